Context: an optimization exercise on an open-source flow, tuned for small area, a short achievable clock period and few clock cycles per item. The choices shown serve that exercise and are no tape-out recipe. Where RTL was checked, it was by simulation tests only, not by an equivalence proof against the original. Order is by start time. A run may have started before the one above it ended, and the first run may already hold edits. The series may have gaps, and a smaller design here may also do less where the tests do not look. The RTL of runs 1 to 3, 7, 8, 16 to 23, 25 and 27 was laid out without a check of its function. No activity file was given, so power comes from the tool's default toggle rates.

$ cat design/flow/config.mk
export PLATFORM = sky130hd
export DESIGN_NAME = conv_pe_top
export DESIGN_NICKNAME = conv_pe_top
export VERILOG_FILES = /design/flow/design.v
export SDC_FILE = /design/flow/constraint.sdc
export NUM_CORES = 4
export LEC_CHECK = 0
export CAP_MARGIN = 20
export CORE_MARGIN = 2
export CORE_UTILIZATION = 40
export SLEW_MARGIN = 20
$ cat design/flow/constraint.sdc
create_clock -name core_clock -period 5.0 [get_ports {clk}]
set_input_delay 1.0000 -clock core_clock [delete_from_list [all_inputs] [get_ports {clk}]]
set_output_delay 1.0000 -clock core_clock [all_outputs]
set_load 0.01 [all_outputs]
$ cat design/flow/design.v
`timescale 1ns/100ps
module conv_pe_top (
    input  logic        clk,
    input  logic        rst,
    input  logic        wght_valid_i,
    input  logic [63:0] wght_i,
    output logic        wght_ready_o,
    input  logic        act_valid_i,
    input  logic [63:0] act_i,
    output logic        act_ready_o,
    output logic [23:0] result_o,
    output logic        result_valid_o
);
    logic [3:0] ph_q;       
    logic [3:0] wait_q;     
    logic       rdy_q;
    logic       wght_acc;
    logic       act_acc;
    assign wght_ready_o = rdy_q;
    assign act_ready_o = rdy_q;
    assign wght_acc = wght_valid_i & rdy_q;
    assign act_acc = act_valid_i & rdy_q;
    logic       fresh_q;
    always_ff @(posedge clk) begin
        if (rst) begin
            ph_q <= 4'd0;
            rdy_q <= 1'b1;
            fresh_q <= 1'b1;
        end else if (fresh_q && !wght_valid_i) begin
            ph_q <= 4'd0;
        end else begin
            fresh_q <= 1'b0;
            ph_q <= (ph_q == 4'd8) ? 4'd0 : ph_q + 4'd1;
            rdy_q <= rdy_q ? (wght_valid_i | act_valid_i) : (wait_q == 4'd1);
        end
        wait_q <= rdy_q ? 4'd8 : wait_q - 4'd1;
    end
    logic [63:0] wring [9];
    always_ff @(posedge clk) begin
        wring[8] <= wght_acc ? wght_i : wring[0];
        for (int k = 0; k < 8; k++) begin
            wring[k] <= wring[k + 1];
        end
    end
    logic [63:0] aq;
    logic [63:0] wr;
    always_ff @(posedge clk) begin
        aq <= act_i & {64{act_acc}};
    end
    assign wr = wring[8];
    logic [7:1] fst_t;
    logic [7:1] lst_t;
    logic fst;
    always_ff @(posedge clk) begin
        fst_t <= {fst_t[6:1], act_acc & (ph_q == 4'd0)};
        if (rst) begin
            lst_t <= '0;
        end else begin
            lst_t <= {lst_t[6:1], act_acc & (ph_q == 4'd8)};
        end
    end
    assign fst = fst_t[4];
    logic [23:0] acc_s;
    logic [23:0] acc_c;
    logic [164:0] r1;
    logic [59:0] r2;
    logic [28:0] r3;
    logic fs0;
    logic fc0;
    logic fs1;
    logic fc1;
    logic fs2;
    logic fc2;
    logic fs3;
    logic fc3;
    logic fs4;
    logic fc4;
    logic fs5;
    logic fc5;
    logic fs6;
    logic fc6;
    logic fs7;
    logic fc7;
    logic fs8;
    logic fc8;
    logic fs9;
    logic fc9;
    logic fs10;
    logic fc10;
    logic fs11;
    logic fc11;
    logic fs12;
    logic fc12;
    logic fs13;
    logic fc13;
    logic fs14;
    logic fc14;
    logic fs15;
    logic fc15;
    logic fs16;
    logic fc16;
    logic fs17;
    logic fc17;
    logic fs18;
    logic fc18;
    logic fs19;
    logic fc19;
    logic fs20;
    logic fc20;
    logic fs21;
    logic fc21;
    logic fs22;
    logic fc22;
    logic fs23;
    logic fc23;
    logic fs24;
    logic fc24;
    logic fs25;
    logic fc25;
    logic fs26;
    logic fc26;
    logic fs27;
    logic fc27;
    logic fs28;
    logic fc28;
    logic fs29;
    logic fc29;
    logic fs30;
    logic fc30;
    logic fs31;
    logic fc31;
    logic fs32;
    logic fc32;
    logic fs33;
    logic fc33;
    logic fs34;
    logic fc34;
    logic fs35;
    logic fc35;
    logic fs36;
    logic fc36;
    logic fs37;
    logic fc37;
    logic fs38;
    logic fc38;
    logic fs39;
    logic fc39;
    logic fs40;
    logic fc40;
    logic fs41;
    logic fc41;
    logic fs42;
    logic fc42;
    logic fs43;
    logic fc43;
    logic fs44;
    logic fc44;
    logic fs45;
    logic fc45;
    logic fs46;
    logic fc46;
    logic fs47;
    logic fc47;
    logic fs48;
    logic fc48;
    logic fs49;
    logic fc49;
    logic fs50;
    logic fc50;
    logic fs51;
    logic fc51;
    logic fs52;
    logic fc52;
    logic fs53;
    logic fc53;
    logic fs54;
    logic fc54;
    logic fs55;
    logic fc55;
    logic fs56;
    logic fc56;
    logic fs57;
    logic fc57;
    logic fs58;
    logic fc58;
    logic fs59;
    logic fc59;
    logic fs60;
    logic fc60;
    logic fs61;
    logic fc61;
    logic fs62;
    logic fc62;
    logic fs63;
    logic fc63;
    logic fs64;
    logic fc64;
    logic fs65;
    logic fc65;
    logic fs66;
    logic fc66;
    logic fs67;
    logic fc67;
    logic fs68;
    logic fc68;
    logic fs69;
    logic fc69;
    logic fs70;
    logic fc70;
    logic fs71;
    logic fc71;
    logic fs72;
    logic fc72;
    logic fs73;
    logic fc73;
    logic fs74;
    logic fc74;
    logic fs75;
    logic fc75;
    logic fs76;
    logic fc76;
    logic fs77;
    logic fc77;
    logic fs78;
    logic fc78;
    logic fs79;
    logic fc79;
    logic fs80;
    logic fc80;
    logic fs81;
    logic fc81;
    logic fs82;
    logic fc82;
    logic fs83;
    logic fc83;
    logic fs84;
    logic fc84;
    logic fs85;
    logic fc85;
    logic fs86;
    logic fc86;
    logic fs87;
    logic fc87;
    logic fs88;
    logic fc88;
    logic fs89;
    logic fc89;
    logic fs90;
    logic fc90;
    logic fs91;
    logic fc91;
    logic fs92;
    logic fc92;
    logic fs93;
    logic fc93;
    logic fs94;
    logic fc94;
    logic fs95;
    logic fc95;
    logic fs96;
    logic fc96;
    logic fs97;
    logic fc97;
    logic fs98;
    logic fc98;
    logic fs99;
    logic fc99;
    logic fs100;
    logic fc100;
    logic fs101;
    logic fc101;
    logic fs102;
    logic fc102;
    logic fs103;
    logic fc103;
    logic fs104;
    logic fc104;
    logic fs105;
    logic fc105;
    logic fs106;
    logic fc106;
    logic fs107;
    logic fc107;
    logic fs108;
    logic fc108;
    logic fs109;
    logic fc109;
    logic fs110;
    logic fc110;
    logic fs111;
    logic fc111;
    logic fs112;
    logic fc112;
    logic fs113;
    logic fc113;
    logic fs114;
    logic fc114;
    logic fs115;
    logic fc115;
    logic fs116;
    logic fc116;
    logic fs117;
    logic fc117;
    logic fs118;
    logic fc118;
    logic fs119;
    logic fc119;
    logic fs120;
    logic fc120;
    logic fs121;
    logic fc121;
    logic fs122;
    logic fc122;
    logic fs123;
    logic fc123;
    logic fs124;
    logic fc124;
    logic fs125;
    logic fc125;
    logic fs126;
    logic fc126;
    logic fs127;
    logic fc127;
    logic fs128;
    logic fc128;
    logic fs129;
    logic fc129;
    logic fs130;
    logic fc130;
    logic fs131;
    logic fc131;
    logic fs132;
    logic fc132;
    logic fs133;
    logic fc133;
    logic fs134;
    logic fc134;
    logic fs135;
    logic fc135;
    logic fs136;
    logic fc136;
    logic fs137;
    logic fc137;
    logic fs138;
    logic fc138;
    logic fs139;
    logic fc139;
    logic fs140;
    logic fc140;
    logic fs141;
    logic fc141;
    logic fs142;
    logic fc142;
    logic fs143;
    logic fc143;
    logic fs144;
    logic fc144;
    logic fs145;
    logic fc145;
    logic fs146;
    logic fc146;
    logic fs147;
    logic fc147;
    logic fs148;
    logic fc148;
    logic fs149;
    logic fc149;
    logic fs150;
    logic fc150;
    logic fs151;
    logic fc151;
    logic fs152;
    logic fc152;
    logic fs153;
    logic fc153;
    logic fs154;
    logic fc154;
    logic fs155;
    logic fc155;
    logic fs156;
    logic fc156;
    logic fs157;
    logic fc157;
    logic fs158;
    logic fc158;
    logic fs159;
    logic fc159;
    logic fs160;
    logic fc160;
    logic fs161;
    logic fc161;
    logic fs162;
    logic fc162;
    logic fs163;
    logic fc163;
    logic fs164;
    logic fc164;
    logic fs165;
    logic fc165;
    logic fs166;
    logic fc166;
    logic fs167;
    logic fc167;
    logic fs168;
    logic fc168;
    logic fs169;
    logic fc169;
    logic fs170;
    logic fc170;
    logic fs171;
    logic fc171;
    logic fs172;
    logic fc172;
    logic fs173;
    logic fc173;
    logic fs174;
    logic fc174;
    logic fs175;
    logic fc175;
    logic fs176;
    logic fc176;
    logic fs177;
    logic fc177;
    logic fs178;
    logic fc178;
    logic fs179;
    logic fc179;
    logic fs180;
    logic fc180;
    logic fs181;
    logic fc181;
    logic fs182;
    logic fc182;
    logic fs183;
    logic fc183;
    logic fs184;
    logic fc184;
    logic fs185;
    logic fc185;
    logic fs186;
    logic fc186;
    logic fs187;
    logic fc187;
    logic fs188;
    logic fc188;
    logic fs189;
    logic fc189;
    logic fs190;
    logic fc190;
    logic fs191;
    logic fc191;
    logic fs192;
    logic fc192;
    logic fs193;
    logic fc193;
    logic fs194;
    logic fc194;
    logic fs195;
    logic fc195;
    logic fs196;
    logic fc196;
    logic fs197;
    logic fc197;
    logic fs198;
    logic fc198;
    logic fs199;
    logic fc199;
    logic fs200;
    logic fc200;
    logic fs201;
    logic fc201;
    logic fs202;
    logic fc202;
    logic fs203;
    logic fc203;
    logic fs204;
    logic fc204;
    logic fs205;
    logic fc205;
    logic fs206;
    logic fc206;
    logic fs207;
    logic fc207;
    logic fs208;
    logic fc208;
    logic fs209;
    logic fc209;
    logic fs210;
    logic fc210;
    logic fs211;
    logic fc211;
    logic fs212;
    logic fc212;
    logic fs213;
    logic fc213;
    logic fs214;
    logic fc214;
    logic fs215;
    logic fc215;
    logic fs216;
    logic fc216;
    logic fs217;
    logic fc217;
    logic fs218;
    logic fc218;
    logic fs219;
    logic fc219;
    logic fs220;
    logic fc220;
    logic fs221;
    logic fc221;
    logic fs222;
    logic fc222;
    logic fs223;
    logic fc223;
    logic fs224;
    logic fc224;
    logic fs225;
    logic fc225;
    logic fs226;
    logic fc226;
    logic fs227;
    logic fc227;
    logic fs228;
    logic fc228;
    logic fs229;
    logic fc229;
    logic fs230;
    logic fc230;
    logic fs231;
    logic fc231;
    logic fs232;
    logic fc232;
    logic fs233;
    logic fc233;
    logic fs234;
    logic fc234;
    logic fs235;
    logic fc235;
    logic fs236;
    logic fc236;
    logic fs237;
    logic fc237;
    logic fs238;
    logic fc238;
    logic fs239;
    logic fc239;
    logic fs240;
    logic fc240;
    logic fs241;
    logic fc241;
    logic fs242;
    logic fc242;
    logic fs243;
    logic fc243;
    logic fs244;
    logic fc244;
    logic fs245;
    logic fc245;
    logic fs246;
    logic fc246;
    logic fs247;
    logic fc247;
    logic fs248;
    logic fc248;
    logic fs249;
    logic fc249;
    logic fs250;
    logic fc250;
    logic fs251;
    logic fc251;
    logic fs252;
    logic fc252;
    logic fs253;
    logic fc253;
    logic fs254;
    logic fc254;
    logic fs255;
    logic fc255;
    logic fs256;
    logic fc256;
    logic fs257;
    logic fc257;
    logic fs258;
    logic fc258;
    logic fs259;
    logic fc259;
    logic fs260;
    logic fc260;
    logic fs261;
    logic fc261;
    logic fs262;
    logic fc262;
    logic fs263;
    logic fc263;
    logic fs264;
    logic fc264;
    logic fs265;
    logic fc265;
    logic fs266;
    logic fc266;
    logic fs267;
    logic fc267;
    logic fs268;
    logic fc268;
    logic fs269;
    logic fc269;
    logic fs270;
    logic fc270;
    logic fs271;
    logic fc271;
    logic fs272;
    logic fc272;
    logic fs273;
    logic fc273;
    logic fs274;
    logic fc274;
    logic fs275;
    logic fc275;
    logic fs276;
    logic fc276;
    logic fs277;
    logic fc277;
    logic fs278;
    logic fc278;
    logic fs279;
    logic fc279;
    logic fs280;
    logic fc280;
    logic fs281;
    logic fc281;
    logic fs282;
    logic fc282;
    logic fs283;
    logic fc283;
    logic fs284;
    logic fc284;
    logic fs285;
    logic fc285;
    logic fs286;
    logic fc286;
    logic fs287;
    logic fc287;
    logic fs288;
    logic fc288;
    logic fs289;
    logic fc289;
    logic fs290;
    logic fc290;
    logic fs291;
    logic fc291;
    logic fs292;
    logic fc292;
    logic fs293;
    logic fc293;
    logic fs294;
    logic fc294;
    logic fs295;
    logic fc295;
    logic fs296;
    logic fc296;
    logic fs297;
    logic fc297;
    logic fs298;
    logic fc298;
    logic fs299;
    logic fc299;
    logic fs300;
    logic fc300;
    logic fs301;
    logic fc301;
    logic fs302;
    logic fc302;
    logic fs303;
    logic fc303;
    logic fs304;
    logic fc304;
    logic fs305;
    logic fc305;
    logic fs306;
    logic fc306;
    logic fs307;
    logic fc307;
    logic fs308;
    logic fc308;
    logic fs309;
    logic fc309;
    logic fs310;
    logic fc310;
    logic fs311;
    logic fc311;
    logic fs312;
    logic fc312;
    logic fs313;
    logic fc313;
    logic fs314;
    logic fc314;
    logic fs315;
    logic fc315;
    logic fs316;
    logic fc316;
    logic fs317;
    logic fc317;
    logic fs318;
    logic fc318;
    logic fs319;
    logic fc319;
    logic fs320;
    logic fc320;
    logic fs321;
    logic fc321;
    logic fs322;
    logic fc322;
    logic fs323;
    logic fc323;
    logic fs324;
    logic fc324;
    logic fs325;
    logic fc325;
    logic fs326;
    logic fc326;
    logic fs327;
    logic fc327;
    logic fs328;
    logic fc328;
    logic fs329;
    logic fc329;
    logic fs330;
    logic fc330;
    logic fs331;
    logic fc331;
    logic fs332;
    logic fc332;
    logic fs333;
    logic fc333;
    logic fs334;
    logic fc334;
    logic fs335;
    logic fc335;
    logic fs336;
    logic fc336;
    logic fs337;
    logic fc337;
    logic fs338;
    logic fc338;
    logic fs339;
    logic fc339;
    logic fs340;
    logic fc340;
    logic fs341;
    logic fc341;
    logic fs342;
    logic fc342;
    logic fs343;
    logic fc343;
    logic fs344;
    logic fc344;
    logic fs345;
    logic fc345;
    logic fs346;
    logic fc346;
    logic fs347;
    logic fc347;
    logic fs348;
    logic fc348;
    logic fs349;
    logic fc349;
    logic fs350;
    logic fc350;
    logic fs351;
    logic fc351;
    logic fs352;
    logic fc352;
    logic fs353;
    logic fc353;
    logic fs354;
    logic fc354;
    logic fs355;
    logic fc355;
    logic fs356;
    logic fc356;
    logic fs357;
    logic fc357;
    logic fs358;
    logic fc358;
    logic fs359;
    logic fc359;
    logic fs360;
    logic fc360;
    logic fs361;
    logic fc361;
    logic fs362;
    logic fc362;
    logic fs363;
    logic fc363;
    logic fs364;
    logic fc364;
    logic fs365;
    logic fc365;
    logic fs366;
    logic fc366;
    logic fs367;
    logic fc367;
    logic fs368;
    logic fc368;
    logic fs369;
    logic fc369;
    logic fs370;
    logic fc370;
    logic fs371;
    logic fc371;
    logic fs372;
    logic fc372;
    logic fs373;
    logic fc373;
    logic fs374;
    logic fc374;
    logic fs375;
    logic fc375;
    logic fs376;
    logic fc376;
    logic fs377;
    logic fc377;
    logic fs378;
    logic fc378;
    logic fs379;
    logic fc379;
    logic fs380;
    logic fc380;
    logic fs381;
    logic fc381;
    logic fs382;
    logic fc382;
    logic fs383;
    logic fc383;
    logic fs384;
    logic fc384;
    logic fs385;
    logic fc385;
    logic fs386;
    logic fc386;
    logic fs387;
    logic fc387;
    logic fs388;
    logic fc388;
    logic fs389;
    logic fc389;
    logic fs390;
    logic fc390;
    logic fs391;
    logic fc391;
    logic fs392;
    logic fc392;
    logic fs393;
    logic fc393;
    logic fs394;
    logic fc394;
    logic fs395;
    logic fc395;
    logic fs396;
    logic fc396;
    logic fs397;
    logic fc397;
    logic fs398;
    logic fc398;
    logic fs399;
    logic fc399;
    logic fs400;
    logic fc400;
    logic fs401;
    logic fc401;
    logic fs402;
    logic fc402;
    logic fs403;
    logic fc403;
    logic fs404;
    logic fc404;
    logic fs405;
    logic fc405;
    logic fs406;
    logic fc406;
    logic fs407;
    logic fc407;
    logic fs408;
    logic fc408;
    logic fs409;
    logic fc409;
    logic fs410;
    logic fc410;
    logic fs411;
    logic fc411;
    logic fs412;
    logic fc412;
    logic fs413;
    logic fc413;
    logic fs414;
    logic fc414;
    logic fs415;
    logic fc415;
    logic fs416;
    logic fc416;
    logic fs417;
    logic fc417;
    logic fs418;
    logic fc418;
    logic fs419;
    logic fc419;
    logic fs420;
    logic fc420;
    logic fs421;
    logic fc421;
    logic fs422;
    logic fc422;
    logic fs423;
    logic fc423;
    logic fs424;
    logic fc424;
    logic fs425;
    logic fc425;
    logic fs426;
    logic fc426;
    logic fs427;
    logic fc427;
    logic fs428;
    logic fc428;
    logic fs429;
    logic fc429;
    logic fs430;
    logic fc430;
    logic fs431;
    logic fc431;
    logic fs432;
    logic fc432;
    logic fs433;
    logic fc433;
    logic fs434;
    logic fc434;
    logic fs435;
    logic fc435;
    logic fs436;
    logic fc436;
    logic fs437;
    logic fc437;
    logic fs438;
    logic fc438;
    logic fs439;
    logic fc439;
    logic fs440;
    logic fc440;
    logic fs441;
    logic fc441;
    logic fs442;
    logic fc442;
    logic fs443;
    logic fc443;
    logic fs444;
    logic fc444;
    logic fs445;
    logic fc445;
    logic fs446;
    logic fc446;
    logic fs447;
    logic fc447;
    logic fs448;
    logic fc448;
    logic fs449;
    logic fc449;
    logic fs450;
    logic fc450;
    logic fs451;
    logic fc451;
    logic fs452;
    logic fc452;
    logic fs453;
    logic fc453;
    logic fs454;
    logic fc454;
    logic fs455;
    logic fc455;
    logic fs456;
    logic fc456;
    logic fs457;
    logic fc457;
    logic fs458;
    logic fc458;
    logic fs459;
    logic fc459;
    logic fs460;
    logic fc460;
    logic hs461;
    logic hc461;
    logic fs462;
    logic fc462;
    logic fs463;
    logic fc463;
    logic fs464;
    logic fc464;
    logic fs465;
    logic fc465;
    logic fs466;
    logic fc466;
    logic fs467;
    logic fc467;
    logic fs468;
    logic fc468;
    logic fs469;
    logic fc469;
    logic fs470;
    logic fc470;
    logic fs471;
    logic fc471;
    logic fs472;
    logic fc472;
    logic hs473;
    logic hc473;
    logic fs474;
    logic fc474;
    logic fs475;
    logic fc475;
    logic fs476;
    logic fc476;
    logic fs477;
    logic fc477;
    logic fs478;
    logic fc478;
    logic fs479;
    logic fc479;
    logic fs480;
    logic fc480;
    logic fs481;
    logic fc481;
    logic fs482;
    logic fc482;
    logic fs483;
    logic fc483;
    logic fs484;
    logic fc484;
    logic fs485;
    logic fc485;
    logic fs486;
    logic fc486;
    logic fs487;
    logic fc487;
    logic fs488;
    logic fc488;
    logic fs489;
    logic fc489;
    logic fs490;
    logic fc490;
    logic fs491;
    logic fc491;
    logic fs492;
    logic fc492;
    logic fs493;
    logic fc493;
    logic hs494;
    logic hc494;
    logic fs495;
    logic fc495;
    logic fs496;
    logic fc496;
    logic fs497;
    logic fc497;
    logic hs498;
    logic hc498;
    logic fs499;
    logic fc499;
    logic fs500;
    logic fc500;
    logic fs501;
    logic fc501;
    logic fs502;
    logic fc502;
    logic fs503;
    logic fc503;
    logic fs504;
    logic fc504;
    logic fs505;
    logic fc505;
    logic fs506;
    logic fc506;
    logic fs507;
    logic fc507;
    logic fs508;
    logic fc508;
    logic fs509;
    logic fc509;
    logic fs510;
    logic fc510;
    logic fs511;
    logic fc511;
    logic fs512;
    logic fc512;
    logic fs513;
    logic fc513;
    logic fs514;
    logic fc514;
    logic fs515;
    logic fc515;
    logic fs516;
    logic fc516;
    logic fs517;
    logic fc517;
    logic fs518;
    logic fc518;
    logic fs519;
    logic fc519;
    logic fs520;
    logic fc520;
    logic fs521;
    logic fc521;
    logic hs522;
    logic hc522;
    logic fs523;
    logic fc523;
    logic fs524;
    logic fc524;
    logic fs525;
    logic fc525;
    logic hs526;
    logic hc526;
    logic fs527;
    logic fc527;
    logic fs528;
    logic fc528;
    logic fs529;
    logic fc529;
    logic hs530;
    logic hc530;
    assign fs0 = (aq[0] & wr[0]) ^ (aq[8] & wr[8]) ^ (aq[16] & wr[16]);
    assign fc0 = ((aq[0] & wr[0]) & (aq[8] & wr[8])) | ((aq[0] & wr[0]) & (aq[16] & wr[16])) | ((aq[8] & wr[8]) & (aq[16] & wr[16]));
    assign fs1 = (aq[24] & wr[24]) ^ (aq[32] & wr[32]) ^ (aq[40] & wr[40]);
    assign fc1 = ((aq[24] & wr[24]) & (aq[32] & wr[32])) | ((aq[24] & wr[24]) & (aq[40] & wr[40])) | ((aq[32] & wr[32]) & (aq[40] & wr[40]));
    assign fs2 = (aq[48] & wr[48]) ^ (aq[56] & wr[56]) ^ fs0;
    assign fc2 = ((aq[48] & wr[48]) & (aq[56] & wr[56])) | ((aq[48] & wr[48]) & fs0) | ((aq[56] & wr[56]) & fs0);
    assign fs3 = (aq[1] & wr[0]) ^ (aq[0] & wr[1]) ^ (aq[9] & wr[8]);
    assign fc3 = ((aq[1] & wr[0]) & (aq[0] & wr[1])) | ((aq[1] & wr[0]) & (aq[9] & wr[8])) | ((aq[0] & wr[1]) & (aq[9] & wr[8]));
    assign fs4 = (aq[8] & wr[9]) ^ (aq[17] & wr[16]) ^ (aq[16] & wr[17]);
    assign fc4 = ((aq[8] & wr[9]) & (aq[17] & wr[16])) | ((aq[8] & wr[9]) & (aq[16] & wr[17])) | ((aq[17] & wr[16]) & (aq[16] & wr[17]));
    assign fs5 = (aq[25] & wr[24]) ^ (aq[24] & wr[25]) ^ (aq[33] & wr[32]);
    assign fc5 = ((aq[25] & wr[24]) & (aq[24] & wr[25])) | ((aq[25] & wr[24]) & (aq[33] & wr[32])) | ((aq[24] & wr[25]) & (aq[33] & wr[32]));
    assign fs6 = (aq[32] & wr[33]) ^ (aq[41] & wr[40]) ^ (aq[40] & wr[41]);
    assign fc6 = ((aq[32] & wr[33]) & (aq[41] & wr[40])) | ((aq[32] & wr[33]) & (aq[40] & wr[41])) | ((aq[41] & wr[40]) & (aq[40] & wr[41]));
    assign fs7 = (aq[49] & wr[48]) ^ (aq[48] & wr[49]) ^ (aq[57] & wr[56]);
    assign fc7 = ((aq[49] & wr[48]) & (aq[48] & wr[49])) | ((aq[49] & wr[48]) & (aq[57] & wr[56])) | ((aq[48] & wr[49]) & (aq[57] & wr[56]));
    assign fs8 = (aq[56] & wr[57]) ^ fc0 ^ fc1;
    assign fc8 = ((aq[56] & wr[57]) & fc0) | ((aq[56] & wr[57]) & fc1) | (fc0 & fc1);
    assign fs9 = fs3 ^ fs4 ^ fs5;
    assign fc9 = (fs3 & fs4) | (fs3 & fs5) | (fs4 & fs5);
    assign fs10 = fs6 ^ fs7 ^ fc2;
    assign fc10 = (fs6 & fs7) | (fs6 & fc2) | (fs7 & fc2);
    assign fs11 = (aq[2] & wr[0]) ^ (aq[1] & wr[1]) ^ (aq[0] & wr[2]);
    assign fc11 = ((aq[2] & wr[0]) & (aq[1] & wr[1])) | ((aq[2] & wr[0]) & (aq[0] & wr[2])) | ((aq[1] & wr[1]) & (aq[0] & wr[2]));
    assign fs12 = (aq[10] & wr[8]) ^ (aq[9] & wr[9]) ^ (aq[8] & wr[10]);
    assign fc12 = ((aq[10] & wr[8]) & (aq[9] & wr[9])) | ((aq[10] & wr[8]) & (aq[8] & wr[10])) | ((aq[9] & wr[9]) & (aq[8] & wr[10]));
    assign fs13 = (aq[18] & wr[16]) ^ (aq[17] & wr[17]) ^ (aq[16] & wr[18]);
    assign fc13 = ((aq[18] & wr[16]) & (aq[17] & wr[17])) | ((aq[18] & wr[16]) & (aq[16] & wr[18])) | ((aq[17] & wr[17]) & (aq[16] & wr[18]));
    assign fs14 = (aq[26] & wr[24]) ^ (aq[25] & wr[25]) ^ (aq[24] & wr[26]);
    assign fc14 = ((aq[26] & wr[24]) & (aq[25] & wr[25])) | ((aq[26] & wr[24]) & (aq[24] & wr[26])) | ((aq[25] & wr[25]) & (aq[24] & wr[26]));
    assign fs15 = (aq[34] & wr[32]) ^ (aq[33] & wr[33]) ^ (aq[32] & wr[34]);
    assign fc15 = ((aq[34] & wr[32]) & (aq[33] & wr[33])) | ((aq[34] & wr[32]) & (aq[32] & wr[34])) | ((aq[33] & wr[33]) & (aq[32] & wr[34]));
    assign fs16 = (aq[42] & wr[40]) ^ (aq[41] & wr[41]) ^ (aq[40] & wr[42]);
    assign fc16 = ((aq[42] & wr[40]) & (aq[41] & wr[41])) | ((aq[42] & wr[40]) & (aq[40] & wr[42])) | ((aq[41] & wr[41]) & (aq[40] & wr[42]));
    assign fs17 = (aq[50] & wr[48]) ^ (aq[49] & wr[49]) ^ (aq[48] & wr[50]);
    assign fc17 = ((aq[50] & wr[48]) & (aq[49] & wr[49])) | ((aq[50] & wr[48]) & (aq[48] & wr[50])) | ((aq[49] & wr[49]) & (aq[48] & wr[50]));
    assign fs18 = (aq[58] & wr[56]) ^ (aq[57] & wr[57]) ^ (aq[56] & wr[58]);
    assign fc18 = ((aq[58] & wr[56]) & (aq[57] & wr[57])) | ((aq[58] & wr[56]) & (aq[56] & wr[58])) | ((aq[57] & wr[57]) & (aq[56] & wr[58]));
    assign fs19 = fc3 ^ fc4 ^ fc5;
    assign fc19 = (fc3 & fc4) | (fc3 & fc5) | (fc4 & fc5);
    assign fs20 = fc6 ^ fc7 ^ fs11;
    assign fc20 = (fc6 & fc7) | (fc6 & fs11) | (fc7 & fs11);
    assign fs21 = fs12 ^ fs13 ^ fs14;
    assign fc21 = (fs12 & fs13) | (fs12 & fs14) | (fs13 & fs14);
    assign fs22 = fs15 ^ fs16 ^ fs17;
    assign fc22 = (fs15 & fs16) | (fs15 & fs17) | (fs16 & fs17);
    assign fs23 = fs18 ^ fc8 ^ fc9;
    assign fc23 = (fs18 & fc8) | (fs18 & fc9) | (fc8 & fc9);
    assign fs24 = fs19 ^ fs20 ^ fs21;
    assign fc24 = (fs19 & fs20) | (fs19 & fs21) | (fs20 & fs21);
    assign fs25 = (aq[3] & wr[0]) ^ (aq[2] & wr[1]) ^ (aq[1] & wr[2]);
    assign fc25 = ((aq[3] & wr[0]) & (aq[2] & wr[1])) | ((aq[3] & wr[0]) & (aq[1] & wr[2])) | ((aq[2] & wr[1]) & (aq[1] & wr[2]));
    assign fs26 = (aq[0] & wr[3]) ^ (aq[11] & wr[8]) ^ (aq[10] & wr[9]);
    assign fc26 = ((aq[0] & wr[3]) & (aq[11] & wr[8])) | ((aq[0] & wr[3]) & (aq[10] & wr[9])) | ((aq[11] & wr[8]) & (aq[10] & wr[9]));
    assign fs27 = (aq[9] & wr[10]) ^ (aq[8] & wr[11]) ^ (aq[19] & wr[16]);
    assign fc27 = ((aq[9] & wr[10]) & (aq[8] & wr[11])) | ((aq[9] & wr[10]) & (aq[19] & wr[16])) | ((aq[8] & wr[11]) & (aq[19] & wr[16]));
    assign fs28 = (aq[18] & wr[17]) ^ (aq[17] & wr[18]) ^ (aq[16] & wr[19]);
    assign fc28 = ((aq[18] & wr[17]) & (aq[17] & wr[18])) | ((aq[18] & wr[17]) & (aq[16] & wr[19])) | ((aq[17] & wr[18]) & (aq[16] & wr[19]));
    assign fs29 = (aq[27] & wr[24]) ^ (aq[26] & wr[25]) ^ (aq[25] & wr[26]);
    assign fc29 = ((aq[27] & wr[24]) & (aq[26] & wr[25])) | ((aq[27] & wr[24]) & (aq[25] & wr[26])) | ((aq[26] & wr[25]) & (aq[25] & wr[26]));
    assign fs30 = (aq[24] & wr[27]) ^ (aq[35] & wr[32]) ^ (aq[34] & wr[33]);
    assign fc30 = ((aq[24] & wr[27]) & (aq[35] & wr[32])) | ((aq[24] & wr[27]) & (aq[34] & wr[33])) | ((aq[35] & wr[32]) & (aq[34] & wr[33]));
    assign fs31 = (aq[33] & wr[34]) ^ (aq[32] & wr[35]) ^ (aq[43] & wr[40]);
    assign fc31 = ((aq[33] & wr[34]) & (aq[32] & wr[35])) | ((aq[33] & wr[34]) & (aq[43] & wr[40])) | ((aq[32] & wr[35]) & (aq[43] & wr[40]));
    assign fs32 = (aq[42] & wr[41]) ^ (aq[41] & wr[42]) ^ (aq[40] & wr[43]);
    assign fc32 = ((aq[42] & wr[41]) & (aq[41] & wr[42])) | ((aq[42] & wr[41]) & (aq[40] & wr[43])) | ((aq[41] & wr[42]) & (aq[40] & wr[43]));
    assign fs33 = (aq[51] & wr[48]) ^ (aq[50] & wr[49]) ^ (aq[49] & wr[50]);
    assign fc33 = ((aq[51] & wr[48]) & (aq[50] & wr[49])) | ((aq[51] & wr[48]) & (aq[49] & wr[50])) | ((aq[50] & wr[49]) & (aq[49] & wr[50]));
    assign fs34 = (aq[48] & wr[51]) ^ (aq[59] & wr[56]) ^ (aq[58] & wr[57]);
    assign fc34 = ((aq[48] & wr[51]) & (aq[59] & wr[56])) | ((aq[48] & wr[51]) & (aq[58] & wr[57])) | ((aq[59] & wr[56]) & (aq[58] & wr[57]));
    assign fs35 = (aq[57] & wr[58]) ^ (aq[56] & wr[59]) ^ fc11;
    assign fc35 = ((aq[57] & wr[58]) & (aq[56] & wr[59])) | ((aq[57] & wr[58]) & fc11) | ((aq[56] & wr[59]) & fc11);
    assign fs36 = fc12 ^ fc13 ^ fc14;
    assign fc36 = (fc12 & fc13) | (fc12 & fc14) | (fc13 & fc14);
    assign fs37 = fc15 ^ fc16 ^ fc17;
    assign fc37 = (fc15 & fc16) | (fc15 & fc17) | (fc16 & fc17);
    assign fs38 = fc18 ^ fs25 ^ fs26;
    assign fc38 = (fc18 & fs25) | (fc18 & fs26) | (fs25 & fs26);
    assign fs39 = fs27 ^ fs28 ^ fs29;
    assign fc39 = (fs27 & fs28) | (fs27 & fs29) | (fs28 & fs29);
    assign fs40 = fs30 ^ fs31 ^ fs32;
    assign fc40 = (fs30 & fs31) | (fs30 & fs32) | (fs31 & fs32);
    assign fs41 = fs33 ^ fs34 ^ fs35;
    assign fc41 = (fs33 & fs34) | (fs33 & fs35) | (fs34 & fs35);
    assign fs42 = fc19 ^ fc20 ^ fc21;
    assign fc42 = (fc19 & fc20) | (fc19 & fc21) | (fc20 & fc21);
    assign fs43 = fc22 ^ fs36 ^ fs37;
    assign fc43 = (fc22 & fs36) | (fc22 & fs37) | (fs36 & fs37);
    assign fs44 = fs38 ^ fs39 ^ fs40;
    assign fc44 = (fs38 & fs39) | (fs38 & fs40) | (fs39 & fs40);
    assign fs45 = (aq[4] & wr[0]) ^ (aq[3] & wr[1]) ^ (aq[2] & wr[2]);
    assign fc45 = ((aq[4] & wr[0]) & (aq[3] & wr[1])) | ((aq[4] & wr[0]) & (aq[2] & wr[2])) | ((aq[3] & wr[1]) & (aq[2] & wr[2]));
    assign fs46 = (aq[1] & wr[3]) ^ (aq[0] & wr[4]) ^ (aq[12] & wr[8]);
    assign fc46 = ((aq[1] & wr[3]) & (aq[0] & wr[4])) | ((aq[1] & wr[3]) & (aq[12] & wr[8])) | ((aq[0] & wr[4]) & (aq[12] & wr[8]));
    assign fs47 = (aq[11] & wr[9]) ^ (aq[10] & wr[10]) ^ (aq[9] & wr[11]);
    assign fc47 = ((aq[11] & wr[9]) & (aq[10] & wr[10])) | ((aq[11] & wr[9]) & (aq[9] & wr[11])) | ((aq[10] & wr[10]) & (aq[9] & wr[11]));
    assign fs48 = (aq[8] & wr[12]) ^ (aq[20] & wr[16]) ^ (aq[19] & wr[17]);
    assign fc48 = ((aq[8] & wr[12]) & (aq[20] & wr[16])) | ((aq[8] & wr[12]) & (aq[19] & wr[17])) | ((aq[20] & wr[16]) & (aq[19] & wr[17]));
    assign fs49 = (aq[18] & wr[18]) ^ (aq[17] & wr[19]) ^ (aq[16] & wr[20]);
    assign fc49 = ((aq[18] & wr[18]) & (aq[17] & wr[19])) | ((aq[18] & wr[18]) & (aq[16] & wr[20])) | ((aq[17] & wr[19]) & (aq[16] & wr[20]));
    assign fs50 = (aq[28] & wr[24]) ^ (aq[27] & wr[25]) ^ (aq[26] & wr[26]);
    assign fc50 = ((aq[28] & wr[24]) & (aq[27] & wr[25])) | ((aq[28] & wr[24]) & (aq[26] & wr[26])) | ((aq[27] & wr[25]) & (aq[26] & wr[26]));
    assign fs51 = (aq[25] & wr[27]) ^ (aq[24] & wr[28]) ^ (aq[36] & wr[32]);
    assign fc51 = ((aq[25] & wr[27]) & (aq[24] & wr[28])) | ((aq[25] & wr[27]) & (aq[36] & wr[32])) | ((aq[24] & wr[28]) & (aq[36] & wr[32]));
    assign fs52 = (aq[35] & wr[33]) ^ (aq[34] & wr[34]) ^ (aq[33] & wr[35]);
    assign fc52 = ((aq[35] & wr[33]) & (aq[34] & wr[34])) | ((aq[35] & wr[33]) & (aq[33] & wr[35])) | ((aq[34] & wr[34]) & (aq[33] & wr[35]));
    assign fs53 = (aq[32] & wr[36]) ^ (aq[44] & wr[40]) ^ (aq[43] & wr[41]);
    assign fc53 = ((aq[32] & wr[36]) & (aq[44] & wr[40])) | ((aq[32] & wr[36]) & (aq[43] & wr[41])) | ((aq[44] & wr[40]) & (aq[43] & wr[41]));
    assign fs54 = (aq[42] & wr[42]) ^ (aq[41] & wr[43]) ^ (aq[40] & wr[44]);
    assign fc54 = ((aq[42] & wr[42]) & (aq[41] & wr[43])) | ((aq[42] & wr[42]) & (aq[40] & wr[44])) | ((aq[41] & wr[43]) & (aq[40] & wr[44]));
    assign fs55 = (aq[52] & wr[48]) ^ (aq[51] & wr[49]) ^ (aq[50] & wr[50]);
    assign fc55 = ((aq[52] & wr[48]) & (aq[51] & wr[49])) | ((aq[52] & wr[48]) & (aq[50] & wr[50])) | ((aq[51] & wr[49]) & (aq[50] & wr[50]));
    assign fs56 = (aq[49] & wr[51]) ^ (aq[48] & wr[52]) ^ (aq[60] & wr[56]);
    assign fc56 = ((aq[49] & wr[51]) & (aq[48] & wr[52])) | ((aq[49] & wr[51]) & (aq[60] & wr[56])) | ((aq[48] & wr[52]) & (aq[60] & wr[56]));
    assign fs57 = (aq[59] & wr[57]) ^ (aq[58] & wr[58]) ^ (aq[57] & wr[59]);
    assign fc57 = ((aq[59] & wr[57]) & (aq[58] & wr[58])) | ((aq[59] & wr[57]) & (aq[57] & wr[59])) | ((aq[58] & wr[58]) & (aq[57] & wr[59]));
    assign fs58 = (aq[56] & wr[60]) ^ fc25 ^ fc26;
    assign fc58 = ((aq[56] & wr[60]) & fc25) | ((aq[56] & wr[60]) & fc26) | (fc25 & fc26);
    assign fs59 = fc27 ^ fc28 ^ fc29;
    assign fc59 = (fc27 & fc28) | (fc27 & fc29) | (fc28 & fc29);
    assign fs60 = fc30 ^ fc31 ^ fc32;
    assign fc60 = (fc30 & fc31) | (fc30 & fc32) | (fc31 & fc32);
    assign fs61 = fc33 ^ fc34 ^ fs45;
    assign fc61 = (fc33 & fc34) | (fc33 & fs45) | (fc34 & fs45);
    assign fs62 = fs46 ^ fs47 ^ fs48;
    assign fc62 = (fs46 & fs47) | (fs46 & fs48) | (fs47 & fs48);
    assign fs63 = fs49 ^ fs50 ^ fs51;
    assign fc63 = (fs49 & fs50) | (fs49 & fs51) | (fs50 & fs51);
    assign fs64 = fs52 ^ fs53 ^ fs54;
    assign fc64 = (fs52 & fs53) | (fs52 & fs54) | (fs53 & fs54);
    assign fs65 = fs55 ^ fs56 ^ fs57;
    assign fc65 = (fs55 & fs56) | (fs55 & fs57) | (fs56 & fs57);
    assign fs66 = fc35 ^ fc36 ^ fc37;
    assign fc66 = (fc35 & fc36) | (fc35 & fc37) | (fc36 & fc37);
    assign fs67 = fc38 ^ fc39 ^ fc40;
    assign fc67 = (fc38 & fc39) | (fc38 & fc40) | (fc39 & fc40);
    assign fs68 = fs58 ^ fs59 ^ fs60;
    assign fc68 = (fs58 & fs59) | (fs58 & fs60) | (fs59 & fs60);
    assign fs69 = fs61 ^ fs62 ^ fs63;
    assign fc69 = (fs61 & fs62) | (fs61 & fs63) | (fs62 & fs63);
    assign fs70 = (aq[5] & wr[0]) ^ (aq[4] & wr[1]) ^ (aq[3] & wr[2]);
    assign fc70 = ((aq[5] & wr[0]) & (aq[4] & wr[1])) | ((aq[5] & wr[0]) & (aq[3] & wr[2])) | ((aq[4] & wr[1]) & (aq[3] & wr[2]));
    assign fs71 = (aq[2] & wr[3]) ^ (aq[1] & wr[4]) ^ (aq[0] & wr[5]);
    assign fc71 = ((aq[2] & wr[3]) & (aq[1] & wr[4])) | ((aq[2] & wr[3]) & (aq[0] & wr[5])) | ((aq[1] & wr[4]) & (aq[0] & wr[5]));
    assign fs72 = (aq[13] & wr[8]) ^ (aq[12] & wr[9]) ^ (aq[11] & wr[10]);
    assign fc72 = ((aq[13] & wr[8]) & (aq[12] & wr[9])) | ((aq[13] & wr[8]) & (aq[11] & wr[10])) | ((aq[12] & wr[9]) & (aq[11] & wr[10]));
    assign fs73 = (aq[10] & wr[11]) ^ (aq[9] & wr[12]) ^ (aq[8] & wr[13]);
    assign fc73 = ((aq[10] & wr[11]) & (aq[9] & wr[12])) | ((aq[10] & wr[11]) & (aq[8] & wr[13])) | ((aq[9] & wr[12]) & (aq[8] & wr[13]));
    assign fs74 = (aq[21] & wr[16]) ^ (aq[20] & wr[17]) ^ (aq[19] & wr[18]);
    assign fc74 = ((aq[21] & wr[16]) & (aq[20] & wr[17])) | ((aq[21] & wr[16]) & (aq[19] & wr[18])) | ((aq[20] & wr[17]) & (aq[19] & wr[18]));
    assign fs75 = (aq[18] & wr[19]) ^ (aq[17] & wr[20]) ^ (aq[16] & wr[21]);
    assign fc75 = ((aq[18] & wr[19]) & (aq[17] & wr[20])) | ((aq[18] & wr[19]) & (aq[16] & wr[21])) | ((aq[17] & wr[20]) & (aq[16] & wr[21]));
    assign fs76 = (aq[29] & wr[24]) ^ (aq[28] & wr[25]) ^ (aq[27] & wr[26]);
    assign fc76 = ((aq[29] & wr[24]) & (aq[28] & wr[25])) | ((aq[29] & wr[24]) & (aq[27] & wr[26])) | ((aq[28] & wr[25]) & (aq[27] & wr[26]));
    assign fs77 = (aq[26] & wr[27]) ^ (aq[25] & wr[28]) ^ (aq[24] & wr[29]);
    assign fc77 = ((aq[26] & wr[27]) & (aq[25] & wr[28])) | ((aq[26] & wr[27]) & (aq[24] & wr[29])) | ((aq[25] & wr[28]) & (aq[24] & wr[29]));
    assign fs78 = (aq[37] & wr[32]) ^ (aq[36] & wr[33]) ^ (aq[35] & wr[34]);
    assign fc78 = ((aq[37] & wr[32]) & (aq[36] & wr[33])) | ((aq[37] & wr[32]) & (aq[35] & wr[34])) | ((aq[36] & wr[33]) & (aq[35] & wr[34]));
    assign fs79 = (aq[34] & wr[35]) ^ (aq[33] & wr[36]) ^ (aq[32] & wr[37]);
    assign fc79 = ((aq[34] & wr[35]) & (aq[33] & wr[36])) | ((aq[34] & wr[35]) & (aq[32] & wr[37])) | ((aq[33] & wr[36]) & (aq[32] & wr[37]));
    assign fs80 = (aq[45] & wr[40]) ^ (aq[44] & wr[41]) ^ (aq[43] & wr[42]);
    assign fc80 = ((aq[45] & wr[40]) & (aq[44] & wr[41])) | ((aq[45] & wr[40]) & (aq[43] & wr[42])) | ((aq[44] & wr[41]) & (aq[43] & wr[42]));
    assign fs81 = (aq[42] & wr[43]) ^ (aq[41] & wr[44]) ^ (aq[40] & wr[45]);
    assign fc81 = ((aq[42] & wr[43]) & (aq[41] & wr[44])) | ((aq[42] & wr[43]) & (aq[40] & wr[45])) | ((aq[41] & wr[44]) & (aq[40] & wr[45]));
    assign fs82 = (aq[53] & wr[48]) ^ (aq[52] & wr[49]) ^ (aq[51] & wr[50]);
    assign fc82 = ((aq[53] & wr[48]) & (aq[52] & wr[49])) | ((aq[53] & wr[48]) & (aq[51] & wr[50])) | ((aq[52] & wr[49]) & (aq[51] & wr[50]));
    assign fs83 = (aq[50] & wr[51]) ^ (aq[49] & wr[52]) ^ (aq[48] & wr[53]);
    assign fc83 = ((aq[50] & wr[51]) & (aq[49] & wr[52])) | ((aq[50] & wr[51]) & (aq[48] & wr[53])) | ((aq[49] & wr[52]) & (aq[48] & wr[53]));
    assign fs84 = (aq[61] & wr[56]) ^ (aq[60] & wr[57]) ^ (aq[59] & wr[58]);
    assign fc84 = ((aq[61] & wr[56]) & (aq[60] & wr[57])) | ((aq[61] & wr[56]) & (aq[59] & wr[58])) | ((aq[60] & wr[57]) & (aq[59] & wr[58]));
    assign fs85 = (aq[58] & wr[59]) ^ (aq[57] & wr[60]) ^ (aq[56] & wr[61]);
    assign fc85 = ((aq[58] & wr[59]) & (aq[57] & wr[60])) | ((aq[58] & wr[59]) & (aq[56] & wr[61])) | ((aq[57] & wr[60]) & (aq[56] & wr[61]));
    assign fs86 = fc45 ^ fc46 ^ fc47;
    assign fc86 = (fc45 & fc46) | (fc45 & fc47) | (fc46 & fc47);
    assign fs87 = fc48 ^ fc49 ^ fc50;
    assign fc87 = (fc48 & fc49) | (fc48 & fc50) | (fc49 & fc50);
    assign fs88 = fc51 ^ fc52 ^ fc53;
    assign fc88 = (fc51 & fc52) | (fc51 & fc53) | (fc52 & fc53);
    assign fs89 = fc54 ^ fc55 ^ fc56;
    assign fc89 = (fc54 & fc55) | (fc54 & fc56) | (fc55 & fc56);
    assign fs90 = fc57 ^ fs70 ^ fs71;
    assign fc90 = (fc57 & fs70) | (fc57 & fs71) | (fs70 & fs71);
    assign fs91 = fs72 ^ fs73 ^ fs74;
    assign fc91 = (fs72 & fs73) | (fs72 & fs74) | (fs73 & fs74);
    assign fs92 = fs75 ^ fs76 ^ fs77;
    assign fc92 = (fs75 & fs76) | (fs75 & fs77) | (fs76 & fs77);
    assign fs93 = fs78 ^ fs79 ^ fs80;
    assign fc93 = (fs78 & fs79) | (fs78 & fs80) | (fs79 & fs80);
    assign fs94 = fs81 ^ fs82 ^ fs83;
    assign fc94 = (fs81 & fs82) | (fs81 & fs83) | (fs82 & fs83);
    assign fs95 = fs84 ^ fs85 ^ fc58;
    assign fc95 = (fs84 & fs85) | (fs84 & fc58) | (fs85 & fc58);
    assign fs96 = fc59 ^ fc60 ^ fc61;
    assign fc96 = (fc59 & fc60) | (fc59 & fc61) | (fc60 & fc61);
    assign fs97 = fc62 ^ fc63 ^ fc64;
    assign fc97 = (fc62 & fc63) | (fc62 & fc64) | (fc63 & fc64);
    assign fs98 = fc65 ^ fs86 ^ fs87;
    assign fc98 = (fc65 & fs86) | (fc65 & fs87) | (fs86 & fs87);
    assign fs99 = fs88 ^ fs89 ^ fs90;
    assign fc99 = (fs88 & fs89) | (fs88 & fs90) | (fs89 & fs90);
    assign fs100 = fs91 ^ fs92 ^ fs93;
    assign fc100 = (fs91 & fs92) | (fs91 & fs93) | (fs92 & fs93);
    assign fs101 = (aq[6] & wr[0]) ^ (aq[5] & wr[1]) ^ (aq[4] & wr[2]);
    assign fc101 = ((aq[6] & wr[0]) & (aq[5] & wr[1])) | ((aq[6] & wr[0]) & (aq[4] & wr[2])) | ((aq[5] & wr[1]) & (aq[4] & wr[2]));
    assign fs102 = (aq[3] & wr[3]) ^ (aq[2] & wr[4]) ^ (aq[1] & wr[5]);
    assign fc102 = ((aq[3] & wr[3]) & (aq[2] & wr[4])) | ((aq[3] & wr[3]) & (aq[1] & wr[5])) | ((aq[2] & wr[4]) & (aq[1] & wr[5]));
    assign fs103 = (aq[0] & wr[6]) ^ (aq[14] & wr[8]) ^ (aq[13] & wr[9]);
    assign fc103 = ((aq[0] & wr[6]) & (aq[14] & wr[8])) | ((aq[0] & wr[6]) & (aq[13] & wr[9])) | ((aq[14] & wr[8]) & (aq[13] & wr[9]));
    assign fs104 = (aq[12] & wr[10]) ^ (aq[11] & wr[11]) ^ (aq[10] & wr[12]);
    assign fc104 = ((aq[12] & wr[10]) & (aq[11] & wr[11])) | ((aq[12] & wr[10]) & (aq[10] & wr[12])) | ((aq[11] & wr[11]) & (aq[10] & wr[12]));
    assign fs105 = (aq[9] & wr[13]) ^ (aq[8] & wr[14]) ^ (aq[22] & wr[16]);
    assign fc105 = ((aq[9] & wr[13]) & (aq[8] & wr[14])) | ((aq[9] & wr[13]) & (aq[22] & wr[16])) | ((aq[8] & wr[14]) & (aq[22] & wr[16]));
    assign fs106 = (aq[21] & wr[17]) ^ (aq[20] & wr[18]) ^ (aq[19] & wr[19]);
    assign fc106 = ((aq[21] & wr[17]) & (aq[20] & wr[18])) | ((aq[21] & wr[17]) & (aq[19] & wr[19])) | ((aq[20] & wr[18]) & (aq[19] & wr[19]));
    assign fs107 = (aq[18] & wr[20]) ^ (aq[17] & wr[21]) ^ (aq[16] & wr[22]);
    assign fc107 = ((aq[18] & wr[20]) & (aq[17] & wr[21])) | ((aq[18] & wr[20]) & (aq[16] & wr[22])) | ((aq[17] & wr[21]) & (aq[16] & wr[22]));
    assign fs108 = (aq[30] & wr[24]) ^ (aq[29] & wr[25]) ^ (aq[28] & wr[26]);
    assign fc108 = ((aq[30] & wr[24]) & (aq[29] & wr[25])) | ((aq[30] & wr[24]) & (aq[28] & wr[26])) | ((aq[29] & wr[25]) & (aq[28] & wr[26]));
    assign fs109 = (aq[27] & wr[27]) ^ (aq[26] & wr[28]) ^ (aq[25] & wr[29]);
    assign fc109 = ((aq[27] & wr[27]) & (aq[26] & wr[28])) | ((aq[27] & wr[27]) & (aq[25] & wr[29])) | ((aq[26] & wr[28]) & (aq[25] & wr[29]));
    assign fs110 = (aq[24] & wr[30]) ^ (aq[38] & wr[32]) ^ (aq[37] & wr[33]);
    assign fc110 = ((aq[24] & wr[30]) & (aq[38] & wr[32])) | ((aq[24] & wr[30]) & (aq[37] & wr[33])) | ((aq[38] & wr[32]) & (aq[37] & wr[33]));
    assign fs111 = (aq[36] & wr[34]) ^ (aq[35] & wr[35]) ^ (aq[34] & wr[36]);
    assign fc111 = ((aq[36] & wr[34]) & (aq[35] & wr[35])) | ((aq[36] & wr[34]) & (aq[34] & wr[36])) | ((aq[35] & wr[35]) & (aq[34] & wr[36]));
    assign fs112 = (aq[33] & wr[37]) ^ (aq[32] & wr[38]) ^ (aq[46] & wr[40]);
    assign fc112 = ((aq[33] & wr[37]) & (aq[32] & wr[38])) | ((aq[33] & wr[37]) & (aq[46] & wr[40])) | ((aq[32] & wr[38]) & (aq[46] & wr[40]));
    assign fs113 = (aq[45] & wr[41]) ^ (aq[44] & wr[42]) ^ (aq[43] & wr[43]);
    assign fc113 = ((aq[45] & wr[41]) & (aq[44] & wr[42])) | ((aq[45] & wr[41]) & (aq[43] & wr[43])) | ((aq[44] & wr[42]) & (aq[43] & wr[43]));
    assign fs114 = (aq[42] & wr[44]) ^ (aq[41] & wr[45]) ^ (aq[40] & wr[46]);
    assign fc114 = ((aq[42] & wr[44]) & (aq[41] & wr[45])) | ((aq[42] & wr[44]) & (aq[40] & wr[46])) | ((aq[41] & wr[45]) & (aq[40] & wr[46]));
    assign fs115 = (aq[54] & wr[48]) ^ (aq[53] & wr[49]) ^ (aq[52] & wr[50]);
    assign fc115 = ((aq[54] & wr[48]) & (aq[53] & wr[49])) | ((aq[54] & wr[48]) & (aq[52] & wr[50])) | ((aq[53] & wr[49]) & (aq[52] & wr[50]));
    assign fs116 = (aq[51] & wr[51]) ^ (aq[50] & wr[52]) ^ (aq[49] & wr[53]);
    assign fc116 = ((aq[51] & wr[51]) & (aq[50] & wr[52])) | ((aq[51] & wr[51]) & (aq[49] & wr[53])) | ((aq[50] & wr[52]) & (aq[49] & wr[53]));
    assign fs117 = (aq[48] & wr[54]) ^ (aq[62] & wr[56]) ^ (aq[61] & wr[57]);
    assign fc117 = ((aq[48] & wr[54]) & (aq[62] & wr[56])) | ((aq[48] & wr[54]) & (aq[61] & wr[57])) | ((aq[62] & wr[56]) & (aq[61] & wr[57]));
    assign fs118 = (aq[60] & wr[58]) ^ (aq[59] & wr[59]) ^ (aq[58] & wr[60]);
    assign fc118 = ((aq[60] & wr[58]) & (aq[59] & wr[59])) | ((aq[60] & wr[58]) & (aq[58] & wr[60])) | ((aq[59] & wr[59]) & (aq[58] & wr[60]));
    assign fs119 = (aq[57] & wr[61]) ^ (aq[56] & wr[62]) ^ fc70;
    assign fc119 = ((aq[57] & wr[61]) & (aq[56] & wr[62])) | ((aq[57] & wr[61]) & fc70) | ((aq[56] & wr[62]) & fc70);
    assign fs120 = fc71 ^ fc72 ^ fc73;
    assign fc120 = (fc71 & fc72) | (fc71 & fc73) | (fc72 & fc73);
    assign fs121 = fc74 ^ fc75 ^ fc76;
    assign fc121 = (fc74 & fc75) | (fc74 & fc76) | (fc75 & fc76);
    assign fs122 = fc77 ^ fc78 ^ fc79;
    assign fc122 = (fc77 & fc78) | (fc77 & fc79) | (fc78 & fc79);
    assign fs123 = fc80 ^ fc81 ^ fc82;
    assign fc123 = (fc80 & fc81) | (fc80 & fc82) | (fc81 & fc82);
    assign fs124 = fc83 ^ fc84 ^ fc85;
    assign fc124 = (fc83 & fc84) | (fc83 & fc85) | (fc84 & fc85);
    assign fs125 = fs101 ^ fs102 ^ fs103;
    assign fc125 = (fs101 & fs102) | (fs101 & fs103) | (fs102 & fs103);
    assign fs126 = fs104 ^ fs105 ^ fs106;
    assign fc126 = (fs104 & fs105) | (fs104 & fs106) | (fs105 & fs106);
    assign fs127 = fs107 ^ fs108 ^ fs109;
    assign fc127 = (fs107 & fs108) | (fs107 & fs109) | (fs108 & fs109);
    assign fs128 = fs110 ^ fs111 ^ fs112;
    assign fc128 = (fs110 & fs111) | (fs110 & fs112) | (fs111 & fs112);
    assign fs129 = fs113 ^ fs114 ^ fs115;
    assign fc129 = (fs113 & fs114) | (fs113 & fs115) | (fs114 & fs115);
    assign fs130 = fs116 ^ fs117 ^ fs118;
    assign fc130 = (fs116 & fs117) | (fs116 & fs118) | (fs117 & fs118);
    assign fs131 = fs119 ^ fc86 ^ fc87;
    assign fc131 = (fs119 & fc86) | (fs119 & fc87) | (fc86 & fc87);
    assign fs132 = fc88 ^ fc89 ^ fc90;
    assign fc132 = (fc88 & fc89) | (fc88 & fc90) | (fc89 & fc90);
    assign fs133 = fc91 ^ fc92 ^ fc93;
    assign fc133 = (fc91 & fc92) | (fc91 & fc93) | (fc92 & fc93);
    assign fs134 = fc94 ^ fs120 ^ fs121;
    assign fc134 = (fc94 & fs120) | (fc94 & fs121) | (fs120 & fs121);
    assign fs135 = fs122 ^ fs123 ^ fs124;
    assign fc135 = (fs122 & fs123) | (fs122 & fs124) | (fs123 & fs124);
    assign fs136 = fs125 ^ fs126 ^ fs127;
    assign fc136 = (fs125 & fs126) | (fs125 & fs127) | (fs126 & fs127);
    assign fs137 = fs128 ^ fs129 ^ fs130;
    assign fc137 = (fs128 & fs129) | (fs128 & fs130) | (fs129 & fs130);
    assign fs138 = (aq[7] & wr[0]) ^ (aq[6] & wr[1]) ^ (aq[5] & wr[2]);
    assign fc138 = ((aq[7] & wr[0]) & (aq[6] & wr[1])) | ((aq[7] & wr[0]) & (aq[5] & wr[2])) | ((aq[6] & wr[1]) & (aq[5] & wr[2]));
    assign fs139 = (aq[4] & wr[3]) ^ (aq[3] & wr[4]) ^ (aq[2] & wr[5]);
    assign fc139 = ((aq[4] & wr[3]) & (aq[3] & wr[4])) | ((aq[4] & wr[3]) & (aq[2] & wr[5])) | ((aq[3] & wr[4]) & (aq[2] & wr[5]));
    assign fs140 = (aq[1] & wr[6]) ^ ~(aq[0] & wr[7]) ^ (aq[15] & wr[8]);
    assign fc140 = ((aq[1] & wr[6]) & ~(aq[0] & wr[7])) | ((aq[1] & wr[6]) & (aq[15] & wr[8])) | (~(aq[0] & wr[7]) & (aq[15] & wr[8]));
    assign fs141 = (aq[14] & wr[9]) ^ (aq[13] & wr[10]) ^ (aq[12] & wr[11]);
    assign fc141 = ((aq[14] & wr[9]) & (aq[13] & wr[10])) | ((aq[14] & wr[9]) & (aq[12] & wr[11])) | ((aq[13] & wr[10]) & (aq[12] & wr[11]));
    assign fs142 = (aq[11] & wr[12]) ^ (aq[10] & wr[13]) ^ (aq[9] & wr[14]);
    assign fc142 = ((aq[11] & wr[12]) & (aq[10] & wr[13])) | ((aq[11] & wr[12]) & (aq[9] & wr[14])) | ((aq[10] & wr[13]) & (aq[9] & wr[14]));
    assign fs143 = ~(aq[8] & wr[15]) ^ (aq[23] & wr[16]) ^ (aq[22] & wr[17]);
    assign fc143 = (~(aq[8] & wr[15]) & (aq[23] & wr[16])) | (~(aq[8] & wr[15]) & (aq[22] & wr[17])) | ((aq[23] & wr[16]) & (aq[22] & wr[17]));
    assign fs144 = (aq[21] & wr[18]) ^ (aq[20] & wr[19]) ^ (aq[19] & wr[20]);
    assign fc144 = ((aq[21] & wr[18]) & (aq[20] & wr[19])) | ((aq[21] & wr[18]) & (aq[19] & wr[20])) | ((aq[20] & wr[19]) & (aq[19] & wr[20]));
    assign fs145 = (aq[18] & wr[21]) ^ (aq[17] & wr[22]) ^ ~(aq[16] & wr[23]);
    assign fc145 = ((aq[18] & wr[21]) & (aq[17] & wr[22])) | ((aq[18] & wr[21]) & ~(aq[16] & wr[23])) | ((aq[17] & wr[22]) & ~(aq[16] & wr[23]));
    assign fs146 = (aq[31] & wr[24]) ^ (aq[30] & wr[25]) ^ (aq[29] & wr[26]);
    assign fc146 = ((aq[31] & wr[24]) & (aq[30] & wr[25])) | ((aq[31] & wr[24]) & (aq[29] & wr[26])) | ((aq[30] & wr[25]) & (aq[29] & wr[26]));
    assign fs147 = (aq[28] & wr[27]) ^ (aq[27] & wr[28]) ^ (aq[26] & wr[29]);
    assign fc147 = ((aq[28] & wr[27]) & (aq[27] & wr[28])) | ((aq[28] & wr[27]) & (aq[26] & wr[29])) | ((aq[27] & wr[28]) & (aq[26] & wr[29]));
    assign fs148 = (aq[25] & wr[30]) ^ ~(aq[24] & wr[31]) ^ (aq[39] & wr[32]);
    assign fc148 = ((aq[25] & wr[30]) & ~(aq[24] & wr[31])) | ((aq[25] & wr[30]) & (aq[39] & wr[32])) | (~(aq[24] & wr[31]) & (aq[39] & wr[32]));
    assign fs149 = (aq[38] & wr[33]) ^ (aq[37] & wr[34]) ^ (aq[36] & wr[35]);
    assign fc149 = ((aq[38] & wr[33]) & (aq[37] & wr[34])) | ((aq[38] & wr[33]) & (aq[36] & wr[35])) | ((aq[37] & wr[34]) & (aq[36] & wr[35]));
    assign fs150 = (aq[35] & wr[36]) ^ (aq[34] & wr[37]) ^ (aq[33] & wr[38]);
    assign fc150 = ((aq[35] & wr[36]) & (aq[34] & wr[37])) | ((aq[35] & wr[36]) & (aq[33] & wr[38])) | ((aq[34] & wr[37]) & (aq[33] & wr[38]));
    assign fs151 = ~(aq[32] & wr[39]) ^ (aq[47] & wr[40]) ^ (aq[46] & wr[41]);
    assign fc151 = (~(aq[32] & wr[39]) & (aq[47] & wr[40])) | (~(aq[32] & wr[39]) & (aq[46] & wr[41])) | ((aq[47] & wr[40]) & (aq[46] & wr[41]));
    assign fs152 = (aq[45] & wr[42]) ^ (aq[44] & wr[43]) ^ (aq[43] & wr[44]);
    assign fc152 = ((aq[45] & wr[42]) & (aq[44] & wr[43])) | ((aq[45] & wr[42]) & (aq[43] & wr[44])) | ((aq[44] & wr[43]) & (aq[43] & wr[44]));
    assign fs153 = (aq[42] & wr[45]) ^ (aq[41] & wr[46]) ^ ~(aq[40] & wr[47]);
    assign fc153 = ((aq[42] & wr[45]) & (aq[41] & wr[46])) | ((aq[42] & wr[45]) & ~(aq[40] & wr[47])) | ((aq[41] & wr[46]) & ~(aq[40] & wr[47]));
    assign fs154 = (aq[55] & wr[48]) ^ (aq[54] & wr[49]) ^ (aq[53] & wr[50]);
    assign fc154 = ((aq[55] & wr[48]) & (aq[54] & wr[49])) | ((aq[55] & wr[48]) & (aq[53] & wr[50])) | ((aq[54] & wr[49]) & (aq[53] & wr[50]));
    assign fs155 = (aq[52] & wr[51]) ^ (aq[51] & wr[52]) ^ (aq[50] & wr[53]);
    assign fc155 = ((aq[52] & wr[51]) & (aq[51] & wr[52])) | ((aq[52] & wr[51]) & (aq[50] & wr[53])) | ((aq[51] & wr[52]) & (aq[50] & wr[53]));
    assign fs156 = (aq[49] & wr[54]) ^ ~(aq[48] & wr[55]) ^ (aq[63] & wr[56]);
    assign fc156 = ((aq[49] & wr[54]) & ~(aq[48] & wr[55])) | ((aq[49] & wr[54]) & (aq[63] & wr[56])) | (~(aq[48] & wr[55]) & (aq[63] & wr[56]));
    assign fs157 = (aq[62] & wr[57]) ^ (aq[61] & wr[58]) ^ (aq[60] & wr[59]);
    assign fc157 = ((aq[62] & wr[57]) & (aq[61] & wr[58])) | ((aq[62] & wr[57]) & (aq[60] & wr[59])) | ((aq[61] & wr[58]) & (aq[60] & wr[59]));
    assign fs158 = (aq[59] & wr[60]) ^ (aq[58] & wr[61]) ^ (aq[57] & wr[62]);
    assign fc158 = ((aq[59] & wr[60]) & (aq[58] & wr[61])) | ((aq[59] & wr[60]) & (aq[57] & wr[62])) | ((aq[58] & wr[61]) & (aq[57] & wr[62]));
    assign fs159 = ~(aq[56] & wr[63]) ^ fc101 ^ fc102;
    assign fc159 = (~(aq[56] & wr[63]) & fc101) | (~(aq[56] & wr[63]) & fc102) | (fc101 & fc102);
    assign fs160 = fc103 ^ fc104 ^ fc105;
    assign fc160 = (fc103 & fc104) | (fc103 & fc105) | (fc104 & fc105);
    assign fs161 = fc106 ^ fc107 ^ fc108;
    assign fc161 = (fc106 & fc107) | (fc106 & fc108) | (fc107 & fc108);
    assign fs162 = fc109 ^ fc110 ^ fc111;
    assign fc162 = (fc109 & fc110) | (fc109 & fc111) | (fc110 & fc111);
    assign fs163 = fc112 ^ fc113 ^ fc114;
    assign fc163 = (fc112 & fc113) | (fc112 & fc114) | (fc113 & fc114);
    assign fs164 = fc115 ^ fc116 ^ fc117;
    assign fc164 = (fc115 & fc116) | (fc115 & fc117) | (fc116 & fc117);
    assign fs165 = fc118 ^ fs138 ^ fs139;
    assign fc165 = (fc118 & fs138) | (fc118 & fs139) | (fs138 & fs139);
    assign fs166 = fs140 ^ fs141 ^ fs142;
    assign fc166 = (fs140 & fs141) | (fs140 & fs142) | (fs141 & fs142);
    assign fs167 = fs143 ^ fs144 ^ fs145;
    assign fc167 = (fs143 & fs144) | (fs143 & fs145) | (fs144 & fs145);
    assign fs168 = fs146 ^ fs147 ^ fs148;
    assign fc168 = (fs146 & fs147) | (fs146 & fs148) | (fs147 & fs148);
    assign fs169 = fs149 ^ fs150 ^ fs151;
    assign fc169 = (fs149 & fs150) | (fs149 & fs151) | (fs150 & fs151);
    assign fs170 = fs152 ^ fs153 ^ fs154;
    assign fc170 = (fs152 & fs153) | (fs152 & fs154) | (fs153 & fs154);
    assign fs171 = fs155 ^ fs156 ^ fs157;
    assign fc171 = (fs155 & fs156) | (fs155 & fs157) | (fs156 & fs157);
    assign fs172 = fs158 ^ fc119 ^ fc120;
    assign fc172 = (fs158 & fc119) | (fs158 & fc120) | (fc119 & fc120);
    assign fs173 = fc121 ^ fc122 ^ fc123;
    assign fc173 = (fc121 & fc122) | (fc121 & fc123) | (fc122 & fc123);
    assign fs174 = fc124 ^ fc125 ^ fc126;
    assign fc174 = (fc124 & fc125) | (fc124 & fc126) | (fc125 & fc126);
    assign fs175 = fc127 ^ fc128 ^ fc129;
    assign fc175 = (fc127 & fc128) | (fc127 & fc129) | (fc128 & fc129);
    assign fs176 = fc130 ^ fs159 ^ fs160;
    assign fc176 = (fc130 & fs159) | (fc130 & fs160) | (fs159 & fs160);
    assign fs177 = fs161 ^ fs162 ^ fs163;
    assign fc177 = (fs161 & fs162) | (fs161 & fs163) | (fs162 & fs163);
    assign fs178 = fs164 ^ fs165 ^ fs166;
    assign fc178 = (fs164 & fs165) | (fs164 & fs166) | (fs165 & fs166);
    assign fs179 = fs167 ^ fs168 ^ fs169;
    assign fc179 = (fs167 & fs168) | (fs167 & fs169) | (fs168 & fs169);
    assign fs180 = (aq[7] & wr[1]) ^ (aq[6] & wr[2]) ^ (aq[5] & wr[3]);
    assign fc180 = ((aq[7] & wr[1]) & (aq[6] & wr[2])) | ((aq[7] & wr[1]) & (aq[5] & wr[3])) | ((aq[6] & wr[2]) & (aq[5] & wr[3]));
    assign fs181 = (aq[4] & wr[4]) ^ (aq[3] & wr[5]) ^ (aq[2] & wr[6]);
    assign fc181 = ((aq[4] & wr[4]) & (aq[3] & wr[5])) | ((aq[4] & wr[4]) & (aq[2] & wr[6])) | ((aq[3] & wr[5]) & (aq[2] & wr[6]));
    assign fs182 = ~(aq[1] & wr[7]) ^ (aq[15] & wr[9]) ^ (aq[14] & wr[10]);
    assign fc182 = (~(aq[1] & wr[7]) & (aq[15] & wr[9])) | (~(aq[1] & wr[7]) & (aq[14] & wr[10])) | ((aq[15] & wr[9]) & (aq[14] & wr[10]));
    assign fs183 = (aq[13] & wr[11]) ^ (aq[12] & wr[12]) ^ (aq[11] & wr[13]);
    assign fc183 = ((aq[13] & wr[11]) & (aq[12] & wr[12])) | ((aq[13] & wr[11]) & (aq[11] & wr[13])) | ((aq[12] & wr[12]) & (aq[11] & wr[13]));
    assign fs184 = (aq[10] & wr[14]) ^ ~(aq[9] & wr[15]) ^ (aq[23] & wr[17]);
    assign fc184 = ((aq[10] & wr[14]) & ~(aq[9] & wr[15])) | ((aq[10] & wr[14]) & (aq[23] & wr[17])) | (~(aq[9] & wr[15]) & (aq[23] & wr[17]));
    assign fs185 = (aq[22] & wr[18]) ^ (aq[21] & wr[19]) ^ (aq[20] & wr[20]);
    assign fc185 = ((aq[22] & wr[18]) & (aq[21] & wr[19])) | ((aq[22] & wr[18]) & (aq[20] & wr[20])) | ((aq[21] & wr[19]) & (aq[20] & wr[20]));
    assign fs186 = (aq[19] & wr[21]) ^ (aq[18] & wr[22]) ^ ~(aq[17] & wr[23]);
    assign fc186 = ((aq[19] & wr[21]) & (aq[18] & wr[22])) | ((aq[19] & wr[21]) & ~(aq[17] & wr[23])) | ((aq[18] & wr[22]) & ~(aq[17] & wr[23]));
    assign fs187 = (aq[31] & wr[25]) ^ (aq[30] & wr[26]) ^ (aq[29] & wr[27]);
    assign fc187 = ((aq[31] & wr[25]) & (aq[30] & wr[26])) | ((aq[31] & wr[25]) & (aq[29] & wr[27])) | ((aq[30] & wr[26]) & (aq[29] & wr[27]));
    assign fs188 = (aq[28] & wr[28]) ^ (aq[27] & wr[29]) ^ (aq[26] & wr[30]);
    assign fc188 = ((aq[28] & wr[28]) & (aq[27] & wr[29])) | ((aq[28] & wr[28]) & (aq[26] & wr[30])) | ((aq[27] & wr[29]) & (aq[26] & wr[30]));
    assign fs189 = ~(aq[25] & wr[31]) ^ (aq[39] & wr[33]) ^ (aq[38] & wr[34]);
    assign fc189 = (~(aq[25] & wr[31]) & (aq[39] & wr[33])) | (~(aq[25] & wr[31]) & (aq[38] & wr[34])) | ((aq[39] & wr[33]) & (aq[38] & wr[34]));
    assign fs190 = (aq[37] & wr[35]) ^ (aq[36] & wr[36]) ^ (aq[35] & wr[37]);
    assign fc190 = ((aq[37] & wr[35]) & (aq[36] & wr[36])) | ((aq[37] & wr[35]) & (aq[35] & wr[37])) | ((aq[36] & wr[36]) & (aq[35] & wr[37]));
    assign fs191 = (aq[34] & wr[38]) ^ ~(aq[33] & wr[39]) ^ (aq[47] & wr[41]);
    assign fc191 = ((aq[34] & wr[38]) & ~(aq[33] & wr[39])) | ((aq[34] & wr[38]) & (aq[47] & wr[41])) | (~(aq[33] & wr[39]) & (aq[47] & wr[41]));
    assign fs192 = (aq[46] & wr[42]) ^ (aq[45] & wr[43]) ^ (aq[44] & wr[44]);
    assign fc192 = ((aq[46] & wr[42]) & (aq[45] & wr[43])) | ((aq[46] & wr[42]) & (aq[44] & wr[44])) | ((aq[45] & wr[43]) & (aq[44] & wr[44]));
    assign fs193 = (aq[43] & wr[45]) ^ (aq[42] & wr[46]) ^ ~(aq[41] & wr[47]);
    assign fc193 = ((aq[43] & wr[45]) & (aq[42] & wr[46])) | ((aq[43] & wr[45]) & ~(aq[41] & wr[47])) | ((aq[42] & wr[46]) & ~(aq[41] & wr[47]));
    assign fs194 = (aq[55] & wr[49]) ^ (aq[54] & wr[50]) ^ (aq[53] & wr[51]);
    assign fc194 = ((aq[55] & wr[49]) & (aq[54] & wr[50])) | ((aq[55] & wr[49]) & (aq[53] & wr[51])) | ((aq[54] & wr[50]) & (aq[53] & wr[51]));
    assign fs195 = (aq[52] & wr[52]) ^ (aq[51] & wr[53]) ^ (aq[50] & wr[54]);
    assign fc195 = ((aq[52] & wr[52]) & (aq[51] & wr[53])) | ((aq[52] & wr[52]) & (aq[50] & wr[54])) | ((aq[51] & wr[53]) & (aq[50] & wr[54]));
    assign fs196 = ~(aq[49] & wr[55]) ^ (aq[63] & wr[57]) ^ (aq[62] & wr[58]);
    assign fc196 = (~(aq[49] & wr[55]) & (aq[63] & wr[57])) | (~(aq[49] & wr[55]) & (aq[62] & wr[58])) | ((aq[63] & wr[57]) & (aq[62] & wr[58]));
    assign fs197 = (aq[61] & wr[59]) ^ (aq[60] & wr[60]) ^ (aq[59] & wr[61]);
    assign fc197 = ((aq[61] & wr[59]) & (aq[60] & wr[60])) | ((aq[61] & wr[59]) & (aq[59] & wr[61])) | ((aq[60] & wr[60]) & (aq[59] & wr[61]));
    assign fs198 = (aq[58] & wr[62]) ^ ~(aq[57] & wr[63]) ^ fc138;
    assign fc198 = ((aq[58] & wr[62]) & ~(aq[57] & wr[63])) | ((aq[58] & wr[62]) & fc138) | (~(aq[57] & wr[63]) & fc138);
    assign fs199 = fc139 ^ fc140 ^ fc141;
    assign fc199 = (fc139 & fc140) | (fc139 & fc141) | (fc140 & fc141);
    assign fs200 = fc142 ^ fc143 ^ fc144;
    assign fc200 = (fc142 & fc143) | (fc142 & fc144) | (fc143 & fc144);
    assign fs201 = fc145 ^ fc146 ^ fc147;
    assign fc201 = (fc145 & fc146) | (fc145 & fc147) | (fc146 & fc147);
    assign fs202 = fc148 ^ fc149 ^ fc150;
    assign fc202 = (fc148 & fc149) | (fc148 & fc150) | (fc149 & fc150);
    assign fs203 = fc151 ^ fc152 ^ fc153;
    assign fc203 = (fc151 & fc152) | (fc151 & fc153) | (fc152 & fc153);
    assign fs204 = fc154 ^ fc155 ^ fc156;
    assign fc204 = (fc154 & fc155) | (fc154 & fc156) | (fc155 & fc156);
    assign fs205 = fc157 ^ fc158 ^ fs180;
    assign fc205 = (fc157 & fc158) | (fc157 & fs180) | (fc158 & fs180);
    assign fs206 = fs181 ^ fs182 ^ fs183;
    assign fc206 = (fs181 & fs182) | (fs181 & fs183) | (fs182 & fs183);
    assign fs207 = fs184 ^ fs185 ^ fs186;
    assign fc207 = (fs184 & fs185) | (fs184 & fs186) | (fs185 & fs186);
    assign fs208 = fs187 ^ fs188 ^ fs189;
    assign fc208 = (fs187 & fs188) | (fs187 & fs189) | (fs188 & fs189);
    assign fs209 = fs190 ^ fs191 ^ fs192;
    assign fc209 = (fs190 & fs191) | (fs190 & fs192) | (fs191 & fs192);
    assign fs210 = fs193 ^ fs194 ^ fs195;
    assign fc210 = (fs193 & fs194) | (fs193 & fs195) | (fs194 & fs195);
    assign fs211 = fs196 ^ fs197 ^ fs198;
    assign fc211 = (fs196 & fs197) | (fs196 & fs198) | (fs197 & fs198);
    assign fs212 = fc159 ^ fc160 ^ fc161;
    assign fc212 = (fc159 & fc160) | (fc159 & fc161) | (fc160 & fc161);
    assign fs213 = fc162 ^ fc163 ^ fc164;
    assign fc213 = (fc162 & fc163) | (fc162 & fc164) | (fc163 & fc164);
    assign fs214 = fc165 ^ fc166 ^ fc167;
    assign fc214 = (fc165 & fc166) | (fc165 & fc167) | (fc166 & fc167);
    assign fs215 = fc168 ^ fc169 ^ fc170;
    assign fc215 = (fc168 & fc169) | (fc168 & fc170) | (fc169 & fc170);
    assign fs216 = fc171 ^ fs199 ^ fs200;
    assign fc216 = (fc171 & fs199) | (fc171 & fs200) | (fs199 & fs200);
    assign fs217 = fs201 ^ fs202 ^ fs203;
    assign fc217 = (fs201 & fs202) | (fs201 & fs203) | (fs202 & fs203);
    assign fs218 = fs204 ^ fs205 ^ fs206;
    assign fc218 = (fs204 & fs205) | (fs204 & fs206) | (fs205 & fs206);
    assign fs219 = fs207 ^ fs208 ^ fs209;
    assign fc219 = (fs207 & fs208) | (fs207 & fs209) | (fs208 & fs209);
    assign fs220 = (aq[7] & wr[2]) ^ (aq[6] & wr[3]) ^ (aq[5] & wr[4]);
    assign fc220 = ((aq[7] & wr[2]) & (aq[6] & wr[3])) | ((aq[7] & wr[2]) & (aq[5] & wr[4])) | ((aq[6] & wr[3]) & (aq[5] & wr[4]));
    assign fs221 = (aq[4] & wr[5]) ^ (aq[3] & wr[6]) ^ ~(aq[2] & wr[7]);
    assign fc221 = ((aq[4] & wr[5]) & (aq[3] & wr[6])) | ((aq[4] & wr[5]) & ~(aq[2] & wr[7])) | ((aq[3] & wr[6]) & ~(aq[2] & wr[7]));
    assign fs222 = (aq[15] & wr[10]) ^ (aq[14] & wr[11]) ^ (aq[13] & wr[12]);
    assign fc222 = ((aq[15] & wr[10]) & (aq[14] & wr[11])) | ((aq[15] & wr[10]) & (aq[13] & wr[12])) | ((aq[14] & wr[11]) & (aq[13] & wr[12]));
    assign fs223 = (aq[12] & wr[13]) ^ (aq[11] & wr[14]) ^ ~(aq[10] & wr[15]);
    assign fc223 = ((aq[12] & wr[13]) & (aq[11] & wr[14])) | ((aq[12] & wr[13]) & ~(aq[10] & wr[15])) | ((aq[11] & wr[14]) & ~(aq[10] & wr[15]));
    assign fs224 = (aq[23] & wr[18]) ^ (aq[22] & wr[19]) ^ (aq[21] & wr[20]);
    assign fc224 = ((aq[23] & wr[18]) & (aq[22] & wr[19])) | ((aq[23] & wr[18]) & (aq[21] & wr[20])) | ((aq[22] & wr[19]) & (aq[21] & wr[20]));
    assign fs225 = (aq[20] & wr[21]) ^ (aq[19] & wr[22]) ^ ~(aq[18] & wr[23]);
    assign fc225 = ((aq[20] & wr[21]) & (aq[19] & wr[22])) | ((aq[20] & wr[21]) & ~(aq[18] & wr[23])) | ((aq[19] & wr[22]) & ~(aq[18] & wr[23]));
    assign fs226 = (aq[31] & wr[26]) ^ (aq[30] & wr[27]) ^ (aq[29] & wr[28]);
    assign fc226 = ((aq[31] & wr[26]) & (aq[30] & wr[27])) | ((aq[31] & wr[26]) & (aq[29] & wr[28])) | ((aq[30] & wr[27]) & (aq[29] & wr[28]));
    assign fs227 = (aq[28] & wr[29]) ^ (aq[27] & wr[30]) ^ ~(aq[26] & wr[31]);
    assign fc227 = ((aq[28] & wr[29]) & (aq[27] & wr[30])) | ((aq[28] & wr[29]) & ~(aq[26] & wr[31])) | ((aq[27] & wr[30]) & ~(aq[26] & wr[31]));
    assign fs228 = (aq[39] & wr[34]) ^ (aq[38] & wr[35]) ^ (aq[37] & wr[36]);
    assign fc228 = ((aq[39] & wr[34]) & (aq[38] & wr[35])) | ((aq[39] & wr[34]) & (aq[37] & wr[36])) | ((aq[38] & wr[35]) & (aq[37] & wr[36]));
    assign fs229 = (aq[36] & wr[37]) ^ (aq[35] & wr[38]) ^ ~(aq[34] & wr[39]);
    assign fc229 = ((aq[36] & wr[37]) & (aq[35] & wr[38])) | ((aq[36] & wr[37]) & ~(aq[34] & wr[39])) | ((aq[35] & wr[38]) & ~(aq[34] & wr[39]));
    assign fs230 = (aq[47] & wr[42]) ^ (aq[46] & wr[43]) ^ (aq[45] & wr[44]);
    assign fc230 = ((aq[47] & wr[42]) & (aq[46] & wr[43])) | ((aq[47] & wr[42]) & (aq[45] & wr[44])) | ((aq[46] & wr[43]) & (aq[45] & wr[44]));
    assign fs231 = (aq[44] & wr[45]) ^ (aq[43] & wr[46]) ^ ~(aq[42] & wr[47]);
    assign fc231 = ((aq[44] & wr[45]) & (aq[43] & wr[46])) | ((aq[44] & wr[45]) & ~(aq[42] & wr[47])) | ((aq[43] & wr[46]) & ~(aq[42] & wr[47]));
    assign fs232 = (aq[55] & wr[50]) ^ (aq[54] & wr[51]) ^ (aq[53] & wr[52]);
    assign fc232 = ((aq[55] & wr[50]) & (aq[54] & wr[51])) | ((aq[55] & wr[50]) & (aq[53] & wr[52])) | ((aq[54] & wr[51]) & (aq[53] & wr[52]));
    assign fs233 = (aq[52] & wr[53]) ^ (aq[51] & wr[54]) ^ ~(aq[50] & wr[55]);
    assign fc233 = ((aq[52] & wr[53]) & (aq[51] & wr[54])) | ((aq[52] & wr[53]) & ~(aq[50] & wr[55])) | ((aq[51] & wr[54]) & ~(aq[50] & wr[55]));
    assign fs234 = (aq[63] & wr[58]) ^ (aq[62] & wr[59]) ^ (aq[61] & wr[60]);
    assign fc234 = ((aq[63] & wr[58]) & (aq[62] & wr[59])) | ((aq[63] & wr[58]) & (aq[61] & wr[60])) | ((aq[62] & wr[59]) & (aq[61] & wr[60]));
    assign fs235 = (aq[60] & wr[61]) ^ (aq[59] & wr[62]) ^ ~(aq[58] & wr[63]);
    assign fc235 = ((aq[60] & wr[61]) & (aq[59] & wr[62])) | ((aq[60] & wr[61]) & ~(aq[58] & wr[63])) | ((aq[59] & wr[62]) & ~(aq[58] & wr[63]));
    assign fs236 = fc180 ^ fc181 ^ fc182;
    assign fc236 = (fc180 & fc181) | (fc180 & fc182) | (fc181 & fc182);
    assign fs237 = fc183 ^ fc184 ^ fc185;
    assign fc237 = (fc183 & fc184) | (fc183 & fc185) | (fc184 & fc185);
    assign fs238 = fc186 ^ fc187 ^ fc188;
    assign fc238 = (fc186 & fc187) | (fc186 & fc188) | (fc187 & fc188);
    assign fs239 = fc189 ^ fc190 ^ fc191;
    assign fc239 = (fc189 & fc190) | (fc189 & fc191) | (fc190 & fc191);
    assign fs240 = fc192 ^ fc193 ^ fc194;
    assign fc240 = (fc192 & fc193) | (fc192 & fc194) | (fc193 & fc194);
    assign fs241 = fc195 ^ fc196 ^ fc197;
    assign fc241 = (fc195 & fc196) | (fc195 & fc197) | (fc196 & fc197);
    assign fs242 = fs220 ^ fs221 ^ fs222;
    assign fc242 = (fs220 & fs221) | (fs220 & fs222) | (fs221 & fs222);
    assign fs243 = fs223 ^ fs224 ^ fs225;
    assign fc243 = (fs223 & fs224) | (fs223 & fs225) | (fs224 & fs225);
    assign fs244 = fs226 ^ fs227 ^ fs228;
    assign fc244 = (fs226 & fs227) | (fs226 & fs228) | (fs227 & fs228);
    assign fs245 = fs229 ^ fs230 ^ fs231;
    assign fc245 = (fs229 & fs230) | (fs229 & fs231) | (fs230 & fs231);
    assign fs246 = fs232 ^ fs233 ^ fs234;
    assign fc246 = (fs232 & fs233) | (fs232 & fs234) | (fs233 & fs234);
    assign fs247 = fs235 ^ fc198 ^ fc199;
    assign fc247 = (fs235 & fc198) | (fs235 & fc199) | (fc198 & fc199);
    assign fs248 = fc200 ^ fc201 ^ fc202;
    assign fc248 = (fc200 & fc201) | (fc200 & fc202) | (fc201 & fc202);
    assign fs249 = fc203 ^ fc204 ^ fc205;
    assign fc249 = (fc203 & fc204) | (fc203 & fc205) | (fc204 & fc205);
    assign fs250 = fc206 ^ fc207 ^ fc208;
    assign fc250 = (fc206 & fc207) | (fc206 & fc208) | (fc207 & fc208);
    assign fs251 = fc209 ^ fc210 ^ fs236;
    assign fc251 = (fc209 & fc210) | (fc209 & fs236) | (fc210 & fs236);
    assign fs252 = fs237 ^ fs238 ^ fs239;
    assign fc252 = (fs237 & fs238) | (fs237 & fs239) | (fs238 & fs239);
    assign fs253 = fs240 ^ fs241 ^ fs242;
    assign fc253 = (fs240 & fs241) | (fs240 & fs242) | (fs241 & fs242);
    assign fs254 = fs243 ^ fs244 ^ fs245;
    assign fc254 = (fs243 & fs244) | (fs243 & fs245) | (fs244 & fs245);
    assign fs255 = 1'b1 ^ (aq[7] & wr[3]) ^ (aq[6] & wr[4]);
    assign fc255 = (1'b1 & (aq[7] & wr[3])) | (1'b1 & (aq[6] & wr[4])) | ((aq[7] & wr[3]) & (aq[6] & wr[4]));
    assign fs256 = (aq[5] & wr[5]) ^ (aq[4] & wr[6]) ^ ~(aq[3] & wr[7]);
    assign fc256 = ((aq[5] & wr[5]) & (aq[4] & wr[6])) | ((aq[5] & wr[5]) & ~(aq[3] & wr[7])) | ((aq[4] & wr[6]) & ~(aq[3] & wr[7]));
    assign fs257 = (aq[15] & wr[11]) ^ (aq[14] & wr[12]) ^ (aq[13] & wr[13]);
    assign fc257 = ((aq[15] & wr[11]) & (aq[14] & wr[12])) | ((aq[15] & wr[11]) & (aq[13] & wr[13])) | ((aq[14] & wr[12]) & (aq[13] & wr[13]));
    assign fs258 = (aq[12] & wr[14]) ^ ~(aq[11] & wr[15]) ^ (aq[23] & wr[19]);
    assign fc258 = ((aq[12] & wr[14]) & ~(aq[11] & wr[15])) | ((aq[12] & wr[14]) & (aq[23] & wr[19])) | (~(aq[11] & wr[15]) & (aq[23] & wr[19]));
    assign fs259 = (aq[22] & wr[20]) ^ (aq[21] & wr[21]) ^ (aq[20] & wr[22]);
    assign fc259 = ((aq[22] & wr[20]) & (aq[21] & wr[21])) | ((aq[22] & wr[20]) & (aq[20] & wr[22])) | ((aq[21] & wr[21]) & (aq[20] & wr[22]));
    assign fs260 = ~(aq[19] & wr[23]) ^ (aq[31] & wr[27]) ^ (aq[30] & wr[28]);
    assign fc260 = (~(aq[19] & wr[23]) & (aq[31] & wr[27])) | (~(aq[19] & wr[23]) & (aq[30] & wr[28])) | ((aq[31] & wr[27]) & (aq[30] & wr[28]));
    assign fs261 = (aq[29] & wr[29]) ^ (aq[28] & wr[30]) ^ ~(aq[27] & wr[31]);
    assign fc261 = ((aq[29] & wr[29]) & (aq[28] & wr[30])) | ((aq[29] & wr[29]) & ~(aq[27] & wr[31])) | ((aq[28] & wr[30]) & ~(aq[27] & wr[31]));
    assign fs262 = (aq[39] & wr[35]) ^ (aq[38] & wr[36]) ^ (aq[37] & wr[37]);
    assign fc262 = ((aq[39] & wr[35]) & (aq[38] & wr[36])) | ((aq[39] & wr[35]) & (aq[37] & wr[37])) | ((aq[38] & wr[36]) & (aq[37] & wr[37]));
    assign fs263 = (aq[36] & wr[38]) ^ ~(aq[35] & wr[39]) ^ (aq[47] & wr[43]);
    assign fc263 = ((aq[36] & wr[38]) & ~(aq[35] & wr[39])) | ((aq[36] & wr[38]) & (aq[47] & wr[43])) | (~(aq[35] & wr[39]) & (aq[47] & wr[43]));
    assign fs264 = (aq[46] & wr[44]) ^ (aq[45] & wr[45]) ^ (aq[44] & wr[46]);
    assign fc264 = ((aq[46] & wr[44]) & (aq[45] & wr[45])) | ((aq[46] & wr[44]) & (aq[44] & wr[46])) | ((aq[45] & wr[45]) & (aq[44] & wr[46]));
    assign fs265 = ~(aq[43] & wr[47]) ^ (aq[55] & wr[51]) ^ (aq[54] & wr[52]);
    assign fc265 = (~(aq[43] & wr[47]) & (aq[55] & wr[51])) | (~(aq[43] & wr[47]) & (aq[54] & wr[52])) | ((aq[55] & wr[51]) & (aq[54] & wr[52]));
    assign fs266 = (aq[53] & wr[53]) ^ (aq[52] & wr[54]) ^ ~(aq[51] & wr[55]);
    assign fc266 = ((aq[53] & wr[53]) & (aq[52] & wr[54])) | ((aq[53] & wr[53]) & ~(aq[51] & wr[55])) | ((aq[52] & wr[54]) & ~(aq[51] & wr[55]));
    assign fs267 = (aq[63] & wr[59]) ^ (aq[62] & wr[60]) ^ (aq[61] & wr[61]);
    assign fc267 = ((aq[63] & wr[59]) & (aq[62] & wr[60])) | ((aq[63] & wr[59]) & (aq[61] & wr[61])) | ((aq[62] & wr[60]) & (aq[61] & wr[61]));
    assign fs268 = (aq[60] & wr[62]) ^ ~(aq[59] & wr[63]) ^ fc220;
    assign fc268 = ((aq[60] & wr[62]) & ~(aq[59] & wr[63])) | ((aq[60] & wr[62]) & fc220) | (~(aq[59] & wr[63]) & fc220);
    assign fs269 = fc221 ^ fc222 ^ fc223;
    assign fc269 = (fc221 & fc222) | (fc221 & fc223) | (fc222 & fc223);
    assign fs270 = fc224 ^ fc225 ^ fc226;
    assign fc270 = (fc224 & fc225) | (fc224 & fc226) | (fc225 & fc226);
    assign fs271 = fc227 ^ fc228 ^ fc229;
    assign fc271 = (fc227 & fc228) | (fc227 & fc229) | (fc228 & fc229);
    assign fs272 = fc230 ^ fc231 ^ fc232;
    assign fc272 = (fc230 & fc231) | (fc230 & fc232) | (fc231 & fc232);
    assign fs273 = fc233 ^ fc234 ^ fc235;
    assign fc273 = (fc233 & fc234) | (fc233 & fc235) | (fc234 & fc235);
    assign fs274 = fs255 ^ fs256 ^ fs257;
    assign fc274 = (fs255 & fs256) | (fs255 & fs257) | (fs256 & fs257);
    assign fs275 = fs258 ^ fs259 ^ fs260;
    assign fc275 = (fs258 & fs259) | (fs258 & fs260) | (fs259 & fs260);
    assign fs276 = fs261 ^ fs262 ^ fs263;
    assign fc276 = (fs261 & fs262) | (fs261 & fs263) | (fs262 & fs263);
    assign fs277 = fs264 ^ fs265 ^ fs266;
    assign fc277 = (fs264 & fs265) | (fs264 & fs266) | (fs265 & fs266);
    assign fs278 = fs267 ^ fs268 ^ fc236;
    assign fc278 = (fs267 & fs268) | (fs267 & fc236) | (fs268 & fc236);
    assign fs279 = fc237 ^ fc238 ^ fc239;
    assign fc279 = (fc237 & fc238) | (fc237 & fc239) | (fc238 & fc239);
    assign fs280 = fc240 ^ fc241 ^ fc242;
    assign fc280 = (fc240 & fc241) | (fc240 & fc242) | (fc241 & fc242);
    assign fs281 = fc243 ^ fc244 ^ fc245;
    assign fc281 = (fc243 & fc244) | (fc243 & fc245) | (fc244 & fc245);
    assign fs282 = fc246 ^ fs269 ^ fs270;
    assign fc282 = (fc246 & fs269) | (fc246 & fs270) | (fs269 & fs270);
    assign fs283 = fs271 ^ fs272 ^ fs273;
    assign fc283 = (fs271 & fs272) | (fs271 & fs273) | (fs272 & fs273);
    assign fs284 = fs274 ^ fs275 ^ fs276;
    assign fc284 = (fs274 & fs275) | (fs274 & fs276) | (fs275 & fs276);
    assign fs285 = (aq[7] & wr[4]) ^ (aq[6] & wr[5]) ^ (aq[5] & wr[6]);
    assign fc285 = ((aq[7] & wr[4]) & (aq[6] & wr[5])) | ((aq[7] & wr[4]) & (aq[5] & wr[6])) | ((aq[6] & wr[5]) & (aq[5] & wr[6]));
    assign fs286 = ~(aq[4] & wr[7]) ^ (aq[15] & wr[12]) ^ (aq[14] & wr[13]);
    assign fc286 = (~(aq[4] & wr[7]) & (aq[15] & wr[12])) | (~(aq[4] & wr[7]) & (aq[14] & wr[13])) | ((aq[15] & wr[12]) & (aq[14] & wr[13]));
    assign fs287 = (aq[13] & wr[14]) ^ ~(aq[12] & wr[15]) ^ (aq[23] & wr[20]);
    assign fc287 = ((aq[13] & wr[14]) & ~(aq[12] & wr[15])) | ((aq[13] & wr[14]) & (aq[23] & wr[20])) | (~(aq[12] & wr[15]) & (aq[23] & wr[20]));
    assign fs288 = (aq[22] & wr[21]) ^ (aq[21] & wr[22]) ^ ~(aq[20] & wr[23]);
    assign fc288 = ((aq[22] & wr[21]) & (aq[21] & wr[22])) | ((aq[22] & wr[21]) & ~(aq[20] & wr[23])) | ((aq[21] & wr[22]) & ~(aq[20] & wr[23]));
    assign fs289 = (aq[31] & wr[28]) ^ (aq[30] & wr[29]) ^ (aq[29] & wr[30]);
    assign fc289 = ((aq[31] & wr[28]) & (aq[30] & wr[29])) | ((aq[31] & wr[28]) & (aq[29] & wr[30])) | ((aq[30] & wr[29]) & (aq[29] & wr[30]));
    assign fs290 = ~(aq[28] & wr[31]) ^ (aq[39] & wr[36]) ^ (aq[38] & wr[37]);
    assign fc290 = (~(aq[28] & wr[31]) & (aq[39] & wr[36])) | (~(aq[28] & wr[31]) & (aq[38] & wr[37])) | ((aq[39] & wr[36]) & (aq[38] & wr[37]));
    assign fs291 = (aq[37] & wr[38]) ^ ~(aq[36] & wr[39]) ^ (aq[47] & wr[44]);
    assign fc291 = ((aq[37] & wr[38]) & ~(aq[36] & wr[39])) | ((aq[37] & wr[38]) & (aq[47] & wr[44])) | (~(aq[36] & wr[39]) & (aq[47] & wr[44]));
    assign fs292 = (aq[46] & wr[45]) ^ (aq[45] & wr[46]) ^ ~(aq[44] & wr[47]);
    assign fc292 = ((aq[46] & wr[45]) & (aq[45] & wr[46])) | ((aq[46] & wr[45]) & ~(aq[44] & wr[47])) | ((aq[45] & wr[46]) & ~(aq[44] & wr[47]));
    assign fs293 = (aq[55] & wr[52]) ^ (aq[54] & wr[53]) ^ (aq[53] & wr[54]);
    assign fc293 = ((aq[55] & wr[52]) & (aq[54] & wr[53])) | ((aq[55] & wr[52]) & (aq[53] & wr[54])) | ((aq[54] & wr[53]) & (aq[53] & wr[54]));
    assign fs294 = ~(aq[52] & wr[55]) ^ (aq[63] & wr[60]) ^ (aq[62] & wr[61]);
    assign fc294 = (~(aq[52] & wr[55]) & (aq[63] & wr[60])) | (~(aq[52] & wr[55]) & (aq[62] & wr[61])) | ((aq[63] & wr[60]) & (aq[62] & wr[61]));
    assign fs295 = (aq[61] & wr[62]) ^ ~(aq[60] & wr[63]) ^ fc255;
    assign fc295 = ((aq[61] & wr[62]) & ~(aq[60] & wr[63])) | ((aq[61] & wr[62]) & fc255) | (~(aq[60] & wr[63]) & fc255);
    assign fs296 = fc256 ^ fc257 ^ fc258;
    assign fc296 = (fc256 & fc257) | (fc256 & fc258) | (fc257 & fc258);
    assign fs297 = fc259 ^ fc260 ^ fc261;
    assign fc297 = (fc259 & fc260) | (fc259 & fc261) | (fc260 & fc261);
    assign fs298 = fc262 ^ fc263 ^ fc264;
    assign fc298 = (fc262 & fc263) | (fc262 & fc264) | (fc263 & fc264);
    assign fs299 = fc265 ^ fc266 ^ fc267;
    assign fc299 = (fc265 & fc266) | (fc265 & fc267) | (fc266 & fc267);
    assign fs300 = fs285 ^ fs286 ^ fs287;
    assign fc300 = (fs285 & fs286) | (fs285 & fs287) | (fs286 & fs287);
    assign fs301 = fs288 ^ fs289 ^ fs290;
    assign fc301 = (fs288 & fs289) | (fs288 & fs290) | (fs289 & fs290);
    assign fs302 = fs291 ^ fs292 ^ fs293;
    assign fc302 = (fs291 & fs292) | (fs291 & fs293) | (fs292 & fs293);
    assign fs303 = fs294 ^ fc268 ^ fs295;
    assign fc303 = (fs294 & fc268) | (fs294 & fs295) | (fc268 & fs295);
    assign fs304 = fc269 ^ fc270 ^ fc271;
    assign fc304 = (fc269 & fc270) | (fc269 & fc271) | (fc270 & fc271);
    assign fs305 = fc272 ^ fc273 ^ fc274;
    assign fc305 = (fc272 & fc273) | (fc272 & fc274) | (fc273 & fc274);
    assign fs306 = fc275 ^ fc276 ^ fc277;
    assign fc306 = (fc275 & fc276) | (fc275 & fc277) | (fc276 & fc277);
    assign fs307 = fs296 ^ fs297 ^ fs298;
    assign fc307 = (fs296 & fs297) | (fs296 & fs298) | (fs297 & fs298);
    assign fs308 = fs299 ^ fs300 ^ fs301;
    assign fc308 = (fs299 & fs300) | (fs299 & fs301) | (fs300 & fs301);
    assign fs309 = (aq[7] & wr[5]) ^ (aq[6] & wr[6]) ^ ~(aq[5] & wr[7]);
    assign fc309 = ((aq[7] & wr[5]) & (aq[6] & wr[6])) | ((aq[7] & wr[5]) & ~(aq[5] & wr[7])) | ((aq[6] & wr[6]) & ~(aq[5] & wr[7]));
    assign fs310 = (aq[15] & wr[13]) ^ (aq[14] & wr[14]) ^ ~(aq[13] & wr[15]);
    assign fc310 = ((aq[15] & wr[13]) & (aq[14] & wr[14])) | ((aq[15] & wr[13]) & ~(aq[13] & wr[15])) | ((aq[14] & wr[14]) & ~(aq[13] & wr[15]));
    assign fs311 = (aq[23] & wr[21]) ^ (aq[22] & wr[22]) ^ ~(aq[21] & wr[23]);
    assign fc311 = ((aq[23] & wr[21]) & (aq[22] & wr[22])) | ((aq[23] & wr[21]) & ~(aq[21] & wr[23])) | ((aq[22] & wr[22]) & ~(aq[21] & wr[23]));
    assign fs312 = (aq[31] & wr[29]) ^ (aq[30] & wr[30]) ^ ~(aq[29] & wr[31]);
    assign fc312 = ((aq[31] & wr[29]) & (aq[30] & wr[30])) | ((aq[31] & wr[29]) & ~(aq[29] & wr[31])) | ((aq[30] & wr[30]) & ~(aq[29] & wr[31]));
    assign fs313 = (aq[39] & wr[37]) ^ (aq[38] & wr[38]) ^ ~(aq[37] & wr[39]);
    assign fc313 = ((aq[39] & wr[37]) & (aq[38] & wr[38])) | ((aq[39] & wr[37]) & ~(aq[37] & wr[39])) | ((aq[38] & wr[38]) & ~(aq[37] & wr[39]));
    assign fs314 = (aq[47] & wr[45]) ^ (aq[46] & wr[46]) ^ ~(aq[45] & wr[47]);
    assign fc314 = ((aq[47] & wr[45]) & (aq[46] & wr[46])) | ((aq[47] & wr[45]) & ~(aq[45] & wr[47])) | ((aq[46] & wr[46]) & ~(aq[45] & wr[47]));
    assign fs315 = (aq[55] & wr[53]) ^ (aq[54] & wr[54]) ^ ~(aq[53] & wr[55]);
    assign fc315 = ((aq[55] & wr[53]) & (aq[54] & wr[54])) | ((aq[55] & wr[53]) & ~(aq[53] & wr[55])) | ((aq[54] & wr[54]) & ~(aq[53] & wr[55]));
    assign fs316 = (aq[63] & wr[61]) ^ (aq[62] & wr[62]) ^ ~(aq[61] & wr[63]);
    assign fc316 = ((aq[63] & wr[61]) & (aq[62] & wr[62])) | ((aq[63] & wr[61]) & ~(aq[61] & wr[63])) | ((aq[62] & wr[62]) & ~(aq[61] & wr[63]));
    assign fs317 = fc285 ^ fc286 ^ fc287;
    assign fc317 = (fc285 & fc286) | (fc285 & fc287) | (fc286 & fc287);
    assign fs318 = fc288 ^ fc289 ^ fc290;
    assign fc318 = (fc288 & fc289) | (fc288 & fc290) | (fc289 & fc290);
    assign fs319 = fc291 ^ fc292 ^ fc293;
    assign fc319 = (fc291 & fc292) | (fc291 & fc293) | (fc292 & fc293);
    assign fs320 = fc294 ^ fs309 ^ fs310;
    assign fc320 = (fc294 & fs309) | (fc294 & fs310) | (fs309 & fs310);
    assign fs321 = fs311 ^ fs312 ^ fs313;
    assign fc321 = (fs311 & fs312) | (fs311 & fs313) | (fs312 & fs313);
    assign fs322 = fs314 ^ fs315 ^ fs316;
    assign fc322 = (fs314 & fs315) | (fs314 & fs316) | (fs315 & fs316);
    assign fs323 = fc295 ^ fc296 ^ fc297;
    assign fc323 = (fc295 & fc296) | (fc295 & fc297) | (fc296 & fc297);
    assign fs324 = fc298 ^ fc299 ^ fc300;
    assign fc324 = (fc298 & fc299) | (fc298 & fc300) | (fc299 & fc300);
    assign fs325 = fc301 ^ fc302 ^ fs317;
    assign fc325 = (fc301 & fc302) | (fc301 & fs317) | (fc302 & fs317);
    assign fs326 = fs318 ^ fs319 ^ fs320;
    assign fc326 = (fs318 & fs319) | (fs318 & fs320) | (fs319 & fs320);
    assign fs327 = (aq[7] & wr[6]) ^ ~(aq[6] & wr[7]) ^ (aq[15] & wr[14]);
    assign fc327 = ((aq[7] & wr[6]) & ~(aq[6] & wr[7])) | ((aq[7] & wr[6]) & (aq[15] & wr[14])) | (~(aq[6] & wr[7]) & (aq[15] & wr[14]));
    assign fs328 = ~(aq[14] & wr[15]) ^ (aq[23] & wr[22]) ^ ~(aq[22] & wr[23]);
    assign fc328 = (~(aq[14] & wr[15]) & (aq[23] & wr[22])) | (~(aq[14] & wr[15]) & ~(aq[22] & wr[23])) | ((aq[23] & wr[22]) & ~(aq[22] & wr[23]));
    assign fs329 = (aq[31] & wr[30]) ^ ~(aq[30] & wr[31]) ^ (aq[39] & wr[38]);
    assign fc329 = ((aq[31] & wr[30]) & ~(aq[30] & wr[31])) | ((aq[31] & wr[30]) & (aq[39] & wr[38])) | (~(aq[30] & wr[31]) & (aq[39] & wr[38]));
    assign fs330 = ~(aq[38] & wr[39]) ^ (aq[47] & wr[46]) ^ ~(aq[46] & wr[47]);
    assign fc330 = (~(aq[38] & wr[39]) & (aq[47] & wr[46])) | (~(aq[38] & wr[39]) & ~(aq[46] & wr[47])) | ((aq[47] & wr[46]) & ~(aq[46] & wr[47]));
    assign fs331 = (aq[55] & wr[54]) ^ ~(aq[54] & wr[55]) ^ (aq[63] & wr[62]);
    assign fc331 = ((aq[55] & wr[54]) & ~(aq[54] & wr[55])) | ((aq[55] & wr[54]) & (aq[63] & wr[62])) | (~(aq[54] & wr[55]) & (aq[63] & wr[62]));
    assign fs332 = ~(aq[62] & wr[63]) ^ fc309 ^ fc310;
    assign fc332 = (~(aq[62] & wr[63]) & fc309) | (~(aq[62] & wr[63]) & fc310) | (fc309 & fc310);
    assign fs333 = fc311 ^ fc312 ^ fc313;
    assign fc333 = (fc311 & fc312) | (fc311 & fc313) | (fc312 & fc313);
    assign fs334 = fc314 ^ fc315 ^ fc316;
    assign fc334 = (fc314 & fc315) | (fc314 & fc316) | (fc315 & fc316);
    assign fs335 = fs327 ^ fs328 ^ fs329;
    assign fc335 = (fs327 & fs328) | (fs327 & fs329) | (fs328 & fs329);
    assign fs336 = fs330 ^ fs331 ^ fc317;
    assign fc336 = (fs330 & fs331) | (fs330 & fc317) | (fs331 & fc317);
    assign fs337 = fc318 ^ fc319 ^ fc320;
    assign fc337 = (fc318 & fc319) | (fc318 & fc320) | (fc319 & fc320);
    assign fs338 = fc321 ^ fc322 ^ fs332;
    assign fc338 = (fc321 & fc322) | (fc321 & fs332) | (fc322 & fs332);
    assign fs339 = fs333 ^ fs334 ^ fs335;
    assign fc339 = (fs333 & fs334) | (fs333 & fs335) | (fs334 & fs335);
    assign fs340 = ~(aq[7] & wr[7]) ^ ~(aq[15] & wr[15]) ^ ~(aq[23] & wr[23]);
    assign fc340 = (~(aq[7] & wr[7]) & ~(aq[15] & wr[15])) | (~(aq[7] & wr[7]) & ~(aq[23] & wr[23])) | (~(aq[15] & wr[15]) & ~(aq[23] & wr[23]));
    assign fs341 = ~(aq[31] & wr[31]) ^ ~(aq[39] & wr[39]) ^ ~(aq[47] & wr[47]);
    assign fc341 = (~(aq[31] & wr[31]) & ~(aq[39] & wr[39])) | (~(aq[31] & wr[31]) & ~(aq[47] & wr[47])) | (~(aq[39] & wr[39]) & ~(aq[47] & wr[47]));
    assign fs342 = ~(aq[55] & wr[55]) ^ ~(aq[63] & wr[63]) ^ fc327;
    assign fc342 = (~(aq[55] & wr[55]) & ~(aq[63] & wr[63])) | (~(aq[55] & wr[55]) & fc327) | (~(aq[63] & wr[63]) & fc327);
    assign fs343 = fc328 ^ fc329 ^ fc330;
    assign fc343 = (fc328 & fc329) | (fc328 & fc330) | (fc329 & fc330);
    assign fs344 = fc331 ^ fs340 ^ fs341;
    assign fc344 = (fc331 & fs340) | (fc331 & fs341) | (fs340 & fs341);
    assign fs345 = fs342 ^ fc332 ^ fc333;
    assign fc345 = (fs342 & fc332) | (fs342 & fc333) | (fc332 & fc333);
    assign fs346 = fc334 ^ fc335 ^ fs343;
    assign fc346 = (fc334 & fc335) | (fc334 & fs343) | (fc335 & fs343);
    assign fs347 = fc340 ^ fc341 ^ fc342;
    assign fc347 = (fc340 & fc341) | (fc340 & fc342) | (fc341 & fc342);
    assign fs348 = r1[2] ^ r1[3] ^ r1[4];
    assign fc348 = (r1[2] & r1[3]) | (r1[2] & r1[4]) | (r1[3] & r1[4]);
    assign fs349 = r1[5] ^ r1[6] ^ r1[7];
    assign fc349 = (r1[5] & r1[6]) | (r1[5] & r1[7]) | (r1[6] & r1[7]);
    assign fs350 = r1[8] ^ fc348 ^ fs349;
    assign fc350 = (r1[8] & fc348) | (r1[8] & fs349) | (fc348 & fs349);
    assign fs351 = r1[9] ^ r1[10] ^ r1[11];
    assign fc351 = (r1[9] & r1[10]) | (r1[9] & r1[11]) | (r1[10] & r1[11]);
    assign fs352 = r1[12] ^ r1[13] ^ r1[14];
    assign fc352 = (r1[12] & r1[13]) | (r1[12] & r1[14]) | (r1[13] & r1[14]);
    assign fs353 = fc349 ^ fs351 ^ fs352;
    assign fc353 = (fc349 & fs351) | (fc349 & fs352) | (fs351 & fs352);
    assign fs354 = r1[15] ^ r1[16] ^ r1[17];
    assign fc354 = (r1[15] & r1[16]) | (r1[15] & r1[17]) | (r1[16] & r1[17]);
    assign fs355 = r1[18] ^ r1[19] ^ r1[20];
    assign fc355 = (r1[18] & r1[19]) | (r1[18] & r1[20]) | (r1[19] & r1[20]);
    assign fs356 = r1[21] ^ r1[22] ^ r1[23];
    assign fc356 = (r1[21] & r1[22]) | (r1[21] & r1[23]) | (r1[22] & r1[23]);
    assign fs357 = r1[24] ^ fc351 ^ fc352;
    assign fc357 = (r1[24] & fc351) | (r1[24] & fc352) | (fc351 & fc352);
    assign fs358 = fs354 ^ fs355 ^ fs356;
    assign fc358 = (fs354 & fs355) | (fs354 & fs356) | (fs355 & fs356);
    assign fs359 = fc353 ^ fs357 ^ fs358;
    assign fc359 = (fc353 & fs357) | (fc353 & fs358) | (fs357 & fs358);
    assign fs360 = r1[25] ^ r1[26] ^ r1[27];
    assign fc360 = (r1[25] & r1[26]) | (r1[25] & r1[27]) | (r1[26] & r1[27]);
    assign fs361 = r1[28] ^ r1[29] ^ r1[30];
    assign fc361 = (r1[28] & r1[29]) | (r1[28] & r1[30]) | (r1[29] & r1[30]);
    assign fs362 = r1[31] ^ r1[32] ^ r1[33];
    assign fc362 = (r1[31] & r1[32]) | (r1[31] & r1[33]) | (r1[32] & r1[33]);
    assign fs363 = r1[34] ^ r1[35] ^ fc354;
    assign fc363 = (r1[34] & r1[35]) | (r1[34] & fc354) | (r1[35] & fc354);
    assign fs364 = fc355 ^ fc356 ^ fs360;
    assign fc364 = (fc355 & fc356) | (fc355 & fs360) | (fc356 & fs360);
    assign fs365 = fs361 ^ fs362 ^ fs363;
    assign fc365 = (fs361 & fs362) | (fs361 & fs363) | (fs362 & fs363);
    assign fs366 = fc357 ^ fc358 ^ fs364;
    assign fc366 = (fc357 & fc358) | (fc357 & fs364) | (fc358 & fs364);
    assign fs367 = r1[36] ^ r1[37] ^ r1[38];
    assign fc367 = (r1[36] & r1[37]) | (r1[36] & r1[38]) | (r1[37] & r1[38]);
    assign fs368 = r1[39] ^ r1[40] ^ r1[41];
    assign fc368 = (r1[39] & r1[40]) | (r1[39] & r1[41]) | (r1[40] & r1[41]);
    assign fs369 = r1[42] ^ r1[43] ^ r1[44];
    assign fc369 = (r1[42] & r1[43]) | (r1[42] & r1[44]) | (r1[43] & r1[44]);
    assign fs370 = r1[45] ^ r1[46] ^ r1[47];
    assign fc370 = (r1[45] & r1[46]) | (r1[45] & r1[47]) | (r1[46] & r1[47]);
    assign fs371 = r1[48] ^ fc360 ^ fc361;
    assign fc371 = (r1[48] & fc360) | (r1[48] & fc361) | (fc360 & fc361);
    assign fs372 = fc362 ^ fs367 ^ fs368;
    assign fc372 = (fc362 & fs367) | (fc362 & fs368) | (fs367 & fs368);
    assign fs373 = fs369 ^ fs370 ^ fc363;
    assign fc373 = (fs369 & fs370) | (fs369 & fc363) | (fs370 & fc363);
    assign fs374 = fc364 ^ fs371 ^ fs372;
    assign fc374 = (fc364 & fs371) | (fc364 & fs372) | (fs371 & fs372);
    assign fs375 = r1[49] ^ r1[50] ^ r1[51];
    assign fc375 = (r1[49] & r1[50]) | (r1[49] & r1[51]) | (r1[50] & r1[51]);
    assign fs376 = r1[52] ^ r1[53] ^ r1[54];
    assign fc376 = (r1[52] & r1[53]) | (r1[52] & r1[54]) | (r1[53] & r1[54]);
    assign fs377 = r1[55] ^ r1[56] ^ r1[57];
    assign fc377 = (r1[55] & r1[56]) | (r1[55] & r1[57]) | (r1[56] & r1[57]);
    assign fs378 = r1[58] ^ r1[59] ^ r1[60];
    assign fc378 = (r1[58] & r1[59]) | (r1[58] & r1[60]) | (r1[59] & r1[60]);
    assign fs379 = r1[61] ^ r1[62] ^ r1[63];
    assign fc379 = (r1[61] & r1[62]) | (r1[61] & r1[63]) | (r1[62] & r1[63]);
    assign fs380 = r1[64] ^ r1[65] ^ fc367;
    assign fc380 = (r1[64] & r1[65]) | (r1[64] & fc367) | (r1[65] & fc367);
    assign fs381 = fc368 ^ fc369 ^ fc370;
    assign fc381 = (fc368 & fc369) | (fc368 & fc370) | (fc369 & fc370);
    assign fs382 = fs375 ^ fs376 ^ fs377;
    assign fc382 = (fs375 & fs376) | (fs375 & fs377) | (fs376 & fs377);
    assign fs383 = fs378 ^ fs379 ^ fs380;
    assign fc383 = (fs378 & fs379) | (fs378 & fs380) | (fs379 & fs380);
    assign fs384 = fc371 ^ fc372 ^ fs381;
    assign fc384 = (fc371 & fc372) | (fc371 & fs381) | (fc372 & fs381);
    assign fs385 = r1[66] ^ r1[67] ^ r1[68];
    assign fc385 = (r1[66] & r1[67]) | (r1[66] & r1[68]) | (r1[67] & r1[68]);
    assign fs386 = r1[69] ^ r1[70] ^ r1[71];
    assign fc386 = (r1[69] & r1[70]) | (r1[69] & r1[71]) | (r1[70] & r1[71]);
    assign fs387 = r1[72] ^ r1[73] ^ r1[74];
    assign fc387 = (r1[72] & r1[73]) | (r1[72] & r1[74]) | (r1[73] & r1[74]);
    assign fs388 = r1[75] ^ r1[76] ^ r1[77];
    assign fc388 = (r1[75] & r1[76]) | (r1[75] & r1[77]) | (r1[76] & r1[77]);
    assign fs389 = r1[78] ^ r1[79] ^ r1[80];
    assign fc389 = (r1[78] & r1[79]) | (r1[78] & r1[80]) | (r1[79] & r1[80]);
    assign fs390 = r1[81] ^ r1[82] ^ r1[83];
    assign fc390 = (r1[81] & r1[82]) | (r1[81] & r1[83]) | (r1[82] & r1[83]);
    assign fs391 = fc375 ^ fc376 ^ fc377;
    assign fc391 = (fc375 & fc376) | (fc375 & fc377) | (fc376 & fc377);
    assign fs392 = fc378 ^ fc379 ^ fs385;
    assign fc392 = (fc378 & fc379) | (fc378 & fs385) | (fc379 & fs385);
    assign fs393 = fs386 ^ fs387 ^ fs388;
    assign fc393 = (fs386 & fs387) | (fs386 & fs388) | (fs387 & fs388);
    assign fs394 = fs389 ^ fs390 ^ fc380;
    assign fc394 = (fs389 & fs390) | (fs389 & fc380) | (fs390 & fc380);
    assign fs395 = fc381 ^ fc382 ^ fs391;
    assign fc395 = (fc381 & fc382) | (fc381 & fs391) | (fc382 & fs391);
    assign fs396 = fs392 ^ fs393 ^ fc383;
    assign fc396 = (fs392 & fs393) | (fs392 & fc383) | (fs393 & fc383);
    assign fs397 = r1[84] ^ r1[85] ^ r1[86];
    assign fc397 = (r1[84] & r1[85]) | (r1[84] & r1[86]) | (r1[85] & r1[86]);
    assign fs398 = r1[87] ^ r1[88] ^ r1[89];
    assign fc398 = (r1[87] & r1[88]) | (r1[87] & r1[89]) | (r1[88] & r1[89]);
    assign fs399 = r1[90] ^ r1[91] ^ r1[92];
    assign fc399 = (r1[90] & r1[91]) | (r1[90] & r1[92]) | (r1[91] & r1[92]);
    assign fs400 = r1[93] ^ r1[94] ^ r1[95];
    assign fc400 = (r1[93] & r1[94]) | (r1[93] & r1[95]) | (r1[94] & r1[95]);
    assign fs401 = r1[96] ^ r1[97] ^ r1[98];
    assign fc401 = (r1[96] & r1[97]) | (r1[96] & r1[98]) | (r1[97] & r1[98]);
    assign fs402 = r1[99] ^ r1[100] ^ r1[101];
    assign fc402 = (r1[99] & r1[100]) | (r1[99] & r1[101]) | (r1[100] & r1[101]);
    assign fs403 = fc385 ^ fc386 ^ fc387;
    assign fc403 = (fc385 & fc386) | (fc385 & fc387) | (fc386 & fc387);
    assign fs404 = fc388 ^ fc389 ^ fc390;
    assign fc404 = (fc388 & fc389) | (fc388 & fc390) | (fc389 & fc390);
    assign fs405 = fs397 ^ fs398 ^ fs399;
    assign fc405 = (fs397 & fs398) | (fs397 & fs399) | (fs398 & fs399);
    assign fs406 = fs400 ^ fs401 ^ fs402;
    assign fc406 = (fs400 & fs401) | (fs400 & fs402) | (fs401 & fs402);
    assign fs407 = fc391 ^ fc392 ^ fc393;
    assign fc407 = (fc391 & fc392) | (fc391 & fc393) | (fc392 & fc393);
    assign fs408 = fs403 ^ fs404 ^ fs405;
    assign fc408 = (fs403 & fs404) | (fs403 & fs405) | (fs404 & fs405);
    assign fs409 = r1[102] ^ r1[103] ^ r1[104];
    assign fc409 = (r1[102] & r1[103]) | (r1[102] & r1[104]) | (r1[103] & r1[104]);
    assign fs410 = r1[105] ^ r1[106] ^ r1[107];
    assign fc410 = (r1[105] & r1[106]) | (r1[105] & r1[107]) | (r1[106] & r1[107]);
    assign fs411 = r1[108] ^ r1[109] ^ r1[110];
    assign fc411 = (r1[108] & r1[109]) | (r1[108] & r1[110]) | (r1[109] & r1[110]);
    assign fs412 = r1[111] ^ r1[112] ^ r1[113];
    assign fc412 = (r1[111] & r1[112]) | (r1[111] & r1[113]) | (r1[112] & r1[113]);
    assign fs413 = r1[114] ^ r1[115] ^ r1[116];
    assign fc413 = (r1[114] & r1[115]) | (r1[114] & r1[116]) | (r1[115] & r1[116]);
    assign fs414 = r1[117] ^ fc397 ^ fc398;
    assign fc414 = (r1[117] & fc397) | (r1[117] & fc398) | (fc397 & fc398);
    assign fs415 = fc399 ^ fc400 ^ fc401;
    assign fc415 = (fc399 & fc400) | (fc399 & fc401) | (fc400 & fc401);
    assign fs416 = fc402 ^ fs409 ^ fs410;
    assign fc416 = (fc402 & fs409) | (fc402 & fs410) | (fs409 & fs410);
    assign fs417 = fs411 ^ fs412 ^ fs413;
    assign fc417 = (fs411 & fs412) | (fs411 & fs413) | (fs412 & fs413);
    assign fs418 = fc403 ^ fc404 ^ fc405;
    assign fc418 = (fc403 & fc404) | (fc403 & fc405) | (fc404 & fc405);
    assign fs419 = fc406 ^ fs414 ^ fs415;
    assign fc419 = (fc406 & fs414) | (fc406 & fs415) | (fs414 & fs415);
    assign fs420 = r1[118] ^ r1[119] ^ r1[120];
    assign fc420 = (r1[118] & r1[119]) | (r1[118] & r1[120]) | (r1[119] & r1[120]);
    assign fs421 = r1[121] ^ r1[122] ^ r1[123];
    assign fc421 = (r1[121] & r1[122]) | (r1[121] & r1[123]) | (r1[122] & r1[123]);
    assign fs422 = r1[124] ^ r1[125] ^ r1[126];
    assign fc422 = (r1[124] & r1[125]) | (r1[124] & r1[126]) | (r1[125] & r1[126]);
    assign fs423 = r1[127] ^ r1[128] ^ r1[129];
    assign fc423 = (r1[127] & r1[128]) | (r1[127] & r1[129]) | (r1[128] & r1[129]);
    assign fs424 = r1[130] ^ r1[131] ^ fc409;
    assign fc424 = (r1[130] & r1[131]) | (r1[130] & fc409) | (r1[131] & fc409);
    assign fs425 = fc410 ^ fc411 ^ fc412;
    assign fc425 = (fc410 & fc411) | (fc410 & fc412) | (fc411 & fc412);
    assign fs426 = fc413 ^ fs420 ^ fs421;
    assign fc426 = (fc413 & fs420) | (fc413 & fs421) | (fs420 & fs421);
    assign fs427 = fs422 ^ fs423 ^ fs424;
    assign fc427 = (fs422 & fs423) | (fs422 & fs424) | (fs423 & fs424);
    assign fs428 = fc414 ^ fc415 ^ fc416;
    assign fc428 = (fc414 & fc415) | (fc414 & fc416) | (fc415 & fc416);
    assign fs429 = fc417 ^ fs425 ^ fs426;
    assign fc429 = (fc417 & fs425) | (fc417 & fs426) | (fs425 & fs426);
    assign fs430 = r1[132] ^ r1[133] ^ r1[134];
    assign fc430 = (r1[132] & r1[133]) | (r1[132] & r1[134]) | (r1[133] & r1[134]);
    assign fs431 = r1[135] ^ r1[136] ^ r1[137];
    assign fc431 = (r1[135] & r1[136]) | (r1[135] & r1[137]) | (r1[136] & r1[137]);
    assign fs432 = r1[138] ^ r1[139] ^ r1[140];
    assign fc432 = (r1[138] & r1[139]) | (r1[138] & r1[140]) | (r1[139] & r1[140]);
    assign fs433 = r1[141] ^ r1[142] ^ r1[143];
    assign fc433 = (r1[141] & r1[142]) | (r1[141] & r1[143]) | (r1[142] & r1[143]);
    assign fs434 = fc420 ^ fc421 ^ fc422;
    assign fc434 = (fc420 & fc421) | (fc420 & fc422) | (fc421 & fc422);
    assign fs435 = fc423 ^ fs430 ^ fs431;
    assign fc435 = (fc423 & fs430) | (fc423 & fs431) | (fs430 & fs431);
    assign fs436 = fs432 ^ fs433 ^ fc424;
    assign fc436 = (fs432 & fs433) | (fs432 & fc424) | (fs433 & fc424);
    assign fs437 = fc425 ^ fc426 ^ fs434;
    assign fc437 = (fc425 & fc426) | (fc425 & fs434) | (fc426 & fs434);
    assign fs438 = r1[144] ^ r1[145] ^ r1[146];
    assign fc438 = (r1[144] & r1[145]) | (r1[144] & r1[146]) | (r1[145] & r1[146]);
    assign fs439 = r1[147] ^ r1[148] ^ r1[149];
    assign fc439 = (r1[147] & r1[148]) | (r1[147] & r1[149]) | (r1[148] & r1[149]);
    assign fs440 = r1[150] ^ r1[151] ^ fc430;
    assign fc440 = (r1[150] & r1[151]) | (r1[150] & fc430) | (r1[151] & fc430);
    assign fs441 = fc431 ^ fc432 ^ fc433;
    assign fc441 = (fc431 & fc432) | (fc431 & fc433) | (fc432 & fc433);
    assign fs442 = fs438 ^ fs439 ^ fs440;
    assign fc442 = (fs438 & fs439) | (fs438 & fs440) | (fs439 & fs440);
    assign fs443 = fc434 ^ fc435 ^ fs441;
    assign fc443 = (fc434 & fc435) | (fc434 & fs441) | (fc435 & fs441);
    assign fs444 = r1[152] ^ r1[153] ^ r1[154];
    assign fc444 = (r1[152] & r1[153]) | (r1[152] & r1[154]) | (r1[153] & r1[154]);
    assign fs445 = r1[155] ^ r1[156] ^ r1[157];
    assign fc445 = (r1[155] & r1[156]) | (r1[155] & r1[157]) | (r1[156] & r1[157]);
    assign fs446 = r1[158] ^ fc438 ^ fc439;
    assign fc446 = (r1[158] & fc438) | (r1[158] & fc439) | (fc438 & fc439);
    assign fs447 = fs444 ^ fs445 ^ fc440;
    assign fc447 = (fs444 & fs445) | (fs444 & fc440) | (fs445 & fc440);
    assign fs448 = fc441 ^ fs446 ^ fc442;
    assign fc448 = (fc441 & fs446) | (fc441 & fc442) | (fs446 & fc442);
    assign fs449 = r1[159] ^ r1[160] ^ r1[161];
    assign fc449 = (r1[159] & r1[160]) | (r1[159] & r1[161]) | (r1[160] & r1[161]);
    assign fs450 = r1[162] ^ r1[163] ^ fc444;
    assign fc450 = (r1[162] & r1[163]) | (r1[162] & fc444) | (r1[163] & fc444);
    assign fs451 = fc445 ^ fs449 ^ fs450;
    assign fc451 = (fc445 & fs449) | (fc445 & fs450) | (fs449 & fs450);
    assign fs452 = r1[164] ^ fc449 ^ fc450;
    assign fc452 = (r1[164] & fc449) | (r1[164] & fc450) | (fc449 & fc450);
    assign fs453 = r2[7] ^ r2[8] ^ r2[9];
    assign fc453 = (r2[7] & r2[8]) | (r2[7] & r2[9]) | (r2[8] & r2[9]);
    assign fs454 = r2[10] ^ r2[11] ^ r2[12];
    assign fc454 = (r2[10] & r2[11]) | (r2[10] & r2[12]) | (r2[11] & r2[12]);
    assign fs455 = r2[13] ^ fc453 ^ fs454;
    assign fc455 = (r2[13] & fc453) | (r2[13] & fs454) | (fc453 & fs454);
    assign fs456 = r2[14] ^ r2[15] ^ r2[16];
    assign fc456 = (r2[14] & r2[15]) | (r2[14] & r2[16]) | (r2[15] & r2[16]);
    assign fs457 = r2[17] ^ r2[18] ^ fc454;
    assign fc457 = (r2[17] & r2[18]) | (r2[17] & fc454) | (r2[18] & fc454);
    assign fs458 = fs456 ^ fs457 ^ fc455;
    assign fc458 = (fs456 & fs457) | (fs456 & fc455) | (fs457 & fc455);
    assign fs459 = r2[19] ^ r2[20] ^ r2[21];
    assign fc459 = (r2[19] & r2[20]) | (r2[19] & r2[21]) | (r2[20] & r2[21]);
    assign fs460 = r2[22] ^ fc456 ^ fs459;
    assign fc460 = (r2[22] & fc456) | (r2[22] & fs459) | (fc456 & fs459);
    assign hs461 = fc457 ^ fs460;
    assign hc461 = fc457 & fs460;
    assign fs462 = r2[23] ^ r2[24] ^ r2[25];
    assign fc462 = (r2[23] & r2[24]) | (r2[23] & r2[25]) | (r2[24] & r2[25]);
    assign fs463 = r2[26] ^ r2[27] ^ r2[28];
    assign fc463 = (r2[26] & r2[27]) | (r2[26] & r2[28]) | (r2[27] & r2[28]);
    assign fs464 = fc459 ^ fs462 ^ fs463;
    assign fc464 = (fc459 & fs462) | (fc459 & fs463) | (fs462 & fs463);
    assign fs465 = fc460 ^ fs464 ^ hc461;
    assign fc465 = (fc460 & fs464) | (fc460 & hc461) | (fs464 & hc461);
    assign fs466 = r2[29] ^ r2[30] ^ r2[31];
    assign fc466 = (r2[29] & r2[30]) | (r2[29] & r2[31]) | (r2[30] & r2[31]);
    assign fs467 = r2[32] ^ r2[33] ^ r2[34];
    assign fc467 = (r2[32] & r2[33]) | (r2[32] & r2[34]) | (r2[33] & r2[34]);
    assign fs468 = fc462 ^ fc463 ^ fs466;
    assign fc468 = (fc462 & fc463) | (fc462 & fs466) | (fc463 & fs466);
    assign fs469 = fs467 ^ fc464 ^ fs468;
    assign fc469 = (fs467 & fc464) | (fs467 & fs468) | (fc464 & fs468);
    assign fs470 = r2[35] ^ r2[36] ^ r2[37];
    assign fc470 = (r2[35] & r2[36]) | (r2[35] & r2[37]) | (r2[36] & r2[37]);
    assign fs471 = r2[38] ^ r2[39] ^ fc466;
    assign fc471 = (r2[38] & r2[39]) | (r2[38] & fc466) | (r2[39] & fc466);
    assign fs472 = fc467 ^ fs470 ^ fs471;
    assign fc472 = (fc467 & fs470) | (fc467 & fs471) | (fs470 & fs471);
    assign hs473 = fc468 ^ fs472;
    assign hc473 = fc468 & fs472;
    assign fs474 = r2[40] ^ r2[41] ^ r2[42];
    assign fc474 = (r2[40] & r2[41]) | (r2[40] & r2[42]) | (r2[41] & r2[42]);
    assign fs475 = r2[43] ^ r2[44] ^ r2[45];
    assign fc475 = (r2[43] & r2[44]) | (r2[43] & r2[45]) | (r2[44] & r2[45]);
    assign fs476 = fc470 ^ fs474 ^ fs475;
    assign fc476 = (fc470 & fs474) | (fc470 & fs475) | (fs474 & fs475);
    assign fs477 = fc471 ^ fs476 ^ fc472;
    assign fc477 = (fc471 & fs476) | (fc471 & fc472) | (fs476 & fc472);
    assign fs478 = r2[46] ^ r2[47] ^ r2[48];
    assign fc478 = (r2[46] & r2[47]) | (r2[46] & r2[48]) | (r2[47] & r2[48]);
    assign fs479 = r2[49] ^ fc474 ^ fc475;
    assign fc479 = (r2[49] & fc474) | (r2[49] & fc475) | (fc474 & fc475);
    assign fs480 = fs478 ^ fc476 ^ fs479;
    assign fc480 = (fs478 & fc476) | (fs478 & fs479) | (fc476 & fs479);
    assign fs481 = r2[50] ^ r2[51] ^ r2[52];
    assign fc481 = (r2[50] & r2[51]) | (r2[50] & r2[52]) | (r2[51] & r2[52]);
    assign fs482 = fc478 ^ fs481 ^ fc479;
    assign fc482 = (fc478 & fs481) | (fc478 & fc479) | (fs481 & fc479);
    assign fs483 = r2[53] ^ r2[54] ^ r2[55];
    assign fc483 = (r2[53] & r2[54]) | (r2[53] & r2[55]) | (r2[54] & r2[55]);
    assign fs484 = r2[56] ^ fc481 ^ fs483;
    assign fc484 = (r2[56] & fc481) | (r2[56] & fs483) | (fc481 & fs483);
    assign fs485 = r2[57] ^ r2[58] ^ fc483;
    assign fc485 = (r2[57] & r2[58]) | (r2[57] & fc483) | (r2[58] & fc483);
    assign fs486 = r3[0] ^ r3[1] ^ (acc_s[0] & ~fst);
    assign fc486 = (r3[0] & r3[1]) | (r3[0] & (acc_s[0] & ~fst)) | (r3[1] & (acc_s[0] & ~fst));
    assign fs487 = r3[2] ^ (acc_s[1] & ~fst) ^ (acc_c[1] & ~fst);
    assign fc487 = (r3[2] & (acc_s[1] & ~fst)) | (r3[2] & (acc_c[1] & ~fst)) | ((acc_s[1] & ~fst) & (acc_c[1] & ~fst));
    assign fs488 = r3[3] ^ (acc_s[2] & ~fst) ^ (acc_c[2] & ~fst);
    assign fc488 = (r3[3] & (acc_s[2] & ~fst)) | (r3[3] & (acc_c[2] & ~fst)) | ((acc_s[2] & ~fst) & (acc_c[2] & ~fst));
    assign fs489 = r3[4] ^ r3[5] ^ (acc_s[3] & ~fst);
    assign fc489 = (r3[4] & r3[5]) | (r3[4] & (acc_s[3] & ~fst)) | (r3[5] & (acc_s[3] & ~fst));
    assign fs490 = (acc_c[3] & ~fst) ^ fs489 ^ fc488;
    assign fc490 = ((acc_c[3] & ~fst) & fs489) | ((acc_c[3] & ~fst) & fc488) | (fs489 & fc488);
    assign fs491 = r3[6] ^ (acc_s[4] & ~fst) ^ (acc_c[4] & ~fst);
    assign fc491 = (r3[6] & (acc_s[4] & ~fst)) | (r3[6] & (acc_c[4] & ~fst)) | ((acc_s[4] & ~fst) & (acc_c[4] & ~fst));
    assign fs492 = fc489 ^ fs491 ^ fc490;
    assign fc492 = (fc489 & fs491) | (fc489 & fc490) | (fs491 & fc490);
    assign fs493 = r3[7] ^ (acc_s[5] & ~fst) ^ (acc_c[5] & ~fst);
    assign fc493 = (r3[7] & (acc_s[5] & ~fst)) | (r3[7] & (acc_c[5] & ~fst)) | ((acc_s[5] & ~fst) & (acc_c[5] & ~fst));
    assign hs494 = fc491 ^ fs493;
    assign hc494 = fc491 & fs493;
    assign fs495 = r3[8] ^ (acc_s[6] & ~fst) ^ (acc_c[6] & ~fst);
    assign fc495 = (r3[8] & (acc_s[6] & ~fst)) | (r3[8] & (acc_c[6] & ~fst)) | ((acc_s[6] & ~fst) & (acc_c[6] & ~fst));
    assign fs496 = fc493 ^ fs495 ^ hc494;
    assign fc496 = (fc493 & fs495) | (fc493 & hc494) | (fs495 & hc494);
    assign fs497 = r3[9] ^ (acc_s[7] & ~fst) ^ (acc_c[7] & ~fst);
    assign fc497 = (r3[9] & (acc_s[7] & ~fst)) | (r3[9] & (acc_c[7] & ~fst)) | ((acc_s[7] & ~fst) & (acc_c[7] & ~fst));
    assign hs498 = fc495 ^ fs497;
    assign hc498 = fc495 & fs497;
    assign fs499 = r3[10] ^ r3[11] ^ (acc_s[8] & ~fst);
    assign fc499 = (r3[10] & r3[11]) | (r3[10] & (acc_s[8] & ~fst)) | (r3[11] & (acc_s[8] & ~fst));
    assign fs500 = (acc_c[8] & ~fst) ^ fs499 ^ fc497;
    assign fc500 = ((acc_c[8] & ~fst) & fs499) | ((acc_c[8] & ~fst) & fc497) | (fs499 & fc497);
    assign fs501 = r3[12] ^ (acc_s[9] & ~fst) ^ (acc_c[9] & ~fst);
    assign fc501 = (r3[12] & (acc_s[9] & ~fst)) | (r3[12] & (acc_c[9] & ~fst)) | ((acc_s[9] & ~fst) & (acc_c[9] & ~fst));
    assign fs502 = fc499 ^ fs501 ^ fc500;
    assign fc502 = (fc499 & fs501) | (fc499 & fc500) | (fs501 & fc500);
    assign fs503 = r3[13] ^ r3[14] ^ (acc_s[10] & ~fst);
    assign fc503 = (r3[13] & r3[14]) | (r3[13] & (acc_s[10] & ~fst)) | (r3[14] & (acc_s[10] & ~fst));
    assign fs504 = (acc_c[10] & ~fst) ^ fs503 ^ fc501;
    assign fc504 = ((acc_c[10] & ~fst) & fs503) | ((acc_c[10] & ~fst) & fc501) | (fs503 & fc501);
    assign fs505 = r3[15] ^ r3[16] ^ (acc_s[11] & ~fst);
    assign fc505 = (r3[15] & r3[16]) | (r3[15] & (acc_s[11] & ~fst)) | (r3[16] & (acc_s[11] & ~fst));
    assign fs506 = (acc_c[11] & ~fst) ^ fc503 ^ fs505;
    assign fc506 = ((acc_c[11] & ~fst) & fc503) | ((acc_c[11] & ~fst) & fs505) | (fc503 & fs505);
    assign fs507 = r3[17] ^ r3[18] ^ (acc_s[12] & ~fst);
    assign fc507 = (r3[17] & r3[18]) | (r3[17] & (acc_s[12] & ~fst)) | (r3[18] & (acc_s[12] & ~fst));
    assign fs508 = (acc_c[12] & ~fst) ^ fc505 ^ fs507;
    assign fc508 = ((acc_c[12] & ~fst) & fc505) | ((acc_c[12] & ~fst) & fs507) | (fc505 & fs507);
    assign fs509 = r3[19] ^ r3[20] ^ (acc_s[13] & ~fst);
    assign fc509 = (r3[19] & r3[20]) | (r3[19] & (acc_s[13] & ~fst)) | (r3[20] & (acc_s[13] & ~fst));
    assign fs510 = (acc_c[13] & ~fst) ^ fc507 ^ fs509;
    assign fc510 = ((acc_c[13] & ~fst) & fc507) | ((acc_c[13] & ~fst) & fs509) | (fc507 & fs509);
    assign fs511 = r3[21] ^ r3[22] ^ (acc_s[14] & ~fst);
    assign fc511 = (r3[21] & r3[22]) | (r3[21] & (acc_s[14] & ~fst)) | (r3[22] & (acc_s[14] & ~fst));
    assign fs512 = (acc_c[14] & ~fst) ^ fc509 ^ fs511;
    assign fc512 = ((acc_c[14] & ~fst) & fc509) | ((acc_c[14] & ~fst) & fs511) | (fc509 & fs511);
    assign fs513 = r3[23] ^ r3[24] ^ (acc_s[15] & ~fst);
    assign fc513 = (r3[23] & r3[24]) | (r3[23] & (acc_s[15] & ~fst)) | (r3[24] & (acc_s[15] & ~fst));
    assign fs514 = (acc_c[15] & ~fst) ^ fc511 ^ fs513;
    assign fc514 = ((acc_c[15] & ~fst) & fc511) | ((acc_c[15] & ~fst) & fs513) | (fc511 & fs513);
    assign fs515 = r3[25] ^ r3[26] ^ (acc_s[16] & ~fst);
    assign fc515 = (r3[25] & r3[26]) | (r3[25] & (acc_s[16] & ~fst)) | (r3[26] & (acc_s[16] & ~fst));
    assign fs516 = (acc_c[16] & ~fst) ^ fc513 ^ fs515;
    assign fc516 = ((acc_c[16] & ~fst) & fc513) | ((acc_c[16] & ~fst) & fs515) | (fc513 & fs515);
    assign fs517 = r3[27] ^ r3[28] ^ (acc_s[17] & ~fst);
    assign fc517 = (r3[27] & r3[28]) | (r3[27] & (acc_s[17] & ~fst)) | (r3[28] & (acc_s[17] & ~fst));
    assign fs518 = (acc_c[17] & ~fst) ^ fc515 ^ fs517;
    assign fc518 = ((acc_c[17] & ~fst) & fc515) | ((acc_c[17] & ~fst) & fs517) | (fc515 & fs517);
    assign fs519 = 1'b1 ^ (acc_s[18] & ~fst) ^ (acc_c[18] & ~fst);
    assign fc519 = (1'b1 & (acc_s[18] & ~fst)) | (1'b1 & (acc_c[18] & ~fst)) | ((acc_s[18] & ~fst) & (acc_c[18] & ~fst));
    assign fs520 = fc517 ^ fs519 ^ fc518;
    assign fc520 = (fc517 & fs519) | (fc517 & fc518) | (fs519 & fc518);
    assign fs521 = 1'b1 ^ (acc_s[19] & ~fst) ^ (acc_c[19] & ~fst);
    assign fc521 = (1'b1 & (acc_s[19] & ~fst)) | (1'b1 & (acc_c[19] & ~fst)) | ((acc_s[19] & ~fst) & (acc_c[19] & ~fst));
    assign hs522 = fc519 ^ fs521;
    assign hc522 = fc519 & fs521;
    assign fs523 = 1'b1 ^ (acc_s[20] & ~fst) ^ (acc_c[20] & ~fst);
    assign fc523 = (1'b1 & (acc_s[20] & ~fst)) | (1'b1 & (acc_c[20] & ~fst)) | ((acc_s[20] & ~fst) & (acc_c[20] & ~fst));
    assign fs524 = fc521 ^ fs523 ^ hc522;
    assign fc524 = (fc521 & fs523) | (fc521 & hc522) | (fs523 & hc522);
    assign fs525 = 1'b1 ^ (acc_s[21] & ~fst) ^ (acc_c[21] & ~fst);
    assign fc525 = (1'b1 & (acc_s[21] & ~fst)) | (1'b1 & (acc_c[21] & ~fst)) | ((acc_s[21] & ~fst) & (acc_c[21] & ~fst));
    assign hs526 = fc523 ^ fs525;
    assign hc526 = fc523 & fs525;
    assign fs527 = 1'b1 ^ (acc_s[22] & ~fst) ^ (acc_c[22] & ~fst);
    assign fc527 = (1'b1 & (acc_s[22] & ~fst)) | (1'b1 & (acc_c[22] & ~fst)) | ((acc_s[22] & ~fst) & (acc_c[22] & ~fst));
    assign fs528 = fc525 ^ fs527 ^ hc526;
    assign fc528 = (fc525 & fs527) | (fc525 & hc526) | (fs527 & hc526);
    assign fs529 = 1'b1 ^ (acc_s[23] & ~fst) ^ (acc_c[23] & ~fst);
    assign fc529 = (1'b1 & (acc_s[23] & ~fst)) | (1'b1 & (acc_c[23] & ~fst)) | ((acc_s[23] & ~fst) & (acc_c[23] & ~fst));
    assign hs530 = fc527 ^ fs529;
    assign hc530 = fc527 & fs529;
    always_ff @(posedge clk) begin
        r1[0] <= fs1;
        r1[1] <= fs2;
        r1[2] <= fs8;
        r1[3] <= fs9;
        r1[4] <= fs10;
        r1[5] <= fs22;
        r1[6] <= fc10;
        r1[7] <= fs23;
        r1[8] <= fs24;
        r1[9] <= fs41;
        r1[10] <= fc23;
        r1[11] <= fc24;
        r1[12] <= fs42;
        r1[13] <= fs43;
        r1[14] <= fs44;
        r1[15] <= fs64;
        r1[16] <= fs65;
        r1[17] <= fc41;
        r1[18] <= fc42;
        r1[19] <= fc43;
        r1[20] <= fc44;
        r1[21] <= fs66;
        r1[22] <= fs67;
        r1[23] <= fs68;
        r1[24] <= fs69;
        r1[25] <= fs94;
        r1[26] <= fs95;
        r1[27] <= fc66;
        r1[28] <= fc67;
        r1[29] <= fc68;
        r1[30] <= fc69;
        r1[31] <= fs96;
        r1[32] <= fs97;
        r1[33] <= fs98;
        r1[34] <= fs99;
        r1[35] <= fs100;
        r1[36] <= fc95;
        r1[37] <= fc96;
        r1[38] <= fc97;
        r1[39] <= fc98;
        r1[40] <= fc99;
        r1[41] <= fc100;
        r1[42] <= fs131;
        r1[43] <= fs132;
        r1[44] <= fs133;
        r1[45] <= fs134;
        r1[46] <= fs135;
        r1[47] <= fs136;
        r1[48] <= fs137;
        r1[49] <= fs170;
        r1[50] <= fs171;
        r1[51] <= fs172;
        r1[52] <= fc131;
        r1[53] <= fc132;
        r1[54] <= fc133;
        r1[55] <= fc134;
        r1[56] <= fc135;
        r1[57] <= fc136;
        r1[58] <= fc137;
        r1[59] <= fs173;
        r1[60] <= fs174;
        r1[61] <= fs175;
        r1[62] <= fs176;
        r1[63] <= fs177;
        r1[64] <= fs178;
        r1[65] <= fs179;
        r1[66] <= fs210;
        r1[67] <= fs211;
        r1[68] <= fc172;
        r1[69] <= fc173;
        r1[70] <= fc174;
        r1[71] <= fc175;
        r1[72] <= fc176;
        r1[73] <= fc177;
        r1[74] <= fc178;
        r1[75] <= fc179;
        r1[76] <= fs212;
        r1[77] <= fs213;
        r1[78] <= fs214;
        r1[79] <= fs215;
        r1[80] <= fs216;
        r1[81] <= fs217;
        r1[82] <= fs218;
        r1[83] <= fs219;
        r1[84] <= fs246;
        r1[85] <= fc211;
        r1[86] <= fs247;
        r1[87] <= fc212;
        r1[88] <= fc213;
        r1[89] <= fc214;
        r1[90] <= fc215;
        r1[91] <= fc216;
        r1[92] <= fc217;
        r1[93] <= fc218;
        r1[94] <= fc219;
        r1[95] <= fs248;
        r1[96] <= fs249;
        r1[97] <= fs250;
        r1[98] <= fs251;
        r1[99] <= fs252;
        r1[100] <= fs253;
        r1[101] <= fs254;
        r1[102] <= fs277;
        r1[103] <= fc247;
        r1[104] <= fs278;
        r1[105] <= fc248;
        r1[106] <= fc249;
        r1[107] <= fc250;
        r1[108] <= fc251;
        r1[109] <= fc252;
        r1[110] <= fc253;
        r1[111] <= fc254;
        r1[112] <= fs279;
        r1[113] <= fs280;
        r1[114] <= fs281;
        r1[115] <= fs282;
        r1[116] <= fs283;
        r1[117] <= fs284;
        r1[118] <= fs302;
        r1[119] <= fc278;
        r1[120] <= fs303;
        r1[121] <= fc279;
        r1[122] <= fc280;
        r1[123] <= fc281;
        r1[124] <= fc282;
        r1[125] <= fc283;
        r1[126] <= fc284;
        r1[127] <= fs304;
        r1[128] <= fs305;
        r1[129] <= fs306;
        r1[130] <= fs307;
        r1[131] <= fs308;
        r1[132] <= fs321;
        r1[133] <= fs322;
        r1[134] <= fc303;
        r1[135] <= fc304;
        r1[136] <= fc305;
        r1[137] <= fc306;
        r1[138] <= fc307;
        r1[139] <= fc308;
        r1[140] <= fs323;
        r1[141] <= fs324;
        r1[142] <= fs325;
        r1[143] <= fs326;
        r1[144] <= fs336;
        r1[145] <= fc323;
        r1[146] <= fc324;
        r1[147] <= fc325;
        r1[148] <= fc326;
        r1[149] <= fs337;
        r1[150] <= fs338;
        r1[151] <= fs339;
        r1[152] <= fs344;
        r1[153] <= fc336;
        r1[154] <= fc337;
        r1[155] <= fc338;
        r1[156] <= fc339;
        r1[157] <= fs345;
        r1[158] <= fs346;
        r1[159] <= fc343;
        r1[160] <= fc344;
        r1[161] <= fc345;
        r1[162] <= fc346;
        r1[163] <= fs347;
        r1[164] <= fc347;
    end
    always_ff @(posedge clk) begin
        r2[0] <= r1[0];
        r2[1] <= r1[1];
        r2[2] <= fs348;
        r2[3] <= fs350;
        r2[4] <= fc350;
        r2[5] <= fs353;
        r2[6] <= fs359;
        r2[7] <= fs365;
        r2[8] <= fc359;
        r2[9] <= fs366;
        r2[10] <= fc365;
        r2[11] <= fs373;
        r2[12] <= fc366;
        r2[13] <= fs374;
        r2[14] <= fs382;
        r2[15] <= fc373;
        r2[16] <= fs383;
        r2[17] <= fc374;
        r2[18] <= fs384;
        r2[19] <= fs394;
        r2[20] <= fc384;
        r2[21] <= fs395;
        r2[22] <= fs396;
        r2[23] <= fs406;
        r2[24] <= fc394;
        r2[25] <= fc395;
        r2[26] <= fs407;
        r2[27] <= fc396;
        r2[28] <= fs408;
        r2[29] <= fs416;
        r2[30] <= fs417;
        r2[31] <= fc407;
        r2[32] <= fc408;
        r2[33] <= fs418;
        r2[34] <= fs419;
        r2[35] <= fs427;
        r2[36] <= fc418;
        r2[37] <= fc419;
        r2[38] <= fs428;
        r2[39] <= fs429;
        r2[40] <= fs435;
        r2[41] <= fc427;
        r2[42] <= fs436;
        r2[43] <= fc428;
        r2[44] <= fc429;
        r2[45] <= fs437;
        r2[46] <= fc436;
        r2[47] <= fs442;
        r2[48] <= fc437;
        r2[49] <= fs443;
        r2[50] <= fs447;
        r2[51] <= fc443;
        r2[52] <= fs448;
        r2[53] <= fc446;
        r2[54] <= fc447;
        r2[55] <= fc448;
        r2[56] <= fs451;
        r2[57] <= fc451;
        r2[58] <= fs452;
        r2[59] <= fc452;
    end
    always_ff @(posedge clk) begin
        r3[0] <= r2[0];
        r3[1] <= r2[1];
        r3[2] <= r2[2];
        r3[3] <= r2[3];
        r3[4] <= r2[4];
        r3[5] <= r2[5];
        r3[6] <= r2[6];
        r3[7] <= fs453;
        r3[8] <= fs455;
        r3[9] <= fs458;
        r3[10] <= fc458;
        r3[11] <= hs461;
        r3[12] <= fs465;
        r3[13] <= fc465;
        r3[14] <= fs469;
        r3[15] <= fc469;
        r3[16] <= hs473;
        r3[17] <= hc473;
        r3[18] <= fs477;
        r3[19] <= fc477;
        r3[20] <= fs480;
        r3[21] <= fc480;
        r3[22] <= fs482;
        r3[23] <= fc482;
        r3[24] <= fs484;
        r3[25] <= fc484;
        r3[26] <= fs485;
        r3[27] <= r2[59];
        r3[28] <= fc485;
    end
    always_ff @(posedge clk) begin
        acc_s[0] <= fs486;
        acc_c[0] <= 1'b0;
        acc_s[1] <= fc486;
        acc_c[1] <= fs487;
        acc_s[2] <= fc487;
        acc_c[2] <= fs488;
        acc_s[3] <= fs490;
        acc_c[3] <= 1'b0;
        acc_s[4] <= fs492;
        acc_c[4] <= 1'b0;
        acc_s[5] <= fc492;
        acc_c[5] <= hs494;
        acc_s[6] <= fs496;
        acc_c[6] <= 1'b0;
        acc_s[7] <= fc496;
        acc_c[7] <= hs498;
        acc_s[8] <= hc498;
        acc_c[8] <= fs500;
        acc_s[9] <= fs502;
        acc_c[9] <= 1'b0;
        acc_s[10] <= fc502;
        acc_c[10] <= fs504;
        acc_s[11] <= fc504;
        acc_c[11] <= fs506;
        acc_s[12] <= fc506;
        acc_c[12] <= fs508;
        acc_s[13] <= fc508;
        acc_c[13] <= fs510;
        acc_s[14] <= fc510;
        acc_c[14] <= fs512;
        acc_s[15] <= fc512;
        acc_c[15] <= fs514;
        acc_s[16] <= fc514;
        acc_c[16] <= fs516;
        acc_s[17] <= fc516;
        acc_c[17] <= fs518;
        acc_s[18] <= fs520;
        acc_c[18] <= 1'b0;
        acc_s[19] <= fc520;
        acc_c[19] <= hs522;
        acc_s[20] <= fs524;
        acc_c[20] <= 1'b0;
        acc_s[21] <= fc524;
        acc_c[21] <= hs526;
        acc_s[22] <= fs528;
        acc_c[22] <= 1'b0;
        acc_s[23] <= fc528;
        acc_c[23] <= hs530;
    end
    logic [23:0] sum_q;
    always_ff @(posedge clk) begin
        sum_q <= acc_s + {acc_c[23:1], 1'b0};
        result_o <= sum_q[23] ? '0 : sum_q;
    end
    assign result_valid_o = lst_t[7];
endmodule
$ cat design/flow/run.sh
#!/bin/bash
# synth_recipe.tcl (not shown) runs the flow's synth.tcl, then flattens the netlist and writes it again
# the make line also repeats each setting of config.mk as NAME=value (left out here)
make -C /OpenROAD-flow-scripts/flow DESIGN_CONFIG=/design/flow/config.mk WORK_HOME=/design/flow/orfs CLKGATE_MAP_FILE= SYNTH_SCRIPT=/design/flow/synth_recipe.tcl finish
==> out/qor.csv, run 1 <==
stage,metric,value,unit
worst_setup_path,required,4.00,ns
power,switchingPower,7.98,mW
cts,clock_latency,0.68,ns
synthesis,syn_inst,3000,
detailed_routing,postRouteAntennaNets,0,
detailed_routing,viasPerCell,4.44,
power,ir_drop,0.000286,V
synthesis,yosysSeqAreaShare,0.527,
sta,setup_viol,0,
floorplanning,die_h,312,um
sta,drv_slew,0,
worst_setup_path,slowest_stage,clkdlybuf4s50_1,
floorplanning,io_pins,159,
cts,htree_levels,3,
place,hpwl,67800,um
synthesis,ys_types,48,
place,place_inst,4387,
detailed_routing,drt_iter0_markers,1279,
hold_path,holdCritPathClass,flop to flop,
floorplanning,num_rows,113,
layout,area_delta_synth_final,17.0,%
cts,cts_hold_buffers,0,
sta,max_freq,366,MHz
global_routing,antenna_found_initial,0,
global_routing,gr-total-overflow,0,
worst_setup_path,critPathMaxStageDelay,0.60,ns
synthesis,yosys.area_share.simple,0.0985,
power,powerDensity,577,nW/um^2
worst_setup_path,critPathCaptureType,output port,
power,intPower,17.7,mW
synthesis,synth_comb_area_leader,adder cells,
power,seq_power_share,0.430,
worst_setup_path,crit_type,flop to output port,
synthesis,ys_ff_latch,1002,
synthesis,syn_avg_cell_area,12.7,sq um
power,clkPwrFrac,0.301,
worst_setup_path,worstPathArrival,1.73,ns
cts,post_cts_buffers,0,
detailed_routing,wl_per_cell,18.9,um
global_routing,track_usage,0.183,
worst_setup_path,crit_path_start,rdy_q,
cts,cts_resized,0,
cts,cts_tree,built,
sta,finalSetupTns,0,ns
synthesis,synth_xor_area_frac,0.00529,
sta,rsz0062_at_grt,no,
global_routing,grt_pass1_vias,21500,
synthesis,synth-async-reset-ratio,0,
floorplanning,die-area,97600,sq um
synthesis,synth_compound_area_frac,0.0105,
layout,final-instance-count-excl-fill,4568,
layout,num-fill-cells,8534,
sta,post-route-min-period,2.73,ns
synthesis,synth_top_area_share,0.527,
worst_setup_path,timing.rr.start,wring[8][37],
cts,cts.sinks,1002,
sta,hold_viol_final,0,
sta,tightest_slew,0.749,ns
detailed_routing,vias,20300,
worst_setup_path,crit_buf_inv,1,
cts,clock_path_buffers,3,
worst_setup_path,crit_fanout,15,
layout,drive_above_1_share,0.0718,
cts,clock-root-buffer,clkbuf_16,
floorplanning,die_w,312,um
worst_setup_path,path_cells,clkdlybuf4s50_1,
floorplanning,coreArea,94600,sq um
worst_setup_path,critPathTopFamily,buffers and inverters,
synthesis,yosys.area.top_type,dfxtp_1,
worst_setup_path,start_kind,flop,
power,leakagePower,20.0,nW
global_routing,grt_pass1_wl,133000,um
synthesis,synthAdderAreaFrac,0.281,
cts,cts_buffers,98,
synthesis,synth-edff-count,0,
synthesis,synth_area_leaders,"dfxtp_1 53%, fa_1 27%, inv_1 5.4%",
place,port_buffers,157,
sta,clock_skew,0.0415,ns
synthesis,synth_mux_area_frac,0.0192,
synthesis,syn_area,38100,sq um
detailed_routing,drc,0,
detailed_routing,first_pass_iters,5,
sta,max-slew-margin-rel,0.500,
global_routing,grt_max_degree,61,
synthesis,ys.warnings.count,2,
sta,fin_crit_sh,0.546,
floorplanning,initial_core_util,0.402,
detailed_routing,wirelength,86500,um
run_status,status,"complete, no violations",
run,cap_violations,0,
cts,clkTransAtPathRegs,0.06,ns
power,sw_frac_of_total,0.311,
worst_setup_path,ff2ff_setup_slack,2.35,ns
hold_path,holdCritStartpoint,wring[6][53],
place,place.gp.congestion,0.896,
power,combPwrFrac,0.269,
layout,final_nets,3900,
synthesis,ys.flop_type,dfxtp_1,
==> logic make-up after synthesis <==
family          after synthesis
flops                      1002
simple gates                715
buf+inv                     590
fa+ha+maj                   546
mux                          65
compound gates               58
xor+xnor                     23
other cells                   1
==> worst paths after layout <==
path              cells past startpoint           end
setup / recovery                      1   act_ready_o
hold / removal                        0  wring[5][53]
setup reg to reg                      5       r1[101]
hold reg to reg                       0  wring[5][53]
==> placed cells by master, fill, tap and decap left out, types with 11 or more instances in the layout <==
cell type,synthesis,routed
a21oi_1,16,16
and2_1,264,264
and3_1,64,64
bufinv_16,0,15
clkbuf_1,32,22
clkbuf_16,0,100
clkbuf_8,0,12
clkdlybuf4s50_1,0,156
clkinv_2,0,16
dfxtp_1,1002,1001
fa_1,514,514
ha_1,32,32
inv_1,550,550
mux2_2,64,64
nand2_1,267,266
nand2b_1,23,23
nor2_1,18,18
nor2b_1,50,50
o21ai_0,11,11
xnor2_1,14,14
==> power by group through the flow <==
| stage | registers, mW | logic [mW] | clock network, mW |
|---|---|---|---|
| after floorplan | 10.7 | 4.63 | 0 |
| after global placement | 11.2 | 6.82 | 0 |
| after detailed placement | 11.2 | 7.01 | 0 |
| after CTS | 11.1 | 7.02 | 7.94 |
| after global routing | 11.2 | 8.13 | 8.27 |
| final | 11.0 | 6.90 | 7.74 |
==> routing by layer <==
| metal | track usage | routed length [um] | vias to the layer above |
|---|---|---|---|
| li1 | - | - | 9270 |
| met1 | 0.262 | 40600 | 10200 |
| met2 | 0.278 | 37800 | 667 |
| met3 | 0.0351 | 5560 | 164 |
| met4 | 0.0636 | 2550 | 0 |
| met5 | 0 | 0 | - |
==> synth_stat cells, drive strengths merged, types with 12 or more instances <==
cell type / count
a21oi: 16
fa: 514
nor2b: 50
xnor2: 14
o21ai: 12
nand2b: 23
clkbuf: 32
nor2: 18
nand2: 267
and3: 64
dfxtp: 1002
and2: 264
inv: 550
mux2: 64
ha: 32
==> cell type report <==
type                            count  area [sq um]  share of cell area
Antenna cell                        1          2.50           0.0000562
Timing Repair Buffer              162          1600              0.0360
Inverter                          550          2060              0.0464
Clock inverter                     46           692              0.0155
Multi-Input combinational cell   1408         15800               0.354
Clock buffer                      134          2750              0.0618
Tap cell                         1265          1580              0.0355
Sequential cell                  1002         20100               0.450
==> per-stage QoR <==
step           instance area [sq um]  setup WS (ns)  hold WS [ns]  utilization  power (mW)
2_1_floorplan                  38100           2.74         0.310            -        15.4
3_3_place_gp                   41100           2.05         0.310        0.434        18.0
3_5_place_dp                   41100           2.03         0.312        0.434        18.2
4_1_cts                        44500           2.20         0.280        0.471        26.0
5_1_grt                        44500           2.18         0.289        0.471        27.6
6_report                       44500           2.27         0.293        0.471        25.7
==> state kept, by name, summed over array words and instances, names as in the netlist, 7 cells and up <==
signal    flops
result_o     23
aq           64
r3           29
r1          165
acc_c        16
wring       576
acc_s        24
r2           60
sum_q        24
lst_t         7
## Run 2: large edit since run 1, in outline
design/flow/design.v: 2508 -> 1999 lines; modules unchanged: 0
  csa_fa: new, 10 lines
  conv_pe_top: edited, 2507 -> 1987 lines, shown in part
  code outside the modules changed too, not shown
==> module csa_fa as of run 2 <==
module csa_fa (
    input  logic a,
    input  logic b,
    input  logic c,
    output logic s,
    output logic co
);
    assign s = a ^ b ^ c;
    assign co = (a & b) | (a & c) | (b & c);
endmodule
==> module conv_pe_top, changes in run 2, first 48 of 1705 lines <==
@@ -13,13 +13,13 @@
     logic [3:0] ph_q;       
     logic [3:0] wait_q;     
     logic       rdy_q;
+    logic       fresh_q;    
     logic       wght_acc;
     logic       act_acc;
     assign wght_ready_o = rdy_q;
     assign act_ready_o = rdy_q;
     assign wght_acc = wght_valid_i & rdy_q;
     assign act_acc = act_valid_i & rdy_q;
-    logic       fresh_q;
     always_ff @(posedge clk) begin
         if (rst) begin
             ph_q <= 4'd0;
@@ -44,13 +44,16 @@
     logic [63:0] aq;
     logic [63:0] wr;
     always_ff @(posedge clk) begin
-        aq <= act_i & {64{act_acc}};
+        aq <= act_i;
     end
     assign wr = wring[8];
+    logic [7:1] vld_t;
     logic [7:1] fst_t;
     logic [7:1] lst_t;
+    logic vld;
     logic fst;
     always_ff @(posedge clk) begin
+        vld_t <= {vld_t[6:1], act_acc};
         fst_t <= {fst_t[6:1], act_acc & (ph_q == 4'd0)};
         if (rst) begin
             lst_t <= '0;
@@ -58,6 +61,7 @@
             lst_t <= {lst_t[6:1], act_acc & (ph_q == 4'd8)};
         end
     end
+    assign vld = vld_t[4];
     assign fst = fst_t[4];
     logic [23:0] acc_s;
     logic [23:0] acc_c;
@@ -1126,1068 +1130,544 @@
     logic fc529;
     logic hs530;
     logic hc530;
-    assign fs0 = (aq[0] & wr[0]) ^ (aq[8] & wr[8]) ^ (aq[16] & wr[16]);
-    assign fc0 = ((aq[0] & wr[0]) & (aq[8] & wr[8])) | ((aq[0] & wr[0]) & (aq[16] & wr[16])) | ((aq[8] & wr[8]) & (aq[16] & wr[16]));
-    assign fs1 = (aq[24] & wr[24]) ^ (aq[32] & wr[32]) ^ (aq[40] & wr[40]);
--- a/design/flow/config.mk
+++ b/design/flow/config.mk
@@ -9,3 +9,5 @@
 export CORE_MARGIN = 2
 export CORE_UTILIZATION = 40
 export SLEW_MARGIN = 20
+export SYNTH_HIERARCHICAL = 1
+export SYNTH_MINIMUM_KEEP_SIZE = 0
==> run 2 against run 1 <==
Compared with the run above:
- still clean on timing, DRC and antenna
- clock-buffer cell count down 5
- global-route usage rose by 0.34 points
- non-clock buffer count fell by 2
- synthesized cell count decreased by 14%
- area after synthesis is 5.2% lower
- sequential share of layout area rose by 2.6 points
- sequential cell count up 4
- critical endpoint unchanged
- largest power group unchanged
==> out/qor.csv, run 2 <==
stage,metric,value,unit
floorplanning,io_pins,159,
floorplanning,initial_core_util,0.402,
floorplanning,num_rows,110,
worst_setup_path,critPathCaptureType,output port,
layout,num-fill-cells,7844,
cts,cts_tree,built,
worst_setup_path,crit_fanout,10,
power,powerDensity,655,nW/um^2
sta,drv_slew,0,
detailed_routing,first_pass_iters,7,
synthesis,ys_ff_latch,1006,
layout,multi_input_area,15200,sq um
floorplanning,die-area,92700,sq um
synthesis,yosys.area.top_type,dfxtp_1,
synthesis,yosysSeqAreaShare,0.558,
detailed_routing,drc,0,
layout,layout_commonest_cell,dfxtp_1,
synthesis,synth-edff-count,0,
place,port_buffers,157,
worst_setup_path,critPathTopFamily,buffers and inverters,
sta,fin_crit_sh,0.566,
sta,max_freq,354,MHz
synthesis,ys.warnings.count,8,
place,place.gp.congestion,0.960,
synthesis,ys.flop_type,dfxtp_1,
detailed_routing,postRouteAntennaNets,0,
detailed_routing,drt_iter0_markers,1220,
synthesis,synth-async-reset-ratio,0,
worst_setup_path,slowest_stage,clkdlybuf4s50_1,
global_routing,gr-total-overflow,0,
sta,tightest_slew,0.737,ns
layout,drive_above_1_share,0.107,
sta,finalSetupTns,0,ns
run,cap_violations,0,
cts,cts_hold_buffers,0,
cts,clock_latency,0.70,ns
sta,hold_viol_final,0,
worst_setup_path,crit_buf_inv,1,
cts,clock-root-buffer,clkbuf_16,
sta,post-route-min-period,2.83,ns
layout,regMostFlops,wring,
cts,clkTransAtPathRegs,0.06,ns
cts,cts_buffers,100,
floorplanning,coreArea,89700,sq um
cts,post_cts_buffers,0,
global_routing,antenna_found_initial,2,
synthesis,synth.most_common_cell,dfxtp_1,
detailed_routing,wirelength,84400,um
synthesis,syn_avg_cell_area,14.0,sq um
layout,seqCellArea,20100,sq um
layout,area_delta_synth_final,17.2,%
hold_path,holdCritPathClass,flop to flop,
detailed_routing,wl_per_cell,21.3,um
cts,cts_resized,0,
sta,rsz0062_at_grt,no,
synthesis,synth_area_leaders,"dfxtp_1 56%, fa_1 29%, nand2_1 4.8%",
sta,clock_skew,0.0590,ns
cts,clock_path_buffers,3,
floorplanning,die_w,304,um
power,leakagePower,16.5,nW
place,place_area,38600,sq um
layout,antenna_cells,0,
sta,setup_viol,0,
worst_setup_path,ff2ff_setup_slack,2.31,ns
worst_setup_path,start_kind,flop,
global_routing,grt_pass1_wl,128000,um
worst_setup_path,critPathMaxStageDelay,0.61,ns
detailed_routing,vias,18400,
global_routing,grt_max_degree,65,
synthesis,synth_top_area_share,0.558,
worst_setup_path,worstPathArrival,1.83,ns
synthesis,syn_inst,2569,
worst_setup_path,path_cells,clkdlybuf4s50_1,
detailed_routing,viasPerCell,4.66,
layout,final_cell_mix,"1006 x dfxtp_1, 525 x fa_1, 458 x nand2_1, 157 x clkdlybuf4s50_1, 100 x clkbuf_16",
layout,final_nets,3379,
layout,utilization,0.471,
power,ir_drop,0.000336,V
cts,htree_levels,3,
layout,final_area,42300,sq um
synthesis,ys_types,45,
synthesis,syn_area,36100,sq um
layout,reg_top3,"wring: 576 flops, r1: 165 flops, aq: 64 flops",
run_status,status,"complete, no violations",
worst_setup_path,crit_type,flop to output port,
worst_setup_path,required,4.00,ns
layout,largest_reg_flops,576,
cts,cts.sinks,1006,
place,hpwl,66700,um
global_routing,grt_pass1_vias,20800,
synthesis,yosys-top-cells-count,"1006 x dfxtp_1, 525 x fa_1, 459 x nand2_1",
floorplanning,die_h,304,um
sta,max-slew-margin-rel,0.508,
global_routing,track_usage,0.186,
-- run 2: cell count changes in the layout (fill, tap and decap cells not counted), sizes merged, moves of 8 or more --
| cell | previous run | this run |
|---|---|---|
| inv | 553 | 78 |
| and2 | 264 | 65 |
| nand2 | 267 | 459 |
| and3 | 64 | 1 |
| or2 | 4 | 43 |
| nor2b | 50 | 34 |
| fa | 514 | 525 |
| conb | 1 | 9 |
| nand3 | 9 | 1 |
-- run 2: through the flow --
step / power [mW] / hold slack (ns) / setup WS, ns / instances
2_1_floorplan: 16.5 / 0.310 / 2.66 / 2576
3_3_place_gp: 19.6 / 0.310 / 2.35 / 3770
3_5_place_dp: 19.9 / 0.312 / 2.28 / 3770
4_1_cts: 28.1 / 0.301 / 2.09 / 3954
5_1_grt: 29.7 / 0.324 / 2.06 / 3955
6_report: 27.7 / 0.311 / 2.17 / 3955
-- run 2: area by class of cell --
class | instances | area share
inverters | 71 | 0.00630
clock inverters | 55 | 0.0196
multi-input cells | 1358 | 0.359
flip-flops and latches | 1006 | 0.476
clock buffers | 129 | 0.0665
repair buffers | 160 | 0.0382
well taps | 1176 | 0.0348
-- run 2: logic make-up after synthesis --
logic type	share of synthesized area
AOI/OAI and AO/OA	0.00953
xor gates and xnor gates	0.00607
adders and majority gates	0.300
buffers and inverters	0.0226
DFF	0.558
muxes	0.0208
other	0.000208
and+or+nand+nor	0.0829
-- run 2: per-layer routing --
metal | GRT usage | vias to the layer above | share of wire
li1 | - | 8049 | -
met4 | 0.0691 | 0 | 0.032
met3 | 0.0416 | 180 | 0.070
met2 | 0.315 | 675 | 0.49
met5 | 0 | - | 0
met1 | 0.234 | 9524 | 0.41
-- run 2: worst paths after layout --
kind / endpoint / startpoint / cells after the start
max: act_ready_o / rdy_q / 1
min: r3[5] / r2[5] / 0
max reg2reg: r1[117] / wring[8][11] / 4
min reg2reg: r3[5] / r2[5] / 0
-- run 2: per-module statistics from Yosys, one instance, submodules excluded --
module	flops+latches	cell area, sq um	copies in the design
conv_pe_top	1006	25600	1
csa_fa	0	20.0	524
-- run 2: where the power goes --
group / leakage (nW) / total [mW] / internal (mW) / switching (mW)
combinational: 6.29 / 8.13 / 3.88 / 4.25
clock: 1.77 / 8.02 / 4.80 / 3.22
sequential: 8.47 / 11.5 / 10.2 / 1.30
==> run 3: changes to the inputs <==
--- a/design/flow/config.mk
+++ b/design/flow/config.mk
@@ -8,6 +8,7 @@
 export CAP_MARGIN = 20
 export CORE_MARGIN = 2
 export CORE_UTILIZATION = 40
+export SETUP_SLACK_MARGIN = 2.7
 export SLEW_MARGIN = 20
 export SYNTH_HIERARCHICAL = 1
 export SYNTH_MINIMUM_KEEP_SIZE = 0
==> run 3 against run 2 <==
Compared with the run above:
- design area up 1.9%
- clock skew down 0.016 ns
- power down 2.0%
- area after synthesis unchanged
- via count up 0.93%
- worst hold slack about the same
- critical path type is now flop to flop
- highest routed layer unchanged
==> out/qor.csv, run 3 <==
stage,metric,value,unit
synthesis,yosys-top-cells-count,"1006 x dfxtp_1, 525 x fa_1, 459 x nand2_1",
cts,clock_latency,0.68,ns
run,cap_violations,0,
sta,finalSetupTns,0,ns
detailed_routing,wirelength,85200,um
global_routing,antenna_found_initial,3,
cts,cts_hold_buffers,0,
detailed_routing,drc,0,
place,hpwl,65000,um
synthesis,syn_inst,2569,
layout,antenna_cells,0,
detailed_routing,wl_per_cell,21.3,um
floorplanning,num_rows,110,
layout,final_nets,3426,
cts,cts_buffers,99,
global_routing,busiest_layer,met2,
cts,cts.sinks,1006,
layout,regMostFlops,wring,
layout,reg_top3,"wring: 576 flops, r1: 165 flops, aq: 64 flops",
worst_setup_path,critPathCaptureType,flop,
synthesis,synth-edff-count,0,
worst_setup_path,crit_type,flop to flop,
power,leakagePower,16.8,nW
detailed_routing,viasPerCell,4.65,
worst_setup_path,crit_fanout,2,
global_routing,track_usage,0.182,
sta,tightest_slew,0.759,ns
run_status,status,"complete, no violations",
cts,cts_tree,built,
sta,hold_viol_final,0,
detailed_routing,first_pass_iters,5,
synthesis,synth_area_leaders,"dfxtp_1 56%, fa_1 29%, nand2_1 4.8%",
floorplanning,die_w,304,um
sta,drv_slew,0,
sta,rsz0062_at_grt,yes,
sta,post-route-min-period,2.37,ns
floorplanning,die-area,92700,sq um
synthesis,synth_top_area_share,0.558,
detailed_routing,vias,18600,
synthesis,yosysSeqAreaShare,0.558,
power,powerDensity,630,nW/um^2
layout,drive_above_1_share,0.181,
synthesis,ys_ff_latch,1006,
synthesis,ys.flop_type,dfxtp_1,
floorplanning,coreArea,89700,sq um
place,port_buffers,157,
synthesis,synth-async-reset-ratio,0,
layout,multi_input_area,15300,sq um
synthesis,syn_area,36100,sq um
cts,clkTransAtPathRegs,0.06,ns
detailed_routing,drt_iter0_markers,1064,
layout,seqCellArea,20600,sq um
synthesis,ys_types,45,
layout,largest_reg_flops,576,
sta,setup_viol,0,
hold_path,holdCritPathClass,flop to flop,
synthesis,ys.warnings.count,8,
floorplanning,initial_core_util,0.402,
worst_setup_path,required,5.52,ns
worst_setup_path,start_kind,flop,
floorplanning,io_pins,159,
synthesis,syn_avg_cell_area,14.0,sq um
worst_setup_path,worstPathArrival,2.89,ns
global_routing,gr-total-overflow,0,
layout,area_delta_synth_final,19.4,%
place,place.gp.congestion,0.934,
power,finalPower,27.1,mW
global_routing,use_met1,0.230,
floorplanning,die_h,304,um
cts,clock-root-buffer,clkbuf_16,
cts,clock_path_buffers,3,
global_routing,met2_usage,0.307,
global_routing,grt_max_degree,41,
sta,max-slew-margin-rel,0.494,
cts,htree_levels,3,
global_routing,grt_pass1_vias,20900,
detailed_routing,postRouteAntennaNets,0,
synthesis,yosys.area.top_type,dfxtp_1,
global_routing,grt_util_met3,0.0426,
global_routing,grt_pass1_wl,126000,um
synthesis,synth.most_common_cell,dfxtp_1,
layout,num-fill-cells,7758,
layout,final_cell_mix,"872 x dfxtp_1, 498 x fa_1, 456 x nand2_1, 131 x clkdlybuf4s50_1, 121 x dfxtp_4",
sta,clock_skew,0.0433,ns
sta,max_freq,421,MHz
sta,fin_crit_sh,0.475,
power,ir_drop,0.000318,V
layout,layout_commonest_cell,dfxtp_1,
run 3: cell counts after synthesis:
Identical to the previous run, type by type.
run 3: report_power, final:
group | internal (mW) | total [mW] | switching, mW
logic | 3.96 | 8.26 | 4.30
registers | 10.2 | 11.5 | 1.25
clock network | 4.30 | 7.39 | 3.09
total | 18.5 | 27.1 | 8.64
run 3: what timing repair did:
action / in CTS / in global routing
setup buffers: 7 / 41
setup endpoints to repair: 200 / 56
pin swaps: 5 / 35
resized for setup: 242 / 112
run 3: kinds of logic (layout without fill, tap and decap cells):
kind of cell	after synthesis	after routing	synth area share
buffers and inverters	212	461	0.0226
adder cells (fa/ha/maj)	550	550	0.300
AND/OR/NAND/NOR	662	662	0.0829
multiplexers	67	67	0.0208
other	2	9	0.000208
AO/OA/AOI/OAI	45	45	0.00953
flip-flops	1006	1006	0.558
XOR/XNOR	25	25	0.00607
run 3: worst paths after layout:
kind,cells after the start,to,slack [ns],startpoint
worst max-delay path,10,sum_q[23],2.63,acc_c[1]
worst min-delay path,0,wring[2][0],0.31,wring[3][0]
worst max register to register,10,sum_q[23],2.63,acc_c[1]
worst min register to register,0,wring[2][0],0.31,wring[3][0]
run 3: final cells by class:
class,count,share of cell area
Clock buffer,137,0.0657
Clock inverter,45,0.0110
Inverter,71,0.00618
Multi-Input combinational cell,1358,0.356
Sequential cell,1006,0.478
Tap cell,1176,0.0341
Timing Repair Buffer,208,0.0486
run 3: routing by layer:
layer	wire length [um]	vias up
li1	-	8139
met1	34500	9516
met2	41100	712
met3	5950	233
met4	3690	0
met5	0	-
run 3: modules after synthesis (local to each module, per instance):
module | cell area (sq um) | copies in the design | flops+latches
csa_fa | 20.0 | 524 | 0
conv_pe_top | 25600 | 1 | 1006
run 3: critical path, stage by stage, from the launching register on:
cell	delay [ns]
dfxtp_2	0.32
inv_2	0.06
ha_4	0.13
inv_2	0.04
fa_2	0.38
nor4b_4	0.33
a211oi_4	0.14
o31ai_4	0.23
nor4b_4	0.29
mux2i_1	0.22
o311ai_1	0.10
run 3: per-stage QoR:
step | instances | area (sq um) | hold WS (ns) | util | setup WS [ns]
after floorplan | 2576 | 36100 | 0.310 | - | 2.73
after global placement | 3771 | 38600 | 0.310 | 0.431 | 1.98
after detailed placement | 3771 | 38600 | 0.312 | 0.431 | 1.93
after CTS | 3960 | 42400 | 0.310 | 0.472 | 2.55
after global routing | 4001 | 43100 | 0.322 | 0.480 | 2.46
final | 4001 | 43100 | 0.310 | 0.480 | 2.63
==> run 4: changes to the inputs <==
--- a/design/flow/design.v
+++ b/design/flow/design.v
@@ -75,8 +75,8 @@
     end
     assign vld = vld_t[4];
     assign fst = fst_t[4];
-    logic [23:0] acc_s;
-    logic [23:0] acc_c;
+    logic [22:0] acc_s;
+    logic [22:0] acc_c;
     logic [164:0] r1;
     logic [59:0] r2;
     logic [28:0] r3;
@@ -1138,10 +1138,6 @@
     logic fc527;
     logic fs528;
     logic fc528;
-    logic fs529;
-    logic fc529;
-    logic hs530;
-    logic hc530;
     assign hs461 = ~(fc457 ^ fs460);
     assign hc461 = fc457 | fs460;
     assign hs473 = ~(fc468 ^ fs472);
@@ -1154,8 +1150,6 @@
     assign hc522 = fc519 | fs521;
     assign hs526 = ~(fc523 ^ fs525);
     assign hc526 = fc523 | fs525;
-    assign hs530 = ~(fc527 ^ fs529);
-    assign hc530 = fc527 | fs529;
     csa_fa u_fa0 (.a(~(aq[0] & wr[0])), .b(~(aq[8] & wr[8])), .c(~(aq[16] & wr[16])), .s(fs0), .co(fc0));
     csa_fa u_fa1 (.a(~(aq[24] & wr[24])), .b(~(aq[32] & wr[32])), .c(~(aq[40] & wr[40])), .s(fs1), .co(fc1));
     csa_fa u_fa2 (.a(~(aq[48] & wr[48])), .b(~(aq[56] & wr[56])), .c(fs0), .s(fs2), .co(fc2));
@@ -1679,7 +1673,6 @@
     csa_fa u_fa525 (.a(~vld), .b((acc_s[21] | fst)), .c((acc_c[21] | fst)), .s(fs525), .co(fc525));
     csa_fa u_fa527 (.a(~vld), .b((acc_s[22] | fst)), .c((acc_c[22] | fst)), .s(fs527), .co(fc527));
     csa_fa u_fa528 (.a(fc525), .b(fs527), .c(hc526), .s(fs528), .co(fc528));
-    csa_fa u_fa529 (.a(~vld), .b((acc_s[23] | fst)), .c((acc_c[23] | fst)), .s(fs529), .co(fc529));
     always_ff @(posedge clk) begin
         r1[0] <= fs1;
         r1[1] <= fs2;
@@ -1987,13 +1980,18 @@
         acc_c[21] <= hs526;
         acc_s[22] <= fs528;
         acc_c[22] <= 1'b1;
-        acc_s[23] <= fc528;
-        acc_c[23] <= hs530;
     end
-    logic [23:0] sum_q;
+    logic [12:0] lo_q;      
+    logic [10:0] hi_q;      
+    logic [22:0] sum;
     always_ff @(posedge clk) begin
-        sum_q <= (~acc_s) + {~acc_c[23:1], 1'b0};
-        result_o <= sum_q[23] ? '0 : sum_q;
+        lo_q <= {1'b0, ~acc_s[11:0]} + {1'b0, ~acc_c[11:1], 1'b0};
+        hi_q <= (~acc_s[22:12]) + (~acc_c[22:12]);
+    end
+    assign sum[11:0] = lo_q[11:0];
+    assign sum[22:12] = hi_q + {10'd0, lo_q[12]};
+    always_ff @(posedge clk) begin
+        result_o <= sum[22] ? 24'd0 : {1'b0, sum[22:0]};
     end
     assign result_valid_o = lst_t[7];
 endmodule
--- a/design/flow/config.mk
+++ b/design/flow/config.mk
@@ -7,8 +7,10 @@
 export LEC_CHECK = 0
 export CAP_MARGIN = 20
 export CORE_MARGIN = 2
-export CORE_UTILIZATION = 40
-export SETUP_SLACK_MARGIN = 2.7
+export CORE_UTILIZATION = 65
+export CTS_BUF_LIST = sky130_fd_sc_hd__clkbuf_4 sky130_fd_sc_hd__clkbuf_8
+export CTS_CLUSTER_SIZE = 30
+export SETUP_SLACK_MARGIN = 2.8
 export SLEW_MARGIN = 20
 export SYNTH_HIERARCHICAL = 1
 export SYNTH_MINIMUM_KEEP_SIZE = 0
==> run 4 against run 3 <==
Compared with the run above:
- critical endpoint is now r1[14]
- register-to-register slack better by 0.08 ns
- largest cell class unchanged
- still clean
- sequential power hardly changed
- sequential share of layout area is 0.10 points higher
- setup slack better by 0.075 ns
- clock-buffer cell count is 92 higher
==> out/qor.csv, run 4 <==
stage,metric,value,unit
run_status,status,"complete, no violations",
run,cap_violations,0,
sta,finalSetupTns,0,ns
global_routing,gr-total-overflow,0,
power,ir_drop,0.000426,V
detailed_routing,first_pass_iters,5,
global_routing,antenna_found_initial,1,
global_routing,grt_pass1_vias,21300,
worst_setup_path,crit_fanout,8,
floorplanning,coreArea,55000,sq um
cts,cts_tree,built,
place,place_area,38100,sq um
cts,clock_path_buffers,3,
layout,largest_reg_flops,576,
floorplanning,die-area,57400,sq um
power,sw_frac_of_total,0.322,
sta,setup_viol,0,
sta,post-route-min-period,2.30,ns
synthesis,yosys.area.top_type,dfxtp_1,
synthesis,ys.warnings.count,8,
synthesis,ys.flop_type,dfxtp_1,
power,leakagePower,16.9,nW
floorplanning,die_w,239,um
synthesis,yosys-top-cells-count,"1003 x dfxtp_1, 525 x fa_1, 458 x nand2_1",
cts,clock-root-buffer,clkbuf_8,
synthesis,synth.most_common_cell,dfxtp_1,
power,intPower,18.2,mW
power,switchingPower,8.64,mW
layout,layout_commonest_cell,dfxtp_1,
floorplanning,num_rows,86,
power,clkPwrFrac,0.266,
worst_setup_path,crit_buf_inv,1,
synthesis,synth-async-reset-ratio,0,
sta,max_freq,435,MHz
layout,reg_top3,"wring: 576 flops, r1: 165 flops, aq: 64 flops",
global_routing,track_usage,0.306,
worst_setup_path,crit_type,flop to flop,
place,place_ws,1.97,ns
detailed_routing,drc,0,
cts,htree_levels,4,
synthesis,synth_area_leaders,"dfxtp_1 56%, fa_1 29%, nand2_1 4.8%",
worst_setup_path,path_cells,"buf_4, nand2_1, fa_2, fa_2, fa_2",
detailed_routing,wl_per_cell,23.1,um
synthesis,synth-edff-count,0,
sta,rsz0062_at_grt,yes,
synthesis,ys_ff_latch,1003,
worst_setup_path,critPathMaxStageDelay,0.56,ns
global_routing,grt_max_degree,39,
layout,antenna_cells,0,
floorplanning,io_pins,159,
detailed_routing,wirelength,85100,um
layout,num-fill-cells,3166,
worst_setup_path,worstPathArrival,3.03,ns
worst_setup_path,start_kind,flop,
hold_path,holdCritPathClass,flop to flop,
layout,drive_above_1_share,0.255,
worst_setup_path,critPathMostFrequentCell,fa_2,
layout,area_delta_synth_final,18.9,%
sta,clock_skew,0.0422,ns
layout,regMostFlops,wring,
power,seq_power_share,0.427,
sta,fin_ws,2.70,ns
cts,clkTransAtPathRegs,0.07,ns
synthesis,yosysSeqAreaShare,0.557,
place,hpwl,60200,um
synthesis,syn_area,36000,sq um
layout,final_nets,3509,
sta,drv_slew,0,
cts,clock_latency,0.79,ns
sta,fin_crit_sh,0.460,
floorplanning,initial_core_util,0.656,
synthesis,synth_top_area_share,0.557,
power,combPwrFrac,0.307,
cts,cts_buffers,150,
layout,final_area,42900,sq um
floorplanning,die_h,239,um
cts,cts_hold_buffers,0,
worst_setup_path,critPathCaptureType,flop,
worst_setup_path,required,5.73,ns
detailed_routing,postRouteAntennaNets,0,
global_routing,grt_pass1_wl,126000,um
worst_setup_path,critPathTopFamily,adder cells,
detailed_routing,viasPerCell,5.25,
power,powerDensity,626,nW/um^2
place,port_buffers,156,
sta,max-slew-margin-rel,0.633,
synthesis,syn_inst,2575,
sta,hold_viol_final,0,
detailed_routing,drt_iter0_markers,1488,
synthesis,syn_avg_cell_area,14.0,sq um
detailed_routing,vias,19300,
sta,tightest_slew,0.551,ns
place,place.gp.congestion,0.941,
layout,final_cell_mix,"863 x dfxtp_1, 441 x nand2_1, 417 x fa_1, 189 x clkbuf_8, 131 x clkdlybuf4s50_1",
worst_setup_path,slowest_stage,fa_2,
synthesis,ys_types,50,
cts,cts.sinks,1003,
## run 4: area by class of cell
type / instances / area (sq um) / share of cell area
Sequential cell: 1003 / 20500 / 0.479
Multi-Input combinational cell: 1371 / 15500 / 0.362
Clock buffer: 229 / 2900 / 0.0675
Timing Repair Buffer: 229 / 2290 / 0.0533
Tap cell: 748 / 936 / 0.0218
Clock inverter: 35 / 407 / 0.00948
Inverter: 70 / 263 / 0.00613
## run 4: final timing paths
kind	start	to	slack, ns	cells after the start
hold / removal	wring[2][7]	wring[1][7]	0.30	0
hold reg to reg	wring[2][7]	wring[1][7]	0.30	0
setup reg to reg	wring[8][43]	r1[14]	2.70	5
setup / recovery	wring[8][43]	r1[14]	2.70	5
## run 4: repair_timing
action / 4_1_cts / 5_1_grt
endpoints found under the setup margin: 212 / 113
setup buffers: 47 / 24
pin swaps: 33 / 62
resized for setup: 418 / 125
## run 4: per-stage QoR
step	util	hold slack (ns)	power [mW]	cells
after detailed placement	0.692	0.312	19.5	3350
after CTS	0.770	0.300	26.7	3661
after global placement	0.692	0.310	19.1	3350
final	0.780	0.301	26.9	3685
after floorplan	-	0.310	16.4	2583
after global routing	0.780	0.299	28.7	3685
## run 4: kinds of logic after synthesis
| family | count (synthesis) | share of synthesized area |
|---|---|---|
| AOI/OAI and AO/OA | 37 | 0.00687 |
| adders and majority gates | 552 | 0.301 |
| xor gates and xnor gates | 24 | 0.00604 |
| and+or+nand+nor | 683 | 0.0861 |
| buffers and inverters | 209 | 0.0225 |
| other | 2 | 0.000208 |
| DFF | 1003 | 0.557 |
| muxes | 65 | 0.0203 |
## run 4: metal layers
layer / vias up / global-route usage / wire length [um]
met5: - / 0 / 0
met4: 0 / 0.119 / 3220
met3: 248 / 0.0925 / 7450
met2: 894 / 0.495 / 41000
met1: 9847 / 0.390 / 33400
li1: 8339 / - / -
## run 4: power by group through the flow
stage / Sequential (mW) / Clock [mW] / Combinational, mW
4_1_cts: 11.5 / 7.24 / 8.03
3_5_place_dp: 11.6 / 0 / 7.82
3_3_place_gp: 11.6 / 0 / 7.55
6_report: 11.5 / 7.15 / 8.24
2_1_floorplan: 11.0 / 0 / 5.39
5_1_grt: 11.7 / 7.63 / 9.39
## run 4: per-module statistics from Yosys, one instance, submodules excluded
module,times used,area (sq um),cells,flops+latches
conv_pe_top,1,25600,2052,1003
csa_fa,523,20.0,1,0
Testbench counts for the RTL of run 4, summed over its fixed seeds: cycles 8,884, windows 900.
==> run 5: changes to the inputs <==
--- a/design/flow/config.mk
+++ b/design/flow/config.mk
@@ -7,9 +7,7 @@
 export LEC_CHECK = 0
 export CAP_MARGIN = 20
 export CORE_MARGIN = 2
-export CORE_UTILIZATION = 65
-export CTS_BUF_LIST = sky130_fd_sc_hd__clkbuf_4 sky130_fd_sc_hd__clkbuf_8
-export CTS_CLUSTER_SIZE = 30
+export CORE_UTILIZATION = 40
 export SETUP_SLACK_MARGIN = 2.8
 export SLEW_MARGIN = 20
 export SYNTH_HIERARCHICAL = 1
==> run 5 against run 4 <==
Compared with the run above:
- critical path depth did not move
- utilization fell by 30 points
- synthesized cell count did not move
- clock-buffer cell count fell by 99
- routed wire length fell by 0.53%
- global-route usage fell by 12 points
- sequential share of layout area fell by 0.070 points
- setup slack got worse by 0.0064 ns
- clock power rose by 3.5%
- design area rose by 0.19%
- critical endpoint is now r1[8]
==> out/qor.csv, run 5 <==
stage,metric,value,unit
synthesis,ys.flop_type,dfxtp_1,
power,ir_drop,0.000286,V
detailed_routing,wl_per_cell,21.1,um
layout,final_cell_mix,"868 x dfxtp_1, 445 x nand2_1, 444 x fa_1, 131 x clkdlybuf4s50_1, 124 x dfxtp_4",
place,place.gp.congestion,0.932,
sta,drv_slew,0,
layout,final-instance-count-excl-fill,4005,
detailed_routing,postRouteAntennaNets,0,
floorplanning,num_rows,110,
layout,drive_above_1_share,0.206,
sta,fin_hold_ws,0.312,ns
layout,num-fill-cells,7698,
global_routing,gr-total-overflow,0,
synthesis,ys.warnings.count,8,
synthesis,syn_inst,2575,
synthesis,yosys-top-cells-count,"1003 x dfxtp_1, 525 x fa_1, 458 x nand2_1",
cts,clkTransAtPathRegs,0.06,ns
worst_setup_path,crit_type,flop to flop,
global_routing,grt_pass1_vias,20800,
layout,reg_top3,"wring: 576 flops, r1: 165 flops, aq: 64 flops",
run_status,status,"complete, no violations",
place,port_buffers,156,
cts,htree_levels,3,
global_routing,grt_pass1_wl,128000,um
cts,cts_tree,built,
sta,max_freq,434,MHz
layout,regMostFlops,wring,
detailed_routing,drc,0,
floorplanning,io_pins,159,
synthesis,synth.most_common_cell,dfxtp_1,
power,powerDensity,634,nW/um^2
power,sw_frac_of_total,0.319,
worst_setup_path,required,5.53,ns
power,leakagePower,16.6,nW
worst_setup_path,crit_fanout,4,
sta,clock_skew,0.0456,ns
cts,clock_latency,0.66,ns
floorplanning,die_h,304,um
layout,multi_input_area,15500,sq um
global_routing,grt_max_degree,41,
layout,area_delta_synth_final,19.2,%
synthesis,synth-edff-count,0,
power,intPower,18.5,mW
worst_setup_path,ff2ff_setup_slack,2.70,ns
place,place_inst,3779,
worst_setup_path,critPathCaptureType,flop,
sta,rsz0062_at_grt,yes,
detailed_routing,viasPerCell,4.64,
sta,post-route-min-period,2.30,ns
detailed_routing,first_pass_iters,6,
synthesis,ys_types,50,
hold_path,holdCritPathClass,flop to flop,
synthesis,yosys.area.top_type,dfxtp_1,
layout,seqCellArea,20600,sq um
synthesis,yosysSeqAreaShare,0.557,
cts,cts.sinks,1003,
synthesis,synth-async-reset-ratio,0,
worst_setup_path,worstPathArrival,2.83,ns
power,seq_power_share,0.422,
floorplanning,die_w,304,um
floorplanning,coreArea,89600,sq um
place,hpwl,64300,um
synthesis,syn_area,36000,sq um
floorplanning,die-area,92500,sq um
cts,cts_buffers,99,
sta,hold_viol_final,0,
run,cap_violations,0,
power,switchingPower,8.69,mW
layout,layout_commonest_cell,dfxtp_1,
sta,finalSetupTns,0,ns
sta,max-slew-margin-rel,0.644,
layout,final_area,43000,sq um
synthesis,syn_avg_cell_area,14.0,sq um
global_routing,track_usage,0.185,
cts,clock_path_buffers,3,
synthesis,synth_top_area_share,0.557,
layout,largest_reg_flops,576,
layout,utilization,0.479,
detailed_routing,vias,18600,
detailed_routing,wirelength,84600,um
global_routing,antenna_found_initial,0,
detailed_routing,drt_iter0_markers,1120,
synthesis,ys_ff_latch,1003,
cts,clock-root-buffer,clkbuf_16,
worst_setup_path,start_kind,flop,
sta,setup_viol,0,
place,place_area,38600,sq um
layout,final_nets,3433,
floorplanning,initial_core_util,0.402,
synthesis,synth_area_leaders,"dfxtp_1 56%, fa_1 29%, nand2_1 4.8%",
sta,tightest_slew,0.533,ns
power,clkPwrFrac,0.272,
sta,fin_crit_sh,0.461,
power,combPwrFrac,0.306,
cts,cts_hold_buffers,0,
## run 5: cell count changes in the layout (fill, tap and decap cells not counted), sizes merged
| cell | before | now |
|---|---|---|
| clkinv | 16 | 30 |
| clkbuf | 230 | 130 |
| clkinvlp | 3 | 1 |
| bufinv | 4 | 7 |
| diode | 0 | 1 |
| buf | 97 | 73 |
## run 5: cells by family after synthesis
group | share of synthesized area
buf+inv | 0.0225
mux | 0.0203
compound gates | 0.00687
xor+xnor | 0.00604
other cells | 0.000208
fa+ha+maj | 0.301
simple gates | 0.0861
flops | 0.557
## run 5: layer usage
| metal | routed length (um) | vias to the layer above | GRT usage |
|---|---|---|---|
| li1 | - | 8178 | - |
| met1 | 35000 | 9481 | 0.234 |
| met2 | 40700 | 699 | 0.308 |
| met3 | 5680 | 221 | 0.0432 |
| met4 | 3180 | 0 | 0.0712 |
| met5 | 0 | - | 0 |
## run 5: per-module statistics from Yosys, one instance, submodules excluded
| module | times used | cells | cell area [sq um] |
|---|---|---|---|
| conv_pe_top | 1 | 2052 | 25600 |
| csa_fa | 523 | 1 | 20.0 |
## run 5: cell type report
cell class,instances,share of cell area
clock buffer,130,0.0637
antenna,1,0.0000583
inverter,70,0.00620
timing repair buffer,204,0.0440
sequential,1003,0.479
tap,1176,0.0343
clock inverter,50,0.0130
multi-input combinational,1371,0.360
## run 5: worst paths after layout
kind / from / end / cells past startpoint
max reg2reg: wring[8][9] / r1[8] / 5
min reg2reg: wring[6][54] / wring[5][54] / 0
max: wring[8][9] / r1[8] / 5
min: wring[6][54] / wring[5][54] / 0
## run 5: stage by stage
step	total power, mW	setup slack (ns)
6_report	27.2	2.70
5_1_grt	29.2	2.67
4_1_cts	27.4	2.71
3_5_place_dp	19.8	2.03
3_3_place_gp	19.5	2.03
2_1_floorplan	16.4	2.79
## run 5: power by group through the flow
stage          Clock (mW)  Combinational (mW)  Sequential [mW]
5_1_grt              7.94                9.61             11.7
4_1_cts              7.60                8.26             11.5
3_3_place_gp            0                7.87             11.6
6_report             7.40                8.34             11.5
2_1_floorplan           0                5.39             11.0
3_5_place_dp            0                8.14             11.7
## run 5: critical path: stages, from the launching register on
cell and delay (ns):
dfxtp_4 0.42, buf_12 0.13, nand2_2 0.05, fa_1 0.48, fa_2 0.61, fa_2 0.48
## run 5: repair_timing
| action | 4_1_cts | 5_1_grt |
|---|---|---|
| gates cloned | 0 | 0 |
| setup buffers | 29 | 16 |
| setup endpoints to repair | 217 | 93 |
| gates resized for setup | 415 | 68 |
| pin swaps | 58 | 38 |
==> run 6: changes to the inputs <==
==> design/flow/flow/run.sh (new file) <==
#!/bin/bash
# The standard layout, with two resizer settings changed: cells may be
# swapped for ones of another footprint during repair, and the port buffers
# are plain buffers instead of the smallest-area (delay) buffer.
set -euo pipefail
bash standard.sh MATCH_CELL_FOOTPRINT=0 "BUFFER_PORTS_ARGS=-buffer_cell sky130_fd_sc_hd__buf_2" finish > make.log 2>&1
==> design/flow/standard.sh (new file) <==
#!/bin/bash
# synth_recipe.tcl (not shown) runs the flow's synth.tcl, then flattens the netlist and writes it again
# the make line also repeats each setting of config.mk as NAME=value (left out here)
make -C /OpenROAD-flow-scripts/flow DESIGN_CONFIG=/design/flow/config.mk WORK_HOME=/design/flow/orfs CLKGATE_MAP_FILE= SYNTH_SCRIPT=/design/flow/synth_recipe.tcl "${@:-finish}"
removed: design/flow/run.sh
==> run 6 against run 5 <==
Compared with the run above:
- still clean
- global-route usage down 0.11 points
- sequential cell count unchanged
- largest power group unchanged
- synthesized cell count unchanged
- critical endpoint unchanged
==> out/qor.csv, run 6 <==
stage,metric,value,unit
cts,cts_tree,built,
sta,fin_hold_ws,0.321,ns
layout,reg_top3,"wring: 576 flops, r1: 165 flops, aq: 64 flops",
worst_setup_path,crit_path_start,wring[8][8],
floorplanning,die-area,92500,sq um
cts,htree_levels,3,
cts,clock_latency,0.66,ns
worst_setup_path,r2r_end,r1[8],
synthesis,syn_avg_cell_area,14.0,sq um
worst_setup_path,critical_path_depth,4,
synthesis,syn_inst,2575,
synthesis,yosys-top-cells-count,"1003 x dfxtp_1, 525 x fa_1, 458 x nand2_1",
worst_setup_path,critPathMaxStageDelay,0.62,ns
power,powerDensity,642,nW/um^2
sta,rsz0062_at_grt,yes,
layout,drive_above_1_share,0.254,
synthesis,ys.warnings.count,8,
sta,finalSetupTns,0,ns
detailed_routing,drc,0,
place,place_inst,3779,
floorplanning,initial_core_util,0.402,
synthesis,ys.flop_type,dfxtp_1,
global_routing,grt_max_degree,43,
layout,area_delta_synth_final,18.1,%
place,hpwl,64900,um
floorplanning,die_h,304,um
detailed_routing,vias,18600,
synthesis,yosysSeqAreaShare,0.557,
sta,clock_skew,0.0247,ns
worst_setup_path,required,5.52,ns
power,leakagePower,16.8,nW
sta,hold_viol_final,0,
global_routing,gr-total-overflow,0,
worst_setup_path,crit_fanout,7,
worst_setup_path,start_kind,flop,
floorplanning,die_w,304,um
sta,post-route-min-period,2.29,ns
layout,final_nets,3441,
worst_setup_path,reg2regPathDepth,4,
synthesis,ys_ff_latch,1003,
power,clkPwrFrac,0.282,
run,cap_violations,0,
global_routing,grt_pass1_wl,127000,um
layout,regMostFlops,wring,
detailed_routing,viasPerCell,4.63,
sta,max_freq,436,MHz
cts,cts_buffers,98,
sta,drv_slew,0,
cts,clock_path_buffers,3,
synthesis,synth_area_leaders,"dfxtp_1 56%, fa_1 29%, nand2_1 4.8%",
detailed_routing,wl_per_cell,20.9,um
power,switchingPower,8.57,mW
sta,max-slew-margin-rel,0.523,
detailed_routing,wirelength,84000,um
hold_path,holdCritPathClass,flop to flop,
synthesis,syn_area,36000,sq um
layout,final-instance-count-excl-fill,4017,
synthesis,synth_top_area_share,0.557,
worst_setup_path,path_cells,"nand2_1, fa_1, fa_2, fa_1",
worst_setup_path,worstPathArrival,2.81,ns
floorplanning,num_rows,110,
place,port_buffers,156,
worst_setup_path,crit_type,flop to flop,
cts,cts_hold_buffers,0,
global_routing,antenna_found_initial,2,
power,combPwrFrac,0.299,
synthesis,synth-async-reset-ratio,0,
run_status,status,"complete, no violations",
synthesis,yosys.area.top_type,dfxtp_1,
worst_setup_path,critPathMostFrequentCell,fa_1,
synthesis,ys_types,50,
hold_path,hold_depth,0,
power,intPower,18.8,mW
cts,clkTransAtPathRegs,0.06,ns
detailed_routing,drt_iter0_markers,1134,
detailed_routing,postRouteAntennaNets,0,
cts,cts.sinks,1003,
worst_setup_path,critPathCaptureType,flop,
worst_setup_path,crit_buf_inv,0,
floorplanning,io_pins,159,
synthesis,synth-edff-count,0,
worst_setup_path,timing.rr.start,wring[8][8],
detailed_routing,first_pass_iters,7,
global_routing,track_usage,0.184,
worst_setup_path,slowest_stage,fa_2,
power,finalPower,27.3,mW
sta,setup_viol,0,
layout,utilization,0.475,
place,place.gp.congestion,0.930,
sta,fin_crit_sh,0.459,
worst_setup_path,endpoint,r1[8],
power,sw_frac_of_total,0.313,
floorplanning,coreArea,89600,sq um
layout,largest_reg_flops,576,
layout,final_cell_mix,"871 x dfxtp_1, 452 x fa_1, 443 x nand2_1, 156 x buf_2, 127 x dfxtp_4",
worst_setup_path,critPathTopFamily,adder cells,
layout,layout_commonest_cell,dfxtp_1,
worst_setup_path,ff2ff_setup_slack,2.71,ns
power,seq_power_share,0.419,
synthesis,synth.most_common_cell,dfxtp_1,
cts,clock-root-buffer,clkbuf_16,
power,ir_drop,0.000333,V
sta,tightest_slew,0.716,ns
global_routing,grt_pass1_vias,20900,
-- run 6: cell counts after synthesis --
No cell type changed its count.
-- run 6: area by class of cell --
cell class | instances | area, sq um
flip-flops and latches | 1003 | 20600
fillers | 7689 | 47000
inverters | 70 | 267
diodes | 1 | 2.50
multi-input cells | 1371 | 15500
repair buffers | 213 | 1350
clock buffers | 137 | 2850
well taps | 1176 | 1470
clock inverters | 46 | 613
-- run 6: power groups by stage --
stage	clock (mW)	combinational [mW]	sequential, mW
floorplan	0	5.39	11.0
global placement	0	7.72	11.6
detailed placement	0	8.05	11.6
CTS	7.90	8.16	11.5
global route	8.23	9.40	11.7
finish	7.71	8.17	11.5
-- run 6: cells by family after synthesis --
group	share of synthesized area
DFF	0.557
and+or+nand+nor	0.0861
adders and majority gates	0.301
buffers and inverters	0.0225
muxes	0.0203
AOI/OAI and AO/OA	0.00687
xor gates and xnor gates	0.00604
other	0.000208
-- run 6: how the worst min path moves through the flow --
stage,start,to
after floorplan,fst_t[0],fst_t[1]
after global placement,wring[1][16],wring[0][16]
after detailed placement,wring[1][2],wring[0][2]
after CTS,r2[0],r3[0]
after global routing,wring[1][27],wring[0][27]
final,wring[2][21],wring[1][21]
-- run 6: repair_timing --
item	CTS	global route
pin swaps	36	52
resized for setup	302	74
setup endpoints to repair	158	90
setup buffers	29	22
cloned	0	3
-- run 6: metrics by stage --
stage / worst slack (ns) / area, sq um
floorplan: 2.80 / 36100
global placement: 2.32 / 37800
detailed placement: 2.30 / 37800
CTS: 2.74 / 42100
global route: 2.70 / 42600
finish: 2.71 / 42600
-- run 6: layer usage --
metal | part of all wire | GRT usage | up-vias
met5 | 0.00021 | 0 | -
met4 | 0.032 | 0.0657 | 2
met3 | 0.065 | 0.0409 | 214
met2 | 0.48 | 0.308 | 672
met1 | 0.42 | 0.234 | 9514
li1 | - | - | 8198
-- run 6: worst reg2reg max path, stage by stage, from the launching register on --
cell     delay [ns]
dfxtp_4        0.44
nand2_1        0.11
fa_1           0.53
fa_2           0.62
fa_1           0.47
-- run 6: Yosys stat by module (local to each module, per instance) --
module / flops+latches / cells / cell area, sq um
conv_pe_top: 1003 / 2052 / 25600
csa_fa: 0 / 1 / 20.0
==> run 7: changes to the inputs <==
--- a/design/flow/design.v
+++ b/design/flow/design.v
@@ -55,26 +55,24 @@
     end
     logic [63:0] aq;
     logic [63:0] wr;
-    always_ff @(posedge clk) begin
-        aq <= act_i;
-    end
-    assign wr = wring[8];
-    logic [7:1] vld_t;
-    logic [7:1] fst_t;
-    logic [7:1] lst_t;
+    assign aq = act_i;
+    assign wr = wring[0];
+    logic [6:1] vld_t;
+    logic [6:1] fst_t;
+    logic [6:1] lst_t;
     logic vld;
     logic fst;
     always_ff @(posedge clk) begin
-        vld_t <= {vld_t[6:1], act_acc};
-        fst_t <= {fst_t[6:1], act_acc & (ph_q == 4'd0)};
+        vld_t <= {vld_t[5:1], act_acc};
+        fst_t <= {fst_t[5:1], act_acc & (ph_q == 4'd0)};
         if (rst) begin
             lst_t <= '0;
         end else begin
-            lst_t <= {lst_t[6:1], act_acc & (ph_q == 4'd8)};
+            lst_t <= {lst_t[5:1], act_acc & (ph_q == 4'd8)};
         end
     end
-    assign vld = vld_t[4];
-    assign fst = fst_t[4];
+    assign vld = vld_t[3];
+    assign fst = fst_t[3];
     logic [22:0] acc_s;
     logic [22:0] acc_c;
     logic [164:0] r1;
@@ -1993,5 +1991,5 @@
     always_ff @(posedge clk) begin
         result_o <= sum[22] ? 24'd0 : {1'b0, sum[22:0]};
     end
-    assign result_valid_o = lst_t[7];
+    assign result_valid_o = lst_t[6];
 endmodule
==> run 7 against run 6 <==
Compared with the run above:
- still clean
- combinational power increased by 13%
- worst hold slack got worse by 0.027 ns
- clock-buffer cell count fell by 18
- die area down 3.5%
- area after synthesis down 3.6%
- largest cell class unchanged
==> out/qor.csv, run 7 <==
stage,metric,value,unit
worst_setup_path,worstPathArrival,2.91,ns
power,powerDensity,630,nW/um^2
cts,clkTransAtPathRegs,0.06,ns
worst_setup_path,crit_type,primary input to flop,
sta,hold_viol_final,0,
floorplanning,coreArea,86500,sq um
detailed_routing,first_pass_iters,5,
cts,htree_levels,3,
hold_path,holdCritStartpoint,vld_t[0],
synthesis,yosysSeqAreaShare,0.539,
synthesis,synth_top_area_share,0.539,
layout,area_delta_synth_final,24.3,%
global_routing,grt_pass1_vias,20500,
detailed_routing,postRouteAntennaNets,0,
layout,largest_reg_flops,576,
place,hpwl,67100,um
cts,clock_path_buffers,3,
synthesis,synth-edff-count,0,
synthesis,syn_avg_cell_area,13.8,sq um
global_routing,grt_pass1_wl,131000,um
worst_setup_path,required,5.60,ns
layout,antenna_cells,0,
floorplanning,num_rows,108,
power,ir_drop,0.000410,V
worst_setup_path,critPathCaptureType,flop,
floorplanning,initial_core_util,0.402,
cts,cts_buffers,92,
detailed_routing,drc,0,
cts,cts.sinks,936,
global_routing,grt_max_degree,43,
run_status,status,"complete, no violations",
detailed_routing,wl_per_cell,22.8,um
sta,max_freq,433,MHz
hold_path,holdCritPathClass,flop to flop,
sta,drv_slew,0,
detailed_routing,viasPerCell,4.65,
cts,clock-root-buffer,clkbuf_16,
floorplanning,die_w,299,um
cts,cts_hold_buffers,0,
worst_setup_path,reg2regPathDepth,5,
sta,max-slew-margin-rel,0.463,
layout,regMostFlops,wring,
cts,clock_latency,0.68,ns
layout,final_nets,3435,
worst_setup_path,r2r_end,r1[35],
global_routing,track_usage,0.202,
sta,fin_crit_sh,0.462,
sta,post-route-min-period,2.31,ns
layout,final-instance-count-excl-fill,3977,
synthesis,ys.flop_type,dfxtp_1,
synthesis,synth.most_common_cell,dfxtp_1,
place,place_ws,1.80,ns
worst_setup_path,crit_fanout,8,
synthesis,ys_ff_latch,936,
floorplanning,die-area,89300,sq um
run,cap_violations,0,
sta,fin_hold_ws,0.293,ns
synthesis,yosys.area.top_type,dfxtp_1,
worst_setup_path,timing.rr.start,wring[0][26],
hold_path,hold_depth,0,
layout,drive_above_1_share,0.396,
synthesis,syn_inst,2517,
synthesis,ys_types,50,
place,port_buffers,156,
hold_path,min_to,vld_t[1],
cts,cts_tree,built,
layout,reg_top3,"wring: 576 flops, r1: 165 flops, r2: 60 flops",
global_routing,antenna_found_initial,4,
layout,layout_commonest_cell,dfxtp_1,
floorplanning,die_h,299,um
synthesis,synth_area_leaders,"dfxtp_1 54%, fa_1 30%, nand2_1 4.9%",
synthesis,ys.warnings.count,8,
sta,clock_skew,0.0409,ns
sta,tightest_slew,0.805,ns
synthesis,synth-async-reset-ratio,0,
layout,final_cell_mix,"867 x dfxtp_1, 310 x fa_2, 306 x nand2_1, 215 x fa_1, 101 x nand2_2",
floorplanning,io_pins,159,
sta,finalSetupTns,0,ns
sta,setup_viol,0,
global_routing,gr-total-overflow,0,
worst_setup_path,ff2ff_setup_slack,2.72,ns
worst_setup_path,start_kind,primary input,
power,leakagePower,16.9,nW
detailed_routing,wirelength,90500,um
place,place_inst,3696,
synthesis,syn_area,34800,sq um
detailed_routing,vias,18500,
synthesis,yosys-top-cells-count,"936 x dfxtp_1, 525 x fa_1, 455 x nand2_1",
sta,fin_ws,2.69,ns
sta,rsz0062_at_grt,yes,
place,place.gp.congestion,0.906,
detailed_routing,drt_iter0_markers,1026,
## run 7: cell types whose count changed after synthesis, sizes merged, moves of 4 or more
cell and change:
nor2b -5, dfxtp -67, nor3 +4, clkbuf +4
## run 7: kinds of logic after synthesis
group / share of synthesized area
multiplexers: 0.0207
AO/OA/AOI/OAI: 0.00742
other: 0.000216
flip-flops: 0.539
AND/OR/NAND/NOR: 0.0901
XOR/XNOR: 0.00630
adder cells (fa/ha/maj): 0.312
buffers and inverters: 0.0239
## run 7: per-module statistics from Yosys, one instance, submodules excluded
module       cells inside  flip-flops and latches
csa_fa                  1                       0
conv_pe_top          1994                     936
## run 7: worst max path at each step
stage                 start      end  slack [ns]  depth (start not counted)
2_1_floorplan     act_i[42]  r1[101]        2.19                          5
3_3_place_gp      act_i[58]   r1[48]        1.81                          5
3_5_place_dp      act_i[58]   r1[48]        1.80                          5
4_1_cts        wring[0][38]  r1[151]        2.75                          5
5_1_grt        wring[0][26]   r1[47]        2.70                          5
6_report          act_i[28]   r1[35]        2.69                          5
## run 7: final cells by class
class                      instances  area [sq um]
clock inverter                    46           649
tap                             1155          1450
fill                            7398         43300
clock buffer                     119          2570
sequential                       936         19000
multi-input combinational       1375         16700
inverter                          72           274
timing repair buffer             274          2520
## run 7: worst max-delay path, stage by stage
cell     delay, ns
buf_4         0.15
nand2_1       0.11
fa_2          0.60
fa_2          0.48
fa_2          0.56
## run 7: metrics by stage
stage	instance area [sq um]	total power, mW	util
after global placement	37800	19.5	0.438
after floorplan	36800	16.1	-
final	43200	27.2	0.500
after CTS	42700	27.4	0.493
after detailed placement	37800	19.8	0.438
after global routing	43200	29.2	0.500
## run 7: per-layer routing
layer  share of wire  routed length [um]  global-route usage  vias up
met2            0.49               44500               0.341      622
met5               0                   0                   0        -
met3           0.065                5910              0.0465      162
met4           0.038                3420              0.0710        0
met1            0.41               36700               0.256     9591
li1                -                   -                   -     8136
## run 7: timing repair
action	CTS	global route
pin swaps	46	60
endpoints found under the setup margin	197	72
setup buffers	82	34
gates resized for setup	356	67
## run 7: power by group
| group | internal [mW] | total, mW | switching [mW] |
|---|---|---|---|
| combinational | 4.40 | 9.25 | 4.86 |
| sequential | 9.65 | 10.8 | 1.11 |
| clock | 4.29 | 7.22 | 2.93 |
==> run 8: changes to the inputs <==
==> design/flow/run.sh (new file) <==
#!/bin/bash
# synth_recipe.tcl (not shown) runs the flow's synth.tcl, then flattens the netlist and writes it again
# the make line also repeats each setting of config.mk as NAME=value (left out here)
make -C /OpenROAD-flow-scripts/flow DESIGN_CONFIG=/design/flow/config.mk WORK_HOME=/design/flow/orfs CLKGATE_MAP_FILE= SYNTH_SCRIPT=/design/flow/synth_recipe.tcl finish
removed: design/flow/flow/run.sh
removed: design/flow/standard.sh
==> run 8 against run 7 <==
Compared with the run above:
- clock skew grew 0.012 ns
- combinational power shrank 2.4%
- sequential cell count is the same
- sequential share of layout area shrank 0.13 points
- design area grew 0.25%
- via count shrank 0.84%
- clock power grew 4.2%
- setup slack lost 0.0040 ns
- routed wire length shrank 3.3%
- maximum frequency shrank 0.17%
- synthesized cell count is the same
- non-clock buffer count shrank 36
==> out/qor.csv, run 8 <==
stage,metric,value,unit
power,powerDensity,631,nW/um^2
sta,max_freq,432,MHz
floorplanning,io_pins,159,
place,hpwl,66100,um
synthesis,syn_avg_cell_area,13.8,sq um
layout,regMostFlops,wring,
synthesis,ys_ff_latch,936,
floorplanning,die_w,299,um
synthesis,yosysSeqAreaShare,0.539,
sta,max-slew-margin-rel,0.619,
layout,final_cell_mix,"867 x dfxtp_1, 320 x nand2_1, 308 x fa_2, 217 x fa_1, 94 x clkbuf_16",
detailed_routing,drt_iter0_markers,960,
worst_setup_path,crit_type,primary input to flop,
sta,drv_slew,0,
synthesis,syn_inst,2517,
synthesis,synth_top_area_share,0.539,
worst_setup_path,critPathCaptureType,flop,
synthesis,yosys-top-cells-count,"936 x dfxtp_1, 525 x fa_1, 455 x nand2_1",
floorplanning,initial_core_util,0.402,
global_routing,grt_pass1_wl,129000,um
global_routing,antenna_found_initial,2,
hold_path,hold_depth,0,
cts,clock_latency,0.68,ns
cts,clock_path_buffers,3,
cts,htree_levels,3,
sta,clock_skew,0.0526,ns
worst_setup_path,slowest_stage,fa_2,
place,place.gp.congestion,0.921,
synthesis,ys_types,50,
run,cap_violations,0,
power,ir_drop,0.000315,V
worst_setup_path,critical_path_depth,5,
worst_setup_path,critPathMostFrequentCell,fa_2,
sta,post-route-min-period,2.31,ns
worst_setup_path,critPathTopFamily,adder cells,
worst_setup_path,reg2regPathDepth,5,
cts,cts_buffers,93,
global_routing,gr-total-overflow,0,
synthesis,ys.warnings.count,8,
synthesis,synth.most_common_cell,dfxtp_1,
worst_setup_path,worstPathArrival,2.83,ns
global_routing,track_usage,0.197,
worst_setup_path,path_cells,"buf_4, nand2_2, fa_1, fa_2, fa_2",
floorplanning,coreArea,86500,sq um
sta,tightest_slew,0.572,ns
synthesis,ys.flop_type,dfxtp_1,
sta,rsz0062_at_grt,yes,
floorplanning,die-area,89300,sq um
detailed_routing,drc,0,
floorplanning,num_rows,108,
global_routing,grt_max_degree,65,
hold_path,holdCritPathClass,flop to flop,
detailed_routing,dr_wl_met2,41900,um
sta,finalSetupTns,0,ns
layout,layout_commonest_cell,dfxtp_1,
sta,setup_viol,0,
cts,cts_hold_buffers,0,
detailed_routing,wirelength,87500,um
cts,cts_tree,built,
detailed_routing,postRouteAntennaNets,0,
synthesis,synth_area_leaders,"dfxtp_1 54%, fa_1 30%, nand2_1 4.9%",
layout,area_delta_synth_final,24.6,%
worst_setup_path,required,5.51,ns
sta,hold_viol_final,0,
worst_setup_path,crit_fanout,8,
cts,clkTransAtPathRegs,0.06,ns
run_status,status,"complete, no violations",
layout,final_nets,3400,
detailed_routing,top_layer_used,met4,
worst_setup_path,start_kind,primary input,
cts,cts.sinks,936,
detailed_routing,viasPerCell,4.65,
detailed_routing,met1_length,36400,um
detailed_routing,wl_met3,5660,um
synthesis,synth-async-reset-ratio,0,
floorplanning,die_h,299,um
layout,reg_top3,"wring: 576 flops, r1: 165 flops, r2: 60 flops",
layout,num-fill-cells,7342,
sta,fin_crit_sh,0.462,
place,place_inst,3698,
cts,clock-root-buffer,clkbuf_16,
worst_setup_path,critPathMaxStageDelay,0.60,ns
layout,largest_reg_flops,576,
detailed_routing,first_pass_iters,5,
place,port_buffers,156,
synthesis,synth-edff-count,0,
layout,drive_above_1_share,0.358,
power,leakagePower,16.8,nW
detailed_routing,wl_per_cell,22.2,um
detailed_routing,vias,18400,
layout,final-instance-count-excl-fill,3944,
global_routing,grt_pass1_vias,20500,
synthesis,syn_area,34800,sq um
synthesis,yosys.area.top_type,dfxtp_1,
worst_setup_path,crit_buf_inv,1,
-- run 8: stage by stage --
step	setup WS, ns	cell area [sq um]	power [mW]	hold slack [ns]	utilization
floorplan	2.15	37200	16.2	0.310	-
global placement	1.23	38700	19.5	0.310	0.447
detailed placement	1.22	38700	19.8	0.312	0.447
CTS	2.70	42800	27.5	0.287	0.495
global route	2.68	43300	29.2	0.298	0.501
finish	2.69	43300	27.3	0.277	0.501
-- run 8: layout make-up --
| class | count | area (sq um) | share of cell area |
|---|---|---|---|
| flip-flops and latches | 936 | 19000 | 0.438 |
| multi-input cells | 1375 | 16800 | 0.387 |
| clock buffers | 125 | 2650 | 0.0611 |
| repair buffers | 238 | 2420 | 0.0559 |
| well taps | 1155 | 1450 | 0.0334 |
| clock inverters | 42 | 764 | 0.0176 |
| inverters | 72 | 274 | 0.00633 |
| diodes | 1 | 2.50 | 0.0000578 |
-- run 8: worst paths after layout --
path                startpoint           end  slack, ns
setup / recovery     act_i[25]         r1[8]       2.69
hold / removal    wring[5][55]  wring[4][55]       0.28
setup reg to reg   wring[0][2]        r1[82]       2.69
hold reg to reg   wring[5][55]  wring[4][55]       0.28
-- run 8: modules after synthesis, one instance, submodules excluded --
module	copies in the design	cells inside
conv_pe_top	1	1994
csa_fa	523	1
-- run 8: report_power, final --
group | total, mW | switching [mW] | internal (mW)
clock | 7.52 | 3.02 | 4.50
combinational | 9.03 | 4.68 | 4.35
sequential | 10.8 | 1.12 | 9.65
-- run 8: timing repair --
item	in CTS	in global routing
gates cloned	0	1
gates resized for setup	686	61
setup buffers	44	33
pin swaps	48	50
setup endpoints to repair	239	73
-- run 8: kinds of logic (layout without fill, tap and decap cells) --
logic type      Yosys count  after routing  synth area share
compound gates           38             38           0.00742
mux                      64             64            0.0207
other cells               2             11          0.000216
flops                   936            936             0.539
simple gates            686            686            0.0901
buf+inv                 214            477            0.0239
xor+xnor                 25             25           0.00630
fa+ha+maj               552            552             0.312
-- run 8: metal layers --
metal | vias to the layer above | global-route usage
li1 | 8048 | -
met1 | 9534 | 0.253
met2 | 570 | 0.324
met3 | 204 | 0.0483
met4 | 0 | 0.0711
met5 | - | 0
==> run 9: changes to the inputs <==
--- a/design/flow/design.v
+++ b/design/flow/design.v
@@ -55,24 +55,26 @@
     end
     logic [63:0] aq;
     logic [63:0] wr;
-    assign aq = act_i;
-    assign wr = wring[0];
-    logic [6:1] vld_t;
-    logic [6:1] fst_t;
-    logic [6:1] lst_t;
+    always_ff @(posedge clk) begin
+        aq <= act_i;
+    end
+    assign wr = wring[8];
+    logic [7:1] vld_t;
+    logic [7:1] fst_t;
+    logic [7:1] lst_t;
     logic vld;
     logic fst;
     always_ff @(posedge clk) begin
-        vld_t <= {vld_t[5:1], act_acc};
-        fst_t <= {fst_t[5:1], act_acc & (ph_q == 4'd0)};
+        vld_t <= {vld_t[6:1], act_acc};
+        fst_t <= {fst_t[6:1], act_acc & (ph_q == 4'd0)};
         if (rst) begin
             lst_t <= '0;
         end else begin
-            lst_t <= {lst_t[5:1], act_acc & (ph_q == 4'd8)};
+            lst_t <= {lst_t[6:1], act_acc & (ph_q == 4'd8)};
         end
     end
-    assign vld = vld_t[3];
-    assign fst = fst_t[3];
+    assign vld = vld_t[4];
+    assign fst = fst_t[4];
     logic [22:0] acc_s;
     logic [22:0] acc_c;
     logic [164:0] r1;
@@ -1991,5 +1993,5 @@
     always_ff @(posedge clk) begin
         result_o <= sum[22] ? 24'd0 : {1'b0, sum[22:0]};
     end
-    assign result_valid_o = lst_t[6];
+    assign result_valid_o = lst_t[7];
 endmodule
==> design/flow/flow/run.sh (new file) <==
#!/bin/bash
# The standard layout, with two resizer settings changed: cells may be
# swapped for ones of another footprint during repair, and the port buffers
# are plain buffers instead of the smallest-area (delay) buffer.
set -euo pipefail
bash standard.sh MATCH_CELL_FOOTPRINT=0 "BUFFER_PORTS_ARGS=-buffer_cell sky130_fd_sc_hd__buf_2" finish > make.log 2>&1
==> design/flow/standard.sh (new file) <==
#!/bin/bash
# synth_recipe.tcl (not shown) runs the flow's synth.tcl, then flattens the netlist and writes it again
# the make line also repeats each setting of config.mk as NAME=value (left out here)
make -C /OpenROAD-flow-scripts/flow DESIGN_CONFIG=/design/flow/config.mk WORK_HOME=/design/flow/orfs CLKGATE_MAP_FILE= SYNTH_SCRIPT=/design/flow/synth_recipe.tcl "${@:-finish}"
--- a/design/flow/config.mk
+++ b/design/flow/config.mk
@@ -7,7 +7,7 @@
 export LEC_CHECK = 0
 export CAP_MARGIN = 20
 export CORE_MARGIN = 2
-export CORE_UTILIZATION = 40
+export CORE_UTILIZATION = 65
 export SETUP_SLACK_MARGIN = 2.8
 export SLEW_MARGIN = 20
 export SYNTH_HIERARCHICAL = 1
removed: design/flow/run.sh
==> run 9 against run 8 <==
Compared with the run above:
- maximum frequency rose by 2.2%
- area after synthesis grew 3.7%
- sequential cell count grew 67
- clock power decreased by 2%
- power shrank 0.42%
- critical path depth is the same
- utilization up 26 points
- combinational power fell by 8.1%
- sequential share of layout area rose by 5.4 points
- sequential power increased by 6%
- die area is 36% lower
==> out/qor.csv, run 9 <==
stage,metric,value,unit
run_status,status,"complete, no violations",
sta,clock_skew,0.0188,ns
synthesis,synth-edff-count,0,
worst_setup_path,r2r_end,r1[11],
power,ir_drop,0.000463,V
worst_setup_path,crit_buf_inv,1,
layout,utilization,0.759,
layout,final-instance-count-excl-fill,3557,
floorplanning,die-area,57400,sq um
hold_path,holdCritStartpoint,wring[1][47],
sta,max_freq,442,MHz
floorplanning,io_pins,159,
power,leakagePower,16.6,nW
detailed_routing,viasPerCell,5.34,
global_routing,antenna_found_initial,2,
sta,rsz0062_at_grt,yes,
synthesis,syn_avg_cell_area,14.0,sq um
floorplanning,die_w,239,um
sta,max-slew-margin-rel,0.628,
detailed_routing,vias,19000,
layout,final_nets,3421,
place,place.gp.congestion,0.963,
synthesis,synth_area_leaders,"dfxtp_1 56%, fa_1 29%, nand2_1 4.8%",
cts,clock-root-buffer,clkbuf_16,
global_routing,grt_pass1_wl,126000,um
layout,drive_above_1_share,0.250,
layout,reg_top3,"wring: 576 flops, r1: 165 flops, aq: 64 flops",
synthesis,synth_top_area_share,0.557,
place,place_area,37300,sq um
worst_setup_path,crit_fanout,6,
layout,layout_commonest_cell,dfxtp_1,
synthesis,yosys-top-cells-count,"1003 x dfxtp_1, 525 x fa_1, 458 x nand2_1",
synthesis,syn_area,36000,sq um
floorplanning,coreArea,55000,sq um
synthesis,syn_inst,2575,
worst_setup_path,critPathTopFamily,adder cells,
detailed_routing,drc,0,
worst_setup_path,ff2ff_setup_slack,2.74,ns
floorplanning,initial_core_util,0.656,
hold_path,holdCritPathClass,flop to flop,
layout,final_cell_mix,"872 x dfxtp_1, 448 x nand2_1, 434 x fa_1, 156 x buf_2, 124 x dfxtp_4",
global_routing,use_met1,0.407,
layout,antenna_cells,0,
sta,hold_viol_final,0,
detailed_routing,wirelength,84300,um
worst_setup_path,crit_path_start,wring[8][10],
place,port_buffers,156,
worst_setup_path,critPathMaxStageDelay,0.53,ns
run,cap_violations,0,
hold_path,min_to,wring[0][47],
worst_setup_path,crit_type,flop to flop,
layout,largest_reg_flops,576,
layout,final_area,41700,sq um
sta,setup_viol,0,
worst_setup_path,timing.rr.start,wring[8][10],
synthesis,synth-async-reset-ratio,0,
detailed_routing,postRouteAntennaNets,0,
cts,cts_buffers,93,
global_routing,grt_pass1_vias,21100,
power,finalPower,27.2,mW
global_routing,gr-total-overflow,0,
hold_path,hold_depth,0,
cts,cts_hold_buffers,0,
worst_setup_path,slowest_stage,fa_2,
cts,clock_path_buffers,3,
sta,tightest_slew,0.558,ns
cts,cts.sinks,1003,
place,hpwl,61100,um
layout,area_delta_synth_final,15.7,%
synthesis,ys.flop_type,dfxtp_1,
floorplanning,num_rows,86,
sta,fin_hold_ws,0.318,ns
worst_setup_path,required,5.50,ns
synthesis,synth.most_common_cell,dfxtp_1,
global_routing,grt_util_met3,0.0700,
synthesis,yosys.area.top_type,dfxtp_1,
global_routing,met2_usage,0.490,
sta,fin_crit_sh,0.452,
synthesis,yosysSeqAreaShare,0.557,
detailed_routing,first_pass_iters,5,
place,place_ws,2.33,ns
worst_setup_path,path_cells,"buf_6, nand2_1, fa_2, fa_1, fa_1",
synthesis,ys_ff_latch,1003,
worst_setup_path,critPathMostFrequentCell,fa_1,
worst_setup_path,worstPathArrival,2.77,ns
cts,cts_tree,built,
power,powerDensity,652,nW/um^2
worst_setup_path,start_kind,flop,
detailed_routing,drt_iter0_markers,1425,
synthesis,ys_types,50,
floorplanning,die_h,239,um
worst_setup_path,reg2regPathDepth,5,
sta,finalSetupTns,0,ns
global_routing,grt_max_degree,65,
synthesis,ys.warnings.count,8,
cts,clkTransAtPathRegs,0.07,ns
worst_setup_path,critPathCaptureType,flop,
cts,clock_latency,0.65,ns
global_routing,busiest_layer,met2,
sta,fin_ws,2.74,ns
detailed_routing,wl_per_cell,23.7,um
sta,post-route-min-period,2.26,ns
cts,htree_levels,3,
sta,drv_slew,0,
place,place_inst,3349,
layout,regMostFlops,wring,
global_routing,track_usage,0.303,
-- run 9: cell count changes after synthesis, moves of 4 or more --
cell	before	now
dfxtp_1	936	1003
nor2b_1	9	14
clkbuf_1	132	128
nor3_1	8	4
-- run 9: timing repair --
action,CTS,global route
pin swaps,31,42
setup buffers,17,21
gates resized for setup,285,93
cloned,0,2
endpoints found under the setup margin,193,76
-- run 9: final cells by class --
cell class | count | area [sq um]
Timing Repair Buffer | 198 | 1230
Sequential cell | 1003 | 20600
Clock inverter | 42 | 593
Fill cell | 3328 | 13300
Clock buffer | 125 | 2670
Tap cell | 748 | 936
Multi-Input combinational cell | 1371 | 15500
Inverter | 70 | 267
-- run 9: where the power goes --
part	internal, mW	switching (mW)
Sequential	10.2	1.28
Clock	4.35	3.05
Combinational	3.97	4.34
Total	18.5	8.67
-- run 9: worst max-delay path by stage --
stage / end / slack (ns) / depth (start not counted)
after floorplan: acc_s[9] / 2.80 / 6
after global placement: acc_s[4] / 2.38 / 4
after detailed placement: acc_s[4] / 2.33 / 4
after CTS: r1[14] / 2.75 / 5
after global routing: r1[83] / 2.72 / 4
final: r1[11] / 2.74 / 5
-- run 9: cell families (layout without fill, tap and decap cells) --
family	after synthesis	after routing	synth area share
flip-flops	1003	1003	0.557
AND/OR/NAND/NOR	683	683	0.0861
adder cells (fa/ha/maj)	552	552	0.301
buffers and inverters	209	435	0.0225
multiplexers	65	65	0.0203
AO/OA/AOI/OAI	37	37	0.00687
XOR/XNOR	24	24	0.00604
other	2	10	0.000208
-- run 9: routing by layer --
layer | vias to the layer above | part of all wire
met4 | 2 | 0.043
met3 | 262 | 0.075
met2 | 879 | 0.47
met5 | - | 0.00015
li1 | 8140 | -
met1 | 9707 | 0.41
-- run 9: Yosys stat by module, one instance, submodules excluded --
module / flops+latches / cells
conv_pe_top: 1003 / 2052
csa_fa: 0 / 1
Testbench counts for the RTL of run 9, summed over its fixed seeds: cycles 8,884, windows 900.
==> run 10: changes to the inputs <==
--- a/design/flow/config.mk
+++ b/design/flow/config.mk
@@ -8,7 +8,7 @@
 export CAP_MARGIN = 20
 export CORE_MARGIN = 2
 export CORE_UTILIZATION = 65
-export SETUP_SLACK_MARGIN = 2.8
+export SETUP_SLACK_MARGIN = 2.7
 export SLEW_MARGIN = 20
 export SYNTH_HIERARCHICAL = 1
 export SYNTH_MINIMUM_KEEP_SIZE = 0
==> run 10 against run 9 <==
Compared with the run above:
- design area shrank 1.4%
- first-iteration DRC count grew 1.3%
- routed wire length shrank 2.5%
- utilization shrank 1.0 points
- clock power shrank 0.7%
- non-clock buffer count shrank 27
- combinational power shrank 2.4%
- maximum frequency shrank 3.2%
- critical path depth shrank 1
- sequential share of layout area grew 0.51 points
==> out/qor.csv, run 10 <==
stage,metric,value,unit
detailed_routing,viasPerCell,5.31,
cts,cts.sinks,1003,
cts,cts_buffers,92,
hold_path,hold_depth,0,
synthesis,synth_area_leaders,"dfxtp_1 56%, fa_1 29%, nand2_1 4.8%",
place,place_area,37300,sq um
synthesis,yosys-top-cells-count,"1003 x dfxtp_1, 525 x fa_1, 458 x nand2_1",
detailed_routing,drc,0,
layout,final_nets,3393,
worst_setup_path,crit_path_start,wring[8][34],
synthesis,synthAdderAreaFrac,0.301,
run,cap_violations,0,
worst_setup_path,crit_type,flop to flop,
floorplanning,die-area,57400,sq um
sta,drv_slew,0,
sta,max_freq,428,MHz
layout,area_delta_synth_final,14.1,%
worst_setup_path,crit_fanout,9,
synthesis,synth.most_common_cell,dfxtp_1,
synthesis,synth_compound_area_frac,0.00687,
cts,clock-root-buffer,clkbuf_16,
synthesis,syn_area,36000,sq um
layout,reg_top3,"wring: 576 flops, r1: 165 flops, aq: 64 flops",
floorplanning,initial_core_util,0.656,
sta,rsz0062_at_grt,yes,
synthesis,syn_inst,2575,
detailed_routing,wirelength,82200,um
global_routing,grt_pass1_wl,125000,um
synthesis,synth-edff-count,0,
power,ir_drop,0.000442,V
hold_path,holdCritStartpoint,wring[2][54],
floorplanning,die_w,239,um
place,place_ws,2.36,ns
synthesis,ys.warnings.count,8,
layout,num-fill-cells,3392,
floorplanning,num_rows,86,
sta,finalSetupTns,0,ns
layout,layout_commonest_cell,dfxtp_1,
cts,clock_path_buffers,3,
synthesis,synth_mux_area_frac,0.0203,
sta,max-slew-margin-rel,0.557,
layout,drive_above_1_share,0.210,
sta,setup_viol,0,
worst_setup_path,timing.rr.start,wring[8][34],
power,powerDensity,656,nW/um^2
place,port_buffers,156,
cts,clkTransAtPathRegs,0.07,ns
layout,final_area,41100,sq um
synthesis,synth-async-reset-ratio,0,
floorplanning,die_h,239,um
sta,fin_ws,2.66,ns
synthesis,ys_ff_latch,1003,
power,leakagePower,16.4,nW
sta,clock_skew,0.0314,ns
layout,regMostFlops,wring,
global_routing,antenna_found_initial,2,
detailed_routing,postRouteAntennaNets,0,
synthesis,ys_types,50,
cts,cts_hold_buffers,0,
synthesis,yosysSeqAreaShare,0.557,
hold_path,holdCritPathClass,flop to flop,
cts,cts_tree,built,
synthesis,synth_xor_area_frac,0.00604,
synthesis,yosys.area_share.simple,0.0861,
synthesis,yosys.area.top_type,dfxtp_1,
global_routing,track_usage,0.301,
worst_setup_path,reg2regPathDepth,4,
place,hpwl,62100,um
detailed_routing,wl_per_cell,23.3,um
cts,htree_levels,3,
global_routing,grt_pass1_vias,21000,
synthesis,syn_avg_cell_area,14.0,sq um
detailed_routing,drt_iter0_markers,1444,
sta,fin_crit_sh,0.468,
sta,post-route-min-period,2.34,ns
layout,utilization,0.748,
power,finalPower,27.0,mW
floorplanning,io_pins,159,
global_routing,grt_max_degree,65,
detailed_routing,vias,18800,
run_status,status,"complete, no violations",
floorplanning,coreArea,55000,sq um
layout,final_cell_mix,"874 x dfxtp_1, 507 x fa_1, 454 x nand2_1, 156 x buf_2, 95 x dfxtp_4",
sta,hold_viol_final,0,
detailed_routing,first_pass_iters,6,
worst_setup_path,required,5.49,ns
layout,antenna_cells,0,
sta,tightest_slew,0.665,ns
worst_setup_path,critPathCaptureType,flop,
synthesis,ys.flop_type,dfxtp_1,
layout,largest_reg_flops,576,
synthesis,synth_comb_area_leader,adder cells,
worst_setup_path,start_kind,flop,
synthesis,synth_top_area_share,0.557,
worst_setup_path,worstPathArrival,2.83,ns
place,place.gp.congestion,0.959,
global_routing,gr-total-overflow,0,
cts,clock_latency,0.65,ns
## run 10: cell types whose count changed in the layout (fill, tap and decap cells not counted), sizes merged
cell,change
buf,-25
bufinv,+2
clkinv,-2
clkinvlp,-1
inv,+2
## run 10: metrics by stage
| step | hold WS [ns] | instances |
|---|---|---|
| 3_3_place_gp | 0.310 | 3350 |
| 3_5_place_dp | 0.312 | 3350 |
| 5_1_grt | 0.326 | 3533 |
| 6_report | 0.308 | 3533 |
| 2_1_floorplan | 0.310 | 2583 |
| 4_1_cts | 0.309 | 3522 |
## run 10: final timing paths
kind / end / slack (ns)
setup / recovery: r1[58] / 2.66
hold / removal: wring[1][54] / 0.31
setup reg to reg: r1[58] / 2.66
hold reg to reg: wring[1][54] / 0.31
## run 10: kinds of logic after synthesis
group	Yosys count
mux	65
compound gates	37
flops	1003
fa+ha+maj	552
other cells	2
buf+inv	209
xor+xnor	24
simple gates	683
## run 10: routing by layer
metal	routed length [um]	vias to the layer above	part of all wire	global-route usage
met4	2740	2	0.033	0.112
met1	33500	9575	0.41	0.405
met3	6850	197	0.083	0.0656
li1	-	8083	-	-
met5	13	-	0.00016	0
met2	39100	909	0.48	0.488
## run 10: critical path, stage by stage, from the launching register on
cell,delay (ns)
dfxtp_4,0.45
nand2_1,0.11
fa_1,0.58
fa_2,0.49
fa_1,0.52
## run 10: modules after synthesis (local to each module, per instance)
| module | cells | copies in the design | flops+latches |
|---|---|---|---|
| conv_pe_top | 2052 | 1 | 1003 |
| csa_fa | 1 | 523 | 0 |
## run 10: repair_timing
action,CTS,global route
gates cloned,0,0
setup buffers,2,11
endpoints found under the setup margin,140,68
resized for setup,189,64
pin swaps,1,8
## run 10: where the power goes
group          switching (mW)  total (mW)  internal (mW)  leakage (nW)
Sequential               1.31        11.5           10.2          8.48
Clock                    3.03        7.35           4.32          1.58
Combinational            4.26        8.10           3.83          6.35
Total                    8.61        27.0           18.4          16.4
## run 10: cell type report
cell class	count	area, sq um	share of cell area
Sequential cell	1003	20500	0.498
Multi-Input combinational cell	1371	15300	0.371
Clock buffer	127	2560	0.0623
Inverter	70	267	0.00648
Timing Repair Buffer	171	942	0.0229
Tap cell	748	936	0.0227
Clock inverter	43	688	0.0167
==> run 11: changes to the inputs <==
--- a/design/flow/config.mk
+++ b/design/flow/config.mk
@@ -8,7 +8,9 @@
 export CAP_MARGIN = 20
 export CORE_MARGIN = 2
 export CORE_UTILIZATION = 65
-export SETUP_SLACK_MARGIN = 2.7
+export CTS_CLUSTER_DIAMETER = 150
+export CTS_CLUSTER_SIZE = 30
+export SETUP_SLACK_MARGIN = 2.8
 export SLEW_MARGIN = 20
 export SYNTH_HIERARCHICAL = 1
 export SYNTH_MINIMUM_KEEP_SIZE = 0
==> run 11 against run 10 <==
Compared with the run above:
- still clean on timing, DRC and antenna
- register-to-register slack better by 0.07 ns
- global-route usage down 1.9 points
- first-iteration DRC count up 0.42%
- synthesized cell count unchanged
- clock-buffer cell count down 87
- clock skew down 0.0036 ns
- combinational power up 2%
- sequential power about the same
- utilization down 2.8 points
- critical endpoint is now r1[14]
==> out/qor.csv, run 11 <==
stage,metric,value,unit
sta,max_freq,440,MHz
layout,reg_top3,"wring: 576 flops, r1: 165 flops, aq: 64 flops",
cts,cts.sinks,1003,
worst_setup_path,crit_fanout,4,
synthesis,synth-edff-count,0,
detailed_routing,postRouteAntennaNets,0,
synthesis,syn_area,36000,sq um
synthesis,synth_xor_area_frac,0.00604,
synthesis,ys_ff_latch,1003,
sta,rsz0062_at_grt,yes,
layout,layout_commonest_cell,dfxtp_1,
worst_setup_path,start_kind,flop,
synthesis,synth-async-reset-ratio,0,
sta,post-route-min-period,2.27,ns
detailed_routing,drc,0,
sta,fin_crit_sh,0.454,
layout,drive_above_1_share,0.221,
worst_setup_path,crit_type,flop to flop,
cts,cts_tree,built,
detailed_routing,drt_iter0_markers,1450,
global_routing,track_usage,0.282,
detailed_routing,first_pass_iters,7,
cts,cts_buffers,39,
synthesis,synth_comb_area_leader,adder cells,
worst_setup_path,timing.rr.start,wring[8][10],
synthesis,ys_types,50,
layout,final_nets,3378,
synthesis,yosys.area.top_type,dfxtp_1,
layout,area_delta_synth_final,9.82,%
global_routing,antenna_found_initial,3,
detailed_routing,viasPerCell,5.35,
detailed_routing,wirelength,80100,um
power,ir_drop,0.000410,V
sta,tightest_slew,1.09,ns
synthesis,synth_compound_area_frac,0.00687,
worst_setup_path,worstPathArrival,2.78,ns
sta,drv_slew,0,
layout,num-fill-cells,3591,
global_routing,grt_max_degree,65,
detailed_routing,wl_per_cell,23.3,um
synthesis,ys.flop_type,dfxtp_1,
layout,antenna_cells,0,
floorplanning,num_rows,86,
power,powerDensity,593,nW/um^2
global_routing,gr-total-overflow,0,
run_status,status,"complete, no violations",
floorplanning,die_h,239,um
run,cap_violations,0,
sta,max-slew-margin-rel,0.272,
global_routing,grt_pass1_wl,118000,um
floorplanning,die_w,239,um
cts,clkTransAtPathRegs,0.12,ns
layout,regMostFlops,wring,
synthesis,synth_mux_area_frac,0.0203,
cts,htree_levels,2,
floorplanning,io_pins,159,
hold_path,holdCritPathClass,flop to flop,
worst_setup_path,endpoint,r1[14],
synthesis,syn_inst,2575,
synthesis,ys.warnings.count,8,
place,place.gp.congestion,0.963,
synthesis,synth_area_leaders,"dfxtp_1 56%, fa_1 29%, nand2_1 4.8%",
sta,setup_viol,0,
synthesis,yosysSeqAreaShare,0.557,
synthesis,synthAdderAreaFrac,0.301,
worst_setup_path,critPathCaptureType,flop,
floorplanning,die-area,57400,sq um
synthesis,synth_top_area_share,0.557,
layout,final_cell_mix,"872 x dfxtp_1, 448 x nand2_1, 443 x fa_1, 156 x buf_2, 122 x dfxtp_4",
worst_setup_path,ff2ff_setup_slack,2.73,ns
place,hpwl,61100,um
worst_setup_path,crit_path_start,wring[8][10],
cts,cts_hold_buffers,0,
detailed_routing,vias,18400,
cts,clock-root-buffer,clkbuf_16,
power,leakagePower,15.6,nW
global_routing,grt_pass1_vias,19700,
place,port_buffers,156,
worst_setup_path,required,5.50,ns
synthesis,yosys-top-cells-count,"1003 x dfxtp_1, 525 x fa_1, 458 x nand2_1",
cts,clock_latency,0.62,ns
worst_setup_path,r2r_end,r1[14],
synthesis,synth.most_common_cell,dfxtp_1,
floorplanning,coreArea,55000,sq um
cts,clock_path_buffers,3,
worst_setup_path,reg2regPathDepth,5,
sta,hold_viol_final,0,
sta,fin_hold_ws,0.318,ns
sta,finalSetupTns,0,ns
layout,largest_reg_flops,576,
sta,clock_skew,0.0279,ns
floorplanning,initial_core_util,0.656,
synthesis,yosys.area_share.simple,0.0861,
synthesis,syn_avg_cell_area,14.0,sq um
[run 11: cell counts after synthesis]
No cell type changed its count.
[run 11: what timing repair did]
item,4_1_cts,5_1_grt
cloned,0,1
setup buffers,13,38
endpoints found under the setup margin,189,78
resized for setup,268,105
pin swaps,14,56
[run 11: cells by family after synthesis]
family          Yosys count
xor+xnor                 24
compound gates           37
buf+inv                 209
other cells               2
fa+ha+maj               552
mux                      65
simple gates            683
flops                  1003
[run 11: how the worst min path moves through the flow]
| stage | cells past startpoint | from | slack, ns | to |
|---|---|---|---|---|
| after detailed placement | 0 | wring[7][15] | 0.31 | wring[6][15] |
| after floorplan | 0 | fst_t[0] | 0.31 | fst_t[1] |
| after CTS | 0 | wring[6][8] | 0.32 | wring[5][8] |
| final | 0 | wring[6][8] | 0.32 | wring[5][8] |
| after global placement | 0 | wring[1][47] | 0.31 | wring[0][47] |
| after global routing | 0 | wring[1][28] | 0.32 | wring[0][28] |
[run 11: where the power goes]
part           switching [mW]  internal (mW)
sequential               1.24           10.2
combinational            4.31           3.97
clock                    2.30           1.47
total                    7.86           15.6
[run 11: critical path, cell delays in order (launching register included)]
cell and delay [ns]:
dfxtp_4 0.40, buf_4 0.15, nand2_1 0.07, fa_1 0.48
fa_2 0.65, fa_1 0.42
[run 11: area by class of cell]
class | count | area, sq um | share of cell area
clock buffers | 40 | 1000 | 0.0253
clock inverters | 3 | 45.0 | 0.00114
inverters | 70 | 267 | 0.00673
multi-input cells | 1371 | 15500 | 0.390
flip-flops and latches | 1003 | 20500 | 0.519
well taps | 748 | 936 | 0.0236
repair buffers | 209 | 1340 | 0.0338
[run 11: routing by layer]
metal	vias to the layer above	GRT usage	share of wire
met4	4	0.0856	0.033
met1	9413	0.397	0.42
li1	7980	-	-
met5	-	0	0.00032
met2	847	0.448	0.47
met3	189	0.0587	0.081
[run 11: through the flow]
stage                util  cells  total power [mW]  area, sq um  setup WS [ns]
floorplan               -   2583              16.4        36100           2.80
global placement    0.678   3349              19.1        37300           2.38
detailed placement  0.678   3349              19.6        37300           2.33
CTS                 0.708   3405              23.4        38900           2.74
global route        0.720   3444              25.2        39600           2.71
finish              0.720   3444              23.5        39600           2.73
[run 11: per-module statistics from Yosys (local to each module, per instance)]
module / times used / flip-flops and latches
csa_fa: 523 / 0
conv_pe_top: 1 / 1003
==> run 12: changes to the inputs <==
--- a/design/flow/config.mk
+++ b/design/flow/config.mk
@@ -7,9 +7,7 @@
 export LEC_CHECK = 0
 export CAP_MARGIN = 20
 export CORE_MARGIN = 2
-export CORE_UTILIZATION = 65
-export CTS_CLUSTER_DIAMETER = 150
-export CTS_CLUSTER_SIZE = 30
+export CORE_UTILIZATION = 75
 export SETUP_SLACK_MARGIN = 2.8
 export SLEW_MARGIN = 20
 export SYNTH_HIERARCHICAL = 1
==> run 12 against run 11 <==
Compared with the run above:
- non-clock buffer count up 10
- routed wire length up 23%
- first-iteration DRC count up 45%
- clock power up 85%
- synthesized cell count unchanged
- final cell count about the same
- critical path depth down 1
- register-to-register slack worse by 0.06 ns
- sequential cell count unchanged
- combinational power up 9.5%
- die area down 13%
==> out/qor.csv, run 12 <==
stage,metric,value,unit
worst_setup_path,worstPathArrival,2.87,ns
worst_setup_path,crit_type,flop to flop,
sta,fin_crit_sh,0.465,
place,port_buffers,156,
cts,htree_levels,3,
synthesis,ys.warnings.count,8,
hold_path,holdCritPathClass,flop to flop,
cts,cts.sinks,1003,
synthesis,yosys-top-cells-count,"1003 x dfxtp_1, 525 x fa_1, 458 x nand2_1",
synthesis,yosys.area.top_type,dfxtp_1,
synthesis,synth_area_leaders,"dfxtp_1 56%, fa_1 29%, nand2_1 4.8%",
synthesis,yosys.area_share.simple,0.0861,
layout,largest_reg_flops,576,
synthesis,synth_top_area_share,0.557,
worst_setup_path,reg2regPathDepth,4,
synthesis,ys_ff_latch,1003,
sta,rsz0062_at_grt,yes,
floorplanning,coreArea,47500,sq um
floorplanning,num_rows,80,
floorplanning,io_pins,159,
worst_setup_path,critical_path_depth,4,
place,place.gp.congestion,0.965,
detailed_routing,postRouteAntennaNets,0,
layout,layout_commonest_cell,dfxtp_1,
power,powerDensity,665,nW/um^2
sta,max_freq,430,MHz
synthesis,synthAdderAreaFrac,0.301,
sta,drv_slew,0,
cts,clock_path_buffers,3,
detailed_routing,drc,0,
detailed_routing,wirelength,98500,um
synthesis,ys.flop_type,dfxtp_1,
sta,max-slew-margin-rel,0.625,
floorplanning,initial_core_util,0.758,
detailed_routing,wl_per_cell,28.6,um
layout,utilization,0.876,
run_status,status,"complete, no violations",
synthesis,yosysSeqAreaShare,0.557,
worst_setup_path,critPathMaxStageDelay,0.63,ns
place,place_ws,2.09,ns
hold_path,hold_depth,0,
synthesis,syn_inst,2575,
layout,area_delta_synth_final,15.5,%
run,cap_violations,0,
worst_setup_path,critPathMostFrequentCell,fa_1,
worst_setup_path,start_kind,flop,
hold_path,holdCritStartpoint,wring[3][12],
power,leakagePower,16.6,nW
global_routing,grt_pass1_wl,141000,um
worst_setup_path,critPathCaptureType,flop,
place,place_inst,3217,
cts,clkTransAtPathRegs,0.07,ns
worst_setup_path,slowest_stage,fa_2,
detailed_routing,viasPerCell,5.95,
layout,regMostFlops,wring,
sta,finalSetupTns,0,ns
worst_setup_path,crit_path_start,wring[8][18],
synthesis,ys_types,50,
worst_setup_path,required,5.54,ns
layout,reg_top3,"wring: 576 flops, r1: 165 flops, aq: 64 flops",
detailed_routing,drt_iter0_markers,2101,
layout,final_nets,3439,
worst_setup_path,timing.rr.start,wring[8][18],
sta,setup_viol,0,
floorplanning,die_h,223,um
power,ir_drop,0.000654,V
synthesis,synth_mux_area_frac,0.0203,
worst_setup_path,path_cells,"nand2_1, fa_1, fa_2, fa_1",
place,hpwl,61300,um
global_routing,gr-total-overflow,0,
layout,final-instance-count-excl-fill,3441,
cts,clock_latency,0.68,ns
layout,seqCellArea,20600,sq um
cts,cts_tree,built,
worst_setup_path,critPathTopFamily,adder cells,
floorplanning,die-area,49800,sq um
global_routing,track_usage,0.398,
synthesis,syn_area,36000,sq um
layout,drive_above_1_share,0.263,
synthesis,synth_comb_area_leader,adder cells,
detailed_routing,first_pass_iters,6,
worst_setup_path,crit_fanout,9,
worst_setup_path,crit_buf_inv,0,
layout,final_cell_mix,"869 x dfxtp_1, 445 x nand2_1, 411 x fa_1, 156 x buf_2, 122 x dfxtp_4",
layout,num-fill-cells,1859,
sta,fin_ws,2.67,ns
synthesis,synth-edff-count,0,
synthesis,synth_compound_area_frac,0.00687,
global_routing,grt_pass1_vias,23000,
global_routing,grt_max_degree,35,
sta,clock_skew,0.0215,ns
synthesis,syn_avg_cell_area,14.0,sq um
global_routing,antenna_found_initial,5,
sta,tightest_slew,0.562,ns
sta,post-route-min-period,2.33,ns
sta,hold_viol_final,0,
synthesis,synth_xor_area_frac,0.00604,
synthesis,synth.most_common_cell,dfxtp_1,
cts,cts_buffers,90,
floorplanning,die_w,223,um
synthesis,synth-async-reset-ratio,0,
cts,clock-root-buffer,clkbuf_16,
detailed_routing,vias,20500,
layout,multi_input_area,15600,sq um
## run 12: per-stage QoR
step | hold WS, ns | area [sq um] | power (mW)
after floorplan | 0.310 | 36100 | 16.4
after global placement | 0.310 | 37100 | 18.8
after detailed placement | 0.312 | 37100 | 19.5
after CTS | 0.320 | 40900 | 27.0
after global routing | 0.326 | 41600 | 29.0
final | 0.322 | 41600 | 27.7
## run 12: final cells by class
class | instances | area share
inverters | 70 | 0.00640
repair buffers | 219 | 0.0361
well taps | 615 | 0.0185
flip-flops and latches | 1003 | 0.494
diodes | 2 | 0.000120
multi-input cells | 1371 | 0.374
clock inverters | 29 | 0.00863
clock buffers | 132 | 0.0628
## run 12: kinds of logic after synthesis
group	after synthesis
xor+xnor	24
other cells	2
flops	1003
buf+inv	209
compound gates	37
simple gates	683
fa+ha+maj	552
mux	65
## run 12: where the power goes
| part | switching, mW | leakage, nW | internal [mW] |
|---|---|---|---|
| clock network | 3.10 | 1.45 | 3.87 |
| logic | 4.81 | 6.63 | 4.26 |
| registers | 1.41 | 8.49 | 10.2 |
| total | 9.32 | 16.6 | 18.4 |
## run 12: final timing paths
kind	end	slack [ns]
worst max-delay path	r1[14]	2.67
worst min-delay path	wring[2][12]	0.32
worst max register to register	r1[14]	2.67
worst min register to register	wring[2][12]	0.32
## run 12: timing repair
item	CTS	global route
gates resized for setup	294	131
hold buffers	0	0
setup buffers	26	34
endpoints found under the hold margin	0	0
setup endpoints to repair	213	98
pin swaps	27	64
cloned	0	1
## run 12: Yosys stat by module (local to each module, per instance)
module       cells inside  flops+latches  area (sq um)
conv_pe_top          2052           1003         25600
csa_fa                  1              0          20.0
## run 12: worst register-to-register path, cell delays in order, from the launching register on
cell     delay [ns]
dfxtp_4        0.46
nand2_1        0.15
fa_1           0.54
fa_2           0.63
fa_1           0.43
## run 12: metal layers
layer / vias to the layer above / track usage / share of wire
li1: 8192 / - / -
met1: 10300 / 0.461 / 0.33
met2: 1426 / 0.665 / 0.48
met3: 592 / 0.131 / 0.11
met4: 6 / 0.209 / 0.078
met5: - / 0 / 0.00038
==> run 13: changes to the inputs <==
--- a/design/flow/design.v
+++ b/design/flow/design.v
@@ -77,8 +77,8 @@
     assign fst = fst_t[4];
     logic [22:0] acc_s;
     logic [22:0] acc_c;
-    logic [164:0] r1;
-    logic [59:0] r2;
+    logic [163:0] r1;
+    logic [58:0] r2;
     logic [28:0] r3;
     logic fs0;
     logic fc0;
@@ -1018,8 +1018,8 @@
     logic fc467;
     logic fs468;
     logic fc468;
-    logic fs469;
-    logic fc469;
+    logic hs469;
+    logic hc469;
     logic fs470;
     logic fc470;
     logic fs471;
@@ -1122,34 +1122,24 @@
     logic fc519;
     logic fs520;
     logic fc520;
-    logic fs521;
-    logic fc521;
-    logic hs522;
-    logic hc522;
+    logic hs521;
+    logic hc521;
+    logic fs522;
+    logic fc522;
     logic fs523;
     logic fc523;
-    logic fs524;
-    logic fc524;
-    logic fs525;
-    logic fc525;
-    logic hs526;
-    logic hc526;
-    logic fs527;
-    logic fc527;
-    logic fs528;
-    logic fc528;
     assign hs461 = ~(fc457 ^ fs460);
     assign hc461 = fc457 | fs460;
+    assign hs469 = ~(fc464 ^ fs468);
+    assign hc469 = fc464 | fs468;
     assign hs473 = ~(fc468 ^ fs472);
     assign hc473 = fc468 | fs472;
     assign hs494 = ~(fc491 ^ fs493);
     assign hc494 = fc491 | fs493;
     assign hs498 = ~(fc495 ^ fs497);
     assign hc498 = fc495 | fs497;
-    assign hs522 = ~(fc519 ^ fs521);
-    assign hc522 = fc519 | fs521;
-    assign hs526 = ~(fc523 ^ fs525);
-    assign hc526 = fc523 | fs525;
+    assign hs521 = ~((acc_s[20] & ~fst) ^ (acc_c[20] | fst));
+    assign hc521 = (acc_s[20] & ~fst) | (acc_c[20] | fst);
     csa_fa u_fa0 (.a(~(aq[0] & wr[0])), .b(~(aq[8] & wr[8])), .c(~(aq[16] & wr[16])), .s(fs0), .co(fc0));
     csa_fa u_fa1 (.a(~(aq[24] & wr[24])), .b(~(aq[32] & wr[32])), .c(~(aq[40] & wr[40])), .s(fs1), .co(fc1));
     csa_fa u_fa2 (.a(~(aq[48] & wr[48])), .b(~(aq[56] & wr[56])), .c(fs0), .s(fs2), .co(fc2));
@@ -1405,36 +1395,36 @@
     csa_fa u_fa252 (.a(fs237), .b(fs238), .c(fs239), .s(fs252), .co(fc252));
     csa_fa u_fa253 (.a(fs240), .b(fs241), .c(fs242), .s(fs253), .co(fc253));
     csa_fa u_fa254 (.a(fs243), .b(fs244), .c(fs245), .s(fs254), .co(fc254));
-    csa_fa u_fa255 (.a(1'b0), .b(~(aq[7] & wr[3])), .c(~(aq[6] & wr[4])), .s(fs255), .co(fc255));
-    csa_fa u_fa256 (.a(~(aq[5] & wr[5])), .b(~(aq[4] & wr[6])), .c((aq[3] & wr[7])), .s(fs256), .co(fc256));
-    csa_fa u_fa257 (.a(~(aq[15] & wr[11])), .b(~(aq[14] & wr[12])), .c(~(aq[13] & wr[13])), .s(fs257), .co(fc257));
-    csa_fa u_fa258 (.a(~(aq[12] & wr[14])), .b((aq[11] & wr[15])), .c(~(aq[23] & wr[19])), .s(fs258), .co(fc258));
-    csa_fa u_fa259 (.a(~(aq[22] & wr[20])), .b(~(aq[21] & wr[21])), .c(~(aq[20] & wr[22])), .s(fs259), .co(fc259));
-    csa_fa u_fa260 (.a((aq[19] & wr[23])), .b(~(aq[31] & wr[27])), .c(~(aq[30] & wr[28])), .s(fs260), .co(fc260));
-    csa_fa u_fa261 (.a(~(aq[29] & wr[29])), .b(~(aq[28] & wr[30])), .c((aq[27] & wr[31])), .s(fs261), .co(fc261));
-    csa_fa u_fa262 (.a(~(aq[39] & wr[35])), .b(~(aq[38] & wr[36])), .c(~(aq[37] & wr[37])), .s(fs262), .co(fc262));
-    csa_fa u_fa263 (.a(~(aq[36] & wr[38])), .b((aq[35] & wr[39])), .c(~(aq[47] & wr[43])), .s(fs263), .co(fc263));
-    csa_fa u_fa264 (.a(~(aq[46] & wr[44])), .b(~(aq[45] & wr[45])), .c(~(aq[44] & wr[46])), .s(fs264), .co(fc264));
-    csa_fa u_fa265 (.a((aq[43] & wr[47])), .b(~(aq[55] & wr[51])), .c(~(aq[54] & wr[52])), .s(fs265), .co(fc265));
-    csa_fa u_fa266 (.a(~(aq[53] & wr[53])), .b(~(aq[52] & wr[54])), .c((aq[51] & wr[55])), .s(fs266), .co(fc266));
-    csa_fa u_fa267 (.a(~(aq[63] & wr[59])), .b(~(aq[62] & wr[60])), .c(~(aq[61] & wr[61])), .s(fs267), .co(fc267));
-    csa_fa u_fa268 (.a(~(aq[60] & wr[62])), .b((aq[59] & wr[63])), .c(fc220), .s(fs268), .co(fc268));
-    csa_fa u_fa269 (.a(fc221), .b(fc222), .c(fc223), .s(fs269), .co(fc269));
-    csa_fa u_fa270 (.a(fc224), .b(fc225), .c(fc226), .s(fs270), .co(fc270));
-    csa_fa u_fa271 (.a(fc227), .b(fc228), .c(fc229), .s(fs271), .co(fc271));
-    csa_fa u_fa272 (.a(fc230), .b(fc231), .c(fc232), .s(fs272), .co(fc272));
-    csa_fa u_fa273 (.a(fc233), .b(fc234), .c(fc235), .s(fs273), .co(fc273));
-    csa_fa u_fa274 (.a(fs255), .b(fs256), .c(fs257), .s(fs274), .co(fc274));
-    csa_fa u_fa275 (.a(fs258), .b(fs259), .c(fs260), .s(fs275), .co(fc275));
-    csa_fa u_fa276 (.a(fs261), .b(fs262), .c(fs263), .s(fs276), .co(fc276));
-    csa_fa u_fa277 (.a(fs264), .b(fs265), .c(fs266), .s(fs277), .co(fc277));
-    csa_fa u_fa278 (.a(fs267), .b(fs268), .c(fc236), .s(fs278), .co(fc278));
-    csa_fa u_fa279 (.a(fc237), .b(fc238), .c(fc239), .s(fs279), .co(fc279));
-    csa_fa u_fa280 (.a(fc240), .b(fc241), .c(fc242), .s(fs280), .co(fc280));
-    csa_fa u_fa281 (.a(fc243), .b(fc244), .c(fc245), .s(fs281), .co(fc281));
-    csa_fa u_fa282 (.a(fc246), .b(fs269), .c(fs270), .s(fs282), .co(fc282));
-    csa_fa u_fa283 (.a(fs271), .b(fs272), .c(fs273), .s(fs283), .co(fc283));
-    csa_fa u_fa284 (.a(fs274), .b(fs275), .c(fs276), .s(fs284), .co(fc284));
+    csa_fa u_fa255 (.a(~(aq[7] & wr[3])), .b(~(aq[6] & wr[4])), .c(~(aq[5] & wr[5])), .s(fs255), .co(fc255));
+    csa_fa u_fa256 (.a(~(aq[4] & wr[6])), .b((aq[3] & wr[7])), .c(~(aq[15] & wr[11])), .s(fs256), .co(fc256));
+    csa_fa u_fa257 (.a(~(aq[14] & wr[12])), .b(~(aq[13] & wr[13])), .c(~(aq[12] & wr[14])), .s(fs257), .co(fc257));
+    csa_fa u_fa258 (.a((aq[11] & wr[15])), .b(~(aq[23] & wr[19])), .c(~(aq[22] & wr[20])), .s(fs258), .co(fc258));
+    csa_fa u_fa259 (.a(~(aq[21] & wr[21])), .b(~(aq[20] & wr[22])), .c((aq[19] & wr[23])), .s(fs259), .co(fc259));
+    csa_fa u_fa260 (.a(~(aq[31] & wr[27])), .b(~(aq[30] & wr[28])), .c(~(aq[29] & wr[29])), .s(fs260), .co(fc260));
+    csa_fa u_fa261 (.a(~(aq[28] & wr[30])), .b((aq[27] & wr[31])), .c(~(aq[39] & wr[35])), .s(fs261), .co(fc261));
+    csa_fa u_fa262 (.a(~(aq[38] & wr[36])), .b(~(aq[37] & wr[37])), .c(~(aq[36] & wr[38])), .s(fs262), .co(fc262));
+    csa_fa u_fa263 (.a((aq[35] & wr[39])), .b(~(aq[47] & wr[43])), .c(~(aq[46] & wr[44])), .s(fs263), .co(fc263));
+    csa_fa u_fa264 (.a(~(aq[45] & wr[45])), .b(~(aq[44] & wr[46])), .c((aq[43] & wr[47])), .s(fs264), .co(fc264));
+    csa_fa u_fa265 (.a(~(aq[55] & wr[51])), .b(~(aq[54] & wr[52])), .c(~(aq[53] & wr[53])), .s(fs265), .co(fc265));
+    csa_fa u_fa266 (.a(~(aq[52] & wr[54])), .b((aq[51] & wr[55])), .c(~(aq[63] & wr[59])), .s(fs266), .co(fc266));
+    csa_fa u_fa267 (.a(~(aq[62] & wr[60])), .b(~(aq[61] & wr[61])), .c(~(aq[60] & wr[62])), .s(fs267), .co(fc267));
+    csa_fa u_fa268 (.a((aq[59] & wr[63])), .b(fc220), .c(fc221), .s(fs268), .co(fc268));
+    csa_fa u_fa269 (.a(fc222), .b(fc223), .c(fc224), .s(fs269), .co(fc269));
+    csa_fa u_fa270 (.a(fc225), .b(fc226), .c(fc227), .s(fs270), .co(fc270));
+    csa_fa u_fa271 (.a(fc228), .b(fc229), .c(fc230), .s(fs271), .co(fc271));
+    csa_fa u_fa272 (.a(fc231), .b(fc232), .c(fc233), .s(fs272), .co(fc272));
+    csa_fa u_fa273 (.a(fc234), .b(fc235), .c(fs255), .s(fs273), .co(fc273));
+    csa_fa u_fa274 (.a(fs256), .b(fs257), .c(fs258), .s(fs274), .co(fc274));
+    csa_fa u_fa275 (.a(fs259), .b(fs260), .c(fs261), .s(fs275), .co(fc275));
+    csa_fa u_fa276 (.a(fs262), .b(fs263), .c(fs264), .s(fs276), .co(fc276));
+    csa_fa u_fa277 (.a(fs265), .b(fs266), .c(fs267), .s(fs277), .co(fc277));
+    csa_fa u_fa278 (.a(fc236), .b(fc237), .c(fc238), .s(fs278), .co(fc278));
+    csa_fa u_fa279 (.a(fc239), .b(fc240), .c(fc241), .s(fs279), .co(fc279));
+    csa_fa u_fa280 (.a(fc242), .b(fc243), .c(fc244), .s(fs280), .co(fc280));
+    csa_fa u_fa281 (.a(fc245), .b(fc246), .c(fs268), .s(fs281), .co(fc281));
+    csa_fa u_fa282 (.a(fs269), .b(fs270), .c(fs271), .s(fs282), .co(fc282));
+    csa_fa u_fa283 (.a(fs272), .b(fs273), .c(fs274), .s(fs283), .co(fc283));
+    csa_fa u_fa284 (.a(fs275), .b(fs276), .c(fs277), .s(fs284), .co(fc284));
     csa_fa u_fa285 (.a(~(aq[7] & wr[4])), .b(~(aq[6] & wr[5])), .c(~(aq[5] & wr[6])), .s(fs285), .co(fc285));
     csa_fa u_fa286 (.a((aq[4] & wr[7])), .b(~(aq[15] & wr[12])), .c(~(aq[14] & wr[13])), .s(fs286), .co(fc286));
     csa_fa u_fa287 (.a(~(aq[13] & wr[14])), .b((aq[12] & wr[15])), .c(~(aq[23] & wr[20])), .s(fs287), .co(fc287));
@@ -1453,7 +1443,7 @@
     csa_fa u_fa300 (.a(fs285), .b(fs286), .c(fs287), .s(fs300), .co(fc300));
     csa_fa u_fa301 (.a(fs288), .b(fs289), .c(fs290), .s(fs301), .co(fc301));
     csa_fa u_fa302 (.a(fs291), .b(fs292), .c(fs293), .s(fs302), .co(fc302));
-    csa_fa u_fa303 (.a(fs294), .b(fc268), .c(fs295), .s(fs303), .co(fc303));
+    csa_fa u_fa303 (.a(fs294), .b(fs295), .c(fc268), .s(fs303), .co(fc303));
     csa_fa u_fa304 (.a(fc269), .b(fc270), .c(fc271), .s(fs304), .co(fc304));
     csa_fa u_fa305 (.a(fc272), .b(fc273), .c(fc274), .s(fs305), .co(fc305));
     csa_fa u_fa306 (.a(fc275), .b(fc276), .c(fc277), .s(fs306), .co(fc306));
@@ -1564,45 +1554,45 @@
     csa_fa u_fa411 (.a(r1[108]), .b(r1[109]), .c(r1[110]), .s(fs411), .co(fc411));
     csa_fa u_fa412 (.a(r1[111]), .b(r1[112]), .c(r1[113]), .s(fs412), .co(fc412));
     csa_fa u_fa413 (.a(r1[114]), .b(r1[115]), .c(r1[116]), .s(fs413), .co(fc413));
-    csa_fa u_fa414 (.a(r1[117]), .b(fc397), .c(fc398), .s(fs414), .co(fc414));
-    csa_fa u_fa415 (.a(fc399), .b(fc400), .c(fc401), .s(fs415), .co(fc415));
-    csa_fa u_fa416 (.a(fc402), .b(fs409), .c(fs410), .s(fs416), .co(fc416));
-    csa_fa u_fa417 (.a(fs411), .b(fs412), .c(fs413), .s(fs417), .co(fc417));
-    csa_fa u_fa418 (.a(fc403), .b(fc404), .c(fc405), .s(fs418), .co(fc418));
-    csa_fa u_fa419 (.a(fc406), .b(fs414), .c(fs415), .s(fs419), .co(fc419));
-    csa_fa u_fa420 (.a(r1[118]), .b(r1[119]), .c(r1[120]), .s(fs420), .co(fc420));
-    csa_fa u_fa421 (.a(r1[121]), .b(r1[122]), .c(r1[123]), .s(fs421), .co(fc421));
-    csa_fa u_fa422 (.a(r1[124]), .b(r1[125]), .c(r1[126]), .s(fs422), .co(fc422));
-    csa_fa u_fa423 (.a(r1[127]), .b(r1[128]), .c(r1[129]), .s(fs423), .co(fc423));
-    csa_fa u_fa424 (.a(r1[130]), .b(r1[131]), .c(fc409), .s(fs424), .co(fc424));
+    csa_fa u_fa414 (.a(fc397), .b(fc398), .c(fc399), .s(fs414), .co(fc414));
+    csa_fa u_fa415 (.a(fc400), .b(fc401), .c(fc402), .s(fs415), .co(fc415));
+    csa_fa u_fa416 (.a(fs409), .b(fs410), .c(fs411), .s(fs416), .co(fc416));
+    csa_fa u_fa417 (.a(fs412), .b(fs413), .c(fc403), .s(fs417), .co(fc417));
+    csa_fa u_fa418 (.a(fc404), .b(fc405), .c(fc406), .s(fs418), .co(fc418));
+    csa_fa u_fa419 (.a(fs414), .b(fs415), .c(fs416), .s(fs419), .co(fc419));
+    csa_fa u_fa420 (.a(r1[117]), .b(r1[118]), .c(r1[119]), .s(fs420), .co(fc420));
+    csa_fa u_fa421 (.a(r1[120]), .b(r1[121]), .c(r1[122]), .s(fs421), .co(fc421));
+    csa_fa u_fa422 (.a(r1[123]), .b(r1[124]), .c(r1[125]), .s(fs422), .co(fc422));
+    csa_fa u_fa423 (.a(r1[126]), .b(r1[127]), .c(r1[128]), .s(fs423), .co(fc423));
+    csa_fa u_fa424 (.a(r1[129]), .b(r1[130]), .c(fc409), .s(fs424), .co(fc424));
     csa_fa u_fa425 (.a(fc410), .b(fc411), .c(fc412), .s(fs425), .co(fc425));
     csa_fa u_fa426 (.a(fc413), .b(fs420), .c(fs421), .s(fs426), .co(fc426));
     csa_fa u_fa427 (.a(fs422), .b(fs423), .c(fs424), .s(fs427), .co(fc427));
     csa_fa u_fa428 (.a(fc414), .b(fc415), .c(fc416), .s(fs428), .co(fc428));
-    csa_fa u_fa429 (.a(fc417), .b(fs425), .c(fs426), .s(fs429), .co(fc429));
-    csa_fa u_fa430 (.a(r1[132]), .b(r1[133]), .c(r1[134]), .s(fs430), .co(fc430));
-    csa_fa u_fa431 (.a(r1[135]), .b(r1[136]), .c(r1[137]), .s(fs431), .co(fc431));
-    csa_fa u_fa432 (.a(r1[138]), .b(r1[139]), .c(r1[140]), .s(fs432), .co(fc432));
-    csa_fa u_fa433 (.a(r1[141]), .b(r1[142]), .c(r1[143]), .s(fs433), .co(fc433));
+    csa_fa u_fa429 (.a(fs425), .b(fs426), .c(fs427), .s(fs429), .co(fc429));
+    csa_fa u_fa430 (.a(r1[131]), .b(r1[132]), .c(r1[133]), .s(fs430), .co(fc430));
+    csa_fa u_fa431 (.a(r1[134]), .b(r1[135]), .c(r1[136]), .s(fs431), .co(fc431));
+    csa_fa u_fa432 (.a(r1[137]), .b(r1[138]), .c(r1[139]), .s(fs432), .co(fc432));
+    csa_fa u_fa433 (.a(r1[140]), .b(r1[141]), .c(r1[142]), .s(fs433), .co(fc433));
     csa_fa u_fa434 (.a(fc420), .b(fc421), .c(fc422), .s(fs434), .co(fc434));
     csa_fa u_fa435 (.a(fc423), .b(fs430), .c(fs431), .s(fs435), .co(fc435));
     csa_fa u_fa436 (.a(fs432), .b(fs433), .c(fc424), .s(fs436), .co(fc436));
     csa_fa u_fa437 (.a(fc425), .b(fc426), .c(fs434), .s(fs437), .co(fc437));
-    csa_fa u_fa438 (.a(r1[144]), .b(r1[145]), .c(r1[146]), .s(fs438), .co(fc438));
-    csa_fa u_fa439 (.a(r1[147]), .b(r1[148]), .c(r1[149]), .s(fs439), .co(fc439));
-    csa_fa u_fa440 (.a(r1[150]), .b(r1[151]), .c(fc430), .s(fs440), .co(fc440));
+    csa_fa u_fa438 (.a(r1[143]), .b(r1[144]), .c(r1[145]), .s(fs438), .co(fc438));
+    csa_fa u_fa439 (.a(r1[146]), .b(r1[147]), .c(r1[148]), .s(fs439), .co(fc439));
+    csa_fa u_fa440 (.a(r1[149]), .b(r1[150]), .c(fc430), .s(fs440), .co(fc440));
     csa_fa u_fa441 (.a(fc431), .b(fc432), .c(fc433), .s(fs441), .co(fc441));
     csa_fa u_fa442 (.a(fs438), .b(fs439), .c(fs440), .s(fs442), .co(fc442));
     csa_fa u_fa443 (.a(fc434), .b(fc435), .c(fs441), .s(fs443), .co(fc443));
-    csa_fa u_fa444 (.a(r1[152]), .b(r1[153]), .c(r1[154]), .s(fs444), .co(fc444));
-    csa_fa u_fa445 (.a(r1[155]), .b(r1[156]), .c(r1[157]), .s(fs445), .co(fc445));
-    csa_fa u_fa446 (.a(r1[158]), .b(fc438), .c(fc439), .s(fs446), .co(fc446));
+    csa_fa u_fa444 (.a(r1[151]), .b(r1[152]), .c(r1[153]), .s(fs444), .co(fc444));
+    csa_fa u_fa445 (.a(r1[154]), .b(r1[155]), .c(r1[156]), .s(fs445), .co(fc445));
+    csa_fa u_fa446 (.a(r1[157]), .b(fc438), .c(fc439), .s(fs446), .co(fc446));
     csa_fa u_fa447 (.a(fs444), .b(fs445), .c(fc440), .s(fs447), .co(fc447));
     csa_fa u_fa448 (.a(fc441), .b(fs446), .c(fc442), .s(fs448), .co(fc448));
-    csa_fa u_fa449 (.a(r1[159]), .b(r1[160]), .c(r1[161]), .s(fs449), .co(fc449));
-    csa_fa u_fa450 (.a(r1[162]), .b(r1[163]), .c(fc444), .s(fs450), .co(fc450));
+    csa_fa u_fa449 (.a(r1[158]), .b(r1[159]), .c(r1[160]), .s(fs449), .co(fc449));
+    csa_fa u_fa450 (.a(r1[161]), .b(r1[162]), .c(fc444), .s(fs450), .co(fc450));
     csa_fa u_fa451 (.a(fc445), .b(fs449), .c(fs450), .s(fs451), .co(fc451));
-    csa_fa u_fa452 (.a(r1[164]), .b(fc449), .c(fc450), .s(fs452), .co(fc452));
+    csa_fa u_fa452 (.a(r1[163]), .b(fc449), .c(fc450), .s(fs452), .co(fc452));
     csa_fa u_fa453 (.a(r2[7]), .b(r2[8]), .c(r2[9]), .s(fs453), .co(fc453));
     csa_fa u_fa454 (.a(r2[10]), .b(r2[11]), .c(r2[12]), .s(fs454), .co(fc454));
     csa_fa u_fa455 (.a(r2[13]), .b(fc453), .c(fs454), .s(fs455), .co(fc455));
@@ -1616,24 +1606,23 @@
     csa_fa u_fa464 (.a(fc459), .b(fs462), .c(fs463), .s(fs464), .co(fc464));
     csa_fa u_fa465 (.a(fc460), .b(fs464), .c(hc461), .s(fs465), .co(fc465));
     csa_fa u_fa466 (.a(r2[29]), .b(r2[30]), .c(r2[31]), .s(fs466), .co(fc466));
-    csa_fa u_fa467 (.a(r2[32]), .b(r2[33]), .c(r2[34]), .s(fs467), .co(fc467));
-    csa_fa u_fa468 (.a(fc462), .b(fc463), .c(fs466), .s(fs468), .co(fc468));
-    csa_fa u_fa469 (.a(fs467), .b(fc464), .c(fs468), .s(fs469), .co(fc469));
-    csa_fa u_fa470 (.a(r2[35]), .b(r2[36]), .c(r2[37]), .s(fs470), .co(fc470));
-    csa_fa u_fa471 (.a(r2[38]), .b(r2[39]), .c(fc466), .s(fs471), .co(fc471));
-    csa_fa u_fa472 (.a(fc467), .b(fs470), .c(fs471), .s(fs472), .co(fc472));
-    csa_fa u_fa474 (.a(r2[40]), .b(r2[41]), .c(r2[42]), .s(fs474), .co(fc474));
-    csa_fa u_fa475 (.a(r2[43]), .b(r2[44]), .c(r2[45]), .s(fs475), .co(fc475));
+    csa_fa u_fa467 (.a(r2[32]), .b(r2[33]), .c(fc462), .s(fs467), .co(fc467));
+    csa_fa u_fa468 (.a(fc463), .b(fs466), .c(fs467), .s(fs468), .co(fc468));
+    csa_fa u_fa470 (.a(r2[34]), .b(r2[35]), .c(r2[36]), .s(fs470), .co(fc470));
+    csa_fa u_fa471 (.a(r2[37]), .b(r2[38]), .c(fc466), .s(fs471), .co(fc471));
+    csa_fa u_fa472 (.a(fs470), .b(fc467), .c(fs471), .s(fs472), .co(fc472));
+    csa_fa u_fa474 (.a(r2[39]), .b(r2[40]), .c(r2[41]), .s(fs474), .co(fc474));
+    csa_fa u_fa475 (.a(r2[42]), .b(r2[43]), .c(r2[44]), .s(fs475), .co(fc475));
     csa_fa u_fa476 (.a(fc470), .b(fs474), .c(fs475), .s(fs476), .co(fc476));
     csa_fa u_fa477 (.a(fc471), .b(fs476), .c(fc472), .s(fs477), .co(fc477));
-    csa_fa u_fa478 (.a(r2[46]), .b(r2[47]), .c(r2[48]), .s(fs478), .co(fc478));
-    csa_fa u_fa479 (.a(r2[49]), .b(fc474), .c(fc475), .s(fs479), .co(fc479));
+    csa_fa u_fa478 (.a(r2[45]), .b(r2[46]), .c(r2[47]), .s(fs478), .co(fc478));
+    csa_fa u_fa479 (.a(r2[48]), .b(fc474), .c(fc475), .s(fs479), .co(fc479));
     csa_fa u_fa480 (.a(fs478), .b(fc476), .c(fs479), .s(fs480), .co(fc480));
-    csa_fa u_fa481 (.a(r2[50]), .b(r2[51]), .c(r2[52]), .s(fs481), .co(fc481));
+    csa_fa u_fa481 (.a(r2[49]), .b(r2[50]), .c(r2[51]), .s(fs481), .co(fc481));
     csa_fa u_fa482 (.a(fc478), .b(fs481), .c(fc479), .s(fs482), .co(fc482));
-    csa_fa u_fa483 (.a(r2[53]), .b(r2[54]), .c(r2[55]), .s(fs483), .co(fc483));
-    csa_fa u_fa484 (.a(r2[56]), .b(fc481), .c(fs483), .s(fs484), .co(fc484));
-    csa_fa u_fa485 (.a(r2[57]), .b(r2[58]), .c(fc483), .s(fs485), .co(fc485));
+    csa_fa u_fa483 (.a(r2[52]), .b(r2[53]), .c(r2[54]), .s(fs483), .co(fc483));
+    csa_fa u_fa484 (.a(r2[55]), .b(fc481), .c(fs483), .s(fs484), .co(fc484));
+    csa_fa u_fa485 (.a(r2[56]), .b(r2[57]), .c(fc483), .s(fs485), .co(fc485));
     csa_fa u_fa486 (.a((r3[0] | ~vld)), .b((r3[1] | ~vld)), .c((acc_s[0] | fst)), .s(fs486), .co(fc486));
     csa_fa u_fa487 (.a((r3[2] | ~vld)), .b((acc_s[1] | fst)), .c((acc_c[1] | fst)), .s(fs487), .co(fc487));
     csa_fa u_fa488 (.a((r3[3] | ~vld)), .b((acc_s[2] | fst)), .c((acc_c[2] | fst)), .s(fs488), .co(fc488));
@@ -1649,13 +1638,13 @@
     csa_fa u_fa500 (.a((acc_c[8] | fst)), .b(fs499), .c(fc497), .s(fs500), .co(fc500));
     csa_fa u_fa501 (.a((r3[12] | ~vld)), .b((acc_s[9] | fst)), .c((acc_c[9] | fst)), .s(fs501), .co(fc501));
     csa_fa u_fa502 (.a(fc499), .b(fs501), .c(fc500), .s(fs502), .co(fc502));
-    csa_fa u_fa503 (.a((r3[13] | ~vld)), .b((r3[14] | ~vld)), .c((acc_s[10] | fst)), .s(fs503), .co(fc503));
+    csa_fa u_fa503 (.a((r3[13] | ~vld)), .b((r3[14] | ~vld)), .c((acc_s[10] & ~fst)), .s(fs503), .co(fc503));
     csa_fa u_fa504 (.a((acc_c[10] | fst)), .b(fs503), .c(fc501), .s(fs504), .co(fc504));
     csa_fa u_fa505 (.a((r3[15] | ~vld)), .b((r3[16] | ~vld)), .c((acc_s[11] | fst)), .s(fs505), .co(fc505));
     csa_fa u_fa506 (.a((acc_c[11] | fst)), .b(fc503), .c(fs505), .s(fs506), .co(fc506));
     csa_fa u_fa507 (.a((r3[17] | ~vld)), .b((r3[18] | ~vld)), .c((acc_s[12] | fst)), .s(fs507), .co(fc507));
     csa_fa u_fa508 (.a((acc_c[12] | fst)), .b(fc505), .c(fs507), .s(fs508), .co(fc508));
-    csa_fa u_fa509 (.a((r3[19] | ~vld)), .b((r3[20] | ~vld)), .c((acc_s[13] | fst)), .s(fs509), .co(fc509));
+    csa_fa u_fa509 (.a((r3[19] | ~vld)), .b((r3[20] | ~vld)), .c((acc_s[13] & ~fst)), .s(fs509), .co(fc509));
     csa_fa u_fa510 (.a((acc_c[13] | fst)), .b(fc507), .c(fs509), .s(fs510), .co(fc510));
     csa_fa u_fa511 (.a((r3[21] | ~vld)), .b((r3[22] | ~vld)), .c((acc_s[14] | fst)), .s(fs511), .co(fc511));
     csa_fa u_fa512 (.a((acc_c[14] | fst)), .b(fc509), .c(fs511), .s(fs512), .co(fc512));
@@ -1665,14 +1654,10 @@
     csa_fa u_fa516 (.a((acc_c[16] | fst)), .b(fc513), .c(fs515), .s(fs516), .co(fc516));
     csa_fa u_fa517 (.a((r3[27] | ~vld)), .b((r3[28] | ~vld)), .c((acc_s[17] | fst)), .s(fs517), .co(fc517));
     csa_fa u_fa518 (.a((acc_c[17] | fst)), .b(fc515), .c(fs517), .s(fs518), .co(fc518));
-    csa_fa u_fa519 (.a(~vld), .b((acc_s[18] | fst)), .c((acc_c[18] | fst)), .s(fs519), .co(fc519));
-    csa_fa u_fa520 (.a(fc517), .b(fs519), .c(fc518), .s(fs520), .co(fc520));
-    csa_fa u_fa521 (.a(~vld), .b((acc_s[19] | fst)), .c((acc_c[19] | fst)), .s(fs521), .co(fc521));
-    csa_fa u_fa523 (.a(~vld), .b((acc_s[20] | fst)), .c((acc_c[20] | fst)), .s(fs523), .co(fc523));
-    csa_fa u_fa524 (.a(fc521), .b(fs523), .c(hc522), .s(fs524), .co(fc524));
-    csa_fa u_fa525 (.a(~vld), .b((acc_s[21] | fst)), .c((acc_c[21] | fst)), .s(fs525), .co(fc525));
-    csa_fa u_fa527 (.a(~vld), .b((acc_s[22] | fst)), .c((acc_c[22] | fst)), .s(fs527), .co(fc527));
-    csa_fa u_fa528 (.a(fc525), .b(fs527), .c(hc526), .s(fs528), .co(fc528));
+    csa_fa u_fa519 (.a((acc_s[18] & ~fst)), .b((acc_c[18] | fst)), .c(fc517), .s(fs519), .co(fc519));
+    csa_fa u_fa520 (.a((acc_s[19] & ~fst)), .b((acc_c[19] | fst)), .c(fc519), .s(fs520), .co(fc520));
+    csa_fa u_fa522 (.a((acc_s[21] | fst)), .b((acc_c[21] | fst)), .c(hc521), .s(fs522), .co(fc522));
+    csa_fa u_fa523 (.a((acc_s[22] & ~fst)), .b((acc_c[22] | fst)), .c(fc522), .s(fs523), .co(fc523));
     always_ff @(posedge clk) begin
         r1[0] <= fs1;
         r1[1] <= fs2;
@@ -1776,69 +1761,68 @@
         r1[99] <= fs252;
         r1[100] <= fs253;
         r1[101] <= fs254;
-        r1[102] <= fs277;
-        r1[103] <= fc247;
-        r1[104] <= fs278;
-        r1[105] <= fc248;
-        r1[106] <= fc249;
-        r1[107] <= fc250;
-        r1[108] <= fc251;
-        r1[109] <= fc252;
-        r1[110] <= fc253;
-        r1[111] <= fc254;
-        r1[112] <= fs279;
-        r1[113] <= fs280;
-        r1[114] <= fs281;
-        r1[115] <= fs282;
-        r1[116] <= fs283;
-        r1[117] <= fs284;
-        r1[118] <= fs302;
+        r1[102] <= fc247;
+        r1[103] <= fc248;
+        r1[104] <= fc249;
+        r1[105] <= fc250;
+        r1[106] <= fc251;
+        r1[107] <= fc252;
+        r1[108] <= fc253;
+        r1[109] <= fc254;
+        r1[110] <= fs278;
+        r1[111] <= fs279;
+        r1[112] <= fs280;
+        r1[113] <= fs281;
+        r1[114] <= fs282;
+        r1[115] <= fs283;
+        r1[116] <= fs284;
+        r1[117] <= fs302;
+        r1[118] <= fs303;
         r1[119] <= fc278;
-        r1[120] <= fs303;
-        r1[121] <= fc279;
-        r1[122] <= fc280;
-        r1[123] <= fc281;
-        r1[124] <= fc282;
-        r1[125] <= fc283;
-        r1[126] <= fc284;
-        r1[127] <= fs304;
-        r1[128] <= fs305;
-        r1[129] <= fs306;
-        r1[130] <= fs307;
-        r1[131] <= fs308;
-        r1[132] <= fs321;
-        r1[133] <= fs322;
-        r1[134] <= fc303;
-        r1[135] <= fc304;
-        r1[136] <= fc305;
-        r1[137] <= fc306;
-        r1[138] <= fc307;
-        r1[139] <= fc308;
-        r1[140] <= fs323;
-        r1[141] <= fs324;
-        r1[142] <= fs325;
-        r1[143] <= fs326;
-        r1[144] <= fs336;
-        r1[145] <= fc323;
-        r1[146] <= fc324;
-        r1[147] <= fc325;
-        r1[148] <= fc326;
-        r1[149] <= fs337;
-        r1[150] <= fs338;
-        r1[151] <= fs339;
-        r1[152] <= fs344;
-        r1[153] <= fc336;
-        r1[154] <= fc337;
-        r1[155] <= fc338;
-        r1[156] <= fc339;
-        r1[157] <= fs345;
-        r1[158] <= fs346;
-        r1[159] <= fc343;
-        r1[160] <= fc344;
-        r1[161] <= fc345;
-        r1[162] <= fc346;
-        r1[163] <= fs347;
-        r1[164] <= fc347;
+        r1[120] <= fc279;
+        r1[121] <= fc280;
+        r1[122] <= fc281;
+        r1[123] <= fc282;
+        r1[124] <= fc283;
+        r1[125] <= fc284;
+        r1[126] <= fs304;
+        r1[127] <= fs305;
+        r1[128] <= fs306;
+        r1[129] <= fs307;
+        r1[130] <= fs308;
+        r1[131] <= fs321;
+        r1[132] <= fs322;
+        r1[133] <= fc303;
+        r1[134] <= fc304;
+        r1[135] <= fc305;
+        r1[136] <= fc306;
+        r1[137] <= fc307;
+        r1[138] <= fc308;
+        r1[139] <= fs323;
+        r1[140] <= fs324;
+        r1[141] <= fs325;
+        r1[142] <= fs326;
+        r1[143] <= fs336;
+        r1[144] <= fc323;
+        r1[145] <= fc324;
+        r1[146] <= fc325;
+        r1[147] <= fc326;
+        r1[148] <= fs337;
+        r1[149] <= fs338;
+        r1[150] <= fs339;
+        r1[151] <= fs344;
+        r1[152] <= fc336;
+        r1[153] <= fc337;
+        r1[154] <= fc338;
+        r1[155] <= fc339;
+        r1[156] <= fs345;
+        r1[157] <= fs346;
+        r1[158] <= fc343;
+        r1[159] <= fc344;
+        r1[160] <= fc345;
+        r1[161] <= fc346;
+        r1[162] <= fs347;
+        r1[163] <= fc347;
     end
     always_ff @(posedge clk) begin
         r2[0] <= r1[0];
@@ -1870,37 +1854,36 @@
         r2[26] <= fs407;
         r2[27] <= fc396;
         r2[28] <= fs408;
-        r2[29] <= fs416;
-        r2[30] <= fs417;
-        r2[31] <= fc407;
-        r2[32] <= fc408;
-        r2[33] <= fs418;
-        r2[34] <= fs419;
-        r2[35] <= fs427;
-        r2[36] <= fc418;
-        r2[37] <= fc419;
-        r2[38] <= fs428;
-        r2[39] <= fs429;
-        r2[40] <= fs435;
-        r2[41] <= fc427;
-        r2[42] <= fs436;
-        r2[43] <= fc428;
-        r2[44] <= fc429;
-        r2[45] <= fs437;
-        r2[46] <= fc436;
-        r2[47] <= fs442;
-        r2[48] <= fc437;
-        r2[49] <= fs443;
-        r2[50] <= fs447;
-        r2[51] <= fc443;
-        r2[52] <= fs448;
-        r2[53] <= fc446;
-        r2[54] <= fc447;
-        r2[55] <= fc448;
-        r2[56] <= fs451;
-        r2[57] <= fc451;
-        r2[58] <= fs452;
-        r2[59] <= fc452;
+        r2[29] <= fs417;
+        r2[30] <= fc407;
+        r2[31] <= fc408;
+        r2[32] <= fs418;
+        r2[33] <= fs419;
+        r2[34] <= fc417;
+        r2[35] <= fc418;
+        r2[36] <= fc419;
+        r2[37] <= fs428;
+        r2[38] <= fs429;
+        r2[39] <= fs435;
+        r2[40] <= fc427;
+        r2[41] <= fs436;
+        r2[42] <= fc428;
+        r2[43] <= fc429;
+        r2[44] <= fs437;
+        r2[45] <= fc436;
+        r2[46] <= fs442;
+        r2[47] <= fc437;
+        r2[48] <= fs443;
+        r2[49] <= fs447;
+        r2[50] <= fc443;
+        r2[51] <= fs448;
+        r2[52] <= fc446;
+        r2[53] <= fc447;
+        r2[54] <= fc448;
+        r2[55] <= fs451;
+        r2[56] <= fc451;
+        r2[57] <= fs452;
+        r2[58] <= fc452;
     end
     always_ff @(posedge clk) begin
         r3[0] <= r2[0];
@@ -1917,8 +1900,8 @@
         r3[11] <= hs461;
         r3[12] <= fs465;
         r3[13] <= fc465;
-        r3[14] <= fs469;
-        r3[15] <= fc469;
+        r3[14] <= hs469;
+        r3[15] <= hc469;
         r3[16] <= hs473;
         r3[17] <= hc473;
         r3[18] <= fs477;
@@ -1930,7 +1913,7 @@
         r3[24] <= fs484;
         r3[25] <= fc484;
         r3[26] <= fs485;
-        r3[27] <= r2[59];
+        r3[27] <= r2[58];
         r3[28] <= fc485;
     end
     always_ff @(posedge clk) begin
@@ -1970,15 +1953,15 @@
         acc_c[16] <= fs516;
         acc_s[17] <= fc516;
         acc_c[17] <= fs518;
-        acc_s[18] <= fs520;
-        acc_c[18] <= 1'b1;
-        acc_s[19] <= fc520;
-        acc_c[19] <= hs522;
-        acc_s[20] <= fs524;
-        acc_c[20] <= 1'b1;
-        acc_s[21] <= fc524;
-        acc_c[21] <= hs526;
-        acc_s[22] <= fs528;
+        acc_s[18] <= fc518;
+        acc_c[18] <= fs519;
+        acc_s[19] <= fs520;
+        acc_c[19] <= 1'b1;
+        acc_s[20] <= fc520;
+        acc_c[20] <= hs521;
+        acc_s[21] <= fs522;
+        acc_c[21] <= 1'b1;
+        acc_s[22] <= fs523;
         acc_c[22] <= 1'b1;
     end
     logic [12:0] lo_q;      
--- a/design/flow/config.mk
+++ b/design/flow/config.mk
@@ -7,7 +7,9 @@
 export LEC_CHECK = 0
 export CAP_MARGIN = 20
 export CORE_MARGIN = 2
-export CORE_UTILIZATION = 75
+export CORE_UTILIZATION = 65
+export CTS_CLUSTER_DIAMETER = 140
+export CTS_CLUSTER_SIZE = 25
 export SETUP_SLACK_MARGIN = 2.8
 export SLEW_MARGIN = 20
 export SYNTH_HIERARCHICAL = 1
==> run 13 against run 12 <==
Compared with the run above:
- combinational power is 13% lower
- sequential power hardly changed
- clock power is 42% lower
==> out/qor.csv, run 13 <==
stage,metric,value,unit
floorplanning,num_rows,85,
global_routing,grt_pass1_wl,118000,um
cts,htree_levels,2,
layout,final_nets,3339,
worst_setup_path,worstPathArrival,2.82,ns
detailed_routing,wl_per_cell,23.7,um
worst_setup_path,required,5.51,ns
sta,drv_slew,0,
hold_path,holdCritPathClass,flop to flop,
cts,clock-root-buffer,clkbuf_16,
global_routing,antenna_found_initial,4,
layout,num-fill-cells,3537,
detailed_routing,wirelength,79500,um
cts,cts_buffers,46,
detailed_routing,viasPerCell,5.40,
floorplanning,coreArea,54000,sq um
synthesis,ys.warnings.count,8,
layout,area_delta_synth_final,10.2,%
sta,max_freq,434,MHz
sta,fin_crit_sh,0.461,
layout,largest_reg_flops,576,
synthesis,synth-edff-count,0,
floorplanning,die_h,238,um
sta,tightest_slew,1.06,ns
worst_setup_path,critPathMostFrequentCell,fa_2,
global_routing,grt_pass1_vias,19800,
power,ir_drop,0.000428,V
power,leakagePower,15.6,nW
layout,layout_commonest_cell,dfxtp_1,
place,place_inst,3258,
synthesis,synth_top_area_share,0.561,
synthesis,syn_area,35700,sq um
cts,clock_latency,0.63,ns
sta,max-slew-margin-rel,0.293,
detailed_routing,first_pass_iters,6,
cts,clkTransAtPathRegs,0.11,ns
detailed_routing,vias,18100,
synthesis,yosysSeqAreaShare,0.561,
global_routing,grt_max_degree,65,
layout,drive_above_1_share,0.222,
run,cap_violations,0,
synthesis,syn_inst,2535,
synthesis,synth_area_leaders,"dfxtp_1 56%, fa_1 29%, nand2_1 4.8%",
place,hpwl,60400,um
layout,utilization,0.728,
sta,hold_viol_final,0,
detailed_routing,drt_iter0_markers,1507,
sta,finalSetupTns,0,ns
layout,final_cell_mix,"869 x dfxtp_1, 443 x nand2_1, 440 x fa_1, 156 x buf_2, 122 x dfxtp_4",
floorplanning,die-area,56800,sq um
floorplanning,initial_core_util,0.661,
power,finalPower,23.4,mW
worst_setup_path,slowest_stage,fa_2,
sta,fin_ws,2.70,ns
detailed_routing,drc,0,
layout,reg_top3,"wring: 576 flops, r1: 164 flops, aq: 64 flops",
synthesis,syn_avg_cell_area,14.1,sq um
sta,post-route-min-period,2.30,ns
worst_setup_path,crit_type,flop to flop,
floorplanning,io_pins,159,
global_routing,gr-total-overflow,0,
floorplanning,die_w,238,um
sta,clock_skew,0.0312,ns
global_routing,track_usage,0.284,
synthesis,yosys-top-cells-count,"1001 x dfxtp_1, 520 x fa_1, 457 x nand2_1",
power,powerDensity,595,nW/um^2
cts,cts_tree,built,
place,place.gp.congestion,0.965,
worst_setup_path,crit_fanout,5,
worst_setup_path,critPathMaxStageDelay,0.58,ns
detailed_routing,postRouteAntennaNets,0,
worst_setup_path,path_cells,"buf_4, nand2_1, fa_2, fa_2, fa_1",
run_status,status,"complete, no violations",
worst_setup_path,start_kind,flop,
layout,final-instance-count-excl-fill,3360,
synthesis,ys_types,38,
sta,rsz0062_at_grt,yes,
worst_setup_path,critPathCaptureType,flop,
synthesis,synth-async-reset-ratio,0,
synthesis,synth.most_common_cell,dfxtp_1,
sta,setup_viol,0,
synthesis,yosys.area.top_type,dfxtp_1,
synthesis,ys.flop_type,dfxtp_1,
cts,cts.sinks,1001,
layout,regMostFlops,wring,
place,place_ws,2.29,ns
cts,clock_path_buffers,3,
synthesis,ys_ff_latch,1001,
place,port_buffers,156,
[run 13: cell count changes after synthesis, sizes merged, moves of 3 or more]
| cell | delta |
|---|---|
| and3 | +4 |
| fa | -5 |
| inv | -5 |
| nand3 | -6 |
| nand4 | -3 |
| nor2 | +7 |
| nor3b | -3 |
| or2 | -6 |
| xor2 | +5 |
[run 13: layout make-up]
type                    instances  area, sq um  area share
flip-flops and latches       1001        20500       0.521
well taps                     696          871      0.0221
clock inverters                 3         58.8     0.00149
diodes                          1         2.50   0.0000636
multi-input cells            1338        15100       0.385
clock buffers                  48         1180      0.0300
repair buffers                208         1340      0.0339
inverters                      65          244     0.00620
[run 13: timing repair]
item                       4_1_cts  5_1_grt
gates resized for setup        254      128
pin swaps                        6       64
setup endpoints to repair      176       86
setup buffers                   10       40
hold buffers                     0        0
[run 13: where the power goes]
group	leakage (nW)	internal (mW)	switching, mW	total (mW)
clock	0.606	1.71	2.35	4.06
combinational	6.49	3.82	4.10	7.92
sequential	8.47	10.2	1.23	11.4
[run 13: worst paths after layout]
path                      end    startpoint  cells past startpoint  slack [ns]
setup / recovery       r1[65]  wring[8][29]                      5        2.70
setup reg to reg       r1[65]  wring[8][29]                      5        2.70
hold reg to reg   wring[1][8]   wring[2][8]                      0        0.31
hold / removal    wring[1][8]   wring[2][8]                      0        0.31
[run 13: routing by layer]
metal,up-vias,track usage,part of all wire
met4,4,0.0784,0.031
met5,-,0,0.00031
li1,7831,-,-
met2,795,0.464,0.48
met3,197,0.0699,0.083
met1,9312,0.385,0.41
[run 13: worst max-delay path, delay by kind of cell, from the launching register on]
kind | cells | cell delay (ns)
buffers and inverters | 1 | 0.19
and+or+nand+nor | 1 | 0.10
adders and majority gates | 3 | 1.53
DFF | 1 | 0.40
[run 13: modules after synthesis, one instance, submodules excluded]
module | cell area [sq um] | flops+latches
conv_pe_top | 25300 | 1001
csa_fa | 20.0 | 0
[run 13: stage by stage]
| step | instance area, sq um | hold WS (ns) |
|---|---|---|
| 5_1_grt | 39300 | 0.316 |
| 4_1_cts | 38600 | 0.314 |
| 3_5_place_dp | 36900 | 0.312 |
| 3_3_place_gp | 36900 | 0.309 |
| 2_1_floorplan | 35800 | 0.310 |
| 6_report | 39300 | 0.310 |
[run 13: kinds of logic after synthesis]
logic type	count (synthesis)	share of synthesized area
AO/OA/AOI/OAI	25	0.00501
adder cells (fa/ha/maj)	547	0.301
flip-flops	1001	0.561
multiplexers	64	0.0202
other	2	0.000210
buffers and inverters	203	0.0221
AND/OR/NAND/NOR	662	0.0822
XOR/XNOR	31	0.00782
Testbench counts for the RTL of run 13, summed over its fixed seeds: cycles 8,884, windows 900.
==> run 14: changes to the inputs <==
--- a/design/flow/config.mk
+++ b/design/flow/config.mk
@@ -8,8 +8,8 @@
 export CAP_MARGIN = 20
 export CORE_MARGIN = 2
 export CORE_UTILIZATION = 65
-export CTS_CLUSTER_DIAMETER = 140
-export CTS_CLUSTER_SIZE = 25
+export CTS_CLUSTER_DIAMETER = 120
+export CTS_CLUSTER_SIZE = 20
 export SETUP_SLACK_MARGIN = 2.8
 export SLEW_MARGIN = 20
 export SYNTH_HIERARCHICAL = 1
==> run 14 against run 13 <==
Compared with the run above:
- synthesized cell count unchanged
- highest routed layer unchanged
- clock skew up 0.013 ns
- power up 1.7%
- global-route usage up 0.24 points
- utilization up 0.42 points
- critical path depth unchanged
- maximum frequency down 0.14%
- non-clock buffer count down 1
- area after synthesis unchanged
- sequential share of layout area down 0.36 points
==> out/qor.csv, run 14 <==
stage,metric,value,unit
run_status,status,"complete, no violations",
detailed_routing,drt_iter0_markers,1447,
synthesis,synth_area_leaders,"dfxtp_1 56%, fa_1 29%, nand2_1 4.8%",
worst_setup_path,critPathMaxStageDelay,0.60,ns
synthesis,synth_top_area_share,0.561,
power,ir_drop,0.000365,V
synthesis,yosys.area.top_type,dfxtp_1,
cts,clock_latency,0.65,ns
worst_setup_path,worstPathArrival,2.80,ns
detailed_routing,first_pass_iters,5,
floorplanning,num_rows,85,
global_routing,grt_pass1_vias,20000,
place,place_inst,3258,
synthesis,syn_inst,2535,
worst_setup_path,required,5.49,ns
sta,clock_skew,0.0441,ns
hold_path,hold_depth,0,
cts,clock_path_buffers,3,
sta,drv_slew,0,
layout,seqCellArea,20500,sq um
synthesis,synth-async-reset-ratio,0,
power,powerDensity,601,nW/um^2
floorplanning,io_pins,159,
worst_setup_path,critPathCaptureType,flop,
place,place.gp.congestion,0.965,
global_routing,grt_max_degree,65,
power,combPwrFrac,0.332,
synthesis,synth_comb_area_leader,adder cells,
synthesis,yosys-top-cells-count,"1001 x dfxtp_1, 520 x fa_1, 457 x nand2_1",
global_routing,grt_pass1_wl,119000,um
synthesis,ys_types,38,
worst_setup_path,ff2ff_setup_slack,2.69,ns
power,sw_frac_of_total,0.325,
worst_setup_path,timing.rr.start,wring[8][27],
synthesis,synth-edff-count,0,
layout,layout_commonest_cell,dfxtp_1,
detailed_routing,wl_per_cell,23.5,um
floorplanning,initial_core_util,0.661,
layout,final_cell_mix,"870 x dfxtp_1, 438 x fa_1, 437 x nand2_1, 156 x buf_2, 113 x dfxtp_4",
place,port_buffers,156,
global_routing,gr-total-overflow,0,
synthesis,synth_xor_area_frac,0.00782,
sta,fin_crit_sh,0.461,
power,intPower,16.1,mW
synthesis,synthAdderAreaFrac,0.301,
layout,multi_input_area,15200,sq um
cts,cts.sinks,1001,
synthesis,synth_compound_area_frac,0.00501,
detailed_routing,postRouteAntennaNets,0,
cts,htree_levels,2,
worst_setup_path,critPathTopFamily,adder cells,
worst_setup_path,crit_type,flop to flop,
layout,final_nets,3348,
layout,final-instance-count-excl-fill,3370,
place,hpwl,60400,um
worst_setup_path,reg2regPathDepth,5,
floorplanning,die_w,238,um
sta,finalSetupTns,0,ns
synthesis,ys.warnings.count,8,
layout,area_delta_synth_final,10.9,%
layout,largest_reg_flops,576,
detailed_routing,vias,18100,
synthesis,synth_mux_area_frac,0.0202,
synthesis,syn_avg_cell_area,14.1,sq um
synthesis,synth.most_common_cell,dfxtp_1,
worst_setup_path,critPathMostFrequentCell,fa_2,
run,cap_violations,0,
layout,drive_above_1_share,0.227,
sta,setup_viol,0,
worst_setup_path,path_cells,"buf_12, nand2_4, fa_2, fa_2, fa_1",
worst_setup_path,start_kind,flop,
synthesis,yosysSeqAreaShare,0.561,
worst_setup_path,r2r_end,r1[116],
floorplanning,die-area,56800,sq um
hold_path,min_to,wring[1][29],
detailed_routing,wirelength,79200,um
sta,tightest_slew,1.06,ns
cts,clkTransAtPathRegs,0.10,ns
sta,post-route-min-period,2.31,ns
detailed_routing,drc,0,
synthesis,yosys.area_share.simple,0.0822,
layout,utilization,0.732,
power,switchingPower,7.74,mW
layout,reg_top3,"wring: 576 flops, r1: 164 flops, aq: 64 flops",
synthesis,syn_area,35700,sq um
layout,num-fill-cells,3497,
cts,cts_hold_buffers,0,
cts,cts_tree,built,
global_routing,antenna_found_initial,3,
worst_setup_path,crit_buf_inv,1,
cts,clock-root-buffer,clkbuf_16,
synthesis,ys.flop_type,dfxtp_1,
hold_path,holdCritPathClass,flop to flop,
layout,regMostFlops,wring,
hold_path,holdCritStartpoint,wring[2][29],
sta,hold_viol_final,0,
worst_setup_path,crit_fanout,5,
power,leakagePower,15.7,nW
power,clkPwrFrac,0.188,
floorplanning,die_h,238,um
power,seq_power_share,0.480,
floorplanning,coreArea,54000,sq um
detailed_routing,viasPerCell,5.38,
sta,rsz0062_at_grt,yes,
sta,max-slew-margin-rel,0.296,
sta,max_freq,434,MHz
synthesis,ys_ff_latch,1001,
cts,cts_buffers,56,
worst_setup_path,slowest_stage,fa_2,
global_routing,track_usage,0.287,
[run 14: metal layers]
| layer | vias up | share of wire | GRT usage | wire (um) |
|---|---|---|---|---|
| met2 | 767 | 0.48 | 0.466 | 37700 |
| met4 | 2 | 0.030 | 0.0841 | 2350 |
| met1 | 9325 | 0.41 | 0.387 | 32500 |
| met3 | 180 | 0.085 | 0.0718 | 6710 |
| li1 | 7842 | - | - | - |
| met5 | - | 0.00016 | 0 | 13 |
[run 14: cell type report]
class                           instances  share of cell area
Timing Repair Buffer                  207              0.0327
Inverter                               65             0.00617
Tap cell                              696              0.0220
Antenna cell                            2            0.000126
Clock inverter                          3             0.00149
Sequential cell                      1001               0.518
Multi-Input combinational cell       1338               0.384
Clock buffer                           58              0.0361
[run 14: worst max-delay path by stage]
| stage | from | endpoint | slack [ns] | cells after the start |
|---|---|---|---|---|
| 2_1_floorplan | wring[8][16] | r1[35] | 2.80 | 5 |
| 3_3_place_gp | fst_t[3] | acc_s[4] | 2.34 | 4 |
| 3_5_place_dp | fst_t[3] | acc_s[4] | 2.29 | 4 |
| 4_1_cts | aq[18] | r1[47] | 2.72 | 4 |
| 5_1_grt | wring[8][28] | r1[116] | 2.68 | 5 |
| 6_report | wring[8][27] | r1[116] | 2.69 | 5 |
[run 14: cell families after synthesis]
family,count (synthesis)
xor+xnor,31
buf+inv,203
compound gates,25
flops,1001
other cells,2
simple gates,662
fa+ha+maj,547
mux,64
[run 14: metrics by stage]
| stage | hold WS [ns] | total power, mW | instance area (sq um) | worst slack (ns) |
|---|---|---|---|---|
| after global routing | 0.318 | 25.7 | 39600 | 2.68 |
| final | 0.306 | 23.8 | 39600 | 2.69 |
| after floorplan | 0.310 | 16.3 | 35800 | 2.80 |
| after global placement | 0.309 | 18.9 | 36900 | 2.34 |
| after detailed placement | 0.312 | 19.3 | 36900 | 2.29 |
| after CTS | 0.313 | 23.8 | 39100 | 2.72 |
[run 14: modules after synthesis, one instance, submodules excluded]
module / flops+latches / cells inside / cell area (sq um)
csa_fa: 0 / 1 / 20.0
conv_pe_top: 1001 / 2017 / 25300
[run 14: repair_timing]
| item | CTS | global route |
|---|---|---|
| pin swaps | 35 | 69 |
| gates resized for setup | 283 | 99 |
| hold endpoints to repair | 0 | 0 |
| endpoints found under the setup margin | 176 | 88 |
| setup buffers | 24 | 25 |
| cloned | 0 | 0 |
[run 14: worst reg2reg max path: cells and delay by family (launching register included)]
| kind | cells | cell delay (ns) |
|---|---|---|
| adders and majority gates | 3 | 1.55 |
| buffers and inverters | 1 | 0.13 |
| DFF | 1 | 0.43 |
| and+or+nand+nor | 1 | 0.06 |
[run 14: power groups by stage]
stage / logic, mW / registers [mW] / clock network [mW]
CTS: 7.84 / 11.4 / 4.57
detailed placement: 7.70 / 11.6 / 0
floorplan: 5.33 / 11.0 / 0
finish: 7.90 / 11.4 / 4.47
global route: 9.18 / 11.6 / 4.87
global placement: 7.35 / 11.5 / 0
==> run 15: changes to the inputs <==
==> design/flow/run.sh (new file) <==
#!/bin/bash
# synth_recipe.tcl (not shown) runs the flow's synth.tcl, then flattens the netlist and writes it again
# the make line also repeats each setting of config.mk as NAME=value (left out here)
make -C /OpenROAD-flow-scripts/flow DESIGN_CONFIG=/design/flow/config.mk WORK_HOME=/design/flow/orfs CLKGATE_MAP_FILE= SYNTH_SCRIPT=/design/flow/synth_recipe.tcl finish
removed: design/flow/flow/run.sh
removed: design/flow/standard.sh
==> run 15 against run 14 <==
Compared with the run above:
- power increased by 1.1%
- final cell count decreased by 0.56%
- first-iteration DRC count increased by 1.3%
- maximum frequency increased by 1.5%
- global-route usage increased by 0.62 points
- non-clock buffer count decreased by 18
- still clean on timing, DRC and antenna
- sequential cell count unchanged
- critical path depth decreased by 1
==> out/qor.csv, run 15 <==
stage,metric,value,unit
global_routing,grt_max_degree,65,
cts,clkTransAtPathRegs,0.11,ns
place,place_inst,3259,
worst_setup_path,required,5.50,ns
layout,reg_top3,"wring: 576 flops, r1: 164 flops, aq: 64 flops",
floorplanning,io_pins,159,
worst_setup_path,critical_path_depth,4,
detailed_routing,drc,0,
layout,largest_reg_flops,576,
detailed_routing,met1_length,32500,um
detailed_routing,first_pass_iters,5,
synthesis,syn_inst,2535,
synthesis,synth-async-reset-ratio,0,
synthesis,yosys.area.top_type,dfxtp_1,
worst_setup_path,path_cells,"nand2_1, fa_1, fa_1, fa_1",
worst_setup_path,critPathMaxStageDelay,0.64,ns
floorplanning,coreArea,54000,sq um
sta,finalSetupTns,0,ns
sta,drv_slew,0,
layout,regMostFlops,wring,
worst_setup_path,worstPathArrival,2.77,ns
detailed_routing,viasPerCell,5.45,
sta,hold_viol_final,0,
cts,cts.sinks,1001,
cts,clock_latency,0.65,ns
layout,final_cell_mix,"865 x dfxtp_1, 457 x fa_1, 450 x nand2_1, 131 x clkdlybuf4s50_1, 120 x dfxtp_4",
worst_setup_path,reg2regPathDepth,4,
hold_path,holdCritPathClass,flop to flop,
worst_setup_path,critPathCaptureType,flop,
layout,layout_commonest_cell,dfxtp_1,
cts,clock_path_buffers,3,
detailed_routing,wl_per_cell,24.0,um
detailed_routing,wirelength,80400,um
floorplanning,num_rows,85,
synthesis,yosysSeqAreaShare,0.561,
global_routing,grt_pass1_wl,121000,um
sta,max-slew-margin-rel,0.504,
synthesis,ys_ff_latch,1001,
synthesis,ys.flop_type,dfxtp_1,
synthesis,ys.warnings.count,8,
sta,tightest_slew,0.744,ns
floorplanning,die-area,56800,sq um
place,place.gp.congestion,0.938,
layout,area_delta_synth_final,12.2,%
floorplanning,die_h,238,um
cts,cts_tree,built,
cts,clock-root-buffer,clkbuf_16,
place,port_buffers,156,
detailed_routing,postRouteAntennaNets,0,
place,place_ws,2.07,ns
synthesis,syn_area,35700,sq um
detailed_routing,vias,18300,
sta,post-route-min-period,2.27,ns
worst_setup_path,crit_buf_inv,0,
layout,final_nets,3330,
detailed_routing,wl_met3,6840,um
place,hpwl,60200,um
layout,drive_above_1_share,0.161,
detailed_routing,dr_wl_met2,37600,um
synthesis,synth-edff-count,0,
global_routing,grt_pass1_vias,20200,
global_routing,gr-total-overflow,0,
cts,cts_hold_buffers,0,
synthesis,synth_area_leaders,"dfxtp_1 56%, fa_1 29%, nand2_1 4.8%",
floorplanning,initial_core_util,0.661,
sta,fin_crit_sh,0.455,
cts,htree_levels,2,
sta,fin_hold_ws,0.299,ns
worst_setup_path,crit_type,flop to flop,
sta,fin_ws,2.73,ns
synthesis,synth_top_area_share,0.561,
worst_setup_path,crit_fanout,9,
power,ir_drop,0.000394,V
synthesis,synth.most_common_cell,dfxtp_1,
synthesis,ys_types,38,
power,powerDensity,600,nW/um^2
detailed_routing,top_layer_used,met5,
global_routing,track_usage,0.293,
power,leakagePower,15.6,nW
worst_setup_path,slowest_stage,fa_1,
floorplanning,die_w,238,um
worst_setup_path,critPathMostFrequentCell,fa_1,
hold_path,hold_depth,0,
sta,setup_viol,0,
synthesis,syn_avg_cell_area,14.1,sq um
sta,max_freq,440,MHz
run_status,status,"complete, no violations",
worst_setup_path,critPathTopFamily,adder cells,
worst_setup_path,start_kind,flop,
synthesis,yosys-top-cells-count,"1001 x dfxtp_1, 520 x fa_1, 457 x nand2_1",
global_routing,antenna_found_initial,2,
sta,clock_skew,0.0321,ns
layout,final-instance-count-excl-fill,3351,
detailed_routing,drt_iter0_markers,1466,
run,cap_violations,0,
sta,rsz0062_at_grt,yes,
cts,cts_buffers,56,
## run 15: per-module statistics from Yosys (local to each module, per instance)
module | area (sq um) | flops+latches | copies in the design | cells inside
conv_pe_top | 25300 | 1001 | 1 | 2017
csa_fa | 20.0 | 0 | 518 | 1
## run 15: logic make-up after synthesis
logic type	after synthesis	synth area share
muxes	64	0.0202
adders and majority gates	547	0.301
AOI/OAI and AO/OA	25	0.00501
xor gates and xnor gates	31	0.00782
DFF	1001	0.561
other	2	0.000210
and+or+nand+nor	662	0.0822
buffers and inverters	203	0.0221
## run 15: area by class of cell
| cell class | instances | area, sq um |
|---|---|---|
| Antenna cell | 1 | 2.50 |
| Inverter | 65 | 244 |
| Sequential cell | 1001 | 20500 |
| Multi-Input combinational cell | 1338 | 15100 |
| Timing Repair Buffer | 189 | 1850 |
| Tap cell | 696 | 871 |
| Clock buffer | 58 | 1430 |
| Clock inverter | 3 | 66.3 |
| Fill cell | 3412 | 14000 |
## run 15: worst reg2reg max path: stages, from the launching register on
cell     delay (ns)
dfxtp_4        0.45
nand2_1        0.12
fa_1           0.49
fa_1           0.64
fa_1           0.44
## run 15: through the flow
stage / cell area [sq um] / power (mW) / util
6_report: 40100 / 24.1 / 0.742
5_1_grt: 40100 / 25.9 / 0.741
4_1_cts: 39800 / 24.1 / 0.737
3_5_place_dp: 37600 / 19.6 / 0.697
3_3_place_gp: 37600 / 19.1 / 0.697
2_1_floorplan: 35800 / 16.3 / -
## run 15: timing repair
item                                    4_1_cts  5_1_grt
endpoints found under the setup margin      241       91
gates resized for setup                     354       75
setup buffers                                16       13
pin swaps                                    22       33
gates cloned                                  1        0
## run 15: worst paths after layout
check | from | endpoint | slack [ns]
hold / removal | wring[7][23] | wring[6][23] | 0.30
hold reg to reg | wring[7][23] | wring[6][23] | 0.30
setup / recovery | wring[8][10] | r1[64] | 2.73
setup reg to reg | wring[8][10] | r1[64] | 2.73
## run 15: routing by layer
metal | GRT usage | up-vias
met5 | 0 | -
met4 | 0.112 | 2
met3 | 0.0671 | 276
met2 | 0.471 | 858
met1 | 0.393 | 9319
li1 | - | 7813
## run 15: where the power goes
part	leakage [nW]	internal (mW)	total, mW	switching, mW
clock	0.732	2.05	4.49	2.45
sequential	8.47	10.2	11.4	1.23
combinational	6.38	3.93	8.14	4.20
total	15.6	16.2	24.1	7.88
==> run 16: changes to the inputs <==
--- a/design/flow/design.v
+++ b/design/flow/design.v
@@ -78,8 +78,8 @@
     logic [22:0] acc_s;
     logic [22:0] acc_c;
     logic [163:0] r1;
-    logic [58:0] r2;
-    logic [28:0] r3;
+    logic [52:0] r2;
+    logic [27:0] r3;
     logic fs0;
     logic fc0;
     logic fs1;
@@ -1002,8 +1002,8 @@
     logic fc459;
     logic fs460;
     logic fc460;
-    logic hs461;
-    logic hc461;
+    logic fs461;
+    logic fc461;
     logic fs462;
     logic fc462;
     logic fs463;
@@ -1016,24 +1016,24 @@
     logic fc466;
     logic fs467;
     logic fc467;
-    logic fs468;
-    logic fc468;
-    logic hs469;
-    logic hc469;
+    logic hs468;
+    logic hc468;
+    logic fs469;
+    logic fc469;
     logic fs470;
     logic fc470;
     logic fs471;
     logic fc471;
     logic fs472;
     logic fc472;
-    logic hs473;
-    logic hc473;
+    logic fs473;
+    logic fc473;
     logic fs474;
     logic fc474;
     logic fs475;
     logic fc475;
-    logic fs476;
-    logic fc476;
+    logic hs476;
+    logic hc476;
     logic fs477;
     logic fc477;
     logic fs478;
@@ -1128,12 +1128,10 @@
     logic fc522;
     logic fs523;
     logic fc523;
-    assign hs461 = ~(fc457 ^ fs460);
-    assign hc461 = fc457 | fs460;
-    assign hs469 = ~(fc464 ^ fs468);
-    assign hc469 = fc464 | fs468;
-    assign hs473 = ~(fc468 ^ fs472);
-    assign hc473 = fc468 | fs472;
+    assign hs468 = ~(fc464 ^ fs467);
+    assign hc468 = fc464 | fs467;
+    assign hs476 = ~(fc471 ^ fs475);
+    assign hc476 = fc471 | fs475;
     assign hs494 = ~(fc491 ^ fs493);
     assign hc494 = fc491 | fs493;
     assign hs498 = ~(fc495 ^ fs497);
@@ -1181,8 +1179,8 @@
     csa_fa u_fa38 (.a(fc18), .b(fs25), .c(fs26), .s(fs38), .co(fc38));
     csa_fa u_fa39 (.a(fs27), .b(fs28), .c(fs29), .s(fs39), .co(fc39));
     csa_fa u_fa40 (.a(fs30), .b(fs31), .c(fs32), .s(fs40), .co(fc40));
-    csa_fa u_fa41 (.a(fs33), .b(fs34), .c(fs35), .s(fs41), .co(fc41));
-    csa_fa u_fa42 (.a(fc19), .b(fc20), .c(fc21), .s(fs42), .co(fc42));
+    csa_fa u_fa41 (.a(fs33), .b(fs34), .c(fc19), .s(fs41), .co(fc41));
+    csa_fa u_fa42 (.a(fs35), .b(fc20), .c(fc21), .s(fs42), .co(fc42));
     csa_fa u_fa43 (.a(fc22), .b(fs36), .c(fs37), .s(fs43), .co(fc43));
     csa_fa u_fa44 (.a(fs38), .b(fs39), .c(fs40), .s(fs44), .co(fc44));
     csa_fa u_fa45 (.a(~(aq[4] & wr[0])), .b(~(aq[3] & wr[1])), .c(~(aq[2] & wr[2])), .s(fs45), .co(fc45));
@@ -1271,8 +1269,8 @@
     csa_fa u_fa128 (.a(fs110), .b(fs111), .c(fs112), .s(fs128), .co(fc128));
     csa_fa u_fa129 (.a(fs113), .b(fs114), .c(fs115), .s(fs129), .co(fc129));
     csa_fa u_fa130 (.a(fs116), .b(fs117), .c(fs118), .s(fs130), .co(fc130));
-    csa_fa u_fa131 (.a(fs119), .b(fc86), .c(fc87), .s(fs131), .co(fc131));
-    csa_fa u_fa132 (.a(fc88), .b(fc89), .c(fc90), .s(fs132), .co(fc132));
+    csa_fa u_fa131 (.a(fc86), .b(fc87), .c(fc88), .s(fs131), .co(fc131));
+    csa_fa u_fa132 (.a(fc89), .b(fs119), .c(fc90), .s(fs132), .co(fc132));
     csa_fa u_fa133 (.a(fc91), .b(fc92), .c(fc93), .s(fs133), .co(fc133));
     csa_fa u_fa134 (.a(fc94), .b(fs120), .c(fs121), .s(fs134), .co(fc134));
     csa_fa u_fa135 (.a(fs122), .b(fs123), .c(fs124), .s(fs135), .co(fc135));
@@ -1351,9 +1349,9 @@
     csa_fa u_fa208 (.a(fs187), .b(fs188), .c(fs189), .s(fs208), .co(fc208));
     csa_fa u_fa209 (.a(fs190), .b(fs191), .c(fs192), .s(fs209), .co(fc209));
     csa_fa u_fa210 (.a(fs193), .b(fs194), .c(fs195), .s(fs210), .co(fc210));
-    csa_fa u_fa211 (.a(fs196), .b(fs197), .c(fs198), .s(fs211), .co(fc211));
-    csa_fa u_fa212 (.a(fc159), .b(fc160), .c(fc161), .s(fs212), .co(fc212));
-    csa_fa u_fa213 (.a(fc162), .b(fc163), .c(fc164), .s(fs213), .co(fc213));
+    csa_fa u_fa211 (.a(fs196), .b(fs197), .c(fc159), .s(fs211), .co(fc211));
+    csa_fa u_fa212 (.a(fc160), .b(fc161), .c(fc162), .s(fs212), .co(fc212));
+    csa_fa u_fa213 (.a(fc163), .b(fc164), .c(fs198), .s(fs213), .co(fc213));
     csa_fa u_fa214 (.a(fc165), .b(fc166), .c(fc167), .s(fs214), .co(fc214));
     csa_fa u_fa215 (.a(fc168), .b(fc169), .c(fc170), .s(fs215), .co(fc215));
     csa_fa u_fa216 (.a(fc171), .b(fs199), .c(fs200), .s(fs216), .co(fc216));
@@ -1443,9 +1441,9 @@
     csa_fa u_fa300 (.a(fs285), .b(fs286), .c(fs287), .s(fs300), .co(fc300));
     csa_fa u_fa301 (.a(fs288), .b(fs289), .c(fs290), .s(fs301), .co(fc301));
     csa_fa u_fa302 (.a(fs291), .b(fs292), .c(fs293), .s(fs302), .co(fc302));
-    csa_fa u_fa303 (.a(fs294), .b(fs295), .c(fc268), .s(fs303), .co(fc303));
-    csa_fa u_fa304 (.a(fc269), .b(fc270), .c(fc271), .s(fs304), .co(fc304));
-    csa_fa u_fa305 (.a(fc272), .b(fc273), .c(fc274), .s(fs305), .co(fc305));
+    csa_fa u_fa303 (.a(fs294), .b(fc268), .c(fc269), .s(fs303), .co(fc303));
+    csa_fa u_fa304 (.a(fc270), .b(fc271), .c(fc272), .s(fs304), .co(fc304));
+    csa_fa u_fa305 (.a(fs295), .b(fc273), .c(fc274), .s(fs305), .co(fc305));
     csa_fa u_fa306 (.a(fc275), .b(fc276), .c(fc277), .s(fs306), .co(fc306));
     csa_fa u_fa307 (.a(fs296), .b(fs297), .c(fs298), .s(fs307), .co(fc307));
     csa_fa u_fa308 (.a(fs299), .b(fs300), .c(fs301), .s(fs308), .co(fc308));
@@ -1485,8 +1483,8 @@
     csa_fa u_fa342 (.a((aq[55] & wr[55])), .b((aq[63] & wr[63])), .c(fc327), .s(fs342), .co(fc342));
     csa_fa u_fa343 (.a(fc328), .b(fc329), .c(fc330), .s(fs343), .co(fc343));
     csa_fa u_fa344 (.a(fc331), .b(fs340), .c(fs341), .s(fs344), .co(fc344));
-    csa_fa u_fa345 (.a(fs342), .b(fc332), .c(fc333), .s(fs345), .co(fc345));
-    csa_fa u_fa346 (.a(fc334), .b(fc335), .c(fs343), .s(fs346), .co(fc346));
+    csa_fa u_fa345 (.a(fc332), .b(fc333), .c(fc334), .s(fs345), .co(fc345));
+    csa_fa u_fa346 (.a(fs342), .b(fc335), .c(fs343), .s(fs346), .co(fc346));
     csa_fa u_fa347 (.a(fc340), .b(fc341), .c(fc342), .s(fs347), .co(fc347));
     csa_fa u_fa348 (.a(r1[2]), .b(r1[3]), .c(r1[4]), .s(fs348), .co(fc348));
     csa_fa u_fa349 (.a(r1[5]), .b(r1[6]), .c(r1[7]), .s(fs349), .co(fc349));
@@ -1505,8 +1503,8 @@
     csa_fa u_fa362 (.a(r1[31]), .b(r1[32]), .c(r1[33]), .s(fs362), .co(fc362));
     csa_fa u_fa363 (.a(r1[34]), .b(r1[35]), .c(fc354), .s(fs363), .co(fc363));
     csa_fa u_fa364 (.a(fc355), .b(fc356), .c(fs360), .s(fs364), .co(fc364));
-    csa_fa u_fa365 (.a(fs361), .b(fs362), .c(fs363), .s(fs365), .co(fc365));
-    csa_fa u_fa366 (.a(fc357), .b(fc358), .c(fs364), .s(fs366), .co(fc366));
+    csa_fa u_fa365 (.a(fs361), .b(fs362), .c(fc357), .s(fs365), .co(fc365));
+    csa_fa u_fa366 (.a(fs363), .b(fc358), .c(fs364), .s(fs366), .co(fc366));
     csa_fa u_fa367 (.a(r1[36]), .b(r1[37]), .c(r1[38]), .s(fs367), .co(fc367));
     csa_fa u_fa368 (.a(r1[39]), .b(r1[40]), .c(r1[41]), .s(fs368), .co(fc368));
     csa_fa u_fa369 (.a(r1[42]), .b(r1[43]), .c(r1[44]), .s(fs369), .co(fc369));
@@ -1515,144 +1513,145 @@
     csa_fa u_fa372 (.a(fc362), .b(fs367), .c(fs368), .s(fs372), .co(fc372));
     csa_fa u_fa373 (.a(fs369), .b(fs370), .c(fc363), .s(fs373), .co(fc373));
     csa_fa u_fa374 (.a(fc364), .b(fs371), .c(fs372), .s(fs374), .co(fc374));
-    csa_fa u_fa375 (.a(r1[49]), .b(r1[50]), .c(r1[51]), .s(fs375), .co(fc375));
-    csa_fa u_fa376 (.a(r1[52]), .b(r1[53]), .c(r1[54]), .s(fs376), .co(fc376));
-    csa_fa u_fa377 (.a(r1[55]), .b(r1[56]), .c(r1[57]), .s(fs377), .co(fc377));
-    csa_fa u_fa378 (.a(r1[58]), .b(r1[59]), .c(r1[60]), .s(fs378), .co(fc378));
-    csa_fa u_fa379 (.a(r1[61]), .b(r1[62]), .c(r1[63]), .s(fs379), .co(fc379));
-    csa_fa u_fa380 (.a(r1[64]), .b(r1[65]), .c(fc367), .s(fs380), .co(fc380));
-    csa_fa u_fa381 (.a(fc368), .b(fc369), .c(fc370), .s(fs381), .co(fc381));
-    csa_fa u_fa382 (.a(fs375), .b(fs376), .c(fs377), .s(fs382), .co(fc382));
-    csa_fa u_fa383 (.a(fs378), .b(fs379), .c(fs380), .s(fs383), .co(fc383));
-    csa_fa u_fa384 (.a(fc371), .b(fc372), .c(fs381), .s(fs384), .co(fc384));
-    csa_fa u_fa385 (.a(r1[66]), .b(r1[67]), .c(r1[68]), .s(fs385), .co(fc385));
-    csa_fa u_fa386 (.a(r1[69]), .b(r1[70]), .c(r1[71]), .s(fs386), .co(fc386));
-    csa_fa u_fa387 (.a(r1[72]), .b(r1[73]), .c(r1[74]), .s(fs387), .co(fc387));
-    csa_fa u_fa388 (.a(r1[75]), .b(r1[76]), .c(r1[77]), .s(fs388), .co(fc388));
-    csa_fa u_fa389 (.a(r1[78]), .b(r1[79]), .c(r1[80]), .s(fs389), .co(fc389));
-    csa_fa u_fa390 (.a(r1[81]), .b(r1[82]), .c(r1[83]), .s(fs390), .co(fc390));
-    csa_fa u_fa391 (.a(fc375), .b(fc376), .c(fc377), .s(fs391), .co(fc391));
-    csa_fa u_fa392 (.a(fc378), .b(fc379), .c(fs385), .s(fs392), .co(fc392));
-    csa_fa u_fa393 (.a(fs386), .b(fs387), .c(fs388), .s(fs393), .co(fc393));
-    csa_fa u_fa394 (.a(fs389), .b(fs390), .c(fc380), .s(fs394), .co(fc394));
-    csa_fa u_fa395 (.a(fc381), .b(fc382), .c(fs391), .s(fs395), .co(fc395));
-    csa_fa u_fa396 (.a(fs392), .b(fs393), .c(fc383), .s(fs396), .co(fc396));
-    csa_fa u_fa397 (.a(r1[84]), .b(r1[85]), .c(r1[86]), .s(fs397), .co(fc397));
-    csa_fa u_fa398 (.a(r1[87]), .b(r1[88]), .c(r1[89]), .s(fs398), .co(fc398));
-    csa_fa u_fa399 (.a(r1[90]), .b(r1[91]), .c(r1[92]), .s(fs399), .co(fc399));
-    csa_fa u_fa400 (.a(r1[93]), .b(r1[94]), .c(r1[95]), .s(fs400), .co(fc400));
-    csa_fa u_fa401 (.a(r1[96]), .b(r1[97]), .c(r1[98]), .s(fs401), .co(fc401));
-    csa_fa u_fa402 (.a(r1[99]), .b(r1[100]), .c(r1[101]), .s(fs402), .co(fc402));
-    csa_fa u_fa403 (.a(fc385), .b(fc386), .c(fc387), .s(fs403), .co(fc403));
-    csa_fa u_fa404 (.a(fc388), .b(fc389), .c(fc390), .s(fs404), .co(fc404));
-    csa_fa u_fa405 (.a(fs397), .b(fs398), .c(fs399), .s(fs405), .co(fc405));
-    csa_fa u_fa406 (.a(fs400), .b(fs401), .c(fs402), .s(fs406), .co(fc406));
-    csa_fa u_fa407 (.a(fc391), .b(fc392), .c(fc393), .s(fs407), .co(fc407));
-    csa_fa u_fa408 (.a(fs403), .b(fs404), .c(fs405), .s(fs408), .co(fc408));
-    csa_fa u_fa409 (.a(r1[102]), .b(r1[103]), .c(r1[104]), .s(fs409), .co(fc409));
-    csa_fa u_fa410 (.a(r1[105]), .b(r1[106]), .c(r1[107]), .s(fs410), .co(fc410));
-    csa_fa u_fa411 (.a(r1[108]), .b(r1[109]), .c(r1[110]), .s(fs411), .co(fc411));
-    csa_fa u_fa412 (.a(r1[111]), .b(r1[112]), .c(r1[113]), .s(fs412), .co(fc412));
-    csa_fa u_fa413 (.a(r1[114]), .b(r1[115]), .c(r1[116]), .s(fs413), .co(fc413));
-    csa_fa u_fa414 (.a(fc397), .b(fc398), .c(fc399), .s(fs414), .co(fc414));
-    csa_fa u_fa415 (.a(fc400), .b(fc401), .c(fc402), .s(fs415), .co(fc415));
-    csa_fa u_fa416 (.a(fs409), .b(fs410), .c(fs411), .s(fs416), .co(fc416));
-    csa_fa u_fa417 (.a(fs412), .b(fs413), .c(fc403), .s(fs417), .co(fc417));
-    csa_fa u_fa418 (.a(fc404), .b(fc405), .c(fc406), .s(fs418), .co(fc418));
-    csa_fa u_fa419 (.a(fs414), .b(fs415), .c(fs416), .s(fs419), .co(fc419));
-    csa_fa u_fa420 (.a(r1[117]), .b(r1[118]), .c(r1[119]), .s(fs420), .co(fc420));
-    csa_fa u_fa421 (.a(r1[120]), .b(r1[121]), .c(r1[122]), .s(fs421), .co(fc421));
-    csa_fa u_fa422 (.a(r1[123]), .b(r1[124]), .c(r1[125]), .s(fs422), .co(fc422));
-    csa_fa u_fa423 (.a(r1[126]), .b(r1[127]), .c(r1[128]), .s(fs423), .co(fc423));
-    csa_fa u_fa424 (.a(r1[129]), .b(r1[130]), .c(fc409), .s(fs424), .co(fc424));
-    csa_fa u_fa425 (.a(fc410), .b(fc411), .c(fc412), .s(fs425), .co(fc425));
-    csa_fa u_fa426 (.a(fc413), .b(fs420), .c(fs421), .s(fs426), .co(fc426));
-    csa_fa u_fa427 (.a(fs422), .b(fs423), .c(fs424), .s(fs427), .co(fc427));
-    csa_fa u_fa428 (.a(fc414), .b(fc415), .c(fc416), .s(fs428), .co(fc428));
-    csa_fa u_fa429 (.a(fs425), .b(fs426), .c(fs427), .s(fs429), .co(fc429));
-    csa_fa u_fa430 (.a(r1[131]), .b(r1[132]), .c(r1[133]), .s(fs430), .co(fc430));
-    csa_fa u_fa431 (.a(r1[134]), .b(r1[135]), .c(r1[136]), .s(fs431), .co(fc431));
-    csa_fa u_fa432 (.a(r1[137]), .b(r1[138]), .c(r1[139]), .s(fs432), .co(fc432));
-    csa_fa u_fa433 (.a(r1[140]), .b(r1[141]), .c(r1[142]), .s(fs433), .co(fc433));
-    csa_fa u_fa434 (.a(fc420), .b(fc421), .c(fc422), .s(fs434), .co(fc434));
-    csa_fa u_fa435 (.a(fc423), .b(fs430), .c(fs431), .s(fs435), .co(fc435));
-    csa_fa u_fa436 (.a(fs432), .b(fs433), .c(fc424), .s(fs436), .co(fc436));
-    csa_fa u_fa437 (.a(fc425), .b(fc426), .c(fs434), .s(fs437), .co(fc437));
-    csa_fa u_fa438 (.a(r1[143]), .b(r1[144]), .c(r1[145]), .s(fs438), .co(fc438));
-    csa_fa u_fa439 (.a(r1[146]), .b(r1[147]), .c(r1[148]), .s(fs439), .co(fc439));
-    csa_fa u_fa440 (.a(r1[149]), .b(r1[150]), .c(fc430), .s(fs440), .co(fc440));
-    csa_fa u_fa441 (.a(fc431), .b(fc432), .c(fc433), .s(fs441), .co(fc441));
-    csa_fa u_fa442 (.a(fs438), .b(fs439), .c(fs440), .s(fs442), .co(fc442));
-    csa_fa u_fa443 (.a(fc434), .b(fc435), .c(fs441), .s(fs443), .co(fc443));
-    csa_fa u_fa444 (.a(r1[151]), .b(r1[152]), .c(r1[153]), .s(fs444), .co(fc444));
-    csa_fa u_fa445 (.a(r1[154]), .b(r1[155]), .c(r1[156]), .s(fs445), .co(fc445));
-    csa_fa u_fa446 (.a(r1[157]), .b(fc438), .c(fc439), .s(fs446), .co(fc446));
-    csa_fa u_fa447 (.a(fs444), .b(fs445), .c(fc440), .s(fs447), .co(fc447));
-    csa_fa u_fa448 (.a(fc441), .b(fs446), .c(fc442), .s(fs448), .co(fc448));
-    csa_fa u_fa449 (.a(r1[158]), .b(r1[159]), .c(r1[160]), .s(fs449), .co(fc449));
-    csa_fa u_fa450 (.a(r1[161]), .b(r1[162]), .c(fc444), .s(fs450), .co(fc450));
-    csa_fa u_fa451 (.a(fc445), .b(fs449), .c(fs450), .s(fs451), .co(fc451));
-    csa_fa u_fa452 (.a(r1[163]), .b(fc449), .c(fc450), .s(fs452), .co(fc452));
-    csa_fa u_fa453 (.a(r2[7]), .b(r2[8]), .c(r2[9]), .s(fs453), .co(fc453));
-    csa_fa u_fa454 (.a(r2[10]), .b(r2[11]), .c(r2[12]), .s(fs454), .co(fc454));
-    csa_fa u_fa455 (.a(r2[13]), .b(fc453), .c(fs454), .s(fs455), .co(fc455));
-    csa_fa u_fa456 (.a(r2[14]), .b(r2[15]), .c(r2[16]), .s(fs456), .co(fc456));
-    csa_fa u_fa457 (.a(r2[17]), .b(r2[18]), .c(fc454), .s(fs457), .co(fc457));
-    csa_fa u_fa458 (.a(fs456), .b(fs457), .c(fc455), .s(fs458), .co(fc458));
-    csa_fa u_fa459 (.a(r2[19]), .b(r2[20]), .c(r2[21]), .s(fs459), .co(fc459));
-    csa_fa u_fa460 (.a(r2[22]), .b(fc456), .c(fs459), .s(fs460), .co(fc460));
-    csa_fa u_fa462 (.a(r2[23]), .b(r2[24]), .c(r2[25]), .s(fs462), .co(fc462));
-    csa_fa u_fa463 (.a(r2[26]), .b(r2[27]), .c(r2[28]), .s(fs463), .co(fc463));
-    csa_fa u_fa464 (.a(fc459), .b(fs462), .c(fs463), .s(fs464), .co(fc464));
-    csa_fa u_fa465 (.a(fc460), .b(fs464), .c(hc461), .s(fs465), .co(fc465));
-    csa_fa u_fa466 (.a(r2[29]), .b(r2[30]), .c(r2[31]), .s(fs466), .co(fc466));
-    csa_fa u_fa467 (.a(r2[32]), .b(r2[33]), .c(fc462), .s(fs467), .co(fc467));
-    csa_fa u_fa468 (.a(fc463), .b(fs466), .c(fs467), .s(fs468), .co(fc468));
-    csa_fa u_fa470 (.a(r2[34]), .b(r2[35]), .c(r2[36]), .s(fs470), .co(fc470));
-    csa_fa u_fa471 (.a(r2[37]), .b(r2[38]), .c(fc466), .s(fs471), .co(fc471));
-    csa_fa u_fa472 (.a(fs470), .b(fc467), .c(fs471), .s(fs472), .co(fc472));
-    csa_fa u_fa474 (.a(r2[39]), .b(r2[40]), .c(r2[41]), .s(fs474), .co(fc474));
-    csa_fa u_fa475 (.a(r2[42]), .b(r2[43]), .c(r2[44]), .s(fs475), .co(fc475));
-    csa_fa u_fa476 (.a(fc470), .b(fs474), .c(fs475), .s(fs476), .co(fc476));
-    csa_fa u_fa477 (.a(fc471), .b(fs476), .c(fc472), .s(fs477), .co(fc477));
-    csa_fa u_fa478 (.a(r2[45]), .b(r2[46]), .c(r2[47]), .s(fs478), .co(fc478));
-    csa_fa u_fa479 (.a(r2[48]), .b(fc474), .c(fc475), .s(fs479), .co(fc479));
-    csa_fa u_fa480 (.a(fs478), .b(fc476), .c(fs479), .s(fs480), .co(fc480));
-    csa_fa u_fa481 (.a(r2[49]), .b(r2[50]), .c(r2[51]), .s(fs481), .co(fc481));
-    csa_fa u_fa482 (.a(fc478), .b(fs481), .c(fc479), .s(fs482), .co(fc482));
-    csa_fa u_fa483 (.a(r2[52]), .b(r2[53]), .c(r2[54]), .s(fs483), .co(fc483));
-    csa_fa u_fa484 (.a(r2[55]), .b(fc481), .c(fs483), .s(fs484), .co(fc484));
-    csa_fa u_fa485 (.a(r2[56]), .b(r2[57]), .c(fc483), .s(fs485), .co(fc485));
+    csa_fa u_fa375 (.a(fc365), .b(fs373), .c(fc366), .s(fs375), .co(fc375));
+    csa_fa u_fa376 (.a(r1[49]), .b(r1[50]), .c(r1[51]), .s(fs376), .co(fc376));
+    csa_fa u_fa377 (.a(r1[52]), .b(r1[53]), .c(r1[54]), .s(fs377), .co(fc377));
+    csa_fa u_fa378 (.a(r1[55]), .b(r1[56]), .c(r1[57]), .s(fs378), .co(fc378));
+    csa_fa u_fa379 (.a(r1[58]), .b(r1[59]), .c(r1[60]), .s(fs379), .co(fc379));
+    csa_fa u_fa380 (.a(r1[61]), .b(r1[62]), .c(r1[63]), .s(fs380), .co(fc380));
+    csa_fa u_fa381 (.a(r1[64]), .b(r1[65]), .c(fc367), .s(fs381), .co(fc381));
+    csa_fa u_fa382 (.a(fc368), .b(fc369), .c(fc370), .s(fs382), .co(fc382));
+    csa_fa u_fa383 (.a(fs376), .b(fs377), .c(fs378), .s(fs383), .co(fc383));
+    csa_fa u_fa384 (.a(fs379), .b(fs380), .c(fc371), .s(fs384), .co(fc384));
+    csa_fa u_fa385 (.a(fs381), .b(fc372), .c(fs382), .s(fs385), .co(fc385));
+    csa_fa u_fa386 (.a(fs383), .b(fc373), .c(fs384), .s(fs386), .co(fc386));
+    csa_fa u_fa387 (.a(r1[66]), .b(r1[67]), .c(r1[68]), .s(fs387), .co(fc387));
+    csa_fa u_fa388 (.a(r1[69]), .b(r1[70]), .c(r1[71]), .s(fs388), .co(fc388));
+    csa_fa u_fa389 (.a(r1[72]), .b(r1[73]), .c(r1[74]), .s(fs389), .co(fc389));
+    csa_fa u_fa390 (.a(r1[75]), .b(r1[76]), .c(r1[77]), .s(fs390), .co(fc390));
+    csa_fa u_fa391 (.a(r1[78]), .b(r1[79]), .c(r1[80]), .s(fs391), .co(fc391));
+    csa_fa u_fa392 (.a(r1[81]), .b(r1[82]), .c(r1[83]), .s(fs392), .co(fc392));
+    csa_fa u_fa393 (.a(fc376), .b(fc377), .c(fc378), .s(fs393), .co(fc393));
+    csa_fa u_fa394 (.a(fc379), .b(fc380), .c(fs387), .s(fs394), .co(fc394));
+    csa_fa u_fa395 (.a(fs388), .b(fs389), .c(fs390), .s(fs395), .co(fc395));
+    csa_fa u_fa396 (.a(fs391), .b(fs392), .c(fc381), .s(fs396), .co(fc396));
+    csa_fa u_fa397 (.a(fc382), .b(fc383), .c(fs393), .s(fs397), .co(fc397));
+    csa_fa u_fa398 (.a(fs394), .b(fs395), .c(fc384), .s(fs398), .co(fc398));
+    csa_fa u_fa399 (.a(r1[84]), .b(r1[85]), .c(r1[86]), .s(fs399), .co(fc399));
+    csa_fa u_fa400 (.a(r1[87]), .b(r1[88]), .c(r1[89]), .s(fs400), .co(fc400));
+    csa_fa u_fa401 (.a(r1[90]), .b(r1[91]), .c(r1[92]), .s(fs401), .co(fc401));
+    csa_fa u_fa402 (.a(r1[93]), .b(r1[94]), .c(r1[95]), .s(fs402), .co(fc402));
+    csa_fa u_fa403 (.a(r1[96]), .b(r1[97]), .c(r1[98]), .s(fs403), .co(fc403));
+    csa_fa u_fa404 (.a(r1[99]), .b(r1[100]), .c(r1[101]), .s(fs404), .co(fc404));
+    csa_fa u_fa405 (.a(fc387), .b(fc388), .c(fc389), .s(fs405), .co(fc405));
+    csa_fa u_fa406 (.a(fc390), .b(fc391), .c(fc392), .s(fs406), .co(fc406));
+    csa_fa u_fa407 (.a(fs399), .b(fs400), .c(fs401), .s(fs407), .co(fc407));
+    csa_fa u_fa408 (.a(fs402), .b(fs403), .c(fs404), .s(fs408), .co(fc408));
+    csa_fa u_fa409 (.a(fc393), .b(fc394), .c(fc395), .s(fs409), .co(fc409));
+    csa_fa u_fa410 (.a(fs405), .b(fs406), .c(fs407), .s(fs410), .co(fc410));
+    csa_fa u_fa411 (.a(fs408), .b(fc396), .c(fc397), .s(fs411), .co(fc411));
+    csa_fa u_fa412 (.a(r1[102]), .b(r1[103]), .c(r1[104]), .s(fs412), .co(fc412));
+    csa_fa u_fa413 (.a(r1[105]), .b(r1[106]), .c(r1[107]), .s(fs413), .co(fc413));
+    csa_fa u_fa414 (.a(r1[108]), .b(r1[109]), .c(r1[110]), .s(fs414), .co(fc414));
+    csa_fa u_fa415 (.a(r1[111]), .b(r1[112]), .c(r1[113]), .s(fs415), .co(fc415));
+    csa_fa u_fa416 (.a(r1[114]), .b(r1[115]), .c(r1[116]), .s(fs416), .co(fc416));
+    csa_fa u_fa417 (.a(fc399), .b(fc400), .c(fc401), .s(fs417), .co(fc417));
+    csa_fa u_fa418 (.a(fc402), .b(fc403), .c(fc404), .s(fs418), .co(fc418));
+    csa_fa u_fa419 (.a(fs412), .b(fs413), .c(fs414), .s(fs419), .co(fc419));
+    csa_fa u_fa420 (.a(fs415), .b(fs416), .c(fc405), .s(fs420), .co(fc420));
+    csa_fa u_fa421 (.a(fc406), .b(fc407), .c(fc408), .s(fs421), .co(fc421));
+    csa_fa u_fa422 (.a(fs417), .b(fs418), .c(fs419), .s(fs422), .co(fc422));
+    csa_fa u_fa423 (.a(r1[117]), .b(r1[118]), .c(r1[119]), .s(fs423), .co(fc423));
+    csa_fa u_fa424 (.a(r1[120]), .b(r1[121]), .c(r1[122]), .s(fs424), .co(fc424));
+    csa_fa u_fa425 (.a(r1[123]), .b(r1[124]), .c(r1[125]), .s(fs425), .co(fc425));
+    csa_fa u_fa426 (.a(r1[126]), .b(r1[127]), .c(r1[128]), .s(fs426), .co(fc426));
+    csa_fa u_fa427 (.a(r1[129]), .b(r1[130]), .c(fc412), .s(fs427), .co(fc427));
+    csa_fa u_fa428 (.a(fc413), .b(fc414), .c(fc415), .s(fs428), .co(fc428));
+    csa_fa u_fa429 (.a(fc416), .b(fs423), .c(fs424), .s(fs429), .co(fc429));
+    csa_fa u_fa430 (.a(fs425), .b(fs426), .c(fc417), .s(fs430), .co(fc430));
+    csa_fa u_fa431 (.a(fc418), .b(fs427), .c(fc419), .s(fs431), .co(fc431));
+    csa_fa u_fa432 (.a(fs428), .b(fs429), .c(fc420), .s(fs432), .co(fc432));
+    csa_fa u_fa433 (.a(r1[131]), .b(r1[132]), .c(r1[133]), .s(fs433), .co(fc433));
+    csa_fa u_fa434 (.a(r1[134]), .b(r1[135]), .c(r1[136]), .s(fs434), .co(fc434));
+    csa_fa u_fa435 (.a(r1[137]), .b(r1[138]), .c(r1[139]), .s(fs435), .co(fc435));
+    csa_fa u_fa436 (.a(r1[140]), .b(r1[141]), .c(r1[142]), .s(fs436), .co(fc436));
+    csa_fa u_fa437 (.a(fc423), .b(fc424), .c(fc425), .s(fs437), .co(fc437));
+    csa_fa u_fa438 (.a(fc426), .b(fs433), .c(fs434), .s(fs438), .co(fc438));
+    csa_fa u_fa439 (.a(fs435), .b(fs436), .c(fc427), .s(fs439), .co(fc439));
+    csa_fa u_fa440 (.a(fc428), .b(fc429), .c(fs437), .s(fs440), .co(fc440));
+    csa_fa u_fa441 (.a(fs438), .b(fc430), .c(fs439), .s(fs441), .co(fc441));
+    csa_fa u_fa442 (.a(r1[143]), .b(r1[144]), .c(r1[145]), .s(fs442), .co(fc442));
+    csa_fa u_fa443 (.a(r1[146]), .b(r1[147]), .c(r1[148]), .s(fs443), .co(fc443));
+    csa_fa u_fa444 (.a(r1[149]), .b(r1[150]), .c(fc433), .s(fs444), .co(fc444));
+    csa_fa u_fa445 (.a(fc434), .b(fc435), .c(fc436), .s(fs445), .co(fc445));
+    csa_fa u_fa446 (.a(fs442), .b(fs443), .c(fc437), .s(fs446), .co(fc446));
+    csa_fa u_fa447 (.a(fs444), .b(fc438), .c(fs445), .s(fs447), .co(fc447));
+    csa_fa u_fa448 (.a(fc439), .b(fs446), .c(fc440), .s(fs448), .co(fc448));
+    csa_fa u_fa449 (.a(r1[151]), .b(r1[152]), .c(r1[153]), .s(fs449), .co(fc449));
+    csa_fa u_fa450 (.a(r1[154]), .b(r1[155]), .c(r1[156]), .s(fs450), .co(fc450));
+    csa_fa u_fa451 (.a(r1[157]), .b(fc442), .c(fc443), .s(fs451), .co(fc451));
+    csa_fa u_fa452 (.a(fs449), .b(fs450), .c(fc444), .s(fs452), .co(fc452));
+    csa_fa u_fa453 (.a(fc445), .b(fs451), .c(fc446), .s(fs453), .co(fc453));
+    csa_fa u_fa454 (.a(r1[158]), .b(r1[159]), .c(r1[160]), .s(fs454), .co(fc454));
+    csa_fa u_fa455 (.a(r1[161]), .b(r1[162]), .c(fc449), .s(fs455), .co(fc455));
+    csa_fa u_fa456 (.a(fc450), .b(fs454), .c(fc451), .s(fs456), .co(fc456));
+    csa_fa u_fa457 (.a(fs455), .b(fc452), .c(fs456), .s(fs457), .co(fc457));
+    csa_fa u_fa458 (.a(r1[163]), .b(fc454), .c(fc455), .s(fs458), .co(fc458));
+    csa_fa u_fa459 (.a(r2[7]), .b(r2[8]), .c(r2[9]), .s(fs459), .co(fc459));
+    csa_fa u_fa460 (.a(r2[10]), .b(r2[11]), .c(fc459), .s(fs460), .co(fc460));
+    csa_fa u_fa461 (.a(r2[12]), .b(r2[13]), .c(r2[14]), .s(fs461), .co(fc461));
+    csa_fa u_fa462 (.a(r2[15]), .b(fs461), .c(fc460), .s(fs462), .co(fc462));
+    csa_fa u_fa463 (.a(r2[16]), .b(r2[17]), .c(r2[18]), .s(fs463), .co(fc463));
+    csa_fa u_fa464 (.a(r2[19]), .b(r2[20]), .c(fc461), .s(fs464), .co(fc464));
+    csa_fa u_fa465 (.a(fs463), .b(fs464), .c(fc462), .s(fs465), .co(fc465));
+    csa_fa u_fa466 (.a(r2[21]), .b(r2[22]), .c(r2[23]), .s(fs466), .co(fc466));
+    csa_fa u_fa467 (.a(r2[24]), .b(fc463), .c(fs466), .s(fs467), .co(fc467));
+    csa_fa u_fa469 (.a(r2[25]), .b(r2[26]), .c(r2[27]), .s(fs469), .co(fc469));
+    csa_fa u_fa470 (.a(r2[28]), .b(r2[29]), .c(r2[30]), .s(fs470), .co(fc470));
+    csa_fa u_fa471 (.a(fc466), .b(fs469), .c(fs470), .s(fs471), .co(fc471));
+    csa_fa u_fa472 (.a(fc467), .b(fs471), .c(hc468), .s(fs472), .co(fc472));
+    csa_fa u_fa473 (.a(r2[31]), .b(r2[32]), .c(r2[33]), .s(fs473), .co(fc473));
+    csa_fa u_fa474 (.a(r2[34]), .b(r2[35]), .c(fc469), .s(fs474), .co(fc474));
+    csa_fa u_fa475 (.a(fc470), .b(fs473), .c(fs474), .s(fs475), .co(fc475));
+    csa_fa u_fa477 (.a(r2[36]), .b(r2[37]), .c(r2[38]), .s(fs477), .co(fc477));
+    csa_fa u_fa478 (.a(r2[39]), .b(fc473), .c(fs477), .s(fs478), .co(fc478));
+    csa_fa u_fa479 (.a(fc474), .b(fs478), .c(fc475), .s(fs479), .co(fc479));
+    csa_fa u_fa480 (.a(r2[40]), .b(r2[41]), .c(r2[42]), .s(fs480), .co(fc480));
+    csa_fa u_fa481 (.a(fc477), .b(fs480), .c(fc478), .s(fs481), .co(fc481));
+    csa_fa u_fa482 (.a(r2[43]), .b(r2[44]), .c(r2[45]), .s(fs482), .co(fc482));
+    csa_fa u_fa483 (.a(r2[46]), .b(fc480), .c(fs482), .s(fs483), .co(fc483));
+    csa_fa u_fa484 (.a(r2[47]), .b(r2[48]), .c(fc482), .s(fs484), .co(fc484));
+    csa_fa u_fa485 (.a(r2[49]), .b(r2[50]), .c(r2[51]), .s(fs485), .co(fc485));
     csa_fa u_fa486 (.a((r3[0] | ~vld)), .b((r3[1] | ~vld)), .c((acc_s[0] | fst)), .s(fs486), .co(fc486));
     csa_fa u_fa487 (.a((r3[2] | ~vld)), .b((acc_s[1] | fst)), .c((acc_c[1] | fst)), .s(fs487), .co(fc487));
     csa_fa u_fa488 (.a((r3[3] | ~vld)), .b((acc_s[2] | fst)), .c((acc_c[2] | fst)), .s(fs488), .co(fc488));
     csa_fa u_fa489 (.a((r3[4] | ~vld)), .b((r3[5] | ~vld)), .c((acc_s[3] | fst)), .s(fs489), .co(fc489));
-    csa_fa u_fa490 (.a((acc_c[3] | fst)), .b(fs489), .c(fc488), .s(fs490), .co(fc490));
+    csa_fa u_fa490 (.a((acc_c[3] | fst)), .b(fc488), .c(fs489), .s(fs490), .co(fc490));
     csa_fa u_fa491 (.a((r3[6] | ~vld)), .b((acc_s[4] | fst)), .c((acc_c[4] | fst)), .s(fs491), .co(fc491));
     csa_fa u_fa492 (.a(fc489), .b(fs491), .c(fc490), .s(fs492), .co(fc492));
     csa_fa u_fa493 (.a((r3[7] | ~vld)), .b((acc_s[5] | fst)), .c((acc_c[5] | fst)), .s(fs493), .co(fc493));
     csa_fa u_fa495 (.a((r3[8] | ~vld)), .b((acc_s[6] | fst)), .c((acc_c[6] | fst)), .s(fs495), .co(fc495));
     csa_fa u_fa496 (.a(fc493), .b(fs495), .c(hc494), .s(fs496), .co(fc496));
     csa_fa u_fa497 (.a((r3[9] | ~vld)), .b((acc_s[7] | fst)), .c((acc_c[7] | fst)), .s(fs497), .co(fc497));
-    csa_fa u_fa499 (.a((r3[10] | ~vld)), .b((r3[11] | ~vld)), .c((acc_s[8] | fst)), .s(fs499), .co(fc499));
-    csa_fa u_fa500 (.a((acc_c[8] | fst)), .b(fs499), .c(fc497), .s(fs500), .co(fc500));
-    csa_fa u_fa501 (.a((r3[12] | ~vld)), .b((acc_s[9] | fst)), .c((acc_c[9] | fst)), .s(fs501), .co(fc501));
-    csa_fa u_fa502 (.a(fc499), .b(fs501), .c(fc500), .s(fs502), .co(fc502));
-    csa_fa u_fa503 (.a((r3[13] | ~vld)), .b((r3[14] | ~vld)), .c((acc_s[10] & ~fst)), .s(fs503), .co(fc503));
-    csa_fa u_fa504 (.a((acc_c[10] | fst)), .b(fs503), .c(fc501), .s(fs504), .co(fc504));
-    csa_fa u_fa505 (.a((r3[15] | ~vld)), .b((r3[16] | ~vld)), .c((acc_s[11] | fst)), .s(fs505), .co(fc505));
+    csa_fa u_fa499 (.a((r3[10] | ~vld)), .b((acc_s[8] | fst)), .c((acc_c[8] | fst)), .s(fs499), .co(fc499));
+    csa_fa u_fa500 (.a(fc497), .b(fs499), .c(hc498), .s(fs500), .co(fc500));
+    csa_fa u_fa501 (.a((r3[11] | ~vld)), .b((r3[12] | ~vld)), .c((acc_s[9] | fst)), .s(fs501), .co(fc501));
+    csa_fa u_fa502 (.a((acc_c[9] | fst)), .b(fc499), .c(fs501), .s(fs502), .co(fc502));
+    csa_fa u_fa503 (.a((r3[13] | ~vld)), .b((acc_s[10] & ~fst)), .c((acc_c[10] | fst)), .s(fs503), .co(fc503));
+    csa_fa u_fa504 (.a(fc501), .b(fs503), .c(fc502), .s(fs504), .co(fc504));
+    csa_fa u_fa505 (.a((r3[14] | ~vld)), .b((r3[15] | ~vld)), .c((acc_s[11] | fst)), .s(fs505), .co(fc505));
     csa_fa u_fa506 (.a((acc_c[11] | fst)), .b(fc503), .c(fs505), .s(fs506), .co(fc506));
-    csa_fa u_fa507 (.a((r3[17] | ~vld)), .b((r3[18] | ~vld)), .c((acc_s[12] | fst)), .s(fs507), .co(fc507));
+    csa_fa u_fa507 (.a((r3[16] | ~vld)), .b((r3[17] | ~vld)), .c((acc_s[12] | fst)), .s(fs507), .co(fc507));
     csa_fa u_fa508 (.a((acc_c[12] | fst)), .b(fc505), .c(fs507), .s(fs508), .co(fc508));
-    csa_fa u_fa509 (.a((r3[19] | ~vld)), .b((r3[20] | ~vld)), .c((acc_s[13] & ~fst)), .s(fs509), .co(fc509));
+    csa_fa u_fa509 (.a((r3[18] | ~vld)), .b((r3[19] | ~vld)), .c((acc_s[13] & ~fst)), .s(fs509), .co(fc509));
     csa_fa u_fa510 (.a((acc_c[13] | fst)), .b(fc507), .c(fs509), .s(fs510), .co(fc510));
-    csa_fa u_fa511 (.a((r3[21] | ~vld)), .b((r3[22] | ~vld)), .c((acc_s[14] | fst)), .s(fs511), .co(fc511));
+    csa_fa u_fa511 (.a((r3[20] | ~vld)), .b((r3[21] | ~vld)), .c((acc_s[14] | fst)), .s(fs511), .co(fc511));
     csa_fa u_fa512 (.a((acc_c[14] | fst)), .b(fc509), .c(fs511), .s(fs512), .co(fc512));
-    csa_fa u_fa513 (.a((r3[23] | ~vld)), .b((r3[24] | ~vld)), .c((acc_s[15] | fst)), .s(fs513), .co(fc513));
+    csa_fa u_fa513 (.a((r3[22] | ~vld)), .b((r3[23] | ~vld)), .c((acc_s[15] | fst)), .s(fs513), .co(fc513));
     csa_fa u_fa514 (.a((acc_c[15] | fst)), .b(fc511), .c(fs513), .s(fs514), .co(fc514));
-    csa_fa u_fa515 (.a((r3[25] | ~vld)), .b((r3[26] | ~vld)), .c((acc_s[16] | fst)), .s(fs515), .co(fc515));
+    csa_fa u_fa515 (.a((r3[24] | ~vld)), .b((r3[25] | ~vld)), .c((acc_s[16] | fst)), .s(fs515), .co(fc515));
     csa_fa u_fa516 (.a((acc_c[16] | fst)), .b(fc513), .c(fs515), .s(fs516), .co(fc516));
-    csa_fa u_fa517 (.a((r3[27] | ~vld)), .b((r3[28] | ~vld)), .c((acc_s[17] | fst)), .s(fs517), .co(fc517));
+    csa_fa u_fa517 (.a((r3[26] | ~vld)), .b((r3[27] | ~vld)), .c((acc_s[17] | fst)), .s(fs517), .co(fc517));
     csa_fa u_fa518 (.a((acc_c[17] | fst)), .b(fc515), .c(fs517), .s(fs518), .co(fc518));
     csa_fa u_fa519 (.a((acc_s[18] & ~fst)), .b((acc_c[18] | fst)), .c(fc517), .s(fs519), .co(fc519));
     csa_fa u_fa520 (.a((acc_s[19] & ~fst)), .b((acc_c[19] | fst)), .c(fc519), .s(fs520), .co(fc520));
@@ -1679,18 +1678,18 @@
         r1[17] <= fc41;
         r1[18] <= fc42;
         r1[19] <= fc43;
-        r1[20] <= fc44;
-        r1[21] <= fs66;
+        r1[20] <= fs66;
+        r1[21] <= fc44;
         r1[22] <= fs67;
         r1[23] <= fs68;
         r1[24] <= fs69;
         r1[25] <= fs94;
-        r1[26] <= fs95;
-        r1[27] <= fc66;
+        r1[26] <= fc66;
+        r1[27] <= fs95;
         r1[28] <= fc67;
         r1[29] <= fc68;
-        r1[30] <= fc69;
-        r1[31] <= fs96;
+        r1[30] <= fs96;
+        r1[31] <= fc69;
         r1[32] <= fs97;
         r1[33] <= fs98;
         r1[34] <= fs99;
@@ -1699,10 +1698,10 @@
         r1[37] <= fc96;
         r1[38] <= fc97;
         r1[39] <= fc98;
-        r1[40] <= fc99;
-        r1[41] <= fc100;
-        r1[42] <= fs131;
-        r1[43] <= fs132;
+        r1[40] <= fs131;
+        r1[41] <= fs132;
+        r1[42] <= fc99;
+        r1[43] <= fc100;
         r1[44] <= fs133;
         r1[45] <= fs134;
         r1[46] <= fs135;
@@ -1710,15 +1709,15 @@
         r1[48] <= fs137;
         r1[49] <= fs170;
         r1[50] <= fs171;
-        r1[51] <= fs172;
-        r1[52] <= fc131;
-        r1[53] <= fc132;
+        r1[51] <= fc131;
+        r1[52] <= fc132;
+        r1[53] <= fs172;
         r1[54] <= fc133;
         r1[55] <= fc134;
         r1[56] <= fc135;
-        r1[57] <= fc136;
-        r1[58] <= fc137;
-        r1[59] <= fs173;
+        r1[57] <= fs173;
+        r1[58] <= fc136;
+        r1[59] <= fc137;
         r1[60] <= fs174;
         r1[61] <= fs175;
         r1[62] <= fs176;
@@ -1726,17 +1725,17 @@
         r1[64] <= fs178;
         r1[65] <= fs179;
         r1[66] <= fs210;
-        r1[67] <= fs211;
-        r1[68] <= fc172;
-        r1[69] <= fc173;
+        r1[67] <= fc172;
+        r1[68] <= fc173;
+        r1[69] <= fs211;
         r1[70] <= fc174;
         r1[71] <= fc175;
         r1[72] <= fc176;
         r1[73] <= fc177;
-        r1[74] <= fc178;
-        r1[75] <= fc179;
-        r1[76] <= fs212;
-        r1[77] <= fs213;
+        r1[74] <= fs212;
+        r1[75] <= fs213;
+        r1[76] <= fc178;
+        r1[77] <= fc179;
         r1[78] <= fs214;
         r1[79] <= fs215;
         r1[80] <= fs216;
@@ -1745,17 +1744,17 @@
         r1[83] <= fs219;
         r1[84] <= fs246;
         r1[85] <= fc211;
-        r1[86] <= fs247;
-        r1[87] <= fc212;
-        r1[88] <= fc213;
+        r1[86] <= fc212;
+        r1[87] <= fc213;
+        r1[88] <= fs247;
         r1[89] <= fc214;
         r1[90] <= fc215;
         r1[91] <= fc216;
         r1[92] <= fc217;
-        r1[93] <= fc218;
-        r1[94] <= fc219;
-        r1[95] <= fs248;
-        r1[96] <= fs249;
+        r1[93] <= fs248;
+        r1[94] <= fs249;
+        r1[95] <= fc218;
+        r1[96] <= fc219;
         r1[97] <= fs250;
         r1[98] <= fs251;
         r1[99] <= fs252;
@@ -1767,26 +1766,26 @@
         r1[105] <= fc250;
         r1[106] <= fc251;
         r1[107] <= fc252;
-        r1[108] <= fc253;
-        r1[109] <= fc254;
-        r1[110] <= fs278;
-        r1[111] <= fs279;
+        r1[108] <= fs278;
+        r1[109] <= fs279;
+        r1[110] <= fc253;
+        r1[111] <= fc254;
         r1[112] <= fs280;
         r1[113] <= fs281;
         r1[114] <= fs282;
         r1[115] <= fs283;
         r1[116] <= fs284;
         r1[117] <= fs302;
-        r1[118] <= fs303;
-        r1[119] <= fc278;
-        r1[120] <= fc279;
-        r1[121] <= fc280;
-        r1[122] <= fc281;
-        r1[123] <= fc282;
-        r1[124] <= fc283;
-        r1[125] <= fc284;
-        r1[126] <= fs304;
-        r1[127] <= fs305;
+        r1[118] <= fc278;
+        r1[119] <= fc279;
+        r1[120] <= fc280;
+        r1[121] <= fc281;
+        r1[122] <= fc282;
+        r1[123] <= fs303;
+        r1[124] <= fs304;
+        r1[125] <= fc283;
+        r1[126] <= fs305;
+        r1[127] <= fc284;
         r1[128] <= fs306;
         r1[129] <= fs307;
         r1[130] <= fs308;
@@ -1797,25 +1796,25 @@
         r1[135] <= fc305;
         r1[136] <= fc306;
         r1[137] <= fc307;
-        r1[138] <= fc308;
-        r1[139] <= fs323;
-        r1[140] <= fs324;
+        r1[138] <= fs323;
+        r1[139] <= fs324;
+        r1[140] <= fc308;
         r1[141] <= fs325;
         r1[142] <= fs326;
-        r1[143] <= fs336;
-        r1[144] <= fc323;
+        r1[143] <= fc323;
+        r1[144] <= fs336;
         r1[145] <= fc324;
         r1[146] <= fc325;
-        r1[147] <= fc326;
-        r1[148] <= fs337;
+        r1[147] <= fs337;
+        r1[148] <= fc326;
         r1[149] <= fs338;
         r1[150] <= fs339;
         r1[151] <= fs344;
         r1[152] <= fc336;
         r1[153] <= fc337;
         r1[154] <= fc338;
-        r1[155] <= fc339;
-        r1[156] <= fs345;
+        r1[155] <= fs345;
+        r1[156] <= fc339;
         r1[157] <= fs346;
         r1[158] <= fc343;
         r1[159] <= fc344;
@@ -1835,55 +1834,49 @@
         r2[7] <= fs365;
         r2[8] <= fc359;
         r2[9] <= fs366;
-        r2[10] <= fc365;
-        r2[11] <= fs373;
-        r2[12] <= fc366;
-        r2[13] <= fs374;
-        r2[14] <= fs382;
-        r2[15] <= fc373;
-        r2[16] <= fs383;
-        r2[17] <= fc374;
-        r2[18] <= fs384;
-        r2[19] <= fs394;
-        r2[20] <= fc384;
-        r2[21] <= fs395;
-        r2[22] <= fs396;
-        r2[23] <= fs406;
-        r2[24] <= fc394;
-        r2[25] <= fc395;
-        r2[26] <= fs407;
-        r2[27] <= fc396;
-        r2[28] <= fs408;
-        r2[29] <= fs417;
-        r2[30] <= fc407;
-        r2[31] <= fc408;
-        r2[32] <= fs418;
-        r2[33] <= fs419;
-        r2[34] <= fc417;
-        r2[35] <= fc418;
-        r2[36] <= fc419;
-        r2[37] <= fs428;
-        r2[38] <= fs429;
-        r2[39] <= fs435;
-        r2[40] <= fc427;
-        r2[41] <= fs436;
-        r2[42] <= fc428;
-        r2[43] <= fc429;
-        r2[44] <= fs437;
-        r2[45] <= fc436;
-        r2[46] <= fs442;
-        r2[47] <= fc437;
-        r2[48] <= fs443;
-        r2[49] <= fs447;
-        r2[50] <= fc443;
-        r2[51] <= fs448;
-        r2[52] <= fc446;
-        r2[53] <= fc447;
-        r2[54] <= fc448;
-        r2[55] <= fs451;
-        r2[56] <= fc451;
-        r2[57] <= fs452;
-        r2[58] <= fc452;
+        r2[10] <= fs374;
+        r2[11] <= fs375;
+        r2[12] <= fc374;
+        r2[13] <= fs385;
+        r2[14] <= fc375;
+        r2[15] <= fs386;
+        r2[16] <= fs396;
+        r2[17] <= fc385;
+        r2[18] <= fs397;
+        r2[19] <= fc386;
+        r2[20] <= fs398;
+        r2[21] <= fs409;
+        r2[22] <= fs410;
+        r2[23] <= fc398;
+        r2[24] <= fs411;
+        r2[25] <= fs420;
+        r2[26] <= fc409;
+        r2[27] <= fc410;
+        r2[28] <= fs421;
+        r2[29] <= fc411;
+        r2[30] <= fs422;
+        r2[31] <= fs430;
+        r2[32] <= fc421;
+        r2[33] <= fs431;
+        r2[34] <= fc422;
+        r2[35] <= fs432;
+        r2[36] <= fc431;
+        r2[37] <= fs440;
+        r2[38] <= fc432;
+        r2[39] <= fs441;
+        r2[40] <= fs447;
+        r2[41] <= fc441;
+        r2[42] <= fs448;
+        r2[43] <= fs452;
+        r2[44] <= fc447;
+        r2[45] <= fc448;
+        r2[46] <= fs453;
+        r2[47] <= fc453;
+        r2[48] <= fs457;
+        r2[49] <= fc456;
+        r2[50] <= fc457;
+        r2[51] <= fs458;
+        r2[52] <= fc458;
     end
     always_ff @(posedge clk) begin
         r3[0] <= r2[0];
@@ -1893,28 +1886,27 @@
         r3[4] <= r2[4];
         r3[5] <= r2[5];
         r3[6] <= r2[6];
-        r3[7] <= fs453;
-        r3[8] <= fs455;
-        r3[9] <= fs458;
-        r3[10] <= fc458;
-        r3[11] <= hs461;
-        r3[12] <= fs465;
-        r3[13] <= fc465;
-        r3[14] <= hs469;
-        r3[15] <= hc469;
-        r3[16] <= hs473;
-        r3[17] <= hc473;
-        r3[18] <= fs477;
-        r3[19] <= fc477;
-        r3[20] <= fs480;
-        r3[21] <= fc480;
-        r3[22] <= fs482;
-        r3[23] <= fc482;
-        r3[24] <= fs484;
-        r3[25] <= fc484;
-        r3[26] <= fs485;
-        r3[27] <= r2[58];
-        r3[28] <= fc485;
+        r3[7] <= fs459;
+        r3[8] <= fs460;
+        r3[9] <= fs462;
+        r3[10] <= fs465;
+        r3[11] <= fc465;
+        r3[12] <= hs468;
+        r3[13] <= fs472;
+        r3[14] <= fc472;
+        r3[15] <= hs476;
+        r3[16] <= hc476;
+        r3[17] <= fs479;
+        r3[18] <= fc479;
+        r3[19] <= fs481;
+        r3[20] <= fc481;
+        r3[21] <= fs483;
+        r3[22] <= fc483;
+        r3[23] <= fs484;
+        r3[24] <= fc484;
+        r3[25] <= fs485;
+        r3[26] <= r2[52];
+        r3[27] <= fc485;
     end
     always_ff @(posedge clk) begin
         acc_s[0] <= fs486;
@@ -1933,12 +1925,12 @@
         acc_c[6] <= 1'b1;
         acc_s[7] <= fc496;
         acc_c[7] <= hs498;
-        acc_s[8] <= hc498;
-        acc_c[8] <= fs500;
-        acc_s[9] <= fs502;
-        acc_c[9] <= 1'b1;
-        acc_s[10] <= fc502;
-        acc_c[10] <= fs504;
+        acc_s[8] <= fs500;
+        acc_c[8] <= 1'b1;
+        acc_s[9] <= fc500;
+        acc_c[9] <= fs502;
+        acc_s[10] <= fs504;
+        acc_c[10] <= 1'b1;
         acc_s[11] <= fc504;
         acc_c[11] <= fs506;
         acc_s[12] <= fc506;
--- a/design/flow/config.mk
+++ b/design/flow/config.mk
@@ -8,8 +8,8 @@
 export CAP_MARGIN = 20
 export CORE_MARGIN = 2
 export CORE_UTILIZATION = 65
-export CTS_CLUSTER_DIAMETER = 120
-export CTS_CLUSTER_SIZE = 20
+export CTS_CLUSTER_DIAMETER = 140
+export CTS_CLUSTER_SIZE = 25
 export SETUP_SLACK_MARGIN = 2.8
 export SLEW_MARGIN = 20
 export SYNTH_HIERARCHICAL = 1
==> run 16 against run 15 <==
Compared with the run above:
- area after synthesis shrank 0.55%
- die area shrank 0.54%
- synthesized cell count shrank 0.79%
- combinational power grew 7.0%
- sequential cell count shrank 8
- critical path depth is the same
- design area grew 0.12%
- first-iteration DRC count grew 10%
- critical path type unchanged
- critical endpoint is now r1[47]
- worst hold slack gained 0.013 ns
- largest cell class unchanged
- routed wire length shrank 1.3%
- clock skew grew 0.010 ns
- still clean
- power shrank 0.19%
==> out/qor.csv, run 16 <==
stage,metric,value,unit
sta,finalSetupTns,0,ns
sta,post-route-min-period,2.30,ns
place,place.gp.congestion,0.991,
sta,max-slew-margin-rel,0.656,
global_routing,grt_max_degree,65,
synthesis,synth.most_common_cell,dfxtp_1,
detailed_routing,drc,0,
synthesis,syn_avg_cell_area,14.1,sq um
cts,clock_latency,0.64,ns
worst_setup_path,ff2ff_setup_slack,2.70,ns
synthesis,yosys.area.top_type,dfxtp_1,
synthesis,ys_ff_latch,993,
layout,final_cell_mix,"845 x dfxtp_1, 437 x nand2_1, 388 x fa_1, 133 x fa_2, 131 x clkdlybuf4s50_1",
worst_setup_path,r2r_end,r1[47],
global_routing,antenna_found_initial,4,
worst_setup_path,critPathTopFamily,adder cells,
synthesis,yosysSeqAreaShare,0.560,
power,powerDensity,599,nW/um^2
sta,clock_skew,0.0422,ns
place,port_buffers,156,
hold_path,holdCritPathClass,flop to flop,
detailed_routing,drt_iter0_markers,1617,
floorplanning,die_h,238,um
detailed_routing,first_pass_iters,5,
floorplanning,initial_core_util,0.658,
cts,cts_hold_buffers,0,
layout,reg_top3,"wring: 576 flops, r1: 164 flops, aq: 64 flops",
floorplanning,io_pins,159,
synthesis,yosys-top-cells-count,"993 x dfxtp_1, 521 x fa_1, 459 x nand2_1",
layout,layout_commonest_cell,dfxtp_1,
synthesis,syn_inst,2515,
worst_setup_path,start_kind,flop,
synthesis,ys.warnings.count,8,
layout,largest_reg_flops,576,
place,place_ws,2.42,ns
sta,hold_viol_final,0,
detailed_routing,wirelength,79400,um
cts,clkTransAtPathRegs,0.11,ns
sta,fin_ws,2.70,ns
run,cap_violations,0,
cts,clock_path_buffers,3,
synthesis,synth_area_leaders,"dfxtp_1 56%, fa_1 29%, nand2_1 4.9%",
hold_path,min_to,wring[1][30],
floorplanning,num_rows,85,
floorplanning,coreArea,53900,sq um
worst_setup_path,critPathCaptureType,flop,
synthesis,ys.flop_type,dfxtp_1,
layout,drive_above_1_share,0.200,
cts,cts.sinks,993,
place,hpwl,60200,um
worst_setup_path,critPathMostFrequentCell,fa_1,
worst_setup_path,required,5.49,ns
worst_setup_path,critical_path_depth,4,
synthesis,syn_area,35500,sq um
sta,fin_hold_ws,0.312,ns
worst_setup_path,path_cells,"nand2_1, fa_1, fa_2, fa_1",
global_routing,track_usage,0.290,
cts,cts_tree,built,
worst_setup_path,crit_fanout,8,
detailed_routing,wl_per_cell,23.7,um
place,place_area,37500,sq um
cts,cts_buffers,45,
global_routing,grt_pass1_vias,19500,
synthesis,synth-async-reset-ratio,0,
layout,area_delta_synth_final,13.0,%
hold_path,holdCritStartpoint,wring[2][30],
cts,htree_levels,2,
worst_setup_path,critPathMaxStageDelay,0.62,ns
worst_setup_path,reg2regPathDepth,4,
power,finalPower,24.0,mW
synthesis,ys_types,39,
synthesis,synth-edff-count,0,
hold_path,hold_depth,0,
detailed_routing,viasPerCell,5.43,
layout,final_area,40100,sq um
layout,final_nets,3328,
synthesis,synth_top_area_share,0.560,
sta,rsz0062_at_grt,yes,
floorplanning,die-area,56500,sq um
run_status,status,"complete, no violations",
worst_setup_path,crit_type,flop to flop,
detailed_routing,postRouteAntennaNets,0,
detailed_routing,vias,18200,
global_routing,gr-total-overflow,0,
sta,drv_slew,0,
sta,tightest_slew,0.515,ns
global_routing,grt_pass1_wl,119000,um
worst_setup_path,worstPathArrival,2.79,ns
sta,fin_crit_sh,0.460,
sta,max_freq,434,MHz
worst_setup_path,slowest_stage,fa_2,
layout,regMostFlops,wring,
floorplanning,die_w,238,um
worst_setup_path,timing.rr.start,aq[18],
cts,clock-root-buffer,clkbuf_16,
power,ir_drop,0.000449,V
worst_setup_path,crit_buf_inv,0,
power,leakagePower,15.5,nW
sta,setup_viol,0,
==> run 16: changes by cell type after synthesis, sizes merged, moves of 2 or more <==
cell	before	now
dfxtp	1001	993
inv	65	58
a31o	0	2
clkbuf	127	125
ha	27	25
nand2	457	459
==> run 16: metrics by stage <==
stage / instances / util
2_1_floorplan: 2523 / -
3_3_place_gp: 3242 / 0.695
3_5_place_dp: 3242 / 0.695
4_1_cts: 3333 / 0.736
5_1_grt: 3348 / 0.744
6_report: 3350 / 0.744
==> run 16: worst max path at each step <==
stage / startpoint / end / slack, ns
floorplan: vld_t[3] / acc_s[10] / 2.73
global placement: wring[8][51] / r1[116] / 2.43
detailed placement: wring[8][51] / r1[116] / 2.42
CTS: wring[8][30] / r1[150] / 2.74
global route: wring[8][2] / r1[34] / 2.69
finish: aq[18] / r1[47] / 2.70
==> run 16: cell families after synthesis <==
kind of cell               count (synthesis)  share of synthesized area
muxes                                     64                     0.0203
other                                      2                   0.000212
and+or+nand+nor                          659                     0.0823
buffers and inverters                    194                     0.0213
xor gates and xnor gates                  31                    0.00786
adders and majority gates                546                      0.303
DFF                                      993                      0.560
AOI/OAI and AO/OA                         26                    0.00543
==> run 16: power by group <==
| group | internal [mW] | switching (mW) | leakage [nW] |
|---|---|---|---|
| logic | 4.24 | 4.47 | 6.47 |
| registers | 10.1 | 1.19 | 8.40 |
| clock network | 1.67 | 2.33 | 0.588 |
| total | 16.0 | 8.00 | 15.5 |
==> run 16: repair_timing <==
action	4_1_cts	5_1_grt
pin swaps	66	73
setup endpoints to repair	192	101
cloned	0	1
setup buffers	42	14
resized for setup	393	131
==> run 16: final cells by class <==
cell class / instances / area, sq um
Tap cell: 696 / 871
Inverter: 58 / 218
Clock inverter: 3 / 45.0
Sequential cell: 993 / 20400
Clock buffer: 46 / 1150
Timing Repair Buffer: 216 / 2140
Antenna cell: 2 / 5.00
Fill cell: 3467 / 13800
Multi-Input combinational cell: 1336 / 15300
==> run 16: metal layers <==
layer | up-vias | wire length [um] | part of all wire | global-route usage
met5 | - | 13 | 0.00016 | 0
met4 | 2 | 3290 | 0.041 | 0.0978
met3 | 220 | 6950 | 0.088 | 0.0605
met2 | 931 | 36700 | 0.46 | 0.462
met1 | 9268 | 32400 | 0.41 | 0.404
li1 | 7784 | - | - | -
==> run 16: modules after synthesis (local to each module, per instance) <==
| module | area, sq um | flops+latches | times used | cells inside |
|---|---|---|---|---|
| csa_fa | 20.0 | 0 | 519 | 1 |
| conv_pe_top | 25100 | 993 | 1 | 1996 |
==> run 17: changes to the inputs <==
==> design/flow/flow/run.sh (new file) <==
#!/bin/bash
# The standard layout, with two resizer settings changed: cells may be
# swapped for ones of another footprint during repair, and the port buffers
# are plain buffers instead of the smallest-area (delay) buffer.
set -euo pipefail
bash standard.sh MATCH_CELL_FOOTPRINT=0 "BUFFER_PORTS_ARGS=-buffer_cell sky130_fd_sc_hd__buf_2" finish > make.log 2>&1
==> design/flow/standard.sh (new file) <==
#!/bin/bash
# synth_recipe.tcl (not shown) runs the flow's synth.tcl, then flattens the netlist and writes it again
# the make line also repeats each setting of config.mk as NAME=value (left out here)
make -C /OpenROAD-flow-scripts/flow DESIGN_CONFIG=/design/flow/config.mk WORK_HOME=/design/flow/orfs CLKGATE_MAP_FILE= SYNTH_SCRIPT=/design/flow/synth_recipe.tcl "${@:-finish}"
removed: design/flow/run.sh
==> run 17 against run 16 <==
Compared with the run above:
- combinational power down 2.4%
- clock power about the same
- setup slack worse by 0.0092 ns
- final cell count down 0.81%
- clock-buffer cell count unchanged
- synthesized cell count unchanged
- sequential share of layout area up 1.5 points
- critical path depth up 1
- routed wire length down 1.4%
- still clean
- highest routed layer unchanged
- register-to-register slack about the same
- die area unchanged
==> out/qor.csv, run 17 <==
stage,metric,value,unit
detailed_routing,vias,17900,
detailed_routing,viasPerCell,5.38,
cts,clock_path_buffers,3,
synthesis,synth-async-reset-ratio,0,
worst_setup_path,crit_type,flop to flop,
detailed_routing,first_pass_iters,6,
floorplanning,io_pins,159,
worst_setup_path,required,5.50,ns
synthesis,yosys.area.top_type,dfxtp_1,
synthesis,synth_compound_area_frac,0.00543,
layout,largest_reg_flops,576,
detailed_routing,drc,0,
layout,final_nets,3304,
cts,cts_hold_buffers,0,
sta,post-route-min-period,2.31,ns
synthesis,ys.warnings.count,8,
floorplanning,die_w,238,um
cts,clkTransAtPathRegs,0.12,ns
sta,rsz0062_at_grt,yes,
layout,final_cell_mix,"851 x dfxtp_1, 453 x nand2_1, 417 x fa_1, 156 x buf_2, 119 x dfxtp_4",
sta,clock_skew,0.0397,ns
synthesis,syn_area,35500,sq um
worst_setup_path,critPathMaxStageDelay,0.66,ns
worst_setup_path,start_kind,flop,
sta,setup_viol,0,
run,cap_violations,0,
synthesis,synth_mux_area_frac,0.0203,
detailed_routing,wirelength,78300,um
global_routing,grt_pass1_wl,117000,um
synthesis,syn_inst,2515,
layout,antenna_cells,0,
cts,cts.sinks,993,
synthesis,synth-edff-count,0,
global_routing,grt_pass1_vias,19500,
power,powerDensity,611,nW/um^2
cts,cts_tree,built,
run_status,status,"complete, no violations",
synthesis,yosys-top-cells-count,"993 x dfxtp_1, 521 x fa_1, 459 x nand2_1",
synthesis,syn_avg_cell_area,14.1,sq um
layout,drive_above_1_share,0.227,
synthesis,ys_ff_latch,993,
layout,regMostFlops,wring,
floorplanning,initial_core_util,0.658,
cts,cts_buffers,45,
worst_setup_path,path_cells,"buf_12, nand2_1, fa_1, fa_1, fa_1",
global_routing,grt_max_degree,49,
global_routing,gr-total-overflow,0,
layout,reg_top3,"wring: 576 flops, r1: 164 flops, aq: 64 flops",
worst_setup_path,critPathTopFamily,adder cells,
detailed_routing,postRouteAntennaNets,0,
synthesis,synthAdderAreaFrac,0.303,
worst_setup_path,slowest_stage,fa_1,
layout,area_delta_synth_final,9.75,%
worst_setup_path,crit_fanout,5,
synthesis,ys.flop_type,dfxtp_1,
place,hpwl,59800,um
floorplanning,coreArea,53900,sq um
cts,htree_levels,2,
global_routing,antenna_found_initial,1,
sta,tightest_slew,0.796,ns
synthesis,synth_comb_area_leader,adder cells,
worst_setup_path,worstPathArrival,2.81,ns
worst_setup_path,critPathMostFrequentCell,fa_1,
hold_path,holdCritPathClass,flop to flop,
sta,drv_slew,0,
worst_setup_path,critPathCaptureType,flop,
detailed_routing,wl_per_cell,23.6,um
sta,fin_crit_sh,0.462,
cts,clock_latency,0.63,ns
synthesis,synth_xor_area_frac,0.00786,
synthesis,synth_top_area_share,0.560,
sta,finalSetupTns,0,ns
place,place.gp.congestion,0.974,
synthesis,synth_area_leaders,"dfxtp_1 56%, fa_1 29%, nand2_1 4.9%",
layout,layout_commonest_cell,dfxtp_1,
sta,max-slew-margin-rel,0.469,
sta,hold_viol_final,0,
floorplanning,die_h,238,um
sta,fin_hold_ws,0.298,ns
place,port_buffers,156,
power,ir_drop,0.000385,V
synthesis,ys_types,39,
floorplanning,die-area,56500,sq um
cts,clock-root-buffer,clkbuf_16,
detailed_routing,drt_iter0_markers,1497,
synthesis,synth.most_common_cell,dfxtp_1,
synthesis,yosys.area_share.simple,0.0823,
power,leakagePower,15.3,nW
floorplanning,num_rows,85,
synthesis,yosysSeqAreaShare,0.560,
global_routing,track_usage,0.286,
worst_setup_path,crit_buf_inv,1,
sta,max_freq,433,MHz
[run 17: cell count changes in the layout (fill, tap and decap cells not counted), sizes merged]
cell           change
clkbuf             -9
buf              +131
clkdlybuf4s50    -131
diode              -2
clkdlybuf4s15     -15
inv                -1
[run 17: where the power goes]
| part | total [mW] | switching, mW | internal (mW) |
|---|---|---|---|
| clock | 3.97 | 2.31 | 1.66 |
| sequential | 11.3 | 1.21 | 10.1 |
| combinational | 8.50 | 4.40 | 4.10 |
[run 17: layout make-up]
type                    count  area (sq um)
clock inverters             2          25.0
clock buffers              46          1150
repair buffers            192          1160
flip-flops and latches    993         20400
inverters                  58           218
multi-input cells        1336         15200
fillers                  3521         15000
well taps                 696           871
[run 17: per-module statistics from Yosys (local to each module, per instance)]
module	flip-flops and latches	times used	area [sq um]	cells
conv_pe_top	993	1	25100	1996
csa_fa	0	519	20.0	1
[run 17: final timing paths]
check | from | end | slack, ns | cells after the start
max | wring[8][10] | r1[14] | 2.69 | 5
min | wring[4][16] | wring[3][16] | 0.30 | 0
max reg2reg | wring[8][10] | r1[14] | 2.69 | 5
min reg2reg | wring[4][16] | wring[3][16] | 0.30 | 0
[run 17: cells by family (layout without fill, tap and decap cells)]
family                   after synthesis  count (layout)
flip-flops                           993             993
AND/OR/NAND/NOR                      659             659
adder cells (fa/ha/maj)              546             546
buffers and inverters                194             298
multiplexers                          64              64
XOR/XNOR                              31              31
AO/OA/AOI/OAI                         26              26
other                                  2              10
[run 17: per-layer routing]
| metal | global-route usage | vias up | routed length [um] |
|---|---|---|---|
| met4 | 0.0848 | 2 | 2580 |
| met5 | 0 | - | 13 |
| met2 | 0.448 | 828 | 35800 |
| met3 | 0.0885 | 173 | 7960 |
| li1 | - | 7749 | - |
| met1 | 0.388 | 9111 | 31900 |
[run 17: timing repair]
| action | 4_1_cts | 5_1_grt |
|---|---|---|
| resized for setup | 304 | 80 |
| pin swaps | 27 | 29 |
| hold endpoints to repair | 0 | 0 |
| setup endpoints to repair | 164 | 85 |
| setup buffers | 14 | 19 |
[run 17: per-stage QoR]
step	cell area (sq um)	util	std cells	setup slack, ns	power [mW]
final	39000	0.723	3323	2.69	23.8
after CTS	38600	0.715	3304	2.73	23.7
after global placement	36700	0.680	3242	2.39	19.2
after floorplan	35600	-	2523	2.73	16.4
after detailed placement	36700	0.680	3242	2.33	19.6
after global routing	39000	0.723	3323	2.68	25.6
==> run 18: changes to the inputs <==
--- a/design/flow/config.mk
+++ b/design/flow/config.mk
@@ -10,7 +10,7 @@
 export CORE_UTILIZATION = 65
 export CTS_CLUSTER_DIAMETER = 140
 export CTS_CLUSTER_SIZE = 25
-export SETUP_SLACK_MARGIN = 2.8
+export SETUP_SLACK_MARGIN = 3.0
 export SLEW_MARGIN = 20
 export SYNTH_HIERARCHICAL = 1
 export SYNTH_MINIMUM_KEEP_SIZE = 0
==> run 18 against run 17 <==
Compared with the run above:
- utilization up 5.7 points
- sequential share of layout area is 3.7 points lower
- die area stayed put
- combinational power is 15% higher
- via count is 5.2% higher
- first-iteration DRC count decreased by 9.5%
- largest cell class unchanged
==> out/qor.csv, run 18 <==
stage,metric,value,unit
run_status,status,"complete, no violations",
synthesis,yosys-top-cells-count,"993 x dfxtp_1, 521 x fa_1, 459 x nand2_1",
synthesis,ys_types,39,
cts,htree_levels,2,
synthesis,synth.most_common_cell,dfxtp_1,
detailed_routing,first_pass_iters,7,
detailed_routing,drc,0,
sta,rsz0062_at_grt,yes,
worst_setup_path,crit_type,flop to flop,
synthesis,yosysSeqAreaShare,0.560,
sta,post-route-min-period,2.36,ns
power,sw_frac_of_total,0.341,
global_routing,antenna_found_initial,1,
synthesis,synth_area_leaders,"dfxtp_1 56%, fa_1 29%, nand2_1 4.9%",
synthesis,syn_inst,2515,
detailed_routing,wirelength,88300,um
run,cap_violations,0,
layout,regMostFlops,wring,
cts,cts.sinks,993,
place,hpwl,62100,um
power,powerDensity,599,nW/um^2
worst_setup_path,critPathTopFamily,adder cells,
floorplanning,die-area,56500,sq um
layout,largest_reg_flops,576,
synthesis,synth-async-reset-ratio,0,
cts,clock_latency,0.63,ns
sta,fin_hold_ws,0.312,ns
worst_setup_path,worstPathArrival,2.88,ns
global_routing,grt_pass1_wl,128000,um
power,seq_power_share,0.452,
power,switchingPower,8.59,mW
sta,hold_viol_final,0,
synthesis,synth-edff-count,0,
synthesis,ys_ff_latch,993,
worst_setup_path,critPathMaxStageDelay,0.67,ns
layout,drive_above_1_share,0.434,
cts,clock-root-buffer,clkbuf_16,
power,clkPwrFrac,0.160,
sta,finalSetupTns,0,ns
global_routing,grt_max_degree,31,
synthesis,syn_avg_cell_area,14.1,sq um
sta,max_freq,424,MHz
worst_setup_path,slowest_stage,fa_2,
synthesis,synth_top_area_share,0.560,
worst_setup_path,path_cells,"and2_4, fa_2, fa_2, fa_2",
floorplanning,num_rows,85,
worst_setup_path,crit_fanout,9,
detailed_routing,postRouteAntennaNets,0,
worst_setup_path,critPathCaptureType,flop,
place,place.gp.congestion,0.942,
floorplanning,coreArea,53900,sq um
detailed_routing,viasPerCell,5.45,
sta,clock_skew,0.0352,ns
worst_setup_path,critPathMostFrequentCell,fa_2,
floorplanning,initial_core_util,0.658,
worst_setup_path,crit_buf_inv,0,
cts,cts_tree,built,
layout,final_nets,3429,
synthesis,ys.flop_type,dfxtp_1,
floorplanning,die_h,238,um
synthesis,ys.warnings.count,8,
worst_setup_path,start_kind,flop,
layout,area_delta_synth_final,18.5,%
layout,antenna_cells,0,
detailed_routing,vias,18800,
worst_setup_path,required,5.52,ns
power,intPower,16.6,mW
sta,fin_crit_sh,0.472,
sta,drv_slew,0,
cts,clock_path_buffers,3,
floorplanning,die_w,238,um
floorplanning,io_pins,159,
sta,setup_viol,0,
power,combPwrFrac,0.388,
layout,layout_commonest_cell,dfxtp_1,
global_routing,track_usage,0.319,
detailed_routing,drt_iter0_markers,1355,
synthesis,yosys.area.top_type,dfxtp_1,
global_routing,gr-total-overflow,0,
power,leakagePower,16.4,nW
hold_path,holdCritPathClass,flop to flop,
layout,final_cell_mix,"824 x dfxtp_1, 350 x fa_2, 304 x nand2_1, 171 x fa_1, 148 x buf_2",
detailed_routing,wl_per_cell,25.6,um
global_routing,grt_pass1_vias,20800,
cts,cts_buffers,45,
power,ir_drop,0.000430,V
power,finalPower,25.2,mW
place,port_buffers,156,
cts,clkTransAtPathRegs,0.11,ns
synthesis,syn_area,35500,sq um
layout,reg_top3,"wring: 576 flops, r1: 164 flops, aq: 64 flops",
[run 18: worst paths after layout]
path	startpoint	endpoint	slack [ns]	cells past startpoint
setup / recovery	wring[8][23]	r1[83]	2.64	4
hold / removal	wring[6][31]	wring[5][31]	0.31	0
setup reg to reg	wring[8][23]	r1[83]	2.64	4
hold reg to reg	wring[6][31]	wring[5][31]	0.31	0
[run 18: metrics by stage]
| stage | utilization | area [sq um] | instances | setup WS (ns) |
|---|---|---|---|---|
| after global placement | 0.690 | 37200 | 3241 | 2.41 |
| after global routing | 0.780 | 42100 | 3450 | 2.65 |
| after floorplan | - | 36700 | 2523 | 2.85 |
| after CTS | 0.755 | 40700 | 3394 | 2.68 |
| final | 0.780 | 42100 | 3450 | 2.64 |
| after detailed placement | 0.690 | 37200 | 3241 | 2.41 |
[run 18: power groups by stage]
stage	clock network (mW)	logic (mW)	registers (mW)
3_5_place_dp	0	8.81	11.6
5_1_grt	4.39	11.1	11.6
3_3_place_gp	0	8.55	11.5
6_report	4.04	9.77	11.4
2_1_floorplan	0	5.82	10.9
4_1_cts	4.09	9.50	11.3
[run 18: final cells by class]
type	instances	area, sq um
tap	696	871
sequential	993	20400
inverter	58	218
clock inverter	3	47.5
clock buffer	47	1150
multi-input combinational	1336	16600
timing repair buffer	317	2730
fill	3127	11900
[run 18: Yosys stat by module, one instance, submodules excluded]
| module | cell area, sq um | flops+latches | times used | cells inside |
|---|---|---|---|---|
| conv_pe_top | 25100 | 993 | 1 | 1996 |
| csa_fa | 20.0 | 0 | 519 | 1 |
[run 18: routing by layer]
metal	vias to the layer above	share of wire	routed length, um	global-route usage
li1	8006	-	-	-
met2	884	0.47	41700	0.513
met4	0	0.066	5840	0.178
met1	9646	0.38	33700	0.412
met5	-	0	0	0
met3	257	0.080	7080	0.0604
[run 18: timing repair]
action / CTS / global route
setup endpoints to repair: 215 / 205
gates cloned: 0 / 1
pin swaps: 133 / 129
hold buffers: 0 / 0
gates resized for setup: 549 / 266
setup buffers: 103 / 55
[run 18: kinds of logic (layout without fill, tap and decap cells)]
| kind of cell | count (synthesis) | in the layout | share of synthesized area |
|---|---|---|---|
| xor gates and xnor gates | 31 | 31 | 0.00786 |
| other | 2 | 10 | 0.000212 |
| and+or+nand+nor | 659 | 659 | 0.0823 |
| adders and majority gates | 546 | 546 | 0.303 |
| buffers and inverters | 194 | 425 | 0.0213 |
| muxes | 64 | 64 | 0.0203 |
| AOI/OAI and AO/OA | 26 | 26 | 0.00543 |
| DFF | 993 | 993 | 0.560 |
[run 18: worst register-to-register path, stage by stage (launching register included)]
cell and delay [ns]:
dfxtp_4 0.47, and2_4 0.22, fa_2 0.45, fa_2 0.67, fa_2 0.45
==> run 19: changes to the inputs <==
==> design/flow/run.sh (new file) <==
#!/bin/bash
# synth_recipe.tcl (not shown) runs the flow's synth.tcl, then flattens the netlist and writes it again
# the make line also repeats each setting of config.mk as NAME=value (left out here)
make -C /OpenROAD-flow-scripts/flow DESIGN_CONFIG=/design/flow/config.mk WORK_HOME=/design/flow/orfs CLKGATE_MAP_FILE= SYNTH_SCRIPT=/design/flow/synth_recipe.tcl finish
removed: design/flow/flow/run.sh
removed: design/flow/standard.sh
==> run 19 against run 18 <==
Compared with the run above:
- still clean
- non-clock buffer count down 41
- via count down 2.0%
- register-to-register slack better by 0.06 ns
- maximum frequency up 2.4%
- critical endpoint is now r1[150]
- highest routed layer unchanged
==> out/qor.csv, run 19 <==
stage,metric,value,unit
run_status,status,"complete, no violations",
place,place_ws,2.40,ns
floorplanning,coreArea,53900,sq um
synthesis,syn_avg_cell_area,14.1,sq um
cts,clock_path_buffers,3,
synthesis,ys.warnings.count,8,
sta,drv_slew,0,
cts,cts.sinks,993,
synthesis,ys_ff_latch,993,
synthesis,yosysSeqAreaShare,0.560,
floorplanning,die-area,56500,sq um
power,powerDensity,592,nW/um^2
place,hpwl,60700,um
worst_setup_path,crit_type,flop to flop,
floorplanning,die_w,238,um
synthesis,synth_area_leaders,"dfxtp_1 56%, fa_1 29%, nand2_1 4.9%",
detailed_routing,first_pass_iters,5,
global_routing,grt_pass1_wl,124000,um
sta,hold_viol_final,0,
cts,cts_buffers,45,
worst_setup_path,critPathMaxStageDelay,0.61,ns
worst_setup_path,crit_fanout,6,
power,leakagePower,16.1,nW
synthesis,ys_types,39,
worst_setup_path,crit_buf_inv,1,
synthesis,syn_inst,2515,
worst_setup_path,start_kind,flop,
sta,post-route-min-period,2.30,ns
sta,fin_crit_sh,0.460,
worst_setup_path,critPathTopFamily,adder cells,
layout,final_cell_mix,"829 x dfxtp_1, 339 x fa_2, 335 x nand2_1, 182 x fa_1",
synthesis,synth_top_area_share,0.560,
cts,clock-root-buffer,clkbuf_16,
worst_setup_path,critPathMostFrequentCell,fa_2,
detailed_routing,wirelength,83700,um
worst_setup_path,ff2ff_setup_slack,2.70,ns
layout,layout_commonest_cell,dfxtp_1,
sta,max_freq,434,MHz
detailed_routing,vias,18400,
run,cap_violations,0,
worst_setup_path,critPathCaptureType,flop,
detailed_routing,drc,0,
global_routing,grt_pass1_vias,20600,
global_routing,grt_max_degree,65,
synthesis,synth.most_common_cell,dfxtp_1,
synthesis,synth-async-reset-ratio,0,
synthesis,yosys.area.top_type,dfxtp_1,
power,ir_drop,0.000381,V
layout,reg_top3,"wring: 576 flops, r1: 164 flops, aq: 64 flops",
detailed_routing,drt_iter0_markers,1366,
layout,area_delta_synth_final,18.4,%
worst_setup_path,path_cells,"buf_6, and2_4, fa_2, fa_2, fa_2",
layout,largest_reg_flops,576,
layout,num-fill-cells,3184,
synthesis,synth-edff-count,0,
hold_path,holdCritPathClass,flop to flop,
sta,finalSetupTns,0,ns
layout,final_nets,3388,
place,place.gp.congestion,0.951,
sta,fin_ws,2.70,ns
worst_setup_path,slowest_stage,fa_2,
global_routing,gr-total-overflow,0,
synthesis,ys.flop_type,dfxtp_1,
detailed_routing,viasPerCell,5.40,
cts,htree_levels,2,
place,port_buffers,156,
worst_setup_path,required,5.58,ns
floorplanning,initial_core_util,0.658,
layout,drive_above_1_share,0.356,
sta,clock_skew,0.0314,ns
synthesis,syn_area,35500,sq um
sta,setup_viol,0,
sta,rsz0062_at_grt,yes,
cts,cts_hold_buffers,0,
synthesis,yosys-top-cells-count,"993 x dfxtp_1, 521 x fa_1, 459 x nand2_1",
floorplanning,io_pins,159,
cts,cts_tree,built,
worst_setup_path,worstPathArrival,2.88,ns
sta,tightest_slew,0.540,ns
floorplanning,die_h,238,um
sta,max-slew-margin-rel,0.640,
detailed_routing,wl_per_cell,24.5,um
layout,regMostFlops,wring,
global_routing,track_usage,0.306,
cts,clock_latency,0.63,ns
floorplanning,num_rows,85,
detailed_routing,postRouteAntennaNets,0,
cts,clkTransAtPathRegs,0.11,ns
global_routing,antenna_found_initial,1,
[run 19: cell families (layout without fill, tap and decap cells)]
| family | after synthesis | count (layout) | synth area share |
|---|---|---|---|
| DFF | 993 | 993 | 0.560 |
| AOI/OAI and AO/OA | 26 | 26 | 0.00543 |
| other | 2 | 11 | 0.000212 |
| buffers and inverters | 194 | 384 | 0.0213 |
| adders and majority gates | 546 | 546 | 0.303 |
| and+or+nand+nor | 659 | 659 | 0.0823 |
| muxes | 64 | 64 | 0.0203 |
| xor gates and xnor gates | 31 | 31 | 0.00786 |
[run 19: worst paths after layout]
path	from	endpoint	cells after the start
worst min register to register	wring[3][39]	wring[2][39]	0
worst min-delay path	wring[3][39]	wring[2][39]	0
worst max-delay path	wring[8][15]	r1[150]	5
worst max register to register	wring[8][15]	r1[150]	5
[run 19: where the power goes]
| group | switching, mW | internal (mW) | total, mW |
|---|---|---|---|
| logic | 4.74 | 4.73 | 9.46 |
| clock network | 2.36 | 1.67 | 4.03 |
| registers | 1.27 | 10.1 | 11.4 |
| total | 8.37 | 16.5 | 24.9 |
[run 19: per-stage QoR]
| step | total power [mW] | cell area [sq um] | hold slack (ns) | util | std cells |
|---|---|---|---|---|---|
| floorplan | 16.8 | 37300 | 0.309 | - | 2523 |
| global placement | 20.0 | 38100 | 0.310 | 0.707 | 3240 |
| detailed placement | 20.4 | 38100 | 0.312 | 0.707 | 3240 |
| CTS | 24.9 | 41100 | 0.319 | 0.762 | 3375 |
| global route | 26.7 | 42000 | 0.325 | 0.780 | 3409 |
| finish | 24.9 | 42000 | 0.317 | 0.780 | 3410 |
[run 19: layout make-up]
| type | count | area [sq um] | area share |
|---|---|---|---|
| Antenna cell | 1 | 2.50 | 0.0000595 |
| Timing Repair Buffer | 276 | 2910 | 0.0693 |
| Clock inverter | 3 | 45.0 | 0.00107 |
| Multi-Input combinational cell | 1336 | 16400 | 0.391 |
| Clock buffer | 47 | 1150 | 0.0275 |
| Sequential cell | 993 | 20400 | 0.485 |
| Inverter | 58 | 218 | 0.00518 |
| Tap cell | 696 | 871 | 0.0207 |
[run 19: layer usage]
layer | global-route usage | up-vias | part of all wire
met3 | 0.0585 | 231 | 0.080
met2 | 0.495 | 851 | 0.47
met4 | 0.168 | 0 | 0.064
met1 | 0.394 | 9435 | 0.38
li1 | - | 7906 | -
met5 | 0 | - | 0
[run 19: timing repair]
action,in CTS,in global routing
pin swaps,126,119
cloned,0,1
setup buffers,85,33
gates resized for setup,582,204
setup endpoints to repair,220,203
[run 19: Yosys stat by module, one instance, submodules excluded]
module	cell area, sq um	copies in the design
csa_fa	20.0	519
conv_pe_top	25100	1
==> run 20: too many edits to list; what changed since run 19 <==
design/flow/design.v: 1972 -> 2103 lines; modules unchanged: 1
  conv_pe_top: edited, 1960 -> 2091 lines, shown in part
==> module conv_pe_top, changes in run 20, first 36 of 1712 lines <==
@@ -47,27 +47,28 @@
         aq <= act_i;
     end
     assign wr = wring[8];
-    logic [7:1] vld_t;
-    logic [7:1] fst_t;
-    logic [7:1] lst_t;
+    logic [8:1] vld_t;
+    logic [8:1] fst_t;
+    logic [8:1] lst_t;
     logic vld;
     logic fst;
     always_ff @(posedge clk) begin
-        vld_t <= {vld_t[6:1], act_acc};
-        fst_t <= {fst_t[6:1], act_acc & (ph_q == 4'd0)};
+        vld_t <= {vld_t[7:1], act_acc};
+        fst_t <= {fst_t[7:1], act_acc & (ph_q == 4'd0)};
         if (rst) begin
             lst_t <= '0;
         end else begin
-            lst_t <= {lst_t[6:1], act_acc & (ph_q == 4'd8)};
+            lst_t <= {lst_t[7:1], act_acc & (ph_q == 4'd8)};
         end
     end
-    assign vld = vld_t[4];
-    assign fst = fst_t[4];
+    assign vld = vld_t[5];
+    assign fst = fst_t[5];
     logic [22:0] acc_s;
     logic [22:0] acc_c;
-    logic [163:0] r1;
-    logic [52:0] r2;
-    logic [27:0] r3;
+    logic [228:0] r1;
+    logic [78:0] r2;
+    logic [37:0] r3;
removed: design/flow/run.sh
==> design/flow/flow/run.sh (new file) <==
#!/bin/bash
# The standard layout, with two resizer settings changed: cells may be
# swapped for ones of another footprint during repair, and the port buffers
# are plain buffers instead of the smallest-area (delay) buffer.
set -euo pipefail
bash standard.sh MATCH_CELL_FOOTPRINT=0 "BUFFER_PORTS_ARGS=-buffer_cell sky130_fd_sc_hd__buf_2" finish > make.log 2>&1
==> design/flow/standard.sh (new file) <==
#!/bin/bash
# synth_recipe.tcl (not shown) runs the flow's synth.tcl, then flattens the netlist and writes it again
# the make line also repeats each setting of config.mk as NAME=value (left out here)
make -C /OpenROAD-flow-scripts/flow DESIGN_CONFIG=/design/flow/config.mk WORK_HOME=/design/flow/orfs CLKGATE_MAP_FILE= SYNTH_SCRIPT=/design/flow/synth_recipe.tcl "${@:-finish}"
--- a/design/flow/config.mk
+++ b/design/flow/config.mk
@@ -10,7 +10,7 @@
 export CORE_UTILIZATION = 65
 export CTS_CLUSTER_DIAMETER = 140
 export CTS_CLUSTER_SIZE = 25
-export SETUP_SLACK_MARGIN = 3.0
+export SETUP_SLACK_MARGIN = 2.95
 export SLEW_MARGIN = 20
 export SYNTH_HIERARCHICAL = 1
 export SYNTH_MINIMUM_KEEP_SIZE = 0
==> run 20 against run 19 <==
Compared with the run above:
- global-route usage down 2.4 points
- critical path depth down 4
- clock-buffer cell count up 5
==> out/qor.csv, run 20 <==
stage,metric,value,unit
detailed_routing,viasPerCell,5.25,
detailed_routing,postRouteAntennaNets,0,
sta,drv_slew,0,
cts,cts_tree,built,
worst_setup_path,required,4.00,ns
floorplanning,die_w,246,um
cts,clock-root-buffer,clkbuf_16,
power,finalPower,25.2,mW
synthesis,synth_comb_area_leader,adder cells,
power,leakagePower,16.4,nW
synthesis,syn_inst,2653,
sta,hold_viol_final,0,
layout,largest_reg_flops,576,
sta,fin_ws,2.88,ns
synthesis,yosys-top-cells-count,"1124 x dfxtp_1, 521 x fa_1, 457 x nand2_1",
worst_setup_path,critical_path_depth,1,
worst_setup_path,timing.rr.start,fst_t[4],
place,port_buffers,156,
power,powerDensity,610,nW/um^2
cts,cts_hold_buffers,0,
power,clkPwrFrac,0.177,
place,hpwl,63300,um
sta,post-route-min-period,2.12,ns
layout,seqCellArea,22700,sq um
synthesis,ys_types,38,
detailed_routing,drt_iter0_markers,1319,
worst_setup_path,r2r_end,acc_s[8],
synthesis,synth-async-reset-ratio,0,
run,cap_violations,0,
hold_path,holdCritStartpoint,r3[2],
worst_setup_path,slowest_stage,dfxtp_4,
place,place_ws,2.37,ns
synthesis,synth_xor_area_frac,0.00712,
floorplanning,num_rows,88,
synthesis,synth.most_common_cell,dfxtp_1,
synthesis,synth_top_area_share,0.590,
sta,setup_viol,0,
global_routing,antenna_found_initial,1,
worst_setup_path,start_kind,flop,
synthesis,synth_compound_area_frac,0.00492,
synthesis,yosys.area.top_type,dfxtp_1,
power,switchingPower,8.15,mW
cts,clkTransAtPathRegs,0.09,ns
worst_setup_path,critPathMaxStageDelay,0.36,ns
synthesis,synth_area_leaders,"dfxtp_1 59%, fa_1 27%, nand2_1 4.5%",
detailed_routing,wl_per_cell,23.3,um
cts,cts_buffers,50,
place,place_inst,3448,
layout,final_area,41300,sq um
sta,rsz0062_at_grt,yes,
detailed_routing,vias,18500,
power,sw_frac_of_total,0.324,
hold_path,holdCritPathClass,flop to flop,
worst_setup_path,path_cells,buf_6,
place,place.gp.congestion,0.945,
sta,max_freq,473,MHz
sta,fin_crit_sh,0.423,
power,seq_power_share,0.515,
layout,final-instance-count-excl-fill,3520,
worst_setup_path,critPathTopFamily,flip-flops,
floorplanning,die-area,60600,sq um
worst_setup_path,ff2ff_setup_slack,2.90,ns
layout,layout_commonest_cell,dfxtp_1,
layout,regMostFlops,wring,
worst_setup_path,worstPathArrival,1.12,ns
sta,fin_hold_ws,0.326,ns
synthesis,yosys.area_share.simple,0.0767,
power,ir_drop,0.000446,V
global_routing,gr-total-overflow,0,
sta,tightest_slew,0.598,ns
layout,multi_input_area,15100,sq um
place,place_area,39400,sq um
power,intPower,17.0,mW
synthesis,ys_ff_latch,1124,
layout,drive_above_1_share,0.167,
synthesis,synth-edff-count,0,
run_status,status,"complete, no violations",
cts,clock_path_buffers,3,
layout,num-fill-cells,3827,
power,combPwrFrac,0.307,
layout,utilization,0.714,
synthesis,synth_mux_area_frac,0.0189,
synthesis,ys.warnings.count,8,
global_routing,grt_pass1_wl,123000,um
sta,clock_skew,0.0288,ns
detailed_routing,first_pass_iters,7,
hold_path,hold_depth,0,
global_routing,track_usage,0.282,
synthesis,yosysSeqAreaShare,0.590,
detailed_routing,wirelength,81900,um
synthesis,synthAdderAreaFrac,0.282,
global_routing,grt_pass1_vias,20400,
synthesis,ys.flop_type,dfxtp_1,
cts,htree_levels,2,
hold_path,min_to,r4[2],
synthesis,syn_avg_cell_area,14.4,sq um
layout,reg_top3,"wring: 576 flops, r1: 229 flops, r2: 79 flops",
floorplanning,coreArea,57800,sq um
layout,area_delta_synth_final,8.28,%
worst_setup_path,crit_type,flop to output port,
layout,final_nets,3430,
worst_setup_path,crit_fanout,3,
cts,clock_latency,0.64,ns
cts,cts.sinks,1124,
worst_setup_path,critPathCaptureType,output port,
sta,finalSetupTns,0,ns
layout,final_cell_mix,"1027 x dfxtp_1, 498 x fa_1, 456 x nand2_1, 149 x buf_2, 80 x and2_1",
floorplanning,initial_core_util,0.660,
global_routing,grt_max_degree,41,
worst_setup_path,reg2regPathDepth,7,
synthesis,syn_area,38100,sq um
sta,max-slew-margin-rel,0.600,
worst_setup_path,crit_buf_inv,1,
floorplanning,die_h,246,um
detailed_routing,drc,0,
floorplanning,io_pins,159,
## run 20: changes by cell type after synthesis, sizes merged, moves of 3 or more
| cell | before | now |
|---|---|---|
| inv | 58 | 61 |
| dfxtp | 993 | 1124 |
| nand2b | 33 | 30 |
| nor2 | 27 | 32 |
## run 20: Yosys stat by module, one instance, submodules excluded
| module | cell area [sq um] | cells inside | flip-flops and latches |
|---|---|---|---|
| csa_fa | 20.0 | 1 | 0 |
| conv_pe_top | 27700 | 2134 | 1124 |
## run 20: final cells by class
type,instances,area share
diodes,1,0.0000606
multi-input cells,1341,0.365
clock buffers,52,0.0310
well taps,765,0.0232
repair buffers,174,0.0245
flip-flops and latches,1124,0.550
clock inverters,2,0.000697
inverters,61,0.00555
## run 20: metal layers
metal,up-vias,wire length (um),track usage
met5,-,0,0
met4,0,3010,0.0948
met3,214,5160,0.0486
met2,692,39400,0.466
met1,9429,34300,0.381
li1,8136,-,-
## run 20: cell families after synthesis
logic type / after synthesis
muxes: 64
and+or+nand+nor: 663
other: 2
adders and majority gates: 546
xor gates and xnor gates: 31
AOI/OAI and AO/OA: 26
buffers and inverters: 197
DFF: 1124
## run 20: how the worst max path moves through the flow
stage / from / slack (ns) / to
4_1_cts: rdy_q / 2.86 / act_ready_o
3_3_place_gp: wght_valid_i / 2.41 / wring[8][31]
5_1_grt: fst_t[4] / 2.85 / acc_s[8]
3_5_place_dp: wght_valid_i / 2.37 / wring[8][37]
2_1_floorplan: fst_t[4] / 2.93 / acc_s[11]
6_report: rdy_q / 2.88 / act_ready_o
## run 20: power groups by stage
stage                     sequential [mW]  clock (mW)  combinational, mW
after floorplan                      12.4           0               5.07
after global placement               13.0           0               7.31
after detailed placement             13.1           0               7.66
after CTS                            13.0        4.54               7.75
after global routing                 13.2        4.86               8.92
final                                13.0        4.47               7.73
## run 20: repair_timing
action / CTS / global route
endpoints found under the setup margin: 90 / 118
gates cloned: 1 / 1
pin swaps: 10 / 20
setup buffers: 6 / 9
resized for setup: 111 / 75
==> run 21: changes to the inputs <==
==> design/flow/design.v: back to that of run 16 <==
==> design/flow/flow/run.sh (replaced) <==
#!/bin/bash
# The standard layout, with two resizer settings changed: cells may be
# swapped for ones of another footprint during repair, and the port buffers
# are plain buffers instead of the smallest-area (delay) buffer.
set -euo pipefail
bash standard.sh MATCH_CELL_FOOTPRINT=0 "BUFFER_PORTS_ARGS=-buffer_cell sky130_fd_sc_hd__buf_1" finish > make.log 2>&1
--- a/design/flow/config.mk
+++ b/design/flow/config.mk
@@ -10,7 +10,8 @@
 export CORE_UTILIZATION = 65
 export CTS_CLUSTER_DIAMETER = 140
 export CTS_CLUSTER_SIZE = 25
-export SETUP_SLACK_MARGIN = 2.95
+export SETUP_SLACK_MARGIN = 2.8
 export SLEW_MARGIN = 20
 export SYNTH_HIERARCHICAL = 1
 export SYNTH_MINIMUM_KEEP_SIZE = 0
+export TNS_END_PERCENT = 10
==> run 21 against run 20 <==
Compared with the run above:
- clock skew up 0.0082 ns
- maximum frequency is 8.6% lower
- register-to-register slack got worse by 0.21 ns
- via count shrank 4.2%
- synthesized cell count down 5.2%
- global-route usage up 0.30 points
- design area is 6.9% lower
- area after synthesis decreased by 6.9%
- critical path depth is 4 higher
- routed wire length shrank 5.3%
- worst hold slack worse by 0.015 ns
- critical path type is now flop to flop
- highest routed layer unchanged
==> out/qor.csv, run 21 <==
stage,metric,value,unit
sta,fin_crit_sh,0.463,
synthesis,yosysSeqAreaShare,0.560,
power,finalPower,23.5,mW
power,ir_drop,0.000398,V
global_routing,grt_max_degree,38,
synthesis,synth_mux_area_frac,0.0203,
synthesis,ys_ff_latch,993,
worst_setup_path,slowest_stage,fa_2,
floorplanning,die_h,238,um
synthesis,yosys-top-cells-count,"993 x dfxtp_1, 521 x fa_1, 459 x nand2_1",
synthesis,synth_xor_area_frac,0.00786,
layout,final-instance-count-excl-fill,3310,
run_status,status,"complete, no violations",
worst_setup_path,critPathMaxStageDelay,0.57,ns
power,seq_power_share,0.483,
layout,final_cell_mix,"856 x dfxtp_1, 483 x fa_1, 457 x nand2_1, 156 x buf_1, 113 x dfxtp_4",
layout,seqCellArea,20300,sq um
sta,clock_skew,0.0370,ns
synthesis,ys_types,39,
global_routing,track_usage,0.285,
sta,hold_viol_final,0,
sta,finalSetupTns,0,ns
sta,drv_slew,0,
detailed_routing,postRouteAntennaNets,0,
worst_setup_path,critPathMostFrequentCell,fa_2,
synthesis,synth_area_leaders,"dfxtp_1 56%, fa_1 29%, nand2_1 4.9%",
cts,cts_buffers,45,
cts,htree_levels,2,
worst_setup_path,start_kind,flop,
power,switchingPower,7.87,mW
layout,reg_top3,"wring: 576 flops, r1: 164 flops, aq: 64 flops",
floorplanning,io_pins,159,
worst_setup_path,path_cells,"buf_6, and2_4, fa_2, fa_2, fa_1",
cts,clkTransAtPathRegs,0.11,ns
synthesis,syn_avg_cell_area,14.1,sq um
synthesis,synth-edff-count,0,
detailed_routing,wirelength,77500,um
cts,clock_path_buffers,3,
floorplanning,coreArea,53900,sq um
run,cap_violations,0,
synthesis,yosys.area_share.simple,0.0823,
worst_setup_path,crit_fanout,5,
layout,drive_above_1_share,0.135,
synthesis,ys.warnings.count,8,
worst_setup_path,crit_buf_inv,1,
sta,fin_hold_ws,0.310,ns
detailed_routing,wl_per_cell,23.4,um
power,clkPwrFrac,0.170,
synthesis,ys.flop_type,dfxtp_1,
place,place.gp.congestion,0.971,
hold_path,holdCritPathClass,flop to flop,
synthesis,synth_top_area_share,0.560,
detailed_routing,drc,0,
global_routing,grt_pass1_wl,116000,um
detailed_routing,viasPerCell,5.35,
worst_setup_path,worstPathArrival,2.89,ns
place,place_inst,3242,
synthesis,syn_inst,2515,
layout,largest_reg_flops,576,
global_routing,gr-total-overflow,0,
synthesis,synth_comb_area_leader,adder cells,
cts,clock_latency,0.65,ns
cts,clock-root-buffer,clkbuf_16,
floorplanning,die_w,238,um
worst_setup_path,required,5.57,ns
floorplanning,die-area,56500,sq um
layout,layout_commonest_cell,dfxtp_1,
layout,num-fill-cells,3548,
layout,final_nets,3290,
layout,regMostFlops,wring,
cts,cts.sinks,993,
sta,rsz0062_at_grt,yes,
worst_setup_path,crit_type,flop to flop,
global_routing,grt_pass1_vias,19300,
power,intPower,15.6,mW
synthesis,synth.most_common_cell,dfxtp_1,
synthesis,yosys.area.top_type,dfxtp_1,
place,hpwl,60400,um
sta,post-route-min-period,2.31,ns
floorplanning,num_rows,85,
global_routing,antenna_found_initial,2,
synthesis,syn_area,35500,sq um
sta,tightest_slew,0.774,ns
layout,area_delta_synth_final,8.22,%
power,powerDensity,611,nW/um^2
detailed_routing,first_pass_iters,5,
power,sw_frac_of_total,0.335,
synthesis,synthAdderAreaFrac,0.303,
sta,max_freq,432,MHz
detailed_routing,vias,17700,
floorplanning,initial_core_util,0.658,
detailed_routing,drt_iter0_markers,1421,
synthesis,synth-async-reset-ratio,0,
place,port_buffers,156,
layout,antenna_cells,0,
layout,multi_input_area,15000,sq um
power,combPwrFrac,0.347,
worst_setup_path,critPathTopFamily,adder cells,
cts,cts_tree,built,
sta,max-slew-margin-rel,0.482,
power,leakagePower,14.8,nW
worst_setup_path,critPathCaptureType,flop,
synthesis,synth_compound_area_frac,0.00543,
sta,setup_viol,0,
-- run 21: repair_timing --
action / CTS / global route
setup endpoints to repair: 185 / 144
setup buffers: 10 / 9
gates cloned: 0 / 0
resized for setup: 249 / 49
hold buffers: 0 / 0
pin swaps: 12 / 12
-- run 21: cell families after synthesis --
| family | Yosys count |
|---|---|
| XOR/XNOR | 31 |
| flip-flops | 993 |
| AO/OA/AOI/OAI | 26 |
| multiplexers | 64 |
| adder cells (fa/ha/maj) | 546 |
| other | 2 |
| AND/OR/NAND/NOR | 659 |
| buffers and inverters | 194 |
-- run 21: area by class of cell --
type,count,share of cell area
flip-flops and latches,993,0.529
multi-input cells,1336,0.390
well taps,696,0.0227
clock buffers,45,0.0293
inverters,58,0.00567
clock inverters,4,0.00195
repair buffers,178,0.0207
-- run 21: per-module statistics from Yosys, one instance, submodules excluded --
module,cells inside,cell area [sq um]
conv_pe_top,1996,25100
csa_fa,1,20.0
-- run 21: per-layer routing --
| layer | track usage | part of all wire | up-vias |
|---|---|---|---|
| met5 | 0 | 0 | - |
| met4 | 0.0922 | 0.039 | 0 |
| met3 | 0.0583 | 0.079 | 201 |
| li1 | - | - | 7705 |
| met1 | 0.398 | 0.42 | 8974 |
| met2 | 0.454 | 0.46 | 815 |
-- run 21: path summary, 6_finish.rpt --
| kind | from | to | slack [ns] | cells after the start |
|---|---|---|---|---|
| worst min-delay path | wring[2][8] | wring[1][8] | 0.31 | 0 |
| worst max-delay path | wring[8][15] | r1[142] | 2.69 | 5 |
| worst min register to register | wring[2][8] | wring[1][8] | 0.31 | 0 |
| worst max register to register | wring[8][15] | r1[142] | 2.69 | 5 |
-- run 21: power by group through the flow --
| stage | Sequential, mW | Combinational [mW] | Clock, mW |
|---|---|---|---|
| floorplan | 10.9 | 5.49 | 0 |
| global placement | 11.4 | 7.77 | 0 |
| detailed placement | 11.5 | 8.12 | 0 |
| CTS | 11.3 | 8.21 | 4.09 |
| global route | 11.5 | 9.44 | 4.37 |
| finish | 11.3 | 8.15 | 4.00 |
-- run 21: worst register-to-register path, cell delays in order, from the launching register on --
cell and delay [ns]:
dfxtp_4 0.39, buf_6 0.14, and2_4 0.13, fa_2 0.57
fa_2 0.48, fa_1 0.54
-- run 21: through the flow --
stage                     utilization  area (sq um)  setup slack, ns
after detailed placement        0.676         36500             2.16
after global placement          0.676         36500             2.18
after CTS                       0.709         38200             2.71
after global routing            0.712         38400             2.67
after floorplan                     -         35500             2.73
final                           0.712         38400             2.69
==> run 22: changes to the inputs <==
==> design/flow/design.v: back to that of run 20 <==
--- a/design/flow/config.mk
+++ b/design/flow/config.mk
@@ -10,7 +10,7 @@
 export CORE_UTILIZATION = 65
 export CTS_CLUSTER_DIAMETER = 140
 export CTS_CLUSTER_SIZE = 25
-export SETUP_SLACK_MARGIN = 2.8
+export SETUP_SLACK_MARGIN = 2.95
 export SLEW_MARGIN = 20
 export SYNTH_HIERARCHICAL = 1
 export SYNTH_MINIMUM_KEEP_SIZE = 0
==> run 22 against run 21 <==
Compared with the run above:
- final cell count rose by 6.0%
- register-to-register slack improved by 0.16 ns
- sequential share of layout area rose by 2.5 points
==> out/qor.csv, run 22 <==
stage,metric,value,unit
run_status,status,"complete, no violations",
place,port_buffers,156,
global_routing,grt_max_degree,47,
layout,area_delta_synth_final,7.02,%
detailed_routing,postRouteAntennaNets,0,
global_routing,grt_pass1_vias,20500,
worst_setup_path,path_cells,"nand2_1, fa_1, fa_1",
cts,cts.sinks,1124,
place,hpwl,61700,um
detailed_routing,wirelength,79500,um
worst_setup_path,critPathMostFrequentCell,fa_1,
floorplanning,num_rows,88,
hold_path,holdCritStartpoint,wring[1][4],
layout,reg_top3,"wring: 576 flops, r1: 229 flops, r2: 79 flops",
power,leakagePower,15.9,nW
global_routing,grt_pass1_wl,122000,um
detailed_routing,drt_iter0_markers,1453,
sta,max-slew-margin-rel,0.500,
synthesis,synth_compound_area_frac,0.00492,
sta,rsz0062_at_grt,yes,
detailed_routing,drc,0,
synthesis,yosys.area_share.simple,0.0767,
synthesis,yosysSeqAreaShare,0.590,
synthesis,yosys-top-cells-count,"1124 x dfxtp_1, 521 x fa_1, 457 x nand2_1",
synthesis,ys_ff_latch,1124,
place,place_ws,2.31,ns
worst_setup_path,crit_type,flop to flop,
power,seq_power_share,0.513,
sta,fin_crit_sh,0.431,
layout,seqCellArea,22600,sq um
worst_setup_path,slowest_stage,dfxtp_1,
sta,setup_viol,0,
floorplanning,die_w,246,um
synthesis,syn_inst,2653,
synthesis,ys_types,38,
place,place_inst,3447,
global_routing,track_usage,0.276,
cts,clock-root-buffer,clkbuf_16,
synthesis,synth.most_common_cell,dfxtp_1,
sta,fin_ws,2.85,ns
cts,htree_levels,2,
synthesis,syn_area,38100,sq um
worst_setup_path,crit_fanout,9,
power,switchingPower,8.19,mW
layout,final_cell_mix,"1063 x dfxtp_1, 512 x fa_1, 456 x nand2_1, 135 x buf_1, 80 x and2_1",
synthesis,yosys.area.top_type,dfxtp_1,
synthesis,synth-async-reset-ratio,0,
cts,clkTransAtPathRegs,0.10,ns
worst_setup_path,timing.rr.start,wring[8][19],
worst_setup_path,crit_path_start,wring[8][19],
hold_path,holdCritPathClass,flop to flop,
sta,max_freq,464,MHz
sta,finalSetupTns,0,ns
floorplanning,coreArea,57800,sq um
run,cap_violations,0,
synthesis,ys.flop_type,dfxtp_1,
synthesis,synth_top_area_share,0.590,
power,powerDensity,617,nW/um^2
cts,clock_latency,0.64,ns
layout,utilization,0.706,
detailed_routing,viasPerCell,5.26,
synthesis,synth_xor_area_frac,0.00712,
synthesis,ys.warnings.count,8,
synthesis,synth_area_leaders,"dfxtp_1 59%, fa_1 27%, nand2_1 4.5%",
layout,multi_input_area,15000,sq um
worst_setup_path,required,5.56,ns
synthesis,synth_mux_area_frac,0.0189,
sta,fin_hold_ws,0.325,ns
global_routing,antenna_found_initial,4,
cts,clock_path_buffers,3,
synthesis,synth-edff-count,0,
cts,cts_hold_buffers,0,
power,clkPwrFrac,0.176,
cts,cts_buffers,50,
place,place.gp.congestion,0.927,
floorplanning,die_h,246,um
synthesis,synthAdderAreaFrac,0.282,
global_routing,gr-total-overflow,0,
detailed_routing,first_pass_iters,5,
synthesis,syn_avg_cell_area,14.4,sq um
synthesis,synth_comb_area_leader,adder cells,
sta,tightest_slew,0.750,ns
worst_setup_path,worstPathArrival,2.72,ns
layout,drive_above_1_share,0.0955,
power,combPwrFrac,0.311,
layout,largest_reg_flops,576,
floorplanning,io_pins,159,
layout,regMostFlops,wring,
layout,final-instance-count-excl-fill,3510,
sta,hold_viol_final,0,
layout,num-fill-cells,3886,
floorplanning,die-area,60600,sq um
detailed_routing,wl_per_cell,22.7,um
worst_setup_path,critPathMaxStageDelay,0.81,ns
power,intPower,17.0,mW
sta,post-route-min-period,2.15,ns
detailed_routing,vias,18500,
sta,drv_slew,0,
sta,clock_skew,0.0240,ns
power,sw_frac_of_total,0.325,
layout,final_nets,3421,
layout,layout_commonest_cell,dfxtp_1,
power,ir_drop,0.000382,V
floorplanning,initial_core_util,0.660,
worst_setup_path,critPathCaptureType,flop,
cts,cts_tree,built,
worst_setup_path,start_kind,flop,
[run 22: metrics by stage]
stage,power [mW],instance area [sq um]
2_1_floorplan,17.5,38200
3_3_place_gp,20.5,39200
3_5_place_dp,20.8,39200
4_1_cts,25.2,40600
5_1_grt,27.0,40800
6_report,25.2,40800
[run 22: cell families after synthesis]
group,count (synthesis)
flops,1124
simple gates,663
fa+ha+maj,546
buf+inv,197
mux,64
xor+xnor,31
compound gates,26
other cells,2
[run 22: layout make-up]
class | count | area share
Sequential cell | 1124 | 0.554
Inverter | 61 | 0.00561
Multi-Input combinational cell | 1340 | 0.367
Clock buffer | 51 | 0.0308
Clock inverter | 2 | 0.000889
Tap cell | 765 | 0.0235
Antenna cell | 1 | 0.0000613
Timing Repair Buffer | 166 | 0.0182
[run 22: per-layer routing]
layer,track usage,vias up,part of all wire
met3,0.0549,194,0.075
met1,0.375,9428,0.41
li1,-,8126,-
met5,0,-,0
met2,0.450,714,0.48
met4,0.0913,0,0.036
[run 22: final timing paths]
path | end | slack (ns) | cells past startpoint
max | r1[89] | 2.85 | 3
min | wring[0][4] | 0.33 | 0
max reg2reg | r1[89] | 2.85 | 3
min reg2reg | wring[0][4] | 0.33 | 0
[run 22: critical path: cells and delay by family (launching register included)]
family	cells	cell delay, ns
adders and majority gates	2	1.10
and+or+nand+nor	1	0.17
DFF	1	0.81
[run 22: power by group through the flow]
| stage | combinational (mW) | sequential (mW) | clock, mW |
|---|---|---|---|
| 6_report | 7.82 | 12.9 | 4.43 |
| 3_5_place_dp | 7.73 | 13.1 | 0 |
| 3_3_place_gp | 7.48 | 13.0 | 0 |
| 4_1_cts | 7.81 | 12.9 | 4.53 |
| 2_1_floorplan | 5.06 | 12.4 | 0 |
| 5_1_grt | 9.03 | 13.1 | 4.85 |
[run 22: Yosys stat by module (local to each module, per instance)]
module / cells inside / flops+latches / cell area [sq um] / copies in the design
csa_fa: 1 / 0 / 20.0 / 519
conv_pe_top: 2134 / 1124 / 27700 / 1
[run 22: repair_timing]
action	CTS	global route
gates resized for setup	39	87
pin swaps	7	8
endpoints found under the setup margin	97	166
setup buffers	6	3
==> run 23: changes to the inputs <==
==> design/flow/run.sh (new file) <==
#!/bin/bash
# synth_recipe.tcl (not shown) runs the flow's synth.tcl, then flattens the netlist and writes it again
# the make line also repeats each setting of config.mk as NAME=value (left out here)
make -C /OpenROAD-flow-scripts/flow DESIGN_CONFIG=/design/flow/config.mk WORK_HOME=/design/flow/orfs CLKGATE_MAP_FILE= SYNTH_SCRIPT=/design/flow/synth_recipe.tcl finish
removed: design/flow/flow/run.sh
removed: design/flow/standard.sh
==> run 23 against run 22 <==
Compared with the run above:
- highest routed layer is now met5
- global-route usage decreased by 0.19 points
- sequential share of layout area decreased by 1.1 points
- sequential power about the same
- maximum frequency about the same
- clock skew increased by 0.0094 ns
- critical path depth unchanged
==> out/qor.csv, run 23 <==
stage,metric,value,unit
place,hpwl,62000,um
sta,post-route-min-period,2.15,ns
sta,clock_skew,0.0334,ns
cts,clock_latency,0.64,ns
sta,finalSetupTns,0,ns
detailed_routing,wl_per_cell,23.0,um
global_routing,grt_pass1_vias,20500,
worst_setup_path,worstPathArrival,2.70,ns
layout,num-fill-cells,3795,
synthesis,synth-async-reset-ratio,0,
worst_setup_path,start_kind,flop,
synthesis,synth-edff-count,0,
floorplanning,die_w,246,um
floorplanning,die-area,60600,sq um
global_routing,gr-total-overflow,0,
floorplanning,die_h,246,um
synthesis,yosys-top-cells-count,"1124 x dfxtp_1, 521 x fa_1, 457 x nand2_1",
layout,drive_above_1_share,0.0954,
detailed_routing,postRouteAntennaNets,0,
sta,drv_slew,0,
floorplanning,io_pins,159,
hold_path,holdCritPathClass,flop to flop,
place,place_inst,3449,
layout,area_delta_synth_final,9.32,%
synthesis,ys.warnings.count,8,
cts,clkTransAtPathRegs,0.11,ns
place,port_buffers,156,
run,cap_violations,0,
synthesis,synth_area_leaders,"dfxtp_1 59%, fa_1 27%, nand2_1 4.5%",
synthesis,syn_inst,2653,
synthesis,syn_avg_cell_area,14.4,sq um
worst_setup_path,critPathCaptureType,flop,
synthesis,yosysSeqAreaShare,0.590,
cts,cts.sinks,1124,
sta,fin_crit_sh,0.431,
sta,max-slew-margin-rel,0.507,
synthesis,synth_top_area_share,0.590,
power,powerDensity,608,nW/um^2
global_routing,track_usage,0.274,
worst_setup_path,required,5.55,ns
sta,hold_viol_final,0,
sta,max_freq,464,MHz
worst_setup_path,crit_fanout,9,
cts,cts_buffers,50,
synthesis,ys.flop_type,dfxtp_1,
cts,clock-root-buffer,clkbuf_16,
synthesis,ys_types,38,
sta,setup_viol,0,
worst_setup_path,ff2ff_setup_slack,2.85,ns
detailed_routing,viasPerCell,5.29,
floorplanning,coreArea,57800,sq um
sta,rsz0062_at_grt,yes,
run_status,status,"complete, no violations",
worst_setup_path,crit_type,flop to flop,
sta,tightest_slew,0.738,ns
cts,clock_path_buffers,3,
layout,final-instance-count-excl-fill,3511,
detailed_routing,vias,18600,
synthesis,synth.most_common_cell,dfxtp_1,
cts,htree_levels,2,
layout,final_nets,3422,
power,ir_drop,0.000410,V
power,leakagePower,16.3,nW
synthesis,syn_area,38100,sq um
global_routing,antenna_found_initial,1,
layout,regMostFlops,wring,
global_routing,grt_max_degree,50,
detailed_routing,wirelength,80700,um
floorplanning,initial_core_util,0.660,
synthesis,yosys.area.top_type,dfxtp_1,
detailed_routing,drc,0,
cts,cts_tree,built,
layout,layout_commonest_cell,dfxtp_1,
layout,reg_top3,"wring: 576 flops, r1: 229 flops, r2: 79 flops",
layout,final_cell_mix,"1066 x dfxtp_1, 512 x fa_1, 456 x nand2_1, 130 x clkdlybuf4s50_1, 80 x and2_1",
detailed_routing,first_pass_iters,5,
place,place.gp.congestion,0.931,
floorplanning,num_rows,88,
detailed_routing,drt_iter0_markers,1379,
synthesis,ys_ff_latch,1124,
layout,largest_reg_flops,576,
global_routing,grt_pass1_wl,121000,um
## run 23: layout make-up
class / instances / area (sq um) / area share
flip-flops and latches: 1124 / 22600 / 0.543
well taps: 765 / 957 / 0.0230
repair buffers: 166 / 1580 / 0.0378
clock inverters: 2 / 36.3 / 0.000871
multi-input cells: 1341 / 15000 / 0.360
clock buffers: 51 / 1250 / 0.0301
inverters: 61 / 229 / 0.00549
diodes: 1 / 2.50 / 0.0000600
## run 23: critical path, cell delays in order (launching register included)
cell and delay, ns:
dfxtp_1 0.71, nand2_1 0.18, fa_1 0.53, fa_1 0.65
## run 23: Yosys stat by module (local to each module, per instance)
module,copies in the design,flip-flops and latches,cells,area [sq um]
conv_pe_top,1,1124,2134,27700
csa_fa,519,0,1,20.0
## run 23: power by group
group	internal (mW)	switching (mW)	total [mW]	leakage (nW)
logic	3.83	4.20	8.03	6.24
clock network	1.81	2.61	4.42	0.634
registers	11.5	1.46	12.9	9.47
## run 23: cells by family (layout without fill, tap and decap cells)
family / Yosys count / count (layout) / synth area share
xor gates and xnor gates: 31 / 31 / 0.00712
AOI/OAI and AO/OA: 26 / 26 / 0.00492
and+or+nand+nor: 663 / 664 / 0.0767
adders and majority gates: 546 / 546 / 0.282
muxes: 64 / 64 / 0.0189
other: 2 / 11 / 0.000197
buffers and inverters: 197 / 280 / 0.0201
DFF: 1124 / 1124 / 0.590
## run 23: path summary, 6_finish.rpt
check / cells past startpoint / endpoint / startpoint
worst max-delay path: 3 / r1[99] / wring[8][51]
worst min-delay path: 0 / wring[0][12] / wring[1][12]
worst max register to register: 3 / r1[99] / wring[8][51]
worst min register to register: 0 / wring[0][12] / wring[1][12]
## run 23: through the flow
| step | hold WS, ns | cell area [sq um] | setup WS, ns | utilization | total power [mW] |
|---|---|---|---|---|---|
| 4_1_cts | 0.318 | 41400 | 2.74 | 0.717 | 25.4 |
| 2_1_floorplan | 0.310 | 38200 | 2.93 | - | 17.5 |
| 5_1_grt | 0.320 | 41700 | 2.83 | 0.721 | 27.1 |
| 3_3_place_gp | 0.310 | 40200 | 2.05 | 0.695 | 20.7 |
| 6_report | 0.319 | 41700 | 2.85 | 0.721 | 25.4 |
| 3_5_place_dp | 0.312 | 40200 | 2.00 | 0.695 | 21.1 |
## run 23: metal layers
layer | routed length, um | part of all wire | vias up | global-route usage
met5 | 13 | 0.00016 | - | 0
met4 | 3050 | 0.038 | 2 | 0.0873
met3 | 5490 | 0.068 | 218 | 0.0498
met2 | 38300 | 0.47 | 713 | 0.448
met1 | 33900 | 0.42 | 9521 | 0.376
li1 | - | - | 8113 | -
## run 23: repair_timing
action                                  CTS  global route
setup buffers                             1             6
pin swaps                                 0            11
hold buffers                              0             0
endpoints found under the setup margin  143           168
gates resized for setup                  76           130
gates cloned                              0             1
==> run 24: too many edits to list; what changed since run 23 <==
design/flow/design.v: 2103 -> 2124 lines; modules unchanged: 1
  conv_pe_top: edited, 2091 -> 2112 lines, shown in part
==> module conv_pe_top, changes in run 24, first 35 of 1894 lines <==
@@ -16,14 +16,16 @@
     logic       fresh_q;    
     logic       wght_acc;
     logic       act_acc;
-    assign wght_ready_o = rdy_q;
-    assign act_ready_o = rdy_q;
+    logic       rdy_o_q;    
+    assign wght_ready_o = rdy_o_q;
+    assign act_ready_o = rdy_o_q;
     assign wght_acc = wght_valid_i & rdy_q;
     assign act_acc = act_valid_i & rdy_q;
     always_ff @(posedge clk) begin
         if (rst) begin
             ph_q <= 4'd0;
             rdy_q <= 1'b1;
+            rdy_o_q <= 1'b1;
             fresh_q <= 1'b1;
         end else if (fresh_q && !wght_valid_i) begin
             ph_q <= 4'd0;
@@ -31,6 +33,7 @@
             fresh_q <= 1'b0;
             ph_q <= (ph_q == 4'd8) ? 4'd0 : ph_q + 4'd1;
             rdy_q <= rdy_q ? (wght_valid_i | act_valid_i) : (wait_q == 4'd1);
+            rdy_o_q <= rdy_o_q ? (wght_valid_i | act_valid_i) : (wait_q == 4'd1);
         end
         wait_q <= rdy_q ? 4'd8 : wait_q - 4'd1;
     end
@@ -65,9 +68,9 @@
     assign fst = fst_t[5];
     logic [22:0] acc_s;
     logic [22:0] acc_c;
-    logic [228:0] r1;
-    logic [78:0] r2;
-    logic [37:0] r3;
+    logic [235:0] r1;
removed: design/flow/run.sh
==> design/flow/flow/run.sh (new file) <==
#!/bin/bash
# The standard layout, with two resizer settings changed: cells may be
# swapped for ones of another footprint during repair, and the port buffers
# are plain buffers instead of the smallest-area (delay) buffer.
set -euo pipefail
bash standard.sh MATCH_CELL_FOOTPRINT=0 "BUFFER_PORTS_ARGS=-buffer_cell sky130_fd_sc_hd__buf_2" finish > make.log 2>&1
==> design/flow/standard.sh (new file) <==
#!/bin/bash
# synth_recipe.tcl (not shown) runs the flow's synth.tcl, then flattens the netlist and writes it again
# the make line also repeats each setting of config.mk as NAME=value (left out here)
make -C /OpenROAD-flow-scripts/flow DESIGN_CONFIG=/design/flow/config.mk WORK_HOME=/design/flow/orfs CLKGATE_MAP_FILE= SYNTH_SCRIPT=/design/flow/synth_recipe.tcl "${@:-finish}"
--- a/design/flow/config.mk
+++ b/design/flow/config.mk
@@ -14,4 +14,3 @@
 export SLEW_MARGIN = 20
 export SYNTH_HIERARCHICAL = 1
 export SYNTH_MINIMUM_KEEP_SIZE = 0
-export TNS_END_PERCENT = 10
==> run 24 against run 23 <==
Compared with the run above:
- still clean
- setup slack better by 0.030 ns
- die area is 1.9% higher
- combinational power is 5.4% lower
- non-clock buffer count is 9 lower
- first-iteration DRC count is 11% lower
- sequential share of layout area is 0.87 points higher
- clock skew is 0.0049 ns higher
- largest cell class unchanged
==> out/qor.csv, run 24 <==
stage,metric,value,unit
global_routing,track_usage,0.264,
layout,layout_commonest_cell,dfxtp_1,
layout,num-fill-cells,3981,
synthesis,yosysSeqAreaShare,0.589,
layout,final_nets,3485,
power,finalPower,25.2,mW
sta,tightest_slew,1.07,ns
run,cap_violations,0,
worst_setup_path,critPathMaxStageDelay,0.37,ns
power,clkPwrFrac,0.178,
hold_path,holdCritPathClass,flop to flop,
power,powerDensity,606,nW/um^2
place,port_buffers,156,
detailed_routing,met1_length,33300,um
detailed_routing,wirelength,78700,um
layout,drive_above_1_share,0.136,
cts,clock_latency,0.65,ns
global_routing,gr-total-overflow,0,
floorplanning,die-area,61800,sq um
layout,regMostFlops,wring,
sta,clock_skew,0.0384,ns
worst_setup_path,start_kind,flop,
worst_setup_path,crit_buf_inv,1,
synthesis,ys.warnings.count,8,
worst_setup_path,crit_type,flop to output port,
detailed_routing,viasPerCell,5.28,
sta,max-slew-margin-rel,0.285,
global_routing,grt_max_degree,65,
floorplanning,io_pins,159,
power,combPwrFrac,0.302,
power,seq_power_share,0.520,
detailed_routing,dr_wl_met2,36700,um
detailed_routing,top_layer_used,met4,
sta,drv_slew,0,
detailed_routing,first_pass_iters,5,
synthesis,yosys-top-cells-count,"1143 x dfxtp_1, 516 x fa_1, 459 x nand2_1",
place,place.gp.congestion,0.936,
floorplanning,die_w,249,um
power,leakagePower,16.7,nW
detailed_routing,drt_iter0_markers,1233,
cts,htree_levels,2,
global_routing,antenna_found_initial,5,
worst_setup_path,crit_path_start,rdy_o_q,
power,ir_drop,0.000438,V
synthesis,ys_ff_latch,1143,
cts,clock_path_buffers,3,
place,hpwl,62600,um
floorplanning,coreArea,59000,sq um
worst_setup_path,timing.rr.start,r1[109],
power,intPower,17.1,mW
synthesis,synth-async-reset-ratio,0,
synthesis,synth.most_common_cell,dfxtp_1,
layout,seqCellArea,22900,sq um
sta,finalSetupTns,0,ns
worst_setup_path,slowest_stage,dfxtp_4,
global_routing,grt_pass1_vias,21000,
run_status,status,"complete, no violations",
synthesis,yosys.area.top_type,dfxtp_1,
layout,multi_input_area,15200,sq um
power,sw_frac_of_total,0.321,
layout,final_cell_mix,"1107 x dfxtp_1, 506 x fa_1, 458 x nand2_1, 152 x buf_2, 83 x inv_1",
floorplanning,die_h,249,um
detailed_routing,postRouteAntennaNets,0,
synthesis,ys.flop_type,dfxtp_1,
detailed_routing,wl_per_cell,22.0,um
cts,clkTransAtPathRegs,0.10,ns
worst_setup_path,critPathTopFamily,flip-flops,
sta,post-route-min-period,2.12,ns
global_routing,grt_pass1_wl,122000,um
cts,cts.sinks,1143,
synthesis,syn_area,38900,sq um
floorplanning,initial_core_util,0.658,
synthesis,synth_area_leaders,"dfxtp_1 59%, fa_1 27%, nand2_1 4.4%",
cts,cts_buffers,51,
cts,cts_hold_buffers,0,
worst_setup_path,critPathCaptureType,output port,
layout,area_delta_synth_final,6.93,%
layout,reg_top3,"wring: 576 flops, r1: 236 flops, r2: 84 flops",
synthesis,ys_types,50,
synthesis,synth_top_area_share,0.589,
worst_setup_path,required,4.00,ns
sta,fin_crit_sh,0.425,
detailed_routing,wl_met3,5230,um
worst_setup_path,worstPathArrival,1.12,ns
sta,rsz0062_at_grt,yes,
synthesis,syn_avg_cell_area,14.2,sq um
worst_setup_path,crit_fanout,4,
worst_setup_path,path_cells,buf_6,
detailed_routing,vias,18900,
hold_path,holdCritStartpoint,wring[7][18],
sta,setup_viol,0,
sta,hold_viol_final,0,
layout,largest_reg_flops,576,
cts,clock-root-buffer,clkbuf_16,
synthesis,synth-edff-count,0,
synthesis,syn_inst,2731,
floorplanning,num_rows,89,
sta,max_freq,471,MHz
power,switchingPower,8.07,mW
detailed_routing,drc,0,
cts,cts_tree,built,
run 24: layout make-up:
cell class                 count  share of cell area
sequential                  1143               0.552
antenna                        1           0.0000602
tap                          773              0.0233
inverter                      83             0.00750
clock buffer                  51              0.0307
clock inverter                 4             0.00154
timing repair buffer         157              0.0198
multi-input combinational   1368               0.365
run 24: kinds of logic after synthesis:
logic type	synth area share
compound gates	0.00773
mux	0.0188
buf+inv	0.0222
other cells	0.000193
simple gates	0.0787
fa+ha+maj	0.276
xor+xnor	0.00696
flops	0.589
run 24: power groups by stage:
stage	combinational (mW)	clock, mW	sequential [mW]
floorplan	5.03	0	12.6
global placement	7.26	0	13.2
detailed placement	7.65	0	13.3
CTS	7.66	4.61	13.1
global route	8.76	4.93	13.3
finish	7.60	4.49	13.1
run 24: per-module statistics from Yosys, one instance, submodules excluded:
module / flops+latches / cells / times used
conv_pe_top: 1143 / 2217 / 1
csa_fa: 0 / 1 / 514
run 24: path summary, 6_finish.rpt:
path,to,slack [ns],depth (start not counted)
max,act_ready_o,2.88,1
min,wring[6][18],0.32,0
max reg2reg,r2[35],2.94,3
min reg2reg,wring[6][18],0.32,0
run 24: repair_timing:
action,CTS,global route
gates resized for setup,14,45
pin swaps,2,4
setup buffers,0,0
setup endpoints to repair,82,70
run 24: through the flow:
step	instance area [sq um]	setup slack, ns	hold slack (ns)	utilization	std cells
final	41600	2.88	0.319	0.704	3580
after CTS	41400	2.83	0.314	0.702	3579
after detailed placement	40100	2.48	0.312	0.679	3524
after global placement	40100	2.52	0.310	0.679	3524
after floorplan	38900	3.02	0.310	-	2734
after global routing	41500	2.83	0.322	0.704	3579
run 24: layer usage:
layer	vias to the layer above	track usage
li1	8325	-
met4	0	0.102
met3	226	0.0461
met1	9625	0.361
met5	-	0
met2	743	0.426
Testbench counts for the RTL of run 24, summed over its fixed seeds: cycles 8,892, windows 900.
==> run 25: too many edits to list; what changed since run 24 <==
design/flow/design.v: 2124 -> 2125 lines; modules unchanged: 1
  conv_pe_top: edited, 2112 -> 2113 lines, shown in part
==> module conv_pe_top, changes in run 25, first 51 of 709 lines <==
@@ -46,30 +46,28 @@
     end
     logic [63:0] aq;
     logic [63:0] wr;
-    always_ff @(posedge clk) begin
-        aq <= act_i;
-    end
-    assign wr = wring[8];
-    logic [8:1] vld_t;
-    logic [8:1] fst_t;
-    logic [8:1] lst_t;
+    assign aq = act_i;
+    assign wr = wring[0];
+    logic [7:1] vld_t;
+    logic [7:1] fst_t;
+    logic [7:1] lst_t;
     logic vld;
     logic fst;
     always_ff @(posedge clk) begin
-        vld_t <= {vld_t[7:1], act_acc};
-        fst_t <= {fst_t[7:1], act_acc & (ph_q == 4'd0)};
+        vld_t <= {vld_t[6:1], act_acc};
+        fst_t <= {fst_t[6:1], act_acc & (ph_q == 4'd0)};
         if (rst) begin
             lst_t <= '0;
         end else begin
-            lst_t <= {lst_t[7:1], act_acc & (ph_q == 4'd8)};
+            lst_t <= {lst_t[6:1], act_acc & (ph_q == 4'd8)};
         end
     end
-    assign vld = vld_t[5];
-    assign fst = fst_t[5];
+    assign vld = vld_t[4];
+    assign fst = fst_t[4];
     logic [22:0] acc_s;
     logic [22:0] acc_c;
-    logic [235:0] r1;
-    logic [83:0] r2;
+    logic [236:0] r1;
+    logic [85:0] r2;
     logic [38:0] r3;
     logic [26:0] r4;
     logic fs0;
@@ -1415,204 +1413,204 @@
     csa_fa u_fa272 (.a((aq[55] & wr[55])), .b((aq[63] & wr[63])), .c(fc261), .s(fs272), .co(fc272));
     csa_fa u_fa273 (.a(fc262), .b(fc263), .c(fc264), .s(fs273), .co(fc273));
     csa_fa u_fa274 (.a(fc265), .b(fs270), .c(fs271), .s(fs274), .co(fc274));
-    csa_fa u_fa275 (.a(fc270), .b(fc271), .c(fc272), .s(fs275), .co(fc275));
-    csa_fa u_fa276 (.a(r1[2]), .b(r1[3]), .c(r1[4]), .s(fs276), .co(fc276));
-    csa_fa u_fa277 (.a(r1[5]), .b(r1[6]), .c(fs276), .s(fs277), .co(fc277));
-    csa_fa u_fa278 (.a(r1[7]), .b(r1[8]), .c(r1[9]), .s(fs278), .co(fc278));
==> run 25 against run 24 <==
Compared with the run above:
- still clean on timing, DRC and antenna
- register-to-register slack improved by 0.03 ns
- critical path depth unchanged
- final cell count decreased by 2.0%
- design area increased by 0.23%
- largest power group unchanged
==> out/qor.csv, run 25 <==
stage,metric,value,unit
synthesis,ys_ff_latch,1079,
detailed_routing,met1_length,32600,um
power,powerDensity,586,nW/um^2
synthesis,syn_avg_cell_area,14.1,sq um
cts,clkTransAtPathRegs,0.10,ns
global_routing,grt_max_degree,42,
global_routing,track_usage,0.289,
synthesis,synth.most_common_cell,dfxtp_1,
worst_setup_path,crit_type,flop to output port,
global_routing,grt_pass1_wl,124000,um
detailed_routing,wirelength,82600,um
layout,regMostFlops,wring,
cts,clock_latency,0.64,ns
sta,clock_skew,0.0294,ns
floorplanning,num_rows,88,
detailed_routing,viasPerCell,5.27,
synthesis,yosys-top-cells-count,"1079 x dfxtp_1, 516 x fa_1, 459 x nand2_1",
sta,hold_viol_final,0,
global_routing,grt_pass1_vias,20700,
worst_setup_path,path_cells,buf_6,
synthesis,synth-async-reset-ratio,0,
worst_setup_path,critPathTopFamily,flip-flops,
cts,cts.sinks,1079,
synthesis,synth_area_leaders,"dfxtp_1 58%, fa_1 28%, nand2_1 4.6%",
detailed_routing,dr_wl_met2,41600,um
run,cap_violations,0,
sta,tightest_slew,0.606,ns
synthesis,ys.warnings.count,8,
detailed_routing,wl_met3,5140,um
detailed_routing,postRouteAntennaNets,0,
place,place.gp.congestion,0.886,
sta,max-slew-margin-rel,0.596,
synthesis,syn_area,37500,sq um
global_routing,antenna_found_initial,3,
synthesis,yosys.area.top_type,dfxtp_1,
detailed_routing,first_pass_iters,5,
sta,drv_slew,0,
synthesis,syn_inst,2662,
detailed_routing,drc,0,
cts,clock-root-buffer,clkbuf_16,
global_routing,gr-total-overflow,0,
sta,post-route-min-period,2.11,ns
layout,final_cell_mix,"1025 x dfxtp_1, 291 x fa_1, 288 x nand2_1, 225 x fa_2, 150 x buf_2",
floorplanning,initial_core_util,0.653,
place,port_buffers,156,
synthesis,ys.flop_type,dfxtp_1,
cts,cts_buffers,49,
worst_setup_path,crit_fanout,3,
power,leakagePower,16.6,nW
worst_setup_path,slowest_stage,dfxtp_4,
place,hpwl,63400,um
worst_setup_path,critPathMaxStageDelay,0.36,ns
layout,final_nets,3421,
detailed_routing,vias,18500,
detailed_routing,wl_per_cell,23.6,um
floorplanning,coreArea,57400,sq um
synthesis,ys_types,51,
floorplanning,io_pins,159,
floorplanning,die-area,59600,sq um
worst_setup_path,crit_buf_inv,1,
detailed_routing,top_layer_used,met5,
cts,cts_tree,built,
cts,htree_levels,2,
worst_setup_path,critPathCaptureType,output port,
layout,reg_top3,"wring: 576 flops, r1: 237 flops, r2: 86 flops",
worst_setup_path,start_kind,flop,
layout,drive_above_1_share,0.292,
sta,setup_viol,0,
sta,max_freq,474,MHz
run_status,status,"complete, no violations",
synthesis,synth_top_area_share,0.576,
sta,rsz0062_at_grt,yes,
layout,utilization,0.726,
synthesis,synth-edff-count,0,
detailed_routing,drt_iter0_markers,1059,
worst_setup_path,worstPathArrival,1.11,ns
layout,area_delta_synth_final,11.1,%
power,ir_drop,0.000401,V
worst_setup_path,required,4.00,ns
sta,finalSetupTns,0,ns
synthesis,yosysSeqAreaShare,0.576,
cts,cts_hold_buffers,0,
floorplanning,die_h,244,um
floorplanning,die_w,244,um
layout,layout_commonest_cell,dfxtp_1,
cts,clock_path_buffers,3,
layout,largest_reg_flops,576,
sta,fin_crit_sh,0.422,
hold_path,holdCritPathClass,flop to flop,
-- run 25: kinds of logic after synthesis --
group / Yosys count / synth area share
XOR/XNOR: 30 / 0.00701
AO/OA/AOI/OAI: 41 / 0.00768
AND/OR/NAND/NOR: 675 / 0.0800
buffers and inverters: 221 / 0.0227
adder cells (fa/ha/maj): 549 / 0.287
other: 2 / 0.000200
flip-flops: 1079 / 0.576
multiplexers: 65 / 0.0195
-- run 25: worst register-to-register path, stage by stage (launching register included) --
cell and delay (ns):
dfxtp_1 0.70, and2_4 0.27, fa_2 0.46, fa_2 0.57
-- run 25: area by class of cell --
class / instances / area [sq um]
Clock inverter: 4 / 67.6
Multi-Input combinational cell: 1365 / 16500
Fill cell: 3810 / 15700
Clock buffer: 49 / 1230
Tap cell: 765 / 957
Inverter: 82 / 308
Sequential cell: 1079 / 21700
Timing Repair Buffer: 163 / 900
Antenna cell: 1 / 2.50
-- run 25: layer usage --
metal / track usage / up-vias
li1: - / 8143
met1: 0.367 / 9615
met2: 0.499 / 561
met3: 0.0526 / 154
met4: 0.108 / 2
met5: 0 / -
-- run 25: final timing paths --
kind	slack, ns	end	startpoint	cells after the start
worst max-delay path	2.89	wght_ready_o	rdy_o_q	1
worst min-delay path	0.31	wring[0][61]	wring[1][61]	0
worst max register to register	2.97	r1[155]	wring[0][23]	3
worst min register to register	0.31	wring[0][61]	wring[1][61]	0
-- run 25: through the flow --
step | cells | cell area, sq um | setup slack, ns | hold WS, ns | power, mW
detailed placement | 3449 | 40100 | 2.09 | 0.312 | 20.3
global route | 3507 | 41600 | 2.86 | 0.312 | 26.1
global placement | 3449 | 40100 | 2.15 | 0.310 | 19.9
CTS | 3504 | 41500 | 2.87 | 0.309 | 24.6
floorplan | 2665 | 39700 | 2.66 | 0.310 | 17.2
finish | 3508 | 41600 | 2.89 | 0.310 | 24.4
-- run 25: power by group --
| part | total [mW] | leakage (nW) | internal, mW | switching [mW] |
|---|---|---|---|---|
| clock | 4.36 | 0.634 | 1.79 | 2.57 |
| combinational | 7.50 | 6.84 | 3.58 | 3.93 |
| sequential | 12.6 | 9.08 | 11.1 | 1.49 |
| total | 24.4 | 16.6 | 16.4 | 7.99 |
-- run 25: repair_timing --
item	in CTS	in global routing
resized for setup	50	20
setup buffers	2	3
endpoints found under the setup margin	199	56
pin swaps	1	3
cloned	0	0
-- run 25: Yosys stat by module, one instance, submodules excluded --
module / times used / flops+latches
conv_pe_top: 1 / 1079
csa_fa: 514 / 0
==> run 26: changes to the inputs <==
==> design/flow/design.v: back to that of run 24 <==
--- a/design/flow/config.mk
+++ b/design/flow/config.mk
@@ -10,7 +10,7 @@
 export CORE_UTILIZATION = 65
 export CTS_CLUSTER_DIAMETER = 140
 export CTS_CLUSTER_SIZE = 25
-export SETUP_SLACK_MARGIN = 2.95
+export SETUP_SLACK_MARGIN = 3.05
 export SLEW_MARGIN = 20
 export SYNTH_HIERARCHICAL = 1
 export SYNTH_MINIMUM_KEEP_SIZE = 0
==> run 26 against run 25 <==
Compared with the run above:
- area after synthesis grew 3.7%
- sequential power grew 4%
- die area grew 3.6%
- largest power group unchanged
==> out/qor.csv, run 26 <==
stage,metric,value,unit
synthesis,syn_inst,2731,
global_routing,antenna_found_initial,2,
sta,fin_crit_sh,0.420,
sta,finalSetupTns,0,ns
worst_setup_path,required,4.00,ns
detailed_routing,viasPerCell,5.29,
synthesis,yosysSeqAreaShare,0.589,
layout,final_cell_mix,"1026 x dfxtp_1, 468 x fa_1, 458 x nand2_1, 155 x buf_2, 113 x dfxtp_2",
cts,htree_levels,2,
global_routing,gr-total-overflow,0,
synthesis,synth-edff-count,0,
global_routing,grt_pass1_wl,122000,um
sta,fin_ws,2.90,ns
hold_path,holdCritPathClass,flop to flop,
detailed_routing,vias,19000,
layout,regMostFlops,wring,
cts,clkTransAtPathRegs,0.11,ns
worst_setup_path,start_kind,flop,
synthesis,yosys.area.top_type,dfxtp_1,
global_routing,grt_max_degree,65,
worst_setup_path,slowest_stage,dfxtp_2,
sta,drv_slew,0,
worst_setup_path,crit_type,flop to output port,
power,leakagePower,16.7,nW
detailed_routing,first_pass_iters,9,
worst_setup_path,worstPathArrival,1.10,ns
worst_setup_path,critPathCaptureType,output port,
sta,hold_viol_final,0,
synthesis,ys_ff_latch,1143,
sta,rsz0062_at_grt,yes,
power,powerDensity,607,nW/um^2
floorplanning,coreArea,59000,sq um
layout,final_nets,3487,
run_status,status,"complete, no violations",
synthesis,synth_top_area_share,0.589,
place,place_ws,2.51,ns
cts,cts.sinks,1143,
synthesis,ys.flop_type,dfxtp_1,
cts,cts_hold_buffers,0,
detailed_routing,drt_iter0_markers,1312,
sta,fin_hold_ws,0.318,ns
synthesis,syn_area,38900,sq um
run,cap_violations,0,
synthesis,yosys-top-cells-count,"1143 x dfxtp_1, 516 x fa_1, 459 x nand2_1",
cts,clock_latency,0.64,ns
floorplanning,initial_core_util,0.658,
place,place_area,40100,sq um
synthesis,synth-async-reset-ratio,0,
detailed_routing,postRouteAntennaNets,0,
detailed_routing,drc,0,
synthesis,syn_avg_cell_area,14.2,sq um
sta,setup_viol,0,
sta,tightest_slew,1.04,ns
worst_setup_path,critPathMaxStageDelay,0.34,ns
layout,utilization,0.708,
layout,antenna_cells,0,
power,ir_drop,0.000438,V
worst_setup_path,crit_buf_inv,1,
floorplanning,die-area,61800,sq um
place,hpwl,63200,um
worst_setup_path,path_cells,buf_2,
place,place.gp.congestion,0.914,
sta,clock_skew,0.0285,ns
worst_setup_path,crit_fanout,3,
sta,max-slew-margin-rel,0.304,
cts,cts_tree,built,
layout,area_delta_synth_final,7.49,%
sta,post-route-min-period,2.10,ns
global_routing,grt_pass1_vias,20700,
layout,drive_above_1_share,0.180,
synthesis,ys.warnings.count,8,
layout,largest_reg_flops,576,
floorplanning,die_h,249,um
layout,layout_commonest_cell,dfxtp_1,
synthesis,ys_types,50,
synthesis,synth_area_leaders,"dfxtp_1 59%, fa_1 27%, nand2_1 4.4%",
cts,clock_path_buffers,3,
cts,clock-root-buffer,clkbuf_16,
worst_setup_path,critPathTopFamily,flip-flops,
detailed_routing,wirelength,79600,um
floorplanning,die_w,249,um
place,port_buffers,156,
sta,max_freq,477,MHz
layout,final_area,41800,sq um
floorplanning,io_pins,159,
detailed_routing,wl_per_cell,22.2,um
floorplanning,num_rows,89,
cts,cts_buffers,51,
synthesis,synth.most_common_cell,dfxtp_1,
layout,reg_top3,"wring: 576 flops, r1: 236 flops, r2: 84 flops",
global_routing,track_usage,0.266,
[run 26: modules after synthesis, one instance, submodules excluded]
module	cell area [sq um]	flops+latches	cells inside	times used
csa_fa	20.0	0	1	514
conv_pe_top	28600	1143	2217	1
[run 26: logic make-up after synthesis]
kind of cell | synth area share
AO/OA/AOI/OAI | 0.00773
buffers and inverters | 0.0222
AND/OR/NAND/NOR | 0.0787
multiplexers | 0.0188
other | 0.000193
adder cells (fa/ha/maj) | 0.276
flip-flops | 0.589
XOR/XNOR | 0.00696
[run 26: path summary, 6_finish.rpt]
| path | from | endpoint | slack (ns) | cells past startpoint |
|---|---|---|---|---|
| worst max register to register | r1[23] | r2[5] | 2.99 | 3 |
| worst max-delay path | rdy_o_q | act_ready_o | 2.90 | 1 |
| worst min register to register | wring[5][17] | wring[4][17] | 0.32 | 0 |
| worst min-delay path | wring[5][17] | wring[4][17] | 0.32 | 0 |
[run 26: final cells by class]
cell class              instances  area [sq um]
flip-flops and latches       1143         23000
fillers                      3965         17300
multi-input cells            1368         15300
clock buffers                  51          1280
well taps                     773           967
repair buffers                159           835
inverters                      83           312
clock inverters                 3          37.5
[run 26: power by group]
part	internal (mW)	switching [mW]	leakage, nW
clock network	1.84	2.66	0.647
registers	11.6	1.49	9.61
logic	3.72	4.00	6.42
[run 26: timing repair]
item,CTS,global route
setup buffers,1,1
resized for setup,104,80
pin swaps,17,11
setup endpoints to repair,176,119
[run 26: through the flow]
step | power (mW) | std cells
3_3_place_gp | 20.4 | 3524
2_1_floorplan | 17.6 | 2734
6_report | 25.4 | 3580
4_1_cts | 25.4 | 3579
3_5_place_dp | 20.9 | 3524
5_1_grt | 27.2 | 3580
[run 26: routing by layer]
layer	wire (um)	share of wire	track usage
met5	13	0.00016	0
met4	2860	0.036	0.0831
met3	5490	0.069	0.0485
met2	37800	0.48	0.435
met1	33500	0.42	0.366
Testbench counts for the RTL of run 26, summed over its fixed seeds: cycles 8,892, windows 900.
==> run 27: changes to the inputs <==
==> design/flow/design.v: back to that of run 25 <==
--- a/design/flow/config.mk
+++ b/design/flow/config.mk
@@ -10,7 +10,7 @@
 export CORE_UTILIZATION = 65
 export CTS_CLUSTER_DIAMETER = 140
 export CTS_CLUSTER_SIZE = 25
-export SETUP_SLACK_MARGIN = 3.05
+export SETUP_SLACK_MARGIN = 2.85
 export SLEW_MARGIN = 20
 export SYNTH_HIERARCHICAL = 1
 export SYNTH_MINIMUM_KEEP_SIZE = 0
==> run 27 against run 26 <==
Compared with the run above:
- still clean on timing, DRC and antenna
- worst hold slack is essentially flat
- clock-buffer cell count shrank 1
- non-clock buffer count shrank 2
- design area shrank 1.6%
- area after synthesis shrank 3.5%
- combinational power shrank 1%
- routed wire length grew 1.3%
- largest cell class unchanged
==> out/qor.csv, run 27 <==
stage,metric,value,unit
detailed_routing,postRouteAntennaNets,0,
layout,regMostFlops,wring,
sta,clock_skew,0.0236,ns
cts,cts_hold_buffers,0,
synthesis,ys.warnings.count,8,
synthesis,synth_area_leaders,"dfxtp_1 58%, fa_1 28%, nand2_1 4.6%",
hold_path,holdCritPathClass,flop to flop,
cts,cts_buffers,49,
place,port_buffers,156,
layout,layout_commonest_cell,dfxtp_1,
floorplanning,initial_core_util,0.653,
cts,clock_path_buffers,3,
detailed_routing,vias,18300,
floorplanning,die_h,244,um
synthesis,ys_types,51,
sta,post-route-min-period,2.12,ns
power,powerDensity,596,nW/um^2
floorplanning,io_pins,159,
synthesis,ys_ff_latch,1079,
cts,clock_latency,0.63,ns
layout,final_cell_mix,"1064 x dfxtp_1, 363 x fa_1, 307 x nand2_1, 154 x buf_2, 153 x fa_2",
hold_path,holdCritStartpoint,wring[1][1],
cts,htree_levels,2,
synthesis,ys.flop_type,dfxtp_1,
layout,largest_reg_flops,576,
sta,setup_viol,0,
cts,cts_tree,built,
detailed_routing,wl_per_cell,23.0,um
sta,fin_crit_sh,0.425,
synthesis,synth_top_area_share,0.576,
sta,max_freq,471,MHz
layout,final-instance-count-excl-fill,3503,
global_routing,grt_pass1_wl,122000,um
worst_setup_path,timing.rr.start,wring[0][59],
detailed_routing,viasPerCell,5.23,
synthesis,synth.most_common_cell,dfxtp_1,
synthesis,synth-edff-count,0,
run_status,status,"complete, no violations",
floorplanning,die-area,59600,sq um
worst_setup_path,critPathCaptureType,flop,
worst_setup_path,r2r_end,r1[64],
worst_setup_path,ff2ff_setup_slack,2.88,ns
floorplanning,die_w,244,um
cts,clock-root-buffer,clkbuf_16,
layout,drive_above_1_share,0.241,
power,leakagePower,16.3,nW
layout,area_delta_synth_final,9.66,%
global_routing,antenna_found_initial,7,
worst_setup_path,start_kind,flop,
layout,final_area,41100,sq um
place,place_area,39700,sq um
worst_setup_path,crit_type,flop to flop,
synthesis,yosysSeqAreaShare,0.576,
place,place_inst,3448,
synthesis,syn_avg_cell_area,14.1,sq um
sta,finalSetupTns,0,ns
place,hpwl,63200,um
floorplanning,coreArea,57400,sq um
synthesis,syn_inst,2662,
worst_setup_path,endpoint,r1[64],
worst_setup_path,required,5.49,ns
power,finalPower,24.5,mW
floorplanning,num_rows,88,
synthesis,syn_area,37500,sq um
worst_setup_path,crit_path_start,wring[0][59],
global_routing,grt_max_degree,42,
run,cap_violations,0,
layout,final_nets,3415,
detailed_routing,wirelength,80700,um
global_routing,track_usage,0.283,
synthesis,yosys-top-cells-count,"1079 x dfxtp_1, 516 x fa_1, 459 x nand2_1",
sta,drv_slew,0,
power,ir_drop,0.000468,V
cts,cts.sinks,1079,
detailed_routing,drc,0,
global_routing,grt_pass1_vias,20300,
sta,tightest_slew,0.726,ns
worst_setup_path,crit_fanout,9,
sta,rsz0062_at_grt,yes,
global_routing,gr-total-overflow,0,
synthesis,synth-async-reset-ratio,0,
detailed_routing,drt_iter0_markers,1229,
synthesis,yosys.area.top_type,dfxtp_1,
layout,utilization,0.716,
worst_setup_path,worstPathArrival,2.61,ns
layout,reg_top3,"wring: 576 flops, r1: 237 flops, r2: 86 flops",
sta,hold_viol_final,0,
cts,clkTransAtPathRegs,0.10,ns
worst_setup_path,reg2regPathDepth,3,
detailed_routing,first_pass_iters,5,
place,place.gp.congestion,0.932,
sta,max-slew-margin-rel,0.514,
[run 27: cell types whose count changed after synthesis, moves of 2 or more]
| cell | change |
|---|---|
| o21a_1 | -2 |
| mux2_2 | -23 |
| o21ai_0 | -2 |
| xor2_1 | +2 |
| clkbuf_1 | -2 |
| and2_4 | -10 |
| mux2_1 | +23 |
| and2_1 | +10 |
| dfxtp_1 | -64 |
[run 27: cell type report]
cell class | instances | area [sq um]
Sequential cell | 1079 | 21600
Fill cell | 3848 | 16300
Multi-Input combinational cell | 1365 | 16100
Clock buffer | 50 | 1250
Tap cell | 765 | 957
Timing Repair Buffer | 157 | 805
Inverter | 82 | 308
Clock inverter | 2 | 46.3
Antenna cell | 3 | 7.51
[run 27: how the worst min path moves through the flow]
stage                        end  cells after the start
floorplan               fst_t[1]                      0
global placement    wring[2][19]                      0
detailed placement         r4[2]                      0
CTS                 wring[3][45]                      0
global route        wring[3][42]                      0
finish               wring[0][1]                      0
[run 27: per-stage QoR]
step	setup slack, ns	hold WS [ns]
floorplan	2.66	0.310
global placement	2.18	0.309
detailed placement	2.15	0.312
CTS	2.86	0.317
global route	2.77	0.319
finish	2.88	0.318
[run 27: modules after synthesis, one instance, submodules excluded]
| module | cells inside | times used | area (sq um) | flops+latches |
|---|---|---|---|---|
| csa_fa | 1 | 514 | 20.0 | 0 |
| conv_pe_top | 2148 | 1 | 27200 | 1079 |
[run 27: kinds of logic after synthesis]
| group | Yosys count | share of synthesized area |
|---|---|---|
| flops | 1079 | 0.576 |
| other cells | 2 | 0.000200 |
| buf+inv | 221 | 0.0227 |
| xor+xnor | 30 | 0.00701 |
| mux | 65 | 0.0195 |
| fa+ha+maj | 549 | 0.287 |
| simple gates | 675 | 0.0800 |
| compound gates | 41 | 0.00768 |
[run 27: timing repair]
| item | CTS | global route |
|---|---|---|
| pin swaps | 0 | 2 |
| setup endpoints to repair | 83 | 35 |
| setup buffers | 0 | 0 |
| gates resized for setup | 11 | 12 |
[run 27: where the power goes]
part	switching, mW	internal, mW
registers	1.49	11.1
clock network	2.54	1.81
logic	3.99	3.62
total	8.02	16.5
[run 27: routing by layer]
layer	vias up	wire length [um]	GRT usage
li1	8131	-	-
met2	569	39400	0.473
met1	9473	32500	0.366
met4	8	3870	0.124
met5	-	41	0
met3	150	4840	0.0505
[run 27: worst max-delay path: stages, from the launching register on]
cell	delay [ns]
dfxtp_1	0.75
nand2_2	0.12
fa_1	0.58
fa_1	0.55
==> run 28: changes to the inputs <==
==> design/flow/design.v: back to that of run 24 <==
--- a/design/flow/config.mk
+++ b/design/flow/config.mk
@@ -7,10 +7,10 @@
 export LEC_CHECK = 0
 export CAP_MARGIN = 20
 export CORE_MARGIN = 2
-export CORE_UTILIZATION = 65
+export CORE_UTILIZATION = 70
 export CTS_CLUSTER_DIAMETER = 140
 export CTS_CLUSTER_SIZE = 25
-export SETUP_SLACK_MARGIN = 2.85
+export SETUP_SLACK_MARGIN = 3.05
 export SLEW_MARGIN = 20
 export SYNTH_HIERARCHICAL = 1
 export SYNTH_MINIMUM_KEEP_SIZE = 0
==> run 28 against run 27 <==
Compared with the run above:
- still clean
- power is 4.0% higher
- combinational power increased by 2%
- worst hold slack gained 0.0074 ns
- critical path depth fell by 2
- first-iteration DRC count increased by 15%
- register-to-register slack better by 0.07 ns
- area after synthesis is 3.7% higher
- via count rose by 4.0%
- design area is 2.0% higher
- non-clock buffer count grew 4
- sequential cell count grew 64
==> out/qor.csv, run 28 <==
stage,metric,value,unit
cts,clock_path_buffers,3,
run,cap_violations,0,
power,powerDensity,608,nW/um^2
layout,final_cell_mix,"1004 x dfxtp_1, 458 x nand2_1, 458 x fa_1, 142 x buf_2, 133 x dfxtp_2",
synthesis,syn_area,38900,sq um
floorplanning,die_h,240,um
synthesis,syn_avg_cell_area,14.2,sq um
global_routing,grt_pass1_vias,21300,
cts,htree_levels,2,
synthesis,ys_types,50,
global_routing,track_usage,0.296,
detailed_routing,first_pass_iters,5,
cts,cts.sinks,1143,
sta,setup_viol,0,
synthesis,yosys-top-cells-count,"1143 x dfxtp_1, 516 x fa_1, 459 x nand2_1",
cts,clock_latency,0.65,ns
place,port_buffers,156,
worst_setup_path,path_cells,buf_6,
sta,clock_skew,0.0449,ns
floorplanning,io_pins,159,
sta,tightest_slew,0.571,ns
cts,cts_buffers,51,
sta,max-slew-margin-rel,0.619,
worst_setup_path,reg2regPathDepth,3,
hold_path,hold_depth,0,
detailed_routing,postRouteAntennaNets,0,
cts,clkTransAtPathRegs,0.10,ns
layout,reg_top3,"wring: 576 flops, r1: 236 flops, r2: 84 flops",
layout,antenna_cells,0,
layout,layout_commonest_cell,dfxtp_1,
power,ir_drop,0.000436,V
place,place.gp.congestion,0.929,
cts,cts_hold_buffers,0,
sta,fin_hold_ws,0.326,ns
worst_setup_path,crit_fanout,3,
synthesis,syn_inst,2731,
synthesis,synth_top_area_share,0.589,
worst_setup_path,critPathCaptureType,output port,
cts,clock-root-buffer,clkbuf_16,
floorplanning,num_rows,86,
detailed_routing,drc,0,
worst_setup_path,worstPathArrival,1.09,ns
layout,area_delta_synth_final,7.85,%
sta,hold_viol_final,0,
synthesis,yosys.area.top_type,dfxtp_1,
global_routing,antenna_found_initial,0,
floorplanning,initial_core_util,0.707,
synthesis,ys.warnings.count,8,
place,hpwl,62100,um
layout,final_nets,3489,
global_routing,grt_pass1_wl,124000,um
sta,finalSetupTns,0,ns
worst_setup_path,slowest_stage,dfxtp_2,
floorplanning,die_w,240,um
sta,rsz0062_at_grt,yes,
floorplanning,die-area,57400,sq um
layout,regMostFlops,wring,
power,leakagePower,16.7,nW
sta,max_freq,478,MHz
worst_setup_path,start_kind,flop,
synthesis,synth-async-reset-ratio,0,
detailed_routing,vias,19100,
global_routing,grt_max_degree,42,
global_routing,gr-total-overflow,0,
detailed_routing,wirelength,80600,um
sta,fin_crit_sh,0.418,
synthesis,synth_area_leaders,"dfxtp_1 59%, fa_1 27%, nand2_1 4.4%",
floorplanning,coreArea,55000,sq um
synthesis,synth-edff-count,0,
worst_setup_path,crit_buf_inv,1,
run_status,status,"complete, no violations",
layout,drive_above_1_share,0.192,
synthesis,ys_ff_latch,1143,
layout,utilization,0.762,
cts,cts_tree,built,
detailed_routing,wl_per_cell,22.7,um
synthesis,synth.most_common_cell,dfxtp_1,
worst_setup_path,crit_type,flop to output port,
worst_setup_path,critical_path_depth,1,
worst_setup_path,critPathMaxStageDelay,0.36,ns
synthesis,ys.flop_type,dfxtp_1,
sta,drv_slew,0,
worst_setup_path,required,4.00,ns
detailed_routing,drt_iter0_markers,1415,
layout,largest_reg_flops,576,
sta,post-route-min-period,2.09,ns
synthesis,yosysSeqAreaShare,0.589,
worst_setup_path,critPathTopFamily,flip-flops,
hold_path,holdCritPathClass,flop to flop,
detailed_routing,viasPerCell,5.36,
==> run 28: kinds of logic after synthesis <==
group	count (synthesis)	share of synthesized area
simple gates	678	0.0787
compound gates	41	0.00773
xor+xnor	30	0.00696
other cells	2	0.000193
buf+inv	223	0.0222
flops	1143	0.589
fa+ha+maj	549	0.276
mux	65	0.0188
==> run 28: what timing repair did <==
item	in CTS	in global routing
resized for setup	123	105
pin swaps	24	18
setup buffers	1	3
hold endpoints to repair	0	0
endpoints found under the setup margin	225	155
==> run 28: through the flow <==
step           setup slack, ns  instances  area, sq um  power [mW]
2_1_floorplan             3.07       2734        38900        17.6
3_3_place_gp              2.11       3499        40000        20.3
3_5_place_dp              2.05       3499        40000        20.8
4_1_cts                   2.88       3554        41600        25.4
5_1_grt                   2.88       3557        41900        27.3
6_report                  2.91       3557        41900        25.5
==> run 28: path summary, 6_finish.rpt <==
path,start,end,slack [ns]
worst max-delay path,rdy_o_q,act_ready_o,2.91
worst max register to register,r1[109],r2[35],2.95
worst min-delay path,wring[4][3],wring[3][3],0.33
worst min register to register,wring[4][3],wring[3][3],0.33
==> run 28: power breakdown <==
group / internal, mW / leakage, nW / total (mW) / switching [mW]
registers: 11.7 / 9.62 / 13.2 / 1.52
logic: 3.79 / 6.45 / 7.77 / 3.98
clock network: 1.88 / 0.657 / 4.55 / 2.68
total: 17.3 / 16.7 / 25.5 / 8.17
==> run 28: per-module statistics from Yosys (local to each module, per instance) <==
| module | area (sq um) | times used |
|---|---|---|
| conv_pe_top | 28600 | 1 |
| csa_fa | 20.0 | 514 |
==> run 28: layout make-up <==
cell class / count / area, sq um
timing repair buffer: 161 / 930
clock inverter: 2 / 38.8
multi-input combinational: 1368 / 15300
clock buffer: 52 / 1300
sequential: 1143 / 23100
inverter: 83 / 312
tap: 748 / 936
fill: 3368 / 13100
==> run 28: routing by layer <==
| layer | track usage | wire [um] | up-vias |
|---|---|---|---|
| li1 | - | - | 8340 |
| met3 | 0.0724 | 5980 | 237 |
| met5 | 0 | 0 | - |
| met4 | 0.102 | 2940 | 0 |
| met2 | 0.490 | 38700 | 787 |
| met1 | 0.386 | 32900 | 9702 |
Testbench counts for the RTL of run 28, summed over its fixed seeds: cycles 8,892, windows 900.
==> run 29: changes to the inputs <==
--- a/design/flow/config.mk
+++ b/design/flow/config.mk
@@ -5,9 +5,10 @@
 export SDC_FILE = /design/flow/constraint.sdc
 export NUM_CORES = 4
 export LEC_CHECK = 0
+export ABC_AREA = 1
 export CAP_MARGIN = 20
 export CORE_MARGIN = 2
-export CORE_UTILIZATION = 70
+export CORE_UTILIZATION = 65
 export CTS_CLUSTER_DIAMETER = 140
 export CTS_CLUSTER_SIZE = 25
 export SETUP_SLACK_MARGIN = 3.05
==> run 29 against run 28 <==
Compared with the run above:
- design area increased by 0.41%
- maximum frequency fell by 1.0%
- final cell count grew 7.4%
==> out/qor.csv, run 29 <==
stage,metric,value,unit
layout,area_delta_synth_final,7.39,%
detailed_routing,drc,0,
sta,setup_viol,0,
layout,final_nets,3716,
power,clkPwrFrac,0.181,
synthesis,synth-edff-count,0,
global_routing,gr-total-overflow,0,
detailed_routing,wl_per_cell,21.2,um
global_routing,busiest_layer,met2,
cts,cts_hold_buffers,0,
place,place_area,40400,sq um
cts,htree_levels,2,
place,place.gp.congestion,0.915,
worst_setup_path,start_kind,flop,
run,cap_violations,0,
hold_path,holdCritStartpoint,wring[2][58],
power,switchingPower,8.22,mW
floorplanning,initial_core_util,0.653,
synthesis,synth_area_leaders,"dfxtp_1 58%, fa_1 26%, nand2_1 6.4%",
floorplanning,io_pins,159,
layout,num-fill-cells,4149,
detailed_routing,postRouteAntennaNets,0,
cts,cts.sinks,1143,
detailed_routing,wirelength,81000,um
worst_setup_path,path_cells,buf_2,
layout,reg_top3,"wring: 576 flops, r1: 236 flops, r2: 84 flops",
synthesis,ys.warnings.count,8,
layout,seqCellArea,23100,sq um
synthesis,synth_top_area_share,0.584,
worst_setup_path,critPathMaxStageDelay,0.34,ns
worst_setup_path,crit_fanout,3,
sta,clock_skew,0.0400,ns
power,powerDensity,599,nW/um^2
detailed_routing,viasPerCell,5.17,
floorplanning,num_rows,90,
global_routing,antenna_found_initial,6,
worst_setup_path,crit_buf_inv,1,
hold_path,min_to,wring[1][58],
sta,hold_viol_final,0,
global_routing,grt_pass1_vias,21800,
sta,rsz0062_at_grt,yes,
synthesis,synth.most_common_cell,dfxtp_1,
sta,drv_slew,0,
power,sw_frac_of_total,0.326,
place,port_buffers,156,
worst_setup_path,ff2ff_setup_slack,2.96,ns
synthesis,ys.flop_type,dfxtp_1,
worst_setup_path,timing.rr.start,r1[161],
power,ir_drop,0.000431,V
place,place_inst,3760,
synthesis,ys_types,30,
worst_setup_path,critPathCaptureType,output port,
synthesis,ys_ff_latch,1143,
global_routing,use_met1,0.356,
worst_setup_path,required,4.00,ns
worst_setup_path,crit_type,flop to output port,
sta,finalSetupTns,0,ns
global_routing,grt_max_degree,39,
detailed_routing,first_pass_iters,5,
worst_setup_path,slowest_stage,dfxtp_2,
detailed_routing,drt_iter0_markers,1203,
layout,layout_commonest_cell,dfxtp_1,
hold_path,holdCritPathClass,flop to flop,
synthesis,syn_area,39200,sq um
hold_path,hold_depth,0,
cts,clock-root-buffer,clkbuf_16,
synthesis,syn_avg_cell_area,13.2,sq um
synthesis,syn_inst,2963,
cts,cts_buffers,51,
power,leakagePower,17.8,nW
sta,fin_crit_sh,0.422,
global_routing,met2_usage,0.464,
floorplanning,die-area,62300,sq um
synthesis,yosysSeqAreaShare,0.584,
layout,final-instance-count-excl-fill,3820,
cts,clock_path_buffers,3,
worst_setup_path,r2r_end,r2[52],
worst_setup_path,reg2regPathDepth,3,
worst_setup_path,critPathTopFamily,flip-flops,
power,seq_power_share,0.521,
layout,multi_input_area,14900,sq um
layout,final_area,42100,sq um
floorplanning,coreArea,60000,sq um
detailed_routing,vias,19700,
power,finalPower,25.2,mW
synthesis,synth-async-reset-ratio,0,
sta,post-route-min-period,2.11,ns
power,combPwrFrac,0.299,
worst_setup_path,critical_path_depth,1,
layout,final_cell_mix,"1008 x dfxtp_1, 671 x nand2_1, 474 x fa_1, 240 x inv_1, 155 x buf_2",
synthesis,yosys-top-cells-count,"1143 x dfxtp_1, 671 x nand2_1, 516 x fa_1",
cts,cts_tree,built,
sta,max_freq,474,MHz
power,intPower,17.0,mW
worst_setup_path,worstPathArrival,1.11,ns
layout,largest_reg_flops,576,
floorplanning,die_w,250,um
synthesis,yosys.area.top_type,dfxtp_1,
cts,clock_latency,0.66,ns
floorplanning,die_h,250,um
cts,clkTransAtPathRegs,0.09,ns
global_routing,grt_pass1_wl,125000,um
global_routing,grt_util_met3,0.0462,
layout,regMostFlops,wring,
place,hpwl,64500,um
layout,drive_above_1_share,0.157,
run_status,status,"complete, no violations",
global_routing,track_usage,0.271,
## run 29: changes by cell type after synthesis, sizes merged, moves of 11 or more
cell and change:
nor2 +28, nand3 +20, nand2b -31, nand2 +216, or2 -35, xnor2 -13
nor2b -11, inv +157, and2 -80
## run 29: kinds of logic after synthesis
logic type,Yosys count,synth area share
AO/OA/AOI/OAI,21,0.00294
XOR/XNOR,15,0.00335
adder cells (fa/ha/maj),549,0.274
buffers and inverters,387,0.0386
flip-flops,1143,0.584
multiplexers,64,0.0184
other,2,0.000192
AND/OR/NAND/NOR,782,0.0784
## run 29: area by class of cell
type	count	share of cell area
Sequential cell	1143	0.548
Multi-Input combinational cell	1436	0.354
Clock buffer	51	0.0303
Tap cell	782	0.0233
Inverter	241	0.0216
Timing Repair Buffer	162	0.0202
Clock inverter	4	0.00202
Antenna cell	1	0.0000595
## run 29: worst max-delay path by stage
stage,startpoint,endpoint,slack (ns)
after CTS,rdy_o_q,wght_ready_o,2.86
final,rdy_o_q,wght_ready_o,2.89
after global routing,rdy_o_q,wght_ready_o,2.85
after detailed placement,wght_valid_i,wring[8][35],2.30
after floorplan,vld_t[4],acc_c[10],3.00
after global placement,wght_valid_i,wring[8][39],2.32
## run 29: metal layers
metal / routed length [um] / vias to the layer above
met3: 5400 / 202
met2: 39500 / 684
met4: 2690 / 0
met1: 33400 / 10000
li1: - / 8845
met5: 0 / -
## run 29: power groups by stage
stage	Combinational, mW	Sequential (mW)	Clock, mW
2_1_floorplan	5.07	12.6	0
3_5_place_dp	7.48	13.3	0
4_1_cts	7.57	13.1	4.66
6_report	7.53	13.1	4.55
3_3_place_gp	7.11	13.2	0
5_1_grt	8.74	13.3	4.97
## run 29: what timing repair did
item	in CTS	in global routing
hold endpoints to repair	0	0
gates resized for setup	121	70
endpoints found under the setup margin	201	119
pin swaps	10	18
setup buffers	1	3
## run 29: per-stage QoR
step | hold WS, ns | setup slack [ns] | utilization
floorplan | 0.310 | 3.00 | -
finish | 0.319 | 2.89 | 0.701
global placement | 0.310 | 2.32 | 0.673
detailed placement | 0.312 | 2.30 | 0.673
CTS | 0.324 | 2.86 | 0.698
global route | 0.325 | 2.85 | 0.701
## run 29: per-module statistics from Yosys, one instance, submodules excluded
module / cell area [sq um] / copies in the design
csa_fa: 20.0 / 514
conv_pe_top: 28900 / 1
==> run 30: changes to the inputs <==
==> design/flow/run.sh (new file) <==
#!/bin/bash
# synth_recipe.tcl (not shown) runs the flow's synth.tcl, then flattens the netlist and writes it again
# the make line also repeats each setting of config.mk as NAME=value (left out here)
make -C /OpenROAD-flow-scripts/flow DESIGN_CONFIG=/design/flow/config.mk WORK_HOME=/design/flow/orfs CLKGATE_MAP_FILE= SYNTH_SCRIPT=/design/flow/synth_recipe.tcl finish
--- a/design/flow/config.mk
+++ b/design/flow/config.mk
@@ -5,7 +5,6 @@
 export SDC_FILE = /design/flow/constraint.sdc
 export NUM_CORES = 4
 export LEC_CHECK = 0
-export ABC_AREA = 1
 export CAP_MARGIN = 20
 export CORE_MARGIN = 2
 export CORE_UTILIZATION = 65
removed: design/flow/flow/run.sh
removed: design/flow/standard.sh
==> run 30 against run 29 <==
Compared with the run above:
- setup slack better by 0.012 ns
- sequential share of layout area is 0.58 points lower
- combinational power is 3% higher
- clock-buffer cell count is 1 higher
- global-route usage is 0.48 points lower
- area after synthesis is 0.84% lower
- synthesized cell count is 7.8% lower
- design area is 1.1% higher
- largest power group unchanged
- clock power is 0.9% lower
- critical path depth stayed put
- still clean
==> out/qor.csv, run 30 <==
stage,metric,value,unit
synthesis,syn_inst,2731,
synthesis,synth_top_area_share,0.589,
sta,rsz0062_at_grt,yes,
global_routing,gr-total-overflow,0,
global_routing,antenna_found_initial,6,
place,hpwl,63100,um
sta,fin_crit_sh,0.420,
detailed_routing,wirelength,80900,um
power,combPwrFrac,0.304,
worst_setup_path,path_cells,buf_6,
power,powerDensity,597,nW/um^2
synthesis,ys.flop_type,dfxtp_1,
layout,final_nets,3488,
sta,drv_slew,0,
synthesis,ys.warnings.count,8,
run_status,status,"complete, no violations",
cts,clkTransAtPathRegs,0.09,ns
cts,clock_path_buffers,3,
place,port_buffers,156,
global_routing,grt_max_degree,65,
worst_setup_path,start_kind,flop,
synthesis,ys_ff_latch,1143,
detailed_routing,postRouteAntennaNets,0,
global_routing,track_usage,0.266,
worst_setup_path,crit_fanout,3,
cts,clock-root-buffer,clkbuf_16,
synthesis,synth-async-reset-ratio,0,
synthesis,synth-edff-count,0,
floorplanning,coreArea,59000,sq um
detailed_routing,vias,18900,
power,ir_drop,0.000433,V
layout,antenna_cells,0,
power,leakagePower,16.7,nW
worst_setup_path,required,4.00,ns
sta,post-route-min-period,2.10,ns
worst_setup_path,crit_type,flop to output port,
sta,max-slew-margin-rel,0.590,
layout,layout_commonest_cell,dfxtp_1,
cts,cts_tree,built,
layout,final_cell_mix,"1000 x dfxtp_1, 469 x fa_1, 458 x nand2_1, 138 x dfxtp_2, 130 x clkdlybuf4s50_1",
worst_setup_path,ff2ff_setup_slack,2.98,ns
layout,reg_top3,"wring: 576 flops, r1: 236 flops, r2: 84 flops",
worst_setup_path,critPathCaptureType,output port,
power,switchingPower,8.09,mW
synthesis,syn_area,38900,sq um
worst_setup_path,worstPathArrival,1.10,ns
power,sw_frac_of_total,0.319,
synthesis,yosys.area.top_type,dfxtp_1,
layout,drive_above_1_share,0.142,
power,seq_power_share,0.518,
power,intPower,17.3,mW
worst_setup_path,crit_buf_inv,1,
sta,tightest_slew,0.615,ns
layout,regMostFlops,wring,
synthesis,yosys-top-cells-count,"1143 x dfxtp_1, 516 x fa_1, 459 x nand2_1",
floorplanning,num_rows,89,
cts,cts_buffers,51,
synthesis,yosysSeqAreaShare,0.589,
floorplanning,die-area,61800,sq um
layout,area_delta_synth_final,9.45,%
detailed_routing,viasPerCell,5.27,
layout,num-fill-cells,3863,
synthesis,synth.most_common_cell,dfxtp_1,
worst_setup_path,critPathMaxStageDelay,0.37,ns
global_routing,grt_pass1_wl,123000,um
floorplanning,io_pins,159,
cts,clock_latency,0.63,ns
run,cap_violations,0,
layout,largest_reg_flops,576,
floorplanning,initial_core_util,0.658,
detailed_routing,wl_per_cell,22.6,um
sta,finalSetupTns,0,ns
power,clkPwrFrac,0.178,
detailed_routing,drc,0,
synthesis,synth_area_leaders,"dfxtp_1 59%, fa_1 27%, nand2_1 4.4%",
sta,max_freq,476,MHz
layout,utilization,0.721,
detailed_routing,first_pass_iters,6,
sta,setup_viol,0,
synthesis,ys_types,50,
synthesis,syn_avg_cell_area,14.2,sq um
worst_setup_path,slowest_stage,dfxtp_2,
place,place.gp.congestion,0.927,
global_routing,grt_pass1_vias,21000,
floorplanning,die_h,249,um
sta,clock_skew,0.0326,ns
cts,htree_levels,2,
cts,cts_hold_buffers,0,
sta,hold_viol_final,0,
hold_path,holdCritPathClass,flop to flop,
floorplanning,die_w,249,um
worst_setup_path,critPathTopFamily,flip-flops,
detailed_routing,drt_iter0_markers,1124,
cts,cts.sinks,1143,
==> run 30: changes by cell type in the layout (fill, tap and decap cells not counted), moves of 17 or more <==
| cell | before | now |
|---|---|---|
| and2_1 | 0 | 70 |
| buf_2 | 155 | 17 |
| clkdlybuf4s50_1 | 0 | 130 |
| inv_1 | 240 | 83 |
| nand2_1 | 671 | 458 |
| nand2b_1 | 0 | 31 |
| nand3_1 | 25 | 6 |
| nor2_1 | 54 | 37 |
| or2_2 | 0 | 35 |
==> run 30: power by group through the flow <==
stage	sequential [mW]	clock [mW]	combinational (mW)
after floorplan	12.6	0	5.03
after global placement	13.2	0	7.31
after detailed placement	13.3	0	7.63
after CTS	13.1	4.62	7.68
after global routing	13.4	4.94	8.90
final	13.1	4.51	7.73
==> run 30: path summary, 6_finish.rpt <==
check / from / end / cells past startpoint
worst max-delay path: rdy_o_q / act_ready_o / 1
worst min-delay path: wring[2][43] / wring[1][43] / 0
worst max register to register: r1[7] / r2[5] / 3
worst min register to register: wring[2][43] / wring[1][43] / 0
==> run 30: metal layers <==
metal	share of wire	track usage	wire (um)	vias up
met5	0	0	0	-
met4	0.034	0.0881	2740	0
met3	0.071	0.0543	5720	211
met2	0.48	0.445	39200	737
met1	0.41	0.351	33200	9578
li1	-	-	-	8339
==> run 30: per-stage QoR <==
| step | setup slack, ns | instances | instance area (sq um) | total power, mW | hold WS, ns |
|---|---|---|---|---|---|
| finish | 2.90 | 3581 | 42500 | 25.4 | 0.322 |
| detailed placement | 2.11 | 3523 | 40900 | 20.9 | 0.312 |
| CTS | 2.86 | 3578 | 42300 | 25.4 | 0.326 |
| global placement | 2.16 | 3523 | 40900 | 20.5 | 0.310 |
| global route | 2.85 | 3581 | 42500 | 27.2 | 0.326 |
| floorplan | 3.07 | 2734 | 38900 | 17.6 | 0.310 |
==> run 30: Yosys stat by module, one instance, submodules excluded <==
module | copies in the design | flip-flops and latches | cells inside
csa_fa | 514 | 0 | 1
conv_pe_top | 1 | 1143 | 2217
==> run 30: logic make-up (layout without fill, tap and decap cells) <==
family / after synthesis / count (layout) / share of synthesized area
flip-flops: 1143 / 1143 / 0.589
AND/OR/NAND/NOR: 678 / 679 / 0.0787
adder cells (fa/ha/maj): 549 / 549 / 0.276
buffers and inverters: 223 / 296 / 0.0222
multiplexers: 65 / 65 / 0.0188
AO/OA/AOI/OAI: 41 / 41 / 0.00773
XOR/XNOR: 30 / 30 / 0.00696
other: 2 / 5 / 0.000193
==> run 30: layout make-up <==
type                    instances  area, sq um  area share
clock inverters                 2         38.8    0.000912
repair buffers                159         1530      0.0360
clock buffers                  52         1300      0.0306
multi-input cells            1369        15300       0.360
well taps                     773          967      0.0227
flip-flops and latches       1143        23100       0.543
inverters                      83          312     0.00733
==> run 30: timing repair <==
action | CTS | global route
setup endpoints to repair | 248 | 179
resized for setup | 220 | 93
cloned | 0 | 1
pin swaps | 17 | 24
setup buffers | 1 | 2

## afterwards: timing with drivers on the ports
In the flow no input, the clock included, has a driving cell. The finished layouts below were timed again as built, in two steps. Step 1, drivers: a clkbuf_16 drives clk and a buf_2 each remaining input, both assumed. Step 2 adds t to the input delays and takes it off the output delays; t is the mean of the earliest and latest rising clock arrival at the registers after step 1. Input paths then give back, and output paths get back, about the clock's delay inside the block. a / b / c = ideal / step 1 / step 2; a / b = the first two.
| run | t, ns | setup slack, ns | worst setup path after step 2 | cell pins on the clock port's net |
|---|---|---|---|---|
| run 1 | 0.721 | 2.270 / 2.209 / 2.064 | input to register | 1 |
| run 2 | 0.734 | 2.172 / 2.104 / 2.308 | register to register | 1 |
| run 3 | 0.720 | 2.627 / 2.627 / 2.105 | input to register | 1 |
| run 4 | 0.828 | 2.702 / 2.690 / 2.212 | input to register | 1 |
| run 5 | 0.703 | 2.695 / 2.695 / 2.185 | input to register | 1 |
| run 6 | 0.714 | 2.707 / 2.707 / 2.289 | input to register | 1 |
| run 7 | 0.724 | 2.692 / 2.676 / 1.951 | input to register | 1 |
| run 8 | 0.727 | 2.688 / 2.685 / 1.958 | input to register | 1 |
| run 9 | 0.710 | 2.738 / 2.738 / 2.580 | input to register | 1 |
| run 10 | 0.699 | 2.662 / 2.662 / 2.662 | register to register | 1 |
| run 11 | 0.667 | 2.729 / 2.729 / 2.483 | input to register | 1 |
| run 12 | 0.723 | 2.674 / 2.674 / 2.295 | input to register | 1 |
| run 13 | 0.667 | 2.697 / 2.697 / 2.420 | input to register | 1 |
| run 14 | 0.689 | 2.693 / 2.693 / 2.393 | input to register | 1 |
| run 15 | 0.695 | 2.727 / 2.727 / 2.237 | input to register | 1 |
| run 16 | 0.681 | 2.698 / 2.698 / 2.391 | input to register | 1 |
| run 17 | 0.671 | 2.689 / 2.689 / 2.332 | input to register | 1 |
| run 18 | 0.677 | 2.642 / 2.642 / 2.553 | input to register | 1 |
| run 19 | 0.676 | 2.698 / 2.698 / 2.390 | input to register | 1 |
| run 20 | 0.689 | 2.884 / 2.819 / 2.590 | input to register | 1 |
| run 21 | 0.690 | 2.686 / 2.686 / 2.156 | input to register | 1 |
| run 22 | 0.698 | 2.846 / 2.826 / 2.342 | input to register | 1 |
| run 23 | 0.685 | 2.846 / 2.837 / 2.411 | input to register | 1 |
| run 24 | 0.700 | 2.876 / 2.810 / 2.481 | input to register | 1 |
| run 25 | 0.690 | 2.891 / 2.828 / 2.275 | input to register | 1 |
| run 26 | 0.690 | 2.902 / 2.841 / 2.523 | input to register | 1 |
| run 27 | 0.679 | 2.875 / 2.834 / 2.253 | input to register | 1 |
| run 28 | 0.692 | 2.910 / 2.844 / 2.528 | input to register | 1 |
| run 29 | 0.704 | 2.888 / 2.825 / 2.434 | input to register | 1 |
| run 30 | 0.682 | 2.900 / 2.835 / 2.576 | input to register | 1 |
After both steps every run listed still meets setup and hold. The setup slack of run 7, which loses most, moves by -0.016 ns with the drivers and by -0.741 ns with both steps.
